From an optimization exercise on the open Yosys and OpenROAD flow, aimed at small area, a short achievable clock period and few clock cycles; shortcuts taken in it are not production practice.
At most, simulation tests tie the RTL to the original design; equivalence was not proved.
The runs stand in the order in which they began. Some may have run side by side, so a run need not build on the results above it, and the first need not be the original design.
The series may have gaps, and a smaller design here may also do less where the tests do not look.
No functional check of the RTL was part of runs 1, 2, 12, 13, 21, 24, 25, 30 and 33.
Power figures rest on the tool's default switching activity, not on a simulated workload.

## flow/config.mk

```make
export PLATFORM = sky130hd
export DESIGN_NAME = ss_pipeline
export DESIGN_NICKNAME = ss_pipeline
export VERILOG_FILES = /design/flow/design.v
export SDC_FILE = /design/flow/constraint.sdc
export NUM_CORES = 4
export LEC_CHECK = 0
export CAP_MARGIN = 20
export CORE_MARGIN = 2
export CORE_UTILIZATION = 40
export SLEW_MARGIN = 20
```

## flow/constraint.sdc

```tcl
create_clock -name core_clock -period 6.0 [get_ports {clock}]
set_input_delay 1.2000 -clock core_clock [delete_from_list [all_inputs] [get_ports {clock}]]
set_output_delay 1.2000 -clock core_clock [all_outputs]
set_load 0.01 [all_outputs]
```

## flow/design.v

```verilog
`default_nettype none
package ss_pkg;
	localparam int WAYS  = 3;   
	localparam int XLEN  = 16;
	localparam int PC_W  = 8;   
	localparam int REG_W = 3;
	localparam logic [3:0] OP_NOP  = 4'h0;
	localparam logic [3:0] OP_ADD  = 4'h1;
	localparam logic [3:0] OP_SUB  = 4'h2;
	localparam logic [3:0] OP_ADDI = 4'h3;
	localparam logic [3:0] OP_BNZ  = 4'h4;   
	localparam logic [3:0] OP_HALT = 4'h5;
endpackage
`default_nettype wire
`timescale 1ns/1ps
`default_nettype none
module reg_file (
	input  logic           clock,
	input  logic           reset,
	input  logic [127:0]   nxt,
	output logic [127:0]   regs
);
	assign regs[15:0] = '0;
	always_ff @(posedge clock) begin
		if (!reset)
			regs[127:16] <= '0;
		else
			regs[127:16] <= nxt[127:16];
	end
endmodule
`default_nettype wire
`timescale 1ns/1ps
`default_nettype none
module fetch_unit (
	input  logic       clock,
	input  logic       reset,
	input  logic [7:0] next_pc,
	input  logic       stop,
	output logic [7:0] pc,
	output logic       stopped
);
	always_ff @(posedge clock) begin
		if (!reset) begin
			pc      <= '0;
			stopped <= 1'b0;
		end else begin
			pc      <= next_pc;
			stopped <= stopped | stop;
		end
	end
endmodule
`default_nettype wire
`timescale 1ns/1ps
`default_nettype none
module decode_stage (
	input  logic [15:0] instr,
	output logic [2:0]  rd,
	output logic [2:0]  rs1,
	output logic [2:0]  rs2,
	output logic        is_alu,    
	output logic        is_sub,
	output logic        is_addi,
	output logic        is_bnz,
	output logic        is_halt,
	output logic        wr,        
	output logic        use1,      
	output logic        use2,      
	output logic [15:0] imm,       
	output logic [7:0]  target     
);
	logic [3:0] op;
	assign op      = instr[15:12];
	assign rd      = instr[11:9];
	assign rs1     = instr[8:6];
	assign rs2     = instr[5:3];
	assign is_alu  = op == ss_pkg::OP_ADD || op == ss_pkg::OP_SUB || op == ss_pkg::OP_ADDI;
	assign is_sub  = op == ss_pkg::OP_SUB;
	assign is_addi = op == ss_pkg::OP_ADDI;
	assign is_bnz  = op == ss_pkg::OP_BNZ;
	assign is_halt = op == ss_pkg::OP_HALT;
	assign wr      = is_alu && rd != 3'd0;
	assign use1    = (is_alu || is_bnz) && rs1 != 3'd0;
	assign use2    = (op == ss_pkg::OP_ADD || op == ss_pkg::OP_SUB) && rs2 != 3'd0;
	assign imm     = {{10{instr[5]}}, instr[5:0]};
	assign target  = {2'b00, instr[5:0]};
endmodule
`default_nettype wire
`timescale 1ns/1ps
`default_nettype none
module exec_stage (
	input  logic [7:0]   pc,
	input  logic         run,         
	input  logic [47:0]  bundle,
	input  logic [127:0] regs,
	output logic [127:0] nxt_regs,
	output logic [7:0]   next_pc,
	output logic         stop,        
	output logic [2:0]   valid,
	output logic [2:0]   wr_en,
	output logic [8:0]   rd,
	output logic [47:0]  data,
	output logic [2:0]   is_halt
);
	logic [8:0]  rs1, rs2;
	logic [2:0]  is_alu, is_sub, is_addi, is_bnz, wr, use1, use2;
	logic [47:0] imm;
	logic [23:0] target;
	logic [47:0] a, b, bb;
	logic [2:0]  taken;
	logic [2:0]  fwr;   
	for (genvar w = 0; w < 3; w++) begin : g_dec
		decode_stage u_dec (
			.instr   (bundle[16*w +: 16]),
			.rd      (rd[3*w +: 3]),
			.rs1     (rs1[3*w +: 3]),
			.rs2     (rs2[3*w +: 3]),
			.is_alu  (is_alu[w]),
			.is_sub  (is_sub[w]),
			.is_addi (is_addi[w]),
			.is_bnz  (is_bnz[w]),
			.is_halt (is_halt[w]),
			.wr      (wr[w]),
			.use1    (use1[w]),
			.use2    (use2[w]),
			.imm     (imm[16*w +: 16]),
			.target  (target[8*w +: 8])
		);
	end
	assign wr_en = is_alu;
	always_comb begin
		for (int w = 0; w < 3; w++) begin
			a[16*w +: 16] = regs[16*rs1[3*w +: 3] +: 16];
			b[16*w +: 16] = regs[16*rs2[3*w +: 3] +: 16];
			for (int j = 0; j < w; j++) begin
				if (wr[j] && rd[3*j +: 3] == rs1[3*w +: 3])
					a[16*w +: 16] = data[16*j +: 16];
				if (wr[j] && rd[3*j +: 3] == rs2[3*w +: 3])
					b[16*w +: 16] = data[16*j +: 16];
			end
			bb[16*w +: 16] = is_addi[w] ? imm[16*w +: 16] : b[16*w +: 16];
			if (!is_alu[w])
				data[16*w +: 16] = '0;
			else if (is_sub[w])
				data[16*w +: 16] = a[16*w +: 16] - bb[16*w +: 16];
			else
				data[16*w +: 16] = a[16*w +: 16] + bb[16*w +: 16];
			taken[w] = is_bnz[w] && a[16*w +: 16] != 16'd0;
		end
		valid[0] = run;
		valid[1] = run && !taken[0] && !is_halt[0];
		valid[2] = valid[1] && !taken[1] && !is_halt[1];
		stop = |(valid & is_halt);
		if (valid[0] && taken[0])
			next_pc = target[7:0];
		else if (valid[1] && taken[1])
			next_pc = target[15:8];
		else if (valid[2] && taken[2])
			next_pc = target[23:16];
		else
			next_pc = pc + 8'd3;   
		nxt_regs = regs;
		for (int w = 0; w < 3; w++)
			if (valid[w] && wr[w])
				nxt_regs[16*rd[3*w +: 3] +: 16] = data[16*w +: 16];
	end
endmodule
`default_nettype wire
`timescale 1ns/1ps
`default_nettype none
module ss_pipeline (
	input  logic         clock,
	input  logic         reset,
	output logic [7:0]   imem_addr,
	input  logic [47:0]  imem_data,
	output logic [2:0]   commit_valid,
	output logic [23:0]  commit_pc,
	output logic [2:0]   commit_wr_en,
	output logic [8:0]   commit_rd,
	output logic [47:0]  commit_data,
	output logic [2:0]   commit_stop,
	output logic         halted
);
	logic [7:0]   pc;
	logic [7:0]   next_pc;
	logic         stopped;
	logic         stop;
	logic [127:0] regs;
	logic [127:0] nxt_regs;
	logic [2:0]   valid;
	logic [2:0]   wr_en;
	logic [8:0]   rd;
	logic [47:0]  data;
	logic [2:0]   is_halt;
	logic [7:0]   c_pc;
	assign imem_addr = pc;
	fetch_unit u_fetch (
		.clock   (clock),
		.reset   (reset),
		.next_pc (next_pc),
		.stop    (stop),
		.pc      (pc),
		.stopped (stopped)
	);
	reg_file u_reg_file (
		.clock (clock),
		.reset (reset),
		.nxt   (nxt_regs),
		.regs  (regs)
	);
	exec_stage u_exec (
		.pc       (pc),
		.run      (!stopped),
		.bundle   (imem_data),
		.regs     (regs),
		.nxt_regs (nxt_regs),
		.next_pc  (next_pc),
		.stop     (stop),
		.valid    (valid),
		.wr_en    (wr_en),
		.rd       (rd),
		.data     (data),
		.is_halt  (is_halt)
	);
	always_ff @(posedge clock) begin
		commit_valid <= valid;
		c_pc         <= pc;
		commit_wr_en <= wr_en;
		commit_rd    <= rd;
		commit_data  <= data;
		commit_stop  <= is_halt;
		if (!reset)
			commit_valid <= '0;
	end
	assign commit_pc = {c_pc + 8'd2, c_pc + 8'd1, c_pc};
	always_ff @(posedge clock) begin
		if (!reset)
			halted <= 1'b0;
		else if (|(commit_valid & commit_stop))
			halted <= 1'b1;   
	end
endmodule
`default_nettype wire
```

## flow/run.sh

```bash
#!/bin/bash
# synth_recipe.tcl (not shown) runs the flow's synth.tcl, then flattens the netlist and writes it again
# the make line also repeats each setting of config.mk as NAME=value (left out here)
make -C /OpenROAD-flow-scripts/flow DESIGN_CONFIG=/design/flow/config.mk WORK_HOME=/design/flow/orfs CLKGATE_MAP_FILE= SYNTH_SCRIPT=/design/flow/synth_recipe.tcl finish
```

==> impl_metrics.yaml, run 1 <==
yosys:
  async_flop_share_pct: 0
  synth_cells: 2497
  synth-seq-cells: 196
  synth_area_per_cell_um2: 7.86
  yosysWarnings: 4
  synth-main-ff-cell: "dfxtp_1"
  synth_edf_count: 0
  netlist_area_um2: 19600
  synth.distinct_cells: 98
  synth_seq_area_share_pct: 20.0
cts:
  cts_root_buf: "clkbuf_16"
  clkTransAtPathRegs_ps: 100
  clock_path_buffers: 2
  numCtsBuffers: 17
  cts_tree: "done"
  htreeDepth: 4
  cts_sinks: 196
  insertion_delay_ps: 550
drt:
  post-route-drc-count: 0
  final_antenna_net_count: 0
  drt_wl_total_mm: 133
  drt_iter0_drc: 4452
  routedWlPerCell_um: 33.4
  vias: 27233
  avgViaCountPerCell: 6.86
  first_pass_iters: 8
timing:
  slew-limit-headroom_pct: 21.7
  finalWorstSetupSlack_ps: -2720
  slew_violations: 0
  rsz0062_at_grt: "yes"
  finalHoldViolCount: 0
  setup_viol_count_final: 145
  fin_skew_ps: 36.9
  fmax_ghz: 0.115
  hold_ws_ps: 378
  period_needed_ps: 8720
  tightest_slew_ps: 1170
  fin_crit_sh_pct: 145
cells_and_area:
  ff_latch_area_um2: 3920
  areaGrowthSynthToFinish_pct: 57.8
  final_common_cell: "buf_4"
  drive_above_1_share_pct: 43.3
  fill_cells: 4142
  finalNetCount: 3447
  multi_input_area_um2: 16700
  final_cell_mix: "780 x buf_4, 268 x nor2_1, 196 x dfxtp_1, 158 x nand2_1, 147 x a21oi_1"
place:
  io_buffers: 148
  dpl.hpwl_mm: 103
  place_ws_ps: -3950
  routabilityCongestion: 1.12
global_route:
  gr-total-overflow: 0
  antenna_found_initial: 11
  grt_pass1_vias: 25712
  grt_max_degree: 49
  grt_pass1_wl_mm: 184
  grt_usage_pct: 50.8
setup_path:
  critPathRequiredTime_ps: 6390
  slowest_delay_ps: 530
  critPathKind: "input port to flop"
  end_kind: "flop"
  slowest_stage: "or4_4"
  critPathLaunchType: "input port"
  cp_max_fo: 7
  worstPathArrival_ps: 9110
die:
  die_x_um: 226
  ios: 149
  start_util_pct: 40.4
  placeableCoreArea_um2: 48600
  die_h_um: 226
  dieArea_um2: 50900
  rows: 81
power_and_ir_drop:
  leakage_nw: 12.8
  ir_worst_vdd_mv: 0.196
  power_density_nw_per_um2: 163
  design_power_total_mw: 5.07
status:
  so.violations: "setup timing"
  status: "failed layout checks"
job:
  maxCapViolCount: 0
min_path:
  worstHoldPathType: "flop to flop"
through the flow:
stage,std cells,utilization (%),TNS [ps],area (um2)
floorplan,2497,-,-159330,20100
global placement,3881,57.3,-387550,27900
detailed placement,3881,57.3,-406390,27900
CTS,3947,61.9,-199260,30100
global route,3966,63.7,-269150,31000
finish,3969,63.7,-245520,31000
flip-flops by register name, summed over array words and instances, names as in the netlist:
signal and count:
u_reg_file.regs 112, commit_data 48, commit_wr_en 3, commit_rd 9, c_pc 8, halted 1
u_fetch.stopped 1, commit_valid 3, commit_stop 3, u_fetch.pc 8
report_power, final:
part | internal [mW] | switching (mW) | total, mW
logic | 1.07 | 1.32 | 2.39
clock network | 0.605 | 0.674 | 1.28
registers | 1.35 | 0.0433 | 1.39
total | 3.03 | 2.04 | 5.07
metal layers:
metal | global-route usage (%) | share of wire [%]
met5 | 0.880 | 0.096
met1 | 62.1 | 36
met3 | 19.5 | 15
met4 | 36.7 | 9.0
met2 | 72.3 | 40
what timing repair did:
action	4_1_cts	5_1_grt
gates cloned	2	0
pin swaps	129	100
endpoints found under the setup margin	149	148
setup buffers	38	19
gates resized for setup	298	141
hold buffers	0	0
worst max-delay path, delay by kind of cell:
family	cells	cell delay, ps
compound gates	14	2570
fa+ha+maj	4	940
simple gates	12	2740
buf+inv	5	470
mux	1	520
xor+xnor	3	600
logic make-up after synthesis:
family | Yosys count | synth area share [%]
flops | 196 | 20.0
xor+xnor | 92 | 4.17
mux | 240 | 18.9
buf+inv | 299 | 6.09
simple gates | 795 | 19.2
compound gates | 808 | 27.3
fa+ha+maj | 67 | 4.38
cell usage after synthesis (51+ instances only):
library cell | number | area (um2)
ha_1 | 64 | 801
nor2_1 | 295 | 1110
mux4_2 | 88 | 1980
dfxtp_1 | 196 | 3920
xor2_1 | 51 | 447
o22ai_1 | 88 | 551
o21ai_0 | 133 | 666
a21oi_1 | 182 | 911
a22oi_1 | 170 | 1280
mux2i_1 | 53 | 531
mux2_2 | 92 | 1040
nor3_1 | 76 | 380
nand2_1 | 171 | 642
clkbuf_1 | 147 | 552
inv_1 | 99 | 372
worst paths after layout:
| kind | endpoint | slack (ps) | startpoint | cells after the start |
|---|---|---|---|---|
| worst max-delay path | u_reg_file.regs[94] | -2720 | imem_data[4] | 39 |
| worst min-delay path | c_pc[7] | 380 | u_fetch.pc[7] | 0 |
| worst max register to register | u_reg_file.regs[94] | -2240 | u_reg_file.regs[113] | 38 |
| worst min register to register | c_pc[7] | 380 | u_fetch.pc[7] | 0 |
cell type report:
class | count | share of cell area [%]
well taps | 622 | 2.51
clock inverters | 15 | 0.650
inverters | 104 | 1.28
clock buffers | 17 | 1.37
diodes | 4 | 0.0323
multi-input cells | 2002 | 54.0
flip-flops and latches | 196 | 12.7
repair buffers | 1009 | 27.5
==> run 2, diff against run 1 <==
--- a/flow/design.v
+++ b/flow/design.v
@@ -106,8 +106,20 @@
 	logic [47:0] imm;
 	logic [23:0] target;
 	logic [47:0] a, b, bb;
-	logic [2:0]  taken;
-	logic [2:0]  fwr;   
+	logic [2:0]  zero;     
+	logic [2:0]  nz;       
+	logic [2:0]  taken;    
+	logic [2:0]  dep;      
+	logic [2:0]  ends;     
+	logic [47:0] sum;
+	for (genvar w = 0; w < 3; w++) begin : g_alu
+		ks_add16 u_add (
+			.a   (a[16*w +: 16]),
+			.b   (bb[16*w +: 16]),
+			.cin (is_sub[w]),
+			.s   (sum[16*w +: 16])
+		);
+	end
 	for (genvar w = 0; w < 3; w++) begin : g_dec
 		decode_stage u_dec (
 			.instr   (bundle[16*w +: 16]),
@@ -129,26 +141,34 @@
 	assign wr_en = is_alu;
 	always_comb begin
 		for (int w = 0; w < 3; w++) begin
-			a[16*w +: 16] = regs[16*rs1[3*w +: 3] +: 16];
-			b[16*w +: 16] = regs[16*rs2[3*w +: 3] +: 16];
-			for (int j = 0; j < w; j++) begin
-				if (wr[j] && rd[3*j +: 3] == rs1[3*w +: 3])
-					a[16*w +: 16] = data[16*j +: 16];
-				if (wr[j] && rd[3*j +: 3] == rs2[3*w +: 3])
-					b[16*w +: 16] = data[16*j +: 16];
+			a[16*w +: 16]  = regs[16*rs1[3*w +: 3] +: 16];
+			b[16*w +: 16]  = regs[16*rs2[3*w +: 3] +: 16];
+			bb[16*w +: 16] = is_addi[w] ? imm[16*w +: 16] :
+				is_sub[w] ? ~b[16*w +: 16] : b[16*w +: 16];
+			if (is_alu[w])
+				data[16*w +: 16] = sum[16*w +: 16];
+			else
+				data[16*w +: 16] = '0;
+			zero[w] = !is_alu[w] || ((a[16*w +: 16] ^ bb[16*w +: 16]) ==
+				{a[16*w +: 15] | bb[16*w +: 15], is_sub[w]});
+		end
+		for (int w = 0; w < 3; w++) begin
+			nz[w]  = a[16*w +: 16] != 16'd0;
+			dep[w] = 1'b0;
+			for (int j = 0; j < w; j++) begin   
+				if (wr[j] && rd[3*j +: 3] == rs1[3*w +: 3]) begin
+					nz[w] = !zero[j];
+					if (is_alu[w]) dep[w] = 1'b1;
+				end
+				if (wr[j] && rd[3*j +: 3] == rs2[3*w +: 3] && use2[w])
+					dep[w] = 1'b1;
 			end
-			bb[16*w +: 16] = is_addi[w] ? imm[16*w +: 16] : b[16*w +: 16];
-			if (!is_alu[w])
-				data[16*w +: 16] = '0;
-			else if (is_sub[w])
-				data[16*w +: 16] = a[16*w +: 16] - bb[16*w +: 16];
-			else
-				data[16*w +: 16] = a[16*w +: 16] + bb[16*w +: 16];
-			taken[w] = is_bnz[w] && a[16*w +: 16] != 16'd0;
+			taken[w] = is_bnz[w] && nz[w] && target[8*w +: 8] != pc + 8'(w + 1);
+			ends[w]  = taken[w] || is_halt[w];
 		end
 		valid[0] = run;
-		valid[1] = run && !taken[0] && !is_halt[0];
-		valid[2] = valid[1] && !taken[1] && !is_halt[1];
+		valid[1] = run && !ends[0] && !dep[1];
+		valid[2] = valid[1] && !ends[1] && !dep[2];
 		stop = |(valid & is_halt);
 		if (valid[0] && taken[0])
 			next_pc = target[7:0];
@@ -156,12 +176,47 @@
 			next_pc = target[15:8];
 		else if (valid[2] && taken[2])
 			next_pc = target[23:16];
+		else if (valid[2])
+			next_pc = pc + 8'd3;
+		else if (valid[1])
+			next_pc = pc + 8'd2;
 		else
-			next_pc = pc + 8'd3;   
+			next_pc = pc + 8'd1;   
 		nxt_regs = regs;
 		for (int w = 0; w < 3; w++)
 			if (valid[w] && wr[w])
 				nxt_regs[16*rd[3*w +: 3] +: 16] = data[16*w +: 16];
+	end
+endmodule
+`default_nettype wire
+`default_nettype none
+module ks_add16 (
+	input  logic [15:0] a,
+	input  logic [15:0] b,
+	input  logic        cin,
+	output logic [15:0] s
+);
+	logic [15:0] p, g;
+	logic [15:0] gl [5];
+	logic [15:0] pl [5];
+	always_comb begin
+		p = a ^ b;
+		g = a & b;
+		g[0] = g[0] | (p[0] & cin);
+		gl[0] = g;
+		pl[0] = p;
+		for (int l = 0; l < 4; l++) begin
+			for (int i = 0; i < 16; i++) begin
+				if (i >= (1 << l)) begin
+					gl[l+1][i] = gl[l][i] | (pl[l][i] & gl[l][i - (1 << l)]);
+					pl[l+1][i] = pl[l][i] & pl[l][i - (1 << l)];
+				end else begin
+					gl[l+1][i] = gl[l][i];
+					pl[l+1][i] = pl[l][i];
+				end
+			end
+		end
+		s = p ^ {gl[4][14:0], cin};
 	end
 endmodule
 `default_nettype wire
==> run 2 against run 1 <==
Against the previous run: now clean on timing, DRC and antenna; worst setup slack better by 2900 ps; die area rose by 2.2%; sequential power hardly changed; flip-flop and latch count unchanged; clock power about the same; utilization down 13 points; design area is 19% lower; synthesized cell count decreased by 1.7%.
==> impl_metrics.yaml, run 2 <==
status:
  status: "no timing/DRC/antenna violations"
cts:
  clkTransAtPathRegs_ps: 90
  numCtsBuffers: 17
  cts_sinks: 196
  htreeDepth: 4
  cts_tree: "done"
  clock_path_buffers: 2
  cts_root_buf: "clkbuf_16"
  insertion_delay_ps: 530
setup_path:
  worstPathArrival_ps: 6210
  r2r-end: "u_reg_file.regs[79]"
  critPathKind: "input port to flop"
  reg2reg_depth: 19
  path_depth: 21
  slowest_stage: "a221oi_1"
  slowest_delay_ps: 600
  cpLargestDelayFamily: "buffers and inverters"
  cp_max_fo: 16
  path_buf_inv: 8
  end_kind: "flop"
  critPathLaunchType: "input port"
  rrSetupSlack_ps: 590
  startpoint: "imem_data[6]"
  rr_startpoint: "u_reg_file.regs[52]"
  path_common_cell: "buf_4"
  critPathRequiredTime_ps: 6370
  crit_path_end: "u_reg_file.regs[79]"
  path_cells: "clkdlybuf4s50_1 -> buf_4 -> nor2b_4 -> buf_4 -> a221oi_1 -> or2_2 -> inv_1 -> ha_1 -> xor2_1 -> nand3_1 -> or4_1 -> buf_4 -> a2111oi_4 -> o31ai_4 -> buf_4 -> nor4b_4 -> buf_4 -> nand3_2 -> buf_12 -> a22oi_1 -> nor2_1"
timing:
  rsz0062_at_grt: "no"
  tightest_slew_ps: 1110
  fin_crit_sh_pct: 97.4
  period_needed_ps: 5840
  finalHoldViolCount: 0
  fin_skew_ps: 17.8
  slew_violations: 0
  finalWorstSetupSlack_ps: 159
  hold_ws_ps: 521
  fmax_ghz: 0.171
  slew-limit-headroom_pct: 25.3
  setup_viol_count_final: 0
yosys:
  yosysMostFrequentCell: "nor2_1"
  synth_seq_area_share_pct: 19.5
  yosys-top-cells-area: "dfxtp_1 20%, mux4_2 7.2%, a22oi_1 7.1%"
  synth-main-ff-cell: "dfxtp_1"
  yosys-top-cells-count: "227 x nor2_1, 196 x dfxtp_1, 191 x a22oi_1"
  synth_area_per_cell_um2: 8.18
  synth.top_cell.area_share_pct: 19.5
  yosysWarnings: 7
  synth_area_leader_cell: "dfxtp_1"
  synth_cells: 2454
  async_flop_share_pct: 0
  synth_edf_count: 0
  netlist_area_um2: 20100
  synth-seq-cells: 196
  synth.distinct_cells: 91
place:
  io_buffers: 148
  dp.cells: 3441
  routabilityCongestion: 1.15
  dpl.hpwl_mm: 96.9
  place_ws_ps: -225
global_route:
  grt_max_degree: 53
  gr-total-overflow: 0
  grt_pass1_vias: 22721
  antenna_found_initial: 9
  grt_pass1_wl_mm: 174
  grt_usage_pct: 47.0
cells_and_area:
  areaGrowthSynthToFinish_pct: 25.3
  max_flop_register: "u_reg_file.regs"
  multi_input_area_um2: 14900
  largest_reg_flops: 112
  finalNetCount: 2943
  ff_latch_area_um2: 3920
  final_cell_mix: "340 x buf_4, 226 x nor2_1, 196 x dfxtp_1, 191 x a22oi_1, 145 x nand2_1"
  top_regs: "u_reg_file.regs: 112 flops, commit_data: 48 flops, commit_rd: 9 flops"
  final_common_cell: "buf_4"
  drive_above_1_share_pct: 22.5
  fill_cells: 4835
  fin_cells: 3483
drt:
  first_pass_iters: 7
  final_antenna_net_count: 0
  drt_wl_total_mm: 126
  vias: 24436
  avgViaCountPerCell: 7.02
  routedWlPerCell_um: 36.3
  post-route-drc-count: 0
  drt_iter0_drc: 3881
die:
  dieArea_um2: 52000
  placeableCoreArea_um2: 49900
  ios: 149
  start_util_pct: 40.3
  die_x_um: 228
  die_h_um: 228
  rows: 82
power_and_ir_drop:
  internal_power_mw: 2.50
  ir_worst_vdd_mv: 0.167
  p_clk_share_pct: 31.4
  share_comb_of_total_power_pct: 35.1
  leakage_nw: 9.92
  switching_share_pct: 40.1
  power_density_nw_per_um2: 166
  p_seq_share_pct: 33.4
  p_sw_mw: 1.67
  design_power_total_mw: 4.17
min_path:
  worstHoldPathType: "flop to flop"
job:
  maxCapViolCount: 0
[run 2: changes by cell type after synthesis, sizes merged, moves of 28 or more]
cell	previous run	this run
a21oi	182	133
clkbuf	149	118
ha	64	97
mux2i	54	90
mux4	92	64
nor2	298	233
o21ai	137	98
[run 2: cell families after synthesis]
group | after synthesis | share of synthesized area, %
xor gates and xnor gates | 117 | 5.25
DFF | 196 | 19.5
and+or+nand+nor | 678 | 17.0
buffers and inverters | 314 | 6.57
muxes | 262 | 17.7
AOI/OAI and AO/OA | 784 | 27.2
adders and majority gates | 103 | 6.64
[run 2: metal layers]
metal	routed length, um	up-vias	global-route usage, %
met5	50	-	0.460
met4	12200	6	35.6
met3	20000	609	24.3
met2	49000	2108	64.4
met1	45300	11721	55.2
li1	-	9992	-
[run 2: timing repair]
action	4_1_cts	5_1_grt
setup buffers	0	2
endpoints found under the hold margin	0	0
setup endpoints to repair	0	3
hold buffers	0	0
gates resized for setup	0	5
[run 2: power groups by stage]
| stage | Sequential, mW | Clock (mW) | Combinational [mW] |
|---|---|---|---|
| 3_5_place_dp | 1.42 | 0 | 1.39 |
| 5_1_grt | 1.40 | 1.36 | 1.52 |
| 4_1_cts | 1.39 | 1.32 | 1.40 |
| 2_1_floorplan | 1.41 | 0 | 0.714 |
| 3_3_place_gp | 1.42 | 0 | 1.39 |
| 6_report | 1.39 | 1.31 | 1.47 |
[run 2: how the worst min path moves through the flow]
| stage | from | to | slack, ps | cells past startpoint |
|---|---|---|---|---|
| 3_3_place_gp | halted | halted | 490 | 2 |
| 3_5_place_dp | halted | halted | 500 | 2 |
| 4_1_cts | u_fetch.pc[7] | c_pc[7] | 520 | 0 |
| 6_report | halted | halted | 520 | 2 |
| 5_1_grt | u_fetch.pc[7] | c_pc[7] | 560 | 0 |
| 2_1_floorplan | u_fetch.pc[6] | c_pc[6] | 390 | 0 |
[run 2: metrics by stage]
step / instance area, um2 / TNS, ps / utilization [%]
2_1_floorplan: 20100 / 0 / -
3_3_place_gp: 24500 / -39190 / 49.0
3_5_place_dp: 24500 / -7300 / 49.1
4_1_cts: 25100 / 0 / 50.3
5_1_grt: 25100 / 0 / 50.4
6_report: 25100 / 0 / 50.4
[run 2: worst min-delay path, stage by stage, from the launching register on]
cell and delay, ps:
dfxtp_1 340, a21oi_1 40, a21oi_1 110
[run 2: final cells by class]
class / instances / share of cell area [%]
Timing Repair Buffer: 508 / 17.4
Antenna cell: 8 / 0.0796
Sequential cell: 196 / 15.6
Inverter: 123 / 1.86
Multi-Input combinational cell: 1944 / 59.2
Clock buffer: 17 / 1.69
Tap cell: 672 / 3.34
Clock inverter: 15 / 0.776
==> run 3, diff against run 2 <==
==> flow/design.v (replaced) <==
`default_nettype none
package ss_pkg;
	localparam int WAYS  = 3;   
	localparam int XLEN  = 16;
	localparam int PC_W  = 8;   
	localparam int REG_W = 3;
	localparam logic [3:0] OP_NOP  = 4'h0;
	localparam logic [3:0] OP_ADD  = 4'h1;
	localparam logic [3:0] OP_SUB  = 4'h2;
	localparam logic [3:0] OP_ADDI = 4'h3;
	localparam logic [3:0] OP_BNZ  = 4'h4;   
	localparam logic [3:0] OP_HALT = 4'h5;
endpackage
`default_nettype wire
`timescale 1ns/1ps
`default_nettype none
module reg_file (
	input  logic           clock,
	input  logic           reset,
	input  logic [127:0]   nxt,
	output logic [127:0]   regs
);
	assign regs[15:0] = '0;
	always_ff @(posedge clock) begin
		if (!reset)
			regs[127:16] <= '0;
		else
			regs[127:16] <= nxt[127:16];
	end
endmodule
`default_nettype wire
`timescale 1ns/1ps
`default_nettype none
module fetch_unit (
	input  logic         clock,
	input  logic         reset,
	output logic [7:0]   imem_addr,
	input  logic [47:0]  imem_data,
	input  logic [127:0] regs,
	input  logic [7:0]   reg_nz,      
	input  logic [2:0]   x_wr,        
	input  logic [8:0]   x_rd,
	input  logic [47:0]  x_sum,       
	input  logic [2:0]   x_zero,      
	output logic [2:0]   d_valid,
	output logic [7:0]   d_pc,
	output logic [8:0]   d_rd,
	output logic [2:0]   d_alu,
	output logic [2:0]   d_sub,
	output logic [2:0]   d_halt,
	output logic [47:0]  d_a,
	output logic [47:0]  d_b
);
	logic [7:0]  pc;
	logic [7:0]  next_pc;
	logic        stopped;
	logic [8:0]  rd, rs1, rs2;
	logic [2:0]  is_alu, is_sub, is_addi, is_bnz, is_halt, wr, use1, use2;
	logic [47:0] imm;
	logic [23:0] target;
	logic [2:0]  nz, taken, ends, dep, valid;
	logic [47:0] a, b, aa, bb;
	assign imem_addr = pc;
	for (genvar w = 0; w < 3; w++) begin : g_dec
		decode_stage u_dec (
			.instr   (imem_data[16*w +: 16]),
			.rd      (rd[3*w +: 3]),
			.rs1     (rs1[3*w +: 3]),
			.rs2     (rs2[3*w +: 3]),
			.is_alu  (is_alu[w]),
			.is_sub  (is_sub[w]),
			.is_addi (is_addi[w]),
			.is_bnz  (is_bnz[w]),
			.is_halt (is_halt[w]),
			.wr      (wr[w]),
			.use1    (use1[w]),
			.use2    (use2[w]),
			.imm     (imm[16*w +: 16]),
			.target  (target[8*w +: 8])
		);
	end
	always_comb begin
		for (int w = 0; w < 3; w++) begin
			a[16*w +: 16] = regs[16*rs1[3*w +: 3] +: 16];
			b[16*w +: 16] = regs[16*rs2[3*w +: 3] +: 16];
			nz[w] = reg_nz[rs1[3*w +: 3]];
			for (int k = 0; k < 3; k++) begin
				if (x_wr[k] && x_rd[3*k +: 3] == rs1[3*w +: 3]) begin
					a[16*w +: 16] = x_sum[16*k +: 16];
					nz[w] = !x_zero[k];
				end
				if (x_wr[k] && x_rd[3*k +: 3] == rs2[3*w +: 3])
					b[16*w +: 16] = x_sum[16*k +: 16];
			end
			aa[16*w +: 16] = is_sub[w] ? ~a[16*w +: 16] : a[16*w +: 16];
			bb[16*w +: 16] = is_addi[w] ? imm[16*w +: 16] : b[16*w +: 16];
			dep[w] = 1'b0;
			for (int j = 0; j < w; j++)
				if (wr[j] && ((use1[w] && rd[3*j +: 3] == rs1[3*w +: 3]) ||
						(use2[w] && rd[3*j +: 3] == rs2[3*w +: 3])))
					dep[w] = 1'b1;
			taken[w] = is_bnz[w] && nz[w] && target[8*w +: 8] != pc + 8'(w + 1);
			ends[w]  = taken[w] || is_halt[w];
		end
		valid[0] = !stopped;
		valid[1] = valid[0] && !ends[0] && !dep[1];
		valid[2] = valid[1] && !ends[1] && !dep[2];
		if (valid[0] && taken[0])
			next_pc = target[7:0];
		else if (valid[1] && taken[1])
			next_pc = target[15:8];
		else if (valid[2] && taken[2])
			next_pc = target[23:16];
		else if (valid[2])
			next_pc = pc + 8'd3;
		else if (valid[1])
			next_pc = pc + 8'd2;
		else
			next_pc = pc + 8'd1;   
	end
	always_ff @(posedge clock) begin
		if (!reset) begin
			pc      <= '0;
			stopped <= 1'b0;
		end else begin
			pc      <= next_pc;
			stopped <= stopped | (|(valid & is_halt));
		end
	end
	always_ff @(posedge clock) begin
		d_valid <= valid;
		d_pc    <= pc;
		d_rd    <= rd;
		d_alu   <= is_alu;
		d_sub   <= is_sub;
		d_halt  <= is_halt;
		d_a     <= aa;
		d_b     <= bb;
		if (!reset)
			d_valid <= '0;
	end
endmodule
`default_nettype wire
`timescale 1ns/1ps
`default_nettype none
module decode_stage (
	input  logic [15:0] instr,
	output logic [2:0]  rd,
	output logic [2:0]  rs1,
	output logic [2:0]  rs2,
	output logic        is_alu,    
	output logic        is_sub,
	output logic        is_addi,
	output logic        is_bnz,
	output logic        is_halt,
	output logic        wr,        
	output logic        use1,      
	output logic        use2,      
	output logic [15:0] imm,       
	output logic [7:0]  target     
);
	logic [3:0] op;
	assign op      = instr[15:12];
	assign rd      = instr[11:9];
	assign rs1     = instr[8:6];
	assign rs2     = instr[5:3];
	assign is_alu  = op == ss_pkg::OP_ADD || op == ss_pkg::OP_SUB || op == ss_pkg::OP_ADDI;
	assign is_sub  = op == ss_pkg::OP_SUB;
	assign is_addi = op == ss_pkg::OP_ADDI;
	assign is_bnz  = op == ss_pkg::OP_BNZ;
	assign is_halt = op == ss_pkg::OP_HALT;
	assign wr      = is_alu && rd != 3'd0;
	assign use1    = (is_alu || is_bnz) && rs1 != 3'd0;
	assign use2    = (op == ss_pkg::OP_ADD || op == ss_pkg::OP_SUB) && rs2 != 3'd0;
	assign imm     = {{10{instr[5]}}, instr[5:0]};
	assign target  = {2'b00, instr[5:0]};
endmodule
`default_nettype wire
`timescale 1ns/1ps
`default_nettype none
module exec_stage (
	input  logic [2:0]   d_valid,
	input  logic [8:0]   d_rd,
	input  logic [2:0]   d_alu,
	input  logic [2:0]   d_sub,
	input  logic [47:0]  d_a,
	input  logic [47:0]  d_b,
	input  logic [127:0] regs,
	output logic [127:0] nxt_regs,
	output logic [2:0]   x_wr,
	output logic [2:0]   x_zero,
	output logic [47:0]  sum
);
	for (genvar w = 0; w < 3; w++) begin : g_alu
		ks_add16 u_add (
			.a   (d_a[16*w +: 16]),
			.b   (d_b[16*w +: 16]),
			.inv (d_sub[w]),
			.s   (sum[16*w +: 16])
		);
	end
	always_comb begin
		for (int w = 0; w < 3; w++) begin
			x_wr[w] = d_valid[w] && d_alu[w] && d_rd[3*w +: 3] != 3'd0;
			x_zero[w] = (d_a[16*w +: 16] ^ d_b[16*w +: 16]) == (d_sub[w] ? 16'hffff :
				{d_a[16*w +: 15] | d_b[16*w +: 15], 1'b0});
		end
		nxt_regs = regs;
		for (int w = 0; w < 3; w++)
			if (x_wr[w])
				nxt_regs[16*d_rd[3*w +: 3] +: 16] = sum[16*w +: 16];
	end
endmodule
module ks_add16 (
	input  logic [15:0] a,
	input  logic [15:0] b,
	input  logic        inv,
	output logic [15:0] s
);
	logic [15:0] p, g;
	logic [15:0] gl [5];
	logic [15:0] pl [5];
	always_comb begin
		p = a ^ b;
		g = a & b;
		gl[0] = g;
		pl[0] = p;
		for (int l = 0; l < 4; l++) begin
			for (int i = 0; i < 16; i++) begin
				if (i >= (1 << l)) begin
					gl[l+1][i] = gl[l][i] | (pl[l][i] & gl[l][i - (1 << l)]);
					pl[l+1][i] = pl[l][i] & pl[l][i - (1 << l)];
				end else begin
					gl[l+1][i] = gl[l][i];
					pl[l+1][i] = pl[l][i];
				end
			end
		end
		s = (p ^ {16{inv}}) ^ {gl[4][14:0], 1'b0};
	end
endmodule
`default_nettype wire
`timescale 1ns/1ps
`default_nettype none
module ss_pipeline (
	input  logic         clock,
	input  logic         reset,
	output logic [7:0]   imem_addr,
	input  logic [47:0]  imem_data,
	output logic [2:0]   commit_valid,
	output logic [23:0]  commit_pc,
	output logic [2:0]   commit_wr_en,
	output logic [8:0]   commit_rd,
	output logic [47:0]  commit_data,
	output logic [2:0]   commit_stop,
	output logic         halted
);
	logic [127:0] regs;
	logic [127:0] nxt_regs;
	logic [7:0]   reg_nz;
	logic [2:0]   x_wr;
	logic [2:0]   x_zero;
	logic [47:0]  sum;
	logic [2:0]   d_valid;
	logic [7:0]   d_pc;
	logic [8:0]   d_rd;
	logic [2:0]   d_alu;
	logic [2:0]   d_sub;
	logic [2:0]   d_halt;
	logic [47:0]  d_a;
	logic [47:0]  d_b;
	always_comb
		for (int r = 0; r < 8; r++)
			reg_nz[r] = regs[16*r +: 16] != 16'd0;
	fetch_unit u_fetch (
		.clock     (clock),
		.reset     (reset),
		.imem_addr (imem_addr),
		.imem_data (imem_data),
		.regs      (regs),
		.reg_nz    (reg_nz),
		.x_wr      (x_wr),
		.x_rd      (d_rd),
		.x_sum     (sum),
		.x_zero    (x_zero),
		.d_valid   (d_valid),
		.d_pc      (d_pc),
		.d_rd      (d_rd),
		.d_alu     (d_alu),
		.d_sub     (d_sub),
		.d_halt    (d_halt),
		.d_a       (d_a),
		.d_b       (d_b)
	);
	reg_file u_reg_file (
		.clock (clock),
		.reset (reset),
		.nxt   (nxt_regs),
		.regs  (regs)
	);
	exec_stage u_exec (
		.d_valid  (d_valid),
		.d_rd     (d_rd),
		.d_alu    (d_alu),
		.d_sub    (d_sub),
		.d_a      (d_a),
		.d_b      (d_b),
		.regs     (regs),
		.nxt_regs (nxt_regs),
		.x_wr     (x_wr),
		.x_zero   (x_zero),
		.sum      (sum)
	);
	always_ff @(posedge clock) begin
		commit_valid <= d_valid;
		commit_pc    <= {d_pc + 8'd2, d_pc + 8'd1, d_pc};
		commit_wr_en <= d_alu;
		commit_rd    <= d_rd;
		for (int w = 0; w < 3; w++)
			commit_data[16*w +: 16] <= d_alu[w] ? sum[16*w +: 16] : 16'd0;
		commit_stop  <= d_halt;
		if (!reset)
			commit_valid <= '0;
	end
	always_ff @(posedge clock) begin
		if (!reset)
			halted <= 1'b0;
		else if (|(commit_valid & commit_stop))
			halted <= 1'b1;   
	end
endmodule
`default_nettype wire
--- a/flow/config.mk
+++ b/flow/config.mk
@@ -8,4 +8,5 @@
 export CAP_MARGIN = 20
 export CORE_MARGIN = 2
 export CORE_UTILIZATION = 40
+export SETUP_SLACK_MARGIN = 3
 export SLEW_MARGIN = 20
==> run 3 against run 2 <==
Against the previous run: still clean; clock-buffer cell count rose by 41; via count rose by 19%; utilization rose by 1.9 points; synthesized cell count rose by 29%; die area rose by 33%; area after synthesis rose by 33%; register-to-register slack improved by 2000 ps; largest power group unchanged.
==> impl_metrics.yaml, run 3 <==
drt:
  final_antenna_net_count: 0
  post-route-drc-count: 0
  first_pass_iters: 6
  vias: 29111
  drt_iter0_drc: 4089
  drt_wl_total_mm: 137
  avgViaCountPerCell: 6.85
  routedWlPerCell_um: 32.2
cts:
  clkTransAtPathRegs_ps: 60
  cts_tree: "done"
  clock_path_buffers: 3
  insertion_delay_ps: 590
  htreeDepth: 2
  numCtsBuffers: 42
  cts_root_buf: "clkbuf_16"
  cts_sinks: 336
cells_and_area:
  final_cell_mix: "277 x dfxtp_1, 191 x buf_4, 187 x nor2_1, 173 x a21oi_1, 162 x a22oi_1"
  finalNetCount: 3512
  largest_reg_flops: 112
  areaGrowthSynthToFinish_pct: 29.2
  utilization_pct: 52.3
  drive_above_1_share_pct: 28.2
  final_common_cell: "dfxtp_1"
  max_flop_register: "u_reg_file.regs"
  fill_cells: 5988
timing:
  setup_viol_count_final: 0
  finalHoldViolCount: 0
  fmax_ghz: 0.296
  rsz0062_at_grt: "yes"
  slew_violations: 0
  period_needed_ps: 3380
  slew-limit-headroom_pct: 19.7
  fin_crit_sh_pct: 56.3
  tightest_slew_ps: 1200
  finalSetupTns_ps: 0
  fin_skew_ps: 31.0
yosys:
  synthAdderAreaFrac_pct: 5.33
  synth.distinct_cells: 83
  yosys-top-cells-area: "dfxtp_1 25%, mux4_2 8.1%, ha_1 5.3%"
  synth-simple-area-share_pct: 15.0
  yosysWarnings: 7
  netlist_area_um2: 26700
  synth-main-ff-cell: "dfxtp_1"
  synth_cells: 3169
  synth_edf_count: 0
  synth_comb_area_leader: "compound AO/OA/AOI/OAI gates"
  yosys-top-cells-count: "336 x dfxtp_1, 222 x clkbuf_1, 204 x nor2_1"
  synth-xor-area-share_pct: 8.84
  synth_compound_area_share_pct: 24.3
  synth_area_per_cell_um2: 8.44
  synth-seq-cells: 336
  async_flop_share_pct: 0
  synth_seq_area_share_pct: 25.2
  synth_mux_area_share_pct: 14.9
  synth_area_leader_cell: "dfxtp_1"
  yosysMostFrequentCell: "dfxtp_1"
  synth.top_cell.area_share_pct: 25.2
setup_path:
  r2r-end: "u_fetch.pc[4]"
  path_buf_inv: 4
  critPathLaunchType: "flop"
  cpLargestDelayFamily: "compound AO/OA/AOI/OAI gates"
  critPathRequiredTime_ps: 6450
  path_cells: "nor4_1 -> nand4_1 -> buf_4 -> nor2_1 -> a211o_1 -> a31oi_2 -> o41a_1 -> buf_4 -> a211oi_4 -> buf_12 -> nor2_8 -> buf_4 -> a32oi_1 -> o21ai_1"
  path_common_cell: "buf_4"
  slowest_delay_ps: 630
  rr_startpoint: "u_reg_file.regs[36]"
  reg2reg_depth: 14
  rrSetupSlack_ps: 2620
  critPathKind: "flop to flop"
  end_kind: "flop"
  worstPathArrival_ps: 3830
  cp_max_fo: 8
  slowest_stage: "nor4_1"
power_and_ir_drop:
  power_density_nw_per_um2: 259
  ir_worst_vdd_mv: 0.187
  leakage_nw: 12.8
die:
  start_util_pct: 40.5
  die_h_um: 263
  dieArea_um2: 68900
  rows: 94
  placeableCoreArea_um2: 66000
  die_x_um: 263
  ios: 149
status:
  status: "no timing/DRC/antenna violations"
global_route:
  grt_pass1_wl_mm: 195
  grt_usage_pct: 37.7
  antenna_found_initial: 12
  grt_max_degree: 68
  gr-total-overflow: 0
  grt_pass1_vias: 28093
place:
  dpl.hpwl_mm: 94.1
  io_buffers: 148
  routabilityCongestion: 1.04
min_path:
  hp-start: "u_fetch.d_halt[1]"
  hold_end: "commit_stop[1]"
  worstHoldPathType: "flop to flop"
  hold_path_depth: 0
job:
  maxCapViolCount: 0
[run 3: cell count changes in the layout (fill, tap and decap cells not counted), sizes merged, moves of 60 or more]
cell / before / now
a21oi: 133 / 199
buf: 370 / 283
xor2: 52 / 120
dfxtp: 196 / 336
xnor2: 63 / 147
a211oi: 8 / 96
nor2b: 27 / 87
[run 3: kinds of logic (layout without fill, tap and decap cells)]
logic type      count (synthesis)  after routing
compound gates                960            960
xor+xnor                      268            268
fa+ha+maj                     114            114
buf+inv                       444            656
flops                         336            336
mux                           265            265
other cells                     0              5
simple gates                  782            782
[run 3: repair_timing]
| action | 4_1_cts | 5_1_grt |
|---|---|---|
| pin swaps | 85 | 62 |
| cloned | 7 | 5 |
| gates resized for setup | 404 | 202 |
| hold buffers | 0 | 0 |
| setup buffers | 108 | 48 |
| endpoints found under the setup margin | 230 | 200 |
[run 3: power breakdown]
part | switching [mW] | total, mW | internal (mW)
Sequential | 0.198 | 2.61 | 2.41
Combinational | 2.38 | 3.75 | 1.37
Clock | 1.08 | 2.60 | 1.52
Total | 3.65 | 8.95 | 5.30
[run 3: cell type report]
type                            count  area, um2  share of cell area [%]
Clock inverter                     19        173                   0.500
Timing Repair Buffer              427       4270                    12.4
Antenna cell                        5       12.5                  0.0362
Tap cell                          864       1080                    3.13
Multi-Input combinational cell   2389      20400                    58.9
Sequential cell                   336       6840                    19.8
Inverter                          152        578                    1.67
Clock buffer                       58       1220                    3.54
[run 3: how the worst max path moves through the flow]
stage                         from            end  cells past startpoint
3_3_place_gp          imem_data[8]  u_fetch.pc[3]                     10
5_1_grt            u_fetch.d_a[28]  u_fetch.pc[4]                     14
2_1_floorplan        imem_data[22]  u_fetch.pc[7]                     11
3_5_place_dp         imem_data[24]  u_fetch.pc[7]                     10
6_report       u_reg_file.regs[36]  u_fetch.pc[4]                     14
4_1_cts            u_fetch.d_a[24]  u_fetch.pc[7]                     12
[run 3: layer usage]
metal | wire length (um) | vias to the layer above | GRT usage (%)
li1 | - | 12117 | -
met1 | 51100 | 14085 | 46.3
met2 | 57800 | 2267 | 56.4
met3 | 17500 | 632 | 13.1
met4 | 10500 | 10 | 23.3
met5 | 115 | - | 0.624
[run 3: through the flow]
| stage | cells | power, mW | setup WS [ps] | hold WS, ps | cell area (um2) |
|---|---|---|---|---|---|
| finish | 4250 | 8.95 | 2620 | 327 | 34500 |
| global route | 4245 | 9.15 | 2550 | 335 | 34500 |
| CTS | 4191 | 8.51 | 2790 | 332 | 33100 |
| detailed placement | 3999 | 5.54 | 1260 | 318 | 29200 |
| global placement | 3999 | 5.53 | 1350 | 314 | 29200 |
| floorplan | 3169 | 4.15 | 2430 | 310 | 27100 |
Testbench counts for the RTL of run 3, summed over its fixed seeds: cycles 4,922.
==> run 4, diff against run 3 <==
--- a/flow/config.mk
+++ b/flow/config.mk
@@ -7,6 +7,6 @@
 export LEC_CHECK = 0
 export CAP_MARGIN = 20
 export CORE_MARGIN = 2
-export CORE_UTILIZATION = 40
+export CORE_UTILIZATION = 70
 export SETUP_SLACK_MARGIN = 3
 export SLEW_MARGIN = 20
==> run 4 against run 3 <==
Against the previous run: the flow now stops in global routing; synthesized cell count did not move; area after synthesis did not move.
==> impl_metrics.yaml, run 4 <==
status:
  status: "did not finish"
  haltStage: "global routing"
  tool.error: "[ERROR GRT-0232] Routing congestion too high. Check the congestion heatmap in the GUI."
yosys:
  async_flop_share_pct: 0
  synth_area_per_cell_um2: 8.44
  yosysMostFrequentCell: "dfxtp_1"
  synth.top_cell.area_share_pct: 25.2
  yosys-top-cells-count: "336 x dfxtp_1, 222 x clkbuf_1, 204 x nor2_1"
  synth_edf_count: 0
  synth-seq-cells: 336
  yosysWarnings: 7
  synth_area_leader_cell: "dfxtp_1"
  netlist_area_um2: 26700
  synth.distinct_cells: 83
  synth-main-ff-cell: "dfxtp_1"
  synth_seq_area_share_pct: 25.2
  yosys-top-cells-area: "dfxtp_1 25%, mux4_2 8.1%, ha_1 5.3%"
  synth_cells: 3169
cts:
  numCtsBuffers: 38
  htreeDepth: 2
  cts_sinks: 336
  clock_path_buffers: 3
  cts_root_buf: "clkbuf_16"
die:
  die_h_um: 199
  ios: 149
  die_x_um: 199
  rows: 71
  start_util_pct: 71.0
place:
  dpl.hpwl_mm: 82.0
  io_buffers: 148
  routabilityCongestion: 1.12
global_route:
  grt_max_degree: 70
  grt_usage_pct: 89.5
  gr-total-overflow: 837
[run 4: cell counts after synthesis]
No cell type changed its count.
[run 4: cell families after synthesis]
kind of cell / count (synthesis) / share of synthesized area (%)
adder cells (fa/ha/maj): 114 / 5.33
AO/OA/AOI/OAI: 960 / 24.3
XOR/XNOR: 268 / 8.84
multiplexers: 265 / 14.9
AND/OR/NAND/NOR: 782 / 15.0
buffers and inverters: 444 / 6.50
flip-flops: 336 / 25.2
[run 4: per-stage QoR]
stage / util [%] / cells / area (um2) / worst slack, ps / hold WS [ps]
after CTS: 86.7 / 3828 / 32700 / 2790 / 328
after detailed placement: 76.1 / 3639 / 28700 / 1280 / 313
after global placement: 76.1 / 3639 / 28700 / 1380 / 315
after floorplan: - / 3169 / 27100 / 2430 / 310
[run 4: worst max-delay path by stage]
stage	from	end	slack, ps	cells past startpoint
after floorplan	imem_data[22]	u_fetch.pc[7]	2430	11
after global placement	imem_data[24]	u_fetch.pc[5]	1380	13
after detailed placement	imem_data[24]	u_fetch.pc[5]	1280	13
after CTS	u_fetch.d_a[46]	u_fetch.pc[7]	2790	13
[run 4: what timing repair did]
item                                    in CTS
hold buffers                                 0
gates cloned                                14
setup buffers                              107
pin swaps                                   89
endpoints found under the setup margin     230
resized for setup                          409
[run 4: metal layers]
metal,GRT overflow,GRT usage (%)
met4,302,93.7
met3,68,80.2
met5,17,62.7
met2,414,101
met1,36,86.0
[run 4: power by group through the flow]
stage               clock network, mW  registers [mW]  logic (mW)
floorplan                           0            2.57        1.58
global placement                    0            2.61        2.70
detailed placement                  0            2.62        2.74
CTS                              2.35            2.57        3.16
==> run 5, diff against run 4 <==
--- a/flow/config.mk
+++ b/flow/config.mk
@@ -7,6 +7,6 @@
 export LEC_CHECK = 0
 export CAP_MARGIN = 20
 export CORE_MARGIN = 2
-export CORE_UTILIZATION = 70
+export CORE_UTILIZATION = 55
 export SETUP_SLACK_MARGIN = 3
 export SLEW_MARGIN = 20
==> run 5 against run 4 <==
Against the previous run: the run now finishes clean; synthesized cell count unchanged; area after synthesis unchanged.
==> impl_metrics.yaml, run 5 <==
drt:
  avgViaCountPerCell: 7.63
  routedWlPerCell_um: 34.1
  final_antenna_net_count: 0
  first_pass_iters: 11
  drt_iter0_drc: 5568
  post-route-drc-count: 0
  drt_wl_total_mm: 136
  vias: 30500
timing:
  finalHoldViolCount: 0
  fmax_ghz: 0.273
  slew-limit-headroom_pct: 18.3
  finalSetupTns_ps: 0
  slew_violations: 0
  setup_viol_count_final: 0
  fin_crit_sh_pct: 61.1
  rsz0062_at_grt: "yes"
  period_needed_ps: 3660
  tightest_slew_ps: 1220
  fin_skew_ps: 34.4
yosys:
  yosys-top-cells-area: "dfxtp_1 25%, mux4_2 8.1%, ha_1 5.3%"
  synth.top_cell.area_share_pct: 25.2
  yosysWarnings: 7
  async_flop_share_pct: 0
  synth_cells: 3169
  synth_area_leader_cell: "dfxtp_1"
  yosysMostFrequentCell: "dfxtp_1"
  synth_edf_count: 0
  netlist_area_um2: 26700
  synth.distinct_cells: 83
  synth_seq_area_share_pct: 25.2
  synth-main-ff-cell: "dfxtp_1"
  synth-seq-cells: 336
  synth_area_per_cell_um2: 8.44
  yosys-top-cells-count: "336 x dfxtp_1, 222 x clkbuf_1, 204 x nor2_1"
cells_and_area:
  finalNetCount: 3514
  drive_above_1_share_pct: 28.9
  multi_input_area_um2: 20500
  areaGrowthSynthToFinish_pct: 29.3
  ff_latch_area_um2: 6880
  largest_reg_flops: 112
  max_flop_register: "u_reg_file.regs"
  utilization_pct: 72.3
  final_cell_mix: "253 x dfxtp_1, 208 x buf_4, 185 x nor2_1, 182 x a21oi_1, 158 x a22oi_1"
  stdcell_area_um2: 34600
  final_common_cell: "dfxtp_1"
  fill_cells: 3525
cts:
  clock_path_buffers: 3
  insertion_delay_ps: 590
  cts_root_buf: "clkbuf_16"
  numCtsBuffers: 38
  htreeDepth: 2
  cts_tree: "done"
  clkTransAtPathRegs_ps: 80
  cts_sinks: 336
global_route:
  grt_pass1_vias: 28689
  grt_usage_pct: 51.1
  gr-total-overflow: 0
  grt_max_degree: 69
  grt_pass1_wl_mm: 191
  antenna_found_initial: 7
die:
  ios: 149
  die_x_um: 224
  rows: 80
  start_util_pct: 55.9
  die_h_um: 224
  placeableCoreArea_um2: 47800
  dieArea_um2: 50400
power_and_ir_drop:
  power_density_nw_per_um2: 265
  design_power_total_mw: 9.17
  leakage_nw: 12.9
  ir_worst_vdd_mv: 0.258
place:
  routabilityCongestion: 1.05
  io_buffers: 148
  dpl.hpwl_mm: 89.5
  placed_cell_area_um2: 28900
setup_path:
  reg2reg_depth: 10
  critPathLaunchType: "flop"
  slowest_stage: "xor2_1"
  end_kind: "flop"
  r2r-end: "u_fetch.pc[7]"
  slowest_delay_ps: 780
  rrSetupSlack_ps: 2340
  critPathRequiredTime_ps: 6490
  rr_startpoint: "u_fetch.d_b[31]"
  worstPathArrival_ps: 4150
  critPathKind: "flop to flop"
  path_cells: "xor2_1 -> xnor2_1 -> nor3_4 -> and3b_2 -> nand3_4 -> o2111a_2 -> and3b_2 -> nor2_8 -> or4b_1 -> mux2i_1"
  path_common_cell: "and3b_2"
  cp_max_fo: 5
min_path:
  hp-start: "u_fetch.d_halt[1]"
  hold_end: "commit_stop[1]"
  worstHoldPathType: "flop to flop"
  hold_path_depth: 0
job:
  maxCapViolCount: 0
status:
  status: "no timing/DRC/antenna violations"
[run 5: cell counts after synthesis]
No cell type changed its count.
[run 5: timing repair]
item | 4_1_cts | 5_1_grt
pin swaps | 85 | 69
endpoints found under the setup margin | 231 | 196
hold buffers | 0 | 0
gates resized for setup | 409 | 225
gates cloned | 14 | 2
setup buffers | 95 | 70
[run 5: stage by stage]
stage | worst slack (ps) | hold slack, ps | cells
2_1_floorplan | 2430 | 310 | 3169
3_3_place_gp | 1370 | 315 | 3744
3_5_place_dp | 1340 | 316 | 3744
4_1_cts | 2760 | 332 | 3922
5_1_grt | 2290 | 340 | 3994
6_report | 2340 | 329 | 3997
[run 5: routing by layer]
layer  vias to the layer above  part of all wire (%)  track usage [%]  wire [um]
met5                         -                  0.20           0.0978        277
met4                        16                    10             40.1      14300
met3                      1113                    16             21.6      21900
met2                      2997                    41             75.4      55300
met1                     14243                    33             58.2      44500
li1                      12131                     -                -          -
[run 5: kinds of logic after synthesis]
group                      count (synthesis)  share of synthesized area (%)
AOI/OAI and AO/OA                        960                           24.3
and+or+nand+nor                          782                           15.0
buffers and inverters                    444                           6.50
DFF                                      336                           25.2
xor gates and xnor gates                 268                           8.84
muxes                                    265                           14.9
adders and majority gates                114                           5.33
[run 5: layout make-up]
class	instances	area share, %
antenna	3	0.0217
clock buffer	52	3.23
clock inverter	17	0.894
inverter	152	1.67
multi-input combinational	2390	59.3
sequential	336	19.9
tap	615	2.23
timing repair buffer	432	12.7
[run 5: worst max-delay path, delay by kind of cell (launching register included)]
| family | cells | cell delay, ps |
|---|---|---|
| AOI/OAI and AO/OA | 1 | 370 |
| xor gates and xnor gates | 2 | 1170 |
| DFF | 1 | 340 |
| muxes | 1 | 160 |
| and+or+nand+nor | 6 | 1520 |
[run 5: report_power, final]
part           internal (mW)  switching, mW
clock network           1.66           1.05
logic                   1.43           2.45
registers               2.41          0.179
total                   5.49           3.68
[run 5: how the worst max path moves through the flow]
| stage | from | endpoint | slack (ps) | cells past startpoint |
|---|---|---|---|---|
| after detailed placement | imem_data[24] | u_fetch.pc[2] | 1340 | 12 |
| after global placement | imem_data[24] | u_fetch.pc[5] | 1370 | 12 |
| after global routing | u_fetch.d_b[31] | u_fetch.pc[7] | 2290 | 10 |
| after floorplan | imem_data[22] | u_fetch.pc[7] | 2430 | 11 |
| after CTS | u_fetch.d_b[22] | u_fetch.pc[7] | 2760 | 12 |
| final | u_fetch.d_b[31] | u_fetch.pc[7] | 2340 | 10 |
==> run 6, diff against run 5 <==
--- a/flow/design.v
+++ b/flow/design.v
@@ -18,9 +18,18 @@
 	input  logic           clock,
 	input  logic           reset,
 	input  logic [127:0]   nxt,
-	output logic [127:0]   regs
+	input  logic [7:0]     nxt_nz,
+	output logic [127:0]   regs,
+	output logic [7:0]     nz
 );
 	assign regs[15:0] = '0;
+	assign nz[0]      = 1'b0;
+	always_ff @(posedge clock) begin
+		if (!reset)
+			nz[7:1] <= '0;
+		else
+			nz[7:1] <= nxt_nz[7:1];
+	end
 	always_ff @(posedge clock) begin
 		if (!reset)
 			regs[127:16] <= '0;
@@ -41,7 +50,8 @@
 	input  logic [2:0]   x_wr,        
 	input  logic [8:0]   x_rd,
 	input  logic [47:0]  x_sum,       
-	input  logic [2:0]   x_zero,      
+	input  logic         x_miss,      
+	input  logic [7:0]   x_alt,       
 	output logic [2:0]   d_valid,
 	output logic [7:0]   d_pc,
 	output logic [8:0]   d_rd,
@@ -49,7 +59,11 @@
 	output logic [2:0]   d_sub,
 	output logic [2:0]   d_halt,
 	output logic [47:0]  d_a,
-	output logic [47:0]  d_b
+	output logic [47:0]  d_b,
+	output logic         d_pred,      
+	output logic [1:0]   d_prod,      
+	output logic [2:0]   d_prs,       
+	output logic [7:0]   d_alt
 );
 	logic [7:0]  pc;
 	logic [7:0]  next_pc;
@@ -58,8 +72,13 @@
 	logic [2:0]  is_alu, is_sub, is_addi, is_bnz, is_halt, wr, use1, use2;
 	logic [47:0] imm;
 	logic [23:0] target;
-	logic [2:0]  nz, taken, ends, dep, valid;
+	logic [2:0]  bnz, unk, taken, ends, dep, valid;
+	logic [5:0]  prod;                
 	logic [47:0] a, b, aa, bb;
+	logic        pred;
+	logic [1:0]  pprod;
+	logic [2:0]  prs;
+	logic [7:0]  alt;
 	assign imem_addr = pc;
 	for (genvar w = 0; w < 3; w++) begin : g_dec
 		decode_stage u_dec (
@@ -83,11 +102,11 @@
 		for (int w = 0; w < 3; w++) begin
 			a[16*w +: 16] = regs[16*rs1[3*w +: 3] +: 16];
 			b[16*w +: 16] = regs[16*rs2[3*w +: 3] +: 16];
-			nz[w] = reg_nz[rs1[3*w +: 3]];
+			unk[w] = 1'b0;
 			for (int k = 0; k < 3; k++) begin
 				if (x_wr[k] && x_rd[3*k +: 3] == rs1[3*w +: 3]) begin
 					a[16*w +: 16] = x_sum[16*k +: 16];
-					nz[w] = !x_zero[k];
+					unk[w] = 1'b1;
 				end
 				if (x_wr[k] && x_rd[3*k +: 3] == rs2[3*w +: 3])
 					b[16*w +: 16] = x_sum[16*k +: 16];
@@ -95,17 +114,39 @@
 			aa[16*w +: 16] = is_sub[w] ? ~a[16*w +: 16] : a[16*w +: 16];
 			bb[16*w +: 16] = is_addi[w] ? imm[16*w +: 16] : b[16*w +: 16];
 			dep[w] = 1'b0;
-			for (int j = 0; j < w; j++)
-				if (wr[j] && ((use1[w] && rd[3*j +: 3] == rs1[3*w +: 3]) ||
+			prod[2*w +: 2] = 2'b00;
+			for (int j = 0; j < w; j++) begin   
+				if (wr[j] && rd[3*j +: 3] == rs1[3*w +: 3]) begin
+					prod[2*w +: 2] = 2'(1 << j);
+					unk[w] = 1'b1;
+				end
+				if (wr[j] && is_alu[w] && ((use1[w] && rd[3*j +: 3] == rs1[3*w +: 3]) ||
 						(use2[w] && rd[3*j +: 3] == rs2[3*w +: 3])))
 					dep[w] = 1'b1;
-			taken[w] = is_bnz[w] && nz[w] && target[8*w +: 8] != pc + 8'(w + 1);
+			end
+			bnz[w]   = is_bnz[w] && target[8*w +: 8] != pc + 8'(w + 1);
+			unk[w]   = bnz[w] && unk[w];
+			taken[w] = bnz[w] && (unk[w] || reg_nz[rs1[3*w +: 3]]);
 			ends[w]  = taken[w] || is_halt[w];
 		end
 		valid[0] = !stopped;
 		valid[1] = valid[0] && !ends[0] && !dep[1];
 		valid[2] = valid[1] && !ends[1] && !dep[2];
-		if (valid[0] && taken[0])
+		pred  = 1'b0;
+		pprod = 2'b00;
+		prs   = rs1[2:0];
+		alt   = pc + 8'd1;
+		for (int w = 2; w >= 0; w--) begin   
+			if (valid[w] && unk[w]) begin
+				pred  = 1'b1;
+				pprod = prod[2*w +: 2];
+				prs   = rs1[3*w +: 3];
+				alt   = pc + 8'(w + 1);
+			end
+		end
+		if (x_miss)
+			next_pc = x_alt;   
+		else if (valid[0] && taken[0])
 			next_pc = target[7:0];
 		else if (valid[1] && taken[1])
 			next_pc = target[15:8];
@@ -124,7 +165,7 @@
 			stopped <= 1'b0;
 		end else begin
 			pc      <= next_pc;
-			stopped <= stopped | (|(valid & is_halt));
+			stopped <= stopped | (|(valid & is_halt) && !x_miss);
 		end
 	end
 	always_ff @(posedge clock) begin
@@ -136,8 +177,14 @@
 		d_halt  <= is_halt;
 		d_a     <= aa;
 		d_b     <= bb;
-		if (!reset)
+		d_pred  <= pred;
+		d_prod  <= pprod;
+		d_prs   <= prs;
+		d_alt   <= alt;
+		if (!reset || x_miss) begin
 			d_valid <= '0;
+			d_pred  <= 1'b0;
+		end
 	end
 endmodule
 `default_nettype wire
@@ -186,7 +233,9 @@
 	input  logic [47:0]  d_a,
 	input  logic [47:0]  d_b,
 	input  logic [127:0] regs,
+	input  logic [7:0]   reg_nz,
 	output logic [127:0] nxt_regs,
+	output logic [7:0]   nxt_nz,
 	output logic [2:0]   x_wr,
 	output logic [2:0]   x_zero,
 	output logic [47:0]  sum
@@ -206,9 +255,12 @@
 				{d_a[16*w +: 15] | d_b[16*w +: 15], 1'b0});
 		end
 		nxt_regs = regs;
+		nxt_nz   = reg_nz;
 		for (int w = 0; w < 3; w++)
-			if (x_wr[w])
+			if (x_wr[w]) begin
 				nxt_regs[16*d_rd[3*w +: 3] +: 16] = sum[16*w +: 16];
+				nxt_nz[d_rd[3*w +: 3]] = !x_zero[w];
+			end
 	end
 endmodule
 module ks_add16 (
@@ -258,6 +310,7 @@
 	logic [127:0] regs;
 	logic [127:0] nxt_regs;
 	logic [7:0]   reg_nz;
+	logic [7:0]   nxt_nz;
 	logic [2:0]   x_wr;
 	logic [2:0]   x_zero;
 	logic [47:0]  sum;
@@ -269,9 +322,14 @@
 	logic [2:0]   d_halt;
 	logic [47:0]  d_a;
 	logic [47:0]  d_b;
-	always_comb
-		for (int r = 0; r < 8; r++)
-			reg_nz[r] = regs[16*r +: 16] != 16'd0;
+	logic         d_pred;
+	logic [1:0]   d_prod;
+	logic [2:0]   d_prs;
+	logic [7:0]   d_alt;
+	logic         x_nz;
+	logic         x_miss;
+	assign x_nz   = d_prod != 2'b00 ? |(d_prod & ~x_zero[1:0]) : reg_nz[d_prs];
+	assign x_miss = d_pred && !x_nz;
 	fetch_unit u_fetch (
 		.clock     (clock),
 		.reset     (reset),
@@ -282,7 +340,8 @@
 		.x_wr      (x_wr),
 		.x_rd      (d_rd),
 		.x_sum     (sum),
-		.x_zero    (x_zero),
+		.x_miss    (x_miss),
+		.x_alt     (d_alt),
 		.d_valid   (d_valid),
 		.d_pc      (d_pc),
 		.d_rd      (d_rd),
@@ -290,13 +349,19 @@
 		.d_sub     (d_sub),
 		.d_halt    (d_halt),
 		.d_a       (d_a),
-		.d_b       (d_b)
+		.d_b       (d_b),
+		.d_pred    (d_pred),
+		.d_prod    (d_prod),
+		.d_prs     (d_prs),
+		.d_alt     (d_alt)
 	);
 	reg_file u_reg_file (
-		.clock (clock),
-		.reset (reset),
-		.nxt   (nxt_regs),
-		.regs  (regs)
+		.clock  (clock),
+		.reset  (reset),
+		.nxt    (nxt_regs),
+		.nxt_nz (nxt_nz),
+		.regs   (regs),
+		.nz     (reg_nz)
 	);
 	exec_stage u_exec (
 		.d_valid  (d_valid),
@@ -306,7 +371,9 @@
 		.d_a      (d_a),
 		.d_b      (d_b),
 		.regs     (regs),
+		.reg_nz   (reg_nz),
 		.nxt_regs (nxt_regs),
+		.nxt_nz   (nxt_nz),
 		.x_wr     (x_wr),
 		.x_zero   (x_zero),
 		.sum      (sum)
--- a/flow/config.mk
+++ b/flow/config.mk
@@ -7,6 +7,6 @@
 export LEC_CHECK = 0
 export CAP_MARGIN = 20
 export CORE_MARGIN = 2
-export CORE_UTILIZATION = 55
+export CORE_UTILIZATION = 40
 export SETUP_SLACK_MARGIN = 3
 export SLEW_MARGIN = 20
==> run 6 against run 5 <==
Against the previous run: critical path depth is 1 higher; via count fell by 3.7%; synthesized cell count rose by 2.0%; first-iteration DRC count fell by 22%; critical path type is now input port to flop; area after synthesis up 2.2%; maximum frequency increased by 15%; highest routed layer unchanged; wire length is 1.2% lower; clock-buffer cell count is 8 higher; design area increased by 2.7%; clock skew is 11 ps lower.
==> impl_metrics.yaml, run 6 <==
job:
  maxCapViolCount: 0
min_path:
  worstHoldPathType: "flop to flop"
cts:
  cts_tree: "done"
  clock_path_buffers: 3
  htreeDepth: 2
  cts_sinks: 357
  cts_root_buf: "clkbuf_16"
  insertion_delay_ps: 620
  numCtsBuffers: 44
  clkTransAtPathRegs_ps: 60
drt:
  avgViaCountPerCell: 6.70
  drt_iter0_drc: 4316
  post-route-drc-count: 0
  vias: 29371
  drt_wl_total_mm: 135
  final_antenna_net_count: 0
  first_pass_iters: 7
  routedWlPerCell_um: 30.7
timing:
  period_needed_ps: 3180
  fin_crit_sh_pct: 53.0
  slew-limit-headroom_pct: 25.8
  fmax_ghz: 0.314
  finalHoldViolCount: 0
  setup_viol_count_final: 0
  tightest_slew_ps: 1110
  finalSetupTns_ps: 0
  slew_violations: 0
  rsz0062_at_grt: "yes"
  fin_skew_ps: 23.2
yosys:
  synth_area_per_cell_um2: 8.46
  synth_cells: 3231
  synth-seq-cells: 357
  yosysWarnings: 7
  netlist_area_um2: 27300
  yosys-top-cells-count: "357 x dfxtp_1, 295 x nor2_1, 196 x clkbuf_1"
  synth-main-ff-cell: "dfxtp_1"
  synth_seq_area_share_pct: 26.1
  yosysMostFrequentCell: "dfxtp_1"
  synth_edf_count: 0
  synth.distinct_cells: 87
  yosys-top-cells-area: "dfxtp_1 26%, mux4_2 8.2%, ha_1 5.3%"
  synth_area_leader_cell: "dfxtp_1"
  synth.top_cell.area_share_pct: 26.1
  async_flop_share_pct: 0
global_route:
  grt_usage_pct: 36.0
  grt_pass1_vias: 26534
  antenna_found_initial: 6
  gr-total-overflow: 0
  grt_max_degree: 49
  grt_pass1_wl_mm: 187
power_and_ir_drop:
  leakage_nw: 13.6
  ir_worst_vdd_mv: 0.200
  power_density_nw_per_um2: 270
place:
  dpl.hpwl_mm: 95.3
  io_buffers: 148
  routabilityCongestion: 1.04
  placed_cell_area_um2: 30000
die:
  dieArea_um2: 70400
  rows: 95
  die_x_um: 265
  start_util_pct: 40.6
  ios: 149
  placeableCoreArea_um2: 67400
  die_h_um: 265
setup_path:
  crit_path_end: "u_fetch.pc[2]"
  r2r-end: "u_fetch.pc[2]"
  startpoint: "imem_data[17]"
  reg2reg_depth: 14
  rrSetupSlack_ps: 2830
  cp_max_fo: 4
  end_kind: "flop"
  worstPathArrival_ps: 3710
  critPathLaunchType: "input port"
  critPathRequiredTime_ps: 6530
  rr_startpoint: "u_fetch.d_rd[1]"
  critPathKind: "input port to flop"
cells_and_area:
  stdcell_area_um2: 35500
  largest_reg_flops: 112
  fill_cells: 6075
  max_flop_register: "u_reg_file.regs"
  areaGrowthSynthToFinish_pct: 29.9
  finalNetCount: 3637
  final_common_cell: "dfxtp_1"
  final_cell_mix: "325 x dfxtp_1, 275 x nor2_1, 243 x buf_4, 153 x nand2_1, 148 x a21oi_1"
  drive_above_1_share_pct: 28.1
status:
  status: "no timing/DRC/antenna violations"
run 6: cell count changes after synthesis, moves of 16 or more:
cell      delta
a22oi_1     -77
xor2_1      +16
nor2_1      +91
clkbuf_1    -26
o21a_1      +17
nand2b_1    +24
dfxtp_1     +21
o22ai_1     -47
a221oi_1    +53
nor4_1      -29
mux2i_1     -28
run 6: logic make-up after synthesis:
| group | after synthesis | synth area share [%] |
|---|---|---|
| fa+ha+maj | 115 | 5.26 |
| compound gates | 960 | 24.6 |
| flops | 357 | 26.1 |
| mux | 235 | 13.7 |
| buf+inv | 420 | 6.14 |
| simple gates | 872 | 15.5 |
| xor+xnor | 272 | 8.71 |
run 6: what timing repair did:
item / 4_1_cts / 5_1_grt
gates resized for setup: 313 / 285
endpoints found under the hold margin: 0 / 0
endpoints found under the setup margin: 248 / 226
setup buffers: 73 / 103
pin swaps: 57 / 87
cloned: 3 / 8
hold buffers: 0 / 0
run 6: cell type report:
| class | count | area (um2) | share of cell area [%] |
|---|---|---|---|
| multi-input cells | 2454 | 20500 | 57.8 |
| flip-flops and latches | 357 | 7200 | 20.3 |
| repair buffers | 467 | 4480 | 12.6 |
| clock buffers | 60 | 1280 | 3.61 |
| well taps | 873 | 1090 | 3.08 |
| inverters | 148 | 587 | 1.65 |
| clock inverters | 20 | 339 | 0.955 |
| diodes | 3 | 7.51 | 0.0211 |
run 6: how the worst min path moves through the flow:
stage | startpoint | to | slack [ps] | depth (start not counted)
detailed placement | u_fetch.d_halt[0] | commit_stop[0] | 310 | 0
CTS | u_fetch.d_halt[0] | commit_stop[0] | 340 | 0
floorplan | u_fetch.d_halt[0] | commit_stop[0] | 310 | 0
global route | u_fetch.d_halt[2] | commit_stop[2] | 340 | 0
global placement | u_fetch.d_halt[0] | commit_stop[0] | 310 | 0
finish | u_fetch.d_halt[2] | commit_stop[2] | 340 | 0
run 6: through the flow:
step           power [mW]  setup WS (ps)  std cells  utilization (%)  hold WS (ps)
2_1_floorplan        4.33           2330       3231                -           310
3_3_place_gp         5.64           1160       4112             44.5           312
3_5_place_dp         5.63           1100       4112             44.5           315
4_1_cts              8.91           2750       4268             49.4           335
5_1_grt              9.80           2740       4379             52.7           339
6_report             9.58           2820       4382             52.7           335
run 6: worst max-delay path, cell delays in order:
cell and delay [ps]:
dlygate4sd2_1 340, xor2_1 190, o211ai_1 110, and4b_1 240, a211o_1 290, o22a_2 290
mux2_4 310, mux2i_1 130, mux2i_1 100, a211o_1 280, a311oi_2 220
run 6: power by group:
group / leakage [nW] / internal (mW) / switching [mW]
combinational: 9.90 / 1.49 / 2.33
sequential: 2.94 / 2.57 / 0.181
clock: 0.793 / 1.85 / 1.16
run 6: routing by layer:
layer	vias to the layer above	track usage, %	share of wire, %
li1	12471	-	-
met1	14088	45.9	37
met3	495	14.5	15
met4	4	19.1	6.9
met5	-	0.277	0.019
met2	2313	51.8	41
Testbench counts for the RTL of run 6, summed over its fixed seeds: cycles 4,813.
==> run 7, diff against run 6 <==
--- a/flow/config.mk
+++ b/flow/config.mk
@@ -7,6 +7,6 @@
 export LEC_CHECK = 0
 export CAP_MARGIN = 20
 export CORE_MARGIN = 2
-export CORE_UTILIZATION = 40
+export CORE_UTILIZATION = 30
 export SETUP_SLACK_MARGIN = 3
 export SLEW_MARGIN = 20
==> run 7 against run 6 <==
Against the previous run: final cell count increased by 6.5%; area after synthesis unchanged; first-iteration DRC count about the same; design area increased by 1.0%; critical path depth increased by 3; register-to-register slack got worse by 70 ps; sequential power about the same; sequential share of layout area decreased by 0.16 points; still clean on timing, DRC and antenna; non-clock buffer count decreased by 11; utilization decreased by 13 points; clock-buffer cell count decreased by 4.
==> impl_metrics.yaml, run 7 <==
cts:
  clock_path_buffers: 3
  cts_sinks: 357
  cts_root_buf: "clkbuf_16"
  htreeDepth: 2
  cts_tree: "done"
  insertion_delay_ps: 590
  numCtsBuffers: 43
  clkTransAtPathRegs_ps: 70
  ctsHoldBuffers: 0
cells_and_area:
  drive_above_1_share_pct: 28.6
  final_common_cell: "dfxtp_1"
  fin_cells: 4666
  largest_reg_flops: 112
  areaGrowthSynthToFinish_pct: 31.2
  max_flop_register: "u_reg_file.regs"
  final_cell_mix: "321 x dfxtp_1, 268 x nor2_1, 209 x buf_4, 155 x a21oi_1, 148 x nand2_1"
  finalNetCount: 3625
timing:
  fin_crit_sh_pct: 54.0
  slew_violations: 0
  finalHoldViolCount: 0
  tightest_slew_ps: 1020
  rsz0062_at_grt: "yes"
  finalSetupTns_ps: 0
  period_needed_ps: 3240
  fmax_ghz: 0.309
  slew-limit-headroom_pct: 31.5
  setup_viol_count_final: 0
  fin_skew_ps: 22.8
die:
  die_x_um: 306
  placeableCoreArea_um2: 90100
  rows: 110
  ios: 149
  die_h_um: 306
  dieArea_um2: 93600
  start_util_pct: 30.3
drt:
  routedWlPerCell_um: 27.9
  post-route-drc-count: 0
  first_pass_iters: 9
  avgViaCountPerCell: 6.21
  drt_iter0_drc: 4313
  vias: 28975
  drt_wl_total_mm: 130
  final_antenna_net_count: 0
power_and_ir_drop:
  p_seq_share_pct: 29.6
  p_sw_mw: 3.61
  share_comb_of_total_power_pct: 41.2
  switching_share_pct: 39.0
  leakage_nw: 13.6
  power_density_nw_per_um2: 258
  p_clk_share_pct: 29.2
  internal_power_mw: 5.64
  ir_worst_vdd_mv: 0.150
yosys:
  synth_area_leader_cell: "dfxtp_1"
  synth_cells: 3231
  synth-main-ff-cell: "dfxtp_1"
  netlist_area_um2: 27300
  async_flop_share_pct: 0
  yosysWarnings: 7
  yosysMostFrequentCell: "dfxtp_1"
  synth_seq_area_share_pct: 26.1
  synth-seq-cells: 357
  yosys-top-cells-area: "dfxtp_1 26%, mux4_2 8.2%, ha_1 5.3%"
  synth.top_cell.area_share_pct: 26.1
  synth_edf_count: 0
  yosys-top-cells-count: "357 x dfxtp_1, 295 x nor2_1, 196 x clkbuf_1"
  synth.distinct_cells: 87
  synth_area_per_cell_um2: 8.46
setup_path:
  path_cells: "ha_1 -> buf_6 -> nand4_1 -> nor4_1 -> a21oi_2 -> o31a_1 -> a21oi_4 -> nand2_4 -> buf_12 -> nor3_4 -> buf_6 -> o21ba_4 -> o21ai_1 -> xnor2_1"
  path_common_cell: "buf_6"
  critPathKind: "flop to flop"
  slowest_delay_ps: 400
  critPathLaunchType: "flop"
  cp_max_fo: 9
  end_kind: "flop"
  worstPathArrival_ps: 3710
  slowest_stage: "dfxtp_4"
  critPathRequiredTime_ps: 6470
global_route:
  grt_usage_pct: 26.3
  grt_max_degree: 44
  antenna_found_initial: 2
  grt_pass1_wl_mm: 185
  gr-total-overflow: 0
  grt_pass1_vias: 26722
job:
  maxCapViolCount: 0
status:
  status: "no timing/DRC/antenna violations"
place:
  io_buffers: 148
  routabilityCongestion: 1.00
  dp.cells: 4395
  dpl.hpwl_mm: 92.0
min_path:
  worstHoldPathType: "flop to flop"
==> run 7: cell count changes in the layout (fill, tap and decap cells not counted), sizes merged, moves of 2 or more <==
cell	previous run	this run
dlygate4sd2	12	5
clkbuf	70	64
bufinv	8	4
buf	327	325
clkdlybuf4s50	106	108
diode	3	1
inv	145	147
==> run 7: cell type report <==
class	instances	area, um2
clock buffers	56	1180
diodes	1	2.50
flip-flops and latches	357	7210
well taps	1176	1470
multi-input cells	2454	20700
clock inverters	18	219
fillers	8836	54300
repair buffers	456	4480
inverters	148	579
==> run 7: timing repair <==
item / in CTS / in global routing
setup buffers: 111 / 78
pin swaps: 56 / 103
cloned: 3 / 4
endpoints found under the setup margin: 251 / 211
resized for setup: 380 / 291
==> run 7: stage by stage <==
step / area [um2] / setup slack [ps] / util [%] / hold slack (ps) / power (mW)
after floorplan: 27700 / 2330 / - / 310 / 4.33
after global placement: 30300 / 977 / 33.6 / 312 / 5.63
after detailed placement: 30300 / 895 / 33.6 / 312 / 5.63
after CTS: 34000 / 2910 / 37.7 / 320 / 8.79
after global routing: 35900 / 2610 / 39.8 / 323 / 9.51
final: 35900 / 2760 / 39.8 / 318 / 9.25
==> run 7: worst paths after layout <==
path / to / slack [ps] / from / depth (start not counted)
setup / recovery: u_fetch.d_alt[5] / 2760 / u_fetch.pc[1] / 14
hold / removal: commit_stop[1] / 320 / u_fetch.d_halt[1] / 0
setup reg to reg: u_fetch.d_alt[5] / 2760 / u_fetch.pc[1] / 14
hold reg to reg: commit_stop[1] / 320 / u_fetch.d_halt[1] / 0
==> run 7: power by group through the flow <==
| stage | combinational [mW] | sequential, mW | clock [mW] |
|---|---|---|---|
| after detailed placement | 2.84 | 2.79 | 0 |
| final | 3.81 | 2.74 | 2.70 |
| after global routing | 3.93 | 2.76 | 2.82 |
| after global placement | 2.84 | 2.79 | 0 |
| after floorplan | 1.59 | 2.74 | 0 |
| after CTS | 3.32 | 2.73 | 2.74 |
==> run 7: kinds of logic after synthesis <==
family / share of synthesized area [%]
AOI/OAI and AO/OA: 24.6
adders and majority gates: 5.26
and+or+nand+nor: 15.5
DFF: 26.1
muxes: 13.7
buffers and inverters: 6.14
xor gates and xnor gates: 8.71
==> run 7: critical path: cells and delay by family (launching register included) <==
kind / cells / cell delay [ps]
flops: 1 / 400
buf+inv: 3 / 490
simple gates: 4 / 940
fa+ha+maj: 1 / 210
compound gates: 5 / 900
xor+xnor: 1 / 130
==> run 7: metal layers <==
| layer | global-route usage (%) | wire length (um) | vias to the layer above |
|---|---|---|---|
| met5 | 0 | 9 | - |
| met4 | 12.2 | 7040 | 2 |
| met3 | 8.32 | 17600 | 398 |
| met2 | 37.9 | 54200 | 2241 |
| met1 | 35.4 | 51400 | 13884 |
| li1 | - | - | 12450 |
==> run 8, diff against run 7 <==
--- a/flow/design.v
+++ b/flow/design.v
@@ -47,14 +47,14 @@
 	input  logic [47:0]  imem_data,
 	input  logic [127:0] regs,
 	input  logic [7:0]   reg_nz,      
-	input  logic [2:0]   x_wr,        
-	input  logic [8:0]   x_rd,
+	input  logic [23:0]  x_we,        
 	input  logic [47:0]  x_sum,       
 	input  logic         x_miss,      
 	input  logic [7:0]   x_alt,       
 	output logic [2:0]   d_valid,
 	output logic [7:0]   d_pc,
 	output logic [8:0]   d_rd,
+	output logic [23:0]  d_we,
 	output logic [2:0]   d_alu,
 	output logic [2:0]   d_sub,
 	output logic [2:0]   d_halt,
@@ -104,11 +104,11 @@
 			b[16*w +: 16] = regs[16*rs2[3*w +: 3] +: 16];
 			unk[w] = 1'b0;
 			for (int k = 0; k < 3; k++) begin
-				if (x_wr[k] && x_rd[3*k +: 3] == rs1[3*w +: 3]) begin
+				if (x_we[8*k + rs1[3*w +: 3]]) begin
 					a[16*w +: 16] = x_sum[16*k +: 16];
 					unk[w] = 1'b1;
 				end
-				if (x_wr[k] && x_rd[3*k +: 3] == rs2[3*w +: 3])
+				if (x_we[8*k + rs2[3*w +: 3]])
 					b[16*w +: 16] = x_sum[16*k +: 16];
 			end
 			aa[16*w +: 16] = is_sub[w] ? ~a[16*w +: 16] : a[16*w +: 16];
@@ -172,6 +172,9 @@
 		d_valid <= valid;
 		d_pc    <= pc;
 		d_rd    <= rd;
+		for (int w = 0; w < 3; w++)
+			for (int r = 0; r < 8; r++)
+				d_we[8*w + r] <= valid[w] && wr[w] && rd[3*w +: 3] == 3'(r);
 		d_alu   <= is_alu;
 		d_sub   <= is_sub;
 		d_halt  <= is_halt;
@@ -183,6 +186,7 @@
 		d_alt   <= alt;
 		if (!reset || x_miss) begin
 			d_valid <= '0;
+			d_we    <= '0;
 			d_pred  <= 1'b0;
 		end
 	end
@@ -227,7 +231,7 @@
 `default_nettype none
 module exec_stage (
 	input  logic [2:0]   d_valid,
-	input  logic [8:0]   d_rd,
+	input  logic [23:0]  d_we,        
 	input  logic [2:0]   d_alu,
 	input  logic [2:0]   d_sub,
 	input  logic [47:0]  d_a,
@@ -236,7 +240,6 @@
 	input  logic [7:0]   reg_nz,
 	output logic [127:0] nxt_regs,
 	output logic [7:0]   nxt_nz,
-	output logic [2:0]   x_wr,
 	output logic [2:0]   x_zero,
 	output logic [47:0]  sum
 );
@@ -250,17 +253,17 @@
 	end
 	always_comb begin
 		for (int w = 0; w < 3; w++) begin
-			x_wr[w] = d_valid[w] && d_alu[w] && d_rd[3*w +: 3] != 3'd0;
 			x_zero[w] = (d_a[16*w +: 16] ^ d_b[16*w +: 16]) == (d_sub[w] ? 16'hffff :
 				{d_a[16*w +: 15] | d_b[16*w +: 15], 1'b0});
 		end
 		nxt_regs = regs;
 		nxt_nz   = reg_nz;
-		for (int w = 0; w < 3; w++)
-			if (x_wr[w]) begin
-				nxt_regs[16*d_rd[3*w +: 3] +: 16] = sum[16*w +: 16];
-				nxt_nz[d_rd[3*w +: 3]] = !x_zero[w];
-			end
+		for (int w = 0; w < 3; w++)   
+			for (int r = 1; r < 8; r++)
+				if (d_we[8*w + r]) begin
+					nxt_regs[16*r +: 16] = sum[16*w +: 16];
+					nxt_nz[r] = !x_zero[w];
+				end
 	end
 endmodule
 module ks_add16 (
@@ -311,7 +314,7 @@
 	logic [127:0] nxt_regs;
 	logic [7:0]   reg_nz;
 	logic [7:0]   nxt_nz;
-	logic [2:0]   x_wr;
+	logic [23:0]  d_we;
 	logic [2:0]   x_zero;
 	logic [47:0]  sum;
 	logic [2:0]   d_valid;
@@ -337,14 +340,14 @@
 		.imem_data (imem_data),
 		.regs      (regs),
 		.reg_nz    (reg_nz),
-		.x_wr      (x_wr),
-		.x_rd      (d_rd),
+		.x_we      (d_we),
 		.x_sum     (sum),
 		.x_miss    (x_miss),
 		.x_alt     (d_alt),
 		.d_valid   (d_valid),
 		.d_pc      (d_pc),
 		.d_rd      (d_rd),
+		.d_we      (d_we),
 		.d_alu     (d_alu),
 		.d_sub     (d_sub),
 		.d_halt    (d_halt),
@@ -365,7 +368,7 @@
 	);
 	exec_stage u_exec (
 		.d_valid  (d_valid),
-		.d_rd     (d_rd),
+		.d_we     (d_we),
 		.d_alu    (d_alu),
 		.d_sub    (d_sub),
 		.d_a      (d_a),
@@ -374,7 +377,6 @@
 		.reg_nz   (reg_nz),
 		.nxt_regs (nxt_regs),
 		.nxt_nz   (nxt_nz),
-		.x_wr     (x_wr),
 		.x_zero   (x_zero),
 		.sum      (sum)
 	);
--- a/flow/config.mk
+++ b/flow/config.mk
@@ -7,6 +7,6 @@
 export LEC_CHECK = 0
 export CAP_MARGIN = 20
 export CORE_MARGIN = 2
-export CORE_UTILIZATION = 30
+export CORE_UTILIZATION = 40
 export SETUP_SLACK_MARGIN = 3
 export SLEW_MARGIN = 20
==> run 8 against run 7 <==
Against the previous run: still clean; hold slack better by 6.9 ps; clock power up 11%; sequential power up 15%; utilization up 12 points; final cell count down 7.7%; critical endpoint is now u_fetch.d_alt[2].
==> impl_metrics.yaml, run 8 <==
timing:
  finalSetupTns_ps: 0
  tightest_slew_ps: 1170
  period_needed_ps: 3140
  setup_viol_count_final: 0
  fin_skew_ps: 36.3
  finalHoldViolCount: 0
  slew-limit-headroom_pct: 20.2
  fmax_ghz: 0.318
  slew_violations: 0
  fin_crit_sh_pct: 52.4
  rsz0062_at_grt: "yes"
cells_and_area:
  stdcell_area_um2: 35600
  final_common_cell: "dfxtp_1"
  areaGrowthSynthToFinish_pct: 27.7
  largest_reg_flops: 112
  fill_cells: 6212
  final_cell_mix: "346 x dfxtp_1, 330 x nor2_1, 183 x buf_4, 177 x o21ai_0, 174 x a21oi_1"
  drive_above_1_share_pct: 27.9
  max_flop_register: "u_reg_file.regs"
  finalNetCount: 3488
place:
  io_buffers: 148
  routabilityCongestion: 1.01
  dpl.hpwl_mm: 86.8
  placed_cell_area_um2: 30400
cts:
  numCtsBuffers: 47
  clkTransAtPathRegs_ps: 60
  cts_sinks: 381
  cts_tree: "done"
  clock_path_buffers: 3
  htreeDepth: 2
  ctsHoldBuffers: 0
  cts_root_buf: "clkbuf_16"
  insertion_delay_ps: 630
die:
  die_x_um: 268
  ios: 149
  dieArea_um2: 71900
  die_h_um: 268
  rows: 96
  start_util_pct: 40.5
  placeableCoreArea_um2: 68800
power_and_ir_drop:
  p_sw_mw: 6.17
  share_comb_of_total_power_pct: 55.0
  power_density_nw_per_um2: 384
  switching_share_pct: 45.1
  ir_worst_vdd_mv: 0.297
  p_seq_share_pct: 23.0
  internal_power_mw: 7.52
  p_clk_share_pct: 22.0
  leakage_nw: 13.8
yosys:
  yosys-top-cells-count: "381 x dfxtp_1, 349 x nor2_1, 253 x clkbuf_1"
  synth_seq_area_share_pct: 27.3
  synth_cells: 3184
  synth-main-ff-cell: "dfxtp_1"
  synth_edf_count: 0
  netlist_area_um2: 27900
  synth-seq-cells: 381
  synth.distinct_cells: 86
  synth_area_per_cell_um2: 8.76
  yosys-top-cells-area: "dfxtp_1 27%, mux4_2 11%, mux2_2 6.0%"
  synth.top_cell.area_share_pct: 27.3
  yosysWarnings: 7
  synth_area_leader_cell: "dfxtp_1"
  async_flop_share_pct: 0
  yosysMostFrequentCell: "dfxtp_1"
min_path:
  hold_end: "commit_rd[7]"
  worstHoldPathType: "flop to flop"
  hp-start: "u_fetch.d_rd[7]"
  hold_path_depth: 0
drt:
  routedWlPerCell_um: 30.8
  avgViaCountPerCell: 6.67
  vias: 28754
  post-route-drc-count: 0
  drt_iter0_drc: 4588
  drt_wl_total_mm: 133
  final_antenna_net_count: 0
  first_pass_iters: 8
global_route:
  grt_pass1_wl_mm: 190
  gr-total-overflow: 0
  grt_usage_pct: 35.8
  grt_pass1_vias: 27377
  antenna_found_initial: 6
  grt_max_degree: 71
setup_path:
  cp_max_fo: 5
  slowest_delay_ps: 520
  path_cells: "buf_16 -> mux4_2 -> mux2i_4 -> o2111ai_4 -> o21bai_4 -> a221oi_4 -> nand3_2 -> buf_12 -> and2_4 -> a211oi_2 -> o22ai_1"
  rr_startpoint: "u_fetch.d_we[20]"
  worstPathArrival_ps: 3660
  slowest_stage: "mux4_2"
  critPathRequiredTime_ps: 6520
  r2r-end: "u_fetch.d_alt[2]"
  critPathKind: "input port to flop"
  end_kind: "flop"
  critPathLaunchType: "input port"
  reg2reg_depth: 12
  rrSetupSlack_ps: 2890
job:
  maxCapViolCount: 0
status:
  status: "no timing/DRC/antenna violations"
[run 8: cell count changes after synthesis, moves of 50 or more]
cell | before | now
nor2_1 | 295 | 349
a222oi_1 | 10 | 73
o22ai_1 | 67 | 17
o211ai_1 | 7 | 59
nor3_1 | 90 | 39
xor2_1 | 136 | 85
clkbuf_1 | 196 | 253
o21ai_0 | 143 | 237
[run 8: area by class of cell]
type | instances | area, um2 | area share (%)
antenna | 3 | 7.51 | 0.0211
clock buffer | 59 | 1310 | 3.68
clock inverter | 23 | 299 | 0.839
inverter | 138 | 558 | 1.57
multi-input combinational | 2350 | 20200 | 56.6
sequential | 381 | 7690 | 21.6
tap | 931 | 1160 | 3.27
timing repair buffer | 422 | 4430 | 12.4
timing repair inverter | 1 | 8.76 | 0.0246
[run 8: kinds of logic (layout without fill, tap and decap cells)]
family,Yosys count,in the layout,share of synthesized area (%)
buffers and inverters,458,643,6.46
adders and majority gates,97,97,4.35
DFF,381,381,27.3
xor gates and xnor gates,210,210,6.74
and+or+nand+nor,744,745,12.3
muxes,368,370,20.2
AOI/OAI and AO/OA,925,925,22.6
other,1,6,0.0134
[run 8: worst max path at each step]
stage                             start          endpoint  depth (start not counted)
after CTS                 imem_data[20]   u_fetch.d_b[31]                          8
after global placement     imem_data[7]     u_fetch.pc[6]                         10
after detailed placement   imem_data[7]     u_fetch.pc[6]                         10
after global routing       imem_data[7]  u_fetch.d_alt[2]                         12
final                     imem_data[22]  u_fetch.d_alt[2]                         11
after floorplan           imem_data[22]     u_fetch.pc[1]                         11
[run 8: what timing repair did]
item	in CTS	in global routing
pin swaps	47	93
gates resized for setup	333	210
setup buffers	88	50
endpoints found under the setup margin	211	166
hold endpoints to repair	0	0
cloned	15	3
[run 8: routing by layer]
layer  global-route usage, %  wire, um  vias up
met4                    19.8      8700        4
met1                    45.5     50200    13918
li1                        -         -    12074
met3                    13.0     18300      551
met5                       0        29        -
met2                    52.6     55700     2207
[run 8: metrics by stage]
stage               instances  utilization (%)  setup slack (ps)  total power [mW]  hold WS [ps]
floorplan                3186                -              2350              6.39           310
global placement         4066             44.1              1170              8.74           311
detailed placement       4067             44.1              1090              8.81           312
CTS                      4252             49.8              2950              12.6           328
global route             4305             51.7              2780              14.1           331
finish                   4308             51.8              2860              13.7           325
[run 8: critical path, delay by kind of cell]
kind,cells,cell delay [ps]
AOI/OAI and AO/OA,5,1020
and+or+nand+nor,2,330
buffers and inverters,2,280
muxes,2,810
[run 8: power by group through the flow]
stage	Combinational, mW	Sequential (mW)	Clock, mW
finish	7.53	3.15	3.01
global route	7.74	3.18	3.14
CTS	6.45	3.14	3.05
detailed placement	5.62	3.19	0
global placement	5.56	3.18	0
floorplan	3.28	3.11	0
Testbench counts for the RTL of run 8, summed over its fixed seeds: cycles 4,813.
==> run 9, diff against run 8 <==
==> flow/design.v (replaced) <==
`default_nettype none
package ss_pkg;
	localparam int WAYS  = 3;   
	localparam int XLEN  = 16;
	localparam int PC_W  = 8;   
	localparam int REG_W = 3;
	localparam logic [3:0] OP_NOP  = 4'h0;
	localparam logic [3:0] OP_ADD  = 4'h1;
	localparam logic [3:0] OP_SUB  = 4'h2;
	localparam logic [3:0] OP_ADDI = 4'h3;
	localparam logic [3:0] OP_BNZ  = 4'h4;   
	localparam logic [3:0] OP_HALT = 4'h5;
endpackage
`default_nettype wire
`timescale 1ns/1ps
`default_nettype none
module reg_file (
	input  logic        clock,
	input  logic        reset,
	input  logic        wr_en,
	input  logic [2:0]  wr_rd,
	input  logic [15:0] wr_data,
	input  logic [2:0]  rs1,
	input  logic [2:0]  rs2,
	output logic [15:0] rd1,
	output logic [15:0] rd2
);
	logic [16*8-1:0] regs;
	assign regs[15:0] = '0;
	always_ff @(posedge clock) begin
		for (int r = 1; r < 8; r++) begin
			if (!reset)
				regs[16*r +: 16] <= '0;
			else if (wr_en && wr_rd == 3'(r))
				regs[16*r +: 16] <= wr_data;
		end
	end
	assign rd1 = regs[16*rs1 +: 16];
	assign rd2 = regs[16*rs2 +: 16];
endmodule
`default_nettype wire
`timescale 1ns/1ps
`default_nettype none
module fetch_unit (
	input  logic        clock,
	input  logic        reset,
	output logic [7:0]  imem_addr,
	input  logic [15:0] instr,
	output logic [2:0]  rs1,
	output logic [2:0]  rs2,
	input  logic [15:0] rd1,         
	input  logic [15:0] rd2,
	input  logic        x_wr,        
	input  logic [2:0]  x_rd,
	input  logic [15:0] x_sum,
	input  logic        x_zero,      
	output logic        d_valid,
	output logic [7:0]  d_pc,
	output logic [2:0]  d_rd,
	output logic        d_wr,
	output logic        d_alu,
	output logic        d_sub,
	output logic        d_halt,
	output logic [15:0] d_a,
	output logic [15:0] d_b
);
	logic [7:0]  pc;
	logic        stopped;
	logic [2:0]  rd;
	logic        is_alu, is_sub, is_addi, is_bnz, is_halt, wr, use1, use2;
	logic [15:0] imm;
	logic [7:0]  target;
	logic [15:0] a, b;
	logic        fwd1, fwd2, nz, taken;
	assign imem_addr = pc;
	decode_stage u_dec (
		.instr   (instr),
		.rd      (rd),
		.rs1     (rs1),
		.rs2     (rs2),
		.is_alu  (is_alu),
		.is_sub  (is_sub),
		.is_addi (is_addi),
		.is_bnz  (is_bnz),
		.is_halt (is_halt),
		.wr      (wr),
		.use1    (use1),
		.use2    (use2),
		.imm     (imm),
		.target  (target)
	);
	assign fwd1  = x_wr && x_rd == rs1;
	assign fwd2  = x_wr && x_rd == rs2;
	assign a     = fwd1 ? x_sum : rd1;
	assign b     = fwd2 ? x_sum : rd2;
	assign nz    = fwd1 ? !x_zero : rd1 != 16'd0;
	assign taken = is_bnz && nz;
	always_ff @(posedge clock) begin
		if (!reset) begin
			pc      <= '0;
			stopped <= 1'b0;
		end else if (!stopped) begin
			pc      <= taken ? target : pc + 8'd1;
			stopped <= is_halt;
		end
	end
	always_ff @(posedge clock) begin
		d_valid <= !stopped;
		d_pc    <= pc;
		d_rd    <= rd;
		d_wr    <= wr;
		d_alu   <= is_alu;
		d_sub   <= is_sub;
		d_halt  <= is_halt;
		d_a     <= is_sub ? ~a : a;
		d_b     <= is_addi ? imm : b;
		if (!reset)
			d_valid <= 1'b0;
	end
endmodule
`default_nettype wire
`timescale 1ns/1ps
`default_nettype none
module decode_stage (
	input  logic [15:0] instr,
	output logic [2:0]  rd,
	output logic [2:0]  rs1,
	output logic [2:0]  rs2,
	output logic        is_alu,    
	output logic        is_sub,
	output logic        is_addi,
	output logic        is_bnz,
	output logic        is_halt,
	output logic        wr,        
	output logic        use1,      
	output logic        use2,      
	output logic [15:0] imm,       
	output logic [7:0]  target     
);
	logic [3:0] op;
	assign op      = instr[15:12];
	assign rd      = instr[11:9];
	assign rs1     = instr[8:6];
	assign rs2     = instr[5:3];
	assign is_alu  = op == ss_pkg::OP_ADD || op == ss_pkg::OP_SUB || op == ss_pkg::OP_ADDI;
	assign is_sub  = op == ss_pkg::OP_SUB;
	assign is_addi = op == ss_pkg::OP_ADDI;
	assign is_bnz  = op == ss_pkg::OP_BNZ;
	assign is_halt = op == ss_pkg::OP_HALT;
	assign wr      = is_alu && rd != 3'd0;
	assign use1    = (is_alu || is_bnz) && rs1 != 3'd0;
	assign use2    = (op == ss_pkg::OP_ADD || op == ss_pkg::OP_SUB) && rs2 != 3'd0;
	assign imm     = {{10{instr[5]}}, instr[5:0]};
	assign target  = {2'b00, instr[5:0]};
endmodule
`default_nettype wire
`timescale 1ns/1ps
`default_nettype none
module exec_stage (
	input  logic        d_sub,
	input  logic [15:0] d_a,
	input  logic [15:0] d_b,
	output logic [15:0] sum,
	output logic        zero
);
	ks_add16 u_add (
		.a   (d_a),
		.b   (d_b),
		.inv (d_sub),
		.s   (sum)
	);
	assign zero = (d_a ^ d_b) == (d_sub ? 16'hffff : {d_a[14:0] | d_b[14:0], 1'b0});
endmodule
module ks_add16 (
	input  logic [15:0] a,
	input  logic [15:0] b,
	input  logic        inv,
	output logic [15:0] s
);
	logic [15:0] p, g;
	logic [15:0] gl [5];
	logic [15:0] pl [5];
	always_comb begin
		p = a ^ b;
		g = a & b;
		gl[0] = g;
		pl[0] = p;
		for (int l = 0; l < 4; l++) begin
			for (int i = 0; i < 16; i++) begin
				if (i >= (1 << l)) begin
					gl[l+1][i] = gl[l][i] | (pl[l][i] & gl[l][i - (1 << l)]);
					pl[l+1][i] = pl[l][i] & pl[l][i - (1 << l)];
				end else begin
					gl[l+1][i] = gl[l][i];
					pl[l+1][i] = pl[l][i];
				end
			end
		end
		s = (p ^ {16{inv}}) ^ {gl[4][14:0], 1'b0};
	end
endmodule
`default_nettype wire
`timescale 1ns/1ps
`default_nettype none
module ss_pipeline (
	input  logic         clock,
	input  logic         reset,
	output logic [7:0]   imem_addr,
	input  logic [47:0]  imem_data,
	output logic [2:0]   commit_valid,
	output logic [23:0]  commit_pc,
	output logic [2:0]   commit_wr_en,
	output logic [8:0]   commit_rd,
	output logic [47:0]  commit_data,
	output logic [2:0]   commit_stop,
	output logic         halted
);
	logic [2:0]  rs1, rs2;
	logic [15:0] rd1, rd2;
	logic        d_valid, d_wr, d_alu, d_sub, d_halt;
	logic [7:0]  d_pc;
	logic [2:0]  d_rd;
	logic [15:0] d_a, d_b;
	logic [15:0] sum;
	logic        zero;
	logic        x_wr;
	logic        c_valid, c_wr_en, c_stop;
	logic [7:0]  c_pc;
	logic [2:0]  c_rd;
	logic [15:0] c_data;
	assign x_wr = d_valid && d_wr;
	fetch_unit u_fetch (
		.clock     (clock),
		.reset     (reset),
		.imem_addr (imem_addr),
		.instr     (imem_data[15:0]),
		.rs1       (rs1),
		.rs2       (rs2),
		.rd1       (rd1),
		.rd2       (rd2),
		.x_wr      (x_wr),
		.x_rd      (d_rd),
		.x_sum     (sum),
		.x_zero    (zero),
		.d_valid   (d_valid),
		.d_pc      (d_pc),
		.d_rd      (d_rd),
		.d_wr      (d_wr),
		.d_alu     (d_alu),
		.d_sub     (d_sub),
		.d_halt    (d_halt),
		.d_a       (d_a),
		.d_b       (d_b)
	);
	reg_file u_reg_file (
		.clock   (clock),
		.reset   (reset),
		.wr_en   (x_wr),
		.wr_rd   (d_rd),
		.wr_data (sum),
		.rs1     (rs1),
		.rs2     (rs2),
		.rd1     (rd1),
		.rd2     (rd2)
	);
	exec_stage u_exec (
		.d_sub (d_sub),
		.d_a   (d_a),
		.d_b   (d_b),
		.sum   (sum),
		.zero  (zero)
	);
	always_ff @(posedge clock) begin
		c_valid <= d_valid;
		c_pc    <= d_pc;
		c_wr_en <= d_alu;
		c_rd    <= d_rd;
		c_data  <= d_alu ? sum : 16'd0;
		c_stop  <= d_halt;
		if (!reset)
			c_valid <= 1'b0;
	end
	assign commit_valid = {2'b00, c_valid};
	assign commit_pc    = {16'd0, c_pc};
	assign commit_wr_en = {2'b00, c_wr_en};
	assign commit_rd    = {6'd0, c_rd};
	assign commit_data  = {32'd0, c_data};
	assign commit_stop  = {2'b00, c_stop};
	always_ff @(posedge clock) begin
		if (!reset)
			halted <= 1'b0;
		else if (c_valid && c_stop)
			halted <= 1'b1;   
	end
endmodule
`default_nettype wire
==> run 9 against run 8 <==
Against the previous run: total power fell by 77%; final cell count fell by 65%; via count fell by 70%; global-route usage fell by 14 points; register-to-register slack improved by 160 ps; first-iteration DRC count fell by 82%; die area fell by 61%; synthesized cell count fell by 64%; clock-buffer cell count fell by 42; sequential power fell by 56%; worst setup slack improved by 130 ps; utilization fell by 4.0 points; critical endpoint is now u_fetch.pc[2].
==> impl_metrics.yaml, run 9 <==
setup_path:
  critPathRequiredTime_ps: 6370
  cp_max_fo: 8
  end_kind: "flop"
  slowest_stage: "nor4_2"
  critPathKind: "input port to flop"
  path_cells: "buf_12 -> buf_8 -> buf_4 -> mux2_4 -> a221oi_2 -> a221oi_2 -> nor4_2 -> buf_4 -> nand4_2 -> a22o_1 -> o211ai_1"
  slowest_delay_ps: 350
  critPathLaunchType: "input port"
  cpLargestDelayFamily: "compound AO/OA/AOI/OAI gates"
  path_buf_inv: 4
  worstPathArrival_ps: 3380
place:
  routabilityCongestion: 0.847
  io_buffers: 56
  dpl.hpwl_mm: 18.6
  placed_cell_area_um2: 11200
yosys:
  synth_edf_count: 0
  synth_area_per_cell_um2: 9.28
  yosys-top-cells-count: "200 x dfxtp_1, 142 x nor2_1, 94 x a211oi_1"
  yosys-top-cells-area: "dfxtp_1 38%, a211oi_1 6.7%, mux4_2 5.1%"
  synth_seq_area_share_pct: 37.8
  synth_area_leader_cell: "dfxtp_1"
  yosysWarnings: 6
  synth-main-ff-cell: "dfxtp_1"
  synth.top_cell.area_share_pct: 37.8
  synth_cells: 1141
  netlist_area_um2: 10600
  synth.distinct_cells: 67
  yosysMostFrequentCell: "dfxtp_1"
  synth-seq-cells: 200
  async_flop_share_pct: 0
die:
  dieArea_um2: 27800
  placeableCoreArea_um2: 26100
  die_x_um: 167
  ios: 149
  rows: 59
  start_util_pct: 40.6
  die_h_um: 167
cts:
  clock_path_buffers: 2
  htreeDepth: 4
  numCtsBuffers: 17
  ctsHoldBuffers: 0
  clkTransAtPathRegs_ps: 80
  insertion_delay_ps: 440
  cts_root_buf: "clkbuf_16"
  cts_tree: "done"
  cts_sinks: 200
drt:
  routedWlPerCell_um: 19.8
  post-route-drc-count: 0
  drt_wl_total_mm: 30.2
  final_antenna_net_count: 0
  drt_iter0_drc: 808
  vias: 8634
  first_pass_iters: 7
  avgViaCountPerCell: 5.65
cells_and_area:
  utilization_pct: 47.8
  largest_reg_flops: 112
  final_cell_mix: "200 x dfxtp_1, 135 x nor2_1, 93 x a211oi_1, 60 x conb_1, 50 x clkdlybuf4s50_1"
  fill_cells: 2468
  finalNetCount: 1262
  drive_above_1_share_pct: 17.2
  final_common_cell: "dfxtp_1"
  max_flop_register: "u_reg_file.regs"
  areaGrowthSynthToFinish_pct: 17.5
  antenna_cells: 0
  stdcell_area_um2: 12400
timing:
  slew_violations: 0
  rsz0062_at_grt: "yes"
  finalHoldViolCount: 0
  fin_skew_ps: 10.2
  fin_crit_sh_pct: 50.2
  hold_ws_ps: 331
  setup_viol_count_final: 0
  tightest_slew_ps: 1050
  fmax_ghz: 0.332
  period_needed_ps: 3010
  slew-limit-headroom_pct: 29.6
  finalSetupTns_ps: 0
global_route:
  antenna_found_initial: 0
  gr-total-overflow: 0
  grt_pass1_wl_mm: 46.4
  grt_max_degree: 55
  grt_usage_pct: 21.4
  grt_pass1_vias: 8079
power_and_ir_drop:
  design_power_total_mw: 3.19
  leakage_nw: 4.74
  ir_worst_vdd_mv: 0.196
  power_density_nw_per_um2: 256
min_path:
  worstHoldPathType: "flop to flop"
job:
  maxCapViolCount: 0
status:
  status: "no timing/DRC/antenna violations"
-- run 9: metrics by stage --
stage,setup WS (ps),cells
floorplan,2930,1200
global placement,1350,1466
detailed placement,1330,1466
CTS,2990,1523
global route,2930,1529
finish,2990,1529
-- run 9: per-layer routing --
metal / wire length [um] / GRT usage [%]
met5: 0 / 0
met4: 635 / 7.01
met3: 2070 / 3.73
met2: 14200 / 34.9
met1: 13300 / 28.8
-- run 9: power breakdown --
part	switching, mW	internal [mW]
clock	0.586	0.599
combinational	0.366	0.231
sequential	0.0300	1.37
total	0.982	2.20
-- run 9: cell type report --
type	instances	area, um2	share of cell area, %
clock inverters	15	178	1.43
flip-flops and latches	200	4000	32.2
well taps	335	419	3.37
clock buffers	17	425	3.42
repair inverters	1	7.51	0.0603
inverters	45	175	1.41
multi-input cells	806	6100	49.0
repair buffers	110	1140	9.16
-- run 9: repair_timing --
item / 4_1_cts / 5_1_grt
setup buffers: 21 / 5
cloned: 4 / 1
gates resized for setup: 56 / 16
endpoints found under the setup margin: 95 / 37
hold endpoints to repair: 0 / 0
pin swaps: 10 / 9
-- run 9: cell families after synthesis --
logic type               synth area share [%]
AND/OR/NAND/NOR                          12.8
multiplexers                             10.6
flip-flops                               37.8
AO/OA/AOI/OAI                            20.8
adder cells (fa/ha/maj)                  3.66
other                                  0.0354
buffers and inverters                    9.61
XOR/XNOR                                 4.70
-- run 9: path summary, 6_finish.rpt --
path / from / endpoint / slack [ps] / cells after the start
hold / removal: u_fetch.d_pc[4] / c_pc[4] / 330 / 0
hold reg to reg: u_fetch.d_pc[4] / c_pc[4] / 330 / 0
setup / recovery: imem_data[8] / u_fetch.pc[2] / 2990 / 11
setup reg to reg: u_fetch.d_a[4] / u_fetch.d_b[9] / 3050 / 9
Testbench counts for the RTL of run 9, summed over its fixed seeds: cycles 8,821.
==> run 10, diff against run 9 <==
--- a/flow/config.mk
+++ b/flow/config.mk
@@ -8,5 +8,5 @@
 export CAP_MARGIN = 20
 export CORE_MARGIN = 2
 export CORE_UTILIZATION = 40
-export SETUP_SLACK_MARGIN = 3
+export SETUP_SLACK_MARGIN = 3.2
 export SLEW_MARGIN = 20
==> run 10 against run 9 <==
Against the previous run: non-clock buffer count is 20 higher; critical path type unchanged; clock-buffer cell count is 1 higher; sequential power is essentially flat; largest cell class unchanged; design area rose by 3.9%.
==> impl_metrics.yaml, run 10 <==
status:
  status: "no timing/DRC/antenna violations"
cts:
  htreeDepth: 4
  cts_root_buf: "clkbuf_16"
  cts_sinks: 200
  clock_path_buffers: 2
  numCtsBuffers: 17
  insertion_delay_ps: 450
  cts_tree: "done"
  clkTransAtPathRegs_ps: 80
timing:
  finalWorstSetupSlack_ps: 3090
  setup_viol_count_final: 0
  finalSetupTns_ps: 0
  slew-limit-headroom_pct: 29.5
  finalHoldViolCount: 0
  fmax_ghz: 0.344
  rsz0062_at_grt: "yes"
  fin_skew_ps: 12.5
  slew_violations: 0
  period_needed_ps: 2910
  fin_crit_sh_pct: 48.5
  tightest_slew_ps: 1060
die:
  start_util_pct: 40.6
  placeableCoreArea_um2: 26100
  die_x_um: 167
  rows: 59
  die_h_um: 167
  ios: 149
  dieArea_um2: 27800
setup_path:
  path_buf_inv: 4
  r2r-end: "u_fetch.pc[1]"
  critPathRequiredTime_ps: 6360
  path_cells: "buf_12 -> buf_8 -> buf_6 -> mux2_4 -> a221oi_4 -> a221oi_4 -> nor4_4 -> buf_4 -> nand4_4 -> and2_4 -> a211oi_2"
  rrSetupSlack_ps: 3180
  crit_path_end: "u_fetch.pc[1]"
  critPathKind: "input port to flop"
  path_common_cell: "a221oi_4"
  reg2reg_depth: 9
  critPathLaunchType: "input port"
  cp_max_fo: 5
  worstPathArrival_ps: 3270
  cpLargestDelayFamily: "simple AND/OR/NAND/NOR gates"
  slowest_stage: "nor4_4"
  startpoint: "imem_data[8]"
  end_kind: "flop"
  slowest_delay_ps: 310
  rr_startpoint: "u_fetch.d_b[13]"
  path_depth: 11
drt:
  drt_wl_total_mm: 30.3
  avgViaCountPerCell: 5.59
  final_antenna_net_count: 0
  post-route-drc-count: 0
  first_pass_iters: 8
  drt_iter0_drc: 732
  routedWlPerCell_um: 19.5
  vias: 8651
cells_and_area:
  final_cell_mix: "198 x dfxtp_1, 135 x nor2_1, 93 x a211oi_1, 60 x conb_1, 53 x buf_4"
  final_common_cell: "dfxtp_1"
  areaGrowthSynthToFinish_pct: 22.1
  antenna_cells: 0
  largest_reg_flops: 112
  max_flop_register: "u_reg_file.regs"
  drive_above_1_share_pct: 20.5
  finalNetCount: 1281
yosys:
  synth_edf_count: 0
  synth_area_leader_cell: "dfxtp_1"
  netlist_area_um2: 10600
  synth-main-ff-cell: "dfxtp_1"
  synth_seq_area_share_pct: 37.8
  yosysWarnings: 6
  yosys-top-cells-count: "200 x dfxtp_1, 142 x nor2_1, 94 x a211oi_1"
  synth.top_cell.area_share_pct: 37.8
  async_flop_share_pct: 0
  yosys-top-cells-area: "dfxtp_1 38%, a211oi_1 6.7%, mux4_2 5.1%"
  synth-seq-cells: 200
  synth_area_per_cell_um2: 9.28
  yosysMostFrequentCell: "dfxtp_1"
  synth.distinct_cells: 67
  synth_cells: 1141
power_and_ir_drop:
  switching_share_pct: 29.9
  leakage_nw: 4.92
  p_clk_share_pct: 36.8
  share_comb_of_total_power_pct: 19.8
  p_sw_uw: 967
  p_seq_share_pct: 43.4
  internal_power_mw: 2.27
  ir_worst_vdd_mv: 0.193
  power_density_nw_per_um2: 250
global_route:
  antenna_found_initial: 0
  grt_max_degree: 95
  grt_pass1_vias: 7958
  gr-total-overflow: 0
  grt_pass1_wl_mm: 46.6
  grt_usage_pct: 21.4
place:
  io_buffers: 56
  dpl.hpwl_mm: 18.8
  place_ws_ps: 1460
  routabilityCongestion: 0.847
job:
  maxCapViolCount: 0
min_path:
  worstHoldPathType: "flop to flop"
run 10: final cells by class:
| cell class | count | area [um2] |
|---|---|---|
| fill | 2387 | 13100 |
| clock buffer | 18 | 439 |
| multi-input combinational | 806 | 6360 |
| sequential | 200 | 4010 |
| inverter | 45 | 171 |
| tap | 335 | 419 |
| clock inverter | 14 | 160 |
| timing repair buffer | 130 | 1380 |
run 10: timing repair:
item	4_1_cts	5_1_grt
setup endpoints to repair	81	56
resized for setup	81	41
hold buffers	0	0
pin swaps	21	11
setup buffers	30	18
gates cloned	4	0
run 10: cell families after synthesis:
logic type               Yosys count  synth area share, %
AND/OR/NAND/NOR                  291                 12.8
buffers and inverters            195                 9.61
other                              1               0.0354
AO/OA/AOI/OAI                    289                 20.8
flip-flops                       200                 37.8
XOR/XNOR                          56                 4.70
multiplexers                      78                 10.6
adder cells (fa/ha/maj)           31                 3.66
run 10: worst register-to-register path: stages (launching register included):
cell and delay [ps]:
dfxtp_1 380, inv_1 60, ha_1 370, xnor2_2 400, inv_1 90, a222oi_1 460, nand3_1 130, o31a_1 430
and2_4 250, a211oi_2 160
run 10: worst min-delay path by stage:
stage                     endpoint            start  cells after the start
after floorplan            c_pc[0]  u_fetch.d_pc[0]                      0
after global placement     c_pc[3]  u_fetch.d_pc[3]                      0
after detailed placement   c_pc[6]  u_fetch.d_pc[6]                      0
after CTS                   c_stop   u_fetch.d_halt                      0
after global routing        c_stop   u_fetch.d_halt                      0
final                       c_stop   u_fetch.d_halt                      0
run 10: metal layers:
metal	GRT usage (%)	share of wire, %	up-vias
met2	34.7	47	282
met5	0	0	-
li1	-	-	4159
met4	6.18	2.2	0
met3	3.14	5.4	46
met1	29.6	45	4164
run 10: per-stage QoR:
| step | hold WS (ps) | cell area [um2] | instances | power, mW | utilization, % |
|---|---|---|---|---|---|
| after floorplan | 310 | 10900 | 1200 | 1.81 | - |
| after global placement | 310 | 11200 | 1464 | 1.95 | 43.0 |
| after detailed placement | 314 | 11200 | 1464 | 1.95 | 43.0 |
| after CTS | 322 | 12600 | 1530 | 3.21 | 48.2 |
| after global routing | 329 | 12900 | 1548 | 3.36 | 49.6 |
| final | 321 | 12900 | 1548 | 3.24 | 49.6 |
run 10: power by group through the flow:
stage               Sequential [mW]  Combinational [mW]  Clock (mW)
finish                         1.40               0.642        1.19
global route                   1.41               0.681        1.27
CTS                            1.40               0.595        1.21
detailed placement             1.43               0.517           0
global placement               1.43               0.514           0
floorplan                      1.43               0.374           0
==> run 11, diff against run 10 <==
--- a/flow/config.mk
+++ b/flow/config.mk
@@ -7,6 +7,6 @@
 export LEC_CHECK = 0
 export CAP_MARGIN = 20
 export CORE_MARGIN = 2
-export CORE_UTILIZATION = 40
-export SETUP_SLACK_MARGIN = 3.2
+export CORE_UTILIZATION = 60
+export SETUP_SLACK_MARGIN = 3
 export SLEW_MARGIN = 20
==> run 11 against run 10 <==
Against the previous run: still clean; worst setup slack got worse by 170 ps; utilization rose by 22 points; design area fell by 3.6%; critical path depth fell by 1; total power fell by 2.5%; clock-buffer cell count rose by 1; hold slack improved by 4.1 ps; flip-flop and latch count did not move; first-iteration DRC count rose by 19%; wire length fell by 1.4%; clock skew fell by 3.3 ps; largest cell class unchanged; largest power group unchanged.
==> impl_metrics.yaml, run 11 <==
status:
  status: "no timing/DRC/antenna violations"
setup_path:
  critPathRequiredTime_ps: 6360
  end_kind: "flop"
  critPathKind: "input port to flop"
  reg2reg_depth: 9
  critPathLaunchType: "input port"
  path_buf_inv: 4
  path_cells: "buf_16 -> buf_4 -> bufbuf_16 -> a221o_1 -> a22o_1 -> nor4b_4 -> buf_6 -> nand4_4 -> and2_4 -> a211oi_2"
  r2r-end: "u_reg_file.regs[126]"
  slowest_stage: "a221o_1"
  rrSetupSlack_ps: 3150
  rr_startpoint: "u_fetch.d_a[10]"
  worstPathArrival_ps: 3430
  cpLargestDelayFamily: "compound AO/OA/AOI/OAI gates"
  slowest_delay_ps: 360
  cp_max_fo: 13
cells_and_area:
  antenna_cells: 0
  final_cell_mix: "199 x dfxtp_1, 136 x nor2_1, 93 x a211oi_1, 60 x conb_1, 51 x clkdlybuf4s50_1"
  areaGrowthSynthToFinish_pct: 17.7
  final_common_cell: "dfxtp_1"
  max_flop_register: "u_reg_file.regs"
  fill_cells: 1375
  drive_above_1_share_pct: 18.3
  largest_reg_flops: 112
  fin_cells: 1431
  finalNetCount: 1274
yosys:
  synth_edf_count: 0
  netlist_area_um2: 10600
  synth.distinct_cells: 67
  yosysMostFrequentCell: "dfxtp_1"
  synth.top_cell.area_share_pct: 37.8
  synth_seq_area_share_pct: 37.8
  async_flop_share_pct: 0
  synth_cells: 1141
  yosys-top-cells-area: "dfxtp_1 38%, a211oi_1 6.7%, mux4_2 5.1%"
  synth_area_leader_cell: "dfxtp_1"
  synth_area_per_cell_um2: 9.28
  synth-seq-cells: 200
  synth-main-ff-cell: "dfxtp_1"
  yosys-top-cells-count: "200 x dfxtp_1, 142 x nor2_1, 94 x a211oi_1"
  yosysWarnings: 6
drt:
  avgViaCountPerCell: 6.23
  first_pass_iters: 6
  post-route-drc-count: 0
  final_antenna_net_count: 0
  drt_wl_total_mm: 29.8
  vias: 8916
  routedWlPerCell_um: 20.9
  drt_iter0_drc: 868
power_and_ir_drop:
  switching_share_pct: 29.9
  leakage_nw: 4.82
  internal_power_mw: 2.21
  power_density_nw_per_um2: 253
  share_comb_of_total_power_pct: 19.4
  p_seq_share_pct: 44.5
  p_clk_share_pct: 36.2
  p_sw_uw: 944
  ir_worst_vdd_mv: 0.207
timing:
  period_needed_ps: 3070
  finalSetupTns_ps: 0
  slew_violations: 0
  fin_skew_ps: 9.27
  setup_viol_count_final: 0
  fmax_ghz: 0.325
  fin_crit_sh_pct: 51.2
  rsz0062_at_grt: "yes"
  slew-limit-headroom_pct: 28.0
  finalHoldViolCount: 0
  tightest_slew_ps: 1070
min_path:
  hp-start: "u_fetch.d_pc[2]"
  hold_path_depth: 0
  worstHoldPathType: "flop to flop"
  hold_end: "c_pc[2]"
global_route:
  gr-total-overflow: 0
  grt_pass1_vias: 7908
  grt_max_degree: 103
  grt_pass1_wl_mm: 45.3
  grt_usage_pct: 32.0
  antenna_found_initial: 0
cts:
  clkTransAtPathRegs_ps: 70
  cts_root_buf: "clkbuf_16"
  numCtsBuffers: 17
  htreeDepth: 4
  cts_tree: "done"
  clock_path_buffers: 2
  insertion_delay_ps: 440
  cts_sinks: 200
  ctsHoldBuffers: 0
place:
  dpl.hpwl_mm: 18.1
  routabilityCongestion: 0.921
  io_buffers: 56
  dp.cells: 1357
die:
  die_h_um: 137
  rows: 48
  dieArea_um2: 18700
  start_util_pct: 61.2
  placeableCoreArea_um2: 17300
  die_x_um: 137
  ios: 149
job:
  maxCapViolCount: 0
run 11: cell counts after synthesis:
Identical to the previous run, type by type.
run 11: final cells by class:
class	count	area, um2	area share (%)
tap	225	282	2.26
clock buffer	19	443	3.55
sequential	200	4010	32.1
multi-input combinational	806	6110	49.0
timing repair buffer	122	1310	10.5
timing repair inverter	1	7.51	0.0602
inverter	45	173	1.39
clock inverter	13	135	1.08
run 11: worst max path at each step:
stage,from,to,slack [ps],depth (start not counted)
finish,imem_data[6],u_fetch.pc[7],2930,10
global route,imem_data[8],u_fetch.pc[7],2940,10
CTS,imem_data[8],u_fetch.pc[7],2960,11
detailed placement,imem_data[6],u_fetch.pc[7],1750,8
global placement,imem_data[6],u_fetch.pc[5],1770,8
floorplan,imem_data[6],u_fetch.pc[1],2930,8
run 11: worst reg2reg max path, cell delays in order, from the launching register on:
cell      delay, ps
dfxtp_1         340
inv_1            50
ha_1            380
a21o_1          210
a21o_1          190
a21o_1          260
a21oi_1         490
nand3_1         210
and2_1          360
a211oi_1        280
run 11: repair_timing:
| item | 4_1_cts | 5_1_grt |
|---|---|---|
| setup buffers | 24 | 10 |
| resized for setup | 53 | 28 |
| setup endpoints to repair | 36 | 38 |
| gates cloned | 6 | 1 |
| pin swaps | 9 | 11 |
run 11: logic make-up (layout without fill, tap and decap cells):
kind of cell | count (synthesis) | after routing | share of synthesized area, %
compound gates | 289 | 289 | 20.8
fa+ha+maj | 31 | 31 | 3.66
flops | 200 | 200 | 37.8
mux | 78 | 78 | 10.6
xor+xnor | 56 | 56 | 4.70
other cells | 1 | 60 | 0.0354
buf+inv | 195 | 200 | 9.61
simple gates | 291 | 292 | 12.8
run 11: routing by layer:
layer | vias to the layer above | global-route usage (%) | part of all wire [%]
li1 | 4127 | - | -
met1 | 4246 | 44.3 | 43
met2 | 473 | 50.9 | 46
met3 | 70 | 5.56 | 8.9
met4 | 0 | 10.7 | 2.4
met5 | - | 0 | 0
run 11: power by group through the flow:
stage                     Clock, mW  Sequential, mW  Combinational (mW)
after detailed placement          0            1.43               0.512
after CTS                      1.14            1.40               0.567
after global routing           1.20            1.41               0.651
final                          1.14            1.40               0.611
after global placement            0            1.43               0.509
after floorplan                   0            1.43               0.370
run 11: per-stage QoR:
step / setup WS, ps / hold WS [ps] / power (mW) / cell area, um2 / util [%]
6_report: 2930 / 325 / 3.16 / 12500 / 72.1
5_1_grt: 2940 / 334 / 3.26 / 12500 / 72.1
4_1_cts: 2960 / 329 / 3.11 / 12200 / 70.4
3_5_place_dp: 1750 / 312 / 1.95 / 11100 / 64.0
3_3_place_gp: 1770 / 310 / 1.94 / 11100 / 63.9
2_1_floorplan: 2930 / 310 / 1.80 / 10900 / -
==> run 12, diff against run 11 <==
--- a/flow/design.v
+++ b/flow/design.v
@@ -42,80 +42,22 @@
 `timescale 1ns/1ps
 `default_nettype none
 module fetch_unit (
-	input  logic        clock,
-	input  logic        reset,
-	output logic [7:0]  imem_addr,
-	input  logic [15:0] instr,
-	output logic [2:0]  rs1,
-	output logic [2:0]  rs2,
-	input  logic [15:0] rd1,         
-	input  logic [15:0] rd2,
-	input  logic        x_wr,        
-	input  logic [2:0]  x_rd,
-	input  logic [15:0] x_sum,
-	input  logic        x_zero,      
-	output logic        d_valid,
-	output logic [7:0]  d_pc,
-	output logic [2:0]  d_rd,
-	output logic        d_wr,
-	output logic        d_alu,
-	output logic        d_sub,
-	output logic        d_halt,
-	output logic [15:0] d_a,
-	output logic [15:0] d_b
-);
-	logic [7:0]  pc;
-	logic        stopped;
-	logic [2:0]  rd;
-	logic        is_alu, is_sub, is_addi, is_bnz, is_halt, wr, use1, use2;
-	logic [15:0] imm;
-	logic [7:0]  target;
-	logic [15:0] a, b;
-	logic        fwd1, fwd2, nz, taken;
-	assign imem_addr = pc;
-	decode_stage u_dec (
-		.instr   (instr),
-		.rd      (rd),
-		.rs1     (rs1),
-		.rs2     (rs2),
-		.is_alu  (is_alu),
-		.is_sub  (is_sub),
-		.is_addi (is_addi),
-		.is_bnz  (is_bnz),
-		.is_halt (is_halt),
-		.wr      (wr),
-		.use1    (use1),
-		.use2    (use2),
-		.imm     (imm),
-		.target  (target)
-	);
-	assign fwd1  = x_wr && x_rd == rs1;
-	assign fwd2  = x_wr && x_rd == rs2;
-	assign a     = fwd1 ? x_sum : rd1;
-	assign b     = fwd2 ? x_sum : rd2;
-	assign nz    = fwd1 ? !x_zero : rd1 != 16'd0;
-	assign taken = is_bnz && nz;
+	input  logic       clock,
+	input  logic       reset,
+	input  logic       taken,
+	input  logic [7:0] target,
+	input  logic       halt,
+	output logic [7:0] pc,
+	output logic       stopped
+);
 	always_ff @(posedge clock) begin
 		if (!reset) begin
 			pc      <= '0;
 			stopped <= 1'b0;
 		end else if (!stopped) begin
 			pc      <= taken ? target : pc + 8'd1;
-			stopped <= is_halt;
+			stopped <= halt;
 		end
-	end
-	always_ff @(posedge clock) begin
-		d_valid <= !stopped;
-		d_pc    <= pc;
-		d_rd    <= rd;
-		d_wr    <= wr;
-		d_alu   <= is_alu;
-		d_sub   <= is_sub;
-		d_halt  <= is_halt;
-		d_a     <= is_sub ? ~a : a;
-		d_b     <= is_addi ? imm : b;
-		if (!reset)
-			d_valid <= 1'b0;
 	end
 endmodule
 `default_nettype wire
@@ -157,19 +99,24 @@
 `timescale 1ns/1ps
 `default_nettype none
 module exec_stage (
-	input  logic        d_sub,
-	input  logic [15:0] d_a,
-	input  logic [15:0] d_b,
-	output logic [15:0] sum,
-	output logic        zero
-);
+	input  logic        is_alu,
+	input  logic        is_sub,
+	input  logic        is_addi,
+	input  logic [15:0] a,
+	input  logic [15:0] b,
+	input  logic [15:0] imm,
+	output logic [15:0] result
+);
+	logic [15:0] x, y, s;
+	assign x = is_sub ? ~a : a;
+	assign y = is_addi ? imm : b;
 	ks_add16 u_add (
-		.a   (d_a),
-		.b   (d_b),
-		.inv (d_sub),
-		.s   (sum)
-	);
-	assign zero = (d_a ^ d_b) == (d_sub ? 16'hffff : {d_a[14:0] | d_b[14:0], 1'b0});
+		.a   (x),
+		.b   (y),
+		.inv (is_sub),
+		.s   (s)
+	);
+	assign result = is_alu ? s : 16'd0;
 endmodule
 module ks_add16 (
 	input  logic [15:0] a,
@@ -215,68 +162,72 @@
 	output logic [2:0]   commit_stop,
 	output logic         halted
 );
-	logic [2:0]  rs1, rs2;
-	logic [15:0] rd1, rd2;
-	logic        d_valid, d_wr, d_alu, d_sub, d_halt;
-	logic [7:0]  d_pc;
-	logic [2:0]  d_rd;
-	logic [15:0] d_a, d_b;
-	logic [15:0] sum;
-	logic        zero;
-	logic        x_wr;
+	logic [7:0]  pc;
+	logic        stopped;
+	logic [2:0]  rd, rs1, rs2;
+	logic        is_alu, is_sub, is_addi, is_bnz, is_halt, wr, use1, use2;
+	logic [15:0] imm;
+	logic [7:0]  target;
+	logic [15:0] a, b, result;
+	logic        taken;
 	logic        c_valid, c_wr_en, c_stop;
 	logic [7:0]  c_pc;
 	logic [2:0]  c_rd;
 	logic [15:0] c_data;
-	assign x_wr = d_valid && d_wr;
-	fetch_unit u_fetch (
-		.clock     (clock),
-		.reset     (reset),
-		.imem_addr (imem_addr),
-		.instr     (imem_data[15:0]),
-		.rs1       (rs1),
-		.rs2       (rs2),
-		.rd1       (rd1),
-		.rd2       (rd2),
-		.x_wr      (x_wr),
-		.x_rd      (d_rd),
-		.x_sum     (sum),
-		.x_zero    (zero),
-		.d_valid   (d_valid),
-		.d_pc      (d_pc),
-		.d_rd      (d_rd),
-		.d_wr      (d_wr),
-		.d_alu     (d_alu),
-		.d_sub     (d_sub),
-		.d_halt    (d_halt),
-		.d_a       (d_a),
-		.d_b       (d_b)
+	assign imem_addr = pc;
+	decode_stage u_decode (
+		.instr   (imem_data[15:0]),
+		.rd      (rd),
+		.rs1     (rs1),
+		.rs2     (rs2),
+		.is_alu  (is_alu),
+		.is_sub  (is_sub),
+		.is_addi (is_addi),
+		.is_bnz  (is_bnz),
+		.is_halt (is_halt),
+		.wr      (wr),
+		.use1    (use1),
+		.use2    (use2),
+		.imm     (imm),
+		.target  (target)
 	);
 	reg_file u_reg_file (
 		.clock   (clock),
 		.reset   (reset),
-		.wr_en   (x_wr),
-		.wr_rd   (d_rd),
-		.wr_data (sum),
+		.wr_en   (wr && !stopped),
+		.wr_rd   (rd),
+		.wr_data (result),
 		.rs1     (rs1),
 		.rs2     (rs2),
-		.rd1     (rd1),
-		.rd2     (rd2)
+		.rd1     (a),
+		.rd2     (b)
 	);
 	exec_stage u_exec (
-		.d_sub (d_sub),
-		.d_a   (d_a),
-		.d_b   (d_b),
-		.sum   (sum),
-		.zero  (zero)
-	);
-	always_ff @(posedge clock) begin
-		c_valid <= d_valid;
-		c_pc    <= d_pc;
-		c_wr_en <= d_alu;
-		c_rd    <= d_rd;
-		c_data  <= d_alu ? sum : 16'd0;
-		c_stop  <= d_halt;
+		.is_alu  (is_alu),
+		.is_sub  (is_sub),
+		.is_addi (is_addi),
+		.a       (a),
+		.b       (b),
+		.imm     (imm),
+		.result  (result)
+	);
+	assign taken = is_bnz && a != 16'd0;
+	fetch_unit u_fetch (
+		.clock   (clock),
+		.reset   (reset),
+		.taken   (taken),
+		.target  (target),
+		.halt    (is_halt),
+		.pc      (pc),
+		.stopped (stopped)
+	);
+	always_ff @(posedge clock) begin
+		c_valid <= !stopped;
+		c_pc    <= pc;
+		c_wr_en <= is_alu;
+		c_rd    <= rd;
+		c_data  <= result;
+		c_stop  <= is_halt;
 		if (!reset)
 			c_valid <= 1'b0;
 	end
--- a/flow/config.mk
+++ b/flow/config.mk
@@ -5,8 +5,9 @@
 export SDC_FILE = /design/flow/constraint.sdc
 export NUM_CORES = 4
 export LEC_CHECK = 0
+export ABC_AREA = 1
 export CAP_MARGIN = 20
 export CORE_MARGIN = 2
-export CORE_UTILIZATION = 60
-export SETUP_SLACK_MARGIN = 3
+export CORE_UTILIZATION = 40
+export SETUP_SLACK_MARGIN = 2.6
 export SLEW_MARGIN = 20
==> run 12 against run 11 <==
Against the previous run: clock power hardly changed; total power down 9.4%; area after synthesis decreased by 14%; via count rose by 2.5%; utilization down 21 points.
==> impl_metrics.yaml, run 12 <==
yosys:
  synth_compound_area_share_pct: 22.5
  synth_cells: 1358
  synth_edf_count: 0
  synth-xor-area-share_pct: 3.42
  yosys-top-cells-area: "dfxtp_1 34%, nand2_1 10%, o21ai_0 10%"
  yosys-top-cells-count: "245 x nand2_1, 181 x o21ai_0, 161 x a21oi_1"
  yosysMostFrequentCell: "nand2_1"
  synthAdderAreaFrac_pct: 2.21
  synth-simple-area-share_pct: 22.0
  synth_mux_area_share_pct: 0
  synth.top_cell.area_share_pct: 33.5
  synth_area_leader_cell: "dfxtp_1"
  synth_area_per_cell_um2: 6.68
  yosysWarnings: 6
  synth.distinct_cells: 42
  synth-main-ff-cell: "dfxtp_1"
  synth_seq_area_share_pct: 33.5
  synth_comb_area_leader: "compound AO/OA/AOI/OAI gates"
  async_flop_share_pct: 0
  netlist_area_um2: 9070
  synth-seq-cells: 152
power_and_ir_drop:
  p_seq_share_pct: 36.9
  power_density_nw_per_um2: 249
  p_sw_uw: 903
  share_comb_of_total_power_pct: 22.3
  switching_share_pct: 31.6
  leakage_nw: 4.86
  ir_worst_vdd_mv: 0.179
  design_power_total_mw: 2.86
  p_clk_share_pct: 40.8
  internal_power_mw: 1.96
job:
  maxCapViolCount: 0
timing:
  period_needed_ps: 3340
  finalHoldViolCount: 0
  setup_viol_count_final: 0
  finalSetupTns_ps: 0
  fin_crit_sh_pct: 55.7
  finalWorstSetupSlack_ps: 2660
  fmax_ghz: 0.299
  hold_ws_ps: 385
  slew-limit-headroom_pct: 34.9
  rsz0062_at_grt: "yes"
  tightest_slew_ps: 976
  slew_violations: 0
  fin_skew_ps: 12.1
cts:
  cts_tree: "done"
  cts_root_buf: "clkbuf_16"
  htreeDepth: 4
  clock_path_buffers: 2
  cts_sinks: 152
  numCtsBuffers: 17
  ctsHoldBuffers: 0
  insertion_delay_ps: 440
  clkTransAtPathRegs_ps: 70
global_route:
  grt_pass1_wl_mm: 43.7
  grt_max_degree: 67
  grt_usage_pct: 23.1
  grt_pass1_vias: 7972
  antenna_found_initial: 1
  gr-total-overflow: 0
drt:
  routedWlPerCell_um: 17.1
  avgViaCountPerCell: 5.31
  first_pass_iters: 5
  vias: 9137
  drt_wl_total_mm: 29.4
  post-route-drc-count: 0
  drt_iter0_drc: 735
  final_antenna_net_count: 0
cells_and_area:
  fill_cells: 2192
  areaGrowthSynthToFinish_pct: 26.5
  drive_above_1_share_pct: 19.8
  multi_input_area_um2: 5390
  max_flop_register: "u_reg_file.regs"
  final_common_cell: "nand2_1"
  largest_reg_flops: 112
  top_regs: "u_reg_file.regs: 112 flops, c_data: 16 flops"
  finalNetCount: 1490
  ff_latch_area_um2: 3040
  final_cell_mix: "223 x nand2_1, 170 x o21ai_0, 152 x dfxtp_1, 143 x inv_1, 122 x a21oi_1"
  antenna_cells: 0
status:
  status: "no timing/DRC/antenna violations"
setup_path:
  critPathKind: "input port to flop"
  cp_max_fo: 17
  worstPathArrival_ps: 3720
  critPathRequiredTime_ps: 6370
  critPathLaunchType: "input port"
  end_kind: "flop"
die:
  placeableCoreArea_um2: 22400
  dieArea_um2: 23900
  die_x_um: 155
  die_h_um: 155
  start_util_pct: 40.4
  rows: 55
  ios: 149
place:
  io_buffers: 56
  routabilityCongestion: 0.941
  dpl.hpwl_mm: 17.3
  place_ws_ps: 1130
min_path:
  worstHoldPathType: "flop to flop"
-- run 12: cells by family (layout without fill, tap and decap cells) --
logic type                 count (synthesis)  after routing
DFF                                      152            152
buffers and inverters                    314            334
and+or+nand+nor                          457            457
xor gates and xnor gates                  32             32
adders and majority gates                 16             16
other                                      1             60
AOI/OAI and AO/OA                        386            386
-- run 12: what timing repair did --
action	4_1_cts	5_1_grt
hold endpoints to repair	0	0
setup endpoints to repair	129	104
cloned	0	5
resized for setup	79	132
pin swaps	18	55
setup buffers	26	18
-- run 12: path summary, 6_finish.rpt --
check                                            to                 from  slack, ps  cells after the start
worst min-delay path                        c_pc[6]        u_fetch.pc[6]        390                      0
worst max register to register  u_reg_file.regs[95]  u_reg_file.regs[75]       3410                     14
worst max-delay path            u_reg_file.regs[95]         imem_data[6]       2660                     16
worst min register to register              c_pc[6]        u_fetch.pc[6]        390                      0
-- run 12: cell type report --
| cell class | count | share of cell area, % |
|---|---|---|
| multi-input combinational | 951 | 46.9 |
| sequential | 152 | 26.5 |
| timing repair buffer | 127 | 11.8 |
| inverter | 174 | 6.07 |
| clock buffer | 17 | 3.71 |
| tap | 285 | 3.11 |
| clock inverter | 15 | 1.76 |
| timing repair inverter | 1 | 0.0763 |
-- run 12: layer usage --
| metal | global-route usage [%] | part of all wire [%] | vias up |
|---|---|---|---|
| met5 | 0 | 0.044 | - |
| met4 | 6.44 | 2.5 | 2 |
| met3 | 3.59 | 7.7 | 68 |
| met2 | 37.0 | 45 | 404 |
| met1 | 32.4 | 44 | 4219 |
| li1 | - | - | 4444 |
-- run 12: power by group through the flow --
stage	combinational (mW)	sequential (mW)	clock, mW
after detailed placement	0.487	1.08	0
after global placement	0.483	1.08	0
after global routing	0.690	1.06	1.23
final	0.637	1.06	1.17
after CTS	0.540	1.06	1.19
after floorplan	0.370	1.08	0
-- run 12: critical path, cell delays in order --
cell and delay [ps]:
buf_6 140, buf_12 170, or2_2 270, nand3_1 70, nand3_1 90, nand2_1 130, xor2_1 80, ha_1 390
nand2_1 140, nor3_2 130, inv_1 110, nor3_4 190, a21oi_4 100, nand3_1 120, nand3_4 190, a21oi_2 190
-- run 12: stage by stage --
stage / area [um2] / instances / utilization (%)
after floorplan: 9430 / 1417 / -
after global placement: 9670 / 1641 / 43.1
after detailed placement: 9670 / 1641 / 43.1
after CTS: 10800 / 1699 / 48.0
after global routing: 11500 / 1722 / 51.2
final: 11500 / 1722 / 51.2
==> run 13, diff against run 12 <==
--- a/flow/config.mk
+++ b/flow/config.mk
@@ -9,5 +9,5 @@
 export CAP_MARGIN = 20
 export CORE_MARGIN = 2
 export CORE_UTILIZATION = 40
-export SETUP_SLACK_MARGIN = 2.6
+export SETUP_SLACK_MARGIN = 2.7
 export SLEW_MARGIN = 20
==> run 13 against run 12 <==
Against the previous run: sequential share of layout area shrank 1.2 points; hold slack worse by 6.5 ps; critical endpoint is now u_reg_file.regs[75]; worst setup slack gained 27 ps; largest cell class unchanged; design area is 4.5% higher.
==> impl_metrics.yaml, run 13 <==
drt:
  vias: 9438
  avgViaCountPerCell: 5.43
  routedWlPerCell_um: 18.5
  drt_wl_total_mm: 32.1
  first_pass_iters: 6
  drt_iter0_drc: 1020
  post-route-drc-count: 0
  final_antenna_net_count: 0
global_route:
  grt_use_met3_pct: 4.85
  gr-total-overflow: 0
  use_met2_pct: 42.6
  grt_usage_pct: 25.4
  grtUsageMet1_pct: 31.4
  antenna_found_initial: 0
  top_usage_layer: "met2"
  grt_max_degree: 63
  grt_pass1_vias: 8369
  grt_pass1_wl_mm: 46.7
place:
  dpl.hpwl_mm: 17.0
  routabilityCongestion: 0.921
  io_buffers: 56
status:
  status: "no timing/DRC/antenna violations"
power_and_ir_drop:
  ir_worst_vdd_mv: 0.189
  leakage_nw: 5.08
  power_density_nw_per_um2: 246
  design_power_total_mw: 2.95
yosys:
  yosys-top-cells-area: "dfxtp_1 34%, nand2_1 10%, o21ai_0 10%"
  synth_edf_count: 0
  synth_area_leader_cell: "dfxtp_1"
  synth.top_cell.area_share_pct: 33.5
  synth_seq_area_share_pct: 33.5
  synth-seq-cells: 152
  yosysWarnings: 6
  synth_cells: 1358
  yosys-top-cells-count: "245 x nand2_1, 181 x o21ai_0, 161 x a21oi_1"
  netlist_area_um2: 9070
  synth_area_per_cell_um2: 6.68
  synth.distinct_cells: 42
  async_flop_share_pct: 0
  synth-main-ff-cell: "dfxtp_1"
  yosysMostFrequentCell: "nand2_1"
setup_path:
  path_buf_inv: 5
  critPathKind: "input port to flop"
  worstPathArrival_ps: 3610
  end_kind: "flop"
  slowest_stage: "ha_1"
  slowest_delay_ps: 400
  cp_max_fo: 8
  critPathRequiredTime_ps: 6300
  critPathLaunchType: "input port"
  path_cells: "buf_8 -> clkinvlp_4 -> buf_6 -> buf_12 -> nand3_4 -> nand2_4 -> nand2_2 -> nand2_2 -> xor2_1 -> ha_1 -> buf_6 -> nand4_1 -> o21ai_4 -> a21boi_2 -> or2_4 -> nand3_4 -> a21oi_2"
  cpLargestDelayFamily: "simple AND/OR/NAND/NOR gates"
cells_and_area:
  multi_input_area_um2: 5580
  final_cell_mix: "209 x nand2_1, 168 x o21ai_0, 152 x dfxtp_1, 141 x inv_1, 113 x a21oi_1"
  max_flop_register: "u_reg_file.regs"
  finalNetCount: 1508
  areaGrowthSynthToFinish_pct: 32.3
  drive_above_1_share_pct: 23.5
  final_common_cell: "nand2_1"
  top_regs: "u_reg_file.regs: 112 flops, c_data: 16 flops"
  fill_cells: 2103
  largest_reg_flops: 112
  antenna_cells: 0
  ff_latch_area_um2: 3040
job:
  maxCapViolCount: 0
timing:
  hold_ws_ps: 379
  rsz0062_at_grt: "yes"
  setup_viol_count_final: 0
  finalSetupTns_ps: 0
  fin_crit_sh_pct: 55.3
  tightest_slew_ps: 928
  fin_skew_ps: 9.77
  slew_violations: 0
  finalHoldViolCount: 0
  slew-limit-headroom_pct: 38.1
  period_needed_ps: 3320
  fmax_ghz: 0.302
min_path:
  worstHoldPathType: "flop to flop"
cts:
  ctsHoldBuffers: 0
  numCtsBuffers: 17
  htreeDepth: 4
  clkTransAtPathRegs_ps: 60
  clock_path_buffers: 2
  cts_root_buf: "clkbuf_16"
  insertion_delay_ps: 440
  cts_tree: "done"
  cts_sinks: 152
die:
  die_x_um: 155
  dieArea_um2: 23900
  ios: 149
  start_util_pct: 40.4
  rows: 55
  placeableCoreArea_um2: 22400
  die_h_um: 155
## run 13: worst paths after layout
kind	from	end	slack, ps	cells after the start
worst min-delay path	u_fetch.pc[7]	c_pc[7]	380	0
worst max-delay path	imem_data[7]	u_reg_file.regs[75]	2680	17
worst max register to register	u_reg_file.regs[81]	u_reg_file.regs[31]	3480	17
worst min register to register	u_fetch.pc[7]	c_pc[7]	380	0
## run 13: report_power, final
part,switching (mW),internal (mW)
registers,0.0166,1.04
clock network,0.430,0.768
logic,0.421,0.275
## run 13: what timing repair did
item | CTS | global route
pin swaps | 42 | 71
cloned | 8 | 4
resized for setup | 121 | 158
setup endpoints to repair | 128 | 106
setup buffers | 30 | 26
## run 13: metal layers
layer	wire length, um	vias to the layer above
met4	1410	0
met2	15000	499
met1	12900	4364
li1	-	4482
met3	2810	93
met5	0	-
## run 13: final cells by class
type,instances,area share [%]
repair buffers,144,13.7
flip-flops and latches,152,25.4
clock buffers,23,3.98
repair inverters,1,0.0938
well taps,285,2.97
clock inverters,8,1.40
multi-input cells,952,46.5
inverters,174,6.03
## run 13: kinds of logic after synthesis
| logic type | count (synthesis) | synth area share (%) |
|---|---|---|
| AO/OA/AOI/OAI | 386 | 22.5 |
| XOR/XNOR | 32 | 3.42 |
| AND/OR/NAND/NOR | 457 | 22.0 |
| other | 1 | 0.0413 |
| adder cells (fa/ha/maj) | 16 | 2.21 |
| buffers and inverters | 314 | 16.3 |
| flip-flops | 152 | 33.5 |
## run 13: through the flow
stage | util (%) | area, um2 | instances | setup WS (ps)
after floorplan | - | 9430 | 1417 | 2320
after global placement | 43.1 | 9670 | 1640 | 1090
after detailed placement | 43.1 | 9670 | 1640 | 1080
after CTS | 49.5 | 11100 | 1709 | 2700
after global routing | 53.5 | 12000 | 1739 | 2560
final | 53.5 | 12000 | 1739 | 2680
## run 13: worst register-to-register path: cells and delay by family, from the launching register on
kind            cells  cell delay, ps
buf+inv             2             140
fa+ha+maj           1             330
flops               1             310
xor+xnor            1             150
compound gates      4             700
simple gates        9             820
==> run 14, diff against run 13 <==
--- a/flow/design.v
+++ b/flow/design.v
@@ -23,7 +23,8 @@
 	input  logic [2:0]  rs1,
 	input  logic [2:0]  rs2,
 	output logic [15:0] rd1,
-	output logic [15:0] rd2
+	output logic [15:0] rd2,
+	output logic [7:0]  nz
 );
 	logic [16*8-1:0] regs;
 	assign regs[15:0] = '0;
@@ -37,26 +38,115 @@
 	end
 	assign rd1 = regs[16*rs1 +: 16];
 	assign rd2 = regs[16*rs2 +: 16];
+	always_comb
+		for (int r = 0; r < 8; r++)
+			nz[r] = regs[16*r +: 16] != 16'd0;
 endmodule
 `default_nettype wire
 `timescale 1ns/1ps
 `default_nettype none
 module fetch_unit (
-	input  logic       clock,
-	input  logic       reset,
-	input  logic       taken,
-	input  logic [7:0] target,
-	input  logic       halt,
-	output logic [7:0] pc,
-	output logic       stopped
-);
+	input  logic        clock,
+	input  logic        reset,
+	output logic [7:0]  imem_addr,
+	input  logic [31:0] instr,       
+	output logic [2:0]  rs1,         
+	output logic [2:0]  rs2,
+	input  logic [15:0] rd1,
+	input  logic [15:0] rd2,
+	input  logic [7:0]  reg_nz,      
+	input  logic        x_wr,        
+	input  logic [2:0]  x_rd,
+	input  logic [15:0] x_sum,
+	input  logic        x_zero,      
+	input  logic        x_miss,      
+	input  logic [7:0]  x_alt,       
+	output logic [1:0]  d_valid,
+	output logic [7:0]  d_pc,
+	output logic [5:0]  d_rd,
+	output logic        d_wr,
+	output logic        d_alu,
+	output logic        d_sub,
+	output logic [1:0]  d_halt,
+	output logic [15:0] d_a,
+	output logic [15:0] d_b,
+	output logic        d_pred       
+);
+	logic [7:0]  pc;
+	logic        stopped;
+	logic [5:0]  rd, rs1_w, rs2_w;
+	logic [1:0]  is_alu, is_sub, is_addi, is_bnz, is_halt, wr, use1, use2;
+	logic [31:0] imm;
+	logic [15:0] target;
+	logic [15:0] a, b;
+	logic        fwd1, fwd2, pred;
+	logic [1:0]  nz, taken, valid;
+	assign imem_addr = pc;
+	for (genvar w = 0; w < 2; w++) begin : g_dec
+		decode_stage u_dec (
+			.instr   (instr[16*w +: 16]),
+			.rd      (rd[3*w +: 3]),
+			.rs1     (rs1_w[3*w +: 3]),
+			.rs2     (rs2_w[3*w +: 3]),
+			.is_alu  (is_alu[w]),
+			.is_sub  (is_sub[w]),
+			.is_addi (is_addi[w]),
+			.is_bnz  (is_bnz[w]),
+			.is_halt (is_halt[w]),
+			.wr      (wr[w]),
+			.use1    (use1[w]),
+			.use2    (use2[w]),
+			.imm     (imm[16*w +: 16]),
+			.target  (target[8*w +: 8])
+		);
+	end
+	assign rs1  = rs1_w[2:0];
+	assign rs2  = rs2_w[2:0];
+	assign fwd1 = x_wr && x_rd == rs1;
+	assign fwd2 = x_wr && x_rd == rs2;
+	assign a    = fwd1 ? x_sum : rd1;
+	assign b    = fwd2 ? x_sum : rd2;
+	always_comb begin
+		for (int w = 0; w < 2; w++)
+			nz[w] = x_wr && x_rd == rs1_w[3*w +: 3] ? !x_zero : reg_nz[rs1_w[3*w +: 3]];
+		pred     = is_bnz[1] && wr[0] && rd[2:0] == rs1_w[5:3];
+		taken[0] = is_bnz[0] && nz[0];
+		taken[1] = is_bnz[1] && (pred || nz[1]);
+		valid[0] = !stopped;
+		valid[1] = !stopped && !taken[0] && !is_halt[0] && !is_alu[1];
+	end
 	always_ff @(posedge clock) begin
 		if (!reset) begin
 			pc      <= '0;
 			stopped <= 1'b0;
+		end else if (x_miss) begin
+			pc      <= x_alt;   
 		end else if (!stopped) begin
-			pc      <= taken ? target : pc + 8'd1;
-			stopped <= halt;
+			if (taken[0])
+				pc <= target[7:0];
+			else if (valid[1] && taken[1])
+				pc <= target[15:8];
+			else if (valid[1])
+				pc <= pc + 8'd2;
+			else
+				pc <= pc + 8'd1;
+			stopped <= is_halt[0] || (valid[1] && is_halt[1]);
+		end
+	end
+	always_ff @(posedge clock) begin
+		d_valid <= valid;
+		d_pc    <= pc;
+		d_rd    <= rd;
+		d_wr    <= wr[0];
+		d_alu   <= is_alu[0];
+		d_sub   <= is_sub[0];
+		d_halt  <= is_halt;
+		d_a     <= is_sub[0] ? ~a : a;
+		d_b     <= is_addi[0] ? imm[15:0] : b;
+		d_pred  <= valid[1] && pred;
+		if (!reset || x_miss) begin
+			d_valid <= '0;
+			d_pred  <= 1'b0;
 		end
 	end
 endmodule
@@ -99,24 +189,19 @@
 `timescale 1ns/1ps
 `default_nettype none
 module exec_stage (
-	input  logic        is_alu,
-	input  logic        is_sub,
-	input  logic        is_addi,
-	input  logic [15:0] a,
-	input  logic [15:0] b,
-	input  logic [15:0] imm,
-	output logic [15:0] result
-);
-	logic [15:0] x, y, s;
-	assign x = is_sub ? ~a : a;
-	assign y = is_addi ? imm : b;
+	input  logic        d_sub,
+	input  logic [15:0] d_a,
+	input  logic [15:0] d_b,
+	output logic [15:0] sum,
+	output logic        zero
+);
 	ks_add16 u_add (
-		.a   (x),
-		.b   (y),
-		.inv (is_sub),
-		.s   (s)
+		.a   (d_a),
+		.b   (d_b),
+		.inv (d_sub),
+		.s   (sum)
 	);
-	assign result = is_alu ? s : 16'd0;
+	assign zero = (d_a ^ d_b) == (d_sub ? 16'hffff : {d_a[14:0] | d_b[14:0], 1'b0});
 endmodule
 module ks_add16 (
 	input  logic [15:0] a,
@@ -162,85 +247,90 @@
 	output logic [2:0]   commit_stop,
 	output logic         halted
 );
-	logic [7:0]  pc;
-	logic        stopped;
-	logic [2:0]  rd, rs1, rs2;
-	logic        is_alu, is_sub, is_addi, is_bnz, is_halt, wr, use1, use2;
-	logic [15:0] imm;
-	logic [7:0]  target;
-	logic [15:0] a, b, result;
-	logic        taken;
-	logic        c_valid, c_wr_en, c_stop;
+	logic [2:0]  rs1, rs2;
+	logic [15:0] rd1, rd2;
+	logic [7:0]  reg_nz;
+	logic [1:0]  d_valid, d_halt;
+	logic        d_wr, d_alu, d_sub, d_pred;
+	logic [7:0]  d_pc;
+	logic [5:0]  d_rd;
+	logic [15:0] d_a, d_b;
+	logic [15:0] sum;
+	logic        zero;
+	logic        x_wr, x_miss;
+	logic [1:0]  c_valid, c_stop;
+	logic        c_wr_en;
 	logic [7:0]  c_pc;
-	logic [2:0]  c_rd;
+	logic [5:0]  c_rd;
 	logic [15:0] c_data;
-	assign imem_addr = pc;
-	decode_stage u_decode (
-		.instr   (imem_data[15:0]),
-		.rd      (rd),
-		.rs1     (rs1),
-		.rs2     (rs2),
-		.is_alu  (is_alu),
-		.is_sub  (is_sub),
-		.is_addi (is_addi),
-		.is_bnz  (is_bnz),
-		.is_halt (is_halt),
-		.wr      (wr),
-		.use1    (use1),
-		.use2    (use2),
-		.imm     (imm),
-		.target  (target)
+	assign x_wr   = d_valid[0] && d_wr;
+	assign x_miss = d_pred && zero;
+	fetch_unit u_fetch (
+		.clock     (clock),
+		.reset     (reset),
+		.imem_addr (imem_addr),
+		.instr     (imem_data[31:0]),
+		.rs1       (rs1),
+		.rs2       (rs2),
+		.rd1       (rd1),
+		.rd2       (rd2),
+		.reg_nz    (reg_nz),
+		.x_wr      (x_wr),
+		.x_rd      (d_rd[2:0]),
+		.x_sum     (sum),
+		.x_zero    (zero),
+		.x_miss    (x_miss),
+		.x_alt     (d_pc + 8'd2),
+		.d_valid   (d_valid),
+		.d_pc      (d_pc),
+		.d_rd      (d_rd),
+		.d_wr      (d_wr),
+		.d_alu     (d_alu),
+		.d_sub     (d_sub),
+		.d_halt    (d_halt),
+		.d_a       (d_a),
+		.d_b       (d_b),
+		.d_pred    (d_pred)
 	);
 	reg_file u_reg_file (
 		.clock   (clock),
 		.reset   (reset),
-		.wr_en   (wr && !stopped),
-		.wr_rd   (rd),
-		.wr_data (result),
+		.wr_en   (x_wr),
+		.wr_rd   (d_rd[2:0]),
+		.wr_data (sum),
 		.rs1     (rs1),
 		.rs2     (rs2),
-		.rd1     (a),
-		.rd2     (b)
+		.rd1     (rd1),
+		.rd2     (rd2),
+		.nz      (reg_nz)
 	);
 	exec_stage u_exec (
-		.is_alu  (is_alu),
-		.is_sub  (is_sub),
-		.is_addi (is_addi),
-		.a       (a),
-		.b       (b),
-		.imm     (imm),
-		.result  (result)
+		.d_sub (d_sub),
+		.d_a   (d_a),
+		.d_b   (d_b),
+		.sum   (sum),
+		.zero  (zero)
 	);
-	assign taken = is_bnz && a != 16'd0;
-	fetch_unit u_fetch (
-		.clock   (clock),
-		.reset   (reset),
-		.taken   (taken),
-		.target  (target),
-		.halt    (is_halt),
-		.pc      (pc),
-		.stopped (stopped)
-	);
-	always_ff @(posedge clock) begin
-		c_valid <= !stopped;
-		c_pc    <= pc;
-		c_wr_en <= is_alu;
-		c_rd    <= rd;
-		c_data  <= result;
-		c_stop  <= is_halt;
+	always_ff @(posedge clock) begin
+		c_valid <= d_valid;
+		c_pc    <= d_pc;
+		c_wr_en <= d_alu;
+		c_rd    <= d_rd;
+		c_data  <= d_alu ? sum : 16'd0;
+		c_stop  <= d_halt;
 		if (!reset)
-			c_valid <= 1'b0;
-	end
-	assign commit_valid = {2'b00, c_valid};
-	assign commit_pc    = {16'd0, c_pc};
+			c_valid <= '0;
+	end
+	assign commit_valid = {1'b0, c_valid};
+	assign commit_pc    = {8'd0, c_pc + 8'd1, c_pc};
 	assign commit_wr_en = {2'b00, c_wr_en};
-	assign commit_rd    = {6'd0, c_rd};
+	assign commit_rd    = {3'd0, c_rd};
 	assign commit_data  = {32'd0, c_data};
-	assign commit_stop  = {2'b00, c_stop};
+	assign commit_stop  = {1'b0, c_stop};
 	always_ff @(posedge clock) begin
 		if (!reset)
 			halted <= 1'b0;
-		else if (c_valid && c_stop)
+		else if (|(c_valid & c_stop))
 			halted <= 1'b1;   
 	end
 endmodule
--- a/flow/config.mk
+++ b/flow/config.mk
@@ -5,9 +5,8 @@
 export SDC_FILE = /design/flow/constraint.sdc
 export NUM_CORES = 4
 export LEC_CHECK = 0
-export ABC_AREA = 1
 export CAP_MARGIN = 20
 export CORE_MARGIN = 2
 export CORE_UTILIZATION = 40
-export SETUP_SLACK_MARGIN = 2.7
+export SETUP_SLACK_MARGIN = 3
 export SLEW_MARGIN = 20
==> run 14 against run 13 <==
Against the previous run: clock skew up 25 ps; clock-buffer cell count rose by 13; hold slack got worse by 49 ps; global-route usage fell by 2.3 points; sequential power up 42%; combinational power increased by 11%; die area increased by 24%; worst setup slack gained 230 ps; non-clock buffer count stayed put; clock power grew 21%; total power increased by 27%; critical endpoint is now u_fetch.pc[4]; critical path depth decreased by 3; still clean.
==> impl_metrics.yaml, run 14 <==
status:
  status: "no timing/DRC/antenna violations"
drt:
  post-route-drc-count: 0
  routedWlPerCell_um: 19.8
  final_antenna_net_count: 0
  drt_wl_total_mm: 34.1
  vias: 9542
  avgViaCountPerCell: 5.55
  drt_iter0_drc: 731
  first_pass_iters: 5
global_route:
  grt_pass1_wl_mm: 53.0
  antenna_found_initial: 0
  grt_max_degree: 69
  grt_pass1_vias: 9172
  grt_usage_pct: 23.1
  gr-total-overflow: 0
min_path:
  hold_path_depth: 0
  hp-start: "u_fetch.d_rd[4]"
  worstHoldPathType: "flop to flop"
  hold_end: "c_rd[4]"
yosys:
  synth_area_per_cell_um2: 9.08
  synth-seq-cells: 211
  yosys-top-cells-count: "211 x dfxtp_1, 151 x nor2_1, 93 x a211oi_1"
  synth_compound_area_share_pct: 18.5
  synth-simple-area-share_pct: 13.9
  synth.top_cell.area_share_pct: 37.5
  synth_cells: 1241
  yosys-top-cells-area: "dfxtp_1 37%, a211oi_1 6.2%, mux4_2 5.4%"
  async_flop_share_pct: 0
  synth-xor-area-share_pct: 5.91
  synth_edf_count: 0
  synth.distinct_cells: 65
  synth_area_leader_cell: "dfxtp_1"
  synthAdderAreaFrac_pct: 3.78
  synth_mux_area_share_pct: 11.9
  yosysMostFrequentCell: "dfxtp_1"
  synth-main-ff-cell: "dfxtp_1"
  synth_comb_area_leader: "compound AO/OA/AOI/OAI gates"
  netlist_area_um2: 11300
  yosysWarnings: 6
  synth_seq_area_share_pct: 37.5
setup_path:
  rr_startpoint: "u_reg_file.regs[99]"
  r2r-end: "u_fetch.pc[4]"
  end_kind: "flop"
  critPathLaunchType: "flop"
  critPathRequiredTime_ps: 6470
  reg2reg_depth: 14
  critPathKind: "flop to flop"
  rrSetupSlack_ps: 2920
  cp_max_fo: 3
  startpoint: "u_reg_file.regs[99]"
  worstPathArrival_ps: 3550
cells_and_area:
  largest_reg_flops: 112
  ff_latch_area_um2: 4250
  finalNetCount: 1411
  utilization_pct: 50.5
  fin_cells: 1720
  multi_input_area_um2: 6900
  final_cell_mix: "197 x dfxtp_1, 145 x nor2_1, 91 x a211oi_1, 84 x a21oi_1, 69 x inv_1"
  areaGrowthSynthToFinish_pct: 24.5
  drive_above_1_share_pct: 20.9
  final_common_cell: "dfxtp_1"
  fill_cells: 2601
  antenna_cells: 0
  max_flop_register: "u_reg_file.regs"
job:
  maxCapViolCount: 0
die:
  start_util_pct: 40.6
  die_x_um: 172
  dieArea_um2: 29500
  ios: 149
  rows: 61
  placeableCoreArea_um2: 27800
  die_h_um: 172
timing:
  period_needed_ps: 3080
  fin_crit_sh_pct: 51.4
  fin_skew_ps: 34.8
  rsz0062_at_grt: "yes"
  setup_viol_count_final: 0
  slew-limit-headroom_pct: 28.1
  slew_violations: 0
  finalSetupTns_ps: 0
  finalHoldViolCount: 0
  fmax_ghz: 0.324
  tightest_slew_ps: 1070
power_and_ir_drop:
  leakage_nw: 5.35
  ir_worst_vdd_mv: 0.222
  design_power_total_mw: 3.73
  power_density_nw_per_um2: 266
place:
  dpl.hpwl_mm: 23.1
  dp.cells: 1648
  routabilityCongestion: 0.936
  io_buffers: 85
cts:
  numCtsBuffers: 24
  htreeDepth: 1
  cts_tree: "done"
  clkTransAtPathRegs_ps: 60
  cts_sinks: 211
  cts_root_buf: "clkbuf_16"
  clock_path_buffers: 3
  insertion_delay_ps: 550
==> run 14: cell count changes after synthesis, moves of 35 or more <==
| cell | previous run | this run |
|---|---|---|
| nand2_1 | 245 | 41 |
| o21ai_0 | 181 | 41 |
| a211oi_1 | 0 | 93 |
| nand3_1 | 108 | 16 |
| nor2_1 | 63 | 151 |
| inv_1 | 154 | 71 |
| a21oi_1 | 161 | 89 |
| dfxtp_1 | 152 | 211 |
| mux2_2 | 0 | 38 |
| a221oi_1 | 0 | 35 |
==> run 14: final cells by class <==
class | count | area share [%]
Clock buffer | 36 | 5.03
Clock inverter | 5 | 0.553
Inverter | 71 | 2.01
Multi-Input combinational cell | 875 | 49.2
Sequential cell | 211 | 30.3
Tap cell | 378 | 3.37
Timing Repair Buffer | 144 | 9.58
==> run 14: repair_timing <==
action	CTS	global route
hold buffers	0	0
setup buffers	19	10
pin swaps	29	28
resized for setup	125	42
setup endpoints to repair	98	57
gates cloned	2	0
==> run 14: worst max-delay path, cell delays in order (launching register included) <==
cell and delay (ps):
dfxtp_4 350, nor4_4 360, nand4_1 250, buf_4 210
buf_6 100, buf_6 100, buf_6 100, mux2i_2 170
o2bb2ai_2 150, nor4b_4 80, nor3_4 270, buf_4 160
mux2_4 300, a32oi_2 200, o221a_2 200
==> run 14: worst max-delay path by stage <==
stage / slack [ps] / end
2_1_floorplan: 2710 / u_fetch.pc[5]
3_3_place_gp: 1810 / u_fetch.pc[0]
3_5_place_dp: 1750 / u_fetch.pc[0]
4_1_cts: 2930 / u_fetch.d_a[14]
5_1_grt: 2820 / u_fetch.pc[1]
6_report: 2920 / u_fetch.pc[4]
==> run 14: cells by family (layout without fill, tap and decap cells) <==
group / count (synthesis) / in the layout
mux: 86 / 86
xor+xnor: 76 / 76
fa+ha+maj: 34 / 34
compound gates: 311 / 311
other cells: 1 / 47
buf+inv: 201 / 256
flops: 211 / 211
simple gates: 321 / 321
==> run 14: metal layers <==
metal	wire, um	share of wire [%]	global-route usage (%)	up-vias
met5	0	0	0	-
met4	1410	4.1	9.86	0
met3	2170	6.4	4.72	80
met2	15900	47	37.8	339
met1	14600	43	29.6	4572
li1	-	-	-	4551
==> run 14: power breakdown <==
part | internal (mW) | switching, mW | total (mW)
Clock | 0.855 | 0.595 | 1.45
Combinational | 0.319 | 0.453 | 0.772
Sequential | 1.46 | 0.0522 | 1.51
==> run 14: through the flow <==
step | setup WS (ps) | area, um2 | hold WS [ps]
after global routing | 2820 | 14000 | 333
after CTS | 2930 | 13800 | 331
after detailed placement | 1750 | 12400 | 318
after global placement | 1810 | 12400 | 310
final | 2920 | 14000 | 329
after floorplan | 2710 | 11500 | 310
Testbench counts for the RTL of run 14, summed over its fixed seeds: cycles 7,372.
==> run 15, diff against run 14 <==
--- a/flow/design.v
+++ b/flow/design.v
@@ -20,6 +20,7 @@
 	input  logic        wr_en,
 	input  logic [2:0]  wr_rd,
 	input  logic [15:0] wr_data,
+	input  logic        wr_zero,
 	input  logic [2:0]  rs1,
 	input  logic [2:0]  rs2,
 	output logic [15:0] rd1,
@@ -38,9 +39,15 @@
 	end
 	assign rd1 = regs[16*rs1 +: 16];
 	assign rd2 = regs[16*rs2 +: 16];
-	always_comb
-		for (int r = 0; r < 8; r++)
-			nz[r] = regs[16*r +: 16] != 16'd0;
+	assign nz[0] = 1'b0;
+	always_ff @(posedge clock) begin
+		for (int r = 1; r < 8; r++) begin
+			if (!reset)
+				nz[r] <= 1'b0;
+			else if (wr_en && wr_rd == 3'(r))
+				nz[r] <= !wr_zero;
+		end
+	end
 endmodule
 `default_nettype wire
 `timescale 1ns/1ps
@@ -298,6 +305,7 @@
 		.wr_en   (x_wr),
 		.wr_rd   (d_rd[2:0]),
 		.wr_data (sum),
+		.wr_zero (zero),
 		.rs1     (rs1),
 		.rs2     (rs2),
 		.rd1     (rd1),
--- a/flow/config.mk
+++ b/flow/config.mk
@@ -8,5 +8,5 @@
 export CAP_MARGIN = 20
 export CORE_MARGIN = 2
 export CORE_UTILIZATION = 40
-export SETUP_SLACK_MARGIN = 3
+export SETUP_SLACK_MARGIN = 3.0
 export SLEW_MARGIN = 20
==> run 15 against run 14 <==
Against the previous run: utilization shrank 1.3 points; clock power grew 12%; critical path depth shrank 3; area after synthesis grew 2.5%; maximum frequency grew 2.8%; largest cell class unchanged; highest routed layer unchanged.
==> impl_metrics.yaml, run 15 <==
global_route:
  grt_pass1_wl_mm: 49.6
  grtUsageMet1_pct: 27.7
  grt_max_degree: 75
  gr-total-overflow: 0
  top_usage_layer: "met2"
  antenna_found_initial: 0
  grt_pass1_vias: 8798
  grt_use_met3_pct: 2.32
  use_met2_pct: 34.2
  grt_usage_pct: 20.3
drt:
  drt_wl_total_mm: 31.5
  post-route-drc-count: 0
  avgViaCountPerCell: 5.49
  vias: 9257
  first_pass_iters: 6
  routedWlPerCell_um: 18.7
  final_antenna_net_count: 0
  drt_iter0_drc: 763
cts:
  htreeDepth: 1
  cts_root_buf: "clkbuf_16"
  ctsHoldBuffers: 0
  cts_tree: "done"
  numCtsBuffers: 25
  insertion_delay_ps: 520
  cts_sinks: 218
  clock_path_buffers: 3
  clkTransAtPathRegs_ps: 60
setup_path:
  critPathLaunchType: "input port"
  end_kind: "flop"
  path_cells: "clkdlybuf4s15_1 -> xor2_1 -> nor4_2 -> buf_4 -> and2_1 -> a311o_1 -> o21ba_4 -> and2b_4 -> o2bb2ai_2 -> mux2_4 -> a32o_1"
  slowest_stage: "a311o_1"
  cp_max_fo: 4
  slowest_delay_ps: 350
  critPathKind: "input port to flop"
  critPathRequiredTime_ps: 6410
  rr_startpoint: "u_fetch.d_a[13]"
  worstPathArrival_ps: 3410
  startpoint: "imem_data[24]"
timing:
  slew_violations: 0
  finalHoldViolCount: 0
  period_needed_ps: 3000
  fmax_ghz: 0.333
  slew-limit-headroom_pct: 24.2
  fin_crit_sh_pct: 50.0
  finalSetupTns_ps: 0
  rsz0062_at_grt: "no"
  setup_viol_count_final: 0
  fin_skew_ps: 15.2
  tightest_slew_ps: 1130
cells_and_area:
  final_cell_mix: "212 x dfxtp_1, 140 x nand2_1, 98 x o211a_1, 61 x nor2_1, 60 x clkdlybuf4s50_1"
  finalNetCount: 1368
  final_common_cell: "dfxtp_1"
  drive_above_1_share_pct: 19.3
  largest_reg_flops: 112
  antenna_cells: 0
  max_flop_register: "u_reg_file.regs"
  areaGrowthSynthToFinish_pct: 21.6
power_and_ir_drop:
  power_density_nw_per_um2: 276
  internal_power_mw: 2.79
  switching_share_pct: 28.1
  p_clk_share_pct: 41.8
  ir_worst_vdd_mv: 0.172
  design_power_total_mw: 3.87
  p_sw_mw: 1.09
  p_seq_share_pct: 39.9
  share_comb_of_total_power_pct: 18.3
  leakage_nw: 6.58
place:
  routabilityCongestion: 0.804
  io_buffers: 85
  dpl.hpwl_mm: 20.0
die:
  rows: 62
  die_h_um: 174
  ios: 149
  dieArea_um2: 30200
  start_util_pct: 40.5
  die_x_um: 174
  placeableCoreArea_um2: 28500
yosys:
  synth_seq_area_share_pct: 37.8
  synth.distinct_cells: 68
  yosys-top-cells-area: "dfxtp_1 38%, o211a_1 8.6%, mux4_2 6.6%"
  synth.top_cell.area_share_pct: 37.8
  synth-main-ff-cell: "dfxtp_1"
  async_flop_share_pct: 0
  synth_area_leader_cell: "dfxtp_1"
  synth-seq-cells: 218
  netlist_area_um2: 11500
  synth_edf_count: 0
  yosysWarnings: 6
  yosysMostFrequentCell: "dfxtp_1"
  synth_cells: 1218
  synth_area_per_cell_um2: 9.48
  yosys-top-cells-count: "218 x dfxtp_1, 140 x nand2_1, 99 x o211a_1"
min_path:
  hp-start: "u_fetch.d_rd[4]"
  worstHoldPathType: "flop to flop"
status:
  status: "no timing/DRC/antenna violations"
job:
  maxCapViolCount: 0
## run 15: cell count changes after synthesis, moves of 9 or more
| cell | previous run | this run |
|---|---|---|
| a211oi_1 | 93 | 3 |
| a21oi_1 | 89 | 60 |
| inv_1 | 71 | 58 |
| nand2_1 | 41 | 140 |
| nand3_1 | 16 | 25 |
| nor2_1 | 151 | 65 |
| nor2b_1 | 14 | 27 |
| nor4_1 | 27 | 5 |
| o211a_1 | 0 | 99 |
## run 15: per-stage QoR
step	std cells	setup WS [ps]	instance area, um2	hold WS [ps]	util [%]
global route	1686	2980	14000	337	49.2
finish	1686	3000	14000	324	49.2
floorplan	1264	2770	11800	310	-
detailed placement	1621	1390	12500	312	43.9
global placement	1621	1490	12500	311	43.9
CTS	1679	2960	13800	326	48.4
## run 15: critical path, delay by kind of cell
family          cells  cell delay (ps)
compound gates      4              910
simple gates        3              430
buf+inv             2              410
mux                 1              250
xor+xnor            1              190
## run 15: what timing repair did
item,CTS,global route
gates cloned,2,0
setup endpoints to repair,86,69
resized for setup,85,46
pin swaps,13,12
hold endpoints to repair,0,0
setup buffers,11,7
## run 15: area by class of cell
type                    count  area [um2]
multi-input cells         855        6880
fillers                  2661       14500
clock buffers              32         702
inverters                  58         218
well taps                 384         480
clock inverters            13         180
repair buffers            126        1200
flip-flops and latches    218        4380
## run 15: layer usage
layer  wire length (um)  part of all wire [%]
met5                  0                     0
met1              14400                    46
met2              14800                    47
met4                602                   1.9
met3               1660                   5.3
## run 15: cells by family (layout without fill, tap and decap cells)
logic type	Yosys count	count (layout)	synth area share, %
simple gates	320	321	13.0
compound gates	286	286	19.5
flops	218	218	37.8
buf+inv	192	229	8.17
mux	93	93	12.2
xor+xnor	74	74	5.61
fa+ha+maj	34	34	3.68
other cells	1	47	0.0325
## run 15: power by group through the flow
stage	Clock, mW	Sequential (mW)	Combinational [mW]
after floorplan	0	1.57	0.415
after global placement	0	1.58	0.600
after detailed placement	0	1.58	0.606
after CTS	1.66	1.55	0.674
after global routing	1.71	1.55	0.759
final	1.62	1.55	0.709
## run 15: final timing paths
kind / to / slack, ps / cells past startpoint
hold reg to reg: c_rd[4] / 320 / 0
hold / removal: c_rd[4] / 320 / 0
setup reg to reg: u_fetch.pc[0] / 3130 / 12
setup / recovery: u_fetch.pc[0] / 3000 / 11
Testbench counts for the RTL of run 15, summed over its fixed seeds: cycles 7,372.
==> run 16, diff against run 15 <==
--- a/flow/config.mk
+++ b/flow/config.mk
@@ -8,5 +8,5 @@
 export CAP_MARGIN = 20
 export CORE_MARGIN = 2
 export CORE_UTILIZATION = 40
-export SETUP_SLACK_MARGIN = 3.0
+export SETUP_SLACK_MARGIN = 3.2
 export SLEW_MARGIN = 20
==> run 16 against run 15 <==
Against the previous run: still clean; wire length is 2.4% higher; total power is 1.3% lower; flip-flop and latch count stayed put; area after synthesis stayed put; clock-buffer cell count is 3 higher; design area is 4.8% higher; non-clock buffer count is 34 higher; combinational power is 16% higher; die area stayed put; maximum frequency is 3.7% higher; sequential share of layout area is 1.3 points lower; first-iteration DRC count is 12% higher; critical path type is now flop to primary output; largest cell class unchanged.
==> impl_metrics.yaml, run 16 <==
timing:
  fin_skew_ps: 11.0
  slew-limit-headroom_pct: 23.0
  finalHoldViolCount: 0
  period_needed_ps: 2890
  finalSetupTns_ps: 0
  setup_viol_count_final: 0
  slew_violations: 0
  rsz0062_at_grt: "yes"
  tightest_slew_ps: 1150
  fin_crit_sh_pct: 48.2
  fmax_ghz: 0.346
setup_path:
  end_kind: "primary output"
  critPathLaunchType: "flop"
  worstPathArrival_ps: 1690
  critPathRequiredTime_ps: 4800
  path_cells: "and3_4 -> nand3_2 -> or2_4 -> xnor2_2 -> buf_2"
  cp_max_fo: 4
  critPathKind: "flop to primary output"
  slowest_delay_ps: 370
  slowest_stage: "dfxtp_4"
yosys:
  yosysWarnings: 6
  synth_area_per_cell_um2: 9.48
  synth_cells: 1218
  synth_area_leader_cell: "dfxtp_1"
  synth_comb_area_leader: "compound AO/OA/AOI/OAI gates"
  yosysMostFrequentCell: "dfxtp_1"
  synth_edf_count: 0
  synth-simple-area-share_pct: 13.0
  synthAdderAreaFrac_pct: 3.68
  synth_compound_area_share_pct: 19.5
  synth-seq-cells: 218
  synth-main-ff-cell: "dfxtp_1"
  synth_seq_area_share_pct: 37.8
  async_flop_share_pct: 0
  synth_mux_area_share_pct: 12.2
  netlist_area_um2: 11500
  synth-xor-area-share_pct: 5.61
  synth.distinct_cells: 68
  synth.top_cell.area_share_pct: 37.8
  yosys-top-cells-count: "218 x dfxtp_1, 140 x nand2_1, 99 x o211a_1"
  yosys-top-cells-area: "dfxtp_1 38%, o211a_1 8.6%, mux4_2 6.6%"
cts:
  ctsHoldBuffers: 0
  clkTransAtPathRegs_ps: 60
  cts_sinks: 218
  cts_root_buf: "clkbuf_16"
  clock_path_buffers: 3
  cts_tree: "done"
  numCtsBuffers: 25
  htreeDepth: 1
  insertion_delay_ps: 520
global_route:
  gr-total-overflow: 0
  grt_usage_pct: 20.6
  antenna_found_initial: 0
  grt_pass1_wl_mm: 49.9
  grt_max_degree: 73
  grt_pass1_vias: 8954
min_path:
  worstHoldPathType: "flop to flop"
power_and_ir_drop:
  ir_worst_vdd_mv: 0.178
  leakage_nw: 6.81
  power_density_nw_per_um2: 260
  design_power_total_mw: 3.83
die:
  die_x_um: 174
  rows: 62
  ios: 149
  placeableCoreArea_um2: 28500
  die_h_um: 174
  start_util_pct: 40.5
  dieArea_um2: 30200
cells_and_area:
  areaGrowthSynthToFinish_pct: 27.4
  final_common_cell: "dfxtp_1"
  utilization_pct: 51.5
  largest_reg_flops: 112
  max_flop_register: "u_reg_file.regs"
  finalNetCount: 1401
  drive_above_1_share_pct: 25.5
  final_cell_mix: "195 x dfxtp_1, 137 x nand2_1, 98 x o211a_1, 61 x nor2_1, 58 x clkdlybuf4s50_1"
  antenna_cells: 0
place:
  routabilityCongestion: 0.879
  dpl.hpwl_mm: 20.1
  io_buffers: 85
drt:
  drt_wl_total_mm: 32.2
  post-route-drc-count: 0
  drt_iter0_drc: 853
  vias: 9364
  avgViaCountPerCell: 5.46
  routedWlPerCell_um: 18.8
  final_antenna_net_count: 0
  first_pass_iters: 5
status:
  status: "no timing/DRC/antenna violations"
job:
  maxCapViolCount: 0
run 16: cell counts after synthesis:
No cell type changed its count.
run 16: critical path: cells and delay by family (launching register included):
kind	cells	cell delay, ps
flip-flops	1	370
buffers and inverters	1	140
AND/OR/NAND/NOR	3	550
XOR/XNOR	1	120
run 16: kinds of logic after synthesis:
logic type / Yosys count
fa+ha+maj: 34
xor+xnor: 74
other cells: 1
mux: 93
flops: 218
simple gates: 320
compound gates: 286
buf+inv: 192
run 16: per-layer routing:
metal	vias to the layer above	global-route usage [%]	routed length, um
li1	4445	-	-
met1	4524	27.2	14100
met2	331	34.9	15400
met3	64	2.95	1950
met4	0	6.16	818
met5	-	0.641	0
run 16: power by group:
| part | switching (mW) | leakage (nW) | internal, mW |
|---|---|---|---|
| sequential | 0.0467 | 1.79 | 1.51 |
| combinational | 0.456 | 4.64 | 0.363 |
| clock | 0.589 | 0.384 | 0.865 |
run 16: what timing repair did:
| action | in CTS | in global routing |
|---|---|---|
| pin swaps | 28 | 34 |
| endpoints found under the setup margin | 114 | 68 |
| setup buffers | 33 | 16 |
| hold endpoints to repair | 0 | 0 |
| resized for setup | 172 | 73 |
| gates cloned | 3 | 0 |
run 16: final cells by class:
type | count | area [um2]
Fill cell | 2577 | 13800
Clock inverter | 7 | 66.3
Timing Repair Buffer | 160 | 1590
Clock buffer | 35 | 713
Inverter | 58 | 223
Multi-Input combinational cell | 854 | 7230
Sequential cell | 218 | 4400
Tap cell | 384 | 480
run 16: final timing paths:
| kind | slack (ps) | startpoint | cells after the start | endpoint |
|---|---|---|---|---|
| setup reg to reg | 3130 | u_fetch.d_sub | 13 | u_fetch.pc[6] |
| hold / removal | 320 | u_fetch.d_rd[4] | 0 | c_rd[4] |
| hold reg to reg | 320 | u_fetch.d_rd[4] | 0 | c_rd[4] |
| setup / recovery | 3110 | c_pc[1] | 5 | commit_pc[15] |
run 16: per-stage QoR:
stage | std cells | hold WS [ps] | setup slack, ps | area [um2]
after detailed placement | 1621 | 313 | 1410 | 12500
after floorplan | 1264 | 310 | 2770 | 11800
after global routing | 1716 | 324 | 3010 | 14700
final | 1716 | 323 | 3110 | 14700
after CTS | 1699 | 322 | 3110 | 14300
after global placement | 1621 | 311 | 1490 | 12500
==> run 17, diff against run 16 <==
--- a/flow/config.mk
+++ b/flow/config.mk
@@ -8,5 +8,5 @@
 export CAP_MARGIN = 20
 export CORE_MARGIN = 2
 export CORE_UTILIZATION = 40
-export SETUP_SLACK_MARGIN = 3.2
+export SETUP_SLACK_MARGIN = 3
 export SLEW_MARGIN = 20
==> run 17 against run 16 <==
Against the previous run: non-clock buffer count is 34 lower; worst setup slack lost 110 ps; register-to-register slack is essentially flat; hold slack better by 1.5 ps; first-iteration DRC count decreased by 11%; area after synthesis unchanged; largest cell class unchanged; sequential power hardly changed; synthesized cell count unchanged; clock-buffer cell count shrank 3; clock skew up 4.2 ps.
==> impl_metrics.yaml, run 17 <==
status:
  status: "no timing/DRC/antenna violations"
timing:
  slew_violations: 0
  period_needed_ps: 3000
  setup_viol_count_final: 0
  fin_crit_sh_pct: 50.0
  finalSetupTns_ps: 0
  finalWorstSetupSlack_ps: 3000
  finalHoldViolCount: 0
  hold_ws_ps: 324
  fin_skew_ps: 15.2
  slew-limit-headroom_pct: 24.2
  tightest_slew_ps: 1130
  rsz0062_at_grt: "no"
  fmax_ghz: 0.333
yosys:
  synth_area_per_cell_um2: 9.48
  synth_mux_area_share_pct: 12.2
  synth_comb_area_leader: "compound AO/OA/AOI/OAI gates"
  synth-main-ff-cell: "dfxtp_1"
  yosysMostFrequentCell: "dfxtp_1"
  synth-seq-cells: 218
  synth-simple-area-share_pct: 13.0
  synth-xor-area-share_pct: 5.61
  async_flop_share_pct: 0
  yosysWarnings: 6
  synth_cells: 1218
  synth_compound_area_share_pct: 19.5
  synth.distinct_cells: 68
  synth_edf_count: 0
  yosys-top-cells-area: "dfxtp_1 38%, o211a_1 8.6%, mux4_2 6.6%"
  netlist_area_um2: 11500
  synth_area_leader_cell: "dfxtp_1"
  synthAdderAreaFrac_pct: 3.68
  yosys-top-cells-count: "218 x dfxtp_1, 140 x nand2_1, 99 x o211a_1"
  synth_seq_area_share_pct: 37.8
  synth.top_cell.area_share_pct: 37.8
cells_and_area:
  utilization_pct: 49.2
  finalNetCount: 1368
  antenna_cells: 0
  fin_cells: 1686
  largest_reg_flops: 112
  drive_above_1_share_pct: 19.3
  areaGrowthSynthToFinish_pct: 21.6
  max_flop_register: "u_reg_file.regs"
  final_cell_mix: "212 x dfxtp_1, 140 x nand2_1, 98 x o211a_1, 61 x nor2_1, 60 x clkdlybuf4s50_1"
  final_common_cell: "dfxtp_1"
setup_path:
  r2r-end: "u_fetch.pc[0]"
  slowest_stage: "a311o_1"
  worstPathArrival_ps: 3410
  critPathLaunchType: "input port"
  critPathRequiredTime_ps: 6410
  rrSetupSlack_ps: 3130
  reg2reg_depth: 12
  rr_startpoint: "u_fetch.d_a[13]"
  startpoint: "imem_data[24]"
  critPathKind: "input port to flop"
  path_cells: "clkdlybuf4s15_1 -> xor2_1 -> nor4_2 -> buf_4 -> and2_1 -> a311o_1 -> o21ba_4 -> and2b_4 -> o2bb2ai_2 -> mux2_4 -> a32o_1"
  end_kind: "flop"
  cp_max_fo: 4
  crit_path_end: "u_fetch.pc[0]"
  slowest_delay_ps: 350
job:
  maxCapViolCount: 0
die:
  placeableCoreArea_um2: 28500
  start_util_pct: 40.5
  die_x_um: 174
  rows: 62
  die_h_um: 174
  ios: 149
  dieArea_um2: 30200
place:
  io_buffers: 85
  dp.cells: 1621
  dpl.hpwl_mm: 20.0
  place_ws_ps: 1390
  routabilityCongestion: 0.804
global_route:
  grt_max_degree: 75
  gr-total-overflow: 0
  grt_pass1_vias: 8798
  antenna_found_initial: 0
  grt_pass1_wl_mm: 49.6
  grt_usage_pct: 20.3
power_and_ir_drop:
  leakage_nw: 6.58
  ir_worst_vdd_mv: 0.172
  power_density_nw_per_um2: 276
drt:
  routedWlPerCell_um: 18.7
  final_antenna_net_count: 0
  drt_iter0_drc: 763
  drt_wl_total_mm: 31.5
  first_pass_iters: 6
  avgViaCountPerCell: 5.49
  post-route-drc-count: 0
  vias: 9257
cts:
  insertion_delay_ps: 520
  htreeDepth: 1
  cts_root_buf: "clkbuf_16"
  clock_path_buffers: 3
  cts_tree: "done"
  clkTransAtPathRegs_ps: 60
  cts_sinks: 218
  ctsHoldBuffers: 0
  numCtsBuffers: 25
min_path:
  worstHoldPathType: "flop to flop"
==> run 17: changes by cell type in the layout (fill, tap and decap cells not counted), moves of 5 or more <==
cell,previous run,this run
dfxtp_1,195,212
xnor2_1,23,29
clkdlybuf4s15_2,5,0
ha_1,21,29
ha_4,12,1
buf_6,13,2
dfxtp_2,20,3
inv_1,51,58
buf_4,54,36
buf_12,8,3
inv_2,6,0
==> run 17: area by class of cell <==
type                            count  area [um2]
Fill cell                        2661       14500
Multi-Input combinational cell    855        6880
Sequential cell                   218        4380
Timing Repair Buffer              126        1200
Clock buffer                       32         702
Tap cell                          384         480
Inverter                           58         218
Clock inverter                     13         180
==> run 17: power breakdown <==
part           internal [mW]  switching, mW
Combinational          0.283          0.425
Clock                  0.999          0.620
Sequential              1.50         0.0440
==> run 17: what timing repair did <==
item / CTS / global route
endpoints found under the setup margin: 86 / 69
cloned: 2 / 0
setup buffers: 11 / 7
pin swaps: 13 / 12
gates resized for setup: 85 / 46
==> run 17: how the worst min path moves through the flow <==
stage / depth (start not counted) / from / end
finish: 0 / u_fetch.d_rd[4] / c_rd[4]
global placement: 0 / u_fetch.d_rd[3] / c_rd[3]
global route: 0 / u_fetch.d_rd[5] / c_rd[5]
floorplan: 0 / u_fetch.d_rd[3] / c_rd[3]
detailed placement: 0 / u_fetch.d_rd[4] / c_rd[4]
CTS: 0 / u_fetch.d_rd[4] / c_rd[4]
==> run 17: routing by layer <==
| metal | vias to the layer above | part of all wire (%) | wire (um) | track usage (%) |
|---|---|---|---|---|
| met5 | - | 0 | 0 | 0 |
| met4 | 0 | 1.9 | 602 | 5.18 |
| met3 | 46 | 5.3 | 1660 | 2.32 |
| met2 | 279 | 47 | 14800 | 34.2 |
| met1 | 4560 | 46 | 14400 | 27.7 |
| li1 | 4372 | - | - | - |
==> run 17: worst max-delay path: cells and delay by family <==
kind | cells | cell delay [ps]
buf+inv | 2 | 410
xor+xnor | 1 | 190
compound gates | 4 | 910
mux | 1 | 250
simple gates | 3 | 430
==> run 17: through the flow <==
step | area (um2) | power, mW
after floorplan | 11800 | 1.99
after global placement | 12500 | 2.18
after detailed placement | 12500 | 2.18
after CTS | 13800 | 3.88
after global routing | 14000 | 4.02
final | 14000 | 3.87
==> run 17: kinds of logic (layout without fill, tap and decap cells) <==
kind of cell               Yosys count  after routing
and+or+nand+nor                    320            321
AOI/OAI and AO/OA                  286            286
buffers and inverters              192            229
adders and majority gates           34             34
muxes                               93             93
DFF                                218            218
xor gates and xnor gates            74             74
other                                1             47
==> run 18, diff against run 17 <==
==> flow/flow/run.sh (new file) <==
#!/bin/bash
# The standard layout (standard synthesis, floorplan, placement, CTS,
# routing), except that the port buffers placed before global placement
# are sky130_fd_sc_hd__buf_2 rather than the flow's default choice (a
# clkdlybuf4s50 delay buffer), which is slow on the input and output
# paths. Make's full output goes to flow_make.log in this folder; ORFS
# keeps each step's log under orfs/logs.
set -euo pipefail
bash standard.sh "BUFFER_PORTS_ARGS=-buffer_cell sky130_fd_sc_hd__buf_2" finish > flow_make.log 2>&1
==> flow/standard.sh (new file) <==
#!/bin/bash
# synth_recipe.tcl (not shown) runs the flow's synth.tcl, then flattens the netlist and writes it again
# the make line also repeats each setting of config.mk as NAME=value (left out here)
make -C /OpenROAD-flow-scripts/flow DESIGN_CONFIG=/design/flow/config.mk WORK_HOME=/design/flow/orfs CLKGATE_MAP_FILE= SYNTH_SCRIPT=/design/flow/synth_recipe.tcl "${@:-finish}"
removed: flow/run.sh
==> run 18 against run 17 <==
Against the previous run: still clean; sequential power about the same; worst setup slack improved by 56 ps; flip-flop and latch count unchanged; first-iteration DRC count decreased by 8.7%; die area unchanged; total power decreased by 0.30%; critical path type is now flop to primary output; critical endpoint is now commit_pc[15]; largest power group unchanged.
==> impl_metrics.yaml, run 18 <==
status:
  status: "no timing/DRC/antenna violations"
yosys:
  yosys-top-cells-area: "dfxtp_1 38%, o211a_1 8.6%, mux4_2 6.6%"
  synth_edf_count: 0
  synth_area_per_cell_um2: 9.48
  synth_cells: 1218
  synth-seq-cells: 218
  synth-main-ff-cell: "dfxtp_1"
  async_flop_share_pct: 0
  synth.top_cell.area_share_pct: 37.8
  netlist_area_um2: 11500
  synth.distinct_cells: 68
  synth_seq_area_share_pct: 37.8
  synth_area_leader_cell: "dfxtp_1"
  yosys-top-cells-count: "218 x dfxtp_1, 140 x nand2_1, 99 x o211a_1"
  yosysWarnings: 6
  yosysMostFrequentCell: "dfxtp_1"
timing:
  hold_ws_ps: 326
  finalWorstSetupSlack_ps: 3060
  fmax_ghz: 0.340
  period_needed_ps: 2940
  fin_skew_ps: 20.7
  tightest_slew_ps: 1080
  fin_crit_sh_pct: 49.0
  finalSetupTns_ps: 0
  setup_viol_count_final: 0
  slew-limit-headroom_pct: 27.5
  rsz0062_at_grt: "yes"
  finalHoldViolCount: 0
  slew_violations: 0
cells_and_area:
  max_flop_register: "u_reg_file.regs"
  areaGrowthSynthToFinish_pct: 17.5
  final_common_cell: "dfxtp_1"
  largest_reg_flops: 112
  antenna_cells: 0
  drive_above_1_share_pct: 23.8
  finalNetCount: 1366
  final_cell_mix: "214 x dfxtp_1, 140 x nand2_1, 98 x o211a_1, 82 x buf_2, 61 x nor2_1"
place:
  io_buffers: 85
  dpl.hpwl_mm: 19.8
  routabilityCongestion: 0.806
  place_ws_ps: 1890
min_path:
  worstHoldPathType: "flop to flop"
  hold_end: "c_rd[4]"
  hold_path_depth: 0
  hp-start: "u_fetch.d_rd[4]"
setup_path:
  end_kind: "primary output"
  critPathLaunchType: "flop"
  cp_max_fo: 5
  worstPathArrival_ps: 1740
  reg2reg_depth: 12
  slowest_stage: "dfxtp_4"
  r2r-end: "u_fetch.pc[2]"
  critPathKind: "flop to primary output"
  path_cells: "and3_1 -> nand3_2 -> or2_2 -> xnor2_1 -> buf_2"
  path_buf_inv: 1
  critPathRequiredTime_ps: 4800
  cpLargestDelayFamily: "simple AND/OR/NAND/NOR gates"
  slowest_delay_ps: 360
  rr_startpoint: "u_fetch.d_a[12]"
  rrSetupSlack_ps: 3100
drt:
  routedWlPerCell_um: 18.2
  vias: 9081
  post-route-drc-count: 0
  final_antenna_net_count: 0
  drt_wl_total_mm: 30.7
  drt_iter0_drc: 697
  first_pass_iters: 6
  avgViaCountPerCell: 5.39
global_route:
  antenna_found_initial: 0
  grt_pass1_wl_mm: 48.3
  grt_usage_pct: 19.8
  grt_pass1_vias: 8670
  grt_max_degree: 78
  gr-total-overflow: 0
die:
  ios: 149
  dieArea_um2: 30200
  die_x_um: 174
  start_util_pct: 40.5
  die_h_um: 174
  placeableCoreArea_um2: 28500
  rows: 62
cts:
  numCtsBuffers: 25
  ctsHoldBuffers: 0
  cts_sinks: 218
  cts_root_buf: "clkbuf_16"
  cts_tree: "done"
  htreeDepth: 1
  clock_path_buffers: 3
  clkTransAtPathRegs_ps: 60
  insertion_delay_ps: 530
job:
  maxCapViolCount: 0
power_and_ir_drop:
  leakage_nw: 6.58
  ir_worst_vdd_mv: 0.195
  power_density_nw_per_um2: 285
## run 18: cell families after synthesis
kind of cell               count (synthesis)  share of synthesized area, %
and+or+nand+nor                          320                          13.0
AOI/OAI and AO/OA                        286                          19.5
DFF                                      218                          37.8
buffers and inverters                    192                          8.17
muxes                                     93                          12.2
xor gates and xnor gates                  74                          5.61
adders and majority gates                 34                          3.68
other                                      1                        0.0325
## run 18: area by class of cell
class | instances | area, um2
inverter | 58 | 218
clock inverter | 7 | 141
timing repair buffer | 124 | 823
multi-input combinational | 855 | 6780
sequential | 218 | 4370
tap | 384 | 480
clock buffer | 39 | 758
fill | 2708 | 15000
## run 18: worst max-delay path by stage
stage	start	endpoint	slack, ps	cells after the start
6_report	c_pc[0]	commit_pc[15]	3060	5
3_3_place_gp	imem_data[8]	u_fetch.pc[3]	1920	12
5_1_grt	imem_data[8]	u_fetch.pc[4]	2950	12
3_5_place_dp	imem_data[8]	u_fetch.pc[3]	1890	12
4_1_cts	imem_data[8]	u_fetch.pc[3]	3010	12
2_1_floorplan	imem_data[7]	u_fetch.pc[0]	2770	10
## run 18: repair_timing
item,in CTS,in global routing
gates cloned,3,0
endpoints found under the setup margin,72,59
gates resized for setup,36,33
pin swaps,8,9
setup buffers,14,3
## run 18: metrics by stage
stage | power [mW] | util [%] | cell area, um2 | cells
floorplan | 1.99 | - | 11800 | 1264
global placement | 2.14 | 42.4 | 12100 | 1617
detailed placement | 2.14 | 42.5 | 12100 | 1618
CTS | 3.87 | 46.9 | 13400 | 1681
global route | 4.02 | 47.6 | 13600 | 1685
finish | 3.86 | 47.6 | 13600 | 1685
## run 18: per-layer routing
layer	part of all wire [%]	up-vias	global-route usage [%]
met3	5.7	60	2.65
met5	0	-	0
li1	-	4375	-
met4	2.7	0	5.85
met2	46	272	33.3
met1	45	4374	26.6
## run 18: report_power, final
group	internal [mW]	leakage (nW)	switching [mW]
sequential	1.50	1.78	0.0415
clock	1.04	0.438	0.610
combinational	0.253	4.36	0.417
==> run 19, diff against run 18 <==
--- a/flow/config.mk
+++ b/flow/config.mk
@@ -8,5 +8,5 @@
 export CAP_MARGIN = 20
 export CORE_MARGIN = 2
 export CORE_UTILIZATION = 40
-export SETUP_SLACK_MARGIN = 3
+export SETUP_SLACK_MARGIN = 3.2
 export SLEW_MARGIN = 20
==> run 19 against run 18 <==
Against the previous run: sequential share of layout area fell by 1.3 points; maximum frequency rose by 1.8%; design area rose by 4.8%; total power barely moved; clock-buffer cell count fell by 5; non-clock buffer count rose by 29; wire length rose by 4.1%; sequential power barely moved; still clean on timing, DRC and antenna; register-to-register slack improved by 50 ps; largest cell class unchanged.
==> impl_metrics.yaml, run 19 <==
status:
  status: "no timing/DRC/antenna violations"
global_route:
  antenna_found_initial: 0
  grt_max_degree: 76
  grt_usage_pct: 20.5
  grt_pass1_wl_mm: 50.0
  grt_pass1_vias: 8953
  gr-total-overflow: 0
timing:
  setup_viol_count_final: 0
  period_needed_ps: 2890
  hold_ws_ps: 327
  rsz0062_at_grt: "yes"
  fmax_ghz: 0.346
  fin_skew_ps: 9.51
  finalHoldViolCount: 0
  slew_violations: 0
  fin_crit_sh_pct: 48.2
  slew-limit-headroom_pct: 26.0
  tightest_slew_ps: 1100
  finalSetupTns_ps: 0
yosys:
  synth.top_cell.area_share_pct: 37.8
  synth_cells: 1218
  synth-seq-cells: 218
  yosys-top-cells-area: "dfxtp_1 38%, o211a_1 8.6%, mux4_2 6.6%"
  synth_edf_count: 0
  yosysWarnings: 6
  yosys-top-cells-count: "218 x dfxtp_1, 140 x nand2_1, 99 x o211a_1"
  synth-main-ff-cell: "dfxtp_1"
  synth_area_per_cell_um2: 9.48
  yosysMostFrequentCell: "dfxtp_1"
  synth_seq_area_share_pct: 37.8
  async_flop_share_pct: 0
  synth_area_leader_cell: "dfxtp_1"
  synth.distinct_cells: 68
  netlist_area_um2: 11500
setup_path:
  critPathLaunchType: "input port"
  critPathRequiredTime_ps: 6410
  path_cells: "buf_8 -> buf_6 -> xor2_1 -> nor4_2 -> a211oi_2 -> a311o_1 -> o21ba_4 -> and2b_4 -> o2bb2ai_2 -> mux2_4 -> a32o_1"
  r2r-end: "u_fetch.pc[2]"
  end_kind: "flop"
  slowest_stage: "nor4_2"
  slowest_delay_ps: 350
  cp_max_fo: 4
  critPathKind: "input port to flop"
  rrSetupSlack_ps: 3150
  reg2reg_depth: 12
  rr_startpoint: "u_fetch.d_a[14]"
  worstPathArrival_ps: 3300
drt:
  drt_wl_total_mm: 31.9
  first_pass_iters: 6
  final_antenna_net_count: 0
  vias: 9394
  routedWlPerCell_um: 18.7
  drt_iter0_drc: 672
  avgViaCountPerCell: 5.49
  post-route-drc-count: 0
cells_and_area:
  utilization_pct: 49.8
  max_flop_register: "u_reg_file.regs"
  stdcell_area_um2: 14200
  largest_reg_flops: 112
  final_common_cell: "dfxtp_1"
  finalNetCount: 1394
  drive_above_1_share_pct: 29.2
  antenna_cells: 0
  areaGrowthSynthToFinish_pct: 23.2
  final_cell_mix: "201 x dfxtp_1, 138 x nand2_1, 98 x o211a_1, 79 x buf_2, 61 x nor2_1"
  fin_cells: 1711
  fill_cells: 2622
min_path:
  hold_path_depth: 0
  worstHoldPathType: "flop to flop"
  hold_end: "c_rd[3]"
  hp-start: "u_fetch.d_rd[3]"
die:
  ios: 149
  dieArea_um2: 30200
  start_util_pct: 40.5
  placeableCoreArea_um2: 28500
  die_x_um: 174
  die_h_um: 174
  rows: 62
cts:
  clkTransAtPathRegs_ps: 70
  clock_path_buffers: 3
  cts_tree: "done"
  cts_sinks: 218
  insertion_delay_ps: 520
  numCtsBuffers: 24
  htreeDepth: 1
  cts_root_buf: "clkbuf_16"
place:
  routabilityCongestion: 0.872
  dp.cells: 1618
  placed_cell_area_um2: 12100
  io_buffers: 85
  dpl.hpwl_mm: 19.9
power_and_ir_drop:
  leakage_nw: 6.82
  ir_worst_vdd_mv: 0.180
  power_density_nw_per_um2: 272
job:
  maxCapViolCount: 0
[run 19: cell counts after synthesis]
No cell type changed its count.
[run 19: report_power, final]
part	total (mW)	internal, mW	switching, mW
Sequential	1.55	1.50	0.0465
Combinational	0.792	0.335	0.457
Clock	1.52	0.920	0.599
Total	3.86	2.76	1.10
[run 19: logic make-up (layout without fill, tap and decap cells)]
group                      after synthesis  count (layout)  share of synthesized area, %
AOI/OAI and AO/OA                      286             286                          19.5
xor gates and xnor gates                74              74                          5.61
adders and majority gates               34              34                          3.68
buffers and inverters                  192             254                          8.17
DFF                                    218             218                          37.8
muxes                                   93              93                          12.2
other                                    1              47                        0.0325
and+or+nand+nor                        320             321                          13.0
[run 19: per-stage QoR]
step / total power, mW / setup slack (ps)
3_5_place_dp: 2.15 / 1860
3_3_place_gp: 2.14 / 1890
4_1_cts: 3.80 / 3090
5_1_grt: 4.01 / 3010
6_report: 3.86 / 3110
2_1_floorplan: 1.99 / 2770
[run 19: worst max-delay path by stage]
stage / startpoint / to / cells past startpoint
6_report: imem_data[22] / u_fetch.pc[0] / 11
5_1_grt: u_fetch.d_a[14] / u_fetch.pc[2] / 12
4_1_cts: c_pc[0] / commit_pc[14] / 5
3_5_place_dp: imem_data[8] / u_fetch.pc[4] / 12
3_3_place_gp: imem_data[8] / u_fetch.pc[4] / 12
2_1_floorplan: imem_data[7] / u_fetch.pc[0] / 10
[run 19: worst max-delay path, delay by kind of cell]
family | cells | cell delay, ps
simple gates | 2 | 550
compound gates | 5 | 950
mux | 1 | 250
xor+xnor | 1 | 140
buf+inv | 2 | 210
[run 19: timing repair]
action | in CTS | in global routing
resized for setup | 83 | 76
hold buffers | 0 | 0
pin swaps | 24 | 38
setup endpoints to repair | 102 | 86
gates cloned | 4 | 0
setup buffers | 26 | 20
[run 19: routing by layer]
metal  track usage [%]  share of wire [%]  wire, um
met1              27.0                 44     13900
met2              34.3                 47     15000
met3              3.13                6.4      2030
met4              7.21                2.9       911
met5                 0                  0         0
[run 19: cell type report]
class / count / area [um2] / area share, %
sequential: 218 / 4390 / 30.9
clock buffer: 34 / 719 / 5.06
timing repair buffer: 153 / 1200 / 8.41
inverter: 58 / 229 / 1.61
multi-input combinational: 855 / 7110 / 49.9
tap: 384 / 480 / 3.38
clock inverter: 9 / 106 / 0.748
==> run 20, diff against run 19 <==
==> flow/flow/run.sh (replaced) <==
#!/bin/bash
# The standard layout (standard synthesis, floorplan, placement, CTS,
# routing), except that the port buffers placed before global placement
# are sky130_fd_sc_hd__buf_4 rather than the flow's default choice (a
# clkdlybuf4s50 delay buffer), which is slow on the input and output
# paths. Make's full output goes to flow_make.log in this folder; ORFS
# keeps each step's log under orfs/logs.
set -euo pipefail
bash standard.sh "BUFFER_PORTS_ARGS=-buffer_cell sky130_fd_sc_hd__buf_4" finish > flow_make.log 2>&1
--- a/flow/config.mk
+++ b/flow/config.mk
@@ -8,5 +8,5 @@
 export CAP_MARGIN = 20
 export CORE_MARGIN = 2
 export CORE_UTILIZATION = 40
-export SETUP_SLACK_MARGIN = 3.2
+export SETUP_SLACK_MARGIN = 3
 export SLEW_MARGIN = 20
==> run 20 against run 19 <==
Against the previous run: still clean; utilization fell by 1.9 points; clock skew rose by 1.4 ps; global-route usage fell by 0.64 points; critical path depth rose by 1; final cell count fell by 2.3%; maximum frequency fell by 0.99%; non-clock buffer count fell by 37; hold slack got worse by 1.9 ps; worst setup slack got worse by 29 ps; combinational power fell by about 10%; largest cell class unchanged; highest routed layer unchanged.
==> impl_metrics.yaml, run 20 <==
status:
  status: "no timing/DRC/antenna violations"
yosys:
  yosysWarnings: 6
  yosys-top-cells-count: "218 x dfxtp_1, 140 x nand2_1, 99 x o211a_1"
  synthAdderAreaFrac_pct: 3.68
  synth.distinct_cells: 68
  synth_mux_area_share_pct: 12.2
  yosysMostFrequentCell: "dfxtp_1"
  yosys-top-cells-area: "dfxtp_1 38%, o211a_1 8.6%, mux4_2 6.6%"
  synth-simple-area-share_pct: 13.0
  synth-xor-area-share_pct: 5.61
  synth_edf_count: 0
  synth-main-ff-cell: "dfxtp_1"
  synth.top_cell.area_share_pct: 37.8
  synth_cells: 1218
  async_flop_share_pct: 0
  synth_area_per_cell_um2: 9.48
  synth_comb_area_leader: "compound AO/OA/AOI/OAI gates"
  synth_compound_area_share_pct: 19.5
  synth_area_leader_cell: "dfxtp_1"
  synth_seq_area_share_pct: 37.8
  netlist_area_um2: 11500
  synth-seq-cells: 218
setup_path:
  path_cells: "inv_1 -> ha_1 -> xor2_2 -> nand2_1 -> o211ai_1 -> nor4_4 -> buf_6 -> nand2_4 -> a211oi_4 -> a22oi_1 -> a311o_1 -> a31oi_1"
  rrSetupSlack_ps: 3080
  critPathRequiredTime_ps: 6450
  slowest_delay_ps: 370
  worstPathArrival_ps: 3360
  path_buf_inv: 2
  critPathLaunchType: "flop"
  cpLargestDelayFamily: "compound AO/OA/AOI/OAI gates"
  rr_startpoint: "u_fetch.d_a[12]"
  critPathKind: "flop to flop"
  r2r-end: "u_fetch.pc[2]"
  slowest_stage: "a311o_1"
  reg2reg_depth: 12
  end_kind: "flop"
  cp_max_fo: 9
timing:
  rsz0062_at_grt: "yes"
  slew_violations: 0
  fmax_ghz: 0.343
  finalSetupTns_ps: 0
  hold_ws_ps: 325
  period_needed_ps: 2920
  finalWorstSetupSlack_ps: 3080
  slew-limit-headroom_pct: 26.9
  finalHoldViolCount: 0
  fin_skew_ps: 10.9
  tightest_slew_ps: 1090
  setup_viol_count_final: 0
  fin_crit_sh_pct: 48.6
cells_and_area:
  finalNetCount: 1358
  fin_cells: 1672
  final_cell_mix: "214 x dfxtp_1, 140 x nand2_1, 105 x buf_4, 98 x o211a_1, 61 x nor2_1"
  largest_reg_flops: 112
  final_common_cell: "dfxtp_1"
  areaGrowthSynthToFinish_pct: 18.5
  max_flop_register: "u_reg_file.regs"
  drive_above_1_share_pct: 22.9
  antenna_cells: 0
cts:
  clock_path_buffers: 3
  insertion_delay_ps: 520
  cts_sinks: 218
  cts_root_buf: "clkbuf_16"
  numCtsBuffers: 25
  cts_tree: "done"
  htreeDepth: 1
  ctsHoldBuffers: 0
  clkTransAtPathRegs_ps: 60
global_route:
  gr-total-overflow: 0
  grt_max_degree: 90
  grt_usage_pct: 19.9
  grt_pass1_wl_mm: 48.6
  grt_pass1_vias: 8767
  antenna_found_initial: 0
power_and_ir_drop:
  design_power_total_mw: 3.75
  leakage_nw: 6.55
  power_density_nw_per_um2: 274
  ir_worst_vdd_mv: 0.194
drt:
  avgViaCountPerCell: 5.48
  first_pass_iters: 5
  drt_iter0_drc: 733
  final_antenna_net_count: 0
  routedWlPerCell_um: 18.7
  drt_wl_total_mm: 31.3
  vias: 9170
  post-route-drc-count: 0
die:
  die_h_um: 174
  rows: 62
  placeableCoreArea_um2: 28500
  start_util_pct: 40.5
  dieArea_um2: 30200
  ios: 149
  die_x_um: 174
min_path:
  hold_end: "c_rd[4]"
  hp-start: "u_fetch.d_rd[4]"
  worstHoldPathType: "flop to flop"
  hold_path_depth: 0
place:
  routabilityCongestion: 0.813
  io_buffers: 85
  dpl.hpwl_mm: 19.5
  dp.cells: 1614
  place_ws_ps: 1980
job:
  maxCapViolCount: 0
-- run 20: cell counts after synthesis --
Identical to the previous run, type by type.
-- run 20: what timing repair did --
action	in CTS	in global routing
pin swaps	5	13
gates resized for setup	33	38
cloned	1	2
endpoints found under the setup margin	83	84
setup buffers	7	6
hold endpoints to repair	0	0
-- run 20: final cells by class --
| type | instances | area, um2 |
|---|---|---|
| Clock buffer | 35 | 713 |
| Clock inverter | 6 | 80.1 |
| Fill cell | 2649 | 14900 |
| Inverter | 58 | 218 |
| Multi-Input combinational cell | 855 | 6800 |
| Sequential cell | 218 | 4370 |
| Tap cell | 384 | 480 |
| Timing Repair Buffer | 116 | 1020 |
-- run 20: cell families (layout without fill, tap and decap cells) --
group                      Yosys count  in the layout
DFF                                218            218
and+or+nand+nor                    320            321
AOI/OAI and AO/OA                  286            286
muxes                               93             93
buffers and inverters              192            215
other                                1             47
xor gates and xnor gates            74             74
adders and majority gates           34             34
-- run 20: through the flow --
stage	cell area (um2)	utilization, %
detailed placement	12300	43.0
finish	13700	47.9
CTS	13400	46.8
floorplan	11800	-
global placement	12300	43.0
global route	13700	47.9
-- run 20: power breakdown --
part	switching, mW	internal [mW]	leakage (nW)
Combinational	0.425	0.284	4.38
Clock	0.590	0.904	0.394
Sequential	0.0427	1.50	1.78
Total	1.06	2.69	6.55
-- run 20: worst max-delay path by stage --
stage	from	endpoint	slack [ps]	depth (start not counted)
2_1_floorplan	imem_data[7]	u_fetch.pc[0]	2770	10
3_3_place_gp	imem_data[8]	u_fetch.pc[3]	2010	11
3_5_place_dp	imem_data[6]	u_fetch.pc[3]	1980	11
4_1_cts	u_fetch.d_a[1]	u_fetch.d_b[9]	2960	11
5_1_grt	u_fetch.d_a[2]	u_fetch.d_a[15]	2940	11
6_report	u_fetch.d_a[12]	u_fetch.pc[2]	3080	12
-- run 20: worst register-to-register path, delay by kind of cell, from the launching register on --
family | cells | cell delay, ps
flops | 1 | 340
buf+inv | 2 | 240
simple gates | 3 | 550
fa+ha+maj | 1 | 360
compound gates | 5 | 1110
xor+xnor | 1 | 240
-- run 20: layer usage --
metal / global-route usage, % / vias to the layer above / share of wire [%]
met5: 0 / - / 0
met4: 5.64 / 0 / 2.2
met3: 2.97 / 49 / 6.0
met2: 33.2 / 298 / 47
met1: 26.8 / 4480 / 45
li1: - / 4343 / -
==> run 21, diff against run 20 <==
--- a/flow/design.v
+++ b/flow/design.v
@@ -71,8 +71,9 @@
 	output logic [1:0]  d_valid,
 	output logic [7:0]  d_pc,
 	output logic [5:0]  d_rd,
-	output logic        d_wr,
-	output logic        d_alu,
+	output logic        d_alu,       
+	output logic        d_aw,        
+	output logic [2:0]  d_xrd,       
 	output logic        d_sub,
 	output logic [1:0]  d_halt,
 	output logic [15:0] d_a,
@@ -86,7 +87,7 @@
 	logic [31:0] imm;
 	logic [15:0] target;
 	logic [15:0] a, b;
-	logic        fwd1, fwd2, pred;
+	logic        fwd1, fwd2, pred, aw;
 	logic [1:0]  nz, taken, valid;
 	assign imem_addr = pc;
 	for (genvar w = 0; w < 2; w++) begin : g_dec
@@ -107,8 +108,9 @@
 			.target  (target[8*w +: 8])
 		);
 	end
-	assign rs1  = rs1_w[2:0];
-	assign rs2  = rs2_w[2:0];
+	assign aw   = !is_alu[0];
+	assign rs1  = aw ? rs1_w[5:3] : rs1_w[2:0];
+	assign rs2  = aw ? rs2_w[5:3] : rs2_w[2:0];
 	assign fwd1 = x_wr && x_rd == rs1;
 	assign fwd2 = x_wr && x_rd == rs2;
 	assign a    = fwd1 ? x_sum : rd1;
@@ -120,7 +122,7 @@
 		taken[0] = is_bnz[0] && nz[0];
 		taken[1] = is_bnz[1] && (pred || nz[1]);
 		valid[0] = !stopped;
-		valid[1] = !stopped && !taken[0] && !is_halt[0] && !is_alu[1];
+		valid[1] = !stopped && !taken[0] && !is_halt[0] && !(is_alu[0] && is_alu[1]);
 	end
 	always_ff @(posedge clock) begin
 		if (!reset) begin
@@ -144,15 +146,17 @@
 		d_valid <= valid;
 		d_pc    <= pc;
 		d_rd    <= rd;
-		d_wr    <= wr[0];
-		d_alu   <= is_alu[0];
-		d_sub   <= is_sub[0];
+		d_alu   <= is_alu[0] || (valid[1] && is_alu[1]);
+		d_aw    <= aw;
+		d_xrd   <= aw ? rd[5:3] : rd[2:0];
+		d_sub   <= aw ? is_sub[1] : is_sub[0];
 		d_halt  <= is_halt;
-		d_a     <= is_sub[0] ? ~a : a;
-		d_b     <= is_addi[0] ? imm[15:0] : b;
+		d_a     <= (aw ? is_sub[1] : is_sub[0]) ? ~a : a;
+		d_b     <= (aw ? is_addi[1] : is_addi[0]) ? (aw ? imm[31:16] : imm[15:0]) : b;
 		d_pred  <= valid[1] && pred;
 		if (!reset || x_miss) begin
 			d_valid <= '0;
+			d_alu   <= 1'b0;
 			d_pred  <= 1'b0;
 		end
 	end
@@ -258,7 +262,9 @@
 	logic [15:0] rd1, rd2;
 	logic [7:0]  reg_nz;
 	logic [1:0]  d_valid, d_halt;
-	logic        d_wr, d_alu, d_sub, d_pred;
+	logic        d_alu, d_aw, d_sub, d_pred;
+	logic [2:0]  d_xrd;
+	logic        c_aw;
 	logic [7:0]  d_pc;
 	logic [5:0]  d_rd;
 	logic [15:0] d_a, d_b;
@@ -270,7 +276,7 @@
 	logic [7:0]  c_pc;
 	logic [5:0]  c_rd;
 	logic [15:0] c_data;
-	assign x_wr   = d_valid[0] && d_wr;
+	assign x_wr   = d_alu && d_xrd != 3'd0;
 	assign x_miss = d_pred && zero;
 	fetch_unit u_fetch (
 		.clock     (clock),
@@ -283,7 +289,7 @@
 		.rd2       (rd2),
 		.reg_nz    (reg_nz),
 		.x_wr      (x_wr),
-		.x_rd      (d_rd[2:0]),
+		.x_rd      (d_xrd),
 		.x_sum     (sum),
 		.x_zero    (zero),
 		.x_miss    (x_miss),
@@ -291,8 +297,9 @@
 		.d_valid   (d_valid),
 		.d_pc      (d_pc),
 		.d_rd      (d_rd),
-		.d_wr      (d_wr),
 		.d_alu     (d_alu),
+		.d_aw      (d_aw),
+		.d_xrd     (d_xrd),
 		.d_sub     (d_sub),
 		.d_halt    (d_halt),
 		.d_a       (d_a),
@@ -303,7 +310,7 @@
 		.clock   (clock),
 		.reset   (reset),
 		.wr_en   (x_wr),
-		.wr_rd   (d_rd[2:0]),
+		.wr_rd   (d_xrd),
 		.wr_data (sum),
 		.wr_zero (zero),
 		.rs1     (rs1),
@@ -323,6 +330,7 @@
 		c_valid <= d_valid;
 		c_pc    <= d_pc;
 		c_wr_en <= d_alu;
+		c_aw    <= d_aw;
 		c_rd    <= d_rd;
 		c_data  <= d_alu ? sum : 16'd0;
 		c_stop  <= d_halt;
@@ -331,9 +339,9 @@
 	end
 	assign commit_valid = {1'b0, c_valid};
 	assign commit_pc    = {8'd0, c_pc + 8'd1, c_pc};
-	assign commit_wr_en = {2'b00, c_wr_en};
+	assign commit_wr_en = {1'b0, c_wr_en && c_aw, c_wr_en && !c_aw};
 	assign commit_rd    = {3'd0, c_rd};
-	assign commit_data  = {32'd0, c_data};
+	assign commit_data  = {16'd0, c_aw ? c_data : 16'd0, c_aw ? 16'd0 : c_data};
 	assign commit_stop  = {1'b0, c_stop};
 	always_ff @(posedge clock) begin
 		if (!reset)
==> flow/flow/run.sh (replaced) <==
#!/bin/bash
# The standard layout (standard synthesis, floorplan, placement, CTS,
# routing), except that the port buffers placed before global placement
# are sky130_fd_sc_hd__buf_2 rather than the flow's default choice (a
# clkdlybuf4s50 delay buffer), which is slow on the input and output
# paths. Make's full output goes to flow_make.log in this folder; ORFS
# keeps each step's log under orfs/logs.
set -euo pipefail
bash standard.sh "BUFFER_PORTS_ARGS=-buffer_cell sky130_fd_sc_hd__buf_2" finish > flow_make.log 2>&1
==> run 21 against run 20 <==
Against the previous run: still clean on timing, DRC and antenna; synthesized cell count up 21%; via count rose by 20%; utilization increased by 2.9 points; largest cell class unchanged; highest routed layer unchanged.
==> impl_metrics.yaml, run 21 <==
drt:
  post-route-drc-count: 0
  avgViaCountPerCell: 5.59
  vias: 11019
  drt_wl_total_mm: 37.3
  drt_iter0_drc: 1134
  final_antenna_net_count: 0
  routedWlPerCell_um: 18.9
  first_pass_iters: 5
yosys:
  netlist_area_um2: 11800
  yosys-top-cells-area: "dfxtp_1 38%, a211oi_1 7.5%, nand2_1 7.2%"
  yosysMostFrequentCell: "nand2_1"
  synth_cells: 1475
  synth_compound_area_share_pct: 20.6
  synth_area_per_cell_um2: 7.97
  synth-xor-area-share_pct: 5.58
  async_flop_share_pct: 0
  synth-main-ff-cell: "dfxtp_1"
  synth-simple-area-share_pct: 21.3
  synth.distinct_cells: 79
  synthAdderAreaFrac_pct: 3.62
  synth_edf_count: 0
  synth-seq-cells: 222
  synth.top_cell.area_share_pct: 37.8
  synth_area_leader_cell: "dfxtp_1"
  yosys-top-cells-count: "225 x nand2_1, 222 x dfxtp_1, 159 x nor2_1"
  synth_seq_area_share_pct: 37.8
  yosysWarnings: 6
  synth_mux_area_share_pct: 4.00
  synth_comb_area_leader: "simple AND/OR/NAND/NOR gates"
cells_and_area:
  areaGrowthSynthToFinish_pct: 24.5
  finalNetCount: 1658
  final_cell_mix: "219 x nand2_1, 207 x dfxtp_1, 149 x nor2_1, 116 x a211oi_1, 95 x buf_2"
  final_common_cell: "nand2_1"
  fin_cells: 1972
  max_flop_register: "u_reg_file.regs"
  largest_reg_flops: 112
  antenna_cells: 0
  drive_above_1_share_pct: 22.2
  stdcell_area_um2: 14600
  utilization_pct: 50.8
timing:
  period_needed_ps: 3030
  setup_viol_count_final: 0
  fmax_ghz: 0.330
  fin_crit_sh_pct: 50.5
  rsz0062_at_grt: "yes"
  hold_ws_ps: 323
  tightest_slew_ps: 1190
  slew-limit-headroom_pct: 20.4
  slew_violations: 0
  fin_skew_ps: 10.1
  finalSetupTns_ps: 0
  finalWorstSetupSlack_ps: 2970
  finalHoldViolCount: 0
setup_path:
  reg2reg_depth: 13
  path_cells: "buf_4 -> a31oi_1 -> nor3_1 -> o2111ai_2 -> a211oi_4 -> or2_4 -> a21oi_4 -> mux2_4 -> and4_1 -> nor3_2 -> o31ai_1"
  slowest_delay_ps: 360
  rr_startpoint: "u_fetch.d_b[6]"
  rrSetupSlack_ps: 2990
  r2r-end: "u_fetch.pc[4]"
  worstPathArrival_ps: 3420
  slowest_stage: "o2111ai_2"
  end_kind: "flop"
  cp_max_fo: 7
  critPathLaunchType: "input port"
  critPathKind: "input port to flop"
  critPathRequiredTime_ps: 6390
global_route:
  antenna_found_initial: 0
  grt_pass1_wl_mm: 55.9
  grt_max_degree: 67
  grt_usage_pct: 22.9
  gr-total-overflow: 0
  grt_pass1_vias: 10153
place:
  placed_cell_area_um2: 12500
  routabilityCongestion: 0.880
  io_buffers: 102
  dpl.hpwl_mm: 21.8
  place_ws_ps: 1310
  dp.cells: 1875
die:
  placeableCoreArea_um2: 28800
  die_x_um: 175
  die_h_um: 175
  start_util_pct: 40.8
  ios: 149
  dieArea_um2: 30800
  rows: 62
cts:
  cts_tree: "done"
  insertion_delay_ps: 530
  numCtsBuffers: 24
  clkTransAtPathRegs_ps: 60
  clock_path_buffers: 3
  htreeDepth: 1
  cts_root_buf: "clkbuf_16"
  cts_sinks: 222
power_and_ir_drop:
  p_clk_share_pct: 36.1
  share_comb_of_total_power_pct: 25.3
  leakage_nw: 5.51
  p_sw_mw: 1.36
  p_seq_share_pct: 38.6
  switching_share_pct: 32.1
  ir_worst_vdd_mv: 0.189
  internal_power_mw: 2.87
  power_density_nw_per_um2: 289
  design_power_total_mw: 4.23
min_path:
  hold_path_depth: 0
  hp-start: "u_fetch.d_rd[4]"
  hold_end: "c_rd[4]"
  worstHoldPathType: "flop to flop"
status:
  status: "no timing/DRC/antenna violations"
job:
  maxCapViolCount: 0
==> run 21: metal layers <==
| layer | global-route usage (%) | share of wire [%] | vias to the layer above |
|---|---|---|---|
| met1 | 29.9 | 43 | 5171 |
| met5 | 0 | 0 | - |
| li1 | - | - | 5254 |
| met3 | 3.64 | 7.5 | 99 |
| met4 | 9.10 | 3.8 | 0 |
| met2 | 37.7 | 46 | 495 |
==> run 21: power by group through the flow <==
stage | clock network [mW] | registers [mW] | logic (mW)
finish | 1.53 | 1.63 | 1.07
global placement | 0 | 1.66 | 0.843
detailed placement | 0 | 1.66 | 0.850
global route | 1.60 | 1.64 | 1.14
floorplan | 0 | 1.63 | 0.612
CTS | 1.55 | 1.63 | 0.931
==> run 21: kinds of logic (layout without fill, tap and decap cells) <==
logic type                 after synthesis  count (layout)
and+or+nand+nor                        556             556
other                                    1              30
muxes                                   43              48
xor gates and xnor gates                74              74
AOI/OAI and AO/OA                      368             368
adders and majority gates               34              34
DFF                                    222             222
buffers and inverters                  177             256
==> run 21: critical path, delay by kind of cell <==
kind	cells	cell delay, ps
simple gates	4	760
buf+inv	1	170
mux	1	360
compound gates	5	930
==> run 21: worst max path at each step <==
stage               slack [ps]         endpoint  cells after the start      startpoint
finish                    2970    u_fetch.pc[4]                     11    imem_data[7]
global route              2940    u_fetch.pc[6]                     14  u_fetch.d_b[6]
CTS                       2980    u_fetch.pc[4]                     11    imem_data[7]
detailed placement        1310  u_fetch.d_b[15]                     12   imem_data[15]
global placement          1320  u_fetch.d_b[15]                     12   imem_data[15]
floorplan                 2790    u_fetch.pc[4]                     10    imem_data[8]
==> run 21: timing repair <==
action,CTS,global route
hold buffers,0,0
endpoints found under the setup margin,57,89
setup buffers,16,28
endpoints found under the hold margin,0,0
cloned,7,5
gates resized for setup,54,99
pin swaps,9,40
==> run 21: layout make-up <==
class                   instances  area (um2)
repair inverters                2        17.5
clock inverters                 7         114
fillers                      2702       14200
multi-input cells            1110        7440
well taps                     384         480
repair buffers                173        1250
clock buffers                  33         686
inverters                      41         168
flip-flops and latches        222        4470
==> run 22, diff against run 21 <==
--- a/flow/design.v
+++ b/flow/design.v
@@ -71,9 +71,7 @@
 	output logic [1:0]  d_valid,
 	output logic [7:0]  d_pc,
 	output logic [5:0]  d_rd,
-	output logic        d_alu,       
-	output logic        d_aw,        
-	output logic [2:0]  d_xrd,       
+	output logic        d_alu,
 	output logic        d_sub,
 	output logic [1:0]  d_halt,
 	output logic [15:0] d_a,
@@ -87,7 +85,7 @@
 	logic [31:0] imm;
 	logic [15:0] target;
 	logic [15:0] a, b;
-	logic        fwd1, fwd2, pred, aw;
+	logic        fwd1, fwd2, pred;
 	logic [1:0]  nz, taken, valid;
 	assign imem_addr = pc;
 	for (genvar w = 0; w < 2; w++) begin : g_dec
@@ -108,9 +106,8 @@
 			.target  (target[8*w +: 8])
 		);
 	end
-	assign aw   = !is_alu[0];
-	assign rs1  = aw ? rs1_w[5:3] : rs1_w[2:0];
-	assign rs2  = aw ? rs2_w[5:3] : rs2_w[2:0];
+	assign rs1  = rs1_w[2:0];
+	assign rs2  = rs2_w[2:0];
 	assign fwd1 = x_wr && x_rd == rs1;
 	assign fwd2 = x_wr && x_rd == rs2;
 	assign a    = fwd1 ? x_sum : rd1;
@@ -122,7 +119,7 @@
 		taken[0] = is_bnz[0] && nz[0];
 		taken[1] = is_bnz[1] && (pred || nz[1]);
 		valid[0] = !stopped;
-		valid[1] = !stopped && !taken[0] && !is_halt[0] && !(is_alu[0] && is_alu[1]);
+		valid[1] = !stopped && !taken[0] && !is_halt[0] && !is_alu[1];
 	end
 	always_ff @(posedge clock) begin
 		if (!reset) begin
@@ -146,17 +143,14 @@
 		d_valid <= valid;
 		d_pc    <= pc;
 		d_rd    <= rd;
-		d_alu   <= is_alu[0] || (valid[1] && is_alu[1]);
-		d_aw    <= aw;
-		d_xrd   <= aw ? rd[5:3] : rd[2:0];
-		d_sub   <= aw ? is_sub[1] : is_sub[0];
+		d_alu   <= is_alu[0];
+		d_sub   <= is_sub[0];
 		d_halt  <= is_halt;
-		d_a     <= (aw ? is_sub[1] : is_sub[0]) ? ~a : a;
-		d_b     <= (aw ? is_addi[1] : is_addi[0]) ? (aw ? imm[31:16] : imm[15:0]) : b;
+		d_a     <= is_sub[0] ? ~a : a;
+		d_b     <= is_addi[0] ? imm[15:0] : b;
 		d_pred  <= valid[1] && pred;
 		if (!reset || x_miss) begin
 			d_valid <= '0;
-			d_alu   <= 1'b0;
 			d_pred  <= 1'b0;
 		end
 	end
@@ -262,9 +256,7 @@
 	logic [15:0] rd1, rd2;
 	logic [7:0]  reg_nz;
 	logic [1:0]  d_valid, d_halt;
-	logic        d_alu, d_aw, d_sub, d_pred;
-	logic [2:0]  d_xrd;
-	logic        c_aw;
+	logic        d_alu, d_sub, d_pred;
 	logic [7:0]  d_pc;
 	logic [5:0]  d_rd;
 	logic [15:0] d_a, d_b;
@@ -276,7 +268,7 @@
 	logic [7:0]  c_pc;
 	logic [5:0]  c_rd;
 	logic [15:0] c_data;
-	assign x_wr   = d_alu && d_xrd != 3'd0;
+	assign x_wr   = d_valid[0] && d_alu && d_rd[2:0] != 3'd0;
 	assign x_miss = d_pred && zero;
 	fetch_unit u_fetch (
 		.clock     (clock),
@@ -289,7 +281,7 @@
 		.rd2       (rd2),
 		.reg_nz    (reg_nz),
 		.x_wr      (x_wr),
-		.x_rd      (d_xrd),
+		.x_rd      (d_rd[2:0]),
 		.x_sum     (sum),
 		.x_zero    (zero),
 		.x_miss    (x_miss),
@@ -298,8 +290,6 @@
 		.d_pc      (d_pc),
 		.d_rd      (d_rd),
 		.d_alu     (d_alu),
-		.d_aw      (d_aw),
-		.d_xrd     (d_xrd),
 		.d_sub     (d_sub),
 		.d_halt    (d_halt),
 		.d_a       (d_a),
@@ -310,7 +300,7 @@
 		.clock   (clock),
 		.reset   (reset),
 		.wr_en   (x_wr),
-		.wr_rd   (d_xrd),
+		.wr_rd   (d_rd[2:0]),
 		.wr_data (sum),
 		.wr_zero (zero),
 		.rs1     (rs1),
@@ -330,7 +320,6 @@
 		c_valid <= d_valid;
 		c_pc    <= d_pc;
 		c_wr_en <= d_alu;
-		c_aw    <= d_aw;
 		c_rd    <= d_rd;
 		c_data  <= d_alu ? sum : 16'd0;
 		c_stop  <= d_halt;
@@ -339,9 +328,9 @@
 	end
 	assign commit_valid = {1'b0, c_valid};
 	assign commit_pc    = {8'd0, c_pc + 8'd1, c_pc};
-	assign commit_wr_en = {1'b0, c_wr_en && c_aw, c_wr_en && !c_aw};
+	assign commit_wr_en = {2'b00, c_wr_en};
 	assign commit_rd    = {3'd0, c_rd};
-	assign commit_data  = {16'd0, c_aw ? c_data : 16'd0, c_aw ? 16'd0 : c_data};
+	assign commit_data  = {32'd0, c_data};
 	assign commit_stop  = {1'b0, c_stop};
 	always_ff @(posedge clock) begin
 		if (!reset)
--- a/flow/config.mk
+++ b/flow/config.mk
@@ -5,6 +5,8 @@
 export SDC_FILE = /design/flow/constraint.sdc
 export NUM_CORES = 4
 export LEC_CHECK = 0
+export ABC_AREA = 1
+export ABC_CLOCK_PERIOD_IN_PS = 2500
 export CAP_MARGIN = 20
 export CORE_MARGIN = 2
 export CORE_UTILIZATION = 40
==> run 22 against run 21 <==
Against the previous run: via count grew 8.2%; clock power about the same; total power shrank 7.5%; critical path type is now flop to primary output; critical path depth fell by 6; largest power group unchanged; combinational power is 27% lower; clock skew up 5.5 ps; critical endpoint is now commit_pc[14].
==> impl_metrics.yaml, run 22 <==
global_route:
  grt_max_degree: 69
  gr-total-overflow: 0
  grt_usage_pct: 23.0
  grt_pass1_vias: 11105
  grt_pass1_wl_mm: 60.7
  antenna_found_initial: 1
drt:
  post-route-drc-count: 0
  routedWlPerCell_um: 16.6
  final_antenna_net_count: 0
  vias: 11924
  drt_wl_total_mm: 38.0
  first_pass_iters: 6
  avgViaCountPerCell: 5.20
  drt_iter0_drc: 1017
timing:
  setup_viol_count_final: 0
  slew_violations: 0
  slew-limit-headroom_pct: 33.8
  fmax_ghz: 0.350
  finalSetupTns_ps: 0
  tightest_slew_ps: 994
  fin_crit_sh_pct: 47.7
  finalHoldViolCount: 0
  rsz0062_at_grt: "yes"
  period_needed_ps: 2860
  fin_skew_ps: 15.6
yosys:
  synth_area_leader_cell: "dfxtp_1"
  yosysWarnings: 6
  yosys-top-cells-area: "dfxtp_1 35%, o21ai_0 11%, a21oi_1 9.6%"
  synth-seq-cells: 217
  synth.top_cell.area_share_pct: 34.9
  synth_edf_count: 0
  synth_area_per_cell_um2: 6.74
  yosys-top-cells-count: "299 x inv_1, 263 x nand2_1, 261 x o21ai_0"
  synth_seq_area_share_pct: 34.9
  synth.distinct_cells: 53
  synth-main-ff-cell: "dfxtp_1"
  netlist_area_um2: 12400
  synth_cells: 1845
  async_flop_share_pct: 0
  yosysMostFrequentCell: "inv_1"
setup_path:
  critPathRequiredTime_ps: 4800
  end_kind: "primary output"
  rr_startpoint: "u_fetch.d_a[1]"
  worstPathArrival_ps: 1660
  critPathLaunchType: "flop"
  r2r-end: "u_fetch.d_a[6]"
  path_cells: "ha_1 -> nand3_1 -> nor2_2 -> xor2_1 -> buf_2"
  critPathKind: "flop to primary output"
  startpoint: "c_pc[0]"
  slowest_delay_ps: 350
  reg2reg_depth: 10
  rrSetupSlack_ps: 3210
  cp_max_fo: 4
  slowest_stage: "dfxtp_2"
  crit_path_end: "commit_pc[14]"
power_and_ir_drop:
  p_clk_share_pct: 40.0
  ir_worst_vdd_mv: 0.194
  p_seq_share_pct: 40.0
  share_comb_of_total_power_pct: 20.0
  p_sw_mw: 1.23
  switching_share_pct: 31.4
  leakage_nw: 6.65
  power_density_nw_per_um2: 281
  internal_power_mw: 2.68
job:
  maxCapViolCount: 0
die:
  dieArea_um2: 32500
  start_util_pct: 40.6
  placeableCoreArea_um2: 30600
  rows: 64
  ios: 149
  die_x_um: 180
  die_h_um: 180
cells_and_area:
  final_cell_mix: "298 x inv_1, 260 x nand2_1, 260 x o21ai_0, 237 x a21oi_1, 215 x dfxtp_1"
  utilization_pct: 45.5
  final_common_cell: "inv_1"
  areaGrowthSynthToFinish_pct: 11.8
  fill_cells: 3224
  antenna_cells: 0
  drive_above_1_share_pct: 10.3
  finalNetCount: 1962
  max_flop_register: "u_reg_file.regs"
  largest_reg_flops: 112
cts:
  ctsHoldBuffers: 0
  cts_tree: "done"
  numCtsBuffers: 26
  clock_path_buffers: 3
  clkTransAtPathRegs_ps: 60
  cts_sinks: 217
  cts_root_buf: "clkbuf_16"
  htreeDepth: 1
  insertion_delay_ps: 540
place:
  io_buffers: 85
  routabilityCongestion: 0.864
  dpl.hpwl_mm: 25.4
status:
  status: "no timing/DRC/antenna violations"
min_path:
  worstHoldPathType: "flop to flop"
## run 22: cell count changes after synthesis, sizes merged, moves of 20 or more
| cell | change |
|---|---|
| a211oi | -116 |
| a21oi | +140 |
| and2 | -40 |
| inv | +266 |
| mux2i | -35 |
| nand2 | +42 |
| nor2 | -52 |
| nor2b | -20 |
| o211ai | +24 |
| o21ai | +207 |
| xnor2 | -41 |
## run 22: worst min-delay path by stage
| stage | from | slack [ps] | to | cells after the start |
|---|---|---|---|---|
| floorplan | u_fetch.d_rd[3] | 310 | c_rd[3] | 0 |
| global placement | u_fetch.d_rd[5] | 310 | c_rd[5] | 0 |
| detailed placement | u_fetch.d_rd[3] | 310 | c_rd[3] | 0 |
| CTS | u_fetch.d_rd[3] | 330 | c_rd[3] | 0 |
| global route | u_fetch.d_halt[0] | 340 | c_stop[0] | 0 |
| finish | u_fetch.d_rd[3] | 320 | c_rd[3] | 0 |
## run 22: cell type report
type / count / area, um2 / share of cell area (%)
clock inverter: 10 / 116 / 0.837
sequential: 217 / 4350 / 31.3
inverter: 313 / 1190 / 8.59
timing repair inverter: 1 / 7.51 / 0.0540
timing repair buffer: 104 / 601 / 4.32
tap: 396 / 495 / 3.56
clock buffer: 38 / 736 / 5.29
multi-input combinational: 1215 / 6410 / 46.1
## run 22: through the flow
stage / hold slack, ps / setup slack, ps / cell area (um2) / instances / power [mW]
global route: 337 / 2990 / 13900 / 2294 / 4.11
finish: 325 / 3140 / 13900 / 2294 / 3.91
global placement: 310 / 1760 / 12900 / 2243 / 2.34
floorplan: 310 / 3190 / 12600 / 1891 / 2.12
CTS: 328 / 3030 / 13800 / 2294 / 3.93
detailed placement: 313 / 1740 / 12900 / 2243 / 2.35
## run 22: what timing repair did
action,CTS,global route
pin swaps,2,2
resized for setup,20,21
endpoints found under the setup margin,37,22
cloned,2,0
setup buffers,1,0
## run 22: cell families after synthesis
kind of cell	after synthesis	share of synthesized area, %
other	1	0.0302
AO/OA/AOI/OAI	599	26.3
adder cells (fa/ha/maj)	34	3.42
XOR/XNOR	42	3.02
flip-flops	217	34.9
buffers and inverters	460	15.6
AND/OR/NAND/NOR	492	16.7
## run 22: power by group through the flow
stage               Clock [mW]  Sequential [mW]  Combinational [mW]
floorplan                    0             1.59               0.531
global placement             0             1.59               0.752
detailed placement           0             1.59               0.756
CTS                       1.60             1.56               0.768
global route              1.66             1.57               0.875
finish                    1.56             1.56               0.783
## run 22: worst max-delay path: cells and delay by family, from the launching register on
family / cells / cell delay [ps]
adders and majority gates: 1 / 180
buffers and inverters: 1 / 150
DFF: 1 / 350
and+or+nand+nor: 2 / 290
xor gates and xnor gates: 1 / 150
## run 22: per-layer routing
layer	track usage [%]	wire length, um	up-vias
li1	-	-	6004
met1	32.0	17900	5465
met2	37.4	16900	398
met3	3.15	2440	57
met4	6.00	731	0
met5	0	0	-
Testbench counts for the RTL of run 22, summed over its fixed seeds: cycles 7,372.
==> run 23, diff against run 22 <==
--- a/flow/config.mk
+++ b/flow/config.mk
@@ -6,7 +6,6 @@
 export NUM_CORES = 4
 export LEC_CHECK = 0
 export ABC_AREA = 1
-export ABC_CLOCK_PERIOD_IN_PS = 2500
 export CAP_MARGIN = 20
 export CORE_MARGIN = 2
 export CORE_UTILIZATION = 40
==> run 23 against run 22 <==
Against the previous run: still clean; clock power barely moved; combinational power barely moved; flip-flop and latch count did not move; first-iteration DRC count did not move; sequential power barely moved; worst setup slack did not move; highest routed layer unchanged.
==> impl_metrics.yaml, run 23 <==
status:
  status: "no timing/DRC/antenna violations"
timing:
  period_needed_ps: 2860
  finalWorstSetupSlack_ps: 3140
  fin_skew_ps: 15.6
  fin_crit_sh_pct: 47.7
  slew-limit-headroom_pct: 33.8
  fmax_ghz: 0.350
  finalHoldViolCount: 0
  finalSetupTns_ps: 0
  rsz0062_at_grt: "yes"
  tightest_slew_ps: 994
  hold_ws_ps: 325
  setup_viol_count_final: 0
  slew_violations: 0
cells_and_area:
  drive_above_1_share_pct: 10.3
  fin_cells: 2294
  final_common_cell: "inv_1"
  final_cell_mix: "298 x inv_1, 260 x nand2_1, 260 x o21ai_0, 237 x a21oi_1, 215 x dfxtp_1"
  antenna_cells: 0
  areaGrowthSynthToFinish_pct: 11.8
  largest_reg_flops: 112
  max_flop_register: "u_reg_file.regs"
  finalNetCount: 1962
global_route:
  grt_max_degree: 69
  gr-total-overflow: 0
  grt_usage_pct: 23.0
  grt_pass1_wl_mm: 60.7
  antenna_found_initial: 1
  grt_pass1_vias: 11105
yosys:
  synth_seq_area_share_pct: 34.9
  synth_mux_area_share_pct: 0
  synth_cells: 1845
  synth-simple-area-share_pct: 16.7
  synth.distinct_cells: 53
  synth_comb_area_leader: "compound AO/OA/AOI/OAI gates"
  async_flop_share_pct: 0
  synth_edf_count: 0
  netlist_area_um2: 12400
  yosysWarnings: 6
  synth-xor-area-share_pct: 3.02
  synth_area_leader_cell: "dfxtp_1"
  synth-main-ff-cell: "dfxtp_1"
  yosys-top-cells-count: "299 x inv_1, 263 x nand2_1, 261 x o21ai_0"
  synth_area_per_cell_um2: 6.74
  synth-seq-cells: 217
  synth.top_cell.area_share_pct: 34.9
  yosys-top-cells-area: "dfxtp_1 35%, o21ai_0 11%, a21oi_1 9.6%"
  yosysMostFrequentCell: "inv_1"
  synthAdderAreaFrac_pct: 3.42
  synth_compound_area_share_pct: 26.3
cts:
  numCtsBuffers: 26
  clock_path_buffers: 3
  cts_root_buf: "clkbuf_16"
  cts_sinks: 217
  insertion_delay_ps: 540
  clkTransAtPathRegs_ps: 60
  cts_tree: "done"
  htreeDepth: 1
die:
  ios: 149
  die_h_um: 180
  rows: 64
  dieArea_um2: 32500
  placeableCoreArea_um2: 30600
  start_util_pct: 40.6
  die_x_um: 180
place:
  dp.cells: 2243
  io_buffers: 85
  place_ws_ps: 1740
  routabilityCongestion: 0.864
  dpl.hpwl_mm: 25.4
setup_path:
  cp_max_fo: 4
  slowest_stage: "dfxtp_2"
  critPathLaunchType: "flop"
  worstPathArrival_ps: 1660
  slowest_delay_ps: 350
  critPathKind: "flop to primary output"
  path_cells: "ha_1 -> nand3_1 -> nor2_2 -> xor2_1 -> buf_2"
  critPathRequiredTime_ps: 4800
  end_kind: "primary output"
drt:
  post-route-drc-count: 0
  avgViaCountPerCell: 5.20
  routedWlPerCell_um: 16.6
  vias: 11924
  final_antenna_net_count: 0
  drt_iter0_drc: 1017
  first_pass_iters: 6
  drt_wl_total_mm: 38.0
power_and_ir_drop:
  ir_worst_vdd_mv: 0.194
  leakage_nw: 6.65
  power_density_nw_per_um2: 281
min_path:
  worstHoldPathType: "flop to flop"
job:
  maxCapViolCount: 0
==> run 23: cell counts in the layout (fill, tap and decap cells not counted) <==
No cell type changed its count.
==> run 23: cell type report <==
class / instances / area [um2]
Tap cell: 396 / 495
Inverter: 313 / 1190
Fill cell: 3224 / 16700
Timing Repair Buffer: 104 / 601
Clock inverter: 10 / 116
Multi-Input combinational cell: 1215 / 6410
Clock buffer: 38 / 736
Sequential cell: 217 / 4350
Timing Repair inverter: 1 / 7.51
==> run 23: cell families (layout without fill, tap and decap cells) <==
group	count (synthesis)	after routing
other cells	1	47
compound gates	599	599
buf+inv	460	466
xor+xnor	42	42
fa+ha+maj	34	34
flops	217	217
simple gates	492	493
==> run 23: path summary, 6_finish.rpt <==
kind / startpoint / to / slack, ps / cells after the start
worst max-delay path: c_pc[0] / commit_pc[14] / 3140 / 5
worst min-delay path: u_fetch.d_rd[3] / c_rd[3] / 320 / 0
worst max register to register: u_fetch.d_a[1] / u_fetch.d_a[6] / 3210 / 10
worst min register to register: u_fetch.d_rd[3] / c_rd[3] / 320 / 0
==> run 23: stage by stage <==
step                      util [%]  area [um2]  power, mW
after floorplan                  -       12600       2.12
after global placement        42.2       12900       2.34
after detailed placement      42.2       12900       2.35
after CTS                     45.2       13800       3.93
after global routing          45.5       13900       4.11
final                         45.5       13900       3.91
==> run 23: critical path, delay by kind of cell, from the launching register on <==
| family | cells | cell delay, ps |
|---|---|---|
| and+or+nand+nor | 2 | 290 |
| DFF | 1 | 350 |
| adders and majority gates | 1 | 180 |
| buffers and inverters | 1 | 150 |
| xor gates and xnor gates | 1 | 150 |
==> run 23: metal layers <==
metal | up-vias | GRT usage (%) | share of wire [%]
li1 | 6004 | - | -
met1 | 5465 | 32.0 | 47
met2 | 398 | 37.4 | 45
met3 | 57 | 3.15 | 6.4
met4 | 0 | 6.00 | 1.9
met5 | - | 0 | 0
==> run 23: report_power, final <==
group / switching (mW) / internal [mW] / leakage, nW
logic: 0.547 / 0.236 / 4.47
registers: 0.0533 / 1.51 / 1.77
clock network: 0.627 / 0.937 / 0.414
total: 1.23 / 2.68 / 6.65
==> run 23: timing repair <==
action | in CTS | in global routing
hold buffers | 0 | 0
pin swaps | 2 | 2
gates cloned | 2 | 0
setup buffers | 1 | 0
endpoints found under the setup margin | 37 | 22
resized for setup | 20 | 21
==> run 24, diff against run 23 <==
==> flow/design.v (replaced) <==
`default_nettype none
package ss_pkg;
	localparam int WAYS  = 3;   
	localparam int XLEN  = 16;
	localparam int PC_W  = 8;   
	localparam int REG_W = 3;
	localparam logic [3:0] OP_NOP  = 4'h0;
	localparam logic [3:0] OP_ADD  = 4'h1;
	localparam logic [3:0] OP_SUB  = 4'h2;
	localparam logic [3:0] OP_ADDI = 4'h3;
	localparam logic [3:0] OP_BNZ  = 4'h4;   
	localparam logic [3:0] OP_HALT = 4'h5;
endpackage
`default_nettype wire
`timescale 1ns/1ps
`default_nettype none
module reg_file (
	input  logic        clock,
	input  logic        reset,
	input  logic        wr_en,
	input  logic [2:0]  wr_rd,
	input  logic [15:0] wr_data,
	input  logic [2:0]  rs1,
	input  logic [2:0]  rs2,
	output logic [15:0] rd1,
	output logic [15:0] rd2,
	output logic [7:0]  nz
);
	logic [16*8-1:0] regs;
	assign regs[15:0] = '0;
	always_ff @(posedge clock) begin
		for (int r = 1; r < 8; r++) begin
			if (!reset)
				regs[16*r +: 16] <= '0;
			else if (wr_en && wr_rd == 3'(r))
				regs[16*r +: 16] <= wr_data;
		end
	end
	assign rd1 = regs[16*rs1 +: 16];
	assign rd2 = regs[16*rs2 +: 16];
	always_comb
		for (int r = 0; r < 8; r++)
			nz[r] = regs[16*r +: 16] != 16'd0;
endmodule
`default_nettype wire
`timescale 1ns/1ps
`default_nettype none
module fetch_unit (
	input  logic       clock,
	input  logic       reset,
	input  logic [1:0] taken,      
	input  logic [1:0] halt,       
	input  logic [1:0] alu,        
	input  logic [15:0] target,    
	output logic [7:0] pc,
	output logic [1:0] valid,      
	output logic       stopped
);
	assign valid[0] = !stopped;
	assign valid[1] = !stopped && !taken[0] && !halt[0] && !alu[1];
	always_ff @(posedge clock) begin
		if (!reset) begin
			pc      <= '0;
			stopped <= 1'b0;
		end else if (!stopped) begin
			if (taken[0])
				pc <= target[7:0];
			else if (valid[1] && taken[1])
				pc <= target[15:8];
			else if (valid[1])
				pc <= pc + 8'd2;
			else
				pc <= pc + 8'd1;
			stopped <= halt[0] || (valid[1] && halt[1]);
		end
	end
endmodule
`default_nettype wire
`timescale 1ns/1ps
`default_nettype none
module decode_stage (
	input  logic [15:0] instr,
	output logic [2:0]  rd,
	output logic [2:0]  rs1,
	output logic [2:0]  rs2,
	output logic        is_alu,    
	output logic        is_sub,
	output logic        is_addi,
	output logic        is_bnz,
	output logic        is_halt,
	output logic        wr,        
	output logic        use1,      
	output logic        use2,      
	output logic [15:0] imm,       
	output logic [7:0]  target     
);
	logic [3:0] op;
	assign op      = instr[15:12];
	assign rd      = instr[11:9];
	assign rs1     = instr[8:6];
	assign rs2     = instr[5:3];
	assign is_alu  = op == ss_pkg::OP_ADD || op == ss_pkg::OP_SUB || op == ss_pkg::OP_ADDI;
	assign is_sub  = op == ss_pkg::OP_SUB;
	assign is_addi = op == ss_pkg::OP_ADDI;
	assign is_bnz  = op == ss_pkg::OP_BNZ;
	assign is_halt = op == ss_pkg::OP_HALT;
	assign wr      = is_alu && rd != 3'd0;
	assign use1    = (is_alu || is_bnz) && rs1 != 3'd0;
	assign use2    = (op == ss_pkg::OP_ADD || op == ss_pkg::OP_SUB) && rs2 != 3'd0;
	assign imm     = {{10{instr[5]}}, instr[5:0]};
	assign target  = {2'b00, instr[5:0]};
endmodule
`default_nettype wire
`timescale 1ns/1ps
`default_nettype none
module exec_stage (
	input  logic        is_alu,
	input  logic        is_sub,
	input  logic        is_addi,
	input  logic [15:0] a,
	input  logic [15:0] b,
	input  logic [15:0] imm,
	output logic [15:0] result,
	output logic        zero
);
	logic [15:0] x, y, s;
	assign x = is_sub ? ~a : a;
	assign y = is_addi ? imm : b;
	ks_add16 u_add (
		.a   (x),
		.b   (y),
		.inv (is_sub),
		.s   (s)
	);
	assign result = is_alu ? s : 16'd0;
	assign zero = (x ^ y) == (is_sub ? 16'hffff : {x[14:0] | y[14:0], 1'b0});
endmodule
module ks_add16 (
	input  logic [15:0] a,
	input  logic [15:0] b,
	input  logic        inv,
	output logic [15:0] s
);
	logic [15:0] p, g;
	logic [15:0] gl [5];
	logic [15:0] pl [5];
	always_comb begin
		p = a ^ b;
		g = a & b;
		gl[0] = g;
		pl[0] = p;
		for (int l = 0; l < 4; l++) begin
			for (int i = 0; i < 16; i++) begin
				if (i >= (1 << l)) begin
					gl[l+1][i] = gl[l][i] | (pl[l][i] & gl[l][i - (1 << l)]);
					pl[l+1][i] = pl[l][i] & pl[l][i - (1 << l)];
				end else begin
					gl[l+1][i] = gl[l][i];
					pl[l+1][i] = pl[l][i];
				end
			end
		end
		s = (p ^ {16{inv}}) ^ {gl[4][14:0], 1'b0};
	end
endmodule
`default_nettype wire
`timescale 1ns/1ps
`default_nettype none
module ss_pipeline (
	input  logic         clock,
	input  logic         reset,
	output logic [7:0]   imem_addr,
	input  logic [47:0]  imem_data,
	output logic [2:0]   commit_valid,
	output logic [23:0]  commit_pc,
	output logic [2:0]   commit_wr_en,
	output logic [8:0]   commit_rd,
	output logic [47:0]  commit_data,
	output logic [2:0]   commit_stop,
	output logic         halted
);
	logic [7:0]  pc;
	logic        stopped;
	logic [1:0]  valid;
	logic [5:0]  rd, rs1, rs2;
	logic [1:0]  is_alu, is_sub, is_addi, is_bnz, is_halt, wr, use1, use2;
	logic [31:0] imm;
	logic [15:0] target;
	logic [15:0] a, b, result;
	logic        zero;
	logic [7:0]  reg_nz;
	logic [1:0]  nz, taken;
	logic [1:0]  c_valid, c_stop;
	logic        c_wr_en;
	logic [7:0]  c_pc;
	logic [5:0]  c_rd;
	logic [15:0] c_data;
	assign imem_addr = pc;
	for (genvar w = 0; w < 2; w++) begin : g_dec
		decode_stage u_dec (
			.instr   (imem_data[16*w +: 16]),
			.rd      (rd[3*w +: 3]),
			.rs1     (rs1[3*w +: 3]),
			.rs2     (rs2[3*w +: 3]),
			.is_alu  (is_alu[w]),
			.is_sub  (is_sub[w]),
			.is_addi (is_addi[w]),
			.is_bnz  (is_bnz[w]),
			.is_halt (is_halt[w]),
			.wr      (wr[w]),
			.use1    (use1[w]),
			.use2    (use2[w]),
			.imm     (imm[16*w +: 16]),
			.target  (target[8*w +: 8])
		);
	end
	reg_file u_reg_file (
		.clock   (clock),
		.reset   (reset),
		.wr_en   (wr[0] && !stopped),
		.wr_rd   (rd[2:0]),
		.wr_data (result),
		.rs1     (rs1[2:0]),
		.rs2     (rs2[2:0]),
		.rd1     (a),
		.rd2     (b),
		.nz      (reg_nz)
	);
	exec_stage u_exec (
		.is_alu  (is_alu[0]),
		.is_sub  (is_sub[0]),
		.is_addi (is_addi[0]),
		.a       (a),
		.b       (b),
		.imm     (imm[15:0]),
		.result  (result),
		.zero    (zero)
	);
	assign nz[0]    = reg_nz[rs1[2:0]];
	assign nz[1]    = wr[0] && rd[2:0] == rs1[5:3] ? !zero : reg_nz[rs1[5:3]];
	assign taken[0] = is_bnz[0] && nz[0];
	assign taken[1] = is_bnz[1] && nz[1];
	fetch_unit u_fetch (
		.clock   (clock),
		.reset   (reset),
		.taken   (taken),
		.halt    (is_halt),
		.alu     (is_alu),
		.target  (target),
		.pc      (pc),
		.valid   (valid),
		.stopped (stopped)
	);
	always_ff @(posedge clock) begin
		c_valid <= valid;
		c_pc    <= pc;
		c_wr_en <= is_alu[0];
		c_rd    <= rd;
		c_data  <= result;
		c_stop  <= is_halt;
		if (!reset)
			c_valid <= '0;
	end
	assign commit_valid = {1'b0, c_valid};
	assign commit_pc    = {8'd0, c_pc + 8'd1, c_pc};
	assign commit_wr_en = {2'b00, c_wr_en};
	assign commit_rd    = {3'd0, c_rd};
	assign commit_data  = {32'd0, c_data};
	assign commit_stop  = {1'b0, c_stop};
	always_ff @(posedge clock) begin
		if (!reset)
			halted <= 1'b0;
		else if (|(c_valid & c_stop))
			halted <= 1'b1;   
	end
endmodule
`default_nettype wire
--- a/flow/config.mk
+++ b/flow/config.mk
@@ -5,9 +5,8 @@
 export SDC_FILE = /design/flow/constraint.sdc
 export NUM_CORES = 4
 export LEC_CHECK = 0
-export ABC_AREA = 1
 export CAP_MARGIN = 20
 export CORE_MARGIN = 2
 export CORE_UTILIZATION = 40
-export SETUP_SLACK_MARGIN = 3
+export SETUP_SLACK_MARGIN = 2.8
 export SLEW_MARGIN = 20
==> run 24 against run 23 <==
Against the previous run: still clean; non-clock buffer count increased by 103; clock-buffer cell count shrank 20; maximum frequency is 32% lower; clock skew is 4.6 ps higher; final cell count down 27%; total power decreased by 27%; wire length is 5.0% lower; combinational power fell by 15%; area after synthesis fell by 21%; die area decreased by 20%; critical endpoint is now u_reg_file.regs[31].
==> impl_metrics.yaml, run 24 <==
yosys:
  synth_cells: 1199
  async_flop_share_pct: 0
  yosys-top-cells-area: "dfxtp_1 32%, mux4_2 7.3%, nand2_1 6.2%"
  synth_area_per_cell_um2: 8.23
  yosysMostFrequentCell: "nand2_1"
  yosysWarnings: 6
  synth_area_leader_cell: "dfxtp_1"
  synth.top_cell.area_share_pct: 31.9
  synth-main-ff-cell: "dfxtp_1"
  synth_edf_count: 0
  synth.distinct_cells: 76
  yosys-top-cells-count: "163 x nand2_1, 157 x dfxtp_1, 110 x a21oi_1"
  synth_seq_area_share_pct: 31.9
  synth-seq-cells: 157
  netlist_area_um2: 9860
cells_and_area:
  utilization_pct: 54.4
  fin_cells: 1683
  final_common_cell: "dfxtp_1"
  largest_reg_flops: 112
  stdcell_area_um2: 13200
  fill_cells: 2126
  areaGrowthSynthToFinish_pct: 33.8
  ff_latch_area_um2: 3140
  antenna_cells: 0
  drive_above_1_share_pct: 36.6
  final_cell_mix: "157 x dfxtp_1, 146 x nand2_1, 84 x buf_4, 77 x buf_2, 76 x a21oi_1"
  max_flop_register: "u_reg_file.regs"
  finalNetCount: 1429
  top_regs: "u_reg_file.regs: 112 flops, c_data: 16 flops"
  multi_input_area_um2: 7050
global_route:
  grt_usage_pct: 26.8
  grt_max_degree: 85
  antenna_found_initial: 1
  grt_pass1_vias: 8909
  grt_pass1_wl_mm: 53.4
  gr-total-overflow: 0
place:
  routabilityCongestion: 0.969
  place_ws_ps: 711
  placed_cell_area_um2: 10500
  dpl.hpwl_mm: 23.1
  io_buffers: 85
  dp.cells: 1551
setup_path:
  end_kind: "flop"
  r2r-end: "u_reg_file.regs[28]"
  path_cells: "buf_12 -> buf_12 -> buf_6 -> mux4_2 -> inv_2 -> a21oi_4 -> xnor2_2 -> buf_4 -> buf_4 -> buf_4 -> buf_4 -> buf_4 -> buf_4 -> buf_4 -> inv_2 -> ha_4 -> inv_2 -> o221ai_4 -> a211o_1 -> nand2_4 -> buf_12 -> buf_6 -> buf_4 -> a211oi_1"
  reg2reg_depth: 13
  slowest_stage: "mux4_2"
  critPathLaunchType: "input port"
  critPathRequiredTime_ps: 6350
  worstPathArrival_ps: 4520
  critPathKind: "input port to flop"
  path_common_cell: "buf_4"
  rrSetupSlack_ps: 2410
  rr_startpoint: "u_reg_file.regs[66]"
  cp_max_fo: 8
  slowest_delay_ps: 490
timing:
  fin_crit_sh_pct: 69.6
  rsz0062_at_grt: "yes"
  finalHoldViolCount: 0
  finalSetupTns_ps: 0
  setup_viol_count_final: 0
  finalWorstSetupSlack_ps: 1820
  fmax_ghz: 0.239
  slew-limit-headroom_pct: 18.6
  period_needed_ps: 4180
  slew_violations: 0
  fin_skew_ps: 20.2
  tightest_slew_ps: 1210
  hold_ws_ps: 397
drt:
  avgViaCountPerCell: 5.90
  first_pass_iters: 6
  post-route-drc-count: 0
  vias: 9926
  drt_wl_total_mm: 36.1
  routedWlPerCell_um: 21.5
  final_antenna_net_count: 0
  drt_iter0_drc: 990
job:
  maxCapViolCount: 0
power_and_ir_drop:
  ir_worst_vdd_mv: 0.129
  design_power_total_mw: 2.85
  internal_power_mw: 1.95
  p_sw_uw: 900
  share_comb_of_total_power_pct: 23.3
  power_density_nw_per_um2: 216
  switching_share_pct: 31.6
  p_clk_share_pct: 38.3
  leakage_nw: 5.26
  p_seq_share_pct: 38.4
min_path:
  worstHoldPathType: "flop to flop"
  hp-start: "u_fetch.pc[7]"
  hold_end: "c_pc[7]"
  hold_path_depth: 0
die:
  die_h_um: 161
  rows: 57
  ios: 149
  start_util_pct: 40.7
  placeableCoreArea_um2: 24200
  dieArea_um2: 25900
  die_x_um: 161
cts:
  insertion_delay_ps: 440
  clkTransAtPathRegs_ps: 70
  cts_sinks: 157
  cts_root_buf: "clkbuf_16"
  cts_tree: "done"
  htreeDepth: 4
  numCtsBuffers: 17
  clock_path_buffers: 2
  ctsHoldBuffers: 0
status:
  status: "no timing/DRC/antenna violations"
-- run 24: changes by cell type in the layout (fill, tap and decap cells not counted), sizes merged, moves of 24 or more --
cell,delta
nor2,-28
inv,-236
mux4,+32
mux2,+31
o211ai,-24
xnor2,+44
xor2,-27
dfxtp,-60
a21oi,-130
nand3,-30
nor4,+29
nand2,-106
o21ai,-205
buf,+100
-- run 24: how the worst max path moves through the flow --
stage | slack (ps) | cells past startpoint | to | startpoint
floorplan | 1670 | 15 | u_reg_file.regs[108] | imem_data[8]
global placement | 770 | 14 | u_fetch.pc[7] | imem_data[8]
detailed placement | 710 | 14 | u_reg_file.regs[28] | imem_data[4]
CTS | 1950 | 16 | u_fetch.pc[7] | imem_data[6]
global route | 1680 | 16 | u_fetch.pc[7] | imem_data[6]
finish | 1820 | 24 | u_reg_file.regs[31] | imem_data[6]
-- run 24: per-layer routing --
metal	vias to the layer above	global-route usage, %	share of wire, %
met5	-	0	0
met4	0	13.8	4.7
met3	123	6.01	9.1
met2	579	40.9	45
met1	4758	35.6	41
li1	4466	-	-
-- run 24: worst max-delay path, delay by kind of cell --
kind | cells | cell delay [ps]
xor gates and xnor gates | 1 | 190
muxes | 1 | 490
and+or+nand+nor | 1 | 80
adders and majority gates | 1 | 120
AOI/OAI and AO/OA | 4 | 570
buffers and inverters | 16 | 1830
-- run 24: repair_timing --
action	in CTS	in global routing
setup endpoints to repair	136	134
pin swaps	69	69
setup buffers	62	34
gates resized for setup	161	113
cloned	3	1
-- run 24: area by class of cell --
| class | count | share of cell area (%) |
|---|---|---|
| timing repair buffer | 207 | 13.4 |
| clock buffer | 18 | 3.33 |
| multi-input combinational | 896 | 53.4 |
| tap | 324 | 3.07 |
| sequential | 157 | 23.8 |
| inverter | 67 | 1.91 |
| clock inverter | 14 | 1.02 |
-- run 24: cells by family (layout without fill, tap and decap cells) --
logic type	after synthesis	in the layout	synth area share, %
AND/OR/NAND/NOR	407	407	19.7
AO/OA/AOI/OAI	282	282	18.1
other	1	47	0.0380
multiplexers	67	67	11.3
buffers and inverters	192	306	9.41
adder cells (fa/ha/maj)	33	33	4.19
XOR/XNOR	60	60	5.47
flip-flops	157	157	31.9
-- run 24: power by group through the flow --
| stage | registers [mW] | logic (mW) | clock network, mW |
|---|---|---|---|
| 2_1_floorplan | 1.12 | 0.340 | 0 |
| 3_3_place_gp | 1.12 | 0.445 | 0 |
| 3_5_place_dp | 1.12 | 0.449 | 0 |
| 4_1_cts | 1.09 | 0.573 | 1.10 |
| 5_1_grt | 1.10 | 0.701 | 1.15 |
| 6_report | 1.09 | 0.664 | 1.09 |
==> run 25, diff against run 24 <==
--- a/flow/config.mk
+++ b/flow/config.mk
@@ -5,6 +5,7 @@
 export SDC_FILE = /design/flow/constraint.sdc
 export NUM_CORES = 4
 export LEC_CHECK = 0
+export ABC_AREA = 1
 export CAP_MARGIN = 20
 export CORE_MARGIN = 2
 export CORE_UTILIZATION = 40
==> run 25 against run 24 <==
Against the previous run: area after synthesis rose by 3.0%; critical endpoint is now u_reg_file.regs[79]; critical path depth is 2 lower; synthesized cell count grew 31%; clock-buffer cell count increased by 1; via count rose by 13%; sequential share of layout area fell by 0.074 points; combinational power increased by 22%; sequential power hardly changed; utilization fell by 1.5 points; hold slack better by 1.9 ps; highest routed layer unchanged; maximum frequency is 11% higher.
==> impl_metrics.yaml, run 25 <==
status:
  status: "no timing/DRC/antenna violations"
cells_and_area:
  final_common_cell: "nand2_1"
  largest_reg_flops: 112
  areaGrowthSynthToFinish_pct: 30.2
  drive_above_1_share_pct: 27.8
  max_flop_register: "u_reg_file.regs"
  final_cell_mix: "233 x nand2_1, 193 x o21ai_0, 157 x inv_1, 157 x dfxtp_1, 118 x nor2_1"
  top_regs: "u_reg_file.regs: 112 flops, c_data: 16 flops"
  finalNetCount: 1763
  fill_cells: 2428
  antenna_cells: 0
global_route:
  grt_usage_pct: 27.1
  grt_pass1_wl_mm: 55.6
  antenna_found_initial: 0
  grt_max_degree: 103
  grt_pass1_vias: 10088
  gr-total-overflow: 0
power_and_ir_drop:
  share_comb_of_total_power_pct: 27.2
  switching_share_pct: 33.8
  internal_power_mw: 1.97
  ir_worst_vdd_mv: 0.162
  p_clk_share_pct: 35.7
  p_seq_share_pct: 37.1
  power_density_nw_per_um2: 225
  p_sw_mw: 1.01
  leakage_nw: 5.84
drt:
  vias: 11184
  final_antenna_net_count: 0
  first_pass_iters: 6
  post-route-drc-count: 0
  drt_iter0_drc: 1346
  avgViaCountPerCell: 5.53
  routedWlPerCell_um: 18.4
  drt_wl_total_mm: 37.3
die:
  ios: 149
  die_h_um: 163
  dieArea_um2: 26700
  placeableCoreArea_um2: 25000
  rows: 58
  start_util_pct: 40.6
  die_x_um: 163
yosys:
  yosys-top-cells-count: "252 x nand2_1, 219 x o21ai_0, 205 x a21oi_1"
  async_flop_share_pct: 0
  synth_edf_count: 0
  synth_area_leader_cell: "dfxtp_1"
  yosysMostFrequentCell: "nand2_1"
  synth-seq-cells: 157
  synth.top_cell.area_share_pct: 30.9
  yosysWarnings: 6
  netlist_area_um2: 10200
  yosys-top-cells-area: "dfxtp_1 31%, o21ai_0 11%, a21oi_1 10%"
  synth_cells: 1568
  synth.distinct_cells: 47
  synth-main-ff-cell: "dfxtp_1"
  synth_seq_area_share_pct: 30.9
  synth_area_per_cell_um2: 6.48
timing:
  tightest_slew_ps: 920
  slew-limit-headroom_pct: 38.6
  fin_crit_sh_pct: 62.9
  finalSetupTns_ps: 0
  fmax_ghz: 0.265
  slew_violations: 0
  period_needed_ps: 3770
  fin_skew_ps: 10.7
  finalHoldViolCount: 0
  setup_viol_count_final: 0
  finalWorstSetupSlack_ps: 2230
  rsz0062_at_grt: "yes"
place:
  routabilityCongestion: 0.927
  io_buffers: 85
  dpl.hpwl_mm: 23.6
  place_ws_ps: 1230
cts:
  ctsHoldBuffers: 0
  clkTransAtPathRegs_ps: 60
  cts_root_buf: "clkbuf_16"
  clock_path_buffers: 2
  htreeDepth: 4
  cts_sinks: 157
  insertion_delay_ps: 440
  cts_tree: "done"
  numCtsBuffers: 17
setup_path:
  cpLargestDelayFamily: "compound AO/OA/AOI/OAI gates"
  worstPathArrival_ps: 4150
  critPathRequiredTime_ps: 6370
  path_common_cell: "a21oi_2"
  slowest_stage: "a32o_2"
  rr_startpoint: "u_reg_file.regs[97]"
  cp_max_fo: 8
  slowest_delay_ps: 330
  end_kind: "flop"
  path_buf_inv: 7
  path_cells: "buf_16 -> clkinv_16 -> a21oi_2 -> o21ai_1 -> a32o_2 -> xor2_2 -> buf_4 -> ha_2 -> inv_2 -> nand2_4 -> a21oi_4 -> buf_6 -> o21ai_4 -> inv_2 -> nor2_4 -> nor2_4 -> o21ai_4 -> a21oi_2 -> inv_1 -> nand2_2 -> nand3_4 -> a21oi_2"
  critPathLaunchType: "input port"
  startpoint: "imem_data[6]"
  critPathKind: "input port to flop"
job:
  maxCapViolCount: 0
min_path:
  worstHoldPathType: "flop to flop"
  hp-start: "u_fetch.pc[7]"
[run 25: cell types whose count changed in the layout (fill, tap and decap cells not counted), moves of 43 or more]
| cell | delta |
|---|---|
| a21oi_2 | +60 |
| inv_1 | +103 |
| nand2_1 | +87 |
| nand3_1 | +43 |
| nor2_1 | +54 |
| o21ai_0 | +176 |
[run 25: power by group through the flow]
| stage | registers, mW | clock network (mW) | logic, mW |
|---|---|---|---|
| CTS | 1.10 | 1.08 | 0.736 |
| finish | 1.10 | 1.06 | 0.809 |
| floorplan | 1.13 | 0 | 0.438 |
| global placement | 1.12 | 0 | 0.581 |
| global route | 1.11 | 1.12 | 0.877 |
| detailed placement | 1.12 | 0 | 0.587 |
[run 25: kinds of logic after synthesis]
group / count (synthesis) / share of synthesized area [%]
and+or+nand+nor: 539 / 22.7
AOI/OAI and AO/OA: 478 / 25.0
buffers and inverters: 322 / 14.0
DFF: 157 / 30.9
xor gates and xnor gates: 38 / 3.27
adders and majority gates: 33 / 4.06
other: 1 / 0.0369
[run 25: cell type report]
class	instances	area [um2]	area share, %
Tap cell	330	413	3.12
Sequential cell	157	3140	23.7
Timing Repair Buffer	174	1480	11.2
Timing Repair inverter	3	31.3	0.236
Clock buffer	19	443	3.35
Clock inverter	12	114	0.860
Inverter	191	790	5.96
Multi-Input combinational cell	1136	6820	51.5
[run 25: layer usage]
metal,share of wire [%],track usage (%)
met4,3.9,11.7
met5,0,0
met3,9.3,5.54
met1,41,35.2
met2,46,43.6
[run 25: timing repair]
action | CTS | global route
setup buffers | 50 | 11
pin swaps | 83 | 53
resized for setup | 233 | 94
endpoints found under the hold margin | 0 | 0
cloned | 10 | 1
setup endpoints to repair | 134 | 129
[run 25: metrics by stage]
stage          utilization [%]  area, um2  hold WS (ps)  power (mW)  instances
6_report                  52.9      13200           399        2.97       2022
5_1_grt                   52.9      13200           411        3.10       2022
4_1_cts                   51.1      12800           405        2.91       2010
3_5_place_dp              42.9      10800           398        1.71       1919
3_3_place_gp              42.9      10800           385        1.71       1919
2_1_floorplan                -      10500           392        1.57       1614
[run 25: path summary, 6_finish.rpt]
path                               to  slack (ps)  cells past startpoint
hold reg to reg               c_pc[7]         400                      0
setup / recovery  u_reg_file.regs[79]        2230                     22
hold / removal                c_pc[7]         400                      0
setup reg to reg  u_reg_file.regs[79]        2850                     21
==> run 26, diff against run 25 <==
==> flow/design.v: back to that of run 22 <==
--- a/flow/config.mk
+++ b/flow/config.mk
@@ -5,9 +5,8 @@
 export SDC_FILE = /design/flow/constraint.sdc
 export NUM_CORES = 4
 export LEC_CHECK = 0
-export ABC_AREA = 1
 export CAP_MARGIN = 20
 export CORE_MARGIN = 2
 export CORE_UTILIZATION = 40
-export SETUP_SLACK_MARGIN = 2.8
+export SETUP_SLACK_MARGIN = 3
 export SLEW_MARGIN = 20
==> run 26 against run 25 <==
Against the previous run: sequential share of layout area is 8.8 points higher; die area is 14% higher; non-clock buffer count is 54 lower; final cell count is 16% lower; clock-buffer cell count is 17 higher; total power is 18% higher.
==> impl_metrics.yaml, run 26 <==
die:
  start_util_pct: 40.5
  placeableCoreArea_um2: 28600
  die_h_um: 174
  ios: 149
  die_x_um: 174
  rows: 62
  dieArea_um2: 30300
setup_path:
  rr_startpoint: "u_fetch.d_a[12]"
  reg2reg_depth: 11
  path_cells: "inv_1 -> ha_1 -> xor2_1 -> nand2_1 -> nand4_1 -> nor3_2 -> or3b_4 -> or2_4 -> and3_1 -> a21boi_1 -> a22o_1"
  critPathKind: "flop to flop"
  critPathRequiredTime_ps: 6410
  startpoint: "u_fetch.d_a[12]"
  critPathLaunchType: "flop"
  slowest_delay_ps: 480
  end_kind: "flop"
  worstPathArrival_ps: 3340
  slowest_stage: "or3b_4"
  cp_max_fo: 8
status:
  status: "no timing/DRC/antenna violations"
yosys:
  synth-main-ff-cell: "dfxtp_1"
  synth_comb_area_leader: "compound AO/OA/AOI/OAI gates"
  yosys-top-cells-area: "dfxtp_1 37%, o211a_1 8.6%, mux4_2 6.6%"
  synth-simple-area-share_pct: 14.0
  netlist_area_um2: 11600
  synth_seq_area_share_pct: 37.5
  synth-xor-area-share_pct: 5.72
  synth_edf_count: 0
  yosysMostFrequentCell: "dfxtp_1"
  synth_mux_area_share_pct: 11.4
  yosys-top-cells-count: "217 x dfxtp_1, 151 x nand2_1, 100 x o211a_1"
  synth_area_per_cell_um2: 9.28
  synthAdderAreaFrac_pct: 3.67
  synth_compound_area_share_pct: 19.8
  synth_area_leader_cell: "dfxtp_1"
  yosysWarnings: 6
  synth-seq-cells: 217
  async_flop_share_pct: 0
  synth_cells: 1248
  synth.top_cell.area_share_pct: 37.5
  synth.distinct_cells: 64
power_and_ir_drop:
  power_density_nw_per_um2: 262
  ir_worst_vdd_mv: 0.245
  leakage_nw: 6.42
cells_and_area:
  drive_above_1_share_pct: 21.8
  final_cell_mix: "211 x dfxtp_1, 150 x nand2_1, 99 x o211a_1, 82 x buf_2, 67 x nor2_1"
  multi_input_area_um2: 6850
  areaGrowthSynthToFinish_pct: 15.4
  max_flop_register: "u_reg_file.regs"
  fill_cells: 2745
  stdcell_area_um2: 13400
  final_common_cell: "dfxtp_1"
  largest_reg_flops: 112
  finalNetCount: 1392
  ff_latch_area_um2: 4350
  antenna_cells: 0
drt:
  first_pass_iters: 5
  vias: 9433
  final_antenna_net_count: 0
  avgViaCountPerCell: 5.53
  drt_wl_total_mm: 30.9
  post-route-drc-count: 0
  drt_iter0_drc: 720
  routedWlPerCell_um: 18.1
global_route:
  grt_pass1_vias: 8846
  grt_use_met3_pct: 2.82
  antenna_found_initial: 0
  grt_pass1_wl_mm: 48.2
  gr-total-overflow: 0
  grt_max_degree: 74
  use_met2_pct: 32.2
  grtUsageMet1_pct: 26.5
  grt_usage_pct: 19.6
  top_usage_layer: "met2"
timing:
  finalHoldViolCount: 0
  slew_violations: 0
  finalWorstSetupSlack_ps: 3070
  rsz0062_at_grt: "no"
  slew-limit-headroom_pct: 24.5
  fin_crit_sh_pct: 48.8
  hold_ws_ps: 326
  finalSetupTns_ps: 0
  tightest_slew_ps: 1120
  fin_skew_ps: 9.73
  period_needed_ps: 2930
  setup_viol_count_final: 0
  fmax_ghz: 0.342
min_path:
  hp-start: "u_fetch.d_rd[4]"
  hold_path_depth: 0
  worstHoldPathType: "flop to flop"
cts:
  cts_sinks: 217
  clock_path_buffers: 3
  insertion_delay_ps: 520
  cts_root_buf: "clkbuf_16"
  htreeDepth: 1
  numCtsBuffers: 24
  clkTransAtPathRegs_ps: 60
  cts_tree: "done"
place:
  io_buffers: 85
  placed_cell_area_um2: 12200
  place_ws_ps: 1960
  routabilityCongestion: 0.835
  dpl.hpwl_mm: 20.5
job:
  maxCapViolCount: 0
==> run 26: cell types whose count changed after synthesis, sizes merged, moves of 23 or more <==
cell    previous run  this run
nor2             151        72
mux4               0        34
o21ai            223        44
mux2               0        33
nand3            107        15
a221oi             1        24
nor3               6        29
xnor2              4        32
a21oi            206        63
o211a              0       100
nand2            258       151
inv              190        58
dfxtp            157       217
==> run 26: through the flow <==
stage	power, mW	instances	utilization (%)
final	3.50	1707	46.7
after global routing	3.65	1707	46.7
after CTS	3.49	1696	45.7
after detailed placement	2.05	1648	42.5
after global placement	2.05	1647	42.4
after floorplan	1.92	1294	-
==> run 26: final timing paths <==
kind	end	slack, ps
worst max register to register	u_fetch.pc[5]	3070
worst max-delay path	u_fetch.pc[5]	3070
worst min-delay path	c_rd[4]	330
worst min register to register	c_rd[4]	330
==> run 26: worst max-delay path: cells and delay by family, from the launching register on <==
family | cells | cell delay, ps
buffers and inverters | 1 | 60
adder cells (fa/ha/maj) | 1 | 340
XOR/XNOR | 1 | 240
AND/OR/NAND/NOR | 6 | 1470
flip-flops | 1 | 370
AO/OA/AOI/OAI | 2 | 340
==> run 26: logic make-up after synthesis <==
| kind of cell | Yosys count |
|---|---|
| compound gates | 300 |
| flops | 217 |
| other cells | 1 |
| buf+inv | 190 |
| simple gates | 347 |
| mux | 85 |
| xor+xnor | 74 |
| fa+ha+maj | 34 |
==> run 26: cell type report <==
type / count / area share [%]
Clock inverter: 5 / 0.412
Inverter: 58 / 1.63
Sequential cell: 217 / 32.6
Tap cell: 384 / 3.59
Clock buffer: 36 / 5.29
Multi-Input combinational cell: 887 / 51.2
Timing Repair Buffer: 120 / 5.30
==> run 26: layer usage <==
metal	wire length [um]	up-vias
met5	0	-
met3	1960	58
li1	-	4488
met4	769	0
met2	14400	340
met1	13800	4547
==> run 26: timing repair <==
| item | in CTS | in global routing |
|---|---|---|
| endpoints found under the setup margin | 73 | 79 |
| gates cloned | 0 | 0 |
| setup buffers | 7 | 11 |
| pin swaps | 3 | 9 |
| hold buffers | 0 | 0 |
| gates resized for setup | 19 | 38 |
==> run 26: power by group <==
part / switching (mW) / leakage (nW) / internal (mW)
Clock: 0.571 / 0.367 / 0.851
Sequential: 0.0459 / 1.77 / 1.49
Combinational: 0.339 / 4.28 / 0.202
Testbench counts for the RTL of run 26, summed over its fixed seeds: cycles 7,372.
==> run 27, diff against run 26 <==
--- a/flow/config.mk
+++ b/flow/config.mk
@@ -7,6 +7,6 @@
 export LEC_CHECK = 0
 export CAP_MARGIN = 20
 export CORE_MARGIN = 2
-export CORE_UTILIZATION = 40
+export CORE_UTILIZATION = 55
 export SETUP_SLACK_MARGIN = 3
 export SLEW_MARGIN = 20
==> run 27 against run 26 <==
Against the previous run: still clean; synthesized cell count unchanged; via count is 0.14% lower; maximum frequency is 2.0% lower; critical path type is now input port to flop; largest cell class unchanged.
==> impl_metrics.yaml, run 27 <==
status:
  status: "no timing/DRC/antenna violations"
die:
  ios: 149
  dieArea_um2: 22200
  die_x_um: 149
  die_h_um: 149
  placeableCoreArea_um2: 20800
  rows: 53
  start_util_pct: 55.6
setup_path:
  crit_path_end: "u_fetch.pc[1]"
  rrSetupSlack_ps: 3090
  path_common_cell: "o31ai_1"
  critPathRequiredTime_ps: 6400
  path_cells: "buf_8 -> buf_12 -> xor2_1 -> nor4_4 -> buf_4 -> and3_1 -> nand3b_1 -> and2_4 -> or4_1 -> o31ai_1 -> o31ai_1"
  slowest_stage: "or4_1"
  startpoint: "imem_data[8]"
  cpLargestDelayFamily: "simple AND/OR/NAND/NOR gates"
  cp_max_fo: 19
  slowest_delay_ps: 490
  end_kind: "flop"
  path_buf_inv: 3
  path_depth: 11
  rr_startpoint: "u_fetch.d_b[8]"
  critPathKind: "input port to flop"
  reg2reg_depth: 11
  critPathLaunchType: "input port"
  r2r-end: "u_fetch.pc[5]"
  worstPathArrival_ps: 3390
timing:
  setup_viol_count_final: 0
  hold_ws_ps: 327
  fin_skew_ps: 7.99
  slew-limit-headroom_pct: 28.3
  fmax_ghz: 0.335
  rsz0062_at_grt: "yes"
  tightest_slew_ps: 1060
  slew_violations: 0
  fin_crit_sh_pct: 49.8
  finalSetupTns_ps: 0
  finalHoldViolCount: 0
  period_needed_ps: 2990
min_path:
  hp-start: "u_fetch.d_rd[4]"
  worstHoldPathType: "flop to flop"
global_route:
  grt_pass1_wl_mm: 48.6
  grt_usage_pct: 27.9
  antenna_found_initial: 0
  gr-total-overflow: 0
  grt_pass1_vias: 8731
  grt_max_degree: 73
cells_and_area:
  areaGrowthSynthToFinish_pct: 16.2
  fill_cells: 1796
  max_flop_register: "u_reg_file.regs"
  finalNetCount: 1396
  utilization_pct: 64.6
  final_common_cell: "dfxtp_1"
  drive_above_1_share_pct: 23.3
  antenna_cells: 0
  largest_reg_flops: 112
  final_cell_mix: "207 x dfxtp_1, 150 x nand2_1, 99 x o211a_1, 81 x buf_2, 66 x nor2_1"
yosys:
  yosysWarnings: 6
  yosysMostFrequentCell: "dfxtp_1"
  synth_area_per_cell_um2: 9.28
  async_flop_share_pct: 0
  synth-seq-cells: 217
  synth_area_leader_cell: "dfxtp_1"
  yosys-top-cells-count: "217 x dfxtp_1, 151 x nand2_1, 100 x o211a_1"
  synth-main-ff-cell: "dfxtp_1"
  synth_edf_count: 0
  synth.distinct_cells: 64
  synth_seq_area_share_pct: 37.5
  yosys-top-cells-area: "dfxtp_1 37%, o211a_1 8.6%, mux4_2 6.6%"
  synth_cells: 1248
  synth.top_cell.area_share_pct: 37.5
  netlist_area_um2: 11600
place:
  dpl.hpwl_mm: 20.3
  routabilityCongestion: 0.867
  io_buffers: 85
cts:
  clock_path_buffers: 3
  numCtsBuffers: 25
  htreeDepth: 1
  cts_root_buf: "clkbuf_16"
  cts_sinks: 217
  clkTransAtPathRegs_ps: 60
  cts_tree: "done"
  insertion_delay_ps: 520
  ctsHoldBuffers: 0
drt:
  first_pass_iters: 6
  routedWlPerCell_um: 19.7
  avgViaCountPerCell: 5.87
  drt_wl_total_mm: 31.6
  final_antenna_net_count: 0
  vias: 9420
  post-route-drc-count: 0
  drt_iter0_drc: 703
power_and_ir_drop:
  power_density_nw_per_um2: 276
  leakage_nw: 6.52
  ir_worst_vdd_mv: 0.237
job:
  maxCapViolCount: 0
## run 27: cell types whose count changed in the layout (fill, tap and decap cells not counted), sizes merged
cell    delta
and2       +1
buf        +1
clkinv     +5
clkbuf     -8
nand3      +1
inv        +2
bufinv     +4
## run 27: how the worst min path moves through the flow
stage	endpoint	slack [ps]	cells after the start
5_1_grt	c_stop[1]	330	0
4_1_cts	c_rd[4]	330	0
3_3_place_gp	c_rd[5]	310	0
6_report	c_rd[4]	330	0
3_5_place_dp	c_rd[4]	310	0
2_1_floorplan	c_rd[3]	310	0
## run 27: logic make-up (layout without fill, tap and decap cells)
family	after synthesis	count (layout)	share of synthesized area (%)
and+or+nand+nor	347	349	14.0
adders and majority gates	34	34	3.67
muxes	85	85	11.4
other	1	47	0.0324
xor gates and xnor gates	74	74	5.72
buffers and inverters	190	223	7.92
DFF	217	217	37.5
AOI/OAI and AO/OA	300	300	19.8
## run 27: per-layer routing
metal / part of all wire [%] / global-route usage (%) / up-vias
met5: 0 / 0 / -
li1: - / - / 4494
met1: 46 / 40.9 / 4518
met2: 45 / 43.7 / 357
met4: 1.9 / 6.71 / 0
met3: 6.8 / 3.70 / 51
## run 27: stage by stage
step	std cells	power, mW	area, um2	setup WS [ps]
after floorplan	1294	1.92	11800	2890
after global placement	1539	2.05	12000	2010
after detailed placement	1540	2.06	12000	1990
after CTS	1593	3.69	13100	2900
after global routing	1604	3.86	13500	2960
final	1604	3.71	13500	3010
## run 27: where the power goes
group          switching (mW)  internal (mW)
Combinational           0.355          0.211
Sequential             0.0479           1.49
Clock                   0.615          0.992
Total                    1.02           2.70
## run 27: area by class of cell
| cell class | count | area (um2) | share of cell area [%] |
|---|---|---|---|
| multi-input cells | 889 | 6920 | 51.4 |
| clock inverters | 16 | 218 | 1.62 |
| well taps | 275 | 344 | 2.56 |
| clock buffers | 28 | 647 | 4.81 |
| flip-flops and latches | 217 | 4360 | 32.4 |
| inverters | 58 | 218 | 1.62 |
| repair buffers | 121 | 746 | 5.54 |
## run 27: repair_timing
action                     CTS  global route
setup buffers                9             9
setup endpoints to repair   82            57
resized for setup           28            49
pin swaps                    8            15
gates cloned                 0             2
==> run 28, diff against run 27 <==
--- a/flow/config.mk
+++ b/flow/config.mk
@@ -7,6 +7,6 @@
 export LEC_CHECK = 0
 export CAP_MARGIN = 20
 export CORE_MARGIN = 2
-export CORE_UTILIZATION = 55
+export CORE_UTILIZATION = 35
 export SETUP_SLACK_MARGIN = 3
 export SLEW_MARGIN = 20
==> run 28 against run 27 <==
Against the previous run: clock-buffer cell count rose by 5; first-iteration DRC count decreased by 9.2%; total power decreased by 3.6%; critical endpoint is now u_fetch.pc[5]; sequential power about the same; non-clock buffer count rose by 3; clock power fell by 8%; global-route usage down 9.6 points; critical path type is now flop to flop; flip-flop and latch count unchanged; synthesized cell count unchanged.
==> impl_metrics.yaml, run 28 <==
status:
  status: "no timing/DRC/antenna violations"
yosys:
  synth_area_per_cell_um2: 9.28
  synth_area_leader_cell: "dfxtp_1"
  synth.distinct_cells: 64
  yosys-top-cells-area: "dfxtp_1 37%, o211a_1 8.6%, mux4_2 6.6%"
  synth_cells: 1248
  synth_edf_count: 0
  async_flop_share_pct: 0
  yosysWarnings: 6
  synth.top_cell.area_share_pct: 37.5
  yosys-top-cells-count: "217 x dfxtp_1, 151 x nand2_1, 100 x o211a_1"
  synth-seq-cells: 217
  netlist_area_um2: 11600
  yosysMostFrequentCell: "dfxtp_1"
  synth-main-ff-cell: "dfxtp_1"
  synth_seq_area_share_pct: 37.5
cts:
  insertion_delay_ps: 520
  ctsHoldBuffers: 0
  clkTransAtPathRegs_ps: 60
  htreeDepth: 1
  cts_sinks: 217
  cts_tree: "done"
  cts_root_buf: "clkbuf_16"
  clock_path_buffers: 3
  numCtsBuffers: 24
drt:
  final_antenna_net_count: 0
  drt_iter0_drc: 638
  drt_wl_total_mm: 31.9
  vias: 9567
  first_pass_iters: 7
  post-route-drc-count: 0
  avgViaCountPerCell: 5.40
  routedWlPerCell_um: 18.0
cells_and_area:
  finalNetCount: 1397
  largest_reg_flops: 112
  areaGrowthSynthToFinish_pct: 18.5
  final_cell_mix: "207 x dfxtp_1, 150 x nand2_1, 99 x o211a_1, 80 x buf_2, 66 x nor2_1"
  fill_cells: 3222
  final_common_cell: "dfxtp_1"
  drive_above_1_share_pct: 23.5
  max_flop_register: "u_reg_file.regs"
  antenna_cells: 0
die:
  die_x_um: 186
  die_h_um: 186
  placeableCoreArea_um2: 32500
  dieArea_um2: 34600
  start_util_pct: 35.6
  rows: 66
  ios: 149
timing:
  period_needed_ps: 2880
  slew_violations: 0
  finalSetupTns_ps: 0
  finalHoldViolCount: 0
  fin_skew_ps: 16.7
  slew-limit-headroom_pct: 23.7
  fin_crit_sh_pct: 48.1
  tightest_slew_ps: 1140
  fmax_ghz: 0.347
  setup_viol_count_final: 0
  rsz0062_at_grt: "yes"
setup_path:
  slowest_delay_ps: 450
  slowest_stage: "or3b_4"
  cp_max_fo: 7
  critPathKind: "flop to flop"
  path_buf_inv: 1
  worstPathArrival_ps: 3300
  path_cells: "inv_1 -> ha_1 -> xor2_1 -> a22oi_1 -> nand2_1 -> or3b_4 -> or2_4 -> and3_1 -> a21boi_1 -> a22o_1"
  end_kind: "flop"
  rrSetupSlack_ps: 3120
  critPathRequiredTime_ps: 6410
  cpLargestDelayFamily: "simple AND/OR/NAND/NOR gates"
  critPathLaunchType: "flop"
min_path:
  worstHoldPathType: "flop to flop"
place:
  io_buffers: 85
  routabilityCongestion: 0.859
  dpl.hpwl_mm: 20.7
global_route:
  antenna_found_initial: 1
  gr-total-overflow: 0
  grt_max_degree: 78
  grt_pass1_wl_mm: 49.8
  grt_pass1_vias: 9108
  grt_usage_pct: 18.3
job:
  maxCapViolCount: 0
power_and_ir_drop:
  design_power_total_mw: 3.58
  ir_worst_vdd_mv: 0.154
  leakage_nw: 6.53
  power_density_nw_per_um2: 261
==> run 28: repair_timing <==
action	4_1_cts	5_1_grt
endpoints found under the setup margin	80	62
pin swaps	9	13
cloned	2	0
hold endpoints to repair	0	0
gates resized for setup	35	55
setup buffers	15	7
==> run 28: path summary, 6_finish.rpt <==
| check | start | endpoint | cells after the start |
|---|---|---|---|
| min reg2reg | u_fetch.d_rd[4] | c_rd[4] | 0 |
| max | u_fetch.d_b[11] | u_fetch.pc[5] | 10 |
| max reg2reg | u_fetch.d_b[11] | u_fetch.pc[5] | 10 |
| min | u_fetch.d_rd[4] | c_rd[4] | 0 |
==> run 28: layout make-up <==
type,instances,area [um2],area share (%)
multi-input combinational,888,6970,50.8
sequential,217,4360,31.8
timing repair buffer,124,832,6.06
clock buffer,33,696,5.07
tap,442,553,4.03
inverter,58,218,1.59
clock inverter,9,101,0.738
==> run 28: power by group <==
part	switching (mW)	leakage, nW	internal [mW]	total, mW
Sequential	0.0489	1.77	1.49	1.54
Combinational	0.349	4.37	0.209	0.558
Clock	0.587	0.394	0.893	1.48
Total	0.985	6.53	2.60	3.58
==> run 28: metrics by stage <==
stage	utilization, %	instances	area (um2)	hold WS [ps]	setup WS, ps
floorplan	-	1294	11800	310	2890
global placement	37.6	1705	12200	310	1960
detailed placement	37.6	1705	12200	313	1960
CTS	41.2	1764	13400	327	2960
global route	42.2	1771	13700	332	2950
finish	42.2	1771	13700	325	3120
==> run 28: per-layer routing <==
metal  vias up  global-route usage (%)  routed length (um)
met4         2                    5.39                 704
li1       4504                       -                   -
met3        70                    2.58                1900
met1      4639                    24.7               14300
met5         -                       0                  16
met2       352                    30.2               15000
==> run 28: kinds of logic after synthesis <==
| logic type | count (synthesis) | synth area share, % |
|---|---|---|
| flip-flops | 217 | 37.5 |
| other | 1 | 0.0324 |
| AO/OA/AOI/OAI | 300 | 19.8 |
| multiplexers | 85 | 11.4 |
| AND/OR/NAND/NOR | 347 | 14.0 |
| buffers and inverters | 190 | 7.92 |
| XOR/XNOR | 74 | 5.72 |
| adder cells (fa/ha/maj) | 34 | 3.67 |
==> run 28: worst reg2reg max path, stage by stage (launching register included) <==
cell      delay [ps]
dfxtp_1          380
inv_1             70
ha_1             350
xor2_1           240
a22oi_1          280
nand2_1          160
or3b_4           450
or2_4            300
and3_1           230
a21boi_1         140
a22o_1           200
==> run 29, diff against run 28 <==
--- a/flow/config.mk
+++ b/flow/config.mk
@@ -7,6 +7,7 @@
 export LEC_CHECK = 0
 export CAP_MARGIN = 20
 export CORE_MARGIN = 2
-export CORE_UTILIZATION = 35
+export CORE_UTILIZATION = 30
+export PLACE_DENSITY = 0.5
 export SETUP_SLACK_MARGIN = 3
 export SLEW_MARGIN = 20
==> run 29 against run 28 <==
Against the previous run: sequential power hardly changed; maximum frequency is 2.1% lower; sequential share of layout area decreased by 0.19 points; non-clock buffer count decreased by 10; utilization fell by 5.6 points; hold slack improved by 0.75 ps; area after synthesis did not move; first-iteration DRC count fell by 13%; total power up 4.2%; wire length increased by 7.3%; via count down 2.4%; die area grew 16%; largest cell class unchanged.
==> impl_metrics.yaml, run 29 <==
status:
  status: "no timing/DRC/antenna violations"
drt:
  wl_met2_mm: 15.8
  drt_iter0_drc: 557
  avgViaCountPerCell: 5.09
  wl_met3_mm: 1.76
  first_pass_iters: 5
  vias: 9342
  drt-met1-wl_mm: 15.9
  final_antenna_net_count: 0
  routedWlPerCell_um: 18.7
  drt_wl_total_mm: 34.2
  post-route-drc-count: 0
  top_layer: "met5"
yosys:
  yosysMostFrequentCell: "dfxtp_1"
  yosys-top-cells-count: "217 x dfxtp_1, 151 x nand2_1, 100 x o211a_1"
  synth_cells: 1248
  synth_area_per_cell_um2: 9.28
  synth_comb_area_leader: "compound AO/OA/AOI/OAI gates"
  async_flop_share_pct: 0
  synthAdderAreaFrac_pct: 3.67
  synth.distinct_cells: 64
  synth_mux_area_share_pct: 11.4
  yosysWarnings: 6
  synth-seq-cells: 217
  synth-xor-area-share_pct: 5.72
  synth_seq_area_share_pct: 37.5
  synth.top_cell.area_share_pct: 37.5
  synth_compound_area_share_pct: 19.8
  yosys-top-cells-area: "dfxtp_1 37%, o211a_1 8.6%, mux4_2 6.6%"
  netlist_area_um2: 11600
  synth-main-ff-cell: "dfxtp_1"
  synth-simple-area-share_pct: 14.0
  synth_area_leader_cell: "dfxtp_1"
  synth_edf_count: 0
cts:
  htreeDepth: 1
  clkTransAtPathRegs_ps: 60
  clock_path_buffers: 3
  cts_tree: "done"
  cts_sinks: 217
  insertion_delay_ps: 520
  cts_root_buf: "clkbuf_16"
  numCtsBuffers: 25
cells_and_area:
  max_flop_register: "u_reg_file.regs"
  final_cell_mix: "204 x dfxtp_1, 148 x nand2_1, 99 x o211a_1, 80 x buf_2, 67 x nor2_1"
  fin_cells: 1834
  finalNetCount: 1389
  drive_above_1_share_pct: 24.0
  largest_reg_flops: 112
  areaGrowthSynthToFinish_pct: 19.4
  final_common_cell: "dfxtp_1"
  antenna_cells: 0
  utilization_pct: 36.6
power_and_ir_drop:
  power_density_nw_per_um2: 270
  ir_worst_vdd_mv: 0.159
  leakage_nw: 6.50
setup_path:
  critPathRequiredTime_ps: 6410
  reg2reg_depth: 10
  crit_path_end: "u_fetch.pc[0]"
  cp_max_fo: 6
  r2r-end: "u_fetch.pc[0]"
  critPathKind: "flop to flop"
  startpoint: "u_fetch.d_b[7]"
  worstPathArrival_ps: 3360
  end_kind: "flop"
  rrSetupSlack_ps: 3060
  critPathLaunchType: "flop"
  rr_startpoint: "u_fetch.d_b[7]"
global_route:
  grt_usage_pct: 16.0
  grt_max_degree: 77
  grt_pass1_wl_mm: 51.5
  grt_pass1_vias: 8851
  antenna_found_initial: 1
  gr-total-overflow: 0
place:
  io_buffers: 85
  place_ws_ps: 1890
  dpl.hpwl_mm: 22.2
  routabilityCongestion: 0.847
  dp.cells: 1774
timing:
  tightest_slew_ps: 1080
  finalWorstSetupSlack_ps: 3060
  setup_viol_count_final: 0
  fmax_ghz: 0.340
  slew_violations: 0
  fin_crit_sh_pct: 49.1
  rsz0062_at_grt: "no"
  fin_skew_ps: 11.1
  hold_ws_ps: 325
  period_needed_ps: 2940
  finalSetupTns_ps: 0
  slew-limit-headroom_pct: 27.4
  finalHoldViolCount: 0
die:
  start_util_pct: 30.6
  die_x_um: 201
  dieArea_um2: 40200
  ios: 149
  die_h_um: 201
  placeableCoreArea_um2: 37800
  rows: 71
min_path:
  worstHoldPathType: "flop to flop"
job:
  maxCapViolCount: 0
-- run 29: through the flow --
step	instance area [um2]	total power, mW
4_1_cts	13400	3.73
3_5_place_dp	12300	2.06
6_report	13800	3.73
3_3_place_gp	12300	2.06
2_1_floorplan	11800	1.92
5_1_grt	13800	3.89
-- run 29: kinds of logic after synthesis --
| kind of cell | after synthesis |
|---|---|
| buffers and inverters | 190 |
| adders and majority gates | 34 |
| other | 1 |
| muxes | 85 |
| and+or+nand+nor | 347 |
| DFF | 217 |
| xor gates and xnor gates | 74 |
| AOI/OAI and AO/OA | 300 |
-- run 29: critical path: stages (launching register included) --
cell      delay, ps
dfxtp_1         390
inv_1            60
ha_2            410
o22ai_1         150
nor4_2          280
nand3_2         140
or3b_4          470
o211a_4         320
a211oi_1        280
nor3_1           80
o221a_1         260
-- run 29: worst min path at each step --
stage                                 start        end  slack, ps  cells after the start
after global routing        u_fetch.d_rd[5]    c_rd[5]        340                      0
final                       u_fetch.d_rd[5]    c_rd[5]        330                      0
after CTS                 u_fetch.d_halt[0]  c_stop[0]        330                      0
after detailed placement    u_fetch.d_rd[5]    c_rd[5]        310                      0
after floorplan             u_fetch.d_rd[3]    c_rd[3]        310                      0
after global placement      u_fetch.d_rd[5]    c_rd[5]        310                      0
-- run 29: what timing repair did --
action,4_1_cts,5_1_grt
gates resized for setup,32,60
setup buffers,7,5
hold buffers,0,0
pin swaps,8,11
endpoints found under the setup margin,85,48
cloned,0,3
-- run 29: cell type report --
class / count / area [um2]
flip-flops and latches: 217 / 4370
fillers: 3824 / 24000
well taps: 511 / 639
inverters: 58 / 218
multi-input cells: 889 / 7010
repair buffers: 114 / 726
clock buffers: 29 / 671
clock inverters: 16 / 201
-- run 29: power by group --
part	switching, mW	internal, mW
Clock	0.643	0.978
Sequential	0.0501	1.49
Combinational	0.357	0.211
-- run 29: metal layers --
layer / global-route usage, % / vias to the layer above
li1: - / 4490
met1: 21.6 / 4527
met2: 26.2 / 267
met3: 2.68 / 56
met4: 4.74 / 2
met5: 0 / -
==> run 30, diff against run 29 <==
--- a/flow/design.v
+++ b/flow/design.v
@@ -56,7 +56,7 @@
 	input  logic        clock,
 	input  logic        reset,
 	output logic [7:0]  imem_addr,
-	input  logic [31:0] instr,       
+	input  logic [47:0] instr,       
 	output logic [2:0]  rs1,         
 	output logic [2:0]  rs2,
 	input  logic [15:0] rd1,
@@ -68,27 +68,27 @@
 	input  logic        x_zero,      
 	input  logic        x_miss,      
 	input  logic [7:0]  x_alt,       
-	output logic [1:0]  d_valid,
+	output logic [2:0]  d_valid,
 	output logic [7:0]  d_pc,
-	output logic [5:0]  d_rd,
+	output logic [8:0]  d_rd,
 	output logic        d_alu,
 	output logic        d_sub,
-	output logic [1:0]  d_halt,
+	output logic [2:0]  d_halt,
 	output logic [15:0] d_a,
 	output logic [15:0] d_b,
 	output logic        d_pred       
 );
 	logic [7:0]  pc;
 	logic        stopped;
-	logic [5:0]  rd, rs1_w, rs2_w;
-	logic [1:0]  is_alu, is_sub, is_addi, is_bnz, is_halt, wr, use1, use2;
-	logic [31:0] imm;
-	logic [15:0] target;
+	logic [8:0]  rd, rs1_w, rs2_w;
+	logic [2:0]  is_alu, is_sub, is_addi, is_bnz, is_halt, wr, use1, use2;
+	logic [47:0] imm;
+	logic [23:0] target;
 	logic [15:0] a, b;
 	logic        fwd1, fwd2, pred;
-	logic [1:0]  nz, taken, valid;
+	logic [2:0]  nz, taken, valid;
 	assign imem_addr = pc;
-	for (genvar w = 0; w < 2; w++) begin : g_dec
+	for (genvar w = 0; w < 3; w++) begin : g_dec
 		decode_stage u_dec (
 			.instr   (instr[16*w +: 16]),
 			.rd      (rd[3*w +: 3]),
@@ -113,13 +113,16 @@
 	assign a    = fwd1 ? x_sum : rd1;
 	assign b    = fwd2 ? x_sum : rd2;
 	always_comb begin
-		for (int w = 0; w < 2; w++)
+		for (int w = 0; w < 3; w++)
 			nz[w] = x_wr && x_rd == rs1_w[3*w +: 3] ? !x_zero : reg_nz[rs1_w[3*w +: 3]];
 		pred     = is_bnz[1] && wr[0] && rd[2:0] == rs1_w[5:3];
 		taken[0] = is_bnz[0] && nz[0];
 		taken[1] = is_bnz[1] && (pred || nz[1]);
+		taken[2] = is_bnz[2] && nz[2];
 		valid[0] = !stopped;
 		valid[1] = !stopped && !taken[0] && !is_halt[0] && !is_alu[1];
+		valid[2] = valid[1] && !taken[1] && !is_halt[1] && !is_alu[2] &&
+			!(is_bnz[2] && wr[0] && rd[2:0] == rs1_w[8:6]);
 	end
 	always_ff @(posedge clock) begin
 		if (!reset) begin
@@ -132,11 +135,15 @@
 				pc <= target[7:0];
 			else if (valid[1] && taken[1])
 				pc <= target[15:8];
+			else if (valid[2] && taken[2])
+				pc <= target[23:16];
+			else if (valid[2])
+				pc <= pc + 8'd3;
 			else if (valid[1])
 				pc <= pc + 8'd2;
 			else
 				pc <= pc + 8'd1;
-			stopped <= is_halt[0] || (valid[1] && is_halt[1]);
+			stopped <= is_halt[0] || (valid[1] && is_halt[1]) || (valid[2] && is_halt[2]);
 		end
 	end
 	always_ff @(posedge clock) begin
@@ -255,18 +262,18 @@
 	logic [2:0]  rs1, rs2;
 	logic [15:0] rd1, rd2;
 	logic [7:0]  reg_nz;
-	logic [1:0]  d_valid, d_halt;
+	logic [2:0]  d_valid, d_halt;
 	logic        d_alu, d_sub, d_pred;
 	logic [7:0]  d_pc;
-	logic [5:0]  d_rd;
+	logic [8:0]  d_rd;
 	logic [15:0] d_a, d_b;
 	logic [15:0] sum;
 	logic        zero;
 	logic        x_wr, x_miss;
-	logic [1:0]  c_valid, c_stop;
+	logic [2:0]  c_valid, c_stop;
 	logic        c_wr_en;
 	logic [7:0]  c_pc;
-	logic [5:0]  c_rd;
+	logic [8:0]  c_rd;
 	logic [15:0] c_data;
 	assign x_wr   = d_valid[0] && d_alu && d_rd[2:0] != 3'd0;
 	assign x_miss = d_pred && zero;
@@ -274,7 +281,7 @@
 		.clock     (clock),
 		.reset     (reset),
 		.imem_addr (imem_addr),
-		.instr     (imem_data[31:0]),
+		.instr     (imem_data),
 		.rs1       (rs1),
 		.rs2       (rs2),
 		.rd1       (rd1),
@@ -326,12 +333,12 @@
 		if (!reset)
 			c_valid <= '0;
 	end
-	assign commit_valid = {1'b0, c_valid};
-	assign commit_pc    = {8'd0, c_pc + 8'd1, c_pc};
+	assign commit_valid = c_valid;
+	assign commit_pc    = {c_pc + 8'd2, c_pc + 8'd1, c_pc};
 	assign commit_wr_en = {2'b00, c_wr_en};
-	assign commit_rd    = {3'd0, c_rd};
+	assign commit_rd    = c_rd;
 	assign commit_data  = {32'd0, c_data};
-	assign commit_stop  = {1'b0, c_stop};
+	assign commit_stop  = c_stop;
 	always_ff @(posedge clock) begin
 		if (!reset)
 			halted <= 1'b0;
--- a/flow/config.mk
+++ b/flow/config.mk
@@ -7,7 +7,6 @@
 export LEC_CHECK = 0
 export CAP_MARGIN = 20
 export CORE_MARGIN = 2
-export CORE_UTILIZATION = 30
-export PLACE_DENSITY = 0.5
+export CORE_UTILIZATION = 40
 export SETUP_SLACK_MARGIN = 3
 export SLEW_MARGIN = 20
==> run 30 against run 29 <==
Against the previous run: synthesized cell count grew 3.1%; first-iteration DRC count grew 20%; global-route usage grew 5.1 points; critical path type is now input port to flop; final cell count shrank 1.5%; clock skew grew 15 ps; design area grew 5.2%.
==> impl_metrics.yaml, run 30 <==
power_and_ir_drop:
  leakage_nw: 5.57
  ir_worst_vdd_mv: 0.213
  p_seq_share_pct: 39.7
  share_comb_of_total_power_pct: 21.2
  internal_power_mw: 2.94
  p_clk_share_pct: 39.1
  power_density_nw_per_um2: 289
  switching_share_pct: 30.1
  p_sw_mw: 1.27
cells_and_area:
  ff_latch_area_um2: 4570
  multi_input_area_um2: 7200
  final_cell_mix: "212 x dfxtp_1, 165 x nor2_1, 109 x buf_2, 108 x a211oi_1, 75 x a21oi_1"
  drive_above_1_share_pct: 27.9
  fin_cells: 1807
  final_common_cell: "dfxtp_1"
  finalNetCount: 1484
  fill_cells: 2724
  largest_reg_flops: 112
  antenna_cells: 0
  max_flop_register: "u_reg_file.regs"
  areaGrowthSynthToFinish_pct: 22.7
drt:
  post-route-drc-count: 0
  vias: 9826
  first_pass_iters: 5
  final_antenna_net_count: 0
  drt_wl_total_mm: 33.1
  routedWlPerCell_um: 18.3
  drt_iter0_drc: 671
  avgViaCountPerCell: 5.44
global_route:
  gr-total-overflow: 0
  grt_usage_pct: 21.1
  grt_pass1_wl_mm: 53.0
  antenna_found_initial: 1
  grt_pass1_vias: 9666
  grt_max_degree: 61
setup_path:
  critPathKind: "input port to flop"
  reg2reg_depth: 12
  rr_startpoint: "u_fetch.d_a[8]"
  end_kind: "flop"
  worstPathArrival_ps: 3600
  critPathLaunchType: "input port"
  r2r-end: "u_fetch.pc[4]"
  cp_max_fo: 5
  rrSetupSlack_ps: 2890
  critPathRequiredTime_ps: 6430
cts:
  htreeDepth: 1
  insertion_delay_ps: 550
  cts_root_buf: "clkbuf_16"
  cts_sinks: 227
  clock_path_buffers: 3
  cts_tree: "done"
  clkTransAtPathRegs_ps: 60
  numCtsBuffers: 26
timing:
  tightest_slew_ps: 1120
  period_needed_ps: 3170
  setup_viol_count_final: 0
  fin_crit_sh_pct: 52.9
  slew-limit-headroom_pct: 24.8
  finalHoldViolCount: 0
  slew_violations: 0
  finalSetupTns_ps: 0
  fin_skew_ps: 26.1
  fmax_ghz: 0.315
  rsz0062_at_grt: "yes"
yosys:
  netlist_area_um2: 11900
  synth_area_leader_cell: "dfxtp_1"
  synth.distinct_cells: 73
  synth_seq_area_share_pct: 38.3
  yosys-top-cells-count: "227 x dfxtp_1, 172 x nor2_1, 111 x a211oi_1"
  synth_cells: 1287
  async_flop_share_pct: 0
  synth-main-ff-cell: "dfxtp_1"
  synth_edf_count: 0
  yosysMostFrequentCell: "dfxtp_1"
  synth-seq-cells: 227
  yosysWarnings: 6
  synth.top_cell.area_share_pct: 38.3
  synth_area_per_cell_um2: 9.21
  yosys-top-cells-area: "dfxtp_1 38%, a211oi_1 7.0%, mux4_2 6.6%"
die:
  rows: 63
  start_util_pct: 40.3
  ios: 149
  die_h_um: 176
  die_x_um: 176
  dieArea_um2: 31000
  placeableCoreArea_um2: 29400
min_path:
  hp-start: "u_fetch.d_rd[7]"
  worstHoldPathType: "flop to flop"
  hold_end: "c_rd[7]"
  hold_path_depth: 0
job:
  maxCapViolCount: 0
place:
  io_buffers: 114
  dp.cells: 1722
  dpl.hpwl_mm: 21.7
  routabilityCongestion: 0.844
status:
  status: "no timing/DRC/antenna violations"
run 30: changes by cell type after synthesis, sizes merged, moves of 11 or more:
| cell | delta |
|---|---|
| a211oi | +109 |
| inv | +17 |
| nand2 | -100 |
| buf | -13 |
| a21oi | +14 |
| o211a | -99 |
| o21ai | -11 |
| nor2 | +102 |
run 30: metrics by stage:
stage	setup slack [ps]	hold slack [ps]	area, um2	utilization [%]	total power, mW
after floorplan	2410	310	12100	-	2.20
after global placement	1830	310	12700	43.1	2.42
final	2830	323	14600	49.5	4.20
after detailed placement	1740	314	12700	43.1	2.42
after global routing	2730	326	14600	49.5	4.37
after CTS	2890	325	14200	48.3	4.17
run 30: cell type report:
| cell class | instances | area share, % |
|---|---|---|
| Timing Repair Buffer | 170 | 7.69 |
| Clock buffer | 35 | 5.05 |
| Multi-Input combinational cell | 897 | 49.5 |
| Clock inverter | 13 | 1.10 |
| Sequential cell | 227 | 31.4 |
| Inverter | 75 | 1.94 |
| Tap cell | 390 | 3.35 |
run 30: per-layer routing:
layer	vias to the layer above	track usage [%]	wire length, um
met3	62	3.38	2070
met5	-	0	0
met1	4669	28.7	15000
met4	0	6.30	872
li1	4765	-	-
met2	330	34.6	15200
run 30: power groups by stage:
stage               clock network, mW  registers [mW]  logic [mW]
floorplan                           0            1.68       0.518
global placement                    0            1.70       0.726
detailed placement                  0            1.70       0.723
CTS                              1.68            1.67       0.820
global route                     1.73            1.68       0.961
finish                           1.64            1.67       0.890
run 30: logic make-up (layout without fill, tap and decap cells):
| group | Yosys count | after routing | share of synthesized area, % |
|---|---|---|---|
| xor gates and xnor gates | 88 | 88 | 6.50 |
| adders and majority gates | 37 | 37 | 3.90 |
| muxes | 90 | 90 | 11.7 |
| DFF | 227 | 227 | 38.3 |
| AOI/OAI and AO/OA | 322 | 322 | 19.0 |
| other | 1 | 34 | 0.0316 |
| buffers and inverters | 196 | 293 | 7.58 |
| and+or+nand+nor | 326 | 326 | 13.0 |
run 30: how the worst max path moves through the flow:
stage / from / end / cells past startpoint
finish: imem_data[6] / u_fetch.pc[7] / 12
detailed placement: imem_data[6] / u_fetch.pc[4] / 10
floorplan: imem_data[7] / u_fetch.pc[1] / 11
global placement: imem_data[6] / u_fetch.pc[1] / 10
global route: u_fetch.d_a[8] / u_fetch.pc[7] / 12
CTS: imem_data[31] / u_fetch.pc[4] / 11
run 30: what timing repair did:
action / 4_1_cts / 5_1_grt
setup buffers: 25 / 10
resized for setup: 65 / 55
endpoints found under the setup margin: 68 / 40
pin swaps: 22 / 10
cloned: 2 / 0
hold buffers: 0 / 0
run 30: worst max-delay path, stage by stage:
cell and delay [ps]:
buf_12 110, buf_12 120, xor2_4 170, nor4_4 210, buf_4 180, a211oi_4 60
buf_4 170, nor3_1 620, nor3_2 160, and3_4 230, a2111oi_4 290, nor3_2 70
==> run 31, diff against run 30 <==
==> flow/design.v: back to that of run 22 <==
--- a/flow/config.mk
+++ b/flow/config.mk
@@ -7,6 +7,6 @@
 export LEC_CHECK = 0
 export CAP_MARGIN = 20
 export CORE_MARGIN = 2
-export CORE_UTILIZATION = 40
-export SETUP_SLACK_MARGIN = 3
+export CORE_UTILIZATION = 30
+export SETUP_SLACK_MARGIN = 3.1
 export SLEW_MARGIN = 20
==> run 31 against run 30 <==
Against the previous run: clock-buffer cell count down 1; worst setup slack better by 290 ps; critical path depth down 7; sequential power down 8%; hold slack better by 1.9 ps; maximum frequency up 10%; utilization down 12 points; sequential share of layout area down 0.47 points; highest routed layer is now met5.
==> impl_metrics.yaml, run 31 <==
status:
  status: "no timing/DRC/antenna violations"
cts:
  clock_path_buffers: 3
  cts_root_buf: "clkbuf_16"
  clkTransAtPathRegs_ps: 60
  numCtsBuffers: 25
  htreeDepth: 1
  cts_sinks: 217
  cts_tree: "done"
  insertion_delay_ps: 530
  ctsHoldBuffers: 0
yosys:
  synth.top_cell.area_share_pct: 37.5
  yosysWarnings: 6
  yosys-top-cells-area: "dfxtp_1 37%, o211a_1 8.6%, mux4_2 6.6%"
  synth-seq-cells: 217
  synth_mux_area_share_pct: 11.4
  synthAdderAreaFrac_pct: 3.67
  yosys-top-cells-count: "217 x dfxtp_1, 151 x nand2_1, 100 x o211a_1"
  synth_area_leader_cell: "dfxtp_1"
  synth-simple-area-share_pct: 14.0
  async_flop_share_pct: 0
  synth_compound_area_share_pct: 19.8
  netlist_area_um2: 11600
  yosysMostFrequentCell: "dfxtp_1"
  synth_cells: 1248
  synth-xor-area-share_pct: 5.72
  synth_seq_area_share_pct: 37.5
  synth_area_per_cell_um2: 9.28
  synth.distinct_cells: 64
  synth_comb_area_leader: "compound AO/OA/AOI/OAI gates"
  synth_edf_count: 0
  synth-main-ff-cell: "dfxtp_1"
die:
  placeableCoreArea_um2: 37800
  dieArea_um2: 40200
  rows: 71
  start_util_pct: 30.6
  die_x_um: 201
  ios: 149
  die_h_um: 201
drt:
  vias: 9556
  avgViaCountPerCell: 5.16
  routedWlPerCell_um: 17.8
  first_pass_iters: 5
  drt_iter0_drc: 860
  drt_wl_total_mm: 33.0
  post-route-drc-count: 0
  final_antenna_net_count: 0
cells_and_area:
  stdcell_area_um2: 14100
  finalNetCount: 1407
  fill_cells: 3789
  utilization_pct: 37.3
  largest_reg_flops: 112
  ff_latch_area_um2: 4360
  max_flop_register: "u_reg_file.regs"
  multi_input_area_um2: 7160
  final_common_cell: "dfxtp_1"
  final_cell_mix: "203 x dfxtp_1, 150 x nand2_1, 99 x o211a_1, 82 x buf_2, 66 x nor2_1"
  areaGrowthSynthToFinish_pct: 21.9
  drive_above_1_share_pct: 25.9
place:
  place_ws_ps: 2090
  io_buffers: 85
  routabilityCongestion: 0.842
  dpl.hpwl_mm: 20.6
  placed_cell_area_um2: 12300
setup_path:
  reg2reg_depth: 11
  critPathLaunchType: "flop"
  critPathKind: "flop to primary output"
  end_kind: "primary output"
  cp_max_fo: 4
  critPathRequiredTime_ps: 4800
  worstPathArrival_ps: 1680
power_and_ir_drop:
  design_power_total_mw: 3.69
  power_density_nw_per_um2: 261
  leakage_nw: 6.63
  ir_worst_vdd_mv: 0.168
timing:
  slew-limit-headroom_pct: 27.6
  period_needed_ps: 2880
  setup_viol_count_final: 0
  finalSetupTns_ps: 0
  slew_violations: 0
  tightest_slew_ps: 1080
  finalWorstSetupSlack_ps: 3120
  fmax_ghz: 0.347
  fin_crit_sh_pct: 48.1
  fin_skew_ps: 11.9
  rsz0062_at_grt: "yes"
  finalHoldViolCount: 0
min_path:
  hold_path_depth: 0
  worstHoldPathType: "flop to flop"
global_route:
  gr-total-overflow: 0
  grt_max_degree: 94
  grt_pass1_wl_mm: 51.0
  grt_pass1_vias: 9318
  grt_usage_pct: 15.7
  antenna_found_initial: 2
job:
  maxCapViolCount: 0
-- run 31: cell count changes after synthesis, sizes merged, moves of 13 or more --
cell    before  now
o211a        1  100
nor2       174   72
inv         75   58
a211oi     111    2
nand2       51  151
buf         55   68
a21oi       77   63
-- run 31: cells by family (layout without fill, tap and decap cells) --
group / count (synthesis) / in the layout
AND/OR/NAND/NOR: 347 / 348
AO/OA/AOI/OAI: 300 / 300
flip-flops: 217 / 217
buffers and inverters: 190 / 236
multiplexers: 85 / 85
XOR/XNOR: 74 / 74
adder cells (fa/ha/maj): 34 / 34
other: 1 / 48
-- run 31: final cells by class --
type	count	area share, %
clock inverter	11	0.806
multi-input combinational	888	50.7
clock buffer	34	5.09
sequential	217	30.9
inverter	58	1.54
antenna	1	0.0177
tap	511	4.53
timing repair buffer	133	6.40
-- run 31: final timing paths --
kind,startpoint,to,slack [ps]
max,c_pc[1],commit_pc[15],3120
min,u_fetch.d_rd[3],c_rd[3],320
max reg2reg,u_fetch.d_a[6],u_fetch.pc[0],3140
min reg2reg,u_fetch.d_rd[3],c_rd[3],320
-- run 31: stage by stage --
| stage | hold WS, ps | cells |
|---|---|---|
| 5_1_grt | 332 | 1852 |
| 6_report | 325 | 1853 |
| 4_1_cts | 328 | 1835 |
| 3_3_place_gp | 310 | 1774 |
| 3_5_place_dp | 315 | 1775 |
| 2_1_floorplan | 310 | 1294 |
-- run 31: where the power goes --
group / leakage (nW) / switching (mW) / internal [mW]
Combinational: 4.44 / 0.363 / 0.245
Clock: 0.417 / 0.614 / 0.925
Sequential: 1.77 / 0.0481 / 1.49
-- run 31: per-layer routing --
layer / global-route usage [%] / vias to the layer above / part of all wire [%]
met3: 2.79 / 53 / 7.1
met4: 4.52 / 2 / 1.9
met5: 0 / - / 0.036
li1: - / 4522 / -
met2: 26.7 / 356 / 48
met1: 20.3 / 4623 / 43
-- run 31: critical path, cell delays in order (launching register included) --
cell,delay [ps]
dfxtp_2,370
and3_4,190
nand3_2,90
or2_4,250
xnor2_2,120
buf_2,140
-- run 31: repair_timing --
action | 4_1_cts | 5_1_grt
hold endpoints to repair | 0 | 0
gates cloned | 2 | 0
resized for setup | 49 | 73
setup endpoints to repair | 103 | 65
pin swaps | 10 | 29
setup buffers | 13 | 17
Testbench counts for the RTL of run 31, summed over its fixed seeds: cycles 7,372.
==> run 32, diff against run 31 <==
--- a/flow/config.mk
+++ b/flow/config.mk
@@ -8,5 +8,5 @@
 export CAP_MARGIN = 20
 export CORE_MARGIN = 2
 export CORE_UTILIZATION = 30
-export SETUP_SLACK_MARGIN = 3.1
+export SETUP_SLACK_MARGIN = 2.9
 export SLEW_MARGIN = 20
==> run 32 against run 31 <==
Against the previous run: non-clock buffer count down 10; synthesized cell count is the same; utilization shrank 1.2 points; worst setup slack worse by 170 ps; largest cell class unchanged; highest routed layer is now met4.
==> impl_metrics.yaml, run 32 <==
timing:
  finalHoldViolCount: 0
  fmax_ghz: 0.327
  hold_ws_ps: 326
  fin_skew_ps: 11.0
  rsz0062_at_grt: "no"
  slew-limit-headroom_pct: 30.2
  tightest_slew_ps: 1040
  fin_crit_sh_pct: 51.0
  setup_viol_count_final: 0
  slew_violations: 0
  period_needed_ps: 3060
  finalSetupTns_ps: 0
global_route:
  grt_max_degree: 91
  antenna_found_initial: 0
  top_usage_layer: "met2"
  grt_pass1_vias: 9018
  use_met2_pct: 25.8
  gr-total-overflow: 0
  grt_pass1_wl_mm: 49.9
  grtUsageMet1_pct: 20.2
  grt_usage_pct: 15.3
  grt_use_met3_pct: 2.18
place:
  io_buffers: 85
  dpl.hpwl_mm: 20.6
  routabilityCongestion: 0.820
  placed_cell_area_um2: 12300
cts:
  clock_path_buffers: 3
  cts_root_buf: "clkbuf_16"
  insertion_delay_ps: 530
  cts_tree: "done"
  ctsHoldBuffers: 0
  htreeDepth: 1
  clkTransAtPathRegs_ps: 70
  numCtsBuffers: 24
  cts_sinks: 217
yosys:
  synth_area_leader_cell: "dfxtp_1"
  synth-main-ff-cell: "dfxtp_1"
  async_flop_share_pct: 0
  synth-seq-cells: 217
  synth_cells: 1248
  synth.top_cell.area_share_pct: 37.5
  synth_edf_count: 0
  synth.distinct_cells: 64
  yosys-top-cells-area: "dfxtp_1 37%, o211a_1 8.6%, mux4_2 6.6%"
  synth_area_per_cell_um2: 9.28
  netlist_area_um2: 11600
  yosys-top-cells-count: "217 x dfxtp_1, 151 x nand2_1, 100 x o211a_1"
  yosysMostFrequentCell: "dfxtp_1"
  synth_seq_area_share_pct: 37.5
  yosysWarnings: 6
setup_path:
  critPathKind: "input port to flop"
  cp_max_fo: 36
  end_kind: "flop"
  critPathRequiredTime_ps: 6410
  critPathLaunchType: "input port"
  worstPathArrival_ps: 3470
power_and_ir_drop:
  design_power_total_mw: 3.62
  leakage_nw: 6.50
  power_density_nw_per_um2: 265
  ir_worst_vdd_mv: 0.201
drt:
  post-route-drc-count: 0
  drt_wl_total_mm: 32.5
  final_antenna_net_count: 0
  routedWlPerCell_um: 17.7
  first_pass_iters: 5
  vias: 9516
  avgViaCountPerCell: 5.17
  drt_iter0_drc: 676
die:
  die_h_um: 201
  die_x_um: 201
  rows: 71
  dieArea_um2: 40200
  placeableCoreArea_um2: 37800
  ios: 149
  start_util_pct: 30.6
status:
  status: "no timing/DRC/antenna violations"
min_path:
  worstHoldPathType: "flop to flop"
cells_and_area:
  fill_cells: 3871
  stdcell_area_um2: 13700
  max_flop_register: "u_reg_file.regs"
  antenna_cells: 0
  drive_above_1_share_pct: 22.5
  largest_reg_flops: 112
  finalNetCount: 1397
  final_cell_mix: "212 x dfxtp_1, 149 x nand2_1, 99 x o211a_1, 83 x buf_2, 66 x nor2_1"
  utilization_pct: 36.1
  final_common_cell: "dfxtp_1"
  areaGrowthSynthToFinish_pct: 18.0
job:
  maxCapViolCount: 0
-- run 32: cell counts after synthesis --
Identical to the previous run, type by type.
-- run 32: where the power goes --
group          leakage [nW]  switching [mW]  internal [mW]
clock network         0.402           0.602          0.926
registers              1.77          0.0471           1.49
logic                  4.33           0.350          0.204
total                  6.50           0.999           2.62
-- run 32: final cells by class --
class                           count  area, um2  area share [%]
Clock inverter                     10        128           0.934
Sequential cell                   217       4350            31.8
Tap cell                          511        639            4.68
Inverter                           58        218            1.59
Clock buffer                       33        686            5.02
Timing Repair Buffer              123        778            5.69
Multi-Input combinational cell    889       6870            50.3
-- run 32: worst max-delay path, cell delays in order --
cell,delay [ps]
buf_2,110
buf_12,170
xor2_1,200
nor4_4,230
buf_4,180
and3_1,160
nand3b_1,280
and2_4,280
or4_4,470
o31ai_2,70
o31ai_1,80
-- run 32: path summary, 6_finish.rpt --
path	cells past startpoint	start	slack [ps]	to
hold / removal	0	u_fetch.d_halt[1]	330	c_stop[1]
setup / recovery	11	imem_data[8]	2940	u_fetch.pc[1]
setup reg to reg	11	u_fetch.d_b[13]	3050	u_fetch.pc[0]
hold reg to reg	0	u_fetch.d_halt[1]	330	c_stop[1]
-- run 32: cell families (layout without fill, tap and decap cells) --
family,Yosys count,in the layout,synth area share [%]
AND/OR/NAND/NOR,347,349,14.0
AO/OA/AOI/OAI,300,300,19.8
flip-flops,217,217,37.5
buffers and inverters,190,224,7.92
multiplexers,85,85,11.4
XOR/XNOR,74,74,5.72
adder cells (fa/ha/maj),34,34,3.67
other,1,47,0.0324
-- run 32: layer usage --
| layer | vias up | routed length (um) | part of all wire, % |
|---|---|---|---|
| met5 | - | 0 | 0 |
| met4 | 0 | 602 | 1.9 |
| li1 | 4512 | - | - |
| met3 | 40 | 2050 | 6.3 |
| met1 | 4633 | 14500 | 44 |
| met2 | 331 | 15400 | 47 |
-- run 32: per-stage QoR --
stage | setup slack, ps | std cells
final | 2940 | 1841
after CTS | 2870 | 1828
after global placement | 1860 | 1775
after detailed placement | 1840 | 1775
after floorplan | 2880 | 1294
after global routing | 2850 | 1841
-- run 32: what timing repair did --
action                     4_1_cts  5_1_grt
setup buffers                   10       10
pin swaps                        4       13
cloned                           0        3
setup endpoints to repair       53       58
resized for setup               23       47
==> run 33, diff against run 32 <==
--- a/flow/design.v
+++ b/flow/design.v
@@ -64,7 +64,6 @@
 	input  logic [7:0]  reg_nz,      
 	input  logic        x_wr,        
 	input  logic [2:0]  x_rd,
-	input  logic [15:0] x_sum,
 	input  logic        x_zero,      
 	input  logic        x_miss,      
 	input  logic [7:0]  x_alt,       
@@ -76,6 +75,8 @@
 	output logic [1:0]  d_halt,
 	output logic [15:0] d_a,
 	output logic [15:0] d_b,
+	output logic        d_fa,        
+	output logic        d_fb,        
 	output logic        d_pred       
 );
 	logic [7:0]  pc;
@@ -110,8 +111,8 @@
 	assign rs2  = rs2_w[2:0];
 	assign fwd1 = x_wr && x_rd == rs1;
 	assign fwd2 = x_wr && x_rd == rs2;
-	assign a    = fwd1 ? x_sum : rd1;
-	assign b    = fwd2 ? x_sum : rd2;
+	assign a    = rd1;
+	assign b    = rd2;
 	always_comb begin
 		for (int w = 0; w < 2; w++)
 			nz[w] = x_wr && x_rd == rs1_w[3*w +: 3] ? !x_zero : reg_nz[rs1_w[3*w +: 3]];
@@ -148,6 +149,8 @@
 		d_halt  <= is_halt;
 		d_a     <= is_sub[0] ? ~a : a;
 		d_b     <= is_addi[0] ? imm[15:0] : b;
+		d_fa    <= fwd1;
+		d_fb    <= fwd2 && !is_addi[0];
 		d_pred  <= valid[1] && pred;
 		if (!reset || x_miss) begin
 			d_valid <= '0;
@@ -197,16 +200,22 @@
 	input  logic        d_sub,
 	input  logic [15:0] d_a,
 	input  logic [15:0] d_b,
+	input  logic        d_fa,
+	input  logic        d_fb,
+	input  logic [15:0] last,        
 	output logic [15:0] sum,
 	output logic        zero
 );
+	logic [15:0] x, y;
+	assign x = d_fa ? (d_sub ? ~last : last) : d_a;
+	assign y = d_fb ? last : d_b;
 	ks_add16 u_add (
-		.a   (d_a),
-		.b   (d_b),
+		.a   (x),
+		.b   (y),
 		.inv (d_sub),
 		.s   (sum)
 	);
-	assign zero = (d_a ^ d_b) == (d_sub ? 16'hffff : {d_a[14:0] | d_b[14:0], 1'b0});
+	assign zero = (x ^ y) == (d_sub ? 16'hffff : {x[14:0] | y[14:0], 1'b0});
 endmodule
 module ks_add16 (
 	input  logic [15:0] a,
@@ -260,6 +269,7 @@
 	logic [7:0]  d_pc;
 	logic [5:0]  d_rd;
 	logic [15:0] d_a, d_b;
+	logic        d_fa, d_fb;
 	logic [15:0] sum;
 	logic        zero;
 	logic        x_wr, x_miss;
@@ -282,7 +292,6 @@
 		.reg_nz    (reg_nz),
 		.x_wr      (x_wr),
 		.x_rd      (d_rd[2:0]),
-		.x_sum     (sum),
 		.x_zero    (zero),
 		.x_miss    (x_miss),
 		.x_alt     (d_pc + 8'd2),
@@ -294,6 +303,8 @@
 		.d_halt    (d_halt),
 		.d_a       (d_a),
 		.d_b       (d_b),
+		.d_fa      (d_fa),
+		.d_fb      (d_fb),
 		.d_pred    (d_pred)
 	);
 	reg_file u_reg_file (
@@ -313,6 +324,9 @@
 		.d_sub (d_sub),
 		.d_a   (d_a),
 		.d_b   (d_b),
+		.d_fa  (d_fa),
+		.d_fb  (d_fb),
+		.last  (c_data),
 		.sum   (sum),
 		.zero  (zero)
 	);
--- a/flow/config.mk
+++ b/flow/config.mk
@@ -7,6 +7,6 @@
 export LEC_CHECK = 0
 export CAP_MARGIN = 20
 export CORE_MARGIN = 2
-export CORE_UTILIZATION = 30
-export SETUP_SLACK_MARGIN = 2.9
+export CORE_UTILIZATION = 40
+export SETUP_SLACK_MARGIN = 3
 export SLEW_MARGIN = 20
==> run 33 against run 32 <==
Against the previous run: still clean on timing, DRC and antenna; first-iteration DRC count increased by 24%; die area shrank 24%; clock-buffer cell count is 4 higher; combinational power grew 1%; non-clock buffer count rose by 25; critical path type is now flop to flop.
==> impl_metrics.yaml, run 33 <==
cells_and_area:
  max_flop_register: "u_reg_file.regs"
  utilization_pct: 49.3
  final_common_cell: "dfxtp_1"
  antenna_cells: 0
  stdcell_area_um2: 14200
  final_cell_mix: "213 x dfxtp_1, 147 x nor2_1, 84 x buf_2, 82 x a211oi_1, 64 x inv_1"
  fin_cells: 1745
  finalNetCount: 1429
  largest_reg_flops: 112
  drive_above_1_share_pct: 26.8
  areaGrowthSynthToFinish_pct: 21.0
  fill_cells: 2659
cts:
  insertion_delay_ps: 530
  ctsHoldBuffers: 0
  cts_tree: "done"
  clkTransAtPathRegs_ps: 70
  htreeDepth: 1
  clock_path_buffers: 3
  cts_sinks: 219
  cts_root_buf: "clkbuf_16"
  numCtsBuffers: 25
yosys:
  synth-seq-cells: 219
  synth-main-ff-cell: "dfxtp_1"
  synth_edf_count: 0
  synth.distinct_cells: 68
  synth.top_cell.area_share_pct: 37.4
  synth_seq_area_share_pct: 37.4
  netlist_area_um2: 11700
  yosys-top-cells-area: "dfxtp_1 37%, mux4_2 6.5%, a211oi_1 6.1%"
  synth_area_leader_cell: "dfxtp_1"
  yosysMostFrequentCell: "dfxtp_1"
  yosysWarnings: 6
  synth_cells: 1266
  yosys-top-cells-count: "219 x dfxtp_1, 150 x nor2_1, 95 x a211oi_1"
  synth_area_per_cell_um2: 9.25
  async_flop_share_pct: 0
status:
  status: "no timing/DRC/antenna violations"
drt:
  drt_wl_total_mm: 33.7
  final_antenna_net_count: 0
  routedWlPerCell_um: 19.3
  avgViaCountPerCell: 5.58
  vias: 9730
  first_pass_iters: 5
  drt_iter0_drc: 840
  post-route-drc-count: 0
power_and_ir_drop:
  share_comb_of_total_power_pct: 15.4
  p_sw_uw: 999
  power_density_nw_per_um2: 258
  leakage_nw: 5.43
  p_seq_share_pct: 42.3
  design_power_total_mw: 3.66
  internal_power_mw: 2.66
  p_clk_share_pct: 42.3
  ir_worst_vdd_mv: 0.199
  switching_share_pct: 27.3
setup_path:
  critPathKind: "flop to flop"
  cp_max_fo: 17
  critPathRequiredTime_ps: 6410
  critPathLaunchType: "flop"
  end_kind: "flop"
  worstPathArrival_ps: 4110
global_route:
  antenna_found_initial: 0
  gr-total-overflow: 0
  grt_usage_pct: 21.4
  grt_max_degree: 61
  grt_pass1_wl_mm: 52.3
  grt_pass1_vias: 9204
job:
  maxCapViolCount: 0
place:
  dp.cells: 1660
  placed_cell_area_um2: 12500
  io_buffers: 85
  place_ws_ps: 1340
  routabilityCongestion: 0.840
  dpl.hpwl_mm: 20.8
timing:
  rsz0062_at_grt: "yes"
  finalHoldViolCount: 0
  fin_skew_ps: 19.0
  slew-limit-headroom_pct: 36.2
  hold_ws_ps: 321
  tightest_slew_ps: 954
  setup_viol_count_final: 0
  slew_violations: 0
  period_needed_ps: 3710
  fmax_ghz: 0.270
  fin_crit_sh_pct: 61.8
  finalSetupTns_ps: 0
  finalWorstSetupSlack_ps: 2290
die:
  dieArea_um2: 30700
  die_x_um: 175
  rows: 62
  start_util_pct: 40.7
  ios: 149
  placeableCoreArea_um2: 28800
  die_h_um: 175
min_path:
  worstHoldPathType: "flop to flop"
## run 33: critical path: stages, from the launching register on
cell and delay [ps]:
dfxtp_4 380, bufbuf_16 300, a21o_1 220, ha_4 290
o22ai_1 70, or4_1 490, or4_4 460, or4_4 480
o21a_4 270, mux2_4 320, o32ai_2 240, a21oi_1 60
## run 33: routing by layer
layer / up-vias / wire, um / global-route usage [%] / share of wire [%]
met5: - / 0 / 0 / 0
met4: 0 / 829 / 5.83 / 2.5
met3: 56 / 2260 / 3.02 / 6.7
met2: 342 / 15400 / 34.0 / 46
met1: 4690 / 15200 / 30.3 / 45
li1: 4642 / - / - / -
## run 33: final timing paths
path,startpoint,end,slack (ps),depth (start not counted)
worst max-delay path,u_fetch.d_fa,u_fetch.pc[3],2290,11
worst min-delay path,u_fetch.d_halt[1],c_stop[1],320,0
worst max register to register,u_fetch.d_fa,u_fetch.pc[3],2290,11
worst min register to register,u_fetch.d_halt[1],c_stop[1],320,0
## run 33: what timing repair did
action / in CTS / in global routing
resized for setup: 66 / 32
setup buffers: 30 / 10
pin swaps: 20 / 16
setup endpoints to repair: 140 / 105
gates cloned: 1 / 1
## run 33: logic make-up (layout without fill, tap and decap cells)
family / after synthesis / in the layout / share of synthesized area [%]
other cells: 1 / 47 / 0.0320
buf+inv: 207 / 256 / 8.32
flops: 219 / 219 / 37.4
mux: 107 / 107 / 13.4
simple gates: 293 / 293 / 11.6
xor+xnor: 87 / 87 / 6.51
fa+ha+maj: 34 / 34 / 3.63
compound gates: 318 / 318 / 19.1
## run 33: power groups by stage
stage                     Sequential (mW)  Clock [mW]  Combinational (mW)
after floorplan                      1.57           0               0.364
after global placement               1.58           0               0.481
after detailed placement             1.58           0               0.485
after CTS                            1.54        1.56               0.530
after global routing                 1.55        1.63               0.610
final                                1.55        1.55               0.562
## run 33: layout make-up
cell class | instances | area, um2 | area share [%]
multi-input cells | 886 | 7160 | 50.5
flip-flops and latches | 219 | 4400 | 31.0
repair buffers | 148 | 1060 | 7.47
clock buffers | 37 | 741 | 5.23
well taps | 384 | 480 | 3.39
inverters | 65 | 249 | 1.76
clock inverters | 6 | 87.6 | 0.618
==> run 34, diff against run 33 <==
==> flow/design.v: back to that of run 22 <==
--- a/flow/config.mk
+++ b/flow/config.mk
@@ -7,6 +7,6 @@
 export LEC_CHECK = 0
 export CAP_MARGIN = 20
 export CORE_MARGIN = 2
-export CORE_UTILIZATION = 40
+export CORE_UTILIZATION = 30
 export SETUP_SLACK_MARGIN = 3
 export SLEW_MARGIN = 20
==> run 34 against run 33 <==
Against the previous run: critical endpoint is now commit_pc[15]; final cell count is 4.9% higher; design area fell by 4.2%; synthesized cell count is 1.4% lower; utilization is 13 points lower; clock power fell by 8%; clock-buffer cell count decreased by 3; clock skew decreased by 8.1 ps; flip-flop and latch count fell by 2; worst setup slack gained 790 ps; register-to-register slack improved by 820 ps; combinational power fell by 1%; global-route usage shrank 6.1 points.
==> impl_metrics.yaml, run 34 <==
yosys:
  synth_cells: 1248
  synth_area_per_cell_um2: 9.28
  synth_edf_count: 0
  synth.distinct_cells: 64
  yosys-top-cells-count: "217 x dfxtp_1, 151 x nand2_1, 100 x o211a_1"
  synth_seq_area_share_pct: 37.5
  yosys-top-cells-area: "dfxtp_1 37%, o211a_1 8.6%, mux4_2 6.6%"
  async_flop_share_pct: 0
  synth.top_cell.area_share_pct: 37.5
  yosysMostFrequentCell: "dfxtp_1"
  yosysWarnings: 6
  synth-seq-cells: 217
  synth_area_leader_cell: "dfxtp_1"
  synth-main-ff-cell: "dfxtp_1"
  netlist_area_um2: 11600
place:
  place_ws_ps: 1980
  routabilityCongestion: 0.837
  io_buffers: 85
  dpl.hpwl_mm: 20.4
drt:
  drt_iter0_drc: 630
  drt_wl_total_mm: 32.6
  post-route-drc-count: 0
  final_antenna_net_count: 0
  vias: 9545
  routedWlPerCell_um: 17.8
  avgViaCountPerCell: 5.21
  first_pass_iters: 6
global_route:
  gr-total-overflow: 0
  grt_max_degree: 87
  grt_pass1_vias: 9116
  antenna_found_initial: 2
  grt_usage_pct: 15.3
  grt_pass1_wl_mm: 50.1
cells_and_area:
  finalNetCount: 1387
  largest_reg_flops: 112
  areaGrowthSynthToFinish_pct: 17.2
  fill_cells: 3772
  final_cell_mix: "212 x dfxtp_1, 150 x nand2_1, 99 x o211a_1, 82 x buf_2, 65 x nor2_1"
  max_flop_register: "u_reg_file.regs"
  final_common_cell: "dfxtp_1"
  drive_above_1_share_pct: 22.0
setup_path:
  worstPathArrival_ps: 1710
  end_kind: "primary output"
  critPathRequiredTime_ps: 4800
  critPathKind: "flop to primary output"
  cp_max_fo: 5
  critPathLaunchType: "flop"
timing:
  slew_violations: 0
  tightest_slew_ps: 1100
  period_needed_ps: 2910
  fin_skew_ps: 10.9
  fin_crit_sh_pct: 48.6
  finalHoldViolCount: 0
  rsz0062_at_grt: "yes"
  slew-limit-headroom_pct: 25.9
  finalWorstSetupSlack_ps: 3090
  setup_viol_count_final: 0
  fmax_ghz: 0.343
  finalSetupTns_ps: 0
cts:
  clock_path_buffers: 3
  numCtsBuffers: 25
  htreeDepth: 1
  insertion_delay_ps: 520
  clkTransAtPathRegs_ps: 50
  cts_tree: "done"
  cts_root_buf: "clkbuf_16"
  cts_sinks: 217
power_and_ir_drop:
  ir_worst_vdd_mv: 0.241
  power_density_nw_per_um2: 260
  leakage_nw: 6.43
min_path:
  worstHoldPathType: "flop to flop"
die:
  start_util_pct: 30.6
  die_x_um: 201
  rows: 71
  dieArea_um2: 40200
  ios: 149
  placeableCoreArea_um2: 37800
  die_h_um: 201
job:
  maxCapViolCount: 0
status:
  status: "no timing/DRC/antenna violations"
## run 34: cell types whose count changed after synthesis, moves of 13 or more
| cell | previous run | this run |
|---|---|---|
| a211oi_1 | 95 | 2 |
| a21o_1 | 18 | 3 |
| a21oi_1 | 49 | 63 |
| clkbuf_1 | 81 | 64 |
| mux2_2 | 49 | 33 |
| nand2_1 | 38 | 151 |
| nand3_1 | 31 | 15 |
| nor2_1 | 150 | 72 |
| nor3_1 | 15 | 29 |
| o211a_1 | 1 | 100 |
| o31ai_1 | 18 | 5 |
## run 34: metal layers
metal  track usage, %  vias up  part of all wire [%]
li1                 -     4488                     -
met1             20.0     4626                    43
met2             26.0      367                    48
met3             2.40       62                   7.0
met4             4.60        2                   2.1
met5                0        -                 0.040
## run 34: final timing paths
kind         slack [ps]             from       endpoint  cells past startpoint
max reg2reg        3110   u_fetch.d_a[8]  u_fetch.pc[5]                     11
min                 320  u_fetch.d_rd[4]        c_rd[4]                      0
min reg2reg         320  u_fetch.d_rd[4]        c_rd[4]                      0
max                3090          c_pc[0]  commit_pc[15]                      5
## run 34: worst max-delay path, cell delays in order (launching register included)
cell and delay, ps:
dfxtp_2 360, and3_1 150, nand3_1 100, or2_2 320
xnor2_1 130, buf_2 150
## run 34: stage by stage
| stage | instances | hold WS [ps] | area [um2] | utilization (%) | total power, mW |
|---|---|---|---|---|---|
| final | 1831 | 325 | 13600 | 35.9 | 3.53 |
| after global routing | 1830 | 340 | 13600 | 35.9 | 3.67 |
| after CTS | 1824 | 327 | 13300 | 35.2 | 3.51 |
| after detailed placement | 1771 | 314 | 12300 | 32.5 | 2.05 |
| after global placement | 1771 | 310 | 12300 | 32.5 | 2.05 |
| after floorplan | 1294 | 310 | 11800 | - | 1.92 |
## run 34: kinds of logic after synthesis
logic type | synth area share, %
AO/OA/AOI/OAI | 19.8
multiplexers | 11.4
other | 0.0324
XOR/XNOR | 5.72
buffers and inverters | 7.92
flip-flops | 37.5
AND/OR/NAND/NOR | 14.0
adder cells (fa/ha/maj) | 3.67
## run 34: repair_timing
| action | in CTS | in global routing |
|---|---|---|
| gates cloned | 1 | 1 |
| setup buffers | 9 | 5 |
| hold buffers | 0 | 0 |
| setup endpoints to repair | 72 | 60 |
| pin swaps | 6 | 13 |
| gates resized for setup | 32 | 37 |
## run 34: final cells by class
cell class / count / area, um2 / area share, %
antenna: 1 / 2.50 / 0.0184
clock buffer: 34 / 719 / 5.30
clock inverter: 9 / 51.3 / 0.378
inverter: 58 / 218 / 1.60
multi-input combinational: 888 / 6900 / 50.8
sequential: 217 / 4350 / 32.1
tap: 511 / 639 / 4.71
timing repair buffer: 113 / 692 / 5.10
## run 34: report_power, final
part | switching, mW | internal, mW | total (mW)
sequential | 0.0472 | 1.49 | 1.54
combinational | 0.351 | 0.203 | 0.554
clock | 0.601 | 0.833 | 1.43
total | 0.999 | 2.53 | 3.53
Testbench counts for the RTL of run 34, summed over its fixed seeds: cycles 7,372.
==> run 35, diff against run 34 <==
--- a/flow/config.mk
+++ b/flow/config.mk
@@ -8,5 +8,6 @@
 export CAP_MARGIN = 20
 export CORE_MARGIN = 2
 export CORE_UTILIZATION = 30
+export GPL_ROUTABILITY_DRIVEN = 0
 export SETUP_SLACK_MARGIN = 3
 export SLEW_MARGIN = 20
==> run 35 against run 34 <==
Against the previous run: largest power group is now the clock network; wire length up 0.60%; die area stayed put; critical path type is now flop to flop; area after synthesis unchanged; sequential share of layout area shrank 0.80 points; worst setup slack got worse by 83 ps; critical path depth increased by 6; sequential power about the same; utilization is 0.91 points higher; hold slack about the same.
==> impl_metrics.yaml, run 35 <==
status:
  status: "no timing/DRC/antenna violations"
place:
  placed_cell_area_um2: 12300
  place_ws_ps: 1940
  io_buffers: 85
  dp.cells: 1772
  dpl.hpwl_mm: 20.5
cts:
  clock_path_buffers: 3
  insertion_delay_ps: 540
  clkTransAtPathRegs_ps: 70
  htreeDepth: 1
  cts_root_buf: "clkbuf_16"
  cts_tree: "done"
  numCtsBuffers: 24
  cts_sinks: 217
die:
  die_x_um: 201
  start_util_pct: 30.6
  die_h_um: 201
  placeableCoreArea_um2: 37800
  ios: 149
  dieArea_um2: 40200
  rows: 71
setup_path:
  end_kind: "flop"
  critPathRequiredTime_ps: 6430
  worstPathArrival_ps: 3430
  critPathKind: "flop to flop"
  cp_max_fo: 6
  reg2reg_depth: 11
  critPathLaunchType: "flop"
job:
  maxCapViolCount: 0
drt:
  final_antenna_net_count: 0
  vias: 9611
  first_pass_iters: 5
  drt_wl_total_mm: 32.8
  routedWlPerCell_um: 17.7
  post-route-drc-count: 0
  drt_iter0_drc: 688
  avgViaCountPerCell: 5.20
cells_and_area:
  utilization_pct: 36.8
  fill_cells: 3807
  max_flop_register: "u_reg_file.regs"
  drive_above_1_share_pct: 24.0
  final_cell_mix: "211 x dfxtp_1, 149 x nand2_1, 99 x o211a_1, 81 x buf_2, 66 x nor2_1"
  stdcell_area_um2: 13900
  fin_cells: 1850
  finalNetCount: 1405
  areaGrowthSynthToFinish_pct: 20.2
  largest_reg_flops: 112
  final_common_cell: "dfxtp_1"
  antenna_cells: 0
timing:
  slew-limit-headroom_pct: 30.7
  tightest_slew_ps: 1030
  finalWorstSetupSlack_ps: 3000
  slew_violations: 0
  finalHoldViolCount: 0
  hold_ws_ps: 325
  fin_crit_sh_pct: 50.0
  period_needed_ps: 3000
  fin_skew_ps: 21.0
  finalSetupTns_ps: 0
  setup_viol_count_final: 0
  fmax_ghz: 0.334
  rsz0062_at_grt: "yes"
global_route:
  antenna_found_initial: 1
  grt_max_degree: 85
  grt_pass1_wl_mm: 50.1
  grt_pass1_vias: 8971
  gr-total-overflow: 0
  grt_usage_pct: 15.4
yosys:
  yosysWarnings: 6
  synth-simple-area-share_pct: 14.0
  yosys-top-cells-count: "217 x dfxtp_1, 151 x nand2_1, 100 x o211a_1"
  async_flop_share_pct: 0
  synth_comb_area_leader: "compound AO/OA/AOI/OAI gates"
  synth_seq_area_share_pct: 37.5
  synth_cells: 1248
  synth-seq-cells: 217
  synth.distinct_cells: 64
  synth.top_cell.area_share_pct: 37.5
  synth_mux_area_share_pct: 11.4
  synthAdderAreaFrac_pct: 3.67
  netlist_area_um2: 11600
  synth-main-ff-cell: "dfxtp_1"
  yosys-top-cells-area: "dfxtp_1 37%, o211a_1 8.6%, mux4_2 6.6%"
  synth_edf_count: 0
  synth_area_per_cell_um2: 9.28
  synth_compound_area_share_pct: 19.8
  yosysMostFrequentCell: "dfxtp_1"
  synth_area_leader_cell: "dfxtp_1"
  synth-xor-area-share_pct: 5.72
power_and_ir_drop:
  design_power_total_mw: 3.69
  leakage_nw: 6.56
  power_density_nw_per_um2: 265
  ir_worst_vdd_mv: 0.194
min_path:
  hold_path_depth: 0
  worstHoldPathType: "flop to flop"
-- run 35: cell counts after synthesis --
No cell type changed its count.
-- run 35: path summary, 6_finish.rpt --
| check | slack, ps | from | end |
|---|---|---|---|
| worst min register to register | 320 | u_fetch.d_rd[3] | c_rd[3] |
| worst max-delay path | 3000 | u_fetch.d_a[9] | u_fetch.pc[0] |
| worst min-delay path | 320 | u_fetch.d_rd[3] | c_rd[3] |
| worst max register to register | 3000 | u_fetch.d_a[9] | u_fetch.pc[0] |
-- run 35: layer usage --
metal	routed length, um	up-vias	share of wire (%)	track usage [%]
met1	14300	4736	44	20.1
met2	15700	298	48	26.0
met5	12	-	0.037	0
met3	2180	44	6.7	2.74
li1	-	4531	-	-
met4	561	2	1.7	4.47
-- run 35: cells by family (layout without fill, tap and decap cells) --
kind of cell	Yosys count	count (layout)
AOI/OAI and AO/OA	300	300
xor gates and xnor gates	74	74
adders and majority gates	34	34
buffers and inverters	190	233
DFF	217	217
muxes	85	85
other	1	47
and+or+nand+nor	347	349
-- run 35: repair_timing --
| action | 4_1_cts | 5_1_grt |
|---|---|---|
| setup buffers | 9 | 20 |
| setup endpoints to repair | 75 | 53 |
| hold endpoints to repair | 0 | 0 |
| pin swaps | 8 | 19 |
| hold buffers | 0 | 0 |
| gates resized for setup | 33 | 53 |
| gates cloned | 1 | 3 |
-- run 35: critical path, cell delays in order (launching register included) --
cell	delay (ps)
dfxtp_2	370
inv_1	60
ha_2	320
xor2_1	230
nand2_1	170
nand4_1	140
nor3_2	250
or3b_4	470
o211a_4	310
a211oi_1	250
nor3_1	80
o221a_1	250
-- run 35: cell type report --
type                       instances  area [um2]  share of cell area [%]
multi-input combinational        889        6980                    50.1
clock buffer                      31         698                    5.02
tap                              511         639                    4.59
timing repair buffer             131         881                    6.33
inverter                          58         218                    1.56
sequential                       217        4350                    31.3
clock inverter                    13         156                    1.12
-- run 35: power by group --
part	leakage, nW	switching [mW]	total, mW	internal, mW
Combinational	4.38	0.357	0.576	0.219
Clock	0.408	0.626	1.58	0.951
Sequential	1.77	0.0472	1.54	1.49
==> run 36, diff against run 35 <==
--- a/flow/config.mk
+++ b/flow/config.mk
@@ -8,6 +8,6 @@
 export CAP_MARGIN = 20
 export CORE_MARGIN = 2
 export CORE_UTILIZATION = 30
-export GPL_ROUTABILITY_DRIVEN = 0
+export GPL_TIMING_DRIVEN = 0
 export SETUP_SLACK_MARGIN = 3
 export SLEW_MARGIN = 20
==> run 36 against run 35 <==
Against the previous run: hold slack better by 0.79 ps; die area did not move; critical path type is now input port to flop; wire length grew 12%; first-iteration DRC count up 29%; clock power is 7% higher; non-clock buffer count up 100; worst setup slack improved by 43 ps; highest routed layer is now met4; clock skew grew 13 ps; maximum frequency is 1.4% higher; via count rose by 4.0%; combinational power increased by 7.6%.
==> impl_metrics.yaml, run 36 <==
drt:
  routedWlPerCell_um: 18.8
  avgViaCountPerCell: 5.12
  drt_wl_total_mm: 36.7
  first_pass_iters: 5
  vias: 9995
  final_antenna_net_count: 0
  drt_iter0_drc: 887
  post-route-drc-count: 0
cts:
  cts_sinks: 217
  clock_path_buffers: 3
  numCtsBuffers: 26
  cts_tree: "done"
  htreeDepth: 1
  cts_root_buf: "clkbuf_16"
  insertion_delay_ps: 560
  clkTransAtPathRegs_ps: 60
yosys:
  synth_cells: 1248
  synth-simple-area-share_pct: 14.0
  synth_comb_area_leader: "compound AO/OA/AOI/OAI gates"
  synth_mux_area_share_pct: 11.4
  yosysWarnings: 6
  synth-seq-cells: 217
  yosys-top-cells-area: "dfxtp_1 37%, o211a_1 8.6%, mux4_2 6.6%"
  synth_area_per_cell_um2: 9.28
  async_flop_share_pct: 0
  yosys-top-cells-count: "217 x dfxtp_1, 151 x nand2_1, 100 x o211a_1"
  synth-main-ff-cell: "dfxtp_1"
  synth.top_cell.area_share_pct: 37.5
  synth_area_leader_cell: "dfxtp_1"
  synthAdderAreaFrac_pct: 3.67
  synth-xor-area-share_pct: 5.72
  synth.distinct_cells: 64
  synth_seq_area_share_pct: 37.5
  synth_edf_count: 0
  synth_compound_area_share_pct: 19.8
  yosysMostFrequentCell: "dfxtp_1"
  netlist_area_um2: 11600
timing:
  slew_violations: 0
  period_needed_ps: 2960
  fin_skew_ps: 33.6
  slew-limit-headroom_pct: 29.5
  fin_crit_sh_pct: 49.3
  hold_ws_ps: 326
  setup_viol_count_final: 0
  finalSetupTns_ps: 0
  finalHoldViolCount: 0
  fmax_ghz: 0.338
  rsz0062_at_grt: "yes"
  tightest_slew_ps: 1050
place:
  routabilityCongestion: 0.907
  dpl.hpwl_mm: 27.3
  io_buffers: 80
cells_and_area:
  max_flop_register: "u_reg_file.regs"
  largest_reg_flops: 112
  antenna_cells: 0
  final_common_cell: "dfxtp_1"
  multi_input_area_um2: 6870
  drive_above_1_share_pct: 23.3
  finalNetCount: 1506
  final_cell_mix: "214 x dfxtp_1, 151 x nand2_1, 99 x o211a_1, 88 x buf_2, 71 x nor2_1"
  fill_cells: 3832
  ff_latch_area_um2: 4350
  areaGrowthSynthToFinish_pct: 23.8
  utilization_pct: 37.9
setup_path:
  worstPathArrival_ps: 3380
  cp_max_fo: 9
  end_kind: "flop"
  slowest_delay_ps: 300
  reg2reg_depth: 12
  critPathRequiredTime_ps: 6430
  critPathKind: "input port to flop"
  path_cells: "clkbuf_4 -> xor2_1 -> nor4_4 -> buf_4 -> and3_1 -> nand3b_1 -> buf_4 -> a21oi_4 -> mux2i_1 -> mux2i_1 -> nand2_1"
  critPathLaunchType: "input port"
  slowest_stage: "mux2i_1"
global_route:
  grt_pass1_vias: 9486
  gr-total-overflow: 0
  grt_pass1_wl_mm: 55.8
  grt_usage_pct: 17.4
  grt_max_degree: 15
  antenna_found_initial: 0
power_and_ir_drop:
  share_comb_of_total_power_pct: 16.1
  internal_power_mw: 2.78
  switching_share_pct: 27.9
  power_density_nw_per_um2: 268
  p_seq_share_pct: 39.9
  ir_worst_vdd_mv: 0.204
  leakage_nw: 6.86
  design_power_total_mw: 3.85
  p_clk_share_pct: 44.0
  p_sw_mw: 1.07
die:
  dieArea_um2: 40200
  placeableCoreArea_um2: 37800
  die_x_um: 201
  die_h_um: 201
  start_util_pct: 30.6
  rows: 71
  ios: 149
min_path:
  worstHoldPathType: "flop to flop"
  hold_path_depth: 0
status:
  status: "no timing/DRC/antenna violations"
job:
  maxCapViolCount: 0
-- run 36: per-layer routing --
| metal | track usage, % | part of all wire, % | up-vias |
|---|---|---|---|
| li1 | - | - | 4741 |
| met1 | 24.0 | 45 | 4837 |
| met2 | 28.9 | 46 | 356 |
| met5 | 0 | 0 | - |
| met4 | 4.68 | 2.5 | 0 |
| met3 | 2.14 | 6.2 | 61 |
-- run 36: per-stage QoR --
stage                     setup WS, ps  area [um2]  std cells
after floorplan                   2890       11800       1294
final                             3040       14300       1952
after global placement            2270       12900       1885
after CTS                         2970       14000       1938
after global routing              2910       14300       1952
after detailed placement          2290       12900       1885
-- run 36: final cells by class --
type                            count  area share, %
Multi-Input combinational cell    888           47.9
Sequential cell                   217           30.3
Clock buffer                       35           5.19
Buffer                            132           5.14
Tap cell                          511           4.46
Timing Repair Buffer               99           4.13
Inverter                           58           1.52
Clock inverter                     12           1.34
-- run 36: worst max-delay path, delay by kind of cell --
family          cells  cell delay [ps]
buf+inv             3              590
compound gates      1              200
xor+xnor            1              210
simple gates        4              660
mux                 2              520
-- run 36: timing repair --
action | 4_1_cts | 5_1_grt
cloned | 0 | 1
hold endpoints to repair | 0 | 0
endpoints found under the setup margin | 83 | 68
hold buffers | 0 | 0
pin swaps | 6 | 9
resized for setup | 21 | 43
setup buffers | 6 | 13
-- run 36: path summary, 6_finish.rpt --
path	endpoint	slack [ps]	start
max	u_fetch.pc[6]	3040	imem_data[8]
min	c_rd[4]	330	u_fetch.d_rd[4]
max reg2reg	u_fetch.pc[5]	3080	u_fetch.d_a[13]
min reg2reg	c_rd[4]	330	u_fetch.d_rd[4]
-- run 36: power by group through the flow --
stage | registers (mW) | clock network [mW] | logic, mW
after global routing | 1.54 | 1.78 | 0.667
after global placement | 1.56 | 0 | 0.536
after CTS | 1.53 | 1.72 | 0.559
after floorplan | 1.56 | 0 | 0.356
final | 1.53 | 1.69 | 0.620
after detailed placement | 1.56 | 0 | 0.539
-- run 36: cell families (layout without fill, tap and decap cells) --
| logic type | after synthesis | in the layout |
|---|---|---|
| AND/OR/NAND/NOR | 347 | 348 |
| AO/OA/AOI/OAI | 300 | 300 |
| flip-flops | 217 | 217 |
| buffers and inverters | 190 | 336 |
| multiplexers | 85 | 85 |
| XOR/XNOR | 74 | 74 |
| adder cells (fa/ha/maj) | 34 | 34 |
| other | 1 | 47 |

==> afterwards: timing with drivers on the ports <==
The results above use ideal ports. As a check the final layouts listed here were re-extracted and re-timed, cells and wires unchanged. Step 1 assumes that a clkbuf_16 drives the clock port and a buf_2 every other input. Step 2, shift: input delay + t, output delay - t, t = (earliest + latest rising clock arrival at the registers) / 2. This alone moves slack from input paths to output paths. Slacks: ideal ports / drivers / drivers and shift; pairs: ideal ports / drivers.
run | t (ns) | setup WS [ns] | hold slack, ns | worst slew at a driven data input, ns | cell pins on the clock port's net
run 1 | 0.591 | -2.719 / -2.718 / -3.309 | 0.378 / 0.378 / 0.378 | 0.12 | 1
run 2 | 0.585 | 0.159 / 0.197 / -0.389 | 0.521 / 0.521 / 0.521 | 0.06 | 1
run 3 | 0.637 | 2.623 / 2.623 / 2.050 | 0.327 / 0.327 / 0.327 | 0.07 | 1
run 5 | 0.631 | 2.336 / 2.336 / 2.021 | 0.329 / 0.329 / 0.329 | 0.07 | 1
run 6 | 0.671 | 2.818 / 2.763 / 2.092 | 0.335 / 0.335 / 0.335 | 0.18 | 1
run 7 | 0.649 | 2.759 / 2.759 / 2.142 | 0.318 / 0.318 / 0.318 | 0.07 | 1
run 8 | 0.684 | 2.859 / 2.724 / 2.040 | 0.325 / 0.325 / 0.325 | 0.21 | 1
run 9 | 0.488 | 2.990 / 2.991 / 2.502 | 0.331 / 0.331 / 0.331 | 0.08 | 1
run 10 | 0.486 | 3.091 / 3.015 / 2.528 | 0.321 / 0.321 / 0.321 | 0.15 | 1
run 11 | 0.484 | 2.925 / 2.903 / 2.418 | 0.325 / 0.325 / 0.325 | 0.08 | 1
run 12 | 0.480 | 2.657 / 2.637 / 2.157 | 0.385 / 0.385 / 0.385 | 0.08 | 1
run 13 | 0.477 | 2.684 / 2.610 / 2.133 | 0.379 / 0.379 / 0.379 | 0.12 | 1
run 14 | 0.579 | 2.918 / 2.918 / 2.393 | 0.329 / 0.329 / 0.329 | 0.07 | 1
run 15 | 0.562 | 3.001 / 3.015 / 2.452 | 0.324 / 0.324 / 0.324 | 0.05 | 1
run 16 | 0.571 | 3.108 / 3.056 / 2.539 | 0.323 / 0.323 / 0.323 | 0.07 | 1
run 17 | 0.562 | 3.001 / 3.015 / 2.452 | 0.324 / 0.324 / 0.324 | 0.05 | 1
run 18 | 0.570 | 3.058 / 3.011 / 2.518 | 0.326 / 0.326 / 0.326 | 0.04 | 1
run 19 | 0.564 | 3.111 / 3.088 / 2.561 | 0.327 / 0.327 / 0.327 | 0.06 | 1
run 20 | 0.567 | 3.082 / 2.987 / 2.420 | 0.325 / 0.325 / 0.325 | 0.19 | 1
run 21 | 0.579 | 2.971 / 2.990 / 2.422 | 0.323 / 0.323 / 0.323 | 0.05 | 1
run 22 | 0.583 | 3.139 / 3.089 / 2.548 | 0.325 / 0.325 / 0.325 | 0.06 | 1
run 23 | 0.583 | 3.139 / 3.089 / 2.548 | 0.325 / 0.325 / 0.325 | 0.06 | 1
run 24 | 0.482 | 1.823 / 1.753 / 1.271 | 0.397 / 0.397 / 0.397 | 0.15 | 1
run 25 | 0.484 | 2.226 / 2.187 / 1.702 | 0.399 / 0.399 / 0.399 | 0.09 | 1
run 26 | 0.558 | 3.073 / 3.031 / 2.539 | 0.326 / 0.326 / 0.326 | 0.07 | 1
run 27 | 0.564 | 3.015 / 3.021 / 2.457 | 0.327 / 0.327 / 0.327 | 0.06 | 1
run 28 | 0.559 | 3.117 / 3.084 / 2.567 | 0.325 / 0.325 / 0.325 | 0.09 | 1
run 29 | 0.569 | 3.056 / 3.012 / 2.442 | 0.325 / 0.325 / 0.325 | 0.21 | 1
run 30 | 0.587 | 2.828 / 2.825 / 2.238 | 0.323 / 0.323 / 0.323 | 0.07 | 1
run 31 | 0.571 | 3.116 / 3.065 / 2.607 | 0.325 / 0.325 / 0.325 | 0.05 | 1
run 32 | 0.575 | 2.941 / 2.969 / 2.394 | 0.326 / 0.326 / 0.326 | 0.05 | 1
run 33 | 0.570 | 2.292 / 2.292 / 1.881 | 0.321 / 0.321 / 0.321 | 0.06 | 1
run 34 | 0.562 | 3.085 / 3.034 / 2.543 | 0.325 / 0.325 / 0.325 | 0.06 | 1
run 35 | 0.585 | 3.002 / 2.999 / 2.427 | 0.325 / 0.325 / 0.325 | 0.08 | 1
run 36 | 0.594 | 3.045 / 3.047 / 2.473 | 0.326 / 0.326 / 0.326 | 0.07 | 1
Met with ideal ports but missed after step 2: setup timing in run 2. For run 8, which loses most, drivers alone change the setup slack by -0.135 ns; drivers and shift together by -0.819 ns.
